Context: an optimization exercise on an open-source flow, tuned for small area, a short achievable clock period and few clock cycles per item. The choices shown serve that exercise and are no tape-out recipe. At most, simulation tests tie the RTL to the original design; equivalence was not proved. Runs are listed by start time; runs that overlapped did not see each other's results, and the first one shown may already differ from the original design. The series may have gaps, and a smaller design here may also do less where the tests do not look. No functional check of the RTL was part of runs 4 to 6, 8, 13, 20, 22 and 23. Power is estimated from default activity; no workload was simulated.

`run.sh`:
```
#!/bin/bash
# synth_recipe.tcl (not shown) runs the flow's synth.tcl, then flattens the netlist and writes it again
# the make line also repeats each setting of config.mk as NAME=value (left out here)
make -C /OpenROAD-flow-scripts/flow DESIGN_CONFIG=/design/flow/config.mk WORK_HOME=/design/flow/orfs CLKGATE_MAP_FILE= SYNTH_SCRIPT=/design/flow/synth_recipe.tcl finish
```
`config.mk`:
```
export PLATFORM = sky130hd
export DESIGN_NAME = script_token_lexer_top
export DESIGN_NICKNAME = script_token_lexer_top
export VERILOG_FILES = /design/flow/design.v
export SDC_FILE = /design/flow/constraint.sdc
export NUM_CORES = 4
export LEC_CHECK = 0
export CAP_MARGIN = 20
export CORE_MARGIN = 2
export CORE_UTILIZATION = 40
export SLEW_MARGIN = 20
```
`constraint.sdc`:
```
create_clock -name core_clock -period 5.0 [get_ports {clk}]
set_input_delay 1.0000 -clock core_clock [delete_from_list [all_inputs] [get_ports {clk}]]
set_output_delay 1.0000 -clock core_clock [all_outputs]
set_load 0.01 [all_outputs]
```
`design.v`:
```
package stl_pkg;
	localparam int TEXT_MAX_DEF = 256;
	localparam int RQ_DEPTH = 4;
	localparam int RQ_PTR_W = $clog2(RQ_DEPTH);
	localparam int RQ_CNT_W = $clog2(RQ_DEPTH + 1);
	localparam logic [3:0] K_TEXT    = 4'd0;
	localparam logic [3:0] K_NAME    = 4'd1;
	localparam logic [3:0] K_NUMBER  = 4'd2;
	localparam logic [3:0] K_STRING  = 4'd3;
	localparam logic [3:0] K_SYMBOL  = 4'd4;
	localparam logic [3:0] K_EQ      = 4'd5;
	localparam logic [3:0] K_GE      = 4'd6;
	localparam logic [3:0] K_LE      = 4'd7;
	localparam logic [3:0] K_NEWLINE = 4'd8;
	typedef struct packed {
		logic [7:0] char_byte;
		logic       is_end;
	} in_item_t;
	typedef struct packed {
		logic [3:0]  token_kind;
		logic [7:0]  byte_value;
		logic [47:0] mantissa;
		logic [3:0]  frac_digits;
		logic [8:0]  text_length;
		logic [19:0] line_number;
	} res_t;
	typedef struct packed {
		logic [1:0] cnt;
		res_t       res0;
		res_t       res1;
	} push_t;
endpackage
import stl_pkg::*;
module stl_lexer #(
	parameter int TEXT_MAX = stl_pkg::TEXT_MAX_DEF
) (
	input  logic            clk,
	input  logic            arst_n,
	input  logic            cfg_we,
	input  logic            cfg_bit,
	input  logic            accept,
	input  stl_pkg::in_item_t item,
	output stl_pkg::push_t  push
);
	localparam int CNT_W = $clog2(TEXT_MAX + 1);
	localparam logic [CNT_W-1:0] CNT_MAX = CNT_W'(TEXT_MAX);
	localparam logic [47:0] MANT_MAX = {48{1'b1}};
	localparam logic [19:0] LINE_MAX = {20{1'b1}};
	localparam logic [2:0] M_IDLE = 3'd0;
	localparam logic [2:0] M_NAME = 3'd1;
	localparam logic [2:0] M_INT  = 3'd2;
	localparam logic [2:0] M_FRAC = 3'd3;
	localparam logic [2:0] M_STR  = 3'd4;
	localparam logic [2:0] M_CMP  = 3'd5;
	localparam logic [7:0] CH_TAB   = 8'h09;
	localparam logic [7:0] CH_LF    = 8'h0A;
	localparam logic [7:0] CH_CR    = 8'h0D;
	localparam logic [7:0] CH_SPACE = 8'h20;
	localparam logic [7:0] CH_DQ    = 8'h22;
	localparam logic [7:0] CH_SQ    = 8'h27;
	localparam logic [7:0] CH_DOT   = 8'h2E;
	localparam logic [7:0] CH_LT    = 8'h3C;
	localparam logic [7:0] CH_EQ    = 8'h3D;
	localparam logic [7:0] CH_GT    = 8'h3E;
	localparam logic [7:0] CH_BSL   = 8'h5C;
	localparam logic [7:0] CH_UND   = 8'h5F;
	function automatic logic is_letter(input logic [7:0] c);
		is_letter = (c >= 8'h61 && c <= 8'h7A) || (c >= 8'h41 && c <= 8'h5A);
	endfunction
	function automatic logic is_digit(input logic [7:0] c);
		is_digit = c >= 8'h30 && c <= 8'h39;
	endfunction
	function automatic logic is_symbol(input logic [7:0] c);
		logic r;
		unique case (c)
			8'h2B, 8'h2D, 8'h2A, 8'h2F, 8'h25, 8'h2C, 8'h3B, 8'h3A,
			8'h28, 8'h29, 8'h5B, 8'h5D, 8'h7B, 8'h7D: r = 1'b1;
			default: r = 1'b0;
		endcase
		is_symbol = r;
	endfunction
	function automatic logic [7:0] decode_escape(input logic [7:0] c);
		logic [7:0] r;
		unique case (c)
			8'h30: r = 8'h00;
			8'h62: r = 8'h08;
			8'h6E: r = 8'h0A;
			8'h72: r = 8'h0D;
			8'h74: r = 8'h09;
			default: r = c;
		endcase
		decode_escape = r;
	endfunction
	function automatic logic [92:0] mk_res(input logic [3:0] kind, input logic [7:0] b,
			input logic [47:0] mant, input logic [3:0] frac, input logic [8:0] len,
			input logic [19:0] line);
		mk_res = {kind, b, mant, frac, len, line};
	endfunction
	logic [2:0]       mode_q, mode_n;
	logic [7:0]       quote_q, quote_n;
	logic [7:0]       cmp_q, cmp_n;
	logic             esc_q, esc_n;
	logic [47:0]      digit_q, digit_n;
	logic [3:0]       frac_q, frac_n;
	logic [CNT_W-1:0] text_q, text_n;
	logic [19:0]      line_q, line_n;
	logic             nl_en_q;
	logic [7:0]       c;
	logic [51:0]      mac;
	logic [47:0]      digit_add;
	logic [CNT_W-1:0] text_inc;
	logic [3:0]       frac_inc;
	logic             run_idle;
	logic             ra_v, rb_v;
	stl_pkg::res_t             ra;
	stl_pkg::res_t             rb;
	always_comb begin
		c         = item.char_byte;
		mac       = {1'b0, digit_q, 3'b0} + {3'b0, digit_q, 1'b0} + {48'b0, c[3:0]};
		digit_add = (mac > {4'b0, MANT_MAX}) ? MANT_MAX : mac[47:0];
		text_inc  = (text_q < CNT_MAX) ? text_q + CNT_W'(1) : text_q;
		frac_inc  = (frac_q != 4'd15) ? frac_q + 4'd1 : frac_q;
		mode_n   = mode_q;
		quote_n  = quote_q;
		cmp_n    = cmp_q;
		esc_n    = esc_q;
		digit_n  = digit_q;
		frac_n   = frac_q;
		text_n   = text_q;
		line_n   = line_q;
		run_idle = 1'b0;
		ra_v     = 1'b0;
		rb_v     = 1'b0;
		ra       = mk_res(K_TEXT, 8'd0, 48'd0, 4'd0, 9'd0, line_q);
		rb       = ra;
		if (item.is_end) begin
			unique case (mode_q)
				M_NAME: begin
					ra_v = 1'b1;
					ra   = mk_res(K_NAME, 8'd0, 48'd0, 4'd0, 9'(text_q), line_q);
				end
				M_INT, M_FRAC: begin
					ra_v = 1'b1;
					ra   = mk_res(K_NUMBER, 8'd0, digit_q, frac_q, 9'd0, line_q);
				end
				M_STR: begin
					ra_v = 1'b1;
					ra   = mk_res(K_STRING, 8'd0, 48'd0, 4'd0, 9'(text_q), line_q);
				end
				M_CMP: begin
					ra_v = 1'b1;
					ra   = mk_res(K_SYMBOL, cmp_q, 48'd0, 4'd0, 9'd0, line_q);
				end
				default: ;
			endcase
			mode_n = M_IDLE;
			esc_n  = 1'b0;
		end else begin
			unique case (mode_q)
				M_NAME: begin
					if (is_letter(c) || is_digit(c) || c == CH_UND) begin
						text_n = text_inc;
						ra_v   = 1'b1;
						ra     = mk_res(K_TEXT, c, 48'd0, 4'd0, 9'd0, line_q);
					end else begin
						ra_v     = 1'b1;
						ra       = mk_res(K_NAME, 8'd0, 48'd0, 4'd0, 9'(text_q), line_q);
						run_idle = 1'b1;
					end
				end
				M_INT: begin
					if (is_digit(c)) begin
						digit_n = digit_add;
					end else if (c == CH_DOT) begin
						mode_n = M_FRAC;
					end else begin
						ra_v     = 1'b1;
						ra       = mk_res(K_NUMBER, 8'd0, digit_q, frac_q, 9'd0, line_q);
						run_idle = 1'b1;
					end
				end
				M_FRAC: begin
					if (is_digit(c)) begin
						digit_n = digit_add;
						frac_n  = frac_inc;
					end else begin
						ra_v     = 1'b1;
						ra       = mk_res(K_NUMBER, 8'd0, digit_q, frac_q, 9'd0, line_q);
						run_idle = 1'b1;
					end
				end
				M_STR: begin
					if (esc_q) begin
						esc_n  = 1'b0;
						text_n = text_inc;
						ra_v   = 1'b1;
						ra     = mk_res(K_TEXT, decode_escape(c), 48'd0, 4'd0, 9'd0, line_q);
					end else if (c == quote_q) begin
						ra_v   = 1'b1;
						ra     = mk_res(K_STRING, 8'd0, 48'd0, 4'd0, 9'(text_q), line_q);
						mode_n = M_IDLE;
					end else if (c == CH_BSL) begin
						esc_n = 1'b1;
					end else begin
						text_n = text_inc;
						ra_v   = 1'b1;
						ra     = mk_res(K_TEXT, c, 48'd0, 4'd0, 9'd0, line_q);
					end
				end
				M_CMP: begin
					mode_n = M_IDLE;
					ra_v   = 1'b1;
					if (c == CH_EQ) begin
						if (cmp_q == CH_EQ) begin
							ra = mk_res(K_EQ, 8'd0, 48'd0, 4'd0, 9'd0, line_q);
						end else if (cmp_q == CH_GT) begin
							ra = mk_res(K_GE, 8'd0, 48'd0, 4'd0, 9'd0, line_q);
						end else begin
							ra = mk_res(K_LE, 8'd0, 48'd0, 4'd0, 9'd0, line_q);
						end
					end else begin
						ra       = mk_res(K_SYMBOL, cmp_q, 48'd0, 4'd0, 9'd0, line_q);
						run_idle = 1'b1;
					end
				end
				default: run_idle = 1'b1;
			endcase
			if (run_idle) begin
				mode_n = M_IDLE;
				if (c == CH_TAB || c == CH_SPACE || c == CH_CR) begin
					mode_n = M_IDLE;
				end else if (c == CH_LF) begin
					line_n = (line_q != LINE_MAX) ? line_q + 20'd1 : line_q;
					rb_v   = nl_en_q;
					rb     = mk_res(K_NEWLINE, 8'd0, 48'd0, 4'd0, 9'd0, line_n);
				end else if (is_letter(c)) begin
					mode_n = M_NAME;
					text_n = CNT_W'(1);
					rb_v   = 1'b1;
					rb     = mk_res(K_TEXT, c, 48'd0, 4'd0, 9'd0, line_q);
				end else if (is_digit(c)) begin
					mode_n  = M_INT;
					digit_n = {44'd0, c[3:0]};
					frac_n  = 4'd0;
				end else if (c == CH_DQ || c == CH_SQ) begin
					mode_n  = M_STR;
					quote_n = c;
					esc_n   = 1'b0;
					text_n  = '0;
				end else if (c == CH_EQ || c == CH_GT || c == CH_LT) begin
					mode_n = M_CMP;
					cmp_n  = c;
				end else if (is_symbol(c)) begin
					rb_v = 1'b1;
					rb   = mk_res(K_SYMBOL, c, 48'd0, 4'd0, 9'd0, line_q);
				end
			end
		end
		if (ra_v) begin
			push.res0 = ra;
			push.res1 = rb;
			push.cnt  = accept ? (rb_v ? 2'd2 : 2'd1) : 2'd0;
		end else begin
			push.res0 = rb;
			push.res1 = rb;
			push.cnt  = (accept && rb_v) ? 2'd1 : 2'd0;
		end
	end
	always_ff @(posedge clk or negedge arst_n) begin
		if (!arst_n) begin
			mode_q  <= M_IDLE;
			quote_q <= 8'd0;
			cmp_q   <= 8'd0;
			esc_q   <= 1'b0;
			digit_q <= 48'd0;
			frac_q  <= 4'd0;
			text_q  <= '0;
			line_q  <= 20'd1;
			nl_en_q <= 1'b0;
		end else begin
			if (cfg_we) begin
				nl_en_q <= cfg_bit;
			end
			if (accept) begin
				mode_q  <= mode_n;
				quote_q <= quote_n;
				cmp_q   <= cmp_n;
				esc_q   <= esc_n;
				digit_q <= digit_n;
				frac_q  <= frac_n;
				text_q  <= text_n;
				line_q  <= line_n;
			end
		end
	end
endmodule
import stl_pkg::*;
module stl_res_fifo (
	input  logic           clk,
	input  logic           arst_n,
	input  stl_pkg::push_t push,
	output logic           full2,
	output logic           out_valid,
	input  logic           out_stall,
	output stl_pkg::res_t  out_item
);
	logic [92:0]                  mem [0:RQ_DEPTH-1];
	logic [RQ_PTR_W-1:0] wr_q, rd_q;
	logic [RQ_CNT_W-1:0] cnt_q;
	logic                pop;
	assign pop       = out_valid && !out_stall;
	assign out_valid = (cnt_q != '0);
	assign out_item  = mem[rd_q];
	assign full2     = (cnt_q > RQ_CNT_W'(RQ_DEPTH - 2));
	always_ff @(posedge clk) begin
		if (push.cnt != 2'd0) begin
			mem[wr_q] <= push.res0;
		end
		if (push.cnt == 2'd2) begin
			mem[wr_q + RQ_PTR_W'(1)] <= push.res1;
		end
	end
	always_ff @(posedge clk or negedge arst_n) begin
		if (!arst_n) begin
			wr_q  <= '0;
			rd_q  <= '0;
			cnt_q <= '0;
		end else begin
			wr_q  <= wr_q + RQ_PTR_W'(push.cnt);
			rd_q  <= rd_q + RQ_PTR_W'(pop);
			cnt_q <= cnt_q + RQ_CNT_W'(push.cnt) - RQ_CNT_W'(pop);
		end
	end
endmodule
import stl_pkg::*;
module script_token_lexer_top #(
	parameter int TEXT_MAX = stl_pkg::TEXT_MAX_DEF
) (
	input  logic              clk,
	input  logic              arst_n,
	input  logic              in_valid,
	output logic              in_stall,
	input  logic [8:0]        in_item,
	output logic              out_valid,
	input  logic              out_stall,
	output logic [92:0]       out_item,
	input  logic              cfg_valid,
	output logic              cfg_ready,
	input  logic              cfg_data
);
	stl_pkg::push_t push;
	stl_pkg::res_t  out_res;
	logic  full2;
	logic  accept;
	assign cfg_ready = 1'b1;
	assign in_stall  = full2;
	assign accept    = in_valid && !in_stall;
	assign out_item  = out_res;
	stl_lexer #(
		.TEXT_MAX(TEXT_MAX)
	) u_lexer (
		.clk    (clk),
		.arst_n (arst_n),
		.cfg_we (cfg_valid && cfg_ready),
		.cfg_bit(cfg_data),
		.accept (accept),
		.item   (in_item),
		.push   (push)
	);
	stl_res_fifo u_fifo (
		.clk      (clk),
		.arst_n   (arst_n),
		.push     (push),
		.full2    (full2),
		.out_valid(out_valid),
		.out_stall(out_stall),
		.out_item (out_res)
	);
endmodule
```
==> impl_metrics.csv, run 1 <==
group,metric,value,unit
floorplanning,coreArea,65750,µm²
clock_network,htree_levels,2,
pwr,internal_power,7.989,mW
clock_network,holdBufCountCts,0,
layout,final_cell_mix,"nand2_1, a21oi_1, nand3_1, dfxtp_1, edfxtp_1",
clock_network,cts_tree,"built",
routing,route.vias.total,22890,
global_routing,antenna_found_initial,0,
critical_path,critPathMaxStageDelay,520,ps
floorplanning,dieWidth,261.8,µm
critical_path,r2r_end,"u_lexer.digit_q[30]",
yosys,yosys-top-cells-area,"dfxtp_1, edfxtp_1, dfrtp_1",
yosys,synth_top_area_share,18.97,%
global_routing,grt_overflow,0,
yosys,synth-edff-count,120,
layout,fin_cells,3801,
critical_path,crit_path_frequent_cell,"fa_1",
run,maxCapViolCount,0,
clock_network,path_clk_slew,60,ps
routing,drc_errors,0,
critical_path,rr_startpoint,"u_lexer.digit_q[2]",
yosys,yosys.area.top_type,"dfxtp_1",
place,dp.cells,3701,
global_routing,grt_start_max_net_pins,98,
routing,vias_per_cell,6.023,
pwr,p_leak,11.72,nW
layout,synthToLayoutAreaGrowth,15.12,%
sta,hold_viol_final,0,
global_routing,grt_pass1_vias,22720,
critical_path,rrSetupSlack,790,ps
layout,fin_area,30610,µm²
pwr,ir_drop,0.0002977,V
critical_path,r2r_cells,12,
outcome,run_status,"finished clean",
layout,final_core_util,46.56,%
layout,nets,3014,
critical_path,path_max_fanout,26,
floorplanning,dieHeight,261.8,µm
clock_network,cts.repair.resized,0,
yosys,ys_types,90,
routing,drt_iter0_markers,1848,
pwr,pwr-share-seq,38.1,%
sta,whs,437.6,ps
pwr,power.density,395.5,nW/µm²
place,place_area,28890,µm²
sta,slew-limit-headroom,29.43,%
layout,diodes,0,
clock_network,cts_buffer_depth,3,
sta,skew,30.40,ps
yosys,synth_seq_cells,481,
floorplanning,rows,94,
layout,final_common_cell,"nand2_1",
floorplanning,start_util,40.44,%
global_routing,grt_use_total,23.82,%
clock_network,cts_buffers,54,
critical_path,critical_path.startpoint,"in_item[4]",
worst_hold_path,hold_class,"in -> async",
pwr,p_switching,4.117,mW
critical_path,critPathKind,"in -> reg",
critical_path,crit_chain,"clkdlybuf4s50_1 -> buf_4 -> fa_1 -> fa_1 -> a211oi_1 -> o211ai_1 -> nand4_1 -> o221ai_1 -> o41ai_2 -> mux2_2 -> o21a_1 -> a21oi_4 -> buf_12 -> a221o_1",
critical_path,cp_slowest_cell,"fa_1",
yosys,async_flop_share,22.66,%
floorplanning,dieArea,68550,µm²
pwr,p_comb_share,29.6,%
place,gp_congestion,0.9243,
critical_path,startpoint_type,"input port",
critical_path,cp_data_arrival_time,5190,ps
critical_path,critPathTopFamily,"compound AO/OA/AOI/OAI gates",
clock_network,clockRootBuffer,"clkbuf_16",
pwr,p_sw_share,34.01,%
place,hpwlAfterDp,54220,µm
routing,drt-total-wl,82480,µm
layout,drive_gt1_share,11.99,%
routing,first_pass_iters,6,
sta,fin_crit_sh,93.29,%
sta,period_needed,4665,ps
yosys,synth_area,26590,µm²
clock_network,cts_setup_buffers,0,
pwr,power,12.11,mW
yosys,syn_area_per_cell,9.303,µm²
global_routing,grt_pass1_wl,129100,µm
place,port_buffers,109,
pwr,p_clk_share,32.3,%
yosys,postSynthCellCount,2858,
sta,slew_violations,0,
routing,wl_per_cell,21.70,µm
yosys,synthFlopType,"dfxtp_1",
critical_path,crit_required,5530,ps
floorplanning,boundaryPins,111,
sta,worst_slew_pin_slew,1059,ps
yosys,ys_warn_count,2,
yosys,synth_nets,2979,
sta,rsz0062_at_grt,"no",
clock_network,worstSkewPairLatency,620,ps
sta,max_freq,214.4,MHz
routing,drtAntennaViolNets,0,
critical_path,cp.buffers_inverters,3,
critical_path,critPathCaptureType,"register",
yosys,ys_seq_area_share,42.79,%
sta,finalSetupViolations,0,
clock_network,cts.sinks,481,
==> power by group through the flow <==
| stage | registers (mW) | clock network, mW | logic (mW) |
|---|---|---|---|
| after floorplan | 4.45 | 0 | 2.31 |
| after global placement | 4.69 | 0 | 3.53 |
| after detailed placement | 4.70 | 0 | 3.57 |
| after CTS | 4.62 | 3.98 | 3.59 |
| after global routing | 4.66 | 4.13 | 3.82 |
| final | 4.62 | 3.90 | 3.58 |
==> logic make-up (layout without fill, tap and decap cells) <==
group           Yosys count  count (layout)  share of synthesized area [%]
simple gates           1052            1052                          18.49
flops                   481             481                          42.79
xor+xnor                 71              71                          2.367
compound gates          766             766                          18.10
other cells               1               1                        0.01410
mux                     109             109                          8.518
buf+inv                 271             350                          4.607
fa+ha+maj               107             107                          5.115
==> layout make-up <==
type                    instances  area, µm²
clock buffers                  71       1488
clock inverters                29      231.5
fillers                      6111      35140
inverters                      28      105.1
multi-input cells            2106      14080
flip-flops and latches        481      11380
well taps                     864       1081
repair buffers                222       2235
==> layer usage <==
layer | GRT usage [%] | up-vias | share of wire (%)
li1 | - | 10590 | -
met1 | 31.62 | 11160 | 42
met2 | 39.97 | 967 | 48
met3 | 2.971 | 174 | 7.0
met4 | 8.586 | 0 | 2.9
met5 | 0 | - | 0
==> synthesized netlist by cell type, drive strengths merged, types with 6 or more instances <==
library cell and count:
mux4 93, dfrtp 108, nor3b 6, nand3 255
xor2 33, clkbuf 127, mux2 8, nand2 468
nor2 105, edfxtp 120, xnor2 38, nor2b 25
inv 28, and3 22, a21o 37, o21bai 7
dfxtp 252, nand2b 25, a211oi 14, or2 12
a22oi 8, o21a 7, o22ai 12, mux2i 8
ha 103, and4 7, nor4 15, a31oi 35
or3 17, o211ai 9, nand4 31, o21ai 98
a22o 22, a21boi 6, a221o 34, and2 14
a32o 23, buf 116, nor3 35, a21oi 392
a211o 12
==> stage by stage <==
step	setup TNS, ps	worst slack, ps
2_1_floorplan	0	404.1
3_3_place_gp	-7482	-198.7
3_5_place_dp	-10560	-262.9
4_1_cts	0	333.2
5_1_grt	0	132.1
6_report	0	335.3
==> registers in the layout, summed over array words and instances (netlist names) <==
register and flops:
u_fifo.rd_q 2, u_lexer.line_q 20, u_fifo.wr_q 2, u_lexer.frac_q 4
u_lexer.mode_q 3, u_lexer.text_q 9, u_lexer.quote_q 8, u_fifo.mem 372
u_fifo.cnt_q 3, u_lexer.digit_q 48, u_lexer.nl_en_q 1, u_lexer.esc_q 1
u_lexer.cmp_q 8
==> worst max path at each step <==
stage	cells past startpoint	to
3_5_place_dp	14	u_lexer.digit_q[30]
3_3_place_gp	14	u_lexer.digit_q[27]
4_1_cts	14	u_lexer.digit_q[30]
2_1_floorplan	11	u_fifo.mem[1][0]
5_1_grt	14	u_lexer.digit_q[11]
6_report	14	u_lexer.digit_q[30]
Testbench counts, summed over its fixed seeds: cycles 44,555, items 44,472.
==> run 2, diff against run 1 <==
==> design.v (replaced) <==
package stl_pkg;
	localparam int TEXT_MAX_DEF = 256;
	localparam int RQ_DEPTH = 3;
	localparam logic [3:0] K_TEXT    = 4'd0;
	localparam logic [3:0] K_NAME    = 4'd1;
	localparam logic [3:0] K_NUMBER  = 4'd2;
	localparam logic [3:0] K_STRING  = 4'd3;
	localparam logic [3:0] K_SYMBOL  = 4'd4;
	localparam logic [3:0] K_EQ      = 4'd5;
	localparam logic [3:0] K_GE      = 4'd6;
	localparam logic [3:0] K_LE      = 4'd7;
	localparam logic [3:0] K_NEWLINE = 4'd8;
	localparam logic [3:0] K_LINE    = 4'd9;
endpackage
import stl_pkg::*;
module stl_lexer #(
	parameter int TEXT_MAX = stl_pkg::TEXT_MAX_DEF
) (
	input  logic        clk,
	input  logic        arst_n,
	input  logic        in_v,
	input  logic [7:0]  in_c,
	input  logic        in_end,
	input  logic        in_nl,
	input  logic [1:0]  q_cnt,
	input  logic        num_pend,
	input  logic        text_pend,
	output logic        consume,
	output logic [1:0]  push_cnt,
	output logic [3:0]  r0_kind,
	output logic [7:0]  r0_byte,
	output logic [3:0]  r1_kind,
	output logic [7:0]  r1_byte,
	output logic [47:0] mant,
	output logic [3:0]  frac,
	output logic [8:0]  text_len
);
	localparam int CNT_W = $clog2(TEXT_MAX + 1);
	localparam logic [CNT_W-1:0] CNT_MAX = CNT_W'(TEXT_MAX);
	localparam logic [47:0] MANT_MAX = {48{1'b1}};
	localparam logic [2:0] M_IDLE = 3'd0;
	localparam logic [2:0] M_NAME = 3'd1;
	localparam logic [2:0] M_INT  = 3'd2;
	localparam logic [2:0] M_FRAC = 3'd3;
	localparam logic [2:0] M_STR  = 3'd4;
	localparam logic [2:0] M_CMP  = 3'd5;
	localparam logic [7:0] CH_TAB   = 8'h09;
	localparam logic [7:0] CH_LF    = 8'h0A;
	localparam logic [7:0] CH_CR    = 8'h0D;
	localparam logic [7:0] CH_SPACE = 8'h20;
	localparam logic [7:0] CH_DQ    = 8'h22;
	localparam logic [7:0] CH_SQ    = 8'h27;
	localparam logic [7:0] CH_DOT   = 8'h2E;
	localparam logic [7:0] CH_LT    = 8'h3C;
	localparam logic [7:0] CH_EQ    = 8'h3D;
	localparam logic [7:0] CH_GT    = 8'h3E;
	localparam logic [7:0] CH_BSL   = 8'h5C;
	localparam logic [7:0] CH_UND   = 8'h5F;
	function automatic logic is_letter(input logic [7:0] c);
		is_letter = (c >= 8'h61 && c <= 8'h7A) || (c >= 8'h41 && c <= 8'h5A);
	endfunction
	function automatic logic is_digit(input logic [7:0] c);
		is_digit = c >= 8'h30 && c <= 8'h39;
	endfunction
	function automatic logic is_symbol(input logic [7:0] c);
		logic r;
		unique case (c)
			8'h2B, 8'h2D, 8'h2A, 8'h2F, 8'h25, 8'h2C, 8'h3B, 8'h3A,
			8'h28, 8'h29, 8'h5B, 8'h5D, 8'h7B, 8'h7D: r = 1'b1;
			default: r = 1'b0;
		endcase
		is_symbol = r;
	endfunction
	function automatic logic [7:0] decode_escape(input logic [7:0] c);
		logic [7:0] r;
		unique case (c)
			8'h30: r = 8'h00;
			8'h62: r = 8'h08;
			8'h6E: r = 8'h0A;
			8'h72: r = 8'h0D;
			8'h74: r = 8'h09;
			default: r = c;
		endcase
		decode_escape = r;
	endfunction
	logic [2:0]       mode_q, mode_n;
	logic             sq_q, sq_n;      
	logic [1:0]       cmp_q, cmp_n;    
	logic             esc_q, esc_n;
	logic [47:0]      digit_q, digit_n;
	logic [3:0]       frac_q, frac_n;
	logic [CNT_W-1:0] text_q, text_n;
	logic [7:0]       c;
	logic [7:0]       cmp_byte;
	logic [51:0]      mac;
	logic [47:0]      digit_add;
	logic [CNT_W-1:0] text_inc;
	logic [3:0]       frac_inc;
	logic             run_idle;
	logic             ra_v, rb_v;
	logic [3:0]       ra_k, rb_k;
	logic [7:0]       ra_b, rb_b;
	logic             split;
	logic             block;
	logic             room;
	logic             go;
	logic [1:0]       cnt_raw;
	assign c        = in_c;
	assign cmp_byte = {6'b001111, cmp_q};
	assign mant     = digit_q;
	assign frac     = frac_q;
	assign text_len = 9'(text_q);
	always_comb begin
		mac       = {1'b0, digit_q, 3'b0} + {3'b0, digit_q, 1'b0} + {48'b0, c[3:0]};
		digit_add = (mac > {4'b0, MANT_MAX}) ? MANT_MAX : mac[47:0];
		text_inc  = (text_q < CNT_MAX) ? text_q + CNT_W'(1) : text_q;
		frac_inc  = (frac_q != 4'd15) ? frac_q + 4'd1 : frac_q;
		mode_n   = mode_q;
		sq_n     = sq_q;
		cmp_n    = cmp_q;
		esc_n    = esc_q;
		digit_n  = digit_q;
		frac_n   = frac_q;
		text_n   = text_q;
		run_idle = 1'b0;
		split    = 1'b0;
		ra_v     = 1'b0;
		rb_v     = 1'b0;
		ra_k     = K_TEXT;
		ra_b     = 8'd0;
		rb_k     = K_TEXT;
		rb_b     = 8'd0;
		if (in_end) begin
			unique case (mode_q)
				M_NAME: begin
					ra_v = 1'b1;
					ra_k = K_NAME;
				end
				M_INT, M_FRAC: begin
					ra_v = 1'b1;
					ra_k = K_NUMBER;
				end
				M_STR: begin
					ra_v = 1'b1;
					ra_k = K_STRING;
				end
				M_CMP: begin
					ra_v = 1'b1;
					ra_k = K_SYMBOL;
					ra_b = cmp_byte;
				end
				default: ;
			endcase
			mode_n = M_IDLE;
			esc_n  = 1'b0;
		end else begin
			unique case (mode_q)
				M_NAME: begin
					if (is_letter(c) || is_digit(c) || c == CH_UND) begin
						text_n = text_inc;
						ra_v   = 1'b1;
						ra_k   = K_TEXT;
						ra_b   = c;
					end else begin
						ra_v     = 1'b1;
						ra_k     = K_NAME;
						if (c == CH_DQ || c == CH_SQ) begin
							split  = 1'b1;
							mode_n = M_IDLE;
						end else begin
							run_idle = 1'b1;
						end
					end
				end
				M_INT: begin
					if (is_digit(c)) begin
						digit_n = digit_add;
					end else if (c == CH_DOT) begin
						mode_n = M_FRAC;
					end else begin
						ra_v     = 1'b1;
						ra_k     = K_NUMBER;
						run_idle = 1'b1;
					end
				end
				M_FRAC: begin
					if (is_digit(c)) begin
						digit_n = digit_add;
						frac_n  = frac_inc;
					end else begin
						ra_v     = 1'b1;
						ra_k     = K_NUMBER;
						run_idle = 1'b1;
					end
				end
				M_STR: begin
					if (esc_q) begin
						esc_n  = 1'b0;
						text_n = text_inc;
						ra_v   = 1'b1;
						ra_k   = K_TEXT;
						ra_b   = decode_escape(c);
					end else if (c == (sq_q ? CH_SQ : CH_DQ)) begin
						ra_v   = 1'b1;
						ra_k   = K_STRING;
						mode_n = M_IDLE;
					end else if (c == CH_BSL) begin
						esc_n = 1'b1;
					end else begin
						text_n = text_inc;
						ra_v   = 1'b1;
						ra_k   = K_TEXT;
						ra_b   = c;
					end
				end
				M_CMP: begin
					mode_n = M_IDLE;
					ra_v   = 1'b1;
					if (c == CH_EQ) begin
						if (cmp_q == CH_EQ[1:0]) begin
							ra_k = K_EQ;
						end else if (cmp_q == CH_GT[1:0]) begin
							ra_k = K_GE;
						end else begin
							ra_k = K_LE;
						end
					end else begin
						ra_k     = K_SYMBOL;
						ra_b     = cmp_byte;
						run_idle = 1'b1;
					end
				end
				default: run_idle = 1'b1;
			endcase
			if (run_idle) begin
				mode_n = M_IDLE;
				if (c == CH_TAB || c == CH_SPACE || c == CH_CR) begin
					mode_n = M_IDLE;
				end else if (c == CH_LF) begin
					rb_v = 1'b1;
					rb_k = in_nl ? K_NEWLINE : K_LINE;
				end else if (is_letter(c)) begin
					mode_n = M_NAME;
					text_n = CNT_W'(1);
					rb_v   = 1'b1;
					rb_k   = K_TEXT;
					rb_b   = c;
				end else if (is_digit(c)) begin
					mode_n  = M_INT;
					digit_n = {44'd0, c[3:0]};
					frac_n  = 4'd0;
				end else if (c == CH_DQ || c == CH_SQ) begin
					mode_n = M_STR;
					sq_n   = c[2];
					esc_n  = 1'b0;
					text_n = '0;
				end else if (c == CH_EQ || c == CH_GT || c == CH_LT) begin
					mode_n = M_CMP;
					cmp_n  = c[1:0];
				end else if (is_symbol(c)) begin
					rb_v = 1'b1;
					rb_k = K_SYMBOL;
					rb_b = c;
				end
			end
		end
		if (ra_v) begin
			r0_kind  = ra_k;
			r0_byte  = ra_b;
			r1_kind  = rb_k;
			r1_byte  = rb_b;
			cnt_raw  = rb_v ? 2'd2 : 2'd1;
		end else begin
			r0_kind  = rb_k;
			r0_byte  = rb_b;
			r1_kind  = rb_k;
			r1_byte  = rb_b;
			cnt_raw  = rb_v ? 2'd1 : 2'd0;
		end
		block = !in_end && mode_q != M_STR &&
			((num_pend && is_digit(c) && (mode_q == M_IDLE || mode_q == M_CMP)) ||
			 (text_pend && (is_letter(c) || c == CH_DQ || c == CH_SQ) && mode_q != M_NAME));
		room  = ({1'b0, q_cnt} + {1'b0, cnt_raw}) <= 3'(RQ_DEPTH);
		go    = in_v && room && !block;
		consume = go && !split;
		push_cnt = go ? cnt_raw : 2'd0;
	end
	always_ff @(posedge clk or negedge arst_n) begin
		if (!arst_n) begin
			mode_q <= M_IDLE;
		end else if (go) begin
			mode_q <= mode_n;
		end
	end
	always_ff @(posedge clk) begin
		if (go) begin
			sq_q    <= sq_n;
			cmp_q   <= cmp_n;
			esc_q   <= esc_n;
			digit_q <= digit_n;
			frac_q  <= frac_n;
			text_q  <= text_n;
		end
	end
endmodule
import stl_pkg::*;
module stl_res_fifo (
	input  logic        clk,
	input  logic        arst_n,
	input  logic [1:0]  push_cnt,
	input  logic [3:0]  r0_kind,
	input  logic [7:0]  r0_byte,
	input  logic [3:0]  r1_kind,
	input  logic [7:0]  r1_byte,
	output logic [1:0]  q_cnt,
	output logic        num_pend,
	output logic        text_pend,
	output logic        out_valid,
	input  logic        out_stall,
	output logic [3:0]  head_kind,
	output logic [7:0]  head_byte,
	output logic [19:0] head_line
);
	localparam int D = RQ_DEPTH;
	localparam logic [19:0] LINE_MAX = {20{1'b1}};
	logic [D-1:0] v_q;
	logic [3:0]   k_q [0:D-1];
	logic [7:0]   b_q [0:D-1];
	logic [19:0]  line_q;
	logic         num_q, text_q;
	logic         pop;
	logic [D-1:0] v_n;
	logic [3:0]   k_n [0:D-1];
	logic [7:0]   b_n [0:D-1];
	logic         head_load;
	logic         push_num, push_text;
	logic [1:0]   keep;
	assign out_valid = v_q[0] && k_q[0] != K_LINE;
	assign pop       = v_q[0] && (!out_stall || k_q[0] == K_LINE);
	assign head_kind = k_q[0];
	assign head_byte = b_q[0];
	assign head_line = line_q;
	assign num_pend  = num_q;
	assign text_pend = text_q;
	always_comb begin
		q_cnt = 2'(v_q[0]) + 2'(v_q[1]) + 2'(v_q[2]);
		keep  = q_cnt - 2'(pop);
		for (int i = 0; i < D; i++) begin
			if (pop) begin
				v_n[i] = (i + 1 < D) ? v_q[(i + 1) % D] : 1'b0;
				k_n[i] = (i + 1 < D) ? k_q[(i + 1) % D] : k_q[i];
				b_n[i] = (i + 1 < D) ? b_q[(i + 1) % D] : b_q[i];
			end else begin
				v_n[i] = v_q[i];
				k_n[i] = k_q[i];
				b_n[i] = b_q[i];
			end
			if (push_cnt != 2'd0 && 32'(keep) == i) begin
				v_n[i] = 1'b1;
				k_n[i] = r0_kind;
				b_n[i] = r0_byte;
			end
			if (push_cnt == 2'd2 && 32'(keep) + 1 == i) begin
				v_n[i] = 1'b1;
				k_n[i] = r1_kind;
				b_n[i] = r1_byte;
			end
		end
		head_load = v_n[0] && (pop || !v_q[0]);
		push_num  = push_cnt != 2'd0 && r0_kind == K_NUMBER;
		push_text = push_cnt != 2'd0 && (r0_kind == K_NAME || r0_kind == K_STRING);
	end
	always_ff @(posedge clk or negedge arst_n) begin
		if (!arst_n) begin
			v_q    <= '0;
			line_q <= 20'd1;
			num_q  <= 1'b0;
			text_q <= 1'b0;
		end else begin
			v_q <= v_n;
			if (head_load && k_n[0][3] && line_q != LINE_MAX) begin
				line_q <= line_q + 20'd1;
			end
			num_q  <= (num_q && !(pop && k_q[0] == K_NUMBER)) || push_num;
			text_q <= (text_q && !(pop && (k_q[0] == K_NAME || k_q[0] == K_STRING))) || push_text;
		end
	end
	always_ff @(posedge clk) begin
		for (int i = 0; i < D; i++) begin
			k_q[i] <= k_n[i];
			b_q[i] <= b_n[i];
		end
	end
endmodule
import stl_pkg::*;
module script_token_lexer_top #(
	parameter int TEXT_MAX = stl_pkg::TEXT_MAX_DEF
) (
	input  logic              clk,
	input  logic              arst_n,
	input  logic              in_valid,
	output logic              in_stall,
	input  logic [8:0]        in_item,
	output logic              out_valid,
	input  logic              out_stall,
	output logic [92:0]       out_item,
	input  logic              cfg_valid,
	output logic              cfg_ready,
	input  logic              cfg_data
);
	logic        nl_en_q;
	logic        in_v_q;
	logic [7:0]  in_c_q;
	logic        in_end_q;
	logic        in_nl_q;
	logic        accept;
	logic        consume;
	logic [1:0]  q_cnt;
	logic        num_pend, text_pend;
	logic [1:0]  push_cnt;
	logic [3:0]  r0_kind, r1_kind;
	logic [7:0]  r0_byte, r1_byte;
	logic [47:0] mant;
	logic [3:0]  frac;
	logic [8:0]  text_len;
	logic [3:0]  head_kind;
	logic [7:0]  head_byte;
	logic [19:0] head_line;
	logic        is_num, is_text;
	assign cfg_ready = 1'b1;
	assign in_stall  = in_v_q && !consume;
	assign accept    = in_valid && !in_stall;
	always_ff @(posedge clk or negedge arst_n) begin
		if (!arst_n) begin
			nl_en_q <= 1'b0;
			in_v_q  <= 1'b0;
		end else begin
			if (cfg_valid) begin
				nl_en_q <= cfg_data;
			end
			in_v_q <= accept || (in_v_q && !consume);
		end
	end
	always_ff @(posedge clk) begin
		if (accept) begin
			in_c_q   <= in_item[8:1];
			in_end_q <= in_item[0];
			in_nl_q  <= nl_en_q;
		end
	end
	stl_lexer #(
		.TEXT_MAX(TEXT_MAX)
	) u_lexer (
		.clk      (clk),
		.arst_n   (arst_n),
		.in_v     (in_v_q),
		.in_c     (in_c_q),
		.in_end   (in_end_q),
		.in_nl    (in_nl_q),
		.q_cnt    (q_cnt),
		.num_pend (num_pend),
		.text_pend(text_pend),
		.consume  (consume),
		.push_cnt (push_cnt),
		.r0_kind  (r0_kind),
		.r0_byte  (r0_byte),
		.r1_kind  (r1_kind),
		.r1_byte  (r1_byte),
		.mant     (mant),
		.frac     (frac),
		.text_len (text_len)
	);
	stl_res_fifo u_fifo (
		.clk      (clk),
		.arst_n   (arst_n),
		.push_cnt (push_cnt),
		.r0_kind  (r0_kind),
		.r0_byte  (r0_byte),
		.r1_kind  (r1_kind),
		.r1_byte  (r1_byte),
		.q_cnt    (q_cnt),
		.num_pend (num_pend),
		.text_pend(text_pend),
		.out_valid(out_valid),
		.out_stall(out_stall),
		.head_kind(head_kind),
		.head_byte(head_byte),
		.head_line(head_line)
	);
	assign is_num  = head_kind == K_NUMBER;
	assign is_text = head_kind == K_NAME || head_kind == K_STRING;
	assign out_item = {head_kind, head_byte,
		is_num ? mant : 48'd0, is_num ? frac : 4'd0,
		is_text ? text_len : 9'd0, head_line};
endmodule
==> impl_metrics.csv, run 2 <==
group,metric,value,unit
layout,final_core_util,49.29,%
pwr,p_switching,2.819,mW
floorplanning,start_util,40.32,%
routing,vias_per_cell,5.765,
critical_path,critPathKind,"reg -> out",
critical_path,path_max_fanout,3,
floorplanning,boundaryPins,111,
worst_hold_path,min_path_cells,1,
sta,worst_slew_pin_slew,960.7,ps
sta,skew,14.67,ps
worst_hold_path,min_to,"u_fifo.line_q[19]",
routing,first_pass_iters,5,
place,dp.cells,1740,
global_routing,grt_pass1_vias,10190,
sta,period_needed,4924,ps
place,port_buffers,109,
sta,finalWorstSetupSlack,76.45,ps
critical_path,rrSetupSlack,240,ps
critical_path,startpoint_type,"register",
clock_network,path_clk_slew,70,ps
yosys,synth_seq_cells,141,
pwr,p_comb_share,53.8,%
yosys,synth.most_common_cell,"edfxtp_1",
layout,top_regs,"u_lexer.digit_q (47), u_fifo.b_q (24), u_fifo.line_q (20)",
pwr,p_sw_share,43.42,%
layout,regMostFlops,"u_lexer.digit_q",
yosys,synth_nets,1372,
clock_network,htree_levels,4,
pwr,p_leak,5.539,nW
critical_path,rr_startpoint,"in_c_q[6]",
clock_network,clockRootBuffer,"clkbuf_16",
pwr,p_clk_share,20.2,%
floorplanning,dieHeight,173.6,µm
clock_network,worstSkewPairLatency,430,ps
yosys,syn_area_per_cell,9.194,µm²
floorplanning,coreArea,28550,µm²
critical_path,r2r_end,"u_fifo.b_q[1][3]",
yosys,synth_common_cells,"edfxtp_1, ha_1, nand2_1, a21oi_1, nor2_1",
run,maxCapViolCount,0,
clock_network,cts_buffer_depth,2,
worst_hold_path,min_from,"u_fifo.line_q[19]",
yosys,postSynthCellCount,1252,
global_routing,grt_pass1_wl,53410,µm
layout,drive_gt1_share,11.17,%
critical_path,r2r_cells,19,
yosys,async_flop_share,21.28,%
yosys,synthFlopType,"edfxtp_1",
layout,fin_area,14070,µm²
yosys,synth_top_area_share,28.70,%
global_routing,grt_use_total,21.72,%
pwr,ir_drop,0.0002482,V
yosys,yosys-top-cells-area,"edfxtp_1, ha_1, dfrtp_1",
layout,largest_register_ffs,47,
layout,fin_cells,1781,
clock_network,cts_tree,"built",
critical_path,crit_required,4000,ps
routing,drtAntennaViolNets,0,
critical_path,cp_data_arrival_time,3920,ps
routing,route.vias.total,10270,
place,place_ws,-116.8,ps
pwr,pwr-share-seq,25.9,%
critical_path,critPathCaptureType,"output pin",
place,gp_congestion,0.9096,
pwr,internal_power,3.673,mW
routing,wl_per_cell,18.40,µm
sta,fin_crit_sh,98.47,%
layout,final_cell_mix,"edfxtp_1, clkdlybuf4s50_1, ha_1, nand2_1, a21oi_1",
floorplanning,dieWidth,173.6,µm
floorplanning,rows,62,
layout,synthToLayoutAreaGrowth,22.23,%
layout,diodes,0,
routing,drt_iter0_markers,731,
clock_network,cts.sinks,141,
sta,rsz0062_at_grt,"yes",
routing,drc_errors,0,
layout,nets,1504,
sta,slew-limit-headroom,35.46,%
place,hpwlAfterDp,24580,µm
layout,final_common_cell,"edfxtp_1",
sta,finalSetupViolations,0,
global_routing,grt_overflow,0,
clock_network,cts_buffers,17,
worst_hold_path,hold_class,"reg -> reg",
sta,slew_violations,0,
global_routing,grt_start_max_net_pins,53,
clock_network,holdBufCountCts,0,
yosys,synth-edff-count,110,
place,place_area,13310,µm²
yosys,synth_area,11510,µm²
routing,drt-total-wl,32770,µm
yosys,ys_warn_count,7,
sta,hold_viol_final,0,
floorplanning,dieArea,30150,µm²
yosys,yosys.area.top_type,"edfxtp_1",
global_routing,antenna_found_initial,0,
sta,max_freq,203.1,MHz
outcome,run_status,"finished clean",
yosys,ys_types,85,
pwr,power.density,461.4,nW/µm²
yosys,ys_seq_area_share,35.40,%
==> run 2: changes by cell type after synthesis, sizes merged, moves of 79 or more <==
cell	delta
a21oi	-293
dfrtp	-79
mux4	-93
buf	-92
clkbuf	-80
dfxtp	-251
nand3	-225
nand2	-368
==> run 2: how the worst max path moves through the flow <==
stage / slack [ps] / to / from / cells after the start
3_3_place_gp: -20 / in_stall / in_c_q[0] / 17
5_1_grt: -70 / in_stall / in_c_q[6] / 17
2_1_floorplan: -80 / u_fifo.b_q[1][0] / in_c_q[1] / 21
6_report: 80 / in_stall / in_c_q[6] / 17
3_5_place_dp: -120 / in_stall / in_c_q[0] / 17
4_1_cts: 0.2 / in_stall / in_c_q[7] / 17
==> run 2: final cells by class <==
type	count	area (µm²)
Fill cell	2759	14480
Multi-Input combinational cell	1008	7127
Sequential cell	141	4075
Timing Repair Buffer	184	1674
Tap cell	384	480.5
Clock buffer	18	450.4
Clock inverter	14	142.6
Inverter	32	120.1
==> run 2: kinds of logic (layout without fill, tap and decap cells) <==
kind of cell	count (synthesis)	count (layout)	share of synthesized area, %
and+or+nand+nor	461	461	21.26
muxes	15	15	1.435
buffers and inverters	103	248	3.739
other	1	1	0.03258
adders and majority gates	105	105	11.67
xor gates and xnor gates	71	71	5.402
AOI/OAI and AO/OA	355	355	21.05
DFF	141	141	35.40
==> run 2: worst max-delay path: stages, from the launching register on <==
cell and delay, ps:
edfxtp_1 410, nand4bb_4 250, or4b_4 510, a21o_1 170
a211o_1 320, nor2_2 140, or3_4 140, a21oi_2 30
ha_1 310, ha_2 190, inv_2 50, fa_2 190
nand2_2 60, a41oi_2 220, o21ai_2 110, o21ai_2 190
inv_1 70, buf_2 140
==> run 2: through the flow <==
| step | power (mW) | hold WS [ps] | TNS, ps |
|---|---|---|---|
| floorplan | 4.182 | 421.0 | -927.5 |
| global placement | 5.102 | 477.0 | -16.04 |
| detailed placement | 5.109 | 482.7 | -116.8 |
| CTS | 6.477 | 502.6 | 0 |
| global route | 6.982 | 519.8 | -73.86 |
| finish | 6.492 | 496.6 | 0 |
==> run 2: layer usage <==
layer / wire, µm / global-route usage [%] / vias up
li1: - / - / 5012
met4: 559 / 5.392 / 0
met5: 0 / 0 / -
met3: 1134 / 2.741 / 36
met1: 14770 / 28.26 / 4963
met2: 16300 / 38.32 / 256
==> run 2: power by group through the flow <==
stage	combinational [mW]	sequential, mW	clock (mW)
floorplan	2.53	1.65	0
global placement	3.40	1.70	0
detailed placement	3.40	1.71	0
CTS	3.45	1.68	1.34
global route	3.89	1.71	1.38
finish	3.49	1.68	1.31
==> run 2: timing repair <==
action	CTS	global route
pin swaps	6	10
endpoints found under the setup margin	1	19
resized for setup	18	10
setup buffers	2	7
Testbench counts for the RTL of run 2, summed over its fixed seeds: cycles 45,150, items 44,472.
==> run 3, diff against run 2 <==
--- a/config.mk
+++ b/config.mk
@@ -5,7 +5,9 @@
 export SDC_FILE = /design/flow/constraint.sdc
 export NUM_CORES = 4
 export LEC_CHECK = 0
+export ABC_CLOCK_PERIOD_IN_PS = 3000
 export CAP_MARGIN = 20
 export CORE_MARGIN = 2
 export CORE_UTILIZATION = 40
+export SETUP_SLACK_MARGIN = 2.0
 export SLEW_MARGIN = 20
==> impl_metrics.csv, run 3 <==
group,metric,value,unit
critical_path,cp.buffers_inverters,3,
layout,largest_register_ffs,47,
yosys,postSynthCellCount,1252,
clock_network,cts_tree,"built",
global_routing,grt_start_max_net_pins,61,
critical_path,rr_startpoint,"in_c_q[3]",
clock_network,path_clk_slew,70,ps
place,hpwlAfterDp,24570,µm
place,gp_congestion,0.8987,
pwr,ir_drop,0.0003180,V
floorplanning,dieArea,30150,µm²
critical_path,crit_chain,"or4_4 -> a22oi_2 -> o22ai_2 -> a21boi_2 -> nor2_2 -> or3_4 -> a21oi_2 -> ha_1 -> ha_2 -> inv_2 -> fa_2 -> nand2_2 -> a41oi_4 -> o21ai_2 -> o21ai_2 -> inv_1 -> buf_2",
pwr,p_comb_share,57.7,%
clock_network,holdBufCountCts,0,
critical_path,critPathMaxStageDelay,580,ps
routing,wl_per_cell,19.41,µm
pwr,p_leak,6.015,nW
layout,diodes,0,
place,dp.cells,1734,
critical_path,crit_path_frequent_cell,"o21ai_2",
critical_path,critPathKind,"reg -> out",
yosys,synth_seq_cells,141,
pwr,p_clk_share,18.5,%
global_routing,antenna_found_initial,0,
sta,period_needed,4887,ps
floorplanning,coreArea,28550,µm²
global_routing,gr-usage-met1,27.91,%
routing,route.vias.total,10660,
critical_path,critPathCaptureType,"output pin",
clock_network,clockRootBuffer,"clkbuf_16",
critical_path,critPathTopFamily,"compound AO/OA/AOI/OAI gates",
yosys,ys_warn_count,7,
floorplanning,boundaryPins,111,
sta,worst_slew_pin_slew,1253,ps
routing,drt_iter0_markers,790,
yosys,synth.most_common_cell,"edfxtp_1",
sta,slew-limit-headroom,15.84,%
layout,nets,1557,
global_routing,grt_pass1_wl,54480,µm
place,port_buffers,109,
place,place_area,13410,µm²
layout,synthToLayoutAreaGrowth,33.19,%
floorplanning,dieWidth,173.6,µm
critical_path,rrSetupSlack,440,ps
layout,drive_gt1_share,19.17,%
pwr,power,7.097,mW
worst_hold_path,min_path_cells,0,
yosys,synth_nets,1372,
sta,hold_viol_final,0,
yosys,async_flop_share,21.28,%
global_routing,grt_util_met2,39.83,%
layout,fin_area,15330,µm²
yosys,synth_common_cells,"edfxtp_1, ha_1, nand2_1, a21oi_1, nor2_1",
outcome,run_status,"finished clean",
layout,final_cell_mix,"edfxtp_1, clkdlybuf4s50_1, ha_1, nand2_1, a21oi_1",
routing,drtAntennaViolNets,0,
yosys,synthFlopType,"edfxtp_1",
global_routing,busiest_layer,"met2",
critical_path,cp_slowest_cell,"or4_4",
clock_network,worstSkewPairLatency,440,ps
pwr,p_sw_share,43.31,%
pwr,power.density,462.9,nW/µm²
floorplanning,start_util,40.32,%
critical_path,r2r_cells,19,
sta,finalWorstSetupSlack,113.3,ps
clock_network,cts.sinks,141,
floorplanning,dieHeight,173.6,µm
routing,vias_per_cell,5.811,
layout,top_regs,"u_lexer.digit_q (47), u_fifo.b_q (24), u_fifo.line_q (20)",
yosys,yosys-top-cells-area,"edfxtp_1, ha_1, dfrtp_1",
yosys,synth_area,11510,µm²
sta,max_freq,204.6,MHz
pwr,p_switching,3.073,mW
yosys,synth-edff-count,110,
yosys,yosys.area.top_type,"edfxtp_1",
layout,fin_cells,1834,
clock_network,htree_levels,4,
critical_path,path_max_fanout,3,
place,place_ws,55.26,ps
worst_hold_path,min_from,"nl_en_q",
global_routing,grt_pass1_vias,10400,
global_routing,grt_use_total,22.22,%
pwr,pwr-share-seq,23.8,%
routing,first_pass_iters,5,
run,maxCapViolCount,0,
clock_network,cts_buffers,17,
sta,finalSetupViolations,0,
global_routing,grt_overflow,0,
pwr,internal_power,4.024,mW
critical_path,cp_data_arrival_time,3890,ps
sta,slew_violations,0,
sta,skew,14.92,ps
yosys,syn_area_per_cell,9.194,µm²
yosys,ys_types,85,
critical_path,crit_required,4000,ps
critical_path,startpoint_type,"register",
routing,drt-total-wl,35600,µm
worst_hold_path,hold_class,"reg -> reg",
global_routing,grtUsageMet3,2.961,%
layout,regMostFlops,"u_lexer.digit_q",
critical_path,r2r_end,"u_fifo.b_q[1][2]",
routing,drc_errors,0,
layout,final_common_cell,"edfxtp_1",
clock_network,cts_buffer_depth,2,
yosys,synth_top_area_share,28.70,%
sta,fin_crit_sh,97.73,%
floorplanning,rows,62,
worst_hold_path,min_to,"in_nl_q",
yosys,ys_seq_area_share,35.40,%
sta,rsz0062_at_grt,"yes",
## run 3: changes by cell type in the layout (fill, tap and decap cells not counted), sizes merged
cell and change:
inv +1, bufinv -1, and2 +1, nand2 +2, buf +44, clkinv -2
clkbuf +7, bufbuf +1
## run 3: logic make-up after synthesis
logic type / count (synthesis) / share of synthesized area (%)
adders and majority gates: 105 / 11.67
AOI/OAI and AO/OA: 355 / 21.05
muxes: 15 / 1.435
xor gates and xnor gates: 71 / 5.402
other: 1 / 0.03258
and+or+nand+nor: 461 / 21.26
DFF: 141 / 35.40
buffers and inverters: 103 / 3.739
## run 3: how the worst max path moves through the flow
| stage | startpoint | cells past startpoint | to |
|---|---|---|---|
| floorplan | in_c_q[6] | 18 | u_lexer.digit_q[10] |
| finish | in_c_q[3] | 17 | in_stall |
| CTS | in_c_q[7] | 17 | in_stall |
| global route | in_c_q[6] | 17 | in_stall |
| detailed placement | in_c_q[6] | 17 | in_stall |
| global placement | in_c_q[6] | 17 | in_stall |
## run 3: repair_timing
action	CTS	global route
endpoints found under the setup margin	294	299
setup buffers	33	21
pin swaps	23	34
resized for setup	52	87
gates cloned	4	10
hold endpoints to repair	0	0
## run 3: cell type report
type | count | area, µm²
multi-input combinational | 1011 | 7641
timing repair buffer | 234 | 2412
sequential | 141 | 4075
inverter | 32 | 120.1
tap | 384 | 480.5
clock buffer | 20 | 489.2
clock inverter | 12 | 112.6
fill | 2598 | 13220
## run 3: routing by layer
layer	vias up	share of wire (%)	wire [µm]
met4	0	2.3	809
met3	55	3.8	1366
met5	-	0	0
li1	5140	-	-
met1	5179	43	15400
met2	284	51	18030
## run 3: metrics by stage
step           utilization, %  TNS, ps  hold slack, ps
4_1_cts                 50.98        0           486.9
3_3_place_gp            46.98        0           475.8
2_1_floorplan               -        0           421.0
5_1_grt                 53.70   -21.37           506.1
6_report                53.70        0           479.5
3_5_place_dp            46.98        0           470.2
## run 3: power by group through the flow
stage	combinational (mW)	clock [mW]	sequential (mW)
after floorplan	2.61	0	1.65
after global placement	3.42	0	1.71
after detailed placement	3.43	0	1.71
after CTS	3.67	1.33	1.69
after global routing	4.47	1.38	1.71
final	4.09	1.31	1.69
## run 3: worst reg2reg max path, stage by stage (launching register included)
cell and delay, ps:
edfxtp_1 440, or4_4 580, a22oi_2 150, o22ai_2 110, a21boi_2 200, nor2_2 70, or3_4 340, a21oi_2 120
ha_1 250, ha_2 180, inv_2 50, fa_2 190, nand2_2 70, a41oi_4 210, o21ai_2 100, buf_4 150
buf_12 120, or4_4 450, and2_4 200, a221o_1 340
==> run 4, diff against run 3 <==
==> design.v (replaced) <==
package stl_pkg;
	localparam int TEXT_MAX_DEF = 256;
	localparam int RQ_DEPTH = 3;
	localparam logic [3:0] K_TEXT    = 4'd0;
	localparam logic [3:0] K_NAME    = 4'd1;
	localparam logic [3:0] K_NUMBER  = 4'd2;
	localparam logic [3:0] K_STRING  = 4'd3;
	localparam logic [3:0] K_SYMBOL  = 4'd4;
	localparam logic [3:0] K_EQ      = 4'd5;
	localparam logic [3:0] K_GE      = 4'd6;
	localparam logic [3:0] K_LE      = 4'd7;
	localparam logic [3:0] K_NEWLINE = 4'd8;
	localparam logic [3:0] K_LINE    = 4'd9;
	typedef struct packed {
		logic lf;       
		logic letter;   
		logic digit;    
		logic und;      
		logic dot;      
		logic dq;       
		logic sq;       
		logic bsl;      
		logic eq;       
		logic cmpch;    
		logic sym;      
		logic lf_sym;   
		logic rb;       
	} cls_t;
endpackage
import stl_pkg::*;
module stl_lexer #(
	parameter int TEXT_MAX = stl_pkg::TEXT_MAX_DEF
) (
	input  logic        clk,
	input  logic        arst_n,
	input  logic        in_v,
	input  logic [7:0]  in_c,
	input  logic        in_end,
	input  logic        in_nl,
	input  stl_pkg::cls_t cls,
	input  logic [2:0]  q_v,
	input  logic        num_pend,
	output logic        consume,
	output logic [1:0]  push_cnt,
	output logic [3:0]  r0_kind,
	output logic [8:0]  r0_val,
	output logic [3:0]  r1_kind,
	output logic [8:0]  r1_val,
	output logic [47:0] mant,
	output logic [3:0]  frac
);
	localparam int CNT_W = $clog2(TEXT_MAX + 1);
	localparam logic [CNT_W-1:0] CNT_MAX = CNT_W'(TEXT_MAX);
	localparam logic [47:0] MANT_MAX = {48{1'b1}};
	function automatic logic [7:0] decode_escape(input logic [7:0] c);
		logic [7:0] r;
		unique case (c)
			8'h30: r = 8'h00;
			8'h62: r = 8'h08;
			8'h6E: r = 8'h0A;
			8'h72: r = 8'h0D;
			8'h74: r = 8'h09;
			default: r = c;
		endcase
		decode_escape = r;
	endfunction
	logic             m_name_q, m_int_q, m_frac_q, m_str_q, m_cmp_q;
	logic             m_name_n, m_int_n, m_frac_n, m_str_n, m_cmp_n;
	logic             m_idle;
	logic             sq_q, sq_n;      
	logic [1:0]       cmp_q, cmp_n;    
	logic             esc_q, esc_n;
	logic [47:0]      digit_q, digit_n;
	logic [3:0]       frac_q, frac_n;
	logic [CNT_W-1:0] text_q, text_n;
	logic [7:0]       c;
	logic [8:0]       cmp_val;
	logic [51:0]      mac;
	logic [47:0]      digit_add;
	logic [CNT_W-1:0] text_inc;
	logic [3:0]       frac_inc;
	logic             run_idle;
	logic             ra_v, rb_v;
	logic [3:0]       ra_k, rb_k;
	logic [8:0]       ra_b, rb_b;
	logic             two, stall;
	assign c       = in_c;
	assign cmp_val = {7'b0001111, cmp_q};
	assign m_idle  = !(m_name_q || m_int_q || m_frac_q || m_str_q || m_cmp_q);
	assign mant = digit_q;
	assign frac = frac_q;
	always_comb begin
		two = (m_name_q && cls.lf_sym) || ((m_int_q || m_frac_q || m_cmp_q) && cls.rb);
		stall = q_v[2] || (q_v[1] && two) ||
			(num_pend && cls.digit && (m_idle || m_cmp_q));
		consume = in_v && !stall;
	end
	always_comb begin
		mac       = {1'b0, digit_q, 3'b0} + {3'b0, digit_q, 1'b0} + {48'b0, c[3:0]};
		digit_add = (mac > {4'b0, MANT_MAX}) ? MANT_MAX : mac[47:0];
		text_inc  = (text_q < CNT_MAX) ? text_q + CNT_W'(1) : text_q;
		frac_inc  = (frac_q != 4'd15) ? frac_q + 4'd1 : frac_q;
		m_name_n = m_name_q;
		m_int_n  = m_int_q;
		m_frac_n = m_frac_q;
		m_str_n  = m_str_q;
		m_cmp_n  = m_cmp_q;
		sq_n     = sq_q;
		cmp_n    = cmp_q;
		esc_n    = esc_q;
		digit_n  = digit_q;
		frac_n   = frac_q;
		text_n   = text_q;
		run_idle = 1'b0;
		ra_v     = 1'b0;
		rb_v     = 1'b0;
		ra_k     = K_TEXT;
		ra_b     = 9'd0;
		rb_k     = K_TEXT;
		rb_b     = 9'd0;
		if (in_end) begin
			if (m_name_q) begin
				ra_v = 1'b1;
				ra_k = K_NAME;
				ra_b = 9'(text_q);
			end
			if (m_int_q || m_frac_q) begin
				ra_v = 1'b1;
				ra_k = K_NUMBER;
			end
			if (m_str_q) begin
				ra_v = 1'b1;
				ra_k = K_STRING;
				ra_b = 9'(text_q);
			end
			if (m_cmp_q) begin
				ra_v = 1'b1;
				ra_k = K_SYMBOL;
				ra_b = cmp_val;
			end
			m_name_n = 1'b0;
			m_int_n  = 1'b0;
			m_frac_n = 1'b0;
			m_str_n  = 1'b0;
			m_cmp_n  = 1'b0;
			esc_n    = 1'b0;
		end else begin
			if (m_idle) begin
				run_idle = 1'b1;
			end
			if (m_name_q) begin
				if (cls.letter || cls.digit || cls.und) begin
					text_n = text_inc;
					ra_v   = 1'b1;
					ra_k   = K_TEXT;
					ra_b   = {1'b0, c};
				end else begin
					ra_v     = 1'b1;
					ra_k     = K_NAME;
					ra_b     = 9'(text_q);
					run_idle = 1'b1;
				end
			end
			if (m_int_q) begin
				if (cls.digit) begin
					digit_n = digit_add;
				end else if (cls.dot) begin
					m_int_n  = 1'b0;
					m_frac_n = 1'b1;
				end else begin
					ra_v     = 1'b1;
					ra_k     = K_NUMBER;
					run_idle = 1'b1;
				end
			end
			if (m_frac_q) begin
				if (cls.digit) begin
					digit_n = digit_add;
					frac_n  = frac_inc;
				end else begin
					ra_v     = 1'b1;
					ra_k     = K_NUMBER;
					run_idle = 1'b1;
				end
			end
			if (m_str_q) begin
				if (esc_q) begin
					esc_n  = 1'b0;
					text_n = text_inc;
					ra_v   = 1'b1;
					ra_k   = K_TEXT;
					ra_b   = {1'b0, decode_escape(c)};
				end else if (sq_q ? cls.sq : cls.dq) begin
					ra_v    = 1'b1;
					ra_k    = K_STRING;
					ra_b    = 9'(text_q);
					m_str_n = 1'b0;
				end else if (cls.bsl) begin
					esc_n = 1'b1;
				end else begin
					text_n = text_inc;
					ra_v   = 1'b1;
					ra_k   = K_TEXT;
					ra_b   = {1'b0, c};
				end
			end
			if (m_cmp_q) begin
				m_cmp_n = 1'b0;
				ra_v    = 1'b1;
				if (cls.eq) begin
					if (cmp_q == 2'b01) begin
						ra_k = K_EQ;
					end else if (cmp_q == 2'b10) begin
						ra_k = K_GE;
					end else begin
						ra_k = K_LE;
					end
				end else begin
					ra_k     = K_SYMBOL;
					ra_b     = cmp_val;
					run_idle = 1'b1;
				end
			end
			if (run_idle) begin
				m_name_n = 1'b0;
				m_int_n  = 1'b0;
				m_frac_n = 1'b0;
				m_str_n  = 1'b0;
				m_cmp_n  = 1'b0;
				if (cls.lf) begin
					rb_v = 1'b1;
					rb_k = in_nl ? K_NEWLINE : K_LINE;
				end else if (cls.letter) begin
					m_name_n = 1'b1;
					text_n   = CNT_W'(1);
					rb_v     = 1'b1;
					rb_k     = K_TEXT;
					rb_b     = {1'b0, c};
				end else if (cls.digit) begin
					m_int_n = 1'b1;
					digit_n = {44'd0, c[3:0]};
					frac_n  = 4'd0;
				end else if (cls.dq || cls.sq) begin
					m_str_n = 1'b1;
					sq_n    = cls.sq;
					esc_n   = 1'b0;
					text_n  = '0;
				end else if (cls.cmpch) begin
					m_cmp_n = 1'b1;
					cmp_n   = c[1:0];
				end else if (cls.sym) begin
					rb_v = 1'b1;
					rb_k = K_SYMBOL;
					rb_b = {1'b0, c};
				end
			end
		end
		if (ra_v) begin
			r0_kind  = ra_k;
			r0_val   = ra_b;
			r1_kind  = rb_k;
			r1_val   = rb_b;
			push_cnt = !consume ? 2'd0 : rb_v ? 2'd2 : 2'd1;
		end else begin
			r0_kind  = rb_k;
			r0_val   = rb_b;
			r1_kind  = rb_k;
			r1_val   = rb_b;
			push_cnt = (consume && rb_v) ? 2'd1 : 2'd0;
		end
	end
	always_ff @(posedge clk or negedge arst_n) begin
		if (!arst_n) begin
			m_name_q <= 1'b0;
			m_int_q  <= 1'b0;
			m_frac_q <= 1'b0;
			m_str_q  <= 1'b0;
			m_cmp_q  <= 1'b0;
		end else if (consume) begin
			m_name_q <= m_name_n;
			m_int_q  <= m_int_n;
			m_frac_q <= m_frac_n;
			m_str_q  <= m_str_n;
			m_cmp_q  <= m_cmp_n;
		end
	end
	always_ff @(posedge clk) begin
		if (consume) begin
			sq_q    <= sq_n;
			cmp_q   <= cmp_n;
			esc_q   <= esc_n;
			digit_q <= digit_n;
			frac_q  <= frac_n;
			text_q  <= text_n;
		end
	end
endmodule
import stl_pkg::*;
module stl_res_fifo (
	input  logic        clk,
	input  logic        arst_n,
	input  logic [1:0]  push_cnt,
	input  logic [3:0]  r0_kind,
	input  logic [8:0]  r0_val,
	input  logic [3:0]  r1_kind,
	input  logic [8:0]  r1_val,
	output logic [2:0]  q_v,
	output logic        num_pend,
	output logic        out_valid,
	input  logic        out_stall,
	output logic [3:0]  head_kind,
	output logic [8:0]  head_val,
	output logic [19:0] head_line
);
	localparam int D = RQ_DEPTH;
	localparam logic [19:0] LINE_MAX = {20{1'b1}};
	logic [D-1:0] v_q;
	logic [3:0]   k_q [0:D-1];
	logic [8:0]   b_q [0:D-1];
	logic [19:0]  line_q;
	logic         num_q;
	logic         pop;
	logic [D-1:0] v_n;
	logic [3:0]   k_n [0:D-1];
	logic [8:0]   b_n [0:D-1];
	logic         head_load;
	logic         push_num;
	logic [1:0]   keep;
	assign out_valid = v_q[0] && k_q[0] != K_LINE;
	assign pop       = v_q[0] && (!out_stall || k_q[0] == K_LINE);
	assign head_kind = k_q[0];
	assign head_val  = b_q[0];
	assign head_line = line_q;
	assign num_pend  = num_q;
	assign q_v       = v_q;
	always_comb begin
		keep  = 2'(v_q[0]) + 2'(v_q[1]) + 2'(v_q[2]) - 2'(pop);
		for (int i = 0; i < D; i++) begin
			if (pop) begin
				v_n[i] = (i + 1 < D) ? v_q[(i + 1) % D] : 1'b0;
				k_n[i] = (i + 1 < D) ? k_q[(i + 1) % D] : k_q[i];
				b_n[i] = (i + 1 < D) ? b_q[(i + 1) % D] : b_q[i];
			end else begin
				v_n[i] = v_q[i];
				k_n[i] = k_q[i];
				b_n[i] = b_q[i];
			end
			if (push_cnt != 2'd0 && 32'(keep) == i) begin
				v_n[i] = 1'b1;
				k_n[i] = r0_kind;
				b_n[i] = r0_val;
			end
			if (push_cnt == 2'd2 && 32'(keep) + 1 == i) begin
				v_n[i] = 1'b1;
				k_n[i] = r1_kind;
				b_n[i] = r1_val;
			end
		end
		head_load = v_n[0] && (pop || !v_q[0]);
		push_num  = push_cnt != 2'd0 && r0_kind == K_NUMBER;
	end
	always_ff @(posedge clk or negedge arst_n) begin
		if (!arst_n) begin
			v_q    <= '0;
			line_q <= 20'd1;
			num_q  <= 1'b0;
		end else begin
			v_q <= v_n;
			if (head_load && k_n[0][3] && line_q != LINE_MAX) begin
				line_q <= line_q + 20'd1;
			end
			num_q <= (num_q && !(pop && k_q[0] == K_NUMBER)) || push_num;
		end
	end
	always_ff @(posedge clk) begin
		for (int i = 0; i < D; i++) begin
			k_q[i] <= k_n[i];
			b_q[i] <= b_n[i];
		end
	end
endmodule
import stl_pkg::*;
module script_token_lexer_top #(
	parameter int TEXT_MAX = stl_pkg::TEXT_MAX_DEF
) (
	input  logic              clk,
	input  logic              arst_n,
	input  logic              in_valid,
	output logic              in_stall,
	input  logic [8:0]        in_item,
	output logic              out_valid,
	input  logic              out_stall,
	output logic [92:0]       out_item,
	input  logic              cfg_valid,
	output logic              cfg_ready,
	input  logic              cfg_data
);
	function automatic stl_pkg::cls_t classify(input logic [7:0] c, input logic is_end);
		stl_pkg::cls_t k;
		logic sym;
		unique case (c)
			8'h2B, 8'h2D, 8'h2A, 8'h2F, 8'h25, 8'h2C, 8'h3B, 8'h3A,
			8'h28, 8'h29, 8'h5B, 8'h5D, 8'h7B, 8'h7D: sym = 1'b1;
			default: sym = 1'b0;
		endcase
		k.lf     = c == 8'h0A;
		k.letter = (c >= 8'h61 && c <= 8'h7A) || (c >= 8'h41 && c <= 8'h5A);
		k.digit  = c >= 8'h30 && c <= 8'h39;
		k.und    = c == 8'h5F;
		k.dot    = c == 8'h2E;
		k.dq     = c == 8'h22;
		k.sq     = c == 8'h27;
		k.bsl    = c == 8'h5C;
		k.eq     = c == 8'h3D;
		k.cmpch  = c == 8'h3D || c == 8'h3C || c == 8'h3E;
		k.sym    = sym;
		k.lf_sym = k.lf || sym;
		k.rb     = k.lf || k.letter || sym;
		classify = is_end ? '0 : k;
	endfunction
	logic        nl_en_q;
	logic        in_v_q;
	logic [7:0]  in_c_q;
	logic        in_end_q;
	logic        in_nl_q;
	stl_pkg::cls_t in_cls_q;
	logic        accept;
	logic        consume;
	logic [2:0]  q_v;
	logic        num_pend;
	logic [1:0]  push_cnt;
	logic [3:0]  r0_kind, r1_kind;
	logic [8:0]  r0_val, r1_val;
	logic [47:0] mant;
	logic [3:0]  frac;
	logic [3:0]  head_kind;
	logic [8:0]  head_val;
	logic [19:0] head_line;
	logic        is_num, is_len;
	assign cfg_ready = 1'b1;
	assign in_stall  = in_v_q && !consume;
	assign accept    = in_valid && !in_stall;
	always_ff @(posedge clk or negedge arst_n) begin
		if (!arst_n) begin
			nl_en_q <= 1'b0;
			in_v_q  <= 1'b0;
		end else begin
			if (cfg_valid) begin
				nl_en_q <= cfg_data;
			end
			in_v_q <= accept || (in_v_q && !consume);
		end
	end
	always_ff @(posedge clk) begin
		if (accept) begin
			in_c_q   <= in_item[8:1];
			in_end_q <= in_item[0];
			in_nl_q  <= nl_en_q;
			in_cls_q <= classify(in_item[8:1], in_item[0]);
		end
	end
	stl_lexer #(
		.TEXT_MAX(TEXT_MAX)
	) u_lexer (
		.clk      (clk),
		.arst_n   (arst_n),
		.in_v     (in_v_q),
		.in_c     (in_c_q),
		.in_end   (in_end_q),
		.in_nl    (in_nl_q),
		.cls      (in_cls_q),
		.q_v      (q_v),
		.num_pend (num_pend),
		.consume  (consume),
		.push_cnt (push_cnt),
		.r0_kind  (r0_kind),
		.r0_val   (r0_val),
		.r1_kind  (r1_kind),
		.r1_val   (r1_val),
		.mant     (mant),
		.frac     (frac)
	);
	stl_res_fifo u_fifo (
		.clk      (clk),
		.arst_n   (arst_n),
		.push_cnt (push_cnt),
		.r0_kind  (r0_kind),
		.r0_val   (r0_val),
		.r1_kind  (r1_kind),
		.r1_val   (r1_val),
		.q_v      (q_v),
		.num_pend (num_pend),
		.out_valid(out_valid),
		.out_stall(out_stall),
		.head_kind(head_kind),
		.head_val (head_val),
		.head_line(head_line)
	);
	assign is_num = head_kind == K_NUMBER;
	assign is_len = head_kind == K_NAME || head_kind == K_STRING;
	assign out_item = {head_kind, is_len ? 8'd0 : head_val[7:0],
		is_num ? mant : 48'd0, is_num ? frac : 4'd0,
		is_len ? head_val : 9'd0, head_line};
endmodule
==> impl_metrics.csv, run 4 <==
group,metric,value,unit
layout,final_common_cell,"edfxtp_1",
layout,synthToLayoutAreaGrowth,34.11,%
yosys,synth_top_area_share,30.99,%
critical_path,cp.buffers_inverters,0,
layout,seq_area,4588,µm²
routing,route.vias.total,11250,
sta,worst_slew_pin_slew,1049,ps
clock_network,cts.sinks,158,
run,maxCapViolCount,0,
clock_network,cts_buffer_depth,2,
critical_path,r2r_cells,11,
sta,finalSetupViolations,0,
critical_path,critPathCaptureType,"register",
sta,fin_crit_sh,78.58,%
place,place_area,13740,µm²
sta,skew,8.292,ps
layout,largest_register_ffs,48,
critical_path,r2r_end,"u_lexer.digit_q[1]",
layout,nets,1575,
floorplanning,dieHeight,178.7,µm
clock_network,worstSkewPairLatency,440,ps
clock_network,cts_tree,"built",
critical_path,cp_slowest_cell,"fa_1",
worst_hold_path,hold_class,"reg -> reg",
sta,period_needed,3929,ps
sta,hold_viol_final,0,
layout,top_regs,"u_lexer.digit_q (48), u_fifo.b_q (27), u_fifo.line_q (20)",
yosys,syn_area_per_cell,9.575,µm²
yosys,synth.most_common_cell,"edfxtp_1",
worst_hold_path,min_from,"nl_en_q",
yosys,synth_nets,1392,
yosys,ys_types,90,
yosys,synth_seq_cells,158,
pwr,power,12.80,mW
critical_path,rr_startpoint,"in_c_q[3]",
global_routing,grt_pass1_vias,10560,
routing,drt-total-wl,39140,µm
critical_path,crit_chain,"fa_1 -> fa_2 -> a211oi_4 -> o211ai_1 -> a31oi_2 -> o22ai_4 -> or4_4 -> nand3_4 -> nand4bb_4 -> or4_4 -> o221a_1",
worst_hold_path,min_path_cells,0,
sta,setup_tns,0,ps
critical_path,cp_data_arrival_time,4120,ps
routing,wl_per_cell,21.02,µm
layout,regMostFlops,"u_lexer.digit_q",
global_routing,grt_pass1_wl,59110,µm
yosys,synth-edff-count,126,
outcome,run_status,"finished clean",
floorplanning,dieArea,31930,µm²
critical_path,critPathMaxStageDelay,550,ps
global_routing,grt_start_max_net_pins,53,
layout,final_cell_mix,"edfxtp_1, nand2_1, ha_1, buf_6, nor2_1",
global_routing,antenna_found_initial,1,
layout,drive_gt1_share,28.08,%
sta,rsz0062_at_grt,"yes",
yosys,synth_area,12210,µm²
yosys,async_flop_share,19.62,%
critical_path,critPathTopFamily,"simple AND/OR/NAND/NOR gates",
clock_network,holdBufCountCts,0,
pwr,p_leak,6.611,nW
sta,max_freq,254.5,MHz
critical_path,startpoint_type,"register",
yosys,ys_warn_count,7,
critical_path,path_max_fanout,5,
pwr,ir_drop,0.0003247,V
worst_hold_path,min_to,"in_nl_q",
critical_path,rrSetupSlack,1070,ps
place,port_buffers,109,
critical_path,critPathKind,"reg -> reg",
layout,multi_input_area,8098,µm²
floorplanning,dieWidth,178.7,µm
routing,drc_errors,0,
clock_network,clockRootBuffer,"clkbuf_16",
routing,vias_per_cell,6.041,
floorplanning,coreArea,29870,µm²
layout,fin_area,16370,µm²
place,gp_congestion,0.9132,
sta,slew_violations,0,
clock_network,htree_levels,4,
yosys,yosys.area.top_type,"edfxtp_1",
place,hpwlAfterDp,23790,µm
yosys,synth_common_cells,"edfxtp_1, nand2_1, ha_1, nor2_1, and2_1",
clock_network,path_clk_slew,70,ps
yosys,synthFlopType,"edfxtp_1",
routing,drt_iter0_markers,981,
layout,fillers,2570,
routing,drtAntennaViolNets,0,
floorplanning,start_util,40.86,%
clock_network,cts_buffers,17,
yosys,yosys-top-cells-area,"edfxtp_1, ha_1, dfrtp_1",
routing,first_pass_iters,6,
floorplanning,rows,63,
global_routing,grt_overflow,0,
critical_path,crit_path_frequent_cell,"or4_4",
pwr,power.density,782.0,nW/µm²
global_routing,grt_use_total,23.88,%
yosys,postSynthCellCount,1275,
yosys,ys_seq_area_share,37.52,%
sta,slew-limit-headroom,30.07,%
critical_path,crit_required,5190,ps
floorplanning,boundaryPins,111,
run 4: layout make-up:
cell class              instances  area share [%]
well taps                     390           2.981
flip-flops and latches        158           28.02
clock inverters                12          0.8024
inverters                      33          0.8330
multi-input cells            1015           49.46
clock buffers                  20           2.789
diodes                          1         0.01528
repair buffers                233           15.09
run 4: how the worst max path moves through the flow:
| stage | start | to | slack, ps | cells after the start |
|---|---|---|---|---|
| 6_report | in_c_q[3] | u_lexer.digit_q[1] | 1070 | 11 |
| 4_1_cts | u_lexer.digit_q[0] | u_lexer.digit_q[1] | 1030 | 11 |
| 3_5_place_dp | in_c_q[3] | u_lexer.digit_q[1] | 750 | 11 |
| 5_1_grt | u_lexer.digit_q[2] | u_lexer.digit_q[1] | 970 | 11 |
| 2_1_floorplan | in_c_q[3] | u_lexer.digit_q[37] | 1360 | 13 |
| 3_3_place_gp | out_stall | u_fifo.line_q[19] | 830 | 14 |
run 4: metrics by stage:
step                      std cells  util, %  hold WS, ps  worst slack, ps
after floorplan                1275        -        421.0             1363
final                          1862    54.80        462.9             1071
after global placement         1709    45.99        438.3            827.5
after CTS                      1827    51.70        469.0             1032
after detailed placement       1709    45.99        453.5            748.2
after global routing           1861    54.79        474.5            967.1
run 4: cells by family (layout without fill, tap and decap cells):
logic type | Yosys count | after routing | synth area share, %
simple gates | 427 | 434 | 18.36
compound gates | 386 | 388 | 22.59
flops | 158 | 158 | 37.52
buf+inv | 111 | 298 | 3.987
fa+ha+maj | 102 | 102 | 10.64
xor+xnor | 70 | 70 | 5.022
mux | 20 | 20 | 1.855
other cells | 1 | 2 | 0.03072
run 4: worst register-to-register path, cell delays in order (launching register included):
cell and delay [ps]:
edfxtp_1 440, fa_1 550, fa_2 410, a211oi_4 280
o211ai_1 180, a31oi_2 320, o22ai_4 130, or4_4 450
nand3_4 80, nand4bb_4 160, or4_4 460, o221a_1 220
run 4: repair_timing:
item / 4_1_cts / 5_1_grt
pin swaps: 36 / 57
setup buffers: 69 / 28
setup endpoints to repair: 246 / 240
cloned: 17 / 6
gates resized for setup: 316 / 235
hold endpoints to repair: 0 / 0
run 4: per-layer routing:
| layer | track usage, % | vias to the layer above | part of all wire (%) |
|---|---|---|---|
| met1 | 33.45 | 5449 | 44 |
| met5 | 0 | - | 0 |
| met2 | 36.00 | 473 | 46 |
| met4 | 10.23 | 0 | 3.3 |
| met3 | 4.495 | 91 | 6.8 |
| li1 | - | 5235 | - |
run 4: power breakdown:
| group | switching [mW] | leakage [nW] | internal, mW |
|---|---|---|---|
| clock network | 0.585 | 0.282 | 0.764 |
| logic | 4.95 | 4.73 | 3.91 |
| registers | 0.461 | 1.60 | 2.13 |
| total | 6.00 | 6.61 | 6.81 |
==> run 5, diff against run 4 <==
--- a/design.v
+++ b/design.v
@@ -52,6 +52,31 @@
 	localparam int CNT_W = $clog2(TEXT_MAX + 1);
 	localparam logic [CNT_W-1:0] CNT_MAX = CNT_W'(TEXT_MAX);
 	localparam logic [47:0] MANT_MAX = {48{1'b1}};
+	function automatic logic [47:0] mul10_add(input logic [47:0] x, input logic [3:0] d);
+		logic [50:0] a, b, g, p, gg, pp, y;
+		logic        cin;
+		cin = d[3];
+		a   = {1'b0, x, (d[3] ? 2'b11 : d[2:1])};
+		b   = {3'b0, x};
+		g   = a & b;
+		p   = a ^ b;
+		gg  = g;
+		pp  = p;
+		gg[0] = g[0] | (p[0] & cin);
+		for (int l = 0; l < 6; l++) begin
+			for (int i = 50; i >= 0; i--) begin
+				if (((i >> l) & 1) == 1 && ((i >> l) << l) >= 1) begin
+					gg[i] = gg[i] | (pp[i] & gg[((i >> l) << l) - 1]);
+					pp[i] = pp[i] & pp[((i >> l) << l) - 1];
+				end
+			end
+		end
+		y[0] = p[0] ^ cin;
+		for (int i = 1; i < 51; i++) begin
+			y[i] = p[i] ^ gg[i - 1];
+		end
+		mul10_add = (y[50:47] != 4'd0) ? MANT_MAX : {y[46:0], d[0]};
+	endfunction
 	function automatic logic [7:0] decode_escape(input logic [7:0] c);
 		logic [7:0] r;
 		unique case (c)
@@ -75,7 +100,6 @@
 	logic [CNT_W-1:0] text_q, text_n;
 	logic [7:0]       c;
 	logic [8:0]       cmp_val;
-	logic [51:0]      mac;
 	logic [47:0]      digit_add;
 	logic [CNT_W-1:0] text_inc;
 	logic [3:0]       frac_inc;
@@ -96,8 +120,7 @@
 		consume = in_v && !stall;
 	end
 	always_comb begin
-		mac       = {1'b0, digit_q, 3'b0} + {3'b0, digit_q, 1'b0} + {48'b0, c[3:0]};
-		digit_add = (mac > {4'b0, MANT_MAX}) ? MANT_MAX : mac[47:0];
+		digit_add = mul10_add(digit_q, c[3:0]);
 		text_inc  = (text_q < CNT_MAX) ? text_q + CNT_W'(1) : text_q;
 		frac_inc  = (frac_q != 4'd15) ? frac_q + 4'd1 : frac_q;
 		m_name_n = m_name_q;
==> impl_metrics.csv, run 5 <==
group,metric,value,unit
place,dp.cells,1485,
sta,skew,19.04,ps
yosys,synth_common_cells,"edfxtp_1, o21ai_0, nand2_1, a21oi_1, and2_1",
yosys,synthFlopType,"edfxtp_1",
clock_network,cts.sinks,158,
sta,period_needed,3525,ps
floorplanning,dieArea,27640,µm²
clock_network,htree_levels,4,
place,gp_congestion,0.9143,
global_routing,grt_use_total,22.75,%
routing,drt_iter0_markers,667,
layout,drive_gt1_share,34.78,%
yosys,async_flop_share,19.62,%
layout,final_cell_mix,"edfxtp_1, buf_6, o21ai_0, nand2_1, nor2_1",
run,maxCapViolCount,0,
layout,fin_cells,1646,
yosys,ys_seq_area_share,43.50,%
clock_network,clockRootBuffer,"clkbuf_16",
layout,final_core_util,58.28,%
critical_path,startpoint_type,"register",
layout,synthToLayoutAreaGrowth,43.79,%
sta,hold_viol_final,0,
global_routing,grt_pass1_vias,9130,
global_routing,antenna_found_initial,0,
critical_path,critPathKind,"reg -> reg",
critical_path,cp_data_arrival_time,3700,ps
yosys,post_synth_xor_area_fraction,5.323,%
critical_path,path_max_fanout,8,
layout,final_common_cell,"edfxtp_1",
yosys,synth_comb_area_leader,"compound AO/OA/AOI/OAI gates",
floorplanning,rows,59,
sta,slew_violations,0,
global_routing,grt_overflow,0,
critical_path,cp_slowest_cell,"edfxtp_1",
yosys,synth.most_common_cell,"edfxtp_1",
pwr,p_leak,6.085,nW
layout,top_regs,"u_lexer.digit_q (48), u_fifo.b_q (27), u_fifo.line_q (20)",
yosys,ys_types,82,
sta,finalSetupViolations,0,
sta,setup_tns,0,ps
routing,drtAntennaViolNets,0,
floorplanning,dieWidth,166.3,µm
yosys,synth-adder-area-share,7.390,%
clock_network,cts_buffer_depth,2,
pwr,ir_drop,0.0002592,V
layout,nets,1371,
floorplanning,boundaryPins,111,
routing,route.vias.total,9437,
critical_path,crit_chain,"or2_4 -> ha_4 -> a21oi_4 -> fa_2 -> nor2b_2 -> o211a_1 -> o31a_1 -> o211ai_1 -> a21bo_2 -> o21bai_4 -> a311oi_4 -> buf_6 -> buf_12 -> nor2_1 -> o32a_1",
routing,wl_per_cell,19.96,µm
layout,regMostFlops,"u_lexer.digit_q",
routing,drt-total-wl,32850,µm
floorplanning,start_util,40.53,%
yosys,postSynthCellCount,1076,
clock_network,path_clk_slew,70,ps
outcome,run_status,"finished clean",
worst_hold_path,hold_class,"reg -> reg",
critical_path,critPathCaptureType,"register",
critical_path,critPathMaxStageDelay,460,ps
sta,finalWorstSetupSlack,1475,ps
critical_path,crit_required,5170,ps
yosys,synth-edff-count,126,
clock_network,holdBufCountCts,0,
pwr,power.density,676.6,nW/µm²
layout,diodes,0,
global_routing,grt_start_max_net_pins,60,
routing,first_pass_iters,7,
yosys,yosys-top-cells-area,"edfxtp_1, dfrtp_1, ha_1",
routing,drc_errors,0,
sta,slew-limit-headroom,31.13,%
yosys,yosys.area.top_type,"edfxtp_1",
floorplanning,dieHeight,166.3,µm
sta,whs,457.7,ps
yosys,synth_nets,1149,
global_routing,grt_pass1_wl,50610,µm
clock_network,worstSkewPairLatency,430,ps
routing,vias_per_cell,5.733,
yosys,synth-simple-area-share,19.07,%
yosys,ys_warn_count,7,
yosys,synthMuxAreaShare,2.020,%
sta,max_freq,283.7,MHz
yosys,synth_seq_cells,158,
yosys,synth_top_area_share,35.93,%
place,port_buffers,109,
place,place_ws,626.1,ps
floorplanning,coreArea,25980,µm²
sta,fin_crit_sh,70.49,%
yosys,synth_compound_area_share,19.48,%
yosys,synth_area,10530,µm²
clock_network,cts_buffers,17,
place,hpwlAfterDp,19460,µm
sta,rsz0062_at_grt,"yes",
sta,worst_slew_pin_slew,1022,ps
layout,largest_register_ffs,48,
yosys,syn_area_per_cell,9.788,µm²
clock_network,cts_tree,"built",
-- run 5: cell count changes after synthesis, sizes merged, moves of 8 or more --
cell | before | now
clkbuf | 56 | 39
xnor2 | 48 | 40
buf | 22 | 9
nand2 | 108 | 87
nor2 | 82 | 69
nand4 | 24 | 10
o21ai | 81 | 94
and2 | 79 | 70
a221o | 45 | 6
a211oi | 15 | 5
ha | 99 | 51
-- run 5: cell families (layout without fill, tap and decap cells) --
| family | Yosys count | count (layout) |
|---|---|---|
| AO/OA/AOI/OAI | 315 | 318 |
| XOR/XNOR | 64 | 64 |
| adder cells (fa/ha/maj) | 58 | 58 |
| buffers and inverters | 84 | 313 |
| flip-flops | 158 | 158 |
| multiplexers | 20 | 20 |
| other | 1 | 1 |
| AND/OR/NAND/NOR | 376 | 379 |
-- run 5: routing by layer --
| layer | track usage [%] | up-vias | routed length, µm |
|---|---|---|---|
| li1 | - | 4484 | - |
| met1 | 30.38 | 4638 | 14190 |
| met2 | 36.98 | 259 | 16350 |
| met3 | 3.956 | 56 | 1476 |
| met4 | 8.921 | 0 | 827 |
| met5 | 0 | - | 0 |
-- run 5: cell type report --
class	instances	area, µm²
Fill cell	2189	10840
Multi-Input combinational cell	840	6723
Inverter	36	146.4
Sequential cell	158	4588
Clock buffer	20	489.2
Clock inverter	12	113.9
Timing Repair Buffer	245	2664
Tap cell	335	419.2
-- run 5: through the flow --
stage,power [mW],instance area [µm²]
finish,10.25,15140
global route,10.89,15140
floorplan,5.854,10920
global placement,7.076,12280
detailed placement,7.139,12280
CTS,9.396,14070
-- run 5: report_power, final --
part	switching [mW]	leakage (nW)	internal, mW
Sequential	0.507	1.60	2.13
Clock	0.626	0.299	0.731
Combinational	3.36	4.18	2.89
Total	4.49	6.08	5.76
-- run 5: worst paths after layout --
kind | slack [ps] | end | depth (start not counted) | from
min in group asynchronous | 980 | u_fifo.v_q[0] | 2 | arst_n
max in group asynchronous | 3670 | u_lexer.m_int_q | 2 | arst_n
worst min register to register | 460 | in_nl_q | 0 | nl_en_q
worst max-delay path | 1480 | u_lexer.digit_q[0] | 15 | in_c_q[1]
worst max register to register | 1480 | u_lexer.digit_q[0] | 15 | in_c_q[1]
worst min-delay path | 460 | in_nl_q | 0 | nl_en_q
-- run 5: critical path: cells and delay by family (launching register included) --
family                   cells  cell delay [ps]
adder cells (fa/ha/maj)      2              400
buffers and inverters        2              290
AND/OR/NAND/NOR              3              370
AO/OA/AOI/OAI                8             1740
flip-flops                   1              460
-- run 5: what timing repair did --
action                     CTS  global route
setup buffers               71            37
setup endpoints to repair  212           208
cloned                      15             6
pin swaps                   44            65
resized for setup          334           232
==> run 6, diff against run 5 <==
--- a/design.v
+++ b/design.v
@@ -333,6 +333,8 @@
 	input  logic        out_stall,
 	output logic [3:0]  head_kind,
 	output logic [8:0]  head_val,
+	output logic        head_num,
+	output logic        head_len,
 	output logic [19:0] head_line
 );
 	localparam int D = RQ_DEPTH;
@@ -342,6 +344,7 @@
 	logic [8:0]   b_q [0:D-1];
 	logic [19:0]  line_q;
 	logic         num_q;
+	logic         ov_q, hnum_q, hlen_q;
 	logic         pop;
 	logic [D-1:0] v_n;
 	logic [3:0]   k_n [0:D-1];
@@ -349,7 +352,9 @@
 	logic         head_load;
 	logic         push_num;
 	logic [1:0]   keep;
-	assign out_valid = v_q[0] && k_q[0] != K_LINE;
+	assign out_valid = ov_q;
+	assign head_num  = hnum_q;
+	assign head_len  = hlen_q;
 	assign pop       = v_q[0] && (!out_stall || k_q[0] == K_LINE);
 	assign head_kind = k_q[0];
 	assign head_val  = b_q[0];
@@ -385,10 +390,12 @@
 	always_ff @(posedge clk or negedge arst_n) begin
 		if (!arst_n) begin
 			v_q    <= '0;
+			ov_q   <= 1'b0;
 			line_q <= 20'd1;
 			num_q  <= 1'b0;
 		end else begin
-			v_q <= v_n;
+			v_q  <= v_n;
+			ov_q <= v_n[0] && k_n[0] != K_LINE;
 			if (head_load && k_n[0][3] && line_q != LINE_MAX) begin
 				line_q <= line_q + 20'd1;
 			end
@@ -400,6 +407,8 @@
 			k_q[i] <= k_n[i];
 			b_q[i] <= b_n[i];
 		end
+		hnum_q <= k_n[0] == K_NUMBER;
+		hlen_q <= k_n[0] == K_NAME || k_n[0] == K_STRING;
 	end
 endmodule
 import stl_pkg::*;
@@ -517,10 +526,10 @@
 		.out_stall(out_stall),
 		.head_kind(head_kind),
 		.head_val (head_val),
+		.head_num (is_num),
+		.head_len (is_len),
 		.head_line(head_line)
 	);
-	assign is_num = head_kind == K_NUMBER;
-	assign is_len = head_kind == K_NAME || head_kind == K_STRING;
 	assign out_item = {head_kind, is_len ? 8'd0 : head_val[7:0],
 		is_num ? mant : 48'd0, is_num ? frac : 4'd0,
 		is_len ? head_val : 9'd0, head_line};
--- a/config.mk
+++ b/config.mk
@@ -5,9 +5,8 @@
 export SDC_FILE = /design/flow/constraint.sdc
 export NUM_CORES = 4
 export LEC_CHECK = 0
-export ABC_CLOCK_PERIOD_IN_PS = 3000
 export CAP_MARGIN = 20
 export CORE_MARGIN = 2
-export CORE_UTILIZATION = 40
-export SETUP_SLACK_MARGIN = 2.0
+export CORE_UTILIZATION = 65
+export CTS_BUF_LIST = sky130_fd_sc_hd__clkbuf_4 sky130_fd_sc_hd__clkbuf_8
 export SLEW_MARGIN = 20
==> impl_metrics.csv, run 6 <==
group,metric,value,unit
sta,slew_violations,0,
floorplanning,dieArea,17620,µm²
critical_path,rrSetupSlack,970,ps
floorplanning,coreArea,16410,µm²
layout,final_common_cell,"edfxtp_1",
critical_path,r2r_end,"u_lexer.digit_q[16]",
outcome,run_status,"finished clean",
critical_path,r2r_cells,13,
layout,regMostFlops,"u_lexer.digit_q",
clock_network,path_clk_slew,100,ps
floorplanning,start_util,65.67,%
yosys,synth-edff-count,123,
yosys,ys_seq_area_share,42.84,%
layout,nets,1295,
clock_network,cts_setup_buffers,0,
yosys,yosys-top-cells-area,"edfxtp_1, dfrtp_1, ha_1",
routing,drt-total-wl,26440,µm
critical_path,startpoint_type,"input port",
routing,drt_iter0_markers,1002,
sta,max_freq,243.5,MHz
routing,met3_length,2026,µm
routing,drtAntennaViolNets,0,
critical_path,critPathTopFamily,"buffers and inverters",
sta,skew,14.84,ps
global_routing,grt_pass1_wl,43550,µm
global_routing,antenna_found_initial,0,
critical_path,cp_slowest_cell,"clkdlybuf4s50_1",
layout,top_regs,"u_lexer.digit_q (48), u_fifo.b_q (27), u_fifo.line_q (20)",
routing,first_pass_iters,6,
floorplanning,dieWidth,132.7,µm
floorplanning,boundaryPins,111,
clock_network,worstSkewPairLatency,490,ps
yosys,synth_nets,1208,
floorplanning,rows,47,
place,gp_congestion,0.9645,
clock_network,cts_tree,"built",
routing,wl_met1,11630,µm
worst_hold_path,hold_class,"reg -> reg",
worst_hold_path,min_to,"in_nl_q",
global_routing,grt_start_max_net_pins,48,
routing,route.vias.total,9149,
layout,fillers,1158,
layout,drive_gt1_share,6.559,%
yosys,synth.most_common_cell,"edfxtp_1",
clock_network,htree_levels,4,
sta,slew-limit-headroom,35.99,%
clock_network,cts.repair.resized,0,
place,port_buffers,109,
clock_network,holdBufCountCts,0,
sta,rsz0062_at_grt,"no",
sta,fin_crit_sh,82.14,%
critical_path,crit_required,5380,ps
layout,final_core_util,75.84,%
global_routing,grt_overflow,0,
yosys,yosys.area.top_type,"edfxtp_1",
layout,diodes,0,
routing,drc_errors,0,
floorplanning,dieHeight,132.7,µm
clock_network,cts.sinks,161,
sta,finalSetupViolations,0,
yosys,async_flop_share,19.88,%
routing,top_layer,"met4",
routing,vias_per_cell,6.288,
routing,wl_per_cell,18.17,µm
routing,route.met2.wl,11990,µm
critical_path,critPathKind,"in -> reg",
critical_path,path_max_fanout,24,
run,maxCapViolCount,0,
yosys,synth_area,10770,µm²
clock_network,clockRootBuffer,"clkbuf_8",
critical_path,cp_data_arrival_time,4490,ps
sta,period_needed,4107,ps
layout,synthToLayoutAreaGrowth,15.49,%
critical_path,cp.depth,14,
critical_path,cp.buffers_inverters,3,
critical_path,critPathCaptureType,"register",
clock_network,cts_buffer_depth,2,
yosys,synth_top_area_share,34.28,%
layout,largest_register_ffs,48,
yosys,syn_area_per_cell,9.493,µm²
global_routing,grt_pass1_vias,8499,
sta,worst_slew_pin_slew,960.2,ps
yosys,synth_seq_cells,161,
yosys,synthFlopType,"edfxtp_1",
yosys,ys_warn_count,7,
critical_path,rr_startpoint,"in_c_q[3]",
critical_path,critPathMaxStageDelay,450,ps
yosys,synth_common_cells,"edfxtp_1, o21ai_0, a21oi_1, nand2_1, nor2_1",
yosys,ys_types,81,
worst_hold_path,min_from,"nl_en_q",
place,hpwlAfterDp,18930,µm
worst_hold_path,min_path_cells,0,
sta,setup_tns,0,ps
sta,hold_viol_final,0,
clock_network,cts_buffers,17,
yosys,postSynthCellCount,1135,
global_routing,grt_use_total,30.70,%
critical_path,crit_chain,"clkdlybuf4s50_1 -> nor2b_1 -> nand2b_1 -> inv_1 -> ha_1 -> fa_1 -> xor2_1 -> nand2_1 -> nor2_1 -> o21ai_4 -> a22o_1 -> a211oi_2 -> buf_4 -> mux2_2",
layout,final_cell_mix,"edfxtp_1, clkdlybuf4s50_1, o21ai_0, a21oi_1, nand2_1",
-- run 6: worst max-delay path by stage --
stage | to | start | slack (ps)
6_report | u_fifo.line_q[1] | out_stall | 890
5_1_grt | u_lexer.digit_q[5] | in_c_q[3] | 680
4_1_cts | u_fifo.line_q[1] | out_stall | 910
3_5_place_dp | u_fifo.line_q[1] | out_stall | 400
3_3_place_gp | u_fifo.line_q[1] | out_stall | 580
2_1_floorplan | u_fifo.b_q[1][0] | out_stall | 800
-- run 6: metrics by stage --
stage,hold WS (ps),worst slack [ps],instance area (µm²),std cells
after floorplan,421.0,803.8,10770,1135
after global routing,502.7,680.1,12440,1455
after detailed placement,451.9,403.6,12020,1423
after CTS,475.7,909.7,12440,1455
final,492.4,893.2,12440,1455
after global placement,427.7,580.7,12020,1423
-- run 6: area by class of cell --
class	count	area, µm²	area share (%)
flip-flops and latches	161	4616	37.09
multi-input cells	887	5804	46.65
well taps	220	275.3	2.212
clock inverters	15	186.4	1.498
inverters	29	108.9	0.8748
clock buffers	17	234.0	1.880
repair buffers	126	1219	9.794
-- run 6: kinds of logic (layout without fill, tap and decap cells) --
| family | count (synthesis) | in the layout | share of synthesized area [%] |
|---|---|---|---|
| xor gates and xnor gates | 60 | 60 | 4.878 |
| DFF | 161 | 161 | 42.84 |
| buffers and inverters | 87 | 187 | 3.379 |
| AOI/OAI and AO/OA | 335 | 335 | 19.71 |
| adders and majority gates | 58 | 58 | 7.223 |
| and+or+nand+nor | 423 | 423 | 20.89 |
| muxes | 10 | 10 | 1.045 |
| other | 1 | 1 | 0.03481 |
-- run 6: routing by layer --
layer | vias to the layer above | GRT usage (%)
met5 | - | 0
met4 | 0 | 12.96
met2 | 427 | 47.29
met3 | 56 | 4.981
li1 | 4391 | -
met1 | 4275 | 43.47
Power of run 6 is not shown: the default activity estimate is doubtful for this run.
==> run 7, diff against run 6 <==
--- a/design.v
+++ b/design.v
@@ -52,6 +52,7 @@
 	localparam int CNT_W = $clog2(TEXT_MAX + 1);
 	localparam logic [CNT_W-1:0] CNT_MAX = CNT_W'(TEXT_MAX);
 	localparam logic [47:0] MANT_MAX = {48{1'b1}};
+	localparam logic [47:0] SAT_K    = 48'd28147497671065;   
 	function automatic logic [47:0] mul10_add(input logic [47:0] x, input logic [3:0] d);
 		logic [50:0] a, b, g, p, gg, pp, y;
 		logic        cin;
@@ -75,7 +76,8 @@
 		for (int i = 1; i < 51; i++) begin
 			y[i] = p[i] ^ gg[i - 1];
 		end
-		mul10_add = (y[50:47] != 4'd0) ? MANT_MAX : {y[46:0], d[0]};
+		mul10_add = (x > SAT_K || (x == SAT_K && d[3:1] >= 3'd3)) ? MANT_MAX
+			: {y[46:0], d[0]};
 	endfunction
 	function automatic logic [7:0] decode_escape(input logic [7:0] c);
 		logic [7:0] r;
@@ -337,55 +339,58 @@
 	output logic        head_len,
 	output logic [19:0] head_line
 );
-	localparam int D = RQ_DEPTH;
 	localparam logic [19:0] LINE_MAX = {20{1'b1}};
-	logic [D-1:0] v_q;
-	logic [3:0]   k_q [0:D-1];
-	logic [8:0]   b_q [0:D-1];
+	function automatic logic is_num(input logic [3:0] k);
+		is_num = k == K_NUMBER;
+	endfunction
+	function automatic logic is_len(input logic [3:0] k);
+		is_len = k == K_NAME || k == K_STRING;
+	endfunction
+	logic [2:0]   v_q;
+	logic [12:0]  e_q [0:2];    
 	logic [19:0]  line_q;
 	logic         num_q;
 	logic         ov_q, hnum_q, hlen_q;
 	logic         pop;
-	logic [D-1:0] v_n;
-	logic [3:0]   k_n [0:D-1];
-	logic [8:0]   b_n [0:D-1];
-	logic         head_load;
-	logic         push_num;
-	logic [1:0]   keep;
+	logic         p1, p2;       
+	logic [12:0]  r0, r1;
+	logic [2:0]   v_s, v_p;     
+	logic [12:0]  e_s [0:2];
+	logic [12:0]  e_p [0:2];
+	logic [3:0]   hk_s, hk_p;   
+	logic         inc_s, inc_p;
+	logic [19:0]  line_inc;
 	assign out_valid = ov_q;
+	assign pop       = v_q[0] && (!out_stall || e_q[0][12:9] == K_LINE);
+	assign head_kind = e_q[0][12:9];
+	assign head_val  = e_q[0][8:0];
 	assign head_num  = hnum_q;
 	assign head_len  = hlen_q;
-	assign pop       = v_q[0] && (!out_stall || k_q[0] == K_LINE);
-	assign head_kind = k_q[0];
-	assign head_val  = b_q[0];
 	assign head_line = line_q;
 	assign num_pend  = num_q;
 	assign q_v       = v_q;
 	always_comb begin
-		keep  = 2'(v_q[0]) + 2'(v_q[1]) + 2'(v_q[2]) - 2'(pop);
-		for (int i = 0; i < D; i++) begin
-			if (pop) begin
-				v_n[i] = (i + 1 < D) ? v_q[(i + 1) % D] : 1'b0;
-				k_n[i] = (i + 1 < D) ? k_q[(i + 1) % D] : k_q[i];
-				b_n[i] = (i + 1 < D) ? b_q[(i + 1) % D] : b_q[i];
-			end else begin
-				v_n[i] = v_q[i];
-				k_n[i] = k_q[i];
-				b_n[i] = b_q[i];
-			end
-			if (push_cnt != 2'd0 && 32'(keep) == i) begin
-				v_n[i] = 1'b1;
-				k_n[i] = r0_kind;
-				b_n[i] = r0_val;
-			end
-			if (push_cnt == 2'd2 && 32'(keep) + 1 == i) begin
-				v_n[i] = 1'b1;
-				k_n[i] = r1_kind;
-				b_n[i] = r1_val;
-			end
-		end
-		head_load = v_n[0] && (pop || !v_q[0]);
-		push_num  = push_cnt != 2'd0 && r0_kind == K_NUMBER;
+		p1 = push_cnt != 2'd0;
+		p2 = push_cnt == 2'd2;
+		r0 = {r0_kind, r0_val};
+		r1 = {r1_kind, r1_val};
+		v_s[0] = v_q[0] || p1;
+		v_s[1] = v_q[1] || (v_q[0] && p1) || p2;
+		v_s[2] = v_q[2] || (v_q[1] && p1) || (v_q[0] && p2);
+		e_s[0] = v_q[0] ? e_q[0] : r0;
+		e_s[1] = v_q[1] ? e_q[1] : (v_q[0] ? r0 : r1);
+		e_s[2] = v_q[2] ? e_q[2] : (v_q[1] ? r0 : r1);
+		v_p[0] = v_q[1] || p1;
+		v_p[1] = v_q[2] || (v_q[1] && p1) || p2;
+		v_p[2] = (v_q[2] && p1) || (v_q[1] && p2);
+		e_p[0] = v_q[1] ? e_q[1] : r0;
+		e_p[1] = v_q[2] ? e_q[2] : (v_q[1] ? r0 : r1);
+		e_p[2] = v_q[2] ? r0 : r1;
+		hk_s  = e_s[0][12:9];
+		hk_p  = e_p[0][12:9];
+		inc_s = !v_q[0] && p1 && r0_kind[3];
+		inc_p = v_q[1] ? e_q[1][12] : (p1 && r0_kind[3]);
+		line_inc = (line_q != LINE_MAX) ? line_q + 20'd1 : line_q;
 	end
 	always_ff @(posedge clk or negedge arst_n) begin
 		if (!arst_n) begin
@@ -394,21 +399,25 @@
 			line_q <= 20'd1;
 			num_q  <= 1'b0;
 		end else begin
-			v_q  <= v_n;
-			ov_q <= v_n[0] && k_n[0] != K_LINE;
-			if (head_load && k_n[0][3] && line_q != LINE_MAX) begin
-				line_q <= line_q + 20'd1;
+			if (pop) begin
+				v_q    <= v_p;
+				ov_q   <= v_p[0] && hk_p != K_LINE;
+				line_q <= inc_p ? line_inc : line_q;
+			end else begin
+				v_q    <= v_s;
+				ov_q   <= v_s[0] && hk_s != K_LINE;
+				line_q <= inc_s ? line_inc : line_q;
 			end
-			num_q <= (num_q && !(pop && k_q[0] == K_NUMBER)) || push_num;
+			num_q <= (num_q && !(pop && e_q[0][12:9] == K_NUMBER)) ||
+				(p1 && r0_kind == K_NUMBER);
 		end
 	end
 	always_ff @(posedge clk) begin
-		for (int i = 0; i < D; i++) begin
-			k_q[i] <= k_n[i];
-			b_q[i] <= b_n[i];
+		for (int i = 0; i < 3; i++) begin
+			e_q[i] <= pop ? e_p[i] : e_s[i];
 		end
-		hnum_q <= k_n[0] == K_NUMBER;
-		hlen_q <= k_n[0] == K_NAME || k_n[0] == K_STRING;
+		hnum_q <= pop ? is_num(hk_p) : is_num(hk_s);
+		hlen_q <= pop ? is_len(hk_p) : is_len(hk_s);
 	end
 endmodule
 import stl_pkg::*;
==> impl_metrics.csv, run 7 <==
group,metric,value,unit
yosys,synth_area,11310,µm²
layout,final_core_util,75.29,%
critical_path,critPathMaxStageDelay,700,ps
layout,top_regs,"u_lexer.digit_q (48), u_fifo.e_q (39), u_fifo.line_q (20)",
clock_network,holdBufCountCts,0,
routing,drtAntennaViolNets,0,
clock_network,worstSkewPairLatency,490,ps
floorplanning,start_util,65.84,%
clock_network,htree_levels,4,
pwr,p_leak,4.901,nW
run,maxCapViolCount,0,
yosys,ys_warn_count,6,
global_routing,antenna_found_initial,0,
yosys,synth-adder-area-share,6.373,%
clock_network,cts.sinks,161,
yosys,yosys.area.top_type,"edfxtp_1",
sta,setup_tns,0,ps
clock_network,cts_tree,"built",
routing,drc_errors,0,
yosys,post_synth_xor_area_fraction,5.034,%
layout,fin_cells,1562,
clock_network,path_clk_slew,110,ps
yosys,synth_common_cells,"nand2_1, a21oi_1, edfxtp_1, nor2_1, o21ai_0",
floorplanning,coreArea,17180,µm²
sta,slew_violations,0,
sta,rsz0062_at_grt,"no",
yosys,async_flop_share,19.88,%
clock_network,cts.repair.resized,0,
layout,synthToLayoutAreaGrowth,14.36,%
routing,route.vias.total,10220,
floorplanning,dieHeight,135.9,µm
global_routing,grt_start_max_net_pins,53,
place,port_buffers,109,
floorplanning,boundaryPins,111,
routing,drt-total-wl,29320,µm
sta,slew-limit-headroom,29.48,%
yosys,ys_seq_area_share,39.67,%
yosys,synthMuxAreaShare,1.383,%
yosys,ys_types,99,
yosys,postSynthCellCount,1253,
critical_path,startpoint_type,"register",
critical_path,crit_chain,"or2_1 -> ha_1 -> a21oi_1 -> fa_1 -> nor2b_1 -> o2111ai_1 -> a211o_1 -> a2111oi_4 -> or2_2 -> a21boi_2 -> fa_1 -> xor2_1 -> a21oi_1",
routing,wl_per_cell,18.77,µm
outcome,run_status,"finished clean",
yosys,synth_nets,1322,
yosys,synth.most_common_cell,"nand2_1",
layout,largest_register_ffs,48,
pwr,p_comb_share,55.0,%
yosys,synth-edff-count,110,
clock_network,cts_buffer_depth,2,
pwr,pwr-share-seq,32.6,%
floorplanning,dieWidth,135.9,µm
sta,skew,22.72,ps
global_routing,grt_overflow,0,
pwr,internal_power,4.447,mW
layout,drive_gt1_share,6.657,%
floorplanning,rows,48,
place,hpwlAfterDp,20770,µm
global_routing,grt_pass1_wl,47110,µm
sta,finalSetupViolations,0,
critical_path,critPathCaptureType,"register",
global_routing,grt_use_total,32.07,%
pwr,power.density,639.7,nW/µm²
layout,nets,1393,
layout,regMostFlops,"u_lexer.digit_q",
layout,fillers,1288,
sta,max_freq,257.1,MHz
sta,period_needed,3889,ps
clock_network,cts_setup_buffers,0,
yosys,synth-simple-area-share,20.77,%
yosys,synthFlopType,"edfxtp_1",
sta,fin_crit_sh,77.79,%
yosys,synth_comb_area_leader,"compound AO/OA/AOI/OAI gates",
critical_path,crit_required,5240,ps
pwr,ir_drop,0.0003201,V
floorplanning,dieArea,18470,µm²
place,dp.cells,1530,
worst_hold_path,hold_class,"reg -> reg",
clock_network,clockRootBuffer,"clkbuf_8",
yosys,yosys-top-cells-area,"edfxtp_1, dfrtp_1, ha_1",
critical_path,cp_slowest_cell,"edfxtp_1",
pwr,power,8.273,mW
sta,worst_slew_pin_slew,1058,ps
layout,final_common_cell,"nand2_1",
global_routing,grt_pass1_vias,9320,
yosys,synth_top_area_share,29.21,%
layout,final_cell_mix,"nand2_1, a21oi_1, edfxtp_1, clkdlybuf4s50_1, o21ai_0",
yosys,syn_area_per_cell,9.025,µm²
yosys,synth_seq_cells,161,
routing,drt_iter0_markers,1013,
critical_path,critPathKind,"reg -> reg",
critical_path,cp_data_arrival_time,4130,ps
critical_path,path_max_fanout,15,
pwr,p_switching,3.827,mW
pwr,p_sw_share,46.25,%
pwr,p_clk_share,12.4,%
routing,vias_per_cell,6.545,
sta,hold_viol_final,0,
layout,diodes,0,
place,gp_congestion,0.9382,
yosys,synth_compound_area_share,23.18,%
routing,first_pass_iters,5,
clock_network,cts_buffers,17,
[run 7: cell count changes after synthesis, sizes merged, moves of 9 or more]
cell,before,now
nor2b,26,17
a31oi,10,20
nand2,93,124
a21oi,97,114
dfxtp,6,19
edfxtp,123,110
nor2,73,96
[run 7: cells by family after synthesis]
family / after synthesis
simple gates: 460
compound gates: 398
flops: 161
buf+inv: 99
xor+xnor: 65
fa+ha+maj: 54
mux: 15
other cells: 1
[run 7: worst paths after layout]
check	start	endpoint	slack [ps]	depth (start not counted)
setup / recovery	in_c_q[1]	u_lexer.digit_q[34]	1110	13
hold / removal	nl_en_q	in_nl_q	480	0
setup reg to reg	in_c_q[1]	u_lexer.digit_q[34]	1110	13
hold reg to reg	nl_en_q	in_nl_q	480	0
max in group asynchronous	arst_n	u_fifo.line_q[0]	3770	2
min in group asynchronous	arst_n	u_fifo.line_q[2]	900	2
[run 7: worst max-delay path, delay by kind of cell, from the launching register on]
family | cells | cell delay, ps
flip-flops | 1 | 700
XOR/XNOR | 1 | 150
AND/OR/NAND/NOR | 3 | 630
adder cells (fa/ha/maj) | 3 | 990
AO/OA/AOI/OAI | 6 | 1200
[run 7: cell type report]
| class | count | area [µm²] | area share (%) |
|---|---|---|---|
| multi-input combinational | 993 | 6436 | 49.77 |
| sequential | 161 | 4486 | 34.68 |
| timing repair buffer | 122 | 1209 | 9.346 |
| tap | 225 | 281.5 | 2.177 |
| clock buffer | 18 | 247.7 | 1.916 |
| clock inverter | 14 | 163.9 | 1.267 |
| inverter | 29 | 108.9 | 0.8417 |
[run 7: through the flow]
step	instance area [µm²]	hold slack, ps	setup slack [ps]
detailed placement	12520	460.6	1143
CTS	12930	483.0	1148
floorplan	11310	421.0	267.9
global route	12930	502.3	867.6
finish	12930	483.1	1111
global placement	12490	455.7	1304
[run 7: power by group through the flow]
stage               logic, mW  registers, mW  clock network (mW)
detailed placement       4.46           2.70                   0
global route             5.03           2.76                1.08
CTS                      4.49           2.67                1.03
global placement         4.33           2.68                   0
floorplan                3.45           2.43                   0
finish                   4.55           2.70                1.03
[run 7: layer usage]
metal  track usage (%)  vias up  share of wire, %
li1                  -     4811                 -
met1             46.99     4850                45
met2             49.30      516                45
met5                 0        -                 0
met4             8.681        0               1.8
met3             5.667       47               8.6
Testbench counts for the RTL of run 7, summed over its fixed seeds: cycles 44,563, items 44,472.
==> run 8, diff against run 7 <==
--- a/design.v
+++ b/design.v
@@ -329,7 +329,7 @@
 	input  logic [8:0]  r0_val,
 	input  logic [3:0]  r1_kind,
 	input  logic [8:0]  r1_val,
-	output logic [2:0]  q_v,
+	output logic [2:0]  q_v,        
 	output logic        num_pend,
 	output logic        out_valid,
 	input  logic        out_stall,
@@ -346,75 +346,86 @@
 	function automatic logic is_len(input logic [3:0] k);
 		is_len = k == K_NAME || k == K_STRING;
 	endfunction
-	logic [2:0]   v_q;
+	function automatic logic [2:0] rot(input logic [2:0] p);
+		rot = {p[1:0], p[2]};
+	endfunction
+	logic [2:0]   v_q;          
+	logic [2:0]   wr_q, rd_q;   
 	logic [12:0]  e_q [0:2];    
 	logic [19:0]  line_q;
 	logic         num_q;
 	logic         ov_q, hnum_q, hlen_q;
+	logic         hv;           
+	logic [12:0]  he;           
 	logic         pop;
-	logic         p1, p2;       
-	logic [12:0]  r0, r1;
-	logic [2:0]   v_s, v_p;     
-	logic [12:0]  e_s [0:2];
-	logic [12:0]  e_p [0:2];
+	logic         p1, p2;
+	logic [2:0]   rd1, wr1, wr2;
+	logic [2:0]   we0, we1;     
+	logic         nv;           
+	logic [3:0]   nk;           
 	logic [3:0]   hk_s, hk_p;   
 	logic         inc_s, inc_p;
 	logic [19:0]  line_inc;
 	assign out_valid = ov_q;
-	assign pop       = v_q[0] && (!out_stall || e_q[0][12:9] == K_LINE);
-	assign head_kind = e_q[0][12:9];
-	assign head_val  = e_q[0][8:0];
+	assign head_kind = he[12:9];
+	assign head_val  = he[8:0];
 	assign head_num  = hnum_q;
 	assign head_len  = hlen_q;
 	assign head_line = line_q;
 	assign num_pend  = num_q;
-	assign q_v       = v_q;
 	always_comb begin
-		p1 = push_cnt != 2'd0;
-		p2 = push_cnt == 2'd2;
-		r0 = {r0_kind, r0_val};
-		r1 = {r1_kind, r1_val};
-		v_s[0] = v_q[0] || p1;
-		v_s[1] = v_q[1] || (v_q[0] && p1) || p2;
-		v_s[2] = v_q[2] || (v_q[1] && p1) || (v_q[0] && p2);
-		e_s[0] = v_q[0] ? e_q[0] : r0;
-		e_s[1] = v_q[1] ? e_q[1] : (v_q[0] ? r0 : r1);
-		e_s[2] = v_q[2] ? e_q[2] : (v_q[1] ? r0 : r1);
-		v_p[0] = v_q[1] || p1;
-		v_p[1] = v_q[2] || (v_q[1] && p1) || p2;
-		v_p[2] = (v_q[2] && p1) || (v_q[1] && p2);
-		e_p[0] = v_q[1] ? e_q[1] : r0;
-		e_p[1] = v_q[2] ? e_q[2] : (v_q[1] ? r0 : r1);
-		e_p[2] = v_q[2] ? r0 : r1;
-		hk_s  = e_s[0][12:9];
-		hk_p  = e_p[0][12:9];
-		inc_s = !v_q[0] && p1 && r0_kind[3];
-		inc_p = v_q[1] ? e_q[1][12] : (p1 && r0_kind[3]);
+		q_v[0] = |v_q;
+		q_v[1] = (v_q[0] && v_q[1]) || (v_q[1] && v_q[2]) || (v_q[0] && v_q[2]);
+		q_v[2] = &v_q;
+		hv = |(v_q & rd_q);
+		he = ({13{rd_q[0]}} & e_q[0]) | ({13{rd_q[1]}} & e_q[1]) | ({13{rd_q[2]}} & e_q[2]);
+		pop = hv && (!out_stall || he[12:9] == K_LINE);
+		p1  = push_cnt != 2'd0;
+		p2  = push_cnt == 2'd2;
+		rd1 = rot(rd_q);
+		wr1 = rot(wr_q);
+		wr2 = rot(wr1);
+		we0 = p1 ? wr_q : 3'b000;
+		we1 = p2 ? wr1 : 3'b000;
+		nv = |(v_q & rd1);
+		nk = ({4{rd1[0]}} & e_q[0][12:9]) | ({4{rd1[1]}} & e_q[1][12:9]) |
+			({4{rd1[2]}} & e_q[2][12:9]);
+		hk_s  = hv ? he[12:9] : r0_kind;
+		hk_p  = nv ? nk : r0_kind;
+		inc_s = !hv && p1 && r0_kind[3];
+		inc_p = nv ? nk[3] : (p1 && r0_kind[3]);
 		line_inc = (line_q != LINE_MAX) ? line_q + 20'd1 : line_q;
 	end
 	always_ff @(posedge clk or negedge arst_n) begin
 		if (!arst_n) begin
 			v_q    <= '0;
+			wr_q   <= 3'b001;
+			rd_q   <= 3'b001;
 			ov_q   <= 1'b0;
 			line_q <= 20'd1;
 			num_q  <= 1'b0;
 		end else begin
+			v_q  <= (v_q & ~(pop ? rd_q : 3'b000)) | we0 | we1;
+			wr_q <= p2 ? wr2 : p1 ? wr1 : wr_q;
 			if (pop) begin
-				v_q    <= v_p;
-				ov_q   <= v_p[0] && hk_p != K_LINE;
+				rd_q   <= rd1;
+				ov_q   <= (nv || p1) && hk_p != K_LINE;
 				line_q <= inc_p ? line_inc : line_q;
 			end else begin
-				v_q    <= v_s;
-				ov_q   <= v_s[0] && hk_s != K_LINE;
+				ov_q   <= (hv || p1) && hk_s != K_LINE;
 				line_q <= inc_s ? line_inc : line_q;
 			end
-			num_q <= (num_q && !(pop && e_q[0][12:9] == K_NUMBER)) ||
+			num_q <= (num_q && !(pop && he[12:9] == K_NUMBER)) ||
 				(p1 && r0_kind == K_NUMBER);
 		end
 	end
 	always_ff @(posedge clk) begin
 		for (int i = 0; i < 3; i++) begin
-			e_q[i] <= pop ? e_p[i] : e_s[i];
+			if (we0[i]) begin
+				e_q[i] <= {r0_kind, r0_val};
+			end else if (we1[i]) begin
+				e_q[i] <= {r1_kind, r1_val};
+			end
 		end
 		hnum_q <= pop ? is_num(hk_p) : is_num(hk_s);
 		hlen_q <= pop ? is_len(hk_p) : is_len(hk_s);
==> impl_metrics.csv, run 8 <==
group,metric,value,unit
sta,finalSetupViolations,0,
yosys,ys_seq_area_share,42.84,%
yosys,ys_warn_count,4,
clock_network,worstSkewPairLatency,480,ps
critical_path,cp_slowest_cell,"edfxtp_1",
sta,skew,16.78,ps
critical_path,crit_required,5230,ps
layout,top_regs,"u_lexer.digit_q (48), u_fifo.e_q (39), u_fifo.line_q (20)",
place,place_ws,1290,ps
yosys,postSynthCellCount,1188,
clock_network,cts_buffers,17,
yosys,synth_nets,1257,
critical_path,startpoint_type,"register",
place,port_buffers,109,
yosys,yosys-top-cells-area,"edfxtp_1, dfrtp_1, ha_1",
critical_path,path_max_fanout,14,
layout,fin_area,12890,µm²
critical_path,critPathKind,"reg -> reg",
run,maxCapViolCount,0,
pwr,ir_drop,0.0002538,V
layout,final_cell_mix,"edfxtp_1, clkdlybuf4s50_1, nand2_1, o21ai_0, nor2_1",
yosys,synth_area,11220,µm²
yosys,syn_area_per_cell,9.447,µm²
critical_path,critPathTopFamily,"compound AO/OA/AOI/OAI gates",
global_routing,grt_pass1_vias,9050,
global_routing,grt_start_max_net_pins,63,
sta,fin_crit_sh,77.36,%
clock_network,holdBufCountCts,0,
routing,wl_per_cell,18.64,µm
yosys,synth-edff-count,127,
critical_path,critPathMaxStageDelay,660,ps
global_routing,grt_overflow,0,
critical_path,crit_chain,"nor2_1 -> inv_1 -> ha_1 -> a21oi_1 -> fa_1 -> nor2b_1 -> o2111ai_1 -> a211oi_1 -> buf_4 -> o211ai_1 -> a211oi_1 -> o211ai_1 -> a21oi_1 -> o211ai_1 -> o211a_1",
floorplanning,coreArea,17120,µm²
critical_path,cp_data_arrival_time,4100,ps
sta,period_needed,3868,ps
layout,final_core_util,75.29,%
floorplanning,dieArea,18330,µm²
routing,first_pass_iters,6,
clock_network,clockRootBuffer,"clkbuf_8",
yosys,async_flop_share,22.75,%
critical_path,crit_path_frequent_cell,"o211ai_1",
yosys,synth_top_area_share,33.98,%
worst_hold_path,hold_class,"reg -> reg",
routing,drt_iter0_markers,1043,
floorplanning,boundaryPins,111,
global_routing,grt_use_total,31.24,%
clock_network,cts_buffer_depth,2,
clock_network,cts.repair.resized,0,
layout,drive_gt1_share,5.607,%
floorplanning,start_util,65.57,%
place,gp_congestion,0.9468,
routing,vias_per_cell,6.451,
floorplanning,dieHeight,135.4,µm
pwr,p_leak,4.876,nW
layout,final_common_cell,"edfxtp_1",
clock_network,htree_levels,4,
sta,max_freq,258.5,MHz
clock_network,cts_setup_buffers,0,
yosys,synth_common_cells,"edfxtp_1, nand2_1, nor2_1, o21ai_0, a21oi_1",
layout,diodes,0,
sta,rsz0062_at_grt,"no",
yosys,yosys.area.top_type,"edfxtp_1",
sta,worst_slew_pin_slew,1068,ps
floorplanning,dieWidth,135.4,µm
global_routing,antenna_found_initial,0,
place,dp.cells,1477,
sta,slew_violations,0,
yosys,synth.most_common_cell,"edfxtp_1",
place,place_area,12450,µm²
layout,regMostFlops,"u_lexer.digit_q",
clock_network,path_clk_slew,100,ps
yosys,ys_types,87,
sta,finalWorstSetupSlack,1132,ps
pwr,power,6.416,mW
clock_network,cts.sinks,167,
routing,drt-total-wl,28140,µm
pwr,power.density,497.9,nW/µm²
yosys,synth_seq_cells,167,
critical_path,critPathCaptureType,"register",
place,hpwlAfterDp,19750,µm
sta,slew-limit-headroom,28.77,%
critical_path,cp.buffers_inverters,2,
sta,whs,452.4,ps
sta,setup_tns,0,ps
layout,synthToLayoutAreaGrowth,14.82,%
yosys,synthFlopType,"edfxtp_1",
clock_network,cts_tree,"built",
routing,drc_errors,0,
floorplanning,rows,48,
layout,largest_register_ffs,48,
global_routing,grt_pass1_wl,45680,µm
routing,drtAntennaViolNets,0,
sta,hold_viol_final,0,
layout,nets,1340,
layout,fin_cells,1509,
routing,route.vias.total,9735,
outcome,run_status,"finished clean",
-- run 8: cell types whose count changed after synthesis, sizes merged, moves of 10 or more --
cell    before  now
edfxtp     110  127
dfxtp       19    2
a222oi       0   20
inv         27   44
a21oi      114   78
nand2      124  103
clkbuf      51   41
-- run 8: area by class of cell --
type                       count  area, µm²
inverter                      45      168.9
timing repair buffer         120       1169
tap                          225      281.5
multi-input combinational    920       6027
clock inverter                15      197.7
sequential                   167       4808
fill                        1300       4230
clock buffer                  17      234.0
-- run 8: kinds of logic (layout without fill, tap and decap cells) --
kind of cell / after synthesis / count (layout) / synth area share (%)
flip-flops: 167 / 167 / 42.84
multiplexers: 13 / 13 / 1.260
AO/OA/AOI/OAI: 359 / 359 / 21.47
XOR/XNOR: 59 / 59 / 4.604
other: 1 / 1 / 0.03341
buffers and inverters: 101 / 197 / 3.590
AND/OR/NAND/NOR: 433 / 433 / 19.69
adder cells (fa/ha/maj): 55 / 55 / 6.511
-- run 8: layer usage --
metal / share of wire [%] / vias to the layer above / GRT usage [%]
li1: - / 4616 / -
met5: 0 / - / 0
met3: 7.4 / 34 / 4.639
met4: 1.2 / 0 / 7.639
met2: 47 / 443 / 50.37
met1: 45 / 4642 / 44.93
-- run 8: worst paths after layout --
kind | startpoint | endpoint | slack, ps | depth (start not counted)
max in group asynchronous | arst_n | u_fifo.line_q[18] | 3810 | 1
max reg2reg | in_c_q[3] | u_lexer.digit_q[46] | 1130 | 15
min in group asynchronous | arst_n | u_fifo.rd_q[1] | 630 | 1
max | in_c_q[3] | u_lexer.digit_q[46] | 1130 | 15
min | nl_en_q | in_nl_q | 450 | 0
min reg2reg | nl_en_q | in_nl_q | 450 | 0
-- run 8: power breakdown --
group	total (mW)	switching [mW]	internal (mW)
Combinational	2.92	1.75	1.16
Sequential	2.46	0.446	2.01
Clock	1.04	0.605	0.436
==> run 9, diff against run 8 <==
==> design.v: back to that of run 7 <==
==> flow/run.sh (new file) <==
#!/bin/bash
# Layout flow: the standard flow, with the port buffers that placement
# inserts made plain buffers (sky130_fd_sc_hd__buf_2) instead of the
# delay cells buffer_ports picks by default. Everything else is the
# standard flow (standard.sh), synthesis included.
set -e
cp standard.sh standard_sh_copy.txt
export BUFFER_PORTS_ARGS="-buffer_cell sky130_fd_sc_hd__buf_2"
bash standard.sh > standard.log 2>&1
==> standard.sh (new file) <==
#!/bin/bash
# synth_recipe.tcl (not shown) runs the flow's synth.tcl, then flattens the netlist and writes it again
# the make line also repeats each setting of config.mk as NAME=value (left out here)
make -C /OpenROAD-flow-scripts/flow DESIGN_CONFIG=/design/flow/config.mk WORK_HOME=/design/flow/orfs CLKGATE_MAP_FILE= SYNTH_SCRIPT=/design/flow/synth_recipe.tcl "${@:-finish}"
removed: run.sh
==> impl_metrics.csv, run 9 <==
group,metric,value,unit
yosys,synth_nets,1322,
yosys,ys_seq_area_share,39.67,%
floorplanning,dieHeight,135.9,µm
critical_path,path_max_fanout,15,
yosys,yosys-top-cells-area,"edfxtp_1, dfrtp_1, ha_1",
routing,drt_iter0_markers,990,
layout,synthToLayoutAreaGrowth,9.084,%
global_routing,grt_pass1_wl,48210,µm
routing,wl_per_cell,18.93,µm
place,port_buffers,109,
routing,drc_errors,0,
clock_network,path_clk_slew,110,ps
layout,fin_area,12340,µm²
place,place_area,11970,µm²
floorplanning,dieWidth,135.9,µm
layout,final_core_util,71.82,%
pwr,ir_drop,0.0003567,V
layout,nets,1395,
critical_path,cp_data_arrival_time,4000,ps
clock_network,cts_buffers,17,
clock_network,cts_setup_buffers,0,
routing,route.vias.total,10150,
clock_network,cts_tree,"built",
pwr,power.density,651.1,nW/µm²
layout,seq_area,4486,µm²
yosys,syn_area_per_cell,9.025,µm²
layout,regMostFlops,"u_lexer.digit_q",
routing,first_pass_iters,6,
global_routing,grt_pass1_vias,9359,
yosys,synth_common_cells,"nand2_1, a21oi_1, edfxtp_1, nor2_1, o21ai_0",
layout,multi_input_area,6434,µm²
yosys,ys_types,99,
worst_hold_path,hold_class,"reg -> reg",
global_routing,grt_start_max_net_pins,53,
sta,skew,17.92,ps
floorplanning,start_util,65.84,%
clock_network,cts.repair.resized,0,
yosys,postSynthCellCount,1253,
sta,whs,475.5,ps
global_routing,grt_use_total,32.80,%
critical_path,critPathCaptureType,"register",
layout,drive_gt1_share,14.86,%
yosys,synth-edff-count,110,
sta,hold_viol_final,0,
global_routing,grt_overflow,0,
place,hpwlAfterDp,20590,µm
critical_path,critPathMaxStageDelay,650,ps
clock_network,cts_buffer_depth,2,
critical_path,crit_required,5210,ps
layout,final_common_cell,"nand2_1",
outcome,run_status,"finished clean",
floorplanning,rows,48,
critical_path,crit_chain,"or2_1 -> ha_1 -> a21oi_1 -> fa_1 -> nor2b_1 -> o2111ai_1 -> a211o_1 -> a2111oi_4 -> or2_2 -> a21boi_2 -> fa_1 -> xor2_1 -> a21oi_1",
yosys,synthFlopType,"edfxtp_1",
critical_path,critPathKind,"reg -> reg",
sta,fin_crit_sh,75.75,%
sta,slew_violations,0,
yosys,synth_top_area_share,29.21,%
global_routing,antenna_found_initial,0,
layout,top_regs,"u_lexer.digit_q (48), u_fifo.e_q (39), u_fifo.line_q (20)",
clock_network,cts.sinks,161,
clock_network,clockRootBuffer,"clkbuf_8",
yosys,ys_warn_count,6,
place,gp_congestion,0.9390,
routing,vias_per_cell,6.487,
critical_path,cp_slowest_cell,"edfxtp_1",
routing,drt-total-wl,29610,µm
critical_path,startpoint_type,"register",
yosys,synth_seq_cells,161,
yosys,yosys.area.top_type,"edfxtp_1",
layout,fillers,1405,
sta,rsz0062_at_grt,"no",
routing,drtAntennaViolNets,0,
layout,largest_register_ffs,48,
sta,worst_slew_pin_slew,1006,ps
sta,period_needed,3787,ps
sta,slew-limit-headroom,32.96,%
pwr,p_leak,5.048,nW
yosys,synth_area,11310,µm²
floorplanning,dieArea,18470,µm²
sta,setup_tns,0,ps
clock_network,holdBufCountCts,0,
layout,diodes,0,
clock_network,htree_levels,4,
layout,final_cell_mix,"nand2_1, a21oi_1, edfxtp_1, buf_2, o21ai_0",
floorplanning,coreArea,17180,µm²
yosys,async_flop_share,19.88,%
clock_network,worstSkewPairLatency,480,ps
sta,finalSetupViolations,0,
sta,max_freq,264.0,MHz
yosys,synth.most_common_cell,"nand2_1",
floorplanning,boundaryPins,111,
run,maxCapViolCount,0,
run 9: changes by cell type in the layout (fill, tap and decap cells not counted), moves of 9 or more:
cell,previous run,this run
dfxtp_1,2,19
a21oi_1,76,110
inv_1,44,27
a222oi_1,20,0
edfxtp_1,127,110
nand4_1,13,22
buf_2,1,109
clkdlybuf4s50_1,108,0
o211ai_1,15,6
nand2_1,103,123
run 9: kinds of logic after synthesis:
group           Yosys count  share of synthesized area [%]
fa+ha+maj                54                          6.373
xor+xnor                 65                          5.034
compound gates          398                          23.18
buf+inv                  99                          3.563
mux                      15                          1.383
simple gates            460                          20.77
flops                   161                          39.67
other cells               1                        0.03316
run 9: cell type report:
cell class	count	area share [%]
multi-input combinational	993	52.16
tap	225	2.282
inverter	29	0.8824
clock buffer	17	1.897
sequential	161	36.36
timing repair buffer	124	5.335
clock inverter	15	1.085
run 9: per-stage QoR:
step	cells	power [mW]	setup slack, ps
3_5_place_dp	1532	7.014	1230
2_1_floorplan	1253	5.874	267.9
6_report	1564	8.031	1213
3_3_place_gp	1532	6.891	1303
5_1_grt	1564	8.676	1007
4_1_cts	1564	7.971	1238
run 9: routing by layer:
layer / vias to the layer above / track usage, % / wire (µm)
li1: 4826 / - / -
met4: 0 / 7.755 / 463
met1: 4849 / 49.26 / 13600
met2: 420 / 49.41 / 13300
met5: - / 0 / 0
met3: 50 / 6.003 / 2244
run 9: final timing paths:
path | start | to | slack (ps) | cells past startpoint
setup / recovery | in_c_q[1] | u_lexer.digit_q[34] | 1210 | 13
hold / removal | nl_en_q | in_nl_q | 480 | 0
setup reg to reg | in_c_q[1] | u_lexer.digit_q[34] | 1210 | 13
hold reg to reg | nl_en_q | in_nl_q | 480 | 0
max in group asynchronous | arst_n | u_lexer.m_name_q | 3910 | 1
min in group asynchronous | arst_n | u_fifo.line_q[3] | 580 | 1
run 9: worst max-delay path, delay by kind of cell, from the launching register on:
kind | cells | cell delay [ps]
compound gates | 6 | 1190
xor+xnor | 1 | 140
flops | 1 | 650
simple gates | 3 | 570
fa+ha+maj | 3 | 970
run 9: report_power, final:
part	switching, mW	total (mW)	internal (mW)	leakage (nW)
Clock	0.573	0.941	0.369	0.191
Combinational	2.69	4.43	1.74	3.21
Sequential	0.570	2.66	2.09	1.65
Testbench counts for the RTL of run 9, summed over its fixed seeds: cycles 44,563, items 44,472.
==> run 10, diff against run 9 <==
==> run.sh (new file) <==
#!/bin/bash
# synth_recipe.tcl (not shown) runs the flow's synth.tcl, then flattens the netlist and writes it again
# the make line also repeats each setting of config.mk as NAME=value (left out here)
make -C /OpenROAD-flow-scripts/flow DESIGN_CONFIG=/design/flow/config.mk WORK_HOME=/design/flow/orfs CLKGATE_MAP_FILE= SYNTH_SCRIPT=/design/flow/synth_recipe.tcl finish
--- a/config.mk
+++ b/config.mk
@@ -5,8 +5,10 @@
 export SDC_FILE = /design/flow/constraint.sdc
 export NUM_CORES = 4
 export LEC_CHECK = 0
+export ABC_CLOCK_PERIOD_IN_PS = 2000
 export CAP_MARGIN = 20
 export CORE_MARGIN = 2
 export CORE_UTILIZATION = 65
 export CTS_BUF_LIST = sky130_fd_sc_hd__clkbuf_4 sky130_fd_sc_hd__clkbuf_8
+export SETUP_SLACK_MARGIN = 1.5
 export SLEW_MARGIN = 20
removed: flow/run.sh
removed: standard.sh
==> impl_metrics.csv, run 10 <==
group,metric,value,unit
clock_network,worstSkewPairLatency,470,ps
critical_path,cp_slowest_cell,"fa_2",
outcome,run_status,"finished clean",
sta,setup_tns,0,ps
yosys,ys_types,99,
yosys,synth.most_common_cell,"nand2_1",
yosys,synthFlopType,"edfxtp_1",
clock_network,clockRootBuffer,"clkbuf_8",
critical_path,crit_chain,"ha_4 -> a21oi_2 -> fa_2 -> nor2b_4 -> o2111ai_2 -> a211o_1 -> a2111oi_4 -> or2_4 -> a21boi_4 -> fa_2 -> a31oi_1",
pwr,p_switching,3.868,mW
layout,final_cell_mix,"nand2_1, edfxtp_1, a21oi_1, clkdlybuf4s50_1, o21ai_0",
worst_hold_path,hold_class,"reg -> reg",
floorplanning,dieWidth,135.9,µm
clock_network,htree_levels,4,
routing,route.vias.total,10450,
layout,drive_gt1_share,9.232,%
critical_path,critPathCaptureType,"register",
clock_network,cts.sinks,161,
yosys,synth_common_cells,"nand2_1, a21oi_1, edfxtp_1, nor2_1, o21ai_0",
floorplanning,dieHeight,135.9,µm
sta,rsz0062_at_grt,"yes",
critical_path,path_max_fanout,5,
routing,drt-total-wl,30250,µm
sta,max_freq,287.0,MHz
yosys,yosys-top-cells-area,"edfxtp_1, dfrtp_1, ha_1",
yosys,ys_warn_count,6,
routing,vias_per_cell,6.619,
sta,worst_slew_pin_slew,1070,ps
clock_network,cts_buffer_depth,2,
routing,drc_errors,0,
routing,drt_iter0_markers,1311,
floorplanning,coreArea,17180,µm²
global_routing,antenna_found_initial,0,
run,maxCapViolCount,0,
critical_path,startpoint_type,"register",
routing,drtAntennaViolNets,0,
pwr,ir_drop,0.0003257,V
sta,slew_violations,0,
pwr,power.density,643.3,nW/µm²
yosys,syn_area_per_cell,9.025,µm²
pwr,p_sw_share,45.77,%
pwr,p_leak,4.991,nW
global_routing,grt_pass1_wl,47600,µm
sta,period_needed,3484,ps
yosys,synth-edff-count,110,
floorplanning,start_util,65.84,%
yosys,synth_top_area_share,29.21,%
clock_network,path_clk_slew,90,ps
pwr,power,8.452,mW
global_routing,grt_pass1_vias,9461,
sta,slew-limit-headroom,28.70,%
yosys,synth_seq_cells,161,
routing,first_pass_iters,6,
yosys,yosys.area.top_type,"edfxtp_1",
critical_path,critPathKind,"reg -> reg",
clock_network,cts_buffers,17,
sta,skew,16.95,ps
floorplanning,boundaryPins,111,
critical_path,cp_data_arrival_time,3690,ps
yosys,async_flop_share,19.88,%
routing,wl_per_cell,19.16,µm
critical_path,crit_path_frequent_cell,"fa_2",
pwr,pwr-share-seq,31.9,%
place,gp_congestion,0.9357,
critical_path,critPathTopFamily,"compound AO/OA/AOI/OAI gates",
global_routing,grt_start_max_net_pins,39,
critical_path,crit_required,5210,ps
place,hpwlAfterDp,20390,µm
layout,top_regs,"u_lexer.digit_q (48), u_fifo.e_q (39), u_fifo.line_q (20)",
floorplanning,dieArea,18470,µm²
floorplanning,rows,48,
pwr,p_comb_share,55.7,%
layout,fillers,1267,
layout,nets,1410,
yosys,ys_seq_area_share,39.67,%
sta,hold_viol_final,0,
global_routing,grt_overflow,0,
yosys,synth_nets,1322,
layout,diodes,0,
sta,finalSetupViolations,0,
layout,final_common_cell,"nand2_1",
layout,regMostFlops,"u_lexer.digit_q",
critical_path,critPathMaxStageDelay,540,ps
layout,synthToLayoutAreaGrowth,16.18,%
global_routing,grt_use_total,32.42,%
pwr,p_clk_share,12.5,%
clock_network,cts_tree,"built",
pwr,internal_power,4.584,mW
sta,fin_crit_sh,69.68,%
place,port_buffers,109,
yosys,postSynthCellCount,1253,
yosys,synth_area,11310,µm²
layout,largest_register_ffs,48,
critical_path,cp.buffers_inverters,0,
run 10: changes by cell type in the layout (fill, tap and decap cells not counted), moves of 3 or more:
cell	before	now
buf_2	109	0
clkdlybuf4s50_1	0	109
buf_4	15	28
inv_6	8	2
dfrtp_1	31	26
dfrtp_2	0	5
inv_8	4	0
bufinv_16	0	3
inv_4	1	4
nand2_1	123	120
nand2_2	1	4
run 10: final cells by class:
| class | count | area [µm²] | area share [%] |
|---|---|---|---|
| Timing Repair Buffer | 139 | 1333 | 10.14 |
| Clock inverter | 11 | 146.4 | 1.114 |
| Multi-Input combinational cell | 993 | 6499 | 49.47 |
| Clock buffer | 21 | 276.5 | 2.105 |
| Sequential cell | 161 | 4493 | 34.20 |
| Inverter | 29 | 108.9 | 0.8286 |
| Tap cell | 225 | 281.5 | 2.143 |
run 10: through the flow:
step / instance area [µm²] / std cells / utilization [%] / worst slack, ps / hold WS, ps
floorplan: 11320 / 1253 / - / 1801 / 421.0
global placement: 12500 / 1528 / 72.75 / 1292 / 453.5
detailed placement: 12500 / 1528 / 72.76 / 1205 / 456.1
CTS: 12950 / 1563 / 75.39 / 1515 / 463.9
global route: 13140 / 1579 / 76.49 / 1450 / 484.9
finish: 13140 / 1579 / 76.49 / 1516 / 471.1
run 10: kinds of logic after synthesis:
kind of cell / share of synthesized area, %
multiplexers: 1.383
other: 0.03316
XOR/XNOR: 5.034
AO/OA/AOI/OAI: 23.18
flip-flops: 39.67
buffers and inverters: 3.563
adder cells (fa/ha/maj): 6.373
AND/OR/NAND/NOR: 20.77
run 10: power by group through the flow:
stage	registers, mW	clock network, mW	logic, mW
detailed placement	2.72	0	4.42
finish	2.70	1.05	4.70
floorplan	2.41	0	3.45
global placement	2.70	0	4.31
CTS	2.68	1.06	4.49
global route	2.76	1.11	5.16
run 10: final timing paths:
check | startpoint | to | slack (ps) | cells past startpoint
min in group asynchronous | arst_n | u_fifo.line_q[4] | 930 | 2
worst max register to register | u_lexer.digit_q[0] | u_lexer.digit_q[33] | 1520 | 11
max in group asynchronous | arst_n | u_lexer.m_str_q | 3720 | 2
worst min-delay path | nl_en_q | in_nl_q | 470 | 0
worst min register to register | nl_en_q | in_nl_q | 470 | 0
worst max-delay path | u_lexer.digit_q[0] | u_lexer.digit_q[33] | 1520 | 11
run 10: routing by layer:
metal | up-vias | track usage [%] | part of all wire (%)
met5 | - | 0 | 0
met4 | 0 | 8.333 | 2.1
met3 | 65 | 6.339 | 9.8
met2 | 583 | 50.53 | 46
met1 | 4955 | 46.64 | 43
li1 | 4848 | - | -
run 10: timing repair:
action                                 CTS  global route
hold buffers                             0             0
setup buffers                            3            16
pin swaps                                0             5
setup endpoints to repair               36            17
gates resized for setup                  5            19
endpoints found under the hold margin    0             0
==> run 11, diff against run 10 <==
==> flow/run.sh (new file) <==
#!/bin/bash
# Layout flow: the standard flow, with the port buffers that placement
# inserts made plain buffers (sky130_fd_sc_hd__buf_2) instead of the
# delay cells buffer_ports picks by default. Everything else is the
# standard flow (standard.sh), synthesis included.
set -e
cp standard.sh standard_sh_copy.txt
export BUFFER_PORTS_ARGS="-buffer_cell sky130_fd_sc_hd__buf_2"
bash standard.sh > standard.log 2>&1
==> standard.sh (new file) <==
#!/bin/bash
# synth_recipe.tcl (not shown) runs the flow's synth.tcl, then flattens the netlist and writes it again
# the make line also repeats each setting of config.mk as NAME=value (left out here)
make -C /OpenROAD-flow-scripts/flow DESIGN_CONFIG=/design/flow/config.mk WORK_HOME=/design/flow/orfs CLKGATE_MAP_FILE= SYNTH_SCRIPT=/design/flow/synth_recipe.tcl "${@:-finish}"
--- a/config.mk
+++ b/config.mk
@@ -5,7 +5,6 @@
 export SDC_FILE = /design/flow/constraint.sdc
 export NUM_CORES = 4
 export LEC_CHECK = 0
-export ABC_CLOCK_PERIOD_IN_PS = 2000
 export CAP_MARGIN = 20
 export CORE_MARGIN = 2
 export CORE_UTILIZATION = 65
removed: run.sh
==> impl_metrics.csv, run 11 <==
group,metric,value,unit
outcome,run_status,"finished clean",
yosys,synth_nets,1322,
sta,setup_tns,0,ps
global_routing,antenna_found_initial,0,
layout,nets,1402,
clock_network,cts_buffers,17,
sta,period_needed,3380,ps
critical_path,critPathTopFamily,"compound AO/OA/AOI/OAI gates",
floorplanning,boundaryPins,111,
yosys,yosys-top-cells-area,"edfxtp_1, dfrtp_1, ha_1",
yosys,synth_common_cells,"nand2_1, a21oi_1, edfxtp_1, nor2_1, o21ai_0",
worst_hold_path,hold_class,"reg -> reg",
yosys,synth_seq_cells,161,
sta,rsz0062_at_grt,"yes",
sta,finalSetupViolations,0,
global_routing,grt_start_max_net_pins,53,
layout,top_regs,"u_lexer.digit_q (48), u_fifo.e_q (39), u_fifo.line_q (20)",
routing,vias_per_cell,6.500,
layout,final_cell_mix,"nand2_1, a21oi_1, edfxtp_1, buf_2, o21ai_0",
pwr,p_sw_share,47.77,%
sta,slew-limit-headroom,29.77,%
routing,first_pass_iters,5,
routing,drt-total-wl,29430,µm
critical_path,cp.depth,13,
place,dp.cells,1531,
yosys,async_flop_share,19.88,%
yosys,ys_warn_count,6,
sta,worst_slew_pin_slew,1051,ps
floorplanning,dieArea,18470,µm²
routing,drt_iter0_markers,1030,
floorplanning,rows,48,
layout,fin_cells,1571,
layout,synthToLayoutAreaGrowth,9.781,%
yosys,synth-edff-count,110,
critical_path,rrSetupSlack,1620,ps
global_routing,grt_overflow,0,
pwr,pwr-share-seq,32.7,%
critical_path,r2r_cells,13,
layout,largest_register_ffs,48,
critical_path,crit_chain,"or2_4 -> ha_1 -> a21oi_1 -> fa_2 -> nor2b_2 -> o2111ai_2 -> a211o_1 -> a2111oi_4 -> or2_4 -> a21boi_2 -> fa_1 -> xor2_1 -> a21oi_1",
run,maxCapViolCount,0,
yosys,postSynthCellCount,1253,
clock_network,cts_buffer_depth,2,
floorplanning,start_util,65.84,%
floorplanning,dieWidth,135.9,µm
global_routing,grt_use_total,32.45,%
critical_path,critPathMaxStageDelay,440,ps
layout,drive_gt1_share,15.90,%
layout,regMostFlops,"u_lexer.digit_q",
routing,drc_errors,0,
yosys,synthFlopType,"edfxtp_1",
yosys,synth_top_area_share,29.21,%
layout,final_common_cell,"nand2_1",
global_routing,grt_pass1_wl,47530,µm
clock_network,htree_levels,4,
routing,wl_per_cell,18.73,µm
floorplanning,dieHeight,135.9,µm
place,port_buffers,109,
sta,hold_viol_final,0,
clock_network,cts.sinks,161,
pwr,ir_drop,0.0003541,V
pwr,p_switching,3.860,mW
critical_path,cp_slowest_cell,"a2111oi_4",
pwr,p_comb_share,55.7,%
routing,drtAntennaViolNets,0,
pwr,p_leak,5.083,nW
yosys,synth_area,11310,µm²
place,hpwlAfterDp,20280,µm
clock_network,path_clk_slew,100,ps
clock_network,clockRootBuffer,"clkbuf_8",
global_routing,grt_pass1_vias,9207,
critical_path,path_max_fanout,5,
sta,slew_violations,0,
critical_path,crit_required,5220,ps
critical_path,cp_data_arrival_time,3600,ps
critical_path,critPathCaptureType,"register",
pwr,p_clk_share,11.6,%
clock_network,holdBufCountCts,0,
sta,fin_crit_sh,67.61,%
yosys,ys_types,99,
routing,route.vias.total,10210,
pwr,internal_power,4.221,mW
layout,diodes,0,
critical_path,cp.buffers_inverters,0,
yosys,ys_seq_area_share,39.67,%
yosys,synth.most_common_cell,"nand2_1",
critical_path,startpoint_type,"register",
clock_network,worstSkewPairLatency,470,ps
floorplanning,coreArea,17180,µm²
worst_hold_path,min_path_cells,1,
pwr,power.density,651.0,nW/µm²
critical_path,critPathKind,"reg -> reg",
sta,max_freq,295.8,MHz
clock_network,cts_tree,"built",
yosys,syn_area_per_cell,9.025,µm²
place,gp_congestion,0.9538,
sta,skew,16.21,ps
yosys,yosys.area.top_type,"edfxtp_1",
==> run 11: logic make-up (layout without fill, tap and decap cells) <==
group | count (synthesis) | count (layout) | synth area share (%)
other | 1 | 1 | 0.03316
DFF | 161 | 161 | 39.67
xor gates and xnor gates | 65 | 65 | 5.034
muxes | 15 | 15 | 1.383
and+or+nand+nor | 460 | 460 | 20.77
adders and majority gates | 54 | 54 | 6.373
buffers and inverters | 99 | 192 | 3.563
AOI/OAI and AO/OA | 398 | 398 | 23.18
==> run 11: layout make-up <==
cell class	count	area, µm²
multi-input combinational	993	6460
tap	225	281.5
clock buffer	17	234.0
sequential	161	4486
fill	1362	4762
inverter	29	108.9
clock inverter	15	133.9
timing repair buffer	131	710.7
==> run 11: final timing paths <==
kind                                        from             endpoint
min in group asynchronous                 arst_n     u_fifo.line_q[4]
worst max-delay path                   in_c_q[1]  u_lexer.digit_q[34]
worst max register to register         in_c_q[1]  u_lexer.digit_q[34]
max in group asynchronous                 arst_n     u_lexer.m_name_q
worst min register to register  u_fifo.line_q[7]     u_fifo.line_q[7]
worst min-delay path            u_fifo.line_q[7]     u_fifo.line_q[7]
==> run 11: worst reg2reg max path, delay by kind of cell, from the launching register on <==
kind	cells	cell delay (ps)
adders and majority gates	3	900
DFF	1	380
and+or+nand+nor	3	490
AOI/OAI and AO/OA	6	1220
xor gates and xnor gates	1	150
==> run 11: power by group through the flow <==
| stage | combinational (mW) | clock, mW | sequential [mW] |
|---|---|---|---|
| CTS | 4.39 | 0.947 | 2.62 |
| global route | 4.99 | 0.997 | 2.71 |
| finish | 4.50 | 0.936 | 2.64 |
| floorplan | 3.45 | 0 | 2.41 |
| global placement | 4.23 | 0 | 2.65 |
| detailed placement | 4.34 | 0 | 2.66 |
==> run 11: layer usage <==
metal | vias to the layer above | global-route usage (%) | wire (µm)
met3 | 52 | 6.003 | 2594
met5 | - | 0 | 0
met1 | 4820 | 48.40 | 13440
li1 | 4819 | - | -
met2 | 520 | 48.85 | 12890
met4 | 0 | 8.391 | 506
==> run 11: metrics by stage <==
step | hold WS, ps | setup slack (ps) | power [mW] | util (%) | instance area [µm²]
floorplan | 421.0 | 1801 | 5.867 | - | 11320
global placement | 453.4 | 1301 | 6.880 | 69.63 | 11960
detailed placement | 470.4 | 1211 | 6.999 | 69.63 | 11960
CTS | 495.3 | 1564 | 7.956 | 71.95 | 12360
global route | 511.5 | 1450 | 8.690 | 72.28 | 12410
finish | 495.8 | 1620 | 8.081 | 72.28 | 12410
==> run 11: timing repair <==
action	CTS	global route
pin swaps	0	3
endpoints found under the setup margin	18	16
resized for setup	0	9
setup buffers	4	4
==> run 12, diff against run 11 <==
--- a/config.mk
+++ b/config.mk
@@ -9,5 +9,5 @@
 export CORE_MARGIN = 2
 export CORE_UTILIZATION = 65
 export CTS_BUF_LIST = sky130_fd_sc_hd__clkbuf_4 sky130_fd_sc_hd__clkbuf_8
-export SETUP_SLACK_MARGIN = 1.5
+export SETUP_SLACK_MARGIN = 2.5
 export SLEW_MARGIN = 20
==> impl_metrics.csv, run 12 <==
group,metric,value,unit
yosys,ys_seq_area_share,39.67,%
yosys,yosys-top-cells-area,"edfxtp_1, dfrtp_1, ha_1",
yosys,ys_types,99,
layout,final_core_util,87.93,%
routing,drt-total-wl,39980,µm
pwr,ir_drop,0.0005316,V
pwr,internal_power,5.521,mW
global_routing,grt_pass1_vias,9946,
sta,skew,17.35,ps
sta,setup_tns,0,ps
sta,max_freq,293.7,MHz
routing,drt_iter0_markers,1777,
yosys,ys_warn_count,6,
sta,period_needed,3405,ps
critical_path,cp_slowest_cell,"fa_2",
place,port_buffers,109,
floorplanning,start_util,65.84,%
pwr,p_comb_share,64.9,%
pwr,p_switching,5.121,mW
worst_hold_path,hold_class,"reg -> reg",
yosys,synth_seq_cells,161,
global_routing,grt_start_max_net_pins,65,
yosys,synth-edff-count,110,
clock_network,path_clk_slew,110,ps
yosys,async_flop_share,19.88,%
layout,final_cell_mix,"buf_4, edfxtp_1, buf_2, nand2_1, nor2_1",
floorplanning,dieWidth,135.9,µm
critical_path,path_max_fanout,7,
floorplanning,dieArea,18470,µm²
yosys,yosys.area.top_type,"edfxtp_1",
yosys,synth.most_common_cell,"nand2_1",
critical_path,crit_required,5240,ps
pwr,p_sw_share,48.12,%
sta,fin_crit_sh,68.09,%
routing,wl_per_cell,23.18,µm
yosys,postSynthCellCount,1253,
place,dp.cells,1530,
floorplanning,coreArea,17180,µm²
sta,whs,496.0,ps
layout,regMostFlops,"u_lexer.digit_q",
yosys,synth-simple-area-share,20.77,%
clock_network,cts.sinks,161,
yosys,synth_common_cells,"nand2_1, a21oi_1, edfxtp_1, nor2_1, o21ai_0",
critical_path,cp_data_arrival_time,3640,ps
floorplanning,rows,48,
sta,finalSetupViolations,0,
sta,slew_violations,0,
floorplanning,boundaryPins,111,
global_routing,grt_overflow,0,
sta,worst_slew_pin_slew,729.3,ps
yosys,synthFlopType,"edfxtp_1",
yosys,synth_area,11310,µm²
global_routing,grt_pass1_wl,51070,µm
critical_path,crit_chain,"or2_1 -> ha_2 -> a21oi_2 -> fa_2 -> nor2b_4 -> o2111ai_2 -> a211o_1 -> a2111oi_4 -> buf_4 -> o211ai_4 -> nand2_4 -> a31oi_1 -> xor2_1 -> a21oi_1",
layout,diodes,0,
place,gp_congestion,0.9255,
run,maxCapViolCount,0,
layout,largest_register_ffs,48,
layout,nets,1556,
critical_path,startpoint_type,"register",
clock_network,cts_tree,"built",
yosys,synth_compound_area_share,23.18,%
pwr,p_leak,6.304,nW
yosys,synth-adder-area-share,6.373,%
routing,first_pass_iters,18,
layout,top_regs,"u_lexer.digit_q (48), u_fifo.e_q (39), u_fifo.line_q (20)",
outcome,run_status,"finished clean",
pwr,power.density,704.6,nW/µm²
clock_network,cts_buffer_depth,2,
pwr,p_clk_share,10.3,%
clock_network,holdBufCountCts,0,
sta,hold_viol_final,0,
yosys,synth_nets,1322,
routing,drtAntennaViolNets,0,
yosys,syn_area_per_cell,9.025,µm²
pwr,pwr-share-seq,24.9,%
clock_network,clockRootBuffer,"clkbuf_8",
floorplanning,dieHeight,135.9,µm
clock_network,cts_buffers,17,
routing,route.vias.total,12190,
sta,rsz0062_at_grt,"yes",
critical_path,critPathKind,"reg -> reg",
yosys,synthMuxAreaShare,1.383,%
layout,synthToLayoutAreaGrowth,33.56,%
yosys,synth_top_area_share,29.21,%
routing,drc_errors,0,
global_routing,grt_use_total,35.06,%
yosys,synth_comb_area_leader,"compound AO/OA/AOI/OAI gates",
clock_network,htree_levels,4,
layout,drive_gt1_share,35.33,%
place,hpwlAfterDp,19820,µm
critical_path,critPathMaxStageDelay,420,ps
sta,slew-limit-headroom,51.38,%
routing,vias_per_cell,7.069,
global_routing,antenna_found_initial,0,
layout,fillers,820,
critical_path,critPathCaptureType,"register",
yosys,post_synth_xor_area_fraction,5.034,%
layout,final_common_cell,"buf_4",
clock_network,worstSkewPairLatency,500,ps
pwr,power,10.64,mW
layout,fin_cells,1725,
[run 12: cell counts after synthesis]
Identical to the previous run, type by type.
[run 12: metal layers]
metal,global-route usage (%),share of wire (%)
met5,0,0
met4,13.25,5.2
met3,6.823,12
met2,54.46,46
met1,48.87,37
[run 12: repair_timing]
action	CTS	global route
resized for setup	148	157
pin swaps	67	116
setup endpoints to repair	214	115
gates cloned	4	3
setup buffers	80	75
[run 12: final timing paths]
kind / slack (ps) / cells after the start / from / end
hold reg to reg: 500 / 2 / u_fifo.e_q[2][12] / u_fifo.e_q[2][12]
setup / recovery: 1600 / 14 / in_c_q[3] / u_lexer.digit_q[44]
max in group asynchronous: 3920 / 1 / arst_n / u_lexer.m_str_q
hold / removal: 500 / 2 / u_fifo.e_q[2][12] / u_fifo.e_q[2][12]
min in group asynchronous: 540 / 1 / arst_n / u_fifo.v_q[1]
setup reg to reg: 1600 / 14 / in_c_q[3] / u_lexer.digit_q[44]
[run 12: through the flow]
step,setup slack [ps],cell area [µm²]
after floorplan,1939,11410
after global routing,1527,15100
final,1595,15100
after detailed placement,1293,12030
after global placement,1392,12030
after CTS,1717,13770
[run 12: cell type report]
class | instances | area [µm²] | area share (%)
multi-input combinational | 994 | 7564 | 50.08
tap | 225 | 281.5 | 1.864
clock inverter | 15 | 212.7 | 1.408
clock buffer | 17 | 234.0 | 1.549
sequential | 161 | 4497 | 29.77
timing repair buffer | 284 | 2197 | 14.55
inverter | 29 | 117.6 | 0.7787
[run 12: cell families after synthesis]
logic type | count (synthesis)
AND/OR/NAND/NOR | 460
AO/OA/AOI/OAI | 398
flip-flops | 161
buffers and inverters | 99
XOR/XNOR | 65
adder cells (fa/ha/maj) | 54
multiplexers | 15
other | 1
[run 12: power groups by stage]
stage / Clock (mW) / Sequential [mW] / Combinational [mW]
after floorplan: 0 / 2.41 / 3.55
after global placement: 0 / 2.67 / 4.29
after detailed placement: 0 / 2.68 / 4.38
after CTS: 1.08 / 2.57 / 5.34
after global routing: 1.14 / 2.68 / 7.26
final: 1.09 / 2.65 / 6.90
[run 12: critical path: cells and delay by family, from the launching register on]
kind            cells  cell delay (ps)
xor+xnor            1              230
fa+ha+maj           2              600
flops               1              410
compound gates      7             1250
buf+inv             1              190
simple gates        3              460
==> run 13, diff against run 12 <==
--- a/design.v
+++ b/design.v
@@ -38,8 +38,11 @@
 	input  logic        in_end,
 	input  logic        in_nl,
 	input  stl_pkg::cls_t cls,
-	input  logic [2:0]  q_v,
-	input  logic        num_pend,
+	input  logic        stall_q,
+	input  logic [2:0]  q_v_nx,
+	input  logic        num_nx,
+	input  stl_pkg::cls_t cls_nx,
+	output logic        stall_nx,
 	output logic        consume,
 	output logic [1:0]  push_cnt,
 	output logic [3:0]  r0_kind,
@@ -94,9 +97,9 @@
 	logic             m_name_q, m_int_q, m_frac_q, m_str_q, m_cmp_q;
 	logic             m_name_n, m_int_n, m_frac_n, m_str_n, m_cmp_n;
 	logic             m_idle;
-	logic             sq_q, sq_n;      
-	logic [1:0]       cmp_q, cmp_n;    
-	logic             esc_q, esc_n;
+	logic             sq_q;            
+	logic [1:0]       cmp_q;           
+	logic             esc_q;
 	logic [47:0]      digit_q, digit_n;
 	logic [3:0]       frac_q, frac_n;
 	logic [CNT_W-1:0] text_q, text_n;
@@ -109,17 +112,24 @@
 	logic             ra_v, rb_v;
 	logic [3:0]       ra_k, rb_k;
 	logic [8:0]       ra_b, rb_b;
-	logic             two, stall;
+	logic             two;
 	assign c       = in_c;
 	assign cmp_val = {7'b0001111, cmp_q};
 	assign m_idle  = !(m_name_q || m_int_q || m_frac_q || m_str_q || m_cmp_q);
 	assign mant = digit_q;
 	assign frac = frac_q;
+	logic m_name_x, m_int_x, m_frac_x, m_str_x, m_cmp_x, m_idle_x;
 	always_comb begin
-		two = (m_name_q && cls.lf_sym) || ((m_int_q || m_frac_q || m_cmp_q) && cls.rb);
-		stall = q_v[2] || (q_v[1] && two) ||
-			(num_pend && cls.digit && (m_idle || m_cmp_q));
-		consume = in_v && !stall;
+		consume  = in_v && !stall_q;
+		m_name_x = consume ? m_name_n : m_name_q;
+		m_int_x  = consume ? m_int_n  : m_int_q;
+		m_frac_x = consume ? m_frac_n : m_frac_q;
+		m_str_x  = consume ? m_str_n  : m_str_q;
+		m_cmp_x  = consume ? m_cmp_n  : m_cmp_q;
+		m_idle_x = !(m_name_x || m_int_x || m_frac_x || m_str_x || m_cmp_x);
+		two = (m_name_x && cls_nx.lf_sym) || ((m_int_x || m_frac_x || m_cmp_x) && cls_nx.rb);
+		stall_nx = q_v_nx[2] || (q_v_nx[1] && two) ||
+			(num_nx && cls_nx.digit && (m_idle_x || m_cmp_x));
 	end
 	always_comb begin
 		digit_add = mul10_add(digit_q, c[3:0]);
@@ -130,9 +140,6 @@
 		m_frac_n = m_frac_q;
 		m_str_n  = m_str_q;
 		m_cmp_n  = m_cmp_q;
-		sq_n     = sq_q;
-		cmp_n    = cmp_q;
-		esc_n    = esc_q;
 		digit_n  = digit_q;
 		frac_n   = frac_q;
 		text_n   = text_q;
@@ -168,7 +175,6 @@
 			m_frac_n = 1'b0;
 			m_str_n  = 1'b0;
 			m_cmp_n  = 1'b0;
-			esc_n    = 1'b0;
 		end else begin
 			if (m_idle) begin
 				run_idle = 1'b1;
@@ -210,7 +216,6 @@
 			end
 			if (m_str_q) begin
 				if (esc_q) begin
-					esc_n  = 1'b0;
 					text_n = text_inc;
 					ra_v   = 1'b1;
 					ra_k   = K_TEXT;
@@ -221,7 +226,6 @@
 					ra_b    = 9'(text_q);
 					m_str_n = 1'b0;
 				end else if (cls.bsl) begin
-					esc_n = 1'b1;
 				end else begin
 					text_n = text_inc;
 					ra_v   = 1'b1;
@@ -267,12 +271,9 @@
 					frac_n  = 4'd0;
 				end else if (cls.dq || cls.sq) begin
 					m_str_n = 1'b1;
-					sq_n    = cls.sq;
-					esc_n   = 1'b0;
 					text_n  = '0;
 				end else if (cls.cmpch) begin
 					m_cmp_n = 1'b1;
-					cmp_n   = c[1:0];
 				end else if (cls.sym) begin
 					rb_v = 1'b1;
 					rb_k = K_SYMBOL;
@@ -310,10 +311,18 @@
 		end
 	end
 	always_ff @(posedge clk) begin
+		if (consume && (cls.dq || cls.sq) && !m_str_q) begin
+			sq_q <= cls.sq;
+		end
+		if (consume && cls.cmpch) begin
+			cmp_q <= c[1:0];
+		end
+		if (consume) begin
+			esc_q <= m_str_q && !esc_q && cls.bsl;
+		end
+	end
+	always_ff @(posedge clk) begin
 		if (consume) begin
-			sq_q    <= sq_n;
-			cmp_q   <= cmp_n;
-			esc_q   <= esc_n;
 			digit_q <= digit_n;
 			frac_q  <= frac_n;
 			text_q  <= text_n;
@@ -331,6 +340,8 @@
 	input  logic [8:0]  r1_val,
 	output logic [2:0]  q_v,
 	output logic        num_pend,
+	output logic [2:0]  q_v_nx,
+	output logic        num_nx,
 	output logic        out_valid,
 	input  logic        out_stall,
 	output logic [3:0]  head_kind,
@@ -391,6 +402,9 @@
 		inc_s = !v_q[0] && p1 && r0_kind[3];
 		inc_p = v_q[1] ? e_q[1][12] : (p1 && r0_kind[3]);
 		line_inc = (line_q != LINE_MAX) ? line_q + 20'd1 : line_q;
+		q_v_nx = pop ? v_p : v_s;
+		num_nx = (num_q && !(pop && e_q[0][12:9] == K_NUMBER)) ||
+			(p1 && r0_kind == K_NUMBER);
 	end
 	always_ff @(posedge clk or negedge arst_n) begin
 		if (!arst_n) begin
@@ -399,17 +413,15 @@
 			line_q <= 20'd1;
 			num_q  <= 1'b0;
 		end else begin
+			v_q <= q_v_nx;
 			if (pop) begin
-				v_q    <= v_p;
 				ov_q   <= v_p[0] && hk_p != K_LINE;
 				line_q <= inc_p ? line_inc : line_q;
 			end else begin
-				v_q    <= v_s;
 				ov_q   <= v_s[0] && hk_s != K_LINE;
 				line_q <= inc_s ? line_inc : line_q;
 			end
-			num_q <= (num_q && !(pop && e_q[0][12:9] == K_NUMBER)) ||
-				(p1 && r0_kind == K_NUMBER);
+			num_q <= num_nx;
 		end
 	end
 	always_ff @(posedge clk) begin
@@ -467,6 +479,10 @@
 	stl_pkg::cls_t in_cls_q;
 	logic        accept;
 	logic        consume;
+	logic        stall_q, in_stall_q, stall_nx, in_v_nx;
+	logic [2:0]  q_v_nx;
+	logic        num_nx;
+	stl_pkg::cls_t cls_nx;
 	logic [2:0]  q_v;
 	logic        num_pend;
 	logic [1:0]  push_cnt;
@@ -479,17 +495,23 @@
 	logic [19:0] head_line;
 	logic        is_num, is_len;
 	assign cfg_ready = 1'b1;
-	assign in_stall  = in_v_q && !consume;
+	assign in_stall  = in_stall_q;
 	assign accept    = in_valid && !in_stall;
+	assign in_v_nx   = accept || (in_v_q && !consume);
+	assign cls_nx    = accept ? classify(in_item[8:1], in_item[0]) : in_cls_q;
 	always_ff @(posedge clk or negedge arst_n) begin
 		if (!arst_n) begin
-			nl_en_q <= 1'b0;
-			in_v_q  <= 1'b0;
+			nl_en_q    <= 1'b0;
+			in_v_q     <= 1'b0;
+			stall_q    <= 1'b0;
+			in_stall_q <= 1'b0;
 		end else begin
 			if (cfg_valid) begin
 				nl_en_q <= cfg_data;
 			end
-			in_v_q <= accept || (in_v_q && !consume);
+			in_v_q     <= in_v_nx;
+			stall_q    <= stall_nx;
+			in_stall_q <= in_v_nx && stall_nx;
 		end
 	end
 	always_ff @(posedge clk) begin
@@ -497,7 +519,7 @@
 			in_c_q   <= in_item[8:1];
 			in_end_q <= in_item[0];
 			in_nl_q  <= nl_en_q;
-			in_cls_q <= classify(in_item[8:1], in_item[0]);
+			in_cls_q <= cls_nx;
 		end
 	end
 	stl_lexer #(
@@ -510,8 +532,11 @@
 		.in_end   (in_end_q),
 		.in_nl    (in_nl_q),
 		.cls      (in_cls_q),
-		.q_v      (q_v),
-		.num_pend (num_pend),
+		.stall_q  (stall_q),
+		.q_v_nx   (q_v_nx),
+		.num_nx   (num_nx),
+		.cls_nx   (cls_nx),
+		.stall_nx (stall_nx),
 		.consume  (consume),
 		.push_cnt (push_cnt),
 		.r0_kind  (r0_kind),
@@ -531,6 +556,8 @@
 		.r1_val   (r1_val),
 		.q_v      (q_v),
 		.num_pend (num_pend),
+		.q_v_nx   (q_v_nx),
+		.num_nx   (num_nx),
 		.out_valid(out_valid),
 		.out_stall(out_stall),
 		.head_kind(head_kind),
--- a/config.mk
+++ b/config.mk
@@ -9,5 +9,5 @@
 export CORE_MARGIN = 2
 export CORE_UTILIZATION = 65
 export CTS_BUF_LIST = sky130_fd_sc_hd__clkbuf_4 sky130_fd_sc_hd__clkbuf_8
-export SETUP_SLACK_MARGIN = 2.5
+export SETUP_SLACK_MARGIN = 1.5
 export SLEW_MARGIN = 20
==> impl_metrics.csv, run 13 <==
group,metric,value,unit
sta,rsz0062_at_grt,"yes",
routing,wl_per_cell,18.58,µm
global_routing,gr-usage-met1,47.22,%
yosys,async_flop_share,20.86,%
sta,finalSetupViolations,0,
layout,fillers,1311,
yosys,synthFlopType,"edfxtp_1",
sta,worst_slew_pin_slew,943.1,ps
global_routing,busiest_layer,"met2",
global_routing,grtUsageMet3,5.111,%
layout,nets,1449,
critical_path,path_max_fanout,16,
yosys,postSynthCellCount,1292,
layout,synthToLayoutAreaGrowth,11.08,%
layout,diodes,0,
clock_network,path_clk_slew,90,ps
sta,skew,18.09,ps
outcome,run_status,"finished clean",
yosys,syn_area_per_cell,8.904,µm²
routing,drt_iter0_markers,1399,
critical_path,critical_path.startpoint,"u_lexer.m_name_q",
place,gp_congestion,0.9885,
layout,final_cell_mix,"a21oi_1, nand2_1, edfxtp_1, buf_2",
run,maxCapViolCount,0,
floorplanning,boundaryPins,111,
sta,whs,469.8,ps
clock_network,htree_levels,4,
layout,top_regs,"u_lexer.digit_q (48), u_fifo.e_q (39), u_fifo.line_q (20)",
yosys,synth_area,11500,µm²
floorplanning,coreArea,17300,µm²
critical_path,cp.buffers_inverters,0,
critical_path,rrSetupSlack,1600,ps
worst_hold_path,min_from,"nl_en_q",
worst_hold_path,hold_class,"reg -> reg",
routing,drt-total-wl,30060,µm
sta,slew_violations,0,
place,hpwlAfterDp,20610,µm
critical_path,crit_required,5390,ps
yosys,ys_warn_count,6,
floorplanning,start_util,66.51,%
yosys,synth-edff-count,110,
global_routing,grt_pass1_vias,9423,
floorplanning,dieHeight,137.0,µm
clock_network,cts_buffers,17,
pwr,ir_drop,0.0003586,V
floorplanning,dieWidth,137.0,µm
clock_network,holdBufCountCts,0,
yosys,synth_nets,1361,
pwr,p_leak,5.202,nW
yosys,yosys-top-cells-area,"edfxtp_1, dfrtp_1, a21oi_1",
critical_path,critPathMaxStageDelay,650,ps
clock_network,cts.sinks,163,
clock_network,worstSkewPairLatency,470,ps
routing,drc_errors,0,
sta,period_needed,3405,ps
yosys,ys_seq_area_share,39.43,%
layout,largest_register_ffs,48,
layout,final_common_cell,"a21oi_1",
yosys,synth_top_area_share,28.71,%
sta,setup_tns,0,ps
place,port_buffers,109,
global_routing,grt_overflow,0,
floorplanning,rows,48,
yosys,synth_seq_cells,163,
critical_path,critPathKind,"reg -> reg",
pwr,power.density,547.2,nW/µm²
sta,fin_crit_sh,68.09,%
global_routing,grt_util_met2,49.03,%
yosys,yosys.area.top_type,"edfxtp_1",
global_routing,antenna_found_initial,0,
yosys,ys_types,96,
yosys,synth_common_cells,"a21oi_1, nand2_1, edfxtp_1, nor2_1, o21ai_0",
clock_network,cts_buffer_depth,2,
critical_path,critPathCaptureType,"register",
critical_path,crit_chain,"or4_4 -> o211a_4 -> nand2_1 -> a32o_1 -> a31o_1 -> o31a_4 -> and4_1 -> and3_4 -> xor2_2",
global_routing,grt_start_max_net_pins,67,
yosys,synth.most_common_cell,"a21oi_1",
global_routing,grt_pass1_wl,48150,µm
layout,drive_gt1_share,16.08,%
critical_path,critPathTopFamily,"simple AND/OR/NAND/NOR gates",
sta,max_freq,293.7,MHz
sta,hold_viol_final,0,
global_routing,grt_use_total,32.13,%
routing,drtAntennaViolNets,0,
routing,route.vias.total,10540,
critical_path,cp_slowest_cell,"or4_4",
critical_path,startpoint_type,"register",
clock_network,cts_tree,"built",
critical_path,cp_data_arrival_time,3790,ps
sta,slew-limit-headroom,37.13,%
layout,regMostFlops,"u_lexer.digit_q",
critical_path,rr_startpoint,"u_lexer.m_name_q",
routing,first_pass_iters,6,
floorplanning,dieArea,18780,µm²
clock_network,clockRootBuffer,"clkbuf_8",
routing,vias_per_cell,6.513,
run 13: cell count changes after synthesis, moves of 5 or more:
cell      delta
a31oi_1      -6
inv_1       +14
a311oi_1     -5
nand2_1      -5
buf_2        -6
clkbuf_1     +6
a21oi_1     +15
nor2_1       +8
a21o_1       -9
o21ai_0      +6
o22ai_1      +5
run 13: timing repair:
action                     CTS  global route
pin swaps                    2             3
resized for setup            4             9
setup buffers                8             7
setup endpoints to repair   20            28
run 13: logic make-up after synthesis:
group / count (synthesis) / synth area share, %
AOI/OAI and AO/OA: 402 / 22.52
xor gates and xnor gates: 63 / 4.862
adders and majority gates: 54 / 6.265
buffers and inverters: 114 / 3.959
DFF: 163 / 39.43
muxes: 16 / 1.490
other: 1 / 0.03260
and+or+nand+nor: 479 / 21.45
run 13: layout make-up:
| class | instances | area (µm²) | area share [%] |
|---|---|---|---|
| Clock inverter | 13 | 183.9 | 1.439 |
| Sequential cell | 163 | 4537 | 35.50 |
| Clock buffer | 19 | 249.0 | 1.948 |
| Tap cell | 225 | 281.5 | 2.203 |
| Timing Repair Buffer | 140 | 778.2 | 6.090 |
| Multi-Input combinational cell | 1015 | 6588 | 51.55 |
| Inverter | 43 | 161.4 | 1.263 |
run 13: worst paths after layout:
kind | endpoint | cells after the start
setup reg to reg | u_fifo.line_q[13] | 9
setup / recovery | u_fifo.line_q[13] | 9
hold reg to reg | in_nl_q | 0
max in group asynchronous | u_lexer.m_str_q | 1
min in group asynchronous | in_stall_q | 1
hold / removal | in_nl_q | 0
run 13: worst reg2reg max path, cell delays in order, from the launching register on:
cell	delay, ps
dfrtp_1	630
or4_4	650
o211a_4	280
nand2_1	210
a32o_1	340
a31o_1	290
o31a_4	210
and4_1	370
and3_4	240
xor2_2	120
run 13: metal layers:
layer / part of all wire (%) / routed length [µm]
met5: 0 / 0
met1: 44 / 13270
met3: 9.2 / 2769
met2: 45 / 13480
met4: 1.8 / 537
run 13: through the flow:
stage | util [%] | worst slack [ps] | area, µm² | std cells | power (mW)
global placement | 70.36 | 1017 | 12170 | 1571 | 5.661
CTS | 73.34 | 1524 | 12690 | 1611 | 6.862
detailed placement | 70.36 | 916.5 | 12170 | 1571 | 5.740
finish | 73.88 | 1595 | 12780 | 1618 | 6.993
floorplan | - | 1638 | 11510 | 1292 | 4.835
global route | 73.88 | 1436 | 12780 | 1618 | 7.461
run 13: power by group:
group	leakage [nW]	switching (mW)	internal, mW
Combinational	3.31	2.16	1.39
Clock	0.215	0.511	0.555
Sequential	1.67	0.405	1.97
Total	5.20	3.08	3.91
==> run 14, diff against run 13 <==
==> design.v: back to that of run 7 <==
==> flow/run.sh (replaced) <==
#!/bin/bash
# Layout flow: the standard flow, with the port buffers that placement
# inserts made plain buffers (sky130_fd_sc_hd__buf_1) instead of the
# delay cells buffer_ports picks by default. Everything else is the
# standard flow (standard.sh), synthesis included.
set -e
cp standard.sh standard_sh_copy.txt
export BUFFER_PORTS_ARGS="-buffer_cell sky130_fd_sc_hd__buf_1"
bash standard.sh > standard.log 2>&1
--- a/config.mk
+++ b/config.mk
@@ -9,5 +9,7 @@
 export CORE_MARGIN = 2
 export CORE_UTILIZATION = 65
 export CTS_BUF_LIST = sky130_fd_sc_hd__clkbuf_4 sky130_fd_sc_hd__clkbuf_8
-export SETUP_SLACK_MARGIN = 1.5
+export CTS_CLUSTER_DIAMETER = 100
+export CTS_CLUSTER_SIZE = 30
+export SETUP_SLACK_MARGIN = 1.6
 export SLEW_MARGIN = 20
==> impl_metrics.csv, run 14 <==
group,metric,value,unit
routing,route.vias.total,10260,
yosys,async_flop_share,19.88,%
global_routing,grt_pass1_vias,9275,
yosys,synth.most_common_cell,"nand2_1",
floorplanning,dieArea,18470,µm²
yosys,synth_area,11310,µm²
yosys,postSynthCellCount,1253,
routing,drc_errors,0,
layout,drive_gt1_share,8.500,%
pwr,power.density,658.7,nW/µm²
yosys,synth_common_cells,"nand2_1, a21oi_1, edfxtp_1, nor2_1, o21ai_0",
global_routing,grt_use_total,32.89,%
yosys,synthFlopType,"edfxtp_1",
sta,whs,485.7,ps
layout,fillers,1355,
sta,rsz0062_at_grt,"yes",
yosys,ys_warn_count,6,
floorplanning,start_util,65.84,%
yosys,ys_types,99,
floorplanning,rows,48,
sta,skew,23.37,ps
critical_path,cp_data_arrival_time,3570,ps
sta,slew_violations,0,
clock_network,clockRootBuffer,"clkbuf_8",
sta,setup_tns,0,ps
yosys,synth_seq_cells,161,
place,dp.cells,1531,
run,maxCapViolCount,0,
layout,diodes,0,
clock_network,path_clk_slew,110,ps
clock_network,cts.sinks,161,
global_routing,grt_overflow,0,
critical_path,r2r_cells,12,
clock_network,worstSkewPairLatency,480,ps
sta,fin_crit_sh,66.88,%
layout,top_regs,"u_lexer.digit_q (48), u_fifo.e_q (39), u_fifo.line_q (20)",
sta,max_freq,299.0,MHz
routing,drt_iter0_markers,1077,
place,place_area,11830,µm²
layout,regMostFlops,"u_lexer.digit_q",
layout,final_common_cell,"nand2_1",
layout,nets,1409,
layout,largest_register_ffs,48,
sta,worst_slew_pin_slew,1009,ps
yosys,synth_nets,1322,
critical_path,critPathCaptureType,"register",
yosys,yosys-top-cells-area,"edfxtp_1, dfrtp_1, ha_1",
place,place_ws,1217,ps
routing,drt-total-wl,29720,µm
floorplanning,boundaryPins,111,
place,gp_congestion,0.9507,
routing,vias_per_cell,6.504,
yosys,syn_area_per_cell,9.025,µm²
routing,wl_per_cell,18.83,µm
pwr,ir_drop,0.0003454,V
layout,fin_cells,1578,
critical_path,startpoint_type,"register",
layout,fin_area,12400,µm²
yosys,synth-edff-count,110,
global_routing,grt_start_max_net_pins,53,
pwr,p_leak,4.718,nW
yosys,yosys.area.top_type,"edfxtp_1",
yosys,synth_top_area_share,29.21,%
clock_network,holdBufCountCts,0,
floorplanning,dieHeight,135.9,µm
critical_path,path_max_fanout,4,
worst_hold_path,min_path_cells,2,
pwr,power,8.167,mW
routing,first_pass_iters,9,
sta,finalSetupViolations,0,
place,hpwlAfterDp,20350,µm
floorplanning,coreArea,17180,µm²
layout,synthToLayoutAreaGrowth,9.637,%
layout,final_core_util,72.18,%
global_routing,grt_pass1_wl,48150,µm
sta,period_needed,3344,ps
clock_network,htree_levels,4,
layout,final_cell_mix,"nand2_1, a21oi_1, edfxtp_1, buf_1, o21ai_0",
critical_path,crit_required,5230,ps
critical_path,critPathKind,"reg -> reg",
clock_network,cts_buffer_depth,2,
floorplanning,dieWidth,135.9,µm
yosys,ys_seq_area_share,39.67,%
sta,finalWorstSetupSlack,1656,ps
sta,slew-limit-headroom,32.76,%
outcome,run_status,"finished clean",
worst_hold_path,hold_class,"reg -> reg",
place,port_buffers,109,
sta,hold_viol_final,0,
global_routing,antenna_found_initial,0,
clock_network,cts_tree,"built",
routing,drtAntennaViolNets,0,
clock_network,cts_buffers,17,
[run 14: cell count changes after synthesis, moves of 6 or more]
cell      change
a21o_1        +9
a31oi_1       +6
buf_2         +6
nor2_1        -8
o21ai_0       -6
clkbuf_1      -6
a21oi_1      -15
inv_1        -14
[run 14: logic make-up (layout without fill, tap and decap cells)]
logic type / Yosys count / after routing / synth area share, %
AOI/OAI and AO/OA: 398 / 398 / 23.18
xor gates and xnor gates: 65 / 65 / 5.034
adders and majority gates: 54 / 54 / 6.373
buffers and inverters: 99 / 198 / 3.563
DFF: 161 / 161 / 39.67
muxes: 15 / 15 / 1.383
other: 1 / 1 / 0.03316
and+or+nand+nor: 460 / 461 / 20.77
[run 14: metal layers]
layer	up-vias	global-route usage (%)	wire, µm
met5	-	0	0
met3	42	6.450	2615
met4	0	6.713	372
met1	4885	49.45	13370
met2	498	49.69	13360
li1	4838	-	-
[run 14: layout make-up]
cell class                 count  area [µm²]  area share [%]
multi-input combinational    994        6482           52.29
clock inverter                15       181.4           1.463
inverter                      29       108.9          0.8780
sequential                   161        4486           36.18
timing repair buffer         137       624.3           5.036
clock buffer                  17       234.0           1.887
tap                          225       281.5           2.271
[run 14: path summary, 6_finish.rpt]
check	start	endpoint	slack, ps
max in group asynchronous	arst_n	u_fifo.line_q[15]	3870
setup / recovery	in_c_q[1]	u_lexer.digit_q[33]	1660
hold / removal	u_fifo.e_q[2][12]	u_fifo.e_q[2][12]	490
setup reg to reg	in_c_q[1]	u_lexer.digit_q[33]	1660
hold reg to reg	u_fifo.e_q[2][12]	u_fifo.e_q[2][12]	490
min in group asynchronous	arst_n	u_fifo.line_q[2]	590
[run 14: critical path, cell delays in order, from the launching register on]
cell	delay (ps)
edfxtp_1	380
or2_4	140
ha_1	130
a21oi_1	50
fa_2	350
nor2b_2	140
o2111ai_2	140
a211o_1	390
a2111oi_4	470
or2_4	220
a21boi_4	70
fa_2	530
a31oi_1	70
[run 14: what timing repair did]
| action | 4_1_cts | 5_1_grt |
|---|---|---|
| gates resized for setup | 0 | 14 |
| endpoints found under the hold margin | 0 | 0 |
| setup endpoints to repair | 21 | 63 |
| pin swaps | 0 | 5 |
| cloned | 0 | 1 |
| setup buffers | 5 | 9 |
[run 14: where the power goes]
group,internal (mW),total [mW],switching (mW)
registers,2.09,2.64,0.553
clock network,0.390,1.01,0.619
logic,1.76,4.52,2.76
Testbench counts for the RTL of run 14, summed over its fixed seeds: cycles 44,563, items 44,472.
==> run 15, diff against run 14 <==
--- a/design.v
+++ b/design.v
@@ -25,6 +25,7 @@
 		logic sym;      
 		logic lf_sym;   
 		logic rb;       
+		logic [1:0] e_lo;   
 	} cls_t;
 endpackage
 import stl_pkg::*;
@@ -53,11 +54,12 @@
 	localparam logic [CNT_W-1:0] CNT_MAX = CNT_W'(TEXT_MAX);
 	localparam logic [47:0] MANT_MAX = {48{1'b1}};
 	localparam logic [47:0] SAT_K    = 48'd28147497671065;   
-	function automatic logic [47:0] mul10_add(input logic [47:0] x, input logic [3:0] d);
+	function automatic logic [47:0] mul10_add(input logic [47:0] x, input logic [3:0] d,
+			input logic [1:0] e_lo);
 		logic [50:0] a, b, g, p, gg, pp, y;
 		logic        cin;
 		cin = d[3];
-		a   = {1'b0, x, (d[3] ? 2'b11 : d[2:1])};
+		a   = {1'b0, x, e_lo};
 		b   = {3'b0, x};
 		g   = a & b;
 		p   = a ^ b;
@@ -122,7 +124,7 @@
 		consume = in_v && !stall;
 	end
 	always_comb begin
-		digit_add = mul10_add(digit_q, c[3:0]);
+		digit_add = mul10_add(digit_q, c[3:0], cls.e_lo);
 		text_inc  = (text_q < CNT_MAX) ? text_q + CNT_W'(1) : text_q;
 		frac_inc  = (frac_q != 4'd15) ? frac_q + 4'd1 : frac_q;
 		m_name_n = m_name_q;
@@ -457,7 +459,12 @@
 		k.sym    = sym;
 		k.lf_sym = k.lf || sym;
 		k.rb     = k.lf || k.letter || sym;
-		classify = is_end ? '0 : k;
+		k.e_lo   = 2'b00;
+		if (is_end) begin
+			k = '0;
+		end
+		k.e_lo   = c[3] ? 2'b11 : c[2:1];
+		classify = k;
 	endfunction
 	logic        nl_en_q;
 	logic        in_v_q;
==> impl_metrics.csv, run 15 <==
group,metric,value,unit
routing,drc_errors,0,
run,maxCapViolCount,0,
layout,nets,1375,
layout,top_regs,"u_lexer.digit_q (48), u_fifo.e_q (39), u_fifo.line_q (20)",
critical_path,cp_data_arrival_time,3670,ps
critical_path,cp.buffers_inverters,0,
pwr,power.density,638.9,nW/µm²
clock_network,clockRootBuffer,"clkbuf_8",
routing,drt-total-wl,28650,µm
floorplanning,dieWidth,134.9,µm
routing,first_pass_iters,5,
clock_network,cts_tree,"built",
floorplanning,dieHeight,134.9,µm
critical_path,crit_chain,"fa_2 -> fa_2 -> a211o_1 -> a21oi_4 -> o211a_1 -> nor3_2 -> o2111ai_2 -> a31oi_2 -> o21a_2 -> o211a_1 -> nor3_2",
pwr,p_leak,4.588,nW
critical_path,critPathMaxStageDelay,450,ps
critical_path,critPathCaptureType,"register",
routing,drtAntennaViolNets,0,
global_routing,grt_start_max_net_pins,54,
sta,worst_slew_pin_slew,966.9,ps
critical_path,crit_required,5320,ps
yosys,ys_warn_count,6,
floorplanning,boundaryPins,111,
yosys,synth-edff-count,112,
yosys,yosys.area.top_type,"edfxtp_1",
layout,fin_cells,1539,
yosys,synth_common_cells,"edfxtp_1, nand2_1, a21oi_1, o21ai_0, nor2_1",
sta,slew-limit-headroom,35.11,%
yosys,ys_seq_area_share,40.82,%
global_routing,grt_overflow,0,
worst_hold_path,hold_class,"reg -> reg",
pwr,internal_power,4.189,mW
floorplanning,rows,47,
clock_network,cts_buffers,17,
layout,seq_area,4548,µm²
yosys,yosys-top-cells-area,"edfxtp_1, dfrtp_1, ha_1",
clock_network,htree_levels,4,
yosys,async_flop_share,19.63,%
yosys,synthFlopType,"edfxtp_1",
layout,final_cell_mix,"edfxtp_1, buf_1, nand2_1, a21oi_1, o21ai_0",
clock_network,holdBufCountCts,0,
floorplanning,dieArea,18190,µm²
layout,fillers,1251,
global_routing,grt_use_total,31.27,%
yosys,ys_types,85,
sta,period_needed,3352,ps
layout,final_core_util,73.80,%
pwr,p_switching,3.658,mW
layout,diodes,0,
critical_path,cp_slowest_cell,"edfxtp_1",
outcome,run_status,"finished clean",
global_routing,grt_pass1_wl,45750,µm
place,port_buffers,109,
pwr,p_clk_share,12.7,%
layout,final_common_cell,"edfxtp_1",
floorplanning,start_util,66.90,%
yosys,synth_top_area_share,30.21,%
clock_network,worstSkewPairLatency,480,ps
routing,route.vias.total,9992,
global_routing,antenna_found_initial,0,
sta,skew,14.95,ps
place,dp.cells,1496,
yosys,syn_area_per_cell,9.134,µm²
layout,largest_register_ffs,48,
routing,drt_iter0_markers,1096,
yosys,synth_area,11130,µm²
place,hpwlAfterDp,19680,µm
layout,drive_gt1_share,8.567,%
layout,synthToLayoutAreaGrowth,10.30,%
critical_path,path_max_fanout,4,
critical_path,critPathTopFamily,"compound AO/OA/AOI/OAI gates",
global_routing,grt_pass1_vias,8967,
sta,setup_tns,0,ps
clock_network,cts.sinks,163,
place,gp_congestion,0.9287,
yosys,synth_nets,1288,
sta,fin_crit_sh,67.04,%
sta,slew_violations,0,
pwr,p_sw_share,46.61,%
pwr,p_comb_share,53.8,%
pwr,ir_drop,0.0003709,V
yosys,synth_seq_cells,163,
routing,vias_per_cell,6.493,
floorplanning,coreArea,16640,µm²
layout,multi_input_area,6326,µm²
routing,wl_per_cell,18.62,µm
yosys,postSynthCellCount,1219,
sta,finalSetupViolations,0,
clock_network,path_clk_slew,90,ps
layout,regMostFlops,"u_lexer.digit_q",
sta,rsz0062_at_grt,"yes",
critical_path,critPathKind,"reg -> reg",
clock_network,cts_buffer_depth,2,
pwr,pwr-share-seq,33.4,%
sta,max_freq,298.3,MHz
critical_path,startpoint_type,"register",
yosys,synth.most_common_cell,"edfxtp_1",
sta,hold_viol_final,0,
[run 15: cell type report]
class	instances	area share, %
Tap cell	220	2.241
Timing Repair Buffer	131	4.788
Inverter	36	1.100
Clock inverter	14	1.365
Multi-Input combinational cell	957	51.51
Sequential cell	163	37.03
Clock buffer	18	1.966
[run 15: power groups by stage]
stage / clock [mW] / sequential [mW] / combinational (mW)
6_report: 1.00 / 2.62 / 4.22
5_1_grt: 1.06 / 2.69 / 4.68
3_5_place_dp: 0 / 2.65 / 3.97
4_1_cts: 1.00 / 2.61 / 4.05
2_1_floorplan: 0 / 2.41 / 3.16
3_3_place_gp: 0 / 2.63 / 3.89
[run 15: cells by family (layout without fill, tap and decap cells)]
family                     count (synthesis)  in the layout  share of synthesized area (%)
and+or+nand+nor                          437            437                          20.16
AOI/OAI and AO/OA                        394            395                          23.22
DFF                                      163            163                          40.82
buffers and inverters                    100            199                          3.562
xor gates and xnor gates                  61             61                          4.798
adders and majority gates                 54             54                          6.540
muxes                                      9              9                         0.8652
other                                      1              1                        0.03368
[run 15: metal layers]
metal  vias up  share of wire, %  GRT usage [%]  routed length, µm
li1       4734                 -              -                  -
met1      4710                45          46.52              12870
met2       492                45          47.57              12900
met3        56               7.9          4.617               2275
met4         0               2.1          9.298                609
met5         -                 0              0                  0
[run 15: final timing paths]
path,from,endpoint,slack (ps),cells past startpoint
setup / recovery,in_c_q[3],u_lexer.digit_q[46],1650,11
hold / removal,nl_en_q,in_nl_q,450,0
setup reg to reg,in_c_q[3],u_lexer.digit_q[46],1650,11
hold reg to reg,nl_en_q,in_nl_q,450,0
max in group asynchronous,arst_n,u_lexer.m_str_q,3800,1
min in group asynchronous,arst_n,u_fifo.line_q[7],610,1
[run 15: stage by stage]
stage / hold WS (ps) / instance area [µm²] / setup slack [ps] / total power [mW]
2_1_floorplan: 421.0 / 11140 / 1761 / 5.573
3_3_place_gp: 427.3 / 11660 / 1296 / 6.519
3_5_place_dp: 434.3 / 11660 / 1138 / 6.618
4_1_cts: 455.6 / 12130 / 1614 / 7.658
5_1_grt: 464.9 / 12280 / 1543 / 8.426
6_report: 452.5 / 12280 / 1648 / 7.847
[run 15: timing repair]
action	4_1_cts	5_1_grt
setup endpoints to repair	45	46
setup buffers	3	7
hold endpoints to repair	0	0
gates cloned	1	0
pin swaps	5	13
resized for setup	8	19
Testbench counts for the RTL of run 15, summed over its fixed seeds: cycles 44,563, items 44,472.
==> run 16, diff against run 15 <==
==> flow/run.sh (replaced) <==
#!/bin/bash
# Layout flow: the standard flow (standard.sh, synthesis included) with
# two changes to how the layout is built:
# - the port buffers that placement inserts are plain buffers
#   (sky130_fd_sc_hd__buf_1) instead of the delay cells buffer_ports
#   picks by default;
# - clock tree synthesis uses clkbuf_8 buffers and no dummy loads.
set -e
cp standard.sh standard_sh_copy.txt
export BUFFER_PORTS_ARGS="-buffer_cell sky130_fd_sc_hd__buf_1"
export CTS_ARGS="-sink_clustering_enable -repair_clock_nets -sink_clustering_size 30 -sink_clustering_max_diameter 100 -buf_list sky130_fd_sc_hd__clkbuf_8 -dont_use_dummy_load"
bash standard.sh > standard.log 2>&1
--- a/config.mk
+++ b/config.mk
@@ -8,8 +8,5 @@
 export CAP_MARGIN = 20
 export CORE_MARGIN = 2
 export CORE_UTILIZATION = 65
-export CTS_BUF_LIST = sky130_fd_sc_hd__clkbuf_4 sky130_fd_sc_hd__clkbuf_8
-export CTS_CLUSTER_DIAMETER = 100
-export CTS_CLUSTER_SIZE = 30
 export SETUP_SLACK_MARGIN = 1.6
 export SLEW_MARGIN = 20
==> impl_metrics.csv, run 16 <==
group,metric,value,unit
layout,largest_register_ffs,48,
routing,drc_errors,0,
sta,finalSetupViolations,0,
clock_network,cts_buffers,17,
floorplanning,dieHeight,134.9,µm
pwr,ir_drop,0.0003649,V
yosys,ys_types,85,
pwr,power.density,624.2,nW/µm²
yosys,yosys.area.top_type,"edfxtp_1",
yosys,synth_nets,1288,
yosys,synth_top_area_share,30.21,%
routing,drtAntennaViolNets,0,
yosys,synth_common_cells,"edfxtp_1, nand2_1, a21oi_1, o21ai_0, nor2_1",
worst_hold_path,min_path_cells,0,
clock_network,cts.sinks,163,
yosys,yosys-top-cells-area,"edfxtp_1, dfrtp_1, ha_1",
run,maxCapViolCount,0,
layout,top_regs,"u_lexer.digit_q (48), u_fifo.e_q (39), u_fifo.line_q (20)",
routing,drt-total-wl,28310,µm
pwr,power,7.540,mW
yosys,ys_seq_area_share,40.82,%
clock_network,htree_levels,4,
critical_path,path_max_fanout,4,
critical_path,cp_data_arrival_time,3470,ps
sta,rsz0062_at_grt,"yes",
sta,hold_viol_final,0,
routing,wl_per_cell,18.60,µm
sta,max_freq,303.1,MHz
clock_network,worstSkewPairLatency,480,ps
sta,worst_slew_pin_slew,956.0,ps
place,place_area,11660,µm²
routing,route.vias.total,9883,
routing,first_pass_iters,5,
layout,final_core_util,72.59,%
floorplanning,start_util,66.90,%
sta,slew-limit-headroom,35.84,%
layout,final_common_cell,"edfxtp_1",
critical_path,critPathCaptureType,"register",
global_routing,grt_pass1_vias,8927,
critical_path,critPathMaxStageDelay,440,ps
global_routing,grt_pass1_wl,45600,µm
sta,setup_tns,0,ps
clock_network,cts_tree,"built",
critical_path,r2r_cells,11,
layout,synthToLayoutAreaGrowth,8.495,%
place,port_buffers,109,
sta,fin_crit_sh,65.99,%
layout,seq_area,4547,µm²
clock_network,clockRootBuffer,"clkbuf_8",
yosys,synth_seq_cells,163,
sta,slew_violations,0,
layout,diodes,0,
global_routing,grt_overflow,0,
floorplanning,coreArea,16640,µm²
pwr,p_leak,4.490,nW
clock_network,cts_buffer_depth,2,
sta,skew,45.55,ps
yosys,ys_warn_count,6,
place,gp_congestion,0.9287,
layout,fillers,1287,
layout,fin_area,12080,µm²
layout,multi_input_area,6304,µm²
critical_path,cp_slowest_cell,"edfxtp_1",
yosys,synthFlopType,"edfxtp_1",
layout,drive_gt1_share,6.912,%
global_routing,antenna_found_initial,0,
yosys,synth_area,11130,µm²
floorplanning,dieArea,18190,µm²
floorplanning,dieWidth,134.9,µm
layout,final_cell_mix,"edfxtp_1, buf_1, nand2_1, a21oi_1, o21ai_0",
critical_path,crit_path_frequent_cell,"fa_2",
clock_network,path_clk_slew,80,ps
sta,period_needed,3300,ps
outcome,run_status,"finished clean",
yosys,syn_area_per_cell,9.134,µm²
yosys,postSynthCellCount,1219,
floorplanning,boundaryPins,111,
global_routing,grt_start_max_net_pins,54,
routing,drt_iter0_markers,1109,
critical_path,startpoint_type,"register",
layout,nets,1373,
place,hpwlAfterDp,19680,µm
worst_hold_path,hold_class,"reg -> reg",
critical_path,critPathKind,"reg -> reg",
place,dp.cells,1496,
clock_network,holdBufCountCts,0,
critical_path,crit_required,5170,ps
layout,regMostFlops,"u_lexer.digit_q",
routing,vias_per_cell,6.493,
yosys,synth-edff-count,112,
layout,fin_cells,1522,
critical_path,crit_chain,"fa_2 -> fa_2 -> a211o_1 -> a21oi_4 -> o211a_1 -> nor3_2 -> o2111ai_2 -> a31oi_2 -> o21a_1 -> o31ai_1 -> a21oi_1",
yosys,async_flop_share,19.63,%
floorplanning,rows,47,
global_routing,grt_use_total,31.15,%
yosys,synth.most_common_cell,"edfxtp_1",
## run 16: cell counts after synthesis
No cell type changed its count.
## run 16: cells by family after synthesis
kind of cell | count (synthesis) | share of synthesized area (%)
adders and majority gates | 54 | 6.540
muxes | 9 | 0.8652
DFF | 163 | 40.82
and+or+nand+nor | 437 | 20.16
xor gates and xnor gates | 61 | 4.798
buffers and inverters | 100 | 3.562
AOI/OAI and AO/OA | 394 | 23.22
other | 1 | 0.03368
## run 16: power by group
| part | internal (mW) | switching, mW |
|---|---|---|
| logic | 1.66 | 2.52 |
| clock network | 0.300 | 0.434 |
| registers | 2.09 | 0.536 |
## run 16: layout make-up
cell class              instances  share of cell area (%)
clock buffers                  17                   1.937
well taps                     220                   2.279
repair buffers                129                   4.847
flip-flops and latches        163                   37.64
multi-input cells             957                   52.18
inverters                      36                   1.119
## run 16: what timing repair did
item                                   in CTS  in global routing
setup buffers                               3                  5
resized for setup                           9                 12
cloned                                      1                  0
endpoints found under the hold margin       0                  0
pin swaps                                   5                  4
setup endpoints to repair                  48                 45
## run 16: per-layer routing
layer	wire length, µm	global-route usage, %	part of all wire [%]	vias to the layer above
met5	0	0	0	-
met4	459	9.532	1.6	0
met3	2153	4.429	7.6	45
met2	12890	47.26	46	458
met1	12810	46.47	45	4670
li1	-	-	-	4710
## run 16: worst paths after layout
check                           from                   to  slack, ps
setup / recovery           in_c_q[3]  u_lexer.digit_q[47]       1700
hold / removal               nl_en_q              in_nl_q        450
setup reg to reg           in_c_q[3]  u_lexer.digit_q[47]       1700
hold reg to reg              nl_en_q              in_nl_q        450
max in group asynchronous     arst_n      u_lexer.m_str_q       3780
min in group asynchronous     arst_n    u_fifo.line_q[16]        610
## run 16: through the flow
step	hold slack (ps)	setup slack, ps
finish	445.8	1700
global route	456.3	1527
CTS	446.7	1645
detailed placement	434.3	1138
global placement	427.3	1296
floorplan	421.0	1761
## run 16: critical path, delay by kind of cell (launching register included)
family | cells | cell delay [ps]
flops | 1 | 440
simple gates | 1 | 100
compound gates | 8 | 1690
fa+ha+maj | 2 | 770
==> run 17, diff against run 16 <==
--- a/design.v
+++ b/design.v
@@ -53,12 +53,9 @@
 	localparam int CNT_W = $clog2(TEXT_MAX + 1);
 	localparam logic [CNT_W-1:0] CNT_MAX = CNT_W'(TEXT_MAX);
 	localparam logic [47:0] MANT_MAX = {48{1'b1}};
-	localparam logic [47:0] SAT_K    = 48'd28147497671065;   
-	function automatic logic [47:0] mul10_add(input logic [47:0] x, input logic [3:0] d,
-			input logic [1:0] e_lo);
-		logic [50:0] a, b, g, p, gg, pp, y;
-		logic        cin;
-		cin = d[3];
+	function automatic logic [30:0] mul5_add(input logic [27:0] x, input logic [1:0] e_lo,
+			input logic cin);
+		logic [30:0] a, b, g, p, gg, pp, y;
 		a   = {1'b0, x, e_lo};
 		b   = {3'b0, x};
 		g   = a & b;
@@ -66,8 +63,8 @@
 		gg  = g;
 		pp  = p;
 		gg[0] = g[0] | (p[0] & cin);
-		for (int l = 0; l < 6; l++) begin
-			for (int i = 50; i >= 0; i--) begin
+		for (int l = 0; l < 5; l++) begin
+			for (int i = 30; i >= 0; i--) begin
 				if (((i >> l) & 1) == 1 && ((i >> l) << l) >= 1) begin
 					gg[i] = gg[i] | (pp[i] & gg[((i >> l) << l) - 1]);
 					pp[i] = pp[i] & pp[((i >> l) << l) - 1];
@@ -75,11 +72,10 @@
 			end
 		end
 		y[0] = p[0] ^ cin;
-		for (int i = 1; i < 51; i++) begin
+		for (int i = 1; i < 31; i++) begin
 			y[i] = p[i] ^ gg[i - 1];
 		end
-		mul10_add = (x > SAT_K || (x == SAT_K && d[3:1] >= 3'd3)) ? MANT_MAX
-			: {y[46:0], d[0]};
+		mul5_add = y;
 	endfunction
 	function automatic logic [7:0] decode_escape(input logic [7:0] c);
 		logic [7:0] r;
@@ -99,12 +95,16 @@
 	logic             sq_q, sq_n;      
 	logic [1:0]       cmp_q, cmp_n;    
 	logic             esc_q, esc_n;
-	logic [47:0]      digit_q, digit_n;
+	logic [23:0]      lo_q;
+	logic [27:0]      hi_q;
+	logic [3:0]       co_q;
+	logic             pend_q, sat_q;
+	logic             dstep, dstart;    
 	logic [3:0]       frac_q, frac_n;
 	logic [CNT_W-1:0] text_q, text_n;
 	logic [7:0]       c;
 	logic [8:0]       cmp_val;
-	logic [47:0]      digit_add;
+	logic [30:0]      y_lo, y_hi;
 	logic [CNT_W-1:0] text_inc;
 	logic [3:0]       frac_inc;
 	logic             run_idle;
@@ -115,7 +115,7 @@
 	assign c       = in_c;
 	assign cmp_val = {7'b0001111, cmp_q};
 	assign m_idle  = !(m_name_q || m_int_q || m_frac_q || m_str_q || m_cmp_q);
-	assign mant = digit_q;
+	assign mant = (sat_q || hi_q[27:24] != 4'd0) ? MANT_MAX : {hi_q[23:0], lo_q};
 	assign frac = frac_q;
 	always_comb begin
 		two = (m_name_q && cls.lf_sym) || ((m_int_q || m_frac_q || m_cmp_q) && cls.rb);
@@ -124,7 +124,8 @@
 		consume = in_v && !stall;
 	end
 	always_comb begin
-		digit_add = mul10_add(digit_q, c[3:0], cls.e_lo);
+		y_lo      = mul5_add({4'd0, lo_q}, cls.e_lo, c[3]);
+		y_hi      = mul5_add(hi_q, co_q[3] ? 2'b11 : co_q[2:1], co_q[3]);
 		text_inc  = (text_q < CNT_MAX) ? text_q + CNT_W'(1) : text_q;
 		frac_inc  = (frac_q != 4'd15) ? frac_q + 4'd1 : frac_q;
 		m_name_n = m_name_q;
@@ -135,7 +136,8 @@
 		sq_n     = sq_q;
 		cmp_n    = cmp_q;
 		esc_n    = esc_q;
-		digit_n  = digit_q;
+		dstep    = 1'b0;
+		dstart   = 1'b0;
 		frac_n   = frac_q;
 		text_n   = text_q;
 		run_idle = 1'b0;
@@ -190,7 +192,7 @@
 			end
 			if (m_int_q) begin
 				if (cls.digit) begin
-					digit_n = digit_add;
+					dstep   = 1'b1;
 				end else if (cls.dot) begin
 					m_int_n  = 1'b0;
 					m_frac_n = 1'b1;
@@ -202,7 +204,7 @@
 			end
 			if (m_frac_q) begin
 				if (cls.digit) begin
-					digit_n = digit_add;
+					dstep   = 1'b1;
 					frac_n  = frac_inc;
 				end else begin
 					ra_v     = 1'b1;
@@ -265,7 +267,7 @@
 					rb_b     = {1'b0, c};
 				end else if (cls.digit) begin
 					m_int_n = 1'b1;
-					digit_n = {44'd0, c[3:0]};
+					dstart  = 1'b1;
 					frac_n  = 4'd0;
 				end else if (cls.dq || cls.sq) begin
 					m_str_n = 1'b1;
@@ -312,11 +314,29 @@
 		end
 	end
 	always_ff @(posedge clk) begin
+		if (consume && dstart) begin
+			lo_q   <= {20'd0, c[3:0]};
+			co_q   <= 4'd0;
+			hi_q   <= '0;
+			pend_q <= 1'b0;
+			sat_q  <= 1'b0;
+		end else begin
+			if (consume && dstep) begin
+				lo_q <= {y_lo[22:0], c[0]};
+				co_q <= y_lo[26:23];
+			end
+			if (pend_q) begin
+				hi_q <= {y_hi[26:0], co_q[0]};
+			end
+			pend_q <= consume && dstep;
+			sat_q  <= sat_q || hi_q[27:24] != 4'd0;
+		end
+	end
+	always_ff @(posedge clk) begin
 		if (consume) begin
 			sq_q    <= sq_n;
 			cmp_q   <= cmp_n;
 			esc_q   <= esc_n;
-			digit_q <= digit_n;
 			frac_q  <= frac_n;
 			text_q  <= text_n;
 		end
==> flow/run.sh (replaced) <==
#!/bin/bash
# Layout flow: the standard flow, with the port buffers that placement
# inserts made plain buffers (sky130_fd_sc_hd__buf_1) instead of the
# delay cells buffer_ports picks by default. Everything else is the
# standard flow (standard.sh), synthesis included.
set -e
cp standard.sh standard_sh_copy.txt
export BUFFER_PORTS_ARGS="-buffer_cell sky130_fd_sc_hd__buf_1"
bash standard.sh > standard.log 2>&1
--- a/config.mk
+++ b/config.mk
@@ -8,5 +8,8 @@
 export CAP_MARGIN = 20
 export CORE_MARGIN = 2
 export CORE_UTILIZATION = 65
-export SETUP_SLACK_MARGIN = 1.6
+export CTS_BUF_LIST = sky130_fd_sc_hd__clkbuf_4 sky130_fd_sc_hd__clkbuf_8
+export CTS_CLUSTER_DIAMETER = 100
+export CTS_CLUSTER_SIZE = 30
+export SETUP_SLACK_MARGIN = 2.0
 export SLEW_MARGIN = 20
==> impl_metrics.csv, run 17 <==
group,metric,value,unit
yosys,synth-adder-area-share,7.725,%
clock_network,cts.sinks,173,
clock_network,cts_tree,"built",
yosys,synth-edff-count,68,
yosys,synth_compound_area_share,22.87,%
global_routing,grtUsageMet3,5.215,%
sta,skew,23.30,ps
global_routing,grt_use_total,29.63,%
clock_network,clockRootBuffer,"clkbuf_8",
routing,drt_iter0_markers,1062,
place,gp_congestion,0.9331,
clock_network,worstSkewPairLatency,480,ps
floorplanning,start_util,66.61,%
global_routing,grt_start_max_net_pins,53,
yosys,synth_seq_cells,173,
routing,wl_per_cell,17.42,µm
layout,drive_gt1_share,11.24,%
floorplanning,boundaryPins,111,
yosys,async_flop_share,18.50,%
yosys,ys_types,83,
yosys,synthMuxAreaShare,2.707,%
sta,worst_slew_pin_slew,1030,ps
routing,route.vias.total,9741,
floorplanning,dieArea,18050,µm²
yosys,yosys.area.top_type,"edfxtp_1",
layout,synthToLayoutAreaGrowth,11.97,%
yosys,yosys-top-cells-area,"edfxtp_1, dfxtp_1, dfrtp_1",
layout,final_cell_mix,"nor2_1, buf_1, nand2_1, a21oi_1, o21ai_0",
critical_path,critPathKind,"reg -> reg",
sta,slew-limit-headroom,30.48,%
worst_hold_path,hold_class,"reg -> reg",
critical_path,cp_slowest_cell,"or4_4",
global_routing,gr-usage-met1,43.48,%
place,hpwlAfterDp,18500,µm
sta,setup_tns,0,ps
floorplanning,dieWidth,134.4,µm
yosys,synth_comb_area_leader,"compound AO/OA/AOI/OAI gates",
yosys,post_synth_xor_area_fraction,4.757,%
yosys,synthFlopType,"dfxtp_1",
yosys,ys_seq_area_share,38.97,%
pwr,power,6.806,mW
global_routing,grt_overflow,0,
yosys,synth.most_common_cell,"nor2_1",
global_routing,busiest_layer,"met2",
critical_path,crit_required,5370,ps
critical_path,r2r_cells,12,
sta,period_needed,3064,ps
sta,hold_viol_final,0,
global_routing,antenna_found_initial,0,
global_routing,grt_pass1_wl,43600,µm
critical_path,crit_chain,"inv_2 -> fa_2 -> inv_2 -> fa_2 -> a211oi_4 -> nor3_2 -> or4_4 -> nand4b_1 -> a311oi_2 -> o21a_1 -> o31a_1 -> a22o_1",
yosys,syn_area_per_cell,8.981,µm²
layout,fillers,1313,
place,port_buffers,109,
run,maxCapViolCount,0,
clock_network,path_clk_slew,100,ps
critical_path,critPathCaptureType,"register",
layout,regMostFlops,"u_fifo.e_q",
floorplanning,rows,47,
sta,rsz0062_at_grt,"yes",
pwr,p_leak,4.840,nW
layout,top_regs,"u_fifo.e_q (39), u_lexer.hi_q (28), u_lexer.lo_q (24)",
critical_path,path_max_fanout,4,
layout,diodes,0,
global_routing,grt_pass1_vias,8733,
yosys,synth-simple-area-share,19.18,%
sta,finalSetupViolations,0,
clock_network,cts_buffer_depth,2,
layout,nets,1398,
floorplanning,coreArea,16580,µm²
pwr,power.density,550.3,nW/µm²
worst_hold_path,min_path_cells,0,
yosys,synth_common_cells,"nor2_1, nand2_1, a21oi_1, o21ai_0, dfxtp_1",
yosys,synth_area,11050,µm²
critical_path,cp_data_arrival_time,3440,ps
critical_path,critPathMaxStageDelay,520,ps
sta,max_freq,326.4,MHz
clock_network,cts_buffers,17,
sta,slew_violations,0,
global_routing,grt_util_met2,45.75,%
routing,vias_per_cell,6.264,
pwr,ir_drop,0.0003001,V
outcome,run_status,"finished clean",
layout,largest_register_ffs,39,
floorplanning,dieHeight,134.4,µm
yosys,postSynthCellCount,1230,
routing,drtAntennaViolNets,0,
yosys,ys_warn_count,6,
critical_path,startpoint_type,"register",
routing,drt-total-wl,27080,µm
routing,first_pass_iters,6,
sta,fin_crit_sh,61.27,%
yosys,synth_top_area_share,18.48,%
layout,final_common_cell,"nor2_1",
clock_network,htree_levels,4,
yosys,synth_nets,1306,
routing,drc_errors,0,
-- run 17: cell count changes in the layout (fill, tap and decap cells not counted), moves of 12 or more --
| cell | before | now |
|---|---|---|
| edfxtp_1 | 112 | 68 |
| mux2i_1 | 4 | 21 |
| o21ai_0 | 95 | 76 |
| and2_1 | 73 | 17 |
| xor2_1 | 19 | 31 |
| buf_4 | 18 | 30 |
| xnor2_1 | 42 | 28 |
| dfxtp_1 | 19 | 70 |
| nor2_1 | 84 | 111 |
| a21oi_1 | 98 | 82 |
| o21a_1 | 11 | 58 |
-- run 17: cell families (layout without fill, tap and decap cells) --
logic type,after synthesis,count (layout)
AO/OA/AOI/OAI,383,383
buffers and inverters,106,210
XOR/XNOR,60,60
AND/OR/NAND/NOR,417,418
other,1,1
multiplexers,29,29
flip-flops,173,173
adder cells (fa/ha/maj),61,61
-- run 17: layout make-up --
cell class / count / area (µm²) / share of cell area (%)
clock buffer: 17 / 234.0 / 1.892
sequential: 173 / 4322 / 34.94
timing repair buffer: 140 / 643.1 / 5.199
clock inverter: 15 / 197.7 / 1.598
tap: 220 / 275.3 / 2.225
inverter: 38 / 150.1 / 1.214
multi-input combinational: 952 / 6548 / 52.93
-- run 17: final timing paths --
kind	startpoint	to	slack [ps]
worst max-delay path	u_lexer.lo_q[0]	u_lexer.co_q[1]	1940
worst min-delay path	nl_en_q	in_nl_q	460
worst max register to register	u_lexer.lo_q[0]	u_lexer.co_q[1]	1940
worst min register to register	nl_en_q	in_nl_q	460
max in group asynchronous	arst_n	u_lexer.m_cmp_q	3820
min in group asynchronous	arst_n	u_fifo.line_q[19]	600
-- run 17: power by group --
group / internal (mW) / total (mW) / switching, mW / leakage, nW
Sequential: 1.98 / 2.52 / 0.548 / 1.69
Clock: 0.514 / 1.09 / 0.574 / 0.221
Combinational: 1.29 / 3.19 / 1.91 / 2.93
-- run 17: through the flow --
stage          worst slack, ps  cells  hold WS [ps]  utilization, %  cell area [µm²]
4_1_cts                   1940   1548         460.5           73.29            12150
3_3_place_gp              1596   1502         434.4           69.83            11580
5_1_grt                   1825   1555         477.5           74.59            12370
3_5_place_dp              1510   1502         436.3           69.83            11580
2_1_floorplan             2002   1230         421.0               -            11090
6_report                  1936   1555         457.0           74.59            12370
-- run 17: what timing repair did --
| item | 4_1_cts | 5_1_grt |
|---|---|---|
| setup buffers | 14 | 6 |
| endpoints found under the setup margin | 85 | 115 |
| gates resized for setup | 15 | 40 |
| gates cloned | 0 | 1 |
| hold buffers | 0 | 0 |
| endpoints found under the hold margin | 0 | 0 |
| pin swaps | 5 | 9 |
-- run 17: routing by layer --
metal  vias up  wire [µm]
li1       4709          -
met1      4550      12450
met2       428      12190
met3        54       1925
met4         0        520
met5         -          0
-- run 17: worst max-delay path: cells and delay by family (launching register included) --
kind                       cells  cell delay (ps)
buffers and inverters          2              140
and+or+nand+nor                3              820
AOI/OAI and AO/OA              5             1000
adders and majority gates      2              580
DFF                            1              440
Testbench counts for the RTL of run 17, summed over its fixed seeds: cycles 44,563, items 44,472.
==> run 18, diff against run 17 <==
==> flow/run.sh (replaced) <==
#!/bin/bash
# Layout flow: the standard flow (standard.sh, synthesis included) with
# two changes to how the layout is built:
# - the port buffers that placement inserts are plain buffers
#   (sky130_fd_sc_hd__buf_1) instead of the delay cells buffer_ports
#   picks by default;
# - clock tree synthesis uses clkbuf_8 buffers and no dummy loads.
set -e
cp standard.sh standard_sh_copy.txt
export BUFFER_PORTS_ARGS="-buffer_cell sky130_fd_sc_hd__buf_1"
export CTS_ARGS="-sink_clustering_enable -repair_clock_nets -sink_clustering_size 30 -sink_clustering_max_diameter 100 -buf_list sky130_fd_sc_hd__clkbuf_8 -dont_use_dummy_load"
bash standard.sh > standard.log 2>&1
--- a/config.mk
+++ b/config.mk
@@ -8,8 +8,5 @@
 export CAP_MARGIN = 20
 export CORE_MARGIN = 2
 export CORE_UTILIZATION = 65
-export CTS_BUF_LIST = sky130_fd_sc_hd__clkbuf_4 sky130_fd_sc_hd__clkbuf_8
-export CTS_CLUSTER_DIAMETER = 100
-export CTS_CLUSTER_SIZE = 30
 export SETUP_SLACK_MARGIN = 2.0
 export SLEW_MARGIN = 20
==> impl_metrics.csv, run 18 <==
group,metric,value,unit
outcome,run_status,"finished clean",
yosys,ys_seq_area_share,38.97,%
yosys,ys_types,83,
worst_hold_path,min_path_cells,0,
critical_path,rr_startpoint,"u_lexer.lo_q[0]",
yosys,synth.most_common_cell,"nor2_1",
floorplanning,dieWidth,134.4,µm
sta,skew,35.55,ps
routing,drc_errors,0,
clock_network,holdBufCountCts,0,
sta,rsz0062_at_grt,"yes",
sta,whs,453.7,ps
yosys,synth_seq_cells,173,
yosys,synth_area,11050,µm²
clock_network,worstSkewPairLatency,470,ps
sta,period_needed,3060,ps
run,maxCapViolCount,0,
critical_path,r2r_cells,12,
layout,nets,1403,
pwr,p_switching,2.911,mW
pwr,p_leak,4.762,nW
yosys,syn_area_per_cell,8.981,µm²
clock_network,cts_buffer_depth,2,
routing,drt-total-wl,27010,µm
layout,multi_input_area,6529,µm²
yosys,synthFlopType,"dfxtp_1",
global_routing,grt_pass1_vias,8596,
routing,drtAntennaViolNets,0,
yosys,synth_nets,1306,
routing,wl_per_cell,17.48,µm
clock_network,cts_buffers,17,
sta,fin_crit_sh,61.19,%
yosys,ys_warn_count,6,
pwr,ir_drop,0.0002988,V
global_routing,grt_pass1_wl,43060,µm
routing,route.vias.total,9775,
layout,seq_area,4320,µm²
yosys,synth-edff-count,68,
place,place_area,11580,µm²
layout,drive_gt1_share,10.19,%
layout,final_cell_mix,"nor2_1, buf_1, nand2_1, a21oi_1, o21ai_0",
critical_path,r2r_end,"u_lexer.co_q[1]",
critical_path,cp.buffers_inverters,2,
sta,max_freq,326.8,MHz
worst_hold_path,min_from,"nl_en_q",
pwr,internal_power,3.588,mW
layout,fillers,1338,
floorplanning,dieHeight,134.4,µm
place,hpwlAfterDp,18500,µm
critical_path,critPathMaxStageDelay,530,ps
sta,slew_violations,0,
clock_network,path_clk_slew,80,ps
floorplanning,start_util,66.61,%
layout,final_common_cell,"nor2_1",
sta,finalWorstSetupSlack,1940,ps
layout,fin_cells,1545,
pwr,p_clk_share,11.5,%
yosys,yosys-top-cells-area,"edfxtp_1, dfxtp_1, dfrtp_1",
layout,regMostFlops,"u_fifo.e_q",
global_routing,antenna_found_initial,0,
pwr,power.density,533.3,nW/µm²
place,dp.cells,1502,
pwr,p_sw_share,44.78,%
sta,finalSetupViolations,0,
critical_path,cp_data_arrival_time,3410,ps
clock_network,clockRootBuffer,"clkbuf_8",
clock_network,cts_tree,"built",
yosys,synth_common_cells,"nor2_1, nand2_1, a21oi_1, o21ai_0, dfxtp_1",
global_routing,grt_start_max_net_pins,53,
critical_path,rrSetupSlack,1940,ps
layout,top_regs,"u_fifo.e_q (39), u_lexer.hi_q (28), u_lexer.lo_q (24)",
global_routing,grt_use_total,29.27,%
yosys,synth_top_area_share,18.48,%
yosys,async_flop_share,18.50,%
critical_path,critPathTopFamily,"compound AO/OA/AOI/OAI gates",
layout,largest_register_ffs,39,
global_routing,grt_overflow,0,
routing,first_pass_iters,6,
routing,drt_iter0_markers,1162,
worst_hold_path,hold_class,"reg -> reg",
critical_path,critPathKind,"reg -> reg",
floorplanning,coreArea,16580,µm²
clock_network,htree_levels,4,
sta,hold_viol_final,0,
sta,slew-limit-headroom,31.73,%
yosys,yosys.area.top_type,"edfxtp_1",
place,port_buffers,109,
layout,synthToLayoutAreaGrowth,10.32,%
pwr,p_comb_share,49.7,%
critical_path,startpoint_type,"register",
layout,fin_area,12190,µm²
routing,vias_per_cell,6.327,
sta,worst_slew_pin_slew,1024,ps
critical_path,critPathCaptureType,"register",
sta,setup_tns,0,ps
critical_path,crit_required,5360,ps
layout,diodes,0,
clock_network,cts.sinks,173,
floorplanning,boundaryPins,111,
yosys,postSynthCellCount,1230,
floorplanning,dieArea,18050,µm²
place,gp_congestion,0.9331,
pwr,pwr-share-seq,38.9,%
place,place_ws,1510,ps
critical_path,crit_chain,"inv_2 -> fa_2 -> inv_2 -> fa_2 -> a211oi_4 -> nor3_2 -> or4_4 -> nand4b_1 -> a311oi_1 -> o21a_1 -> o31a_1 -> a22o_1",
floorplanning,rows,47,
critical_path,cp_slowest_cell,"or4_4",
worst_hold_path,min_to,"in_nl_q",
critical_path,path_max_fanout,4,
-- run 18: cell counts after synthesis --
Identical to the previous run, type by type.
-- run 18: worst max-delay path by stage --
stage                          from                end  cells after the start
floorplan                 in_c_q[3]   u_lexer.lo_q[17]                     11
global placement          out_stall  u_fifo.line_q[11]                     10
detailed placement        out_stall  u_fifo.line_q[11]                     10
CTS                   u_fifo.v_q[1]           in_stall                      5
global route        u_lexer.lo_q[0]    u_lexer.co_q[1]                     12
finish              u_lexer.lo_q[0]    u_lexer.co_q[1]                     12
-- run 18: layer usage --
metal | wire [µm] | track usage [%]
met2 | 12100 | 44.64
met5 | 0 | 0
met3 | 1911 | 5.593
met1 | 12500 | 43.26
met4 | 495 | 7.076
-- run 18: timing repair --
item / 4_1_cts / 5_1_grt
pin swaps: 5 / 11
endpoints found under the hold margin: 0 / 0
setup buffers: 12 / 13
gates cloned: 0 / 1
resized for setup: 10 / 38
endpoints found under the setup margin: 84 / 125
-- run 18: worst register-to-register path, cell delays in order, from the launching register on --
cell and delay, ps:
edfxtp_1 440, inv_2 100, fa_2 200, inv_2 40, fa_2 380, a211oi_4 250
nor3_2 70, or4_4 530, nand4b_1 220, a311oi_1 150, o21a_1 190, o31a_1 230
a22o_1 190
-- run 18: through the flow --
step           power (mW)  util (%)
2_1_floorplan       4.705         -
3_3_place_gp        5.453     69.83
3_5_place_dp        5.519     69.83
4_1_cts             6.303     71.90
5_1_grt             6.953     73.49
6_report            6.499     73.49
-- run 18: layout make-up --
cell class	instances	share of cell area [%]
multi-input combinational	952	53.57
sequential	173	35.45
timing repair buffer	145	5.565
tap	220	2.259
clock buffer	17	1.920
inverter	38	1.232
-- run 18: cell families (layout without fill, tap and decap cells) --
kind of cell	Yosys count	after routing	share of synthesized area, %
xor+xnor	60	60	4.757
fa+ha+maj	61	61	7.725
flops	173	173	38.97
mux	29	29	2.707
compound gates	383	383	22.87
other cells	1	1	0.03395
simple gates	417	418	19.18
buf+inv	106	200	3.760
-- run 18: power by group through the flow --
stage | Combinational, mW | Sequential (mW) | Clock (mW)
2_1_floorplan | 2.45 | 2.26 | 0
4_1_cts | 3.07 | 2.49 | 0.749
3_5_place_dp | 2.99 | 2.53 | 0
5_1_grt | 3.56 | 2.58 | 0.809
3_3_place_gp | 2.94 | 2.52 | 0
6_report | 3.23 | 2.53 | 0.745
==> run 19, diff against run 18 <==
--- a/config.mk
+++ b/config.mk
@@ -8,5 +8,5 @@
 export CAP_MARGIN = 20
 export CORE_MARGIN = 2
 export CORE_UTILIZATION = 65
-export SETUP_SLACK_MARGIN = 2.0
+export SETUP_SLACK_MARGIN = 2.3
 export SLEW_MARGIN = 20
==> impl_metrics.csv, run 19 <==
group,metric,value,unit
place,port_buffers,109,
clock_network,worstSkewPairLatency,470,ps
sta,setup_tns,0,ps
yosys,synth-edff-count,68,
outcome,run_status,"finished clean",
routing,drt-total-wl,30540,µm
sta,hold_viol_final,0,
yosys,synthFlopType,"dfxtp_1",
global_routing,antenna_found_initial,0,
yosys,synth_top_area_share,18.48,%
pwr,power,7.115,mW
routing,drc_errors,0,
routing,route.vias.total,10460,
floorplanning,dieWidth,134.4,µm
floorplanning,dieArea,18050,µm²
yosys,yosys.area.top_type,"edfxtp_1",
clock_network,cts_buffer_depth,2,
routing,wl_per_cell,18.98,µm
critical_path,critPathCaptureType,"register",
clock_network,path_clk_slew,80,ps
yosys,yosys-top-cells-area,"edfxtp_1, dfxtp_1, dfrtp_1",
floorplanning,dieHeight,134.4,µm
place,hpwlAfterDp,18690,µm
yosys,synth_nets,1306,
run,maxCapViolCount,0,
sta,slew-limit-headroom,33.99,%
clock_network,htree_levels,4,
critical_path,cp_data_arrival_time,3380,ps
pwr,power.density,537.1,nW/µm²
clock_network,clockRootBuffer,"clkbuf_8",
yosys,synth.most_common_cell,"nor2_1",
clock_network,cts.sinks,173,
routing,drtAntennaViolNets,0,
worst_hold_path,hold_class,"reg -> reg",
yosys,ys_warn_count,6,
pwr,ir_drop,0.0003134,V
sta,max_freq,329.0,MHz
routing,first_pass_iters,7,
critical_path,path_max_fanout,3,
layout,fillers,1086,
critical_path,startpoint_type,"register",
sta,rsz0062_at_grt,"yes",
sta,worst_slew_pin_slew,990.1,ps
global_routing,grt_pass1_wl,44120,µm
floorplanning,rows,47,
place,gp_congestion,0.9394,
pwr,p_leak,5.220,nW
layout,nets,1467,
layout,synthToLayoutAreaGrowth,19.92,%
yosys,ys_seq_area_share,38.97,%
yosys,syn_area_per_cell,8.981,µm²
critical_path,critPathKind,"reg -> reg",
clock_network,cts_buffers,17,
yosys,synth_area,11050,µm²
layout,diodes,0,
layout,top_regs,"u_fifo.e_q (39), u_lexer.hi_q (28), u_lexer.lo_q (24)",
sta,finalSetupViolations,0,
yosys,synth_common_cells,"nor2_1, nand2_1, a21oi_1, o21ai_0, dfxtp_1",
layout,final_cell_mix,"buf_1, nor2_1, nand2_1, buf_4, a21oi_1",
floorplanning,coreArea,16580,µm²
global_routing,grt_use_total,30.24,%
layout,drive_gt1_share,19.51,%
sta,skew,39.96,ps
floorplanning,boundaryPins,111,
routing,drt_iter0_markers,1362,
critical_path,critical_path.startpoint,"in_c_q[3]",
yosys,ys_types,83,
critical_path,crit_required,5340,ps
floorplanning,start_util,66.61,%
sta,fin_crit_sh,60.79,%
yosys,async_flop_share,18.50,%
yosys,synth_seq_cells,173,
global_routing,grt_pass1_vias,8932,
layout,final_common_cell,"buf_1",
global_routing,grt_overflow,0,
global_routing,grt_start_max_net_pins,53,
yosys,postSynthCellCount,1230,
routing,vias_per_cell,6.498,
layout,regMostFlops,"u_fifo.e_q",
sta,period_needed,3039,ps
worst_hold_path,min_from,"u_lexer.co_q[0]",
sta,slew_violations,0,
clock_network,cts_tree,"built",
critical_path,rr_startpoint,"in_c_q[3]",
layout,largest_register_ffs,39,
[run 19: cell counts after synthesis]
Identical to the previous run, type by type.
[run 19: worst max-delay path: stages, from the launching register on]
cell,delay [ps]
edfxtp_1,440
inv_4,80
fa_2,180
inv_2,40
fa_2,360
a211oi_2,230
nor3_2,80
or4_4,520
nand4b_1,220
buf_4,160
a31oi_2,110
a41oi_2,260
xnor2_1,90
a22o_1,170
[run 19: logic make-up after synthesis]
kind of cell / synth area share (%)
buf+inv: 3.760
other cells: 0.03395
flops: 38.97
fa+ha+maj: 7.725
simple gates: 19.18
mux: 2.707
compound gates: 22.87
xor+xnor: 4.757
[run 19: metrics by stage]
| stage | worst slack (ps) | hold WS, ps | cell area [µm²] | cells | util [%] |
|---|---|---|---|---|---|
| after floorplan | 2015 | 421.0 | 11120 | 1230 | - |
| after global placement | 1679 | 439.4 | 11600 | 1501 | 69.94 |
| after detailed placement | 1589 | 435.8 | 11600 | 1501 | 69.94 |
| after CTS | 1985 | 469.9 | 12420 | 1558 | 74.92 |
| after global routing | 1860 | 504.8 | 13250 | 1609 | 79.89 |
| final | 1961 | 462.4 | 13250 | 1609 | 79.89 |
[run 19: power by group]
group | switching [mW] | internal (mW) | leakage, nW | total, mW
combinational | 2.27 | 1.63 | 3.41 | 3.90
clock | 0.442 | 0.301 | 0.122 | 0.742
sequential | 0.494 | 1.98 | 1.69 | 2.47
[run 19: layout make-up]
type | count | area (µm²) | share of cell area [%]
multi-input combinational | 954 | 6993 | 52.79
sequential | 173 | 4324 | 32.64
timing repair buffer | 207 | 1267 | 9.567
tap | 220 | 275.3 | 2.078
clock buffer | 17 | 234.0 | 1.766
inverter | 38 | 153.9 | 1.162
[run 19: timing repair]
| action | 4_1_cts | 5_1_grt |
|---|---|---|
| pin swaps | 33 | 41 |
| resized for setup | 75 | 96 |
| hold buffers | 0 | 0 |
| cloned | 1 | 4 |
| endpoints found under the setup margin | 210 | 175 |
| setup buffers | 39 | 47 |
[run 19: path summary, 6_finish.rpt]
| path | depth (start not counted) | slack, ps | endpoint |
|---|---|---|---|
| worst max-delay path | 13 | 1960 | u_lexer.co_q[2] |
| worst max register to register | 13 | 1960 | u_lexer.co_q[2] |
| worst min-delay path | 2 | 460 | u_lexer.co_q[0] |
| min in group asynchronous | 1 | 610 | u_fifo.v_q[0] |
| max in group asynchronous | 1 | 3800 | u_lexer.m_cmp_q |
| worst min register to register | 2 | 460 | u_lexer.co_q[0] |
[run 19: routing by layer]
metal	wire length (µm)	vias up	track usage, %
li1	-	4837	-
met4	1120	0	10.82
met2	14070	620	47.08
met1	12840	4862	42.46
met5	0	-	0
met3	2519	136	5.745
==> run 20, diff against run 19 <==
--- a/design.v
+++ b/design.v
@@ -43,6 +43,10 @@
 	input  logic        num_pend,
 	output logic        consume,
 	output logic [1:0]  push_cnt,
+	output logic        r0_lf,      
+	output logic        r0_num,     
+	output logic        r0_len,     
+	output logic        r0_line,    
 	output logic [3:0]  r0_kind,
 	output logic [8:0]  r0_val,
 	output logic [3:0]  r1_kind,
@@ -297,6 +301,11 @@
 			r1_val   = rb_b;
 			push_cnt = (consume && rb_v) ? 2'd1 : 2'd0;
 		end
+		r0_lf = consume && m_idle && cls.lf;
+		r0_num  = (m_int_q && !cls.digit && !cls.dot) || (m_frac_q && !cls.digit);
+		r0_len  = (m_name_q && !(cls.letter || cls.digit || cls.und)) ||
+			(m_str_q && (in_end || (!esc_q && (sq_q ? cls.sq : cls.dq))));
+		r0_line = m_idle && cls.lf && !in_nl;
 	end
 	always_ff @(posedge clk or negedge arst_n) begin
 		if (!arst_n) begin
@@ -347,6 +356,10 @@
 	input  logic        clk,
 	input  logic        arst_n,
 	input  logic [1:0]  push_cnt,
+	input  logic        r0_lf,      
+	input  logic        r0_num,     
+	input  logic        r0_len,     
+	input  logic        r0_line,    
 	input  logic [3:0]  r0_kind,
 	input  logic [8:0]  r0_val,
 	input  logic [3:0]  r1_kind,
@@ -379,7 +392,8 @@
 	logic [2:0]   v_s, v_p;     
 	logic [12:0]  e_s [0:2];
 	logic [12:0]  e_p [0:2];
-	logic [3:0]   hk_s, hk_p;   
+	logic         ov_s, ov_p;   
+	logic         hn_s, hn_p, hl_s, hl_p;
 	logic         inc_s, inc_p;
 	logic [19:0]  line_inc;
 	assign out_valid = ov_q;
@@ -408,10 +422,14 @@
 		e_p[0] = v_q[1] ? e_q[1] : r0;
 		e_p[1] = v_q[2] ? e_q[2] : (v_q[1] ? r0 : r1);
 		e_p[2] = v_q[2] ? r0 : r1;
-		hk_s  = e_s[0][12:9];
-		hk_p  = e_p[0][12:9];
-		inc_s = !v_q[0] && p1 && r0_kind[3];
-		inc_p = v_q[1] ? e_q[1][12] : (p1 && r0_kind[3]);
+		ov_s = v_q[0] ? e_q[0][12:9] != K_LINE : (p1 && !r0_line);
+		ov_p = v_q[1] ? e_q[1][12:9] != K_LINE : (p1 && !r0_line);
+		hn_s = v_q[0] ? is_num(e_q[0][12:9]) : r0_num;
+		hn_p = v_q[1] ? is_num(e_q[1][12:9]) : r0_num;
+		hl_s = v_q[0] ? is_len(e_q[0][12:9]) : r0_len;
+		hl_p = v_q[1] ? is_len(e_q[1][12:9]) : r0_len;
+		inc_s = !v_q[0] && r0_lf;
+		inc_p = v_q[1] ? e_q[1][12] : r0_lf;
 		line_inc = (line_q != LINE_MAX) ? line_q + 20'd1 : line_q;
 	end
 	always_ff @(posedge clk or negedge arst_n) begin
@@ -423,23 +441,23 @@
 		end else begin
 			if (pop) begin
 				v_q    <= v_p;
-				ov_q   <= v_p[0] && hk_p != K_LINE;
+				ov_q   <= ov_p;
 				line_q <= inc_p ? line_inc : line_q;
 			end else begin
 				v_q    <= v_s;
-				ov_q   <= v_s[0] && hk_s != K_LINE;
+				ov_q   <= ov_s;
 				line_q <= inc_s ? line_inc : line_q;
 			end
 			num_q <= (num_q && !(pop && e_q[0][12:9] == K_NUMBER)) ||
-				(p1 && r0_kind == K_NUMBER);
+				(p1 && r0_num);
 		end
 	end
 	always_ff @(posedge clk) begin
 		for (int i = 0; i < 3; i++) begin
 			e_q[i] <= pop ? e_p[i] : e_s[i];
 		end
-		hnum_q <= pop ? is_num(hk_p) : is_num(hk_s);
-		hlen_q <= pop ? is_len(hk_p) : is_len(hk_s);
+		hnum_q <= pop ? hn_p : hn_s;
+		hlen_q <= pop ? hl_p : hl_s;
 	end
 endmodule
 import stl_pkg::*;
@@ -497,6 +515,7 @@
 	logic [2:0]  q_v;
 	logic        num_pend;
 	logic [1:0]  push_cnt;
+	logic        r0_lf, r0_num, r0_len, r0_line;
 	logic [3:0]  r0_kind, r1_kind;
 	logic [8:0]  r0_val, r1_val;
 	logic [47:0] mant;
@@ -541,6 +560,10 @@
 		.num_pend (num_pend),
 		.consume  (consume),
 		.push_cnt (push_cnt),
+		.r0_lf    (r0_lf),
+		.r0_num   (r0_num),
+		.r0_len   (r0_len),
+		.r0_line  (r0_line),
 		.r0_kind  (r0_kind),
 		.r0_val   (r0_val),
 		.r1_kind  (r1_kind),
@@ -552,6 +575,10 @@
 		.clk      (clk),
 		.arst_n   (arst_n),
 		.push_cnt (push_cnt),
+		.r0_lf    (r0_lf),
+		.r0_num   (r0_num),
+		.r0_len   (r0_len),
+		.r0_line  (r0_line),
 		.r0_kind  (r0_kind),
 		.r0_val   (r0_val),
 		.r1_kind  (r1_kind),
--- a/config.mk
+++ b/config.mk
@@ -8,5 +8,5 @@
 export CAP_MARGIN = 20
 export CORE_MARGIN = 2
 export CORE_UTILIZATION = 65
-export SETUP_SLACK_MARGIN = 2.3
+export SETUP_SLACK_MARGIN = 2.0
 export SLEW_MARGIN = 20
==> impl_metrics.csv, run 20 <==
group,metric,value,unit
routing,drt_iter0_markers,955,
sta,skew,33.29,ps
floorplanning,boundaryPins,111,
layout,largest_register_ffs,39,
critical_path,critPathMaxStageDelay,420,ps
critical_path,cp_slowest_cell,"edfxtp_1",
clock_network,clockRootBuffer,"clkbuf_8",
sta,max_freq,335.3,MHz
sta,slew-limit-headroom,36.73,%
yosys,synth_top_area_share,19.16,%
sta,hold_viol_final,0,
place,place_area,11760,µm²
critical_path,startpoint_type,"register",
routing,drtAntennaViolNets,0,
critical_path,r2r_cells,13,
global_routing,grt_start_max_net_pins,53,
outcome,run_status,"finished clean",
global_routing,grt_use_total,30.52,%
routing,wl_per_cell,18.42,µm
floorplanning,dieArea,18430,µm²
sta,worst_slew_pin_slew,949.0,ps
place,port_buffers,109,
critical_path,critPathKind,"reg -> reg",
global_routing,grt_overflow,0,
run,maxCapViolCount,0,
layout,final_common_cell,"nor2_1",
yosys,yosys-top-cells-area,"edfxtp_1, dfxtp_1, dfrtp_1",
critical_path,crit_chain,"inv_2 -> fa_2 -> inv_2 -> fa_2 -> a21oi_4 -> o31ai_4 -> o2111ai_4 -> a211oi_2 -> o211ai_1 -> buf_4 -> nand2_1 -> a311o_1 -> a32o_1",
worst_hold_path,min_from,"u_lexer.co_q[1]",
routing,route.vias.total,9698,
routing,first_pass_iters,6,
critical_path,critPathCaptureType,"register",
layout,fin_area,12370,µm²
clock_network,cts_buffers,17,
yosys,async_flop_share,18.50,%
yosys,synth_nets,1302,
critical_path,path_max_fanout,4,
yosys,synthFlopType,"edfxtp_1",
yosys,ys_types,103,
layout,diodes,0,
yosys,synth_common_cells,"nor2_1, nand2_1, edfxtp_1, a21oi_1, dfxtp_1",
clock_network,path_clk_slew,80,ps
floorplanning,dieHeight,135.8,µm
layout,regMostFlops,"u_fifo.e_q",
sta,finalSetupViolations,0,
critical_path,rr_startpoint,"in_c_q[3]",
floorplanning,rows,48,
sta,period_needed,2982,ps
floorplanning,start_util,65.93,%
place,gp_congestion,0.9219,
layout,final_cell_mix,"nor2_1, buf_1, nand2_1, edfxtp_1",
sta,slew_violations,0,
layout,drive_gt1_share,10.60,%
pwr,p_leak,4.927,nW
yosys,syn_area_per_cell,9.204,µm²
routing,drc_errors,0,
floorplanning,dieWidth,135.8,µm
global_routing,antenna_found_initial,0,
pwr,ir_drop,0.0002802,V
worst_hold_path,min_to,"u_lexer.co_q[1]",
yosys,ys_seq_area_share,38.51,%
sta,setup_tns,0,ps
yosys,postSynthCellCount,1226,
critical_path,cp_data_arrival_time,3330,ps
place,hpwlAfterDp,19510,µm
yosys,yosys.area.top_type,"edfxtp_1",
sta,rsz0062_at_grt,"yes",
sta,fin_crit_sh,59.64,%
worst_hold_path,hold_class,"reg -> reg",
clock_network,cts_tree,"built",
routing,drt-total-wl,28470,µm
worst_hold_path,min_path_cells,1,
floorplanning,coreArea,17120,µm²
layout,top_regs,"u_fifo.e_q (39), u_lexer.hi_q (28), u_lexer.lo_q (24)",
yosys,ys_warn_count,6,
yosys,synth-edff-count,72,
layout,synthToLayoutAreaGrowth,9.646,%
critical_path,r2r_end,"u_lexer.co_q[1]",
clock_network,cts_buffer_depth,2,
yosys,synth_seq_cells,173,
global_routing,grt_pass1_vias,8902,
global_routing,grt_pass1_wl,44770,µm
critical_path,rrSetupSlack,2020,ps
layout,nets,1399,
clock_network,worstSkewPairLatency,470,ps
clock_network,cts.sinks,173,
yosys,synth_area,11280,µm²
pwr,power.density,545.7,nW/µm²
layout,fillers,1363,
yosys,synth.most_common_cell,"nor2_1",
clock_network,htree_levels,4,
routing,vias_per_cell,6.273,
critical_path,crit_required,5350,ps
## run 20: changes by cell type after synthesis, sizes merged, moves of 7 or more
cell,previous run,this run
a21boi,1,9
a21oi,87,74
a22o,12,23
a32o,0,7
buf,11,21
clkbuf,57,44
inv,35,46
nor3,22,40
o21ai,85,66
## run 20: cell type report
cell class / count / area [µm²] / area share (%)
flip-flops and latches: 173 / 4355 / 35.20
inverters: 47 / 178.9 / 1.446
multi-input cells: 941 / 6650 / 53.75
clock buffers: 17 / 234.0 / 1.891
repair buffers: 143 / 673.1 / 5.440
well taps: 225 / 281.5 / 2.275
## run 20: logic make-up after synthesis
family / after synthesis / synth area share, %
AO/OA/AOI/OAI: 382 / 24.17
other: 1 / 0.03323
multiplexers: 25 / 2.495
flip-flops: 173 / 38.51
adder cells (fa/ha/maj): 61 / 7.562
AND/OR/NAND/NOR: 418 / 18.83
XOR/XNOR: 54 / 4.191
buffers and inverters: 112 / 4.213
## run 20: metrics by stage
| stage | utilization [%] | total power [mW] | hold slack [ps] | std cells | worst slack [ps] |
|---|---|---|---|---|---|
| after floorplan | - | 4.922 | 420.6 | 1226 | 2018 |
| final | 72.29 | 6.752 | 480.5 | 1546 | 2018 |
| after CTS | 70.94 | 6.584 | 471.6 | 1531 | 1900 |
| after detailed placement | 68.72 | 5.787 | 454.9 | 1505 | 1581 |
| after global routing | 72.29 | 7.226 | 493.7 | 1546 | 1918 |
| after global placement | 68.68 | 5.710 | 458.1 | 1504 | 1654 |
## run 20: how the worst max path moves through the flow
stage                            endpoint       startpoint  cells past startpoint  slack (ps)
after floorplan           u_lexer.co_q[1]        in_c_q[3]                     12        2020
after global placement    u_lexer.co_q[2]        in_c_q[3]                     12        1650
after detailed placement  u_lexer.co_q[2]        in_c_q[3]                     12        1580
after CTS                        in_stall    u_fifo.v_q[2]                      5        1900
after global routing      u_lexer.co_q[2]  u_lexer.lo_q[0]                     13        1920
final                     u_lexer.co_q[1]        in_c_q[3]                     13        2020
## run 20: metal layers
metal	share of wire (%)	track usage, %	vias to the layer above
met3	4.9	4.415	60
met1	43	39.82	4600
met5	0	0	-
li1	-	-	4707
met2	49	51.63	331
met4	2.6	11.46	0
## run 20: report_power, final
group	internal (mW)	switching [mW]	leakage [nW]
Sequential	1.99	0.494	1.70
Clock	0.301	0.451	0.122
Combinational	1.40	2.12	3.11
## run 20: repair_timing
action                                  4_1_cts  5_1_grt
pin swaps                                     8       25
endpoints found under the setup margin       82       69
hold buffers                                  0        0
gates resized for setup                      20       32
setup buffers                                 9       15
## run 20: critical path: cells and delay by family, from the launching register on
family / cells / cell delay, ps
simple gates: 1 / 70
buf+inv: 3 / 320
fa+ha+maj: 2 / 620
compound gates: 7 / 1420
flops: 1 / 420
==> run 21, diff against run 20 <==
--- a/design.v
+++ b/design.v
@@ -44,9 +44,6 @@
 	output logic        consume,
 	output logic [1:0]  push_cnt,
 	output logic        r0_lf,      
-	output logic        r0_num,     
-	output logic        r0_len,     
-	output logic        r0_line,    
 	output logic [3:0]  r0_kind,
 	output logic [8:0]  r0_val,
 	output logic [3:0]  r1_kind,
@@ -302,10 +299,6 @@
 			push_cnt = (consume && rb_v) ? 2'd1 : 2'd0;
 		end
 		r0_lf = consume && m_idle && cls.lf;
-		r0_num  = (m_int_q && !cls.digit && !cls.dot) || (m_frac_q && !cls.digit);
-		r0_len  = (m_name_q && !(cls.letter || cls.digit || cls.und)) ||
-			(m_str_q && (in_end || (!esc_q && (sq_q ? cls.sq : cls.dq))));
-		r0_line = m_idle && cls.lf && !in_nl;
 	end
 	always_ff @(posedge clk or negedge arst_n) begin
 		if (!arst_n) begin
@@ -357,9 +350,6 @@
 	input  logic        arst_n,
 	input  logic [1:0]  push_cnt,
 	input  logic        r0_lf,      
-	input  logic        r0_num,     
-	input  logic        r0_len,     
-	input  logic        r0_line,    
 	input  logic [3:0]  r0_kind,
 	input  logic [8:0]  r0_val,
 	input  logic [3:0]  r1_kind,
@@ -392,8 +382,7 @@
 	logic [2:0]   v_s, v_p;     
 	logic [12:0]  e_s [0:2];
 	logic [12:0]  e_p [0:2];
-	logic         ov_s, ov_p;   
-	logic         hn_s, hn_p, hl_s, hl_p;
+	logic [3:0]   hk_s, hk_p;   
 	logic         inc_s, inc_p;
 	logic [19:0]  line_inc;
 	assign out_valid = ov_q;
@@ -422,12 +411,8 @@
 		e_p[0] = v_q[1] ? e_q[1] : r0;
 		e_p[1] = v_q[2] ? e_q[2] : (v_q[1] ? r0 : r1);
 		e_p[2] = v_q[2] ? r0 : r1;
-		ov_s = v_q[0] ? e_q[0][12:9] != K_LINE : (p1 && !r0_line);
-		ov_p = v_q[1] ? e_q[1][12:9] != K_LINE : (p1 && !r0_line);
-		hn_s = v_q[0] ? is_num(e_q[0][12:9]) : r0_num;
-		hn_p = v_q[1] ? is_num(e_q[1][12:9]) : r0_num;
-		hl_s = v_q[0] ? is_len(e_q[0][12:9]) : r0_len;
-		hl_p = v_q[1] ? is_len(e_q[1][12:9]) : r0_len;
+		hk_s  = e_s[0][12:9];
+		hk_p  = e_p[0][12:9];
 		inc_s = !v_q[0] && r0_lf;
 		inc_p = v_q[1] ? e_q[1][12] : r0_lf;
 		line_inc = (line_q != LINE_MAX) ? line_q + 20'd1 : line_q;
@@ -441,23 +426,23 @@
 		end else begin
 			if (pop) begin
 				v_q    <= v_p;
-				ov_q   <= ov_p;
+				ov_q   <= v_p[0] && hk_p != K_LINE;
 				line_q <= inc_p ? line_inc : line_q;
 			end else begin
 				v_q    <= v_s;
-				ov_q   <= ov_s;
+				ov_q   <= v_s[0] && hk_s != K_LINE;
 				line_q <= inc_s ? line_inc : line_q;
 			end
 			num_q <= (num_q && !(pop && e_q[0][12:9] == K_NUMBER)) ||
-				(p1 && r0_num);
+				(p1 && r0_kind == K_NUMBER);
 		end
 	end
 	always_ff @(posedge clk) begin
 		for (int i = 0; i < 3; i++) begin
 			e_q[i] <= pop ? e_p[i] : e_s[i];
 		end
-		hnum_q <= pop ? hn_p : hn_s;
-		hlen_q <= pop ? hl_p : hl_s;
+		hnum_q <= pop ? is_num(hk_p) : is_num(hk_s);
+		hlen_q <= pop ? is_len(hk_p) : is_len(hk_s);
 	end
 endmodule
 import stl_pkg::*;
@@ -515,7 +500,7 @@
 	logic [2:0]  q_v;
 	logic        num_pend;
 	logic [1:0]  push_cnt;
-	logic        r0_lf, r0_num, r0_len, r0_line;
+	logic        r0_lf;
 	logic [3:0]  r0_kind, r1_kind;
 	logic [8:0]  r0_val, r1_val;
 	logic [47:0] mant;
@@ -561,9 +546,6 @@
 		.consume  (consume),
 		.push_cnt (push_cnt),
 		.r0_lf    (r0_lf),
-		.r0_num   (r0_num),
-		.r0_len   (r0_len),
-		.r0_line  (r0_line),
 		.r0_kind  (r0_kind),
 		.r0_val   (r0_val),
 		.r1_kind  (r1_kind),
@@ -576,9 +558,6 @@
 		.arst_n   (arst_n),
 		.push_cnt (push_cnt),
 		.r0_lf    (r0_lf),
-		.r0_num   (r0_num),
-		.r0_len   (r0_len),
-		.r0_line  (r0_line),
 		.r0_kind  (r0_kind),
 		.r0_val   (r0_val),
 		.r1_kind  (r1_kind),
==> impl_metrics.csv, run 21 <==
group,metric,value,unit
pwr,pwr-share-seq,37.6,%
layout,nets,1369,
yosys,yosys.area.top_type,"edfxtp_1",
clock_network,cts_buffers,17,
floorplanning,dieHeight,133.9,µm
floorplanning,dieWidth,133.9,µm
critical_path,cp_data_arrival_time,3320,ps
outcome,run_status,"finished clean",
critical_path,rr_startpoint,"in_cls_q[12]",
sta,skew,33.82,ps
routing,drt_iter0_markers,848,
layout,fin_area,12060,µm²
clock_network,cts_tree,"built",
layout,largest_register_ffs,39,
yosys,ys_types,89,
layout,synthToLayoutAreaGrowth,9.938,%
yosys,yosys-top-cells-area,"edfxtp_1, dfxtp_1, dfrtp_1",
clock_network,path_clk_slew,80,ps
yosys,ys_seq_area_share,39.26,%
yosys,ys_warn_count,6,
place,place_area,11420,µm²
yosys,async_flop_share,18.50,%
sta,slew_violations,0,
layout,top_regs,"u_fifo.e_q (39), u_lexer.hi_q (28), u_lexer.lo_q (24)",
layout,drive_gt1_share,9.915,%
floorplanning,rows,47,
global_routing,grt_start_max_net_pins,53,
layout,regMostFlops,"u_fifo.e_q",
floorplanning,coreArea,16520,µm²
place,gp_congestion,0.9435,
sta,finalSetupViolations,0,
layout,multi_input_area,6372,µm²
layout,seq_area,4319,µm²
sta,whs,469.9,ps
routing,drc_errors,0,
layout,fillers,1283,
sta,period_needed,2985,ps
yosys,synth_seq_cells,173,
critical_path,critPathKind,"reg -> reg",
run,maxCapViolCount,0,
global_routing,grt_pass1_wl,43450,µm
layout,final_cell_mix,"nand2_1, buf_1, nor2_1, a21oi_1, o21ai_0",
sta,slew-limit-headroom,43.62,%
critical_path,cp.buffers_inverters,1,
sta,fin_crit_sh,59.70,%
critical_path,crit_chain,"or4b_4 -> a31oi_2 -> nand2_2 -> nand2_1 -> or3_4 -> inv_1 -> and4b_1 -> a221oi_1 -> nand3_1",
sta,max_freq,335.0,MHz
global_routing,grt_use_total,30.09,%
critical_path,startpoint_type,"register",
critical_path,cp_slowest_cell,"or4b_4",
place,hpwlAfterDp,18930,µm
global_routing,antenna_found_initial,0,
clock_network,holdBufCountCts,0,
worst_hold_path,hold_class,"reg -> reg",
floorplanning,start_util,66.36,%
place,port_buffers,109,
yosys,synth-edff-count,68,
yosys,synth_area,10970,µm²
yosys,synthFlopType,"dfxtp_1",
routing,vias_per_cell,6.288,
pwr,p_clk_share,11.0,%
pwr,internal_power,3.715,mW
critical_path,critPathMaxStageDelay,610,ps
clock_network,cts_buffer_depth,2,
sta,worst_slew_pin_slew,845.7,ps
clock_network,worstSkewPairLatency,460,ps
sta,hold_viol_final,0,
critical_path,critPathCaptureType,"register",
global_routing,grt_overflow,0,
sta,rsz0062_at_grt,"yes",
routing,wl_per_cell,18.12,µm
yosys,syn_area_per_cell,9.115,µm²
yosys,synth_common_cells,"nand2_1, nor2_1, o21ai_0, a21oi_1, dfxtp_1",
worst_hold_path,min_from,"u_lexer.co_q[0]",
sta,setup_tns,0,ps
critical_path,crit_required,5340,ps
layout,diodes,0,
clock_network,clockRootBuffer,"clkbuf_8",
pwr,p_comb_share,51.4,%
critical_path,critPathTopFamily,"simple AND/OR/NAND/NOR gates",
pwr,p_leak,4.772,nW
routing,drtAntennaViolNets,0,
pwr,ir_drop,0.0003669,V
global_routing,grt_pass1_vias,8645,
floorplanning,boundaryPins,111,
routing,route.vias.total,9501,
pwr,p_sw_share,44.86,%
pwr,p_switching,3.022,mW
yosys,postSynthCellCount,1203,
yosys,synth_nets,1279,
floorplanning,dieArea,17930,µm²
routing,first_pass_iters,6,
yosys,synth_top_area_share,18.62,%
critical_path,critical_path.startpoint,"in_cls_q[12]",
critical_path,path_max_fanout,18,
pwr,power.density,558.8,nW/µm²
clock_network,htree_levels,4,
clock_network,cts.sinks,173,
layout,final_common_cell,"nand2_1",
yosys,synth.most_common_cell,"nand2_1",
routing,drt-total-wl,27380,µm
-- run 21: cell count changes in the layout (fill, tap and decap cells not counted), sizes merged, moves of 7 or more --
cell | previous run | this run
a22oi | 13 | 6
nor3 | 40 | 18
o21ai | 66 | 82
nand2 | 107 | 116
nand2b | 13 | 24
and3 | 9 | 17
nor2 | 113 | 97
o211ai | 11 | 2
nand3 | 28 | 14
a31oi | 13 | 21
a22o | 23 | 8
-- run 21: cells by family after synthesis --
logic type | Yosys count | share of synthesized area, %
AND/OR/NAND/NOR | 386 | 17.70
AO/OA/AOI/OAI | 383 | 24.00
other | 1 | 0.03420
multiplexers | 23 | 2.145
XOR/XNOR | 59 | 4.713
adder cells (fa/ha/maj) | 61 | 7.782
buffers and inverters | 117 | 4.370
flip-flops | 173 | 39.26
-- run 21: cell type report --
| class | instances | area share, % |
|---|---|---|
| timing repair buffer | 145 | 5.708 |
| sequential | 173 | 35.83 |
| clock buffer | 17 | 1.941 |
| tap | 220 | 2.283 |
| inverter | 43 | 1.380 |
| multi-input combinational | 913 | 52.86 |
-- run 21: routing by layer --
layer	vias up	part of all wire (%)	wire, µm	track usage, %
met5	-	0	0	0
met4	0	2.8	758	10.58
met3	60	7.0	1925	5.858
met2	379	48	13020	48.89
met1	4491	43	11670	40.44
li1	4571	-	-	-
-- run 21: repair_timing --
action                                 CTS  global route
setup buffers                           11            17
resized for setup                       25            31
cloned                                   0             0
pin swaps                               11            21
setup endpoints to repair               96            97
endpoints found under the hold margin    0             0
-- run 21: final timing paths --
check,endpoint,cells past startpoint,slack [ps]
max,u_lexer.co_q[2],9,2010
min,u_lexer.co_q[0],2,470
max reg2reg,u_lexer.co_q[2],9,2010
min reg2reg,u_lexer.co_q[0],2,470
max in group asynchronous,u_lexer.m_str_q,1,3750
min in group asynchronous,u_fifo.line_q[13],1,640
-- run 21: through the flow --
step                instances  util [%]  setup slack [ps]  power (mW)
CTS                      1494     71.45              1924       6.603
floorplan                1203         -              1962       4.934
detailed placement       1466     69.08              1400       5.772
global route             1511     72.95              1883       7.232
finish                   1511     72.95              2015       6.737
global placement         1466     69.08              1560       5.685
-- run 21: power groups by stage --
stage / clock (mW) / combinational [mW] / sequential [mW]
2_1_floorplan: 0 / 2.63 / 2.30
3_3_place_gp: 0 / 3.14 / 2.54
3_5_place_dp: 0 / 3.22 / 2.55
4_1_cts: 0.754 / 3.32 / 2.53
5_1_grt: 0.807 / 3.84 / 2.59
6_report: 0.744 / 3.46 / 2.53
-- run 21: worst min-delay path, stage by stage, from the launching register on --
cell,delay [ps]
dfxtp_1,330
nand2_1,50
o31ai_1,60
Testbench counts for the RTL of run 21, summed over its fixed seeds: cycles 44,563, items 44,472.
==> run 22, diff against run 21 <==
--- a/design.v
+++ b/design.v
@@ -97,7 +97,7 @@
 	logic [1:0]       cmp_q, cmp_n;    
 	logic             esc_q, esc_n;
 	logic [23:0]      lo_q;
-	logic [27:0]      hi_q;
+	logic [23:0]      hi_q;
 	logic [3:0]       co_q;
 	logic             pend_q, sat_q;
 	logic             dstep, dstart;    
@@ -116,7 +116,7 @@
 	assign c       = in_c;
 	assign cmp_val = {7'b0001111, cmp_q};
 	assign m_idle  = !(m_name_q || m_int_q || m_frac_q || m_str_q || m_cmp_q);
-	assign mant = (sat_q || hi_q[27:24] != 4'd0) ? MANT_MAX : {hi_q[23:0], lo_q};
+	assign mant = sat_q ? MANT_MAX : {hi_q, lo_q};
 	assign frac = frac_q;
 	always_comb begin
 		two = (m_name_q && cls.lf_sym) || ((m_int_q || m_frac_q || m_cmp_q) && cls.rb);
@@ -126,7 +126,7 @@
 	end
 	always_comb begin
 		y_lo      = mul5_add({4'd0, lo_q}, cls.e_lo, c[3]);
-		y_hi      = mul5_add(hi_q, co_q[3] ? 2'b11 : co_q[2:1], co_q[3]);
+		y_hi      = mul5_add({4'd0, hi_q}, co_q[3] ? 2'b11 : co_q[2:1], co_q[3]);
 		text_inc  = (text_q < CNT_MAX) ? text_q + CNT_W'(1) : text_q;
 		frac_inc  = (frac_q != 4'd15) ? frac_q + 4'd1 : frac_q;
 		m_name_n = m_name_q;
@@ -328,10 +328,10 @@
 				co_q <= y_lo[26:23];
 			end
 			if (pend_q) begin
-				hi_q <= {y_hi[26:0], co_q[0]};
+				hi_q  <= {y_hi[22:0], co_q[0]};
+				sat_q <= sat_q || y_hi[26:23] != 4'd0;
 			end
 			pend_q <= consume && dstep;
-			sat_q  <= sat_q || hi_q[27:24] != 4'd0;
 		end
 	end
 	always_ff @(posedge clk) begin
==> impl_metrics.csv, run 22 <==
group,metric,value,unit
layout,synthToLayoutAreaGrowth,10.32,%
pwr,ir_drop,0.0003303,V
layout,final_common_cell,"buf_1",
sta,slew_violations,0,
critical_path,path_max_fanout,3,
sta,period_needed,3003,ps
place,gp_congestion,0.9658,
routing,drt-total-wl,28720,µm
yosys,synth_common_cells,"nand2_1, nor2_1, dfxtp_1, o21ai_0, edfxtp_1",
yosys,ys_seq_area_share,38.04,%
place,hpwlAfterDp,20170,µm
routing,drt_iter0_markers,1215,
global_routing,grt_use_total,31.18,%
floorplanning,dieWidth,134.7,µm
layout,fillers,1313,
clock_network,path_clk_slew,70,ps
routing,route.vias.total,10100,
routing,wl_per_cell,18.55,µm
critical_path,startpoint_type,"register",
yosys,synth_area,11110,µm²
layout,largest_register_ffs,39,
worst_hold_path,min_path_cells,1,
yosys,yosys.area.top_type,"edfxtp_1",
routing,first_pass_iters,6,
floorplanning,boundaryPins,111,
sta,slew-limit-headroom,28.55,%
layout,diodes,0,
worst_hold_path,hold_class,"reg -> reg",
yosys,async_flop_share,18.93,%
global_routing,antenna_found_initial,0,
clock_network,worstSkewPairLatency,470,ps
yosys,ys_warn_count,6,
global_routing,grt_pass1_vias,8956,
sta,hold_viol_final,0,
clock_network,cts_buffer_depth,2,
yosys,synth_seq_cells,169,
clock_network,cts_buffers,17,
pwr,p_leak,4.768,nW
floorplanning,start_util,66.74,%
yosys,synth_nets,1311,
routing,drc_errors,0,
sta,fin_crit_sh,60.05,%
yosys,ys_types,83,
yosys,synth.most_common_cell,"nand2_1",
place,port_buffers,109,
layout,drive_gt1_share,10.32,%
outcome,run_status,"finished clean",
critical_path,critPathCaptureType,"output pin",
floorplanning,dieHeight,134.7,µm
critical_path,rr_startpoint,"u_lexer.m_str_q",
sta,worst_slew_pin_slew,1068,ps
sta,max_freq,333.0,MHz
layout,nets,1404,
pwr,power.density,535.5,nW/µm²
yosys,syn_area_per_cell,8.979,µm²
sta,setup_tns,0,ps
critical_path,rrSetupSlack,2060,ps
layout,top_regs,"u_fifo.e_q (39), u_lexer.hi_q (24), u_lexer.lo_q (24)",
global_routing,grt_overflow,0,
clock_network,cts.sinks,169,
worst_hold_path,min_from,"u_lexer.co_q[1]",
routing,drtAntennaViolNets,0,
floorplanning,dieArea,18150,µm²
critical_path,crit_required,4000,ps
floorplanning,coreArea,16640,µm²
critical_path,r2r_cells,8,
clock_network,cts_tree,"built",
routing,vias_per_cell,6.525,
yosys,synth_top_area_share,18.38,%
sta,rsz0062_at_grt,"yes",
yosys,synthFlopType,"dfxtp_1",
critical_path,r2r_end,"u_fifo.e_q[1][3]",
yosys,yosys-top-cells-area,"edfxtp_1, dfxtp_1, dfrtp_1",
global_routing,grt_pass1_wl,45570,µm
layout,fin_cells,1548,
global_routing,grt_start_max_net_pins,53,
run,maxCapViolCount,0,
clock_network,htree_levels,4,
layout,final_cell_mix,"buf_1, nor2_1, nand2_1, edfxtp_1, o21ai_0",
clock_network,clockRootBuffer,"clkbuf_8",
place,dp.cells,1505,
sta,skew,35.99,ps
yosys,postSynthCellCount,1237,
critical_path,critPathKind,"reg -> out",
layout,regMostFlops,"u_fifo.e_q",
yosys,synth-edff-count,68,
sta,finalSetupViolations,0,
floorplanning,rows,47,
critical_path,cp_data_arrival_time,2000,ps
worst_hold_path,min_to,"u_lexer.co_q[1]",
==> run 22: cell count changes after synthesis, moves of 6 or more <==
cell and change:
nor3_1 +17, nand2_1 -16, a31oi_1 -6, nor2b_1 +10, clkbuf_1 +6, a21oi_1 -10, a311oi_1 +10, o21ai_0 -8
xnor2_1 -11, nor4b_1 +10, nand3_1 +22, o31ai_1 +7
==> run 22: cell type report <==
cell class,instances,area [µm²],share of cell area (%)
Multi-Input combinational cell,953,6643,54.21
Sequential cell,169,4238,34.59
Timing Repair Buffer,147,700.7,5.718
Tap cell,220,275.3,2.247
Clock buffer,17,234.0,1.910
Inverter,42,162.7,1.327
==> run 22: cells by family (layout without fill, tap and decap cells) <==
family,Yosys count,in the layout,synth area share (%)
AO/OA/AOI/OAI,384,384,24.15
XOR/XNOR,47,47,3.706
adder cells (fa/ha/maj),59,59,7.457
buffers and inverters,116,206,4.134
flip-flops,169,169,38.04
multiplexers,26,26,2.445
other,1,1,0.03376
AND/OR/NAND/NOR,435,436,20.03
==> run 22: metal layers <==
layer / wire [µm] / up-vias / global-route usage [%] / part of all wire, %
li1: - / 4789 / - / -
met5: 0 / - / 0 / 0
met1: 12610 / 4753 / 43.99 / 44
met3: 2379 / 65 / 5.180 / 8.3
met2: 13050 / 493 / 48.67 / 45
met4: 685 / 0 / 11.40 / 2.4
==> run 22: how the worst max path moves through the flow <==
| stage | slack (ps) | from | to |
|---|---|---|---|
| CTS | 1970 | in_c_q[3] | u_lexer.co_q[1] |
| finish | 2000 | u_lexer.m_int_q | in_stall |
| floorplan | 1990 | u_lexer.co_q[3] | u_lexer.hi_q[17] |
| global route | 1950 | u_lexer.m_str_q | u_fifo.e_q[1][3] |
| detailed placement | 1560 | in_c_q[3] | u_lexer.co_q[1] |
| global placement | 1640 | u_lexer.m_cmp_q | u_lexer.co_q[2] |
==> run 22: repair_timing <==
item | CTS | global route
setup buffers | 18 | 7
gates cloned | 0 | 1
endpoints found under the setup margin | 98 | 89
hold buffers | 0 | 0
pin swaps | 17 | 17
gates resized for setup | 29 | 23
==> run 22: power by group <==
group	switching [mW]	internal (mW)
registers	0.558	1.96
logic	1.97	1.32
clock network	0.443	0.300
total	2.98	3.59
==> run 22: stage by stage <==
step | worst slack, ps | power (mW) | hold slack (ps) | utilization [%] | cell area, µm²
after global routing | 1949 | 7.004 | 508.4 | 73.63 | 12250
after floorplan | 1988 | 4.707 | 421.0 | - | 11140
after detailed placement | 1564 | 5.557 | 460.8 | 69.89 | 11630
final | 1997 | 6.562 | 471.8 | 73.63 | 12250
after CTS | 1966 | 6.392 | 478.9 | 72.66 | 12090
after global placement | 1642 | 5.485 | 445.7 | 69.89 | 11630
==> run 22: critical path, stage by stage (launching register included) <==
cell and delay (ps):
dfrtp_2 410, or3_1 380, a22o_1 230, a211o_1 280
nand2_2 70, inv_1 50, buf_6 120
==> run 23, diff against run 22 <==
--- a/design.v
+++ b/design.v
@@ -96,8 +96,8 @@
 	logic             sq_q, sq_n;      
 	logic [1:0]       cmp_q, cmp_n;    
 	logic             esc_q, esc_n;
-	logic [23:0]      lo_q;
-	logic [23:0]      hi_q;
+	logic [19:0]      lo_q;
+	logic [27:0]      hi_q;
 	logic [3:0]       co_q;
 	logic             pend_q, sat_q;
 	logic             dstep, dstart;    
@@ -125,8 +125,8 @@
 		consume = in_v && !stall;
 	end
 	always_comb begin
-		y_lo      = mul5_add({4'd0, lo_q}, cls.e_lo, c[3]);
-		y_hi      = mul5_add({4'd0, hi_q}, co_q[3] ? 2'b11 : co_q[2:1], co_q[3]);
+		y_lo      = mul5_add({8'd0, lo_q}, cls.e_lo, c[3]);
+		y_hi      = mul5_add(hi_q, co_q[3] ? 2'b11 : co_q[2:1], co_q[3]);
 		text_inc  = (text_q < CNT_MAX) ? text_q + CNT_W'(1) : text_q;
 		frac_inc  = (frac_q != 4'd15) ? frac_q + 4'd1 : frac_q;
 		m_name_n = m_name_q;
@@ -317,19 +317,19 @@
 	end
 	always_ff @(posedge clk) begin
 		if (consume && dstart) begin
-			lo_q   <= {20'd0, c[3:0]};
+			lo_q   <= {16'd0, c[3:0]};
 			co_q   <= 4'd0;
 			hi_q   <= '0;
 			pend_q <= 1'b0;
 			sat_q  <= 1'b0;
 		end else begin
 			if (consume && dstep) begin
-				lo_q <= {y_lo[22:0], c[0]};
-				co_q <= y_lo[26:23];
+				lo_q <= {y_lo[18:0], c[0]};
+				co_q <= y_lo[22:19];
 			end
 			if (pend_q) begin
-				hi_q  <= {y_hi[22:0], co_q[0]};
-				sat_q <= sat_q || y_hi[26:23] != 4'd0;
+				hi_q  <= {y_hi[26:0], co_q[0]};
+				sat_q <= sat_q || y_hi[30:27] != 4'd0;
 			end
 			pend_q <= consume && dstep;
 		end
==> impl_metrics.csv, run 23 <==
group,metric,value,unit
floorplanning,dieHeight,134.1,µm
yosys,syn_area_per_cell,9.060,µm²
global_routing,antenna_found_initial,0,
layout,final_common_cell,"nor2_1",
sta,setup_tns,0,ps
layout,synthToLayoutAreaGrowth,9.999,%
run,maxCapViolCount,0,
place,place_ws,1376,ps
routing,drc_errors,0,
floorplanning,boundaryPins,111,
sta,worst_slew_pin_slew,943.7,ps
clock_network,cts_buffers,17,
sta,fin_crit_sh,59.79,%
critical_path,rrSetupSlack,2010,ps
sta,skew,40.49,ps
worst_hold_path,hold_class,"reg -> reg",
place,port_buffers,109,
yosys,ys_types,89,
worst_hold_path,min_from,"nl_en_q",
critical_path,critPathCaptureType,"register",
yosys,postSynthCellCount,1214,
global_routing,busiest_layer,"met2",
critical_path,critical_path.startpoint,"u_lexer.lo_q[0]",
pwr,power.density,549.2,nW/µm²
global_routing,grt_overflow,0,
routing,vias_per_cell,6.256,
clock_network,clockRootBuffer,"clkbuf_8",
floorplanning,coreArea,16580,µm²
global_routing,grt_use_total,29.11,%
global_routing,grt_pass1_wl,42800,µm
floorplanning,start_util,66.33,%
routing,route.vias.total,9547,
routing,drtAntennaViolNets,0,
global_routing,grtUsageMet3,5.064,%
yosys,synth_top_area_share,18.56,%
sta,slew-limit-headroom,37.09,%
global_routing,grt_util_met2,45.73,%
outcome,run_status,"finished clean",
sta,max_freq,334.5,MHz
critical_path,crit_required,5350,ps
sta,period_needed,2989,ps
yosys,synthFlopType,"dfxtp_1",
yosys,synth_nets,1288,
floorplanning,dieArea,17980,µm²
place,gp_congestion,0.9395,
critical_path,rr_startpoint,"u_lexer.lo_q[0]",
yosys,async_flop_share,18.93,%
global_routing,gr-usage-met1,42.13,%
sta,finalSetupViolations,0,
yosys,ys_warn_count,6,
clock_network,htree_levels,4,
routing,wl_per_cell,17.21,µm
routing,drt-total-wl,26260,µm
global_routing,grt_pass1_vias,8470,
clock_network,cts_buffer_depth,2,
layout,largest_register_ffs,39,
sta,finalWorstSetupSlack,2011,ps
sta,slew_violations,0,
critical_path,critPathKind,"reg -> reg",
layout,regMostFlops,"u_fifo.e_q",
clock_network,cts.sinks,169,
yosys,synth_area,11000,µm²
layout,fillers,1343,
floorplanning,rows,47,
critical_path,cp_data_arrival_time,3340,ps
critical_path,startpoint_type,"register",
pwr,ir_drop,0.0003326,V
yosys,ys_seq_area_share,38.41,%
layout,top_regs,"u_fifo.e_q (39), u_lexer.hi_q (28)",
sta,hold_viol_final,0,
place,hpwlAfterDp,18320,µm
yosys,yosys.area.top_type,"edfxtp_1",
routing,drt_iter0_markers,929,
floorplanning,dieWidth,134.1,µm
layout,nets,1382,
yosys,synth_seq_cells,169,
yosys,synth_common_cells,"nor2_1, nand2_1, dfxtp_1, edfxtp_1, o21ai_0",
pwr,p_leak,4.828,nW
yosys,yosys-top-cells-area,"edfxtp_1, dfxtp_1, dfrtp_1",
routing,first_pass_iters,5,
sta,rsz0062_at_grt,"yes",
layout,diodes,0,
yosys,synth.most_common_cell,"nor2_1",
clock_network,cts_tree,"built",
layout,drive_gt1_share,10.34,%
layout,final_cell_mix,"nor2_1, buf_1, nand2_1, edfxtp_1, dfxtp_1",
clock_network,worstSkewPairLatency,480,ps
yosys,synth-edff-count,68,
clock_network,path_clk_slew,80,ps
critical_path,path_max_fanout,2,
global_routing,grt_start_max_net_pins,53,
[run 23: path summary, 6_finish.rpt]
kind,end,depth (start not counted)
setup reg to reg,u_lexer.lo_q[10],14
hold reg to reg,in_nl_q,0
hold / removal,in_nl_q,0
min in group asynchronous,u_fifo.ov_q,1
max in group asynchronous,u_lexer.m_name_q,1
setup / recovery,u_lexer.lo_q[10],14
[run 23: metal layers]
layer | part of all wire (%) | vias up
li1 | - | 4641
met1 | 46 | 4508
met2 | 47 | 365
met3 | 6.0 | 33
met4 | 1.4 | 0
met5 | 0 | -
[run 23: what timing repair did]
item                       4_1_cts  5_1_grt
pin swaps                       13       17
setup buffers                   14       14
gates resized for setup         19       29
hold buffers                     0        0
setup endpoints to repair       96       60
[run 23: power breakdown]
part	switching, mW	total [mW]	internal, mW	leakage, nW
Combinational	1.99	3.33	1.33	3.10
Clock	0.435	0.736	0.300	0.122
Sequential	0.580	2.58	2.00	1.60
Total	3.01	6.64	3.64	4.83
[run 23: worst max-delay path, stage by stage, from the launching register on]
cell and delay [ps]:
edfxtp_1 430, inv_2 100, fa_2 200, inv_2 40
fa_2 370, a21o_1 170, a21o_1 180, a21o_1 190
a21oi_2 170, nor2b_2 70, o21ai_1 110, nand2b_1 100
fa_2 400, xor2_1 160, a22o_1 190
[run 23: cells by family after synthesis]
group	Yosys count	synth area share, %
buffers and inverters	118	4.368
AO/OA/AOI/OAI	359	22.63
XOR/XNOR	57	4.539
other	1	0.03409
AND/OR/NAND/NOR	419	19.46
adder cells (fa/ha/maj)	59	7.530
flip-flops	169	38.41
multiplexers	32	3.026
[run 23: area by class of cell]
class / count / area (µm²) / share of cell area [%]
Tap cell: 220 / 275.3 / 2.275
Timing Repair Buffer: 147 / 699.4 / 5.781
Clock buffer: 17 / 234.0 / 1.934
Multi-Input combinational cell: 927 / 6470 / 53.47
Sequential cell: 169 / 4238 / 35.03
Inverter: 46 / 182.7 / 1.510
[run 23: per-stage QoR]
stage	utilization (%)	instances	total power, mW	hold slack (ps)	area (µm²)
detailed placement	69.25	1481	5.730	442.5	11480
CTS	71.68	1512	6.518	461.7	11890
floorplan	-	1214	4.903	421.0	11040
global placement	69.25	1481	5.659	441.3	11480
global route	72.96	1526	7.162	471.8	12100
finish	72.96	1526	6.645	454.2	12100
==> run 24, diff against run 23 <==
--- a/design.v
+++ b/design.v
@@ -96,7 +96,7 @@
 	logic             sq_q, sq_n;      
 	logic [1:0]       cmp_q, cmp_n;    
 	logic             esc_q, esc_n;
-	logic [19:0]      lo_q;
+	logic [23:0]      lo_q;
 	logic [27:0]      hi_q;
 	logic [3:0]       co_q;
 	logic             pend_q, sat_q;
@@ -116,7 +116,7 @@
 	assign c       = in_c;
 	assign cmp_val = {7'b0001111, cmp_q};
 	assign m_idle  = !(m_name_q || m_int_q || m_frac_q || m_str_q || m_cmp_q);
-	assign mant = sat_q ? MANT_MAX : {hi_q, lo_q};
+	assign mant = (sat_q || hi_q[27:24] != 4'd0) ? MANT_MAX : {hi_q[23:0], lo_q};
 	assign frac = frac_q;
 	always_comb begin
 		two = (m_name_q && cls.lf_sym) || ((m_int_q || m_frac_q || m_cmp_q) && cls.rb);
@@ -125,7 +125,7 @@
 		consume = in_v && !stall;
 	end
 	always_comb begin
-		y_lo      = mul5_add({8'd0, lo_q}, cls.e_lo, c[3]);
+		y_lo      = mul5_add({4'd0, lo_q}, cls.e_lo, c[3]);
 		y_hi      = mul5_add(hi_q, co_q[3] ? 2'b11 : co_q[2:1], co_q[3]);
 		text_inc  = (text_q < CNT_MAX) ? text_q + CNT_W'(1) : text_q;
 		frac_inc  = (frac_q != 4'd15) ? frac_q + 4'd1 : frac_q;
@@ -317,21 +317,21 @@
 	end
 	always_ff @(posedge clk) begin
 		if (consume && dstart) begin
-			lo_q   <= {16'd0, c[3:0]};
+			lo_q   <= {20'd0, c[3:0]};
 			co_q   <= 4'd0;
 			hi_q   <= '0;
 			pend_q <= 1'b0;
 			sat_q  <= 1'b0;
 		end else begin
 			if (consume && dstep) begin
-				lo_q <= {y_lo[18:0], c[0]};
-				co_q <= y_lo[22:19];
+				lo_q <= {y_lo[22:0], c[0]};
+				co_q <= y_lo[26:23];
 			end
 			if (pend_q) begin
-				hi_q  <= {y_hi[26:0], co_q[0]};
-				sat_q <= sat_q || y_hi[30:27] != 4'd0;
+				hi_q <= {y_hi[26:0], co_q[0]};
 			end
 			pend_q <= consume && dstep;
+			sat_q  <= sat_q || hi_q[27:24] != 4'd0;
 		end
 	end
 	always_ff @(posedge clk) begin
--- a/config.mk
+++ b/config.mk
@@ -7,6 +7,6 @@
 export LEC_CHECK = 0
 export CAP_MARGIN = 20
 export CORE_MARGIN = 2
-export CORE_UTILIZATION = 65
+export CORE_UTILIZATION = 75
 export SETUP_SLACK_MARGIN = 2.0
 export SLEW_MARGIN = 20
==> impl_metrics.csv, run 24 <==
group,metric,value,unit
clock_network,path_clk_slew,80,ps
floorplanning,boundaryPins,111,
floorplanning,dieWidth,124.9,µm
global_routing,grt_overflow,0,
critical_path,critPathCaptureType,"register",
routing,first_pass_iters,6,
floorplanning,start_util,76.02,%
yosys,synthMuxAreaShare,2.145,%
yosys,ys_types,89,
clock_network,cts_buffer_depth,2,
floorplanning,dieHeight,124.9,µm
yosys,async_flop_share,18.50,%
layout,regMostFlops,"u_fifo.e_q",
clock_network,cts.sinks,173,
sta,setup_tns,0,ps
global_routing,grt_start_max_net_pins,53,
layout,final_cell_mix,"nand2_1, buf_1, nor2_1, o21ai_0, a21oi_1",
routing,drc_errors,0,
place,hpwlAfterDp,19180,µm
pwr,ir_drop,0.0003434,V
run,maxCapViolCount,0,
critical_path,critPathKind,"reg -> reg",
global_routing,grt_pass1_wl,44880,µm
layout,drive_gt1_share,10.30,%
critical_path,crit_required,5400,ps
global_routing,grt_pass1_vias,9054,
routing,route.vias.total,9800,
layout,top_regs,"u_fifo.e_q (39), u_lexer.hi_q (28), u_lexer.lo_q (24)",
routing,vias_per_cell,6.644,
sta,whs,457.9,ps
sta,rsz0062_at_grt,"yes",
sta,slew-limit-headroom,37.35,%
yosys,synth-adder-area-share,7.782,%
yosys,ys_seq_area_share,39.26,%
sta,skew,31.99,ps
yosys,synth-simple-area-share,17.70,%
critical_path,startpoint_type,"register",
clock_network,holdBufCountCts,0,
critical_path,crit_chain,"inv_2 -> fa_2 -> inv_2 -> fa_2 -> a21o_1 -> nand4_1 -> a21oi_2 -> o21ai_2 -> o31ai_4 -> a221oi_4 -> o21ai_4 -> or4b_1 -> nand3_1",
critical_path,critPathMaxStageDelay,490,ps
clock_network,htree_levels,4,
yosys,syn_area_per_cell,9.115,µm²
sta,worst_slew_pin_slew,939.8,ps
place,gp_congestion,0.9456,
yosys,synth_area,10970,µm²
layout,final_core_util,83.72,%
critical_path,cp_data_arrival_time,3380,ps
layout,nets,1369,
clock_network,cts_buffers,17,
routing,drtAntennaViolNets,0,
yosys,synth_common_cells,"nand2_1, nor2_1, o21ai_0, a21oi_1, dfxtp_1",
yosys,yosys.area.top_type,"edfxtp_1",
layout,largest_register_ffs,39,
floorplanning,coreArea,14420,µm²
critical_path,path_max_fanout,5,
sta,finalWorstSetupSlack,2012,ps
place,dp.cells,1429,
sta,period_needed,2988,ps
layout,final_common_cell,"nand2_1",
yosys,synth_seq_cells,173,
floorplanning,dieArea,15600,µm²
pwr,p_leak,4.797,nW
layout,fin_cells,1475,
routing,drt-total-wl,28180,µm
yosys,synth_comb_area_leader,"compound AO/OA/AOI/OAI gates",
layout,synthToLayoutAreaGrowth,10.12,%
sta,max_freq,334.7,MHz
place,port_buffers,109,
critical_path,cp_slowest_cell,"or4b_1",
sta,fin_crit_sh,59.75,%
clock_network,clockRootBuffer,"clkbuf_8",
yosys,synthFlopType,"dfxtp_1",
yosys,synth_top_area_share,18.62,%
yosys,synth_compound_area_share,24.00,%
global_routing,grt_use_total,35.14,%
pwr,power.density,570.7,nW/µm²
sta,slew_violations,0,
layout,diodes,0,
yosys,synth.most_common_cell,"nand2_1",
routing,drt_iter0_markers,990,
clock_network,worstSkewPairLatency,470,ps
yosys,yosys-top-cells-area,"edfxtp_1, dfxtp_1, dfrtp_1",
sta,finalSetupViolations,0,
yosys,synth_nets,1279,
yosys,post_synth_xor_area_fraction,4.712,%
place,place_ws,1343,ps
outcome,run_status,"finished clean",
yosys,postSynthCellCount,1203,
layout,fillers,902,
sta,hold_viol_final,0,
floorplanning,rows,44,
yosys,ys_warn_count,6,
worst_hold_path,hold_class,"reg -> reg",
clock_network,cts_tree,"built",
yosys,synth-edff-count,68,
global_routing,antenna_found_initial,0,
routing,wl_per_cell,19.11,µm
==> run 24: stage by stage <==
| step | total power, mW | area, µm² |
|---|---|---|
| floorplan | 4.934 | 10980 |
| global placement | 5.622 | 11360 |
| detailed placement | 5.763 | 11360 |
| CTS | 6.628 | 11800 |
| global route | 7.333 | 12080 |
| finish | 6.892 | 12080 |
==> run 24: repair_timing <==
item	CTS	global route
pin swaps	12	18
resized for setup	35	33
setup buffers	12	17
endpoints found under the setup margin	115	96
endpoints found under the hold margin	0	0
==> run 24: kinds of logic after synthesis <==
group | count (synthesis)
simple gates | 386
compound gates | 383
flops | 173
buf+inv | 117
fa+ha+maj | 61
xor+xnor | 59
mux | 23
other cells | 1
==> run 24: report_power, final <==
part,switching [mW],leakage (nW),total (mW),internal (mW)
logic,2.14,2.99,3.60,1.46
clock network,0.443,0.122,0.743,0.301
registers,0.540,1.68,2.55,2.01
total,3.12,4.80,6.89,3.77
==> run 24: final cells by class <==
type                       instances  area, µm²  share of cell area (%)
tap                              184      230.2                   1.907
multi-input combinational        913       6436                   53.30
sequential                       173       4320                   35.78
inverter                          43      166.4                   1.378
clock buffer                      17      234.0                   1.938
timing repair buffer             145      688.2                   5.699
==> run 24: critical path: cells and delay by family (launching register included) <==
family                     cells  cell delay [ps]
adders and majority gates      2              540
AOI/OAI and AO/OA              6             1070
and+or+nand+nor                3              710
buffers and inverters          2              170
DFF                            1              440
==> run 24: final timing paths <==
kind	startpoint	depth (start not counted)	endpoint	slack [ps]
max in group asynchronous	arst_n	1	u_fifo.v_q[1]	3630
max reg2reg	in_c_q[3]	13	u_lexer.co_q[2]	2010
max	in_c_q[3]	13	u_lexer.co_q[2]	2010
min	u_lexer.co_q[0]	2	u_lexer.co_q[0]	460
min in group asynchronous	arst_n	1	u_fifo.line_q[11]	660
min reg2reg	u_lexer.co_q[0]	2	u_lexer.co_q[0]	460
==> run 24: per-layer routing <==
layer	track usage, %	wire [µm]	vias up
met2	58.15	13710	497
met1	47.05	11600	4647
li1	-	-	4574
met5	0	0	-
met4	14.84	1014	0
met3	4.639	1859	82
Testbench counts for the RTL of run 24, summed over its fixed seeds: cycles 44,563, items 44,472.
==> run 25, diff against run 24 <==
--- a/config.mk
+++ b/config.mk
@@ -8,5 +8,5 @@
 export CAP_MARGIN = 20
 export CORE_MARGIN = 2
 export CORE_UTILIZATION = 75
-export SETUP_SLACK_MARGIN = 2.0
+export SETUP_SLACK_MARGIN = 2.1
 export SLEW_MARGIN = 20
==> impl_metrics.csv, run 25 <==
group,metric,value,unit
floorplanning,coreArea,14420,µm²
sta,worst_slew_pin_slew,942.4,ps
sta,whs,489.5,ps
clock_network,cts.sinks,173,
clock_network,worstSkewPairLatency,470,ps
layout,synthToLayoutAreaGrowth,13.11,%
clock_network,htree_levels,4,
sta,period_needed,3034,ps
sta,max_freq,329.6,MHz
critical_path,r2r_cells,9,
yosys,synth_area,10970,µm²
sta,setup_tns,0,ps
place,port_buffers,109,
sta,skew,26.80,ps
global_routing,grt_pass1_wl,47420,µm
sta,slew-limit-headroom,37.18,%
yosys,postSynthCellCount,1203,
sta,rsz0062_at_grt,"yes",
sta,slew_violations,0,
routing,vias_per_cell,6.982,
floorplanning,dieWidth,124.9,µm
clock_network,cts_buffer_depth,2,
critical_path,startpoint_type,"register",
layout,final_core_util,85.99,%
yosys,ys_seq_area_share,39.26,%
routing,route.vias.total,10520,
clock_network,path_clk_slew,80,ps
yosys,syn_area_per_cell,9.115,µm²
clock_network,clockRootBuffer,"clkbuf_8",
layout,fillers,810,
layout,final_cell_mix,"nand2_1, buf_1, nor2_1, a21oi_1, dfxtp_1",
layout,drive_gt1_share,13.62,%
worst_hold_path,hold_class,"reg -> reg",
sta,finalSetupViolations,0,
floorplanning,dieHeight,124.9,µm
worst_hold_path,min_from,"u_fifo.line_q[8]",
floorplanning,start_util,76.02,%
pwr,ir_drop,0.0003471,V
floorplanning,rows,44,
critical_path,crit_required,5350,ps
critical_path,path_max_fanout,18,
floorplanning,boundaryPins,111,
yosys,synth_seq_cells,173,
layout,largest_register_ffs,39,
floorplanning,dieArea,15600,µm²
clock_network,cts_buffers,17,
place,dp.cells,1430,
yosys,synth.most_common_cell,"nand2_1",
routing,first_pass_iters,7,
sta,fin_crit_sh,60.67,%
yosys,yosys-top-cells-area,"edfxtp_1, dfxtp_1, dfrtp_1",
critical_path,rr_startpoint,"in_cls_q[13]",
yosys,ys_warn_count,6,
place,hpwlAfterDp,19000,µm
global_routing,grt_overflow,0,
yosys,synthFlopType,"dfxtp_1",
yosys,async_flop_share,18.50,%
layout,final_common_cell,"nand2_1",
global_routing,grt_start_max_net_pins,53,
routing,drc_errors,0,
yosys,yosys.area.top_type,"edfxtp_1",
pwr,power.density,575.2,nW/µm²
layout,seq_area,4319,µm²
clock_network,cts_tree,"built",
global_routing,antenna_found_initial,1,
sta,hold_viol_final,0,
layout,regMostFlops,"u_fifo.e_q",
yosys,synth_common_cells,"nand2_1, nor2_1, o21ai_0, a21oi_1, dfxtp_1",
layout,diodes,0,
worst_hold_path,min_path_cells,1,
yosys,synth_nets,1279,
layout,nets,1400,
place,gp_congestion,0.9343,
outcome,run_status,"finished clean",
routing,drt-total-wl,31610,µm
routing,wl_per_cell,20.99,µm
layout,multi_input_area,6520,µm²
yosys,ys_types,89,
yosys,synth-edff-count,68,
global_routing,grt_pass1_vias,9450,
critical_path,critPathCaptureType,"register",
pwr,p_leak,4.979,nW
critical_path,cp_data_arrival_time,3380,ps
routing,drtAntennaViolNets,0,
critical_path,rrSetupSlack,1970,ps
run,maxCapViolCount,0,
worst_hold_path,min_to,"u_fifo.line_q[8]",
critical_path,r2r_end,"u_lexer.co_q[2]",
layout,fin_cells,1506,
yosys,synth_top_area_share,18.62,%
critical_path,critPathKind,"reg -> reg",
layout,top_regs,"u_fifo.e_q (39), u_lexer.hi_q (28), u_lexer.lo_q (24)",
global_routing,grt_use_total,37.26,%
routing,drt_iter0_markers,1454,
==> run 25: cell counts after synthesis <==
Identical to the previous run, type by type.
==> run 25: stage by stage <==
| stage | power [mW] | area, µm² | setup slack, ps |
|---|---|---|---|
| 2_1_floorplan | 4.944 | 11000 | 2087 |
| 3_3_place_gp | 5.642 | 11380 | 1518 |
| 3_5_place_dp | 5.771 | 11380 | 1353 |
| 4_1_cts | 6.699 | 12000 | 2047 |
| 5_1_grt | 7.502 | 12400 | 1861 |
| 6_report | 7.134 | 12400 | 1966 |
==> run 25: cells by family after synthesis <==
logic type / share of synthesized area (%)
multiplexers: 2.145
other: 0.03420
adder cells (fa/ha/maj): 7.782
AO/OA/AOI/OAI: 24.00
buffers and inverters: 4.370
XOR/XNOR: 4.713
AND/OR/NAND/NOR: 17.70
flip-flops: 39.26
==> run 25: layout make-up <==
class | instances | area share [%]
Clock buffer | 17 | 1.886
Inverter | 43 | 1.342
Multi-Input combinational cell | 913 | 52.57
Sequential cell | 173 | 34.82
Tap cell | 184 | 1.856
Timing Repair Buffer | 176 | 7.525
==> run 25: routing by layer <==
layer  wire [µm]  part of all wire [%]  global-route usage (%)
met5          11                 0.035                       0
met4        1571                   5.0                   14.84
met3        2924                   9.3                   6.658
met2       15290                    48                   62.78
met1       11810                    37                   48.13
==> run 25: power breakdown <==
part           switching (mW)  internal [mW]
clock network           0.458          0.301
logic                    2.31           1.53
registers               0.522           2.01
==> run 25: how the worst max path moves through the flow <==
stage	slack (ps)	start	depth (start not counted)	end
after floorplan	2090	in_c_q[3]	14	u_lexer.co_q[2]
after global placement	1520	u_lexer.m_frac_q	9	u_lexer.co_q[2]
after detailed placement	1350	u_lexer.m_str_q	9	u_lexer.co_q[2]
after CTS	2050	in_cls_q[13]	9	u_lexer.co_q[2]
after global routing	1860	in_cls_q[13]	9	u_lexer.co_q[2]
final	1970	in_cls_q[13]	9	u_lexer.co_q[2]
==> run 25: timing repair <==
| item | 4_1_cts | 5_1_grt |
|---|---|---|
| setup buffers | 34 | 25 |
| setup endpoints to repair | 118 | 120 |
| gates resized for setup | 38 | 49 |
| pin swaps | 17 | 21 |
| hold buffers | 0 | 0 |
| gates cloned | 0 | 0 |
==> run 25: critical path, stage by stage, from the launching register on <==
cell	delay, ps
edfxtp_1	490
or4b_4	570
a31oi_2	370
nand2_2	220
nand2_1	170
or3_4	270
inv_1	220
and4b_1	260
a221oi_1	250
nand3_2	110
==> run 26, diff against run 25 <==
--- a/config.mk
+++ b/config.mk
@@ -8,5 +8,5 @@
 export CAP_MARGIN = 20
 export CORE_MARGIN = 2
 export CORE_UTILIZATION = 75
-export SETUP_SLACK_MARGIN = 2.1
+export SETUP_SLACK_MARGIN = 1.8
 export SLEW_MARGIN = 20
==> impl_metrics.csv, run 26 <==
group,metric,value,unit
outcome,run_status,"finished clean",
sta,max_freq,322.1,MHz
routing,drt_iter0_markers,1196,
sta,rsz0062_at_grt,"yes",
critical_path,path_max_fanout,5,
clock_network,clockRootBuffer,"clkbuf_8",
critical_path,critPathCaptureType,"register",
layout,final_common_cell,"nand2_1",
yosys,async_flop_share,18.50,%
yosys,postSynthCellCount,1203,
place,place_area,11370,µm²
global_routing,grt_util_met2,56.57,%
sta,period_needed,3105,ps
place,gp_congestion,0.9692,
layout,seq_area,4317,µm²
yosys,synthFlopType,"dfxtp_1",
yosys,syn_area_per_cell,9.115,µm²
layout,top_regs,"u_fifo.e_q (39), u_lexer.hi_q (28), u_lexer.lo_q (24)",
critical_path,critPathKind,"reg -> reg",
routing,first_pass_iters,6,
critical_path,rr_startpoint,"u_lexer.co_q[3]",
yosys,synth.most_common_cell,"nand2_1",
yosys,ys_warn_count,6,
sta,fin_crit_sh,62.09,%
clock_network,path_clk_slew,80,ps
critical_path,startpoint_type,"register",
floorplanning,dieArea,15600,µm²
sta,worst_slew_pin_slew,909.3,ps
yosys,synth_nets,1279,
layout,final_cell_mix,"nand2_1, buf_1, nor2_1, a21oi_1, o21ai_0",
sta,setup_tns,0,ps
global_routing,antenna_found_initial,0,
sta,finalSetupViolations,0,
global_routing,grt_pass1_wl,43880,µm
sta,skew,25.44,ps
place,hpwlAfterDp,18870,µm
routing,drc_errors,0,
worst_hold_path,hold_class,"reg -> reg",
layout,nets,1355,
routing,drtAntennaViolNets,0,
layout,largest_register_ffs,39,
routing,vias_per_cell,6.661,
yosys,ys_seq_area_share,39.26,%
global_routing,grt_use_total,34.31,%
pwr,ir_drop,0.0003434,V
yosys,ys_types,89,
layout,synthToLayoutAreaGrowth,8.056,%
floorplanning,boundaryPins,111,
yosys,synth_seq_cells,173,
yosys,yosys-top-cells-area,"edfxtp_1, dfxtp_1, dfrtp_1",
layout,regMostFlops,"u_fifo.e_q",
run,maxCapViolCount,0,
yosys,synth_common_cells,"nand2_1, nor2_1, o21ai_0, a21oi_1, dfxtp_1",
clock_network,cts.sinks,173,
sta,slew-limit-headroom,39.38,%
layout,fillers,969,
critical_path,crit_required,5370,ps
floorplanning,start_util,76.02,%
routing,drt-total-wl,27380,µm
global_routing,grt_start_max_net_pins,53,
floorplanning,rows,44,
sta,hold_viol_final,0,
floorplanning,dieHeight,124.9,µm
global_routing,grt_overflow,0,
clock_network,cts_buffers,17,
layout,fin_area,11850,µm²
layout,diodes,0,
pwr,power.density,567.0,nW/µm²
yosys,synth_area,10970,µm²
clock_network,holdBufCountCts,0,
critical_path,cp_data_arrival_time,3470,ps
routing,wl_per_cell,18.74,µm
pwr,p_leak,4.712,nW
critical_path,critical_path.startpoint,"u_lexer.co_q[3]",
critical_path,rrSetupSlack,1900,ps
clock_network,htree_levels,4,
routing,route.vias.total,9731,
global_routing,grt_pass1_vias,9011,
global_routing,busiest_layer,"met2",
place,port_buffers,109,
layout,multi_input_area,6311,µm²
sta,slew_violations,0,
yosys,yosys.area.top_type,"edfxtp_1",
yosys,synth-edff-count,68,
global_routing,gr-usage-met1,45.13,%
clock_network,cts_buffer_depth,2,
worst_hold_path,min_from,"u_lexer.co_q[1]",
layout,drive_gt1_share,7.831,%
floorplanning,dieWidth,124.9,µm
clock_network,worstSkewPairLatency,470,ps
clock_network,cts_tree,"built",
global_routing,grtUsageMet3,5.971,%
floorplanning,coreArea,14420,µm²
yosys,synth_top_area_share,18.62,%
run 26: timing repair:
item,CTS,global route
cloned,0,0
gates resized for setup,10,30
endpoints found under the setup margin,50,39
setup buffers,6,7
pin swaps,3,12
run 26: logic make-up after synthesis:
group | after synthesis | share of synthesized area [%]
AO/OA/AOI/OAI | 383 | 24.00
XOR/XNOR | 59 | 4.713
adder cells (fa/ha/maj) | 61 | 7.782
buffers and inverters | 117 | 4.370
flip-flops | 173 | 39.26
multiplexers | 23 | 2.145
other | 1 | 0.03420
AND/OR/NAND/NOR | 386 | 17.70
run 26: critical path, stage by stage, from the launching register on:
cell and delay, ps:
dfxtp_4 370, or2_4 250, fa_2 380, inv_2 70
fa_2 200, nand2b_4 120, a21oi_1 80, o21ai_2 220
o311ai_4 160, a221o_1 390, nand4_1 110, nand4b_1 200
and3b_1 240, nor4_1 230
run 26: path summary, 6_finish.rpt:
kind,cells after the start,to
setup reg to reg,13,u_lexer.hi_q[27]
hold / removal,2,u_lexer.co_q[1]
hold reg to reg,2,u_lexer.co_q[1]
max in group asynchronous,1,u_lexer.m_cmp_q
min in group asynchronous,1,u_fifo.line_q[6]
setup / recovery,13,u_lexer.hi_q[27]
run 26: cell type report:
cell class                      count  share of cell area, %
Clock buffer                       17                  1.975
Inverter                           43                  1.426
Multi-Input combinational cell    913                  53.26
Sequential cell                   173                  36.43
Tap cell                          184                  1.943
Timing Repair Buffer              131                  4.963
run 26: power by group:
part / internal [mW] / leakage [nW] / switching (mW)
registers: 2.01 / 1.68 / 0.542
clock network: 0.301 / 0.122 / 0.448
logic: 1.37 / 2.90 / 2.05
run 26: per-stage QoR:
step	setup slack [ps]	cells	utilization [%]	hold slack [ps]	total power [mW]
after CTS	1806	1454	81.11	451.1	6.541
final	1895	1461	82.15	462.4	6.718
after detailed placement	1376	1431	78.82	433.1	5.757
after global placement	1516	1431	78.82	435.8	5.641
after floorplan	1837	1203	-	416.6	4.934
after global routing	1763	1461	82.15	493.4	7.184
run 26: per-layer routing:
| metal | vias to the layer above | routed length [µm] |
|---|---|---|
| li1 | 4547 | - |
| met1 | 4601 | 10960 |
| met2 | 495 | 13480 |
| met3 | 88 | 2074 |
| met4 | 0 | 866 |
| met5 | - | 0 |
==> run 27, diff against run 26 <==
--- a/config.mk
+++ b/config.mk
@@ -8,5 +8,5 @@
 export CAP_MARGIN = 20
 export CORE_MARGIN = 2
 export CORE_UTILIZATION = 75
-export SETUP_SLACK_MARGIN = 1.8
+export SETUP_SLACK_MARGIN = 1.9
 export SLEW_MARGIN = 20
==> impl_metrics.csv, run 27 <==
group,metric,value,unit
global_routing,grt_start_max_net_pins,53,
yosys,synth.most_common_cell,"nand2_1",
yosys,ys_warn_count,6,
yosys,async_flop_share,18.50,%
clock_network,cts_tree,"built",
layout,nets,1360,
layout,top_regs,"u_fifo.e_q (39), u_lexer.hi_q (28), u_lexer.lo_q (24)",
critical_path,critPathTopFamily,"flip-flops",
critical_path,cp.buffers_inverters,2,
layout,fin_cells,1466,
floorplanning,coreArea,14420,µm²
sta,setup_tns,0,ps
yosys,syn_area_per_cell,9.115,µm²
place,place_area,11370,µm²
routing,drc_errors,0,
routing,drtAntennaViolNets,0,
layout,fillers,939,
layout,synthToLayoutAreaGrowth,8.694,%
clock_network,holdBufCountCts,0,
floorplanning,dieArea,15600,µm²
yosys,synthFlopType,"dfxtp_1",
sta,slew_violations,0,
yosys,synth_nets,1279,
critical_path,crit_chain,"nor2_1 -> a21o_1 -> a311oi_2 -> nand2b_1 -> inv_1 -> buf_1",
clock_network,htree_levels,4,
critical_path,path_max_fanout,17,
layout,final_common_cell,"nand2_1",
sta,worst_slew_pin_slew,921.7,ps
worst_hold_path,hold_class,"reg -> reg",
routing,drt_iter0_markers,1073,
yosys,yosys-top-cells-area,"edfxtp_1, dfxtp_1, dfrtp_1",
pwr,p_sw_share,45.37,%
critical_path,critPathKind,"reg -> out",
layout,final_cell_mix,"nand2_1, buf_1, nor2_1, o21ai_0, a21oi_1",
pwr,internal_power,3.699,mW
sta,period_needed,3010,ps
floorplanning,dieHeight,124.9,µm
sta,max_freq,332.2,MHz
clock_network,cts_buffers,17,
clock_network,cts_buffer_depth,2,
sta,whs,480.1,ps
yosys,postSynthCellCount,1203,
sta,slew-limit-headroom,38.55,%
run,maxCapViolCount,0,
yosys,synth_seq_cells,173,
layout,largest_register_ffs,39,
pwr,p_leak,4.721,nW
pwr,power,6.771,mW
yosys,synth_area,10970,µm²
yosys,ys_seq_area_share,39.26,%
floorplanning,dieWidth,124.9,µm
layout,drive_gt1_share,8.580,%
place,gp_congestion,0.9821,
clock_network,clockRootBuffer,"clkbuf_8",
pwr,power.density,568.1,nW/µm²
place,dp.cells,1431,
pwr,p_clk_share,11.0,%
sta,skew,27.14,ps
critical_path,crit_required,4000,ps
routing,route.vias.total,9690,
global_routing,grt_pass1_vias,9038,
global_routing,grt_overflow,0,
place,place_ws,1375,ps
global_routing,grt_use_total,34.76,%
yosys,synth_top_area_share,18.62,%
layout,seq_area,4320,µm²
routing,drt-total-wl,27720,µm
layout,fin_area,11920,µm²
critical_path,startpoint_type,"register",
clock_network,cts.sinks,173,
yosys,synth_common_cells,"nand2_1, nor2_1, o21ai_0, a21oi_1, dfxtp_1",
sta,finalWorstSetupSlack,1990,ps
pwr,p_comb_share,51.1,%
sta,rsz0062_at_grt,"yes",
layout,diodes,0,
place,hpwlAfterDp,18850,µm
critical_path,cp_data_arrival_time,2010,ps
critical_path,critPathCaptureType,"output pin",
routing,first_pass_iters,6,
outcome,run_status,"finished clean",
pwr,p_switching,3.072,mW
sta,hold_viol_final,0,
yosys,ys_types,89,
yosys,synth-edff-count,68,
pwr,ir_drop,0.0003455,V
layout,regMostFlops,"u_fifo.e_q",
yosys,yosys.area.top_type,"edfxtp_1",
global_routing,grt_pass1_wl,44490,µm
routing,vias_per_cell,6.610,
routing,wl_per_cell,18.91,µm
floorplanning,rows,44,
critical_path,critPathMaxStageDelay,530,ps
floorplanning,start_util,76.02,%
place,port_buffers,109,
global_routing,antenna_found_initial,0,
floorplanning,boundaryPins,111,
sta,finalSetupViolations,0,
layout,multi_input_area,6340,µm²
clock_network,path_clk_slew,90,ps
clock_network,worstSkewPairLatency,460,ps
critical_path,cp_slowest_cell,"dfrtp_2",
layout,final_core_util,82.63,%
pwr,pwr-share-seq,37.9,%
sta,fin_crit_sh,60.20,%
run 27: cell counts after synthesis:
Identical to the previous run, type by type.
run 27: timing repair:
action / 4_1_cts / 5_1_grt
setup endpoints to repair: 47 / 51
setup buffers: 8 / 10
pin swaps: 5 / 10
gates resized for setup: 11 / 36
run 27: kinds of logic after synthesis:
| kind of cell | Yosys count | synth area share [%] |
|---|---|---|
| simple gates | 386 | 17.70 |
| compound gates | 383 | 24.00 |
| flops | 173 | 39.26 |
| buf+inv | 117 | 4.370 |
| fa+ha+maj | 61 | 7.782 |
| xor+xnor | 59 | 4.713 |
| mux | 23 | 2.145 |
| other cells | 1 | 0.03420 |
run 27: path summary, 6_finish.rpt:
check | startpoint | to | slack [ps] | depth (start not counted)
worst max-delay path | u_lexer.m_str_q | in_stall | 1990 | 6
worst min-delay path | nl_en_q | in_nl_q | 480 | 0
worst max register to register | in_c_q[7] | u_fifo.e_q[1][1] | 2010 | 9
worst min register to register | nl_en_q | in_nl_q | 480 | 0
max in group asynchronous | arst_n | u_fifo.v_q[1] | 3650 | 1
min in group asynchronous | arst_n | u_fifo.line_q[8] | 660 | 1
run 27: area by class of cell:
class	count	share of cell area, %
inverters	43	1.417
repair buffers	136	5.249
well taps	184	1.932
clock buffers	17	1.963
multi-input cells	913	53.19
flip-flops and latches	173	36.25
run 27: per-layer routing:
layer,wire length [µm],global-route usage [%],vias up
met5,0,0,-
met4,838,12.09,0
met3,2147,6.400,84
met2,13530,57.99,503
met1,11210,46.03,4555
li1,-,-,4548
run 27: power groups by stage:
stage | combinational, mW | sequential (mW) | clock, mW
6_report | 3.46 | 2.57 | 0.743
5_1_grt | 3.80 | 2.62 | 0.796
4_1_cts | 3.28 | 2.54 | 0.741
3_5_place_dp | 3.19 | 2.57 | 0
3_3_place_gp | 3.10 | 2.55 | 0
2_1_floorplan | 2.63 | 2.30 | 0

## what the ideal ports hide
No port has a modelled driver above. Below, the same layouts with a new extraction and two added sets of constraints.
Step 1 (the two cells are an assumption about what drives the block):
set clk [get_ports {clk}]
set_driving_cell -lib_cell sky130_fd_sc_hd__clkbuf_16 $clk
set_driving_cell -lib_cell sky130_fd_sc_hd__buf_2 [delete_from_list [all_inputs] $clk]
Step 2 moves the port delays by t, midway between the first and last clock arrival at a register: inputs arrive t later, outputs are due t later. That takes back most of the time a late clock gives input paths.
a / b / c = no drivers / after step 1 / after step 2; a / b = the first two.
run | shift t [ns] | setup WS [ns] | hold WS [ns] | latest minus earliest clock arrival (ns)
run 1 | 0.660 | 0.335 / 0.372 / -0.288 | 0.438 / 0.410 / 0.453 | 0.031 / 0.030
run 2 | 0.472 | 0.076 / 0.030 / 0.244 | 0.497 / 0.497 / 0.497 | 0.014 / 0.015
run 3 | 0.480 | 0.113 / 0.063 / 0.439 | 0.479 / 0.479 / 0.479 | 0.015 / 0.015
run 4 | 0.489 | 1.071 / 1.071 / 1.071 | 0.463 / 0.463 / 0.463 | 0.008 / 0.009
run 5 | 0.474 | 1.475 / 1.475 / 1.112 | 0.458 / 0.458 / 0.458 | 0.019 / 0.019
run 6 | 0.524 | 0.893 / 0.909 / 0.386 | 0.492 / 0.492 / 0.492 | 0.015 / 0.015
run 7 | 0.518 | 1.111 / 1.111 / 1.111 | 0.483 / 0.483 / 0.483 | 0.024 / 0.023
run 8 | 0.514 | 1.132 / 1.132 / 1.132 | 0.452 / 0.452 / 0.452 | 0.017 / 0.017
run 9 | 0.504 | 1.213 / 1.213 / 1.213 | 0.475 / 0.475 / 0.475 | 0.022 / 0.022
run 10 | 0.504 | 1.516 / 1.516 / 1.488 | 0.471 / 0.471 / 0.471 | 0.017 / 0.017
run 11 | 0.503 | 1.620 / 1.620 / 1.620 | 0.496 / 0.496 / 0.496 | 0.018 / 0.018
run 12 | 0.534 | 1.595 / 1.595 / 1.595 | 0.496 / 0.496 / 0.496 | 0.018 / 0.017
run 13 | 0.497 | 1.595 / 1.595 / 1.595 | 0.470 / 0.470 / 0.470 | 0.019 / 0.020
run 14 | 0.515 | 1.656 / 1.656 / 1.656 | 0.486 / 0.486 / 0.486 | 0.024 / 0.024
run 15 | 0.512 | 1.648 / 1.648 / 1.648 | 0.453 / 0.452 / 0.452 | 0.015 / 0.015
run 16 | 0.496 | 1.700 / 1.688 / 1.700 | 0.446 / 0.446 / 0.446 | 0.046 / 0.047
run 17 | 0.508 | 1.936 / 1.936 / 1.879 | 0.457 / 0.457 / 0.457 | 0.023 / 0.023
run 18 | 0.489 | 1.940 / 1.940 / 1.812 | 0.454 / 0.454 / 0.454 | 0.036 / 0.036
run 19 | 0.497 | 1.961 / 1.961 / 1.939 | 0.462 / 0.462 / 0.462 | 0.040 / 0.040
run 20 | 0.496 | 2.018 / 2.018 / 2.018 | 0.480 / 0.480 / 0.480 | 0.034 / 0.033
run 21 | 0.483 | 2.015 / 2.015 / 1.717 | 0.470 / 0.470 / 0.470 | 0.035 / 0.034
run 22 | 0.493 | 1.997 / 1.958 / 1.918 | 0.472 / 0.472 / 0.472 | 0.036 / 0.036
run 23 | 0.498 | 2.011 / 1.971 / 1.746 | 0.454 / 0.454 / 0.454 | 0.040 / 0.040
run 24 | 0.496 | 2.012 / 1.981 / 1.711 | 0.458 / 0.458 / 0.458 | 0.033 / 0.032
run 25 | 0.502 | 1.966 / 1.966 / 1.764 | 0.490 / 0.490 / 0.490 | 0.027 / 0.027
run 26 | 0.493 | 1.895 / 1.867 / 1.567 | 0.462 / 0.462 / 0.462 | 0.026 / 0.025
run 27 | 0.483 | 1.990 / 1.952 / 1.517 | 0.480 / 0.480 / 0.480 | 0.027 / 0.027
With both steps, setup timing fails in run 1, where it was met with ideal ports. For run 1, which loses most, drivers alone change the setup slack by +0.037 ns; drivers and shift together by -0.623 ns.
